From an optimization exercise on the open Yosys and OpenROAD flow, aimed at small area, a short achievable clock period and few clock cycles per item; shortcuts taken in it are not production practice.
RTL that was checked went through simulation tests only; none was proved equivalent to the original.
The runs stand in the order in which they began. Some may have run side by side, so a run need not build on the results above it, and the first need not be the original design.
Not every run is shown, and edits may drop behaviour that the tests do not exercise.
For run 1, only the layout was checked, not whether the RTL still works.

==> flow/config.mk <==
export PLATFORM = sky130hd
export DESIGN_NAME = exec_unit
export DESIGN_NICKNAME = exec_unit
export VERILOG_FILES = /design/flow/design.v
export SDC_FILE = /design/flow/constraint.sdc
export NUM_CORES = 4
export LEC_CHECK = 0
export CAP_MARGIN = 20
export CORE_MARGIN = 10
export CORE_UTILIZATION = 30
export PLACE_DENSITY = 0.5
export SLEW_MARGIN = 20
==> flow/run.sh <==
#!/bin/bash
# synth_recipe.tcl (not shown) runs the flow's synth.tcl, then flattens the netlist and writes it again
# the make line also repeats each setting of config.mk as NAME=value (left out here)
make -C /OpenROAD-flow-scripts/flow DESIGN_CONFIG=/design/flow/config.mk WORK_HOME=/design/flow/orfs CLKGATE_MAP_FILE= SYNTH_SCRIPT=/design/flow/synth_recipe.tcl finish
==> flow/design.v <==
`default_nettype none
package rv64_isa_pkg;
  typedef enum logic [6:0] {
    op_imm    = 7'b0010011,
    op_imm_32 = 7'b0011011,
    op        = 7'b0110011,
    op_32     = 7'b0111011,
    lui       = 7'b0110111,
    auipc     = 7'b0010111,
    load      = 7'b0000011,
    store     = 7'b0100011,
    jal       = 7'b1101111,
    jalr      = 7'b1100111,
    branch    = 7'b1100011,
    system    = 7'b1110011
  } opcode_e;
  localparam logic [2:0] F3_ADD_SUB = 3'b000;
  localparam logic [2:0] F3_SLL     = 3'b001;
  localparam logic [2:0] F3_SLT     = 3'b010;
  localparam logic [2:0] F3_SLTU    = 3'b011;
  localparam logic [2:0] F3_XOR     = 3'b100;
  localparam logic [2:0] F3_SRL_SRA = 3'b101;
  localparam logic [2:0] F3_OR      = 3'b110;
  localparam logic [2:0] F3_AND     = 3'b111;
  localparam logic [2:0] F3_BEQ  = 3'b000;
  localparam logic [2:0] F3_BNE  = 3'b001;
  localparam logic [2:0] F3_BLT  = 3'b100;
  localparam logic [2:0] F3_BGE  = 3'b101;
  localparam logic [2:0] F3_BLTU = 3'b110;
  localparam logic [2:0] F3_BGEU = 3'b111;
  localparam logic [2:0] F3_MUL    = 3'b000;
  localparam logic [2:0] F3_MULH   = 3'b001;
  localparam logic [2:0] F3_MULHSU = 3'b010;
  localparam logic [2:0] F3_MULHU  = 3'b011;
  localparam logic [6:0] F7_MULDIV = 7'b0000001;
  typedef struct packed {
    logic [6:0] funct7;
    logic [4:0] rs2;
    logic [4:0] rs1;
    logic [2:0] funct3;
    logic [4:0] rd;
    opcode_e    opcode;
  } r_fields_t;
  typedef struct packed {
    logic [11:0] imm12;   
    logic [4:0]  rs1;
    logic [2:0]  funct3;
    logic [4:0]  rd;
    opcode_e     opcode;
  } i_fields_t;
  typedef union packed {
    r_fields_t r_view;
    i_fields_t i_view;
  } instr_u;
endpackage
`default_nettype wire
`default_nettype none
package exu_pkg;
  localparam int XLEN = 64;
  typedef logic [XLEN-1:0] xlen_t;
  localparam int MUL_CYCLES = 64;
  typedef enum logic [4:0] {
    alu_add,
    alu_sub,
    alu_sll,
    alu_srl,
    alu_sra,
    alu_slt,
    alu_sltu,
    alu_xor,
    alu_or,
    alu_and,
    alu_addw,
    alu_subw,
    alu_sllw,
    alu_srlw,
    alu_sraw,
    alu_pass_b,     
    alu_branch,     
    alu_jalr_tgt,
    alu_zero
  } alu_op_e;
  typedef struct packed {
    logic a_signed;
    logic b_signed;
    logic take_high;   
    logic word;        
  } mul_req_t;
endpackage
`default_nettype wire
`default_nettype none
module alu_op_decode (
  input  wire rv64_isa_pkg::instr_u instr_i,
  output exu_pkg::alu_op_e          op_o,
  output logic                      is_mul_o,
  output exu_pkg::mul_req_t         mul_req_o
);
  rv64_isa_pkg::opcode_e opcode;
  logic [2:0]            funct3;
  logic [6:0]            funct7;
  logic                  imm_arith;
  assign opcode    = instr_i.r_view.opcode;
  assign funct3    = instr_i.r_view.funct3;
  assign funct7    = instr_i.r_view.funct7;     
  assign imm_arith = instr_i.i_view.imm12[10];  
  always_comb begin
    op_o      = exu_pkg::alu_zero;
    is_mul_o  = 1'b0;
    mul_req_o = '0;
    case (opcode)
      rv64_isa_pkg::op, rv64_isa_pkg::op_imm: begin
        if (opcode == rv64_isa_pkg::op && funct7 == rv64_isa_pkg::F7_MULDIV) begin
          if (!funct3[2]) begin   
            is_mul_o            = 1'b1;
            mul_req_o.a_signed  = (funct3 == rv64_isa_pkg::F3_MULH) ||
                                  (funct3 == rv64_isa_pkg::F3_MULHSU);
            mul_req_o.b_signed  = (funct3 == rv64_isa_pkg::F3_MULH);
            mul_req_o.take_high = (funct3 != rv64_isa_pkg::F3_MUL);
          end
        end else begin
          case (funct3)
            rv64_isa_pkg::F3_ADD_SUB: op_o = (opcode == rv64_isa_pkg::op && funct7[5]) ?
                                             exu_pkg::alu_sub : exu_pkg::alu_add;
            rv64_isa_pkg::F3_SLL:     op_o = exu_pkg::alu_sll;
            rv64_isa_pkg::F3_SLT:     op_o = exu_pkg::alu_slt;
            rv64_isa_pkg::F3_SLTU:    op_o = exu_pkg::alu_sltu;
            rv64_isa_pkg::F3_XOR:     op_o = exu_pkg::alu_xor;
            rv64_isa_pkg::F3_SRL_SRA: begin
              if (imm_arith) begin   
                op_o = exu_pkg::alu_sra;
              end else begin
                op_o = exu_pkg::alu_srl;
              end
            end
            rv64_isa_pkg::F3_OR:      op_o = exu_pkg::alu_or;
            default:                  op_o = exu_pkg::alu_and;
          endcase
        end
      end
      rv64_isa_pkg::op_32, rv64_isa_pkg::op_imm_32: begin
        if (opcode == rv64_isa_pkg::op_32 && funct7 == rv64_isa_pkg::F7_MULDIV) begin
          if (funct3 == rv64_isa_pkg::F3_MUL) begin   
            is_mul_o       = 1'b1;
            mul_req_o.word = 1'b1;
          end
        end else begin
          case (funct3)
            rv64_isa_pkg::F3_ADD_SUB: op_o = (opcode == rv64_isa_pkg::op_32 && funct7[5]) ?
                                             exu_pkg::alu_subw : exu_pkg::alu_addw;
            rv64_isa_pkg::F3_SLL:     op_o = exu_pkg::alu_sllw;
            rv64_isa_pkg::F3_SRL_SRA: op_o = funct7[5] ? exu_pkg::alu_sraw : exu_pkg::alu_srlw;
            default:                  op_o = exu_pkg::alu_zero;
          endcase
        end
      end
      rv64_isa_pkg::lui:    op_o = exu_pkg::alu_pass_b;
      rv64_isa_pkg::auipc,
      rv64_isa_pkg::load,
      rv64_isa_pkg::store,
      rv64_isa_pkg::jal:    op_o = exu_pkg::alu_add;   
      rv64_isa_pkg::jalr:   op_o = exu_pkg::alu_jalr_tgt;
      rv64_isa_pkg::branch: op_o = exu_pkg::alu_branch;
      default:              op_o = exu_pkg::alu_zero;  
    endcase
  end
endmodule
`default_nettype wire
`default_nettype none
module int_alu (
  input  wire exu_pkg::alu_op_e op_i,
  input  wire [2:0]             funct3_i,
  input  wire exu_pkg::xlen_t   src_a_i,
  input  wire exu_pkg::xlen_t   src_b_i,
  output exu_pkg::xlen_t        result_o
);
  exu_pkg::xlen_t sum;
  exu_pkg::xlen_t diff;
  logic           lt_s;
  logic           lt_u;
  logic           take;
  logic [31:0]    word_res;
  assign sum  = src_a_i + src_b_i;
  assign diff = src_a_i - src_b_i;
  assign lt_s = $signed(src_a_i) < $signed(src_b_i);
  assign lt_u = src_a_i < src_b_i;
  always_comb begin
    case (funct3_i)
      rv64_isa_pkg::F3_BEQ:  take = (src_a_i == src_b_i);
      rv64_isa_pkg::F3_BNE:  take = (src_a_i != src_b_i);
      rv64_isa_pkg::F3_BLT:  take = lt_s;
      rv64_isa_pkg::F3_BGE:  take = !lt_s;
      rv64_isa_pkg::F3_BLTU: take = lt_u;
      rv64_isa_pkg::F3_BGEU: take = !lt_u;
      default:               take = 1'b0;
    endcase
  end
  always_comb begin
    case (op_i)
      exu_pkg::alu_subw: word_res = diff[31:0];
      exu_pkg::alu_sllw: word_res = src_a_i[31:0] << src_b_i[4:0];
      exu_pkg::alu_srlw: word_res = src_a_i[31:0] >> src_b_i[4:0];
      exu_pkg::alu_sraw: word_res = $signed(src_a_i[31:0]) >>> src_b_i[4:0];
      default:           word_res = sum[31:0];
    endcase
  end
  always_comb begin
    case (op_i)
      exu_pkg::alu_add:      result_o = sum;
      exu_pkg::alu_sub:      result_o = diff;
      exu_pkg::alu_sll:      result_o = src_a_i << src_b_i[5:0];
      exu_pkg::alu_srl:      result_o = src_a_i >> src_b_i[5:0];
      exu_pkg::alu_sra:      result_o = $signed(src_a_i) >>> src_b_i[5:0];
      exu_pkg::alu_slt:      result_o = {63'd0, lt_s};
      exu_pkg::alu_sltu:     result_o = {63'd0, lt_u};
      exu_pkg::alu_xor:      result_o = src_a_i ^ src_b_i;
      exu_pkg::alu_or:       result_o = src_a_i | src_b_i;
      exu_pkg::alu_and:      result_o = src_a_i & src_b_i;
      exu_pkg::alu_addw,
      exu_pkg::alu_subw,
      exu_pkg::alu_sllw,
      exu_pkg::alu_srlw,
      exu_pkg::alu_sraw:     result_o = {{32{word_res[31]}}, word_res};
      exu_pkg::alu_pass_b:   result_o = src_b_i;
      exu_pkg::alu_branch:   result_o = {63'd0, take};
      exu_pkg::alu_jalr_tgt: result_o = {sum[63:1], 1'b0};
      default:               result_o = '0;
    endcase
  end
endmodule
`default_nettype wire
`default_nettype none
module shift_add_mul #(
  parameter int MUL_CYCLES = exu_pkg::MUL_CYCLES
) (
  input  wire                    clk,
  input  wire                    arst_n_i,
  input  wire                    start_i,
  input  wire exu_pkg::mul_req_t req_i,
  input  wire exu_pkg::xlen_t    src_a_i,
  input  wire exu_pkg::xlen_t    src_b_i,
  output logic                   busy_o,
  output logic                   done_o,
  output exu_pkg::xlen_t         product_o
);
  localparam int CNT_W  = $clog2(MUL_CYCLES + 1);
  localparam int PROD_W = 2 * exu_pkg::XLEN;
  logic [CNT_W-1:0]  step_cnt;
  logic              last;
  logic              a_neg;
  logic              b_neg;
  logic              neg_q;
  exu_pkg::xlen_t    mag_a;
  exu_pkg::xlen_t    mag_b;
  exu_pkg::xlen_t    mplier;
  logic [PROD_W-1:0] mcand;
  logic [PROD_W-1:0] acc;
  logic [PROD_W-1:0] prod;
  exu_pkg::mul_req_t req_q;
  assign a_neg = req_i.a_signed & src_a_i[63];
  assign b_neg = req_i.b_signed & src_b_i[63];
  assign mag_a = a_neg ? -src_a_i : src_a_i;
  assign mag_b = b_neg ? -src_b_i : src_b_i;
  assign last  = (step_cnt == CNT_W'(MUL_CYCLES));
  always_ff @(posedge clk or negedge arst_n_i) begin
    if (!arst_n_i) begin
      busy_o   <= 1'b0;
      step_cnt <= '0;
    end else if (start_i) begin
      busy_o   <= 1'b1;
      step_cnt <= '0;
    end else if (busy_o) begin
      if (last) begin
        busy_o <= 1'b0;   
      end else begin
        step_cnt <= step_cnt + 1'b1;
      end
    end
  end
  always_ff @(posedge clk) begin
    if (start_i) begin
      acc    <= '0;
      mcand  <= {{exu_pkg::XLEN{1'b0}}, mag_a};
      mplier <= mag_b;
      neg_q  <= a_neg ^ b_neg;
      req_q  <= req_i;
    end else if (busy_o && !last) begin
      if (mplier[0]) begin
        acc <= acc + mcand;
      end
      mcand  <= mcand << 1;
      mplier <= mplier >> 1;
    end
  end
  assign prod   = neg_q ? -acc : acc;
  assign done_o = busy_o & last;
  always_comb begin
    if (req_q.word) begin
      product_o = {{32{prod[31]}}, prod[31:0]};
    end else if (req_q.take_high) begin
      product_o = prod[PROD_W-1:exu_pkg::XLEN];
    end else begin
      product_o = prod[exu_pkg::XLEN-1:0];
    end
  end
endmodule
`default_nettype wire
`default_nettype none
module exec_unit #(
  parameter int MUL_CYCLES = exu_pkg::MUL_CYCLES
) (
  input  wire                       clk,
  input  wire                       arst_n_i,
  input  wire                       valid_i,
  input  wire [31:0]                instr_i,
  input  wire [63:0]                src_a_i,
  input  wire [63:0]                src_b_i,
  output logic [63:0]               result_o,
  output logic                      done_o,
  output logic                      ready_o
);
  exu_pkg::alu_op_e  alu_op;
  exu_pkg::mul_req_t mul_req;
  exu_pkg::xlen_t    alu_result;
  exu_pkg::xlen_t    mul_product;
  logic              is_mul;
  logic              mul_busy;
  logic              mul_done;
  logic              accept;
  rv64_isa_pkg::instr_u instr;
  assign instr = rv64_isa_pkg::instr_u'(instr_i);
  assign ready_o = !mul_busy;
  assign accept  = valid_i & ready_o;
  alu_op_decode alu_op_decode_inst (
    .instr_i   (instr),
    .op_o      (alu_op),
    .is_mul_o  (is_mul),
    .mul_req_o (mul_req)
  );
  int_alu int_alu_inst (
    .op_i     (alu_op),
    .funct3_i (instr.r_view.funct3),
    .src_a_i  (src_a_i),
    .src_b_i  (src_b_i),
    .result_o (alu_result)
  );
  shift_add_mul #(
    .MUL_CYCLES (MUL_CYCLES)
  ) shift_add_mul_inst (
    .clk       (clk),
    .arst_n_i  (arst_n_i),
    .start_i   (accept & is_mul),
    .req_i     (mul_req),
    .src_a_i   (src_a_i),
    .src_b_i   (src_b_i),
    .busy_o    (mul_busy),
    .done_o    (mul_done),
    .product_o (mul_product)
  );
  always_ff @(posedge clk or negedge arst_n_i) begin
    if (!arst_n_i) begin
      done_o   <= 1'b0;
      result_o <= '0;
    end else begin
      done_o <= (accept & !is_mul) | mul_done;
      if (mul_done) begin
        result_o <= mul_product;
      end else if (accept && !is_mul) begin
        result_o <= alu_result;
      end
    end
  end
endmodule
`default_nettype wire
==> flow/constraint.sdc <==
create_clock -name core_clock -period 6.5 [get_ports {clk}]
set_input_delay 1.3000 -clock core_clock [delete_from_list [all_inputs] [get_ports {clk}]]
set_output_delay 1.3000 -clock core_clock [all_outputs]
set_load 0.01 [all_outputs]
==> out/results.ini, run 1 <==
[status]
outcome = complete, no violations

[layout]
n_fill_cell = 17900
fin_cells = 9560
drive_above_1_share = 0.120
syn_to_final_growth_pct = 18.8
final_nets = 7816
postLayoutCellArea_um2 = 59300

[setup_path]
timing.critical_path.max_delay_family = compound AO/OA/AOI/OAI gates
crit_arrival_ns = 6.74
max_stage_delay_ns = 0.63
timing.reg2reg.setup_slack_ns = 1.25
r2r_start = shift_add_mul_inst.acc[0]$_SDFFE_PP0P_
path_cells = clkdlybuf4s50_1 -> inv_1 -> ha_1 -> nor2_1 -> o311ai_0 -> buf_4 -> a21oi_1 -> a221oi_1 -> buf_4 -> o211ai_1 -> a221oi_1 -> buf_4 -> o311ai_0 -> buf_4 -> a21oi_1 -> o21ai_0 -> a21oi_1 -> a221o_1 -> a21oi_1 -> o21ai_0
crit_start = src_a_i[1]
endpoint_kind = flop
r2r_end = shift_add_mul_inst.acc[120]$_SDFFE_PP0P_
cp_num_cells = 20
required_ns = 7.05
cp-start-kind = input port
path_buf_inv = 6
rr_worst_depth = 16
cp_slowest_cell = clkdlybuf4s50_1
worstSetupPathType = input port to flop
cp_max_fo = 3
worstSetupEndpoint = result_o[53]$_DFFE_PN0P_

[yosys]
synth_commonest_cells = nand2_1 (988), a21oi_1 (751), nor2_1 (700)
syn_inst = 7011
synth.avg_cell_area_um2 = 7.12
synth_top_area_share = 0.0815
yosys.cell_types.count = 97
synth_edf_count = 131
synthXorXnorAreaFrac = 0.0722
synth-async-reset-ratio = 0.184
ys_seq_area_frac = 0.193
synth_comb_area_leader = compound AO/OA/AOI/OAI gates
yosysMostFrequentCell = nand2_1
synth_fa_ha_area_frac = 0.0827
synth_simple_gate_area_frac = 0.217
synth_compound_gate_area_share = 0.307
syn_nets = 7502
synthTopCellsByArea = ha_1 (8.2%), edfxtp_1 (7.9%), dfxtp_1 (7.7%)
yosys_warnings = 4
synth_area_um2 = 49900
synth.area.mux_share = 0.0699
ys_ff_latch = 396
synth_flop_cell = dfxtp_1
synth_top_cell_by_area = ha_1

[drt]
drt-wirelength-per-cell_um = 33.6
via_count = 59000
drt.antenna.violating_nets = 0
first_iter_violations = 6783
via_per_inst = 6.17
wirelength_um = 322000
dr.pass1.iters = 8
drc_errors = 0

[job]
max-cap-violations = 0

[clocking]
cts_buffer_depth = 3
cts.clk_slew.worst_paths_ns = 0.06
numCtsBuffers = 52
clk_latency_ns = 0.71
cts_sinks = 396
post_cts_buffers = 0
ctsHtreeMaxLevel = 2
cts-hold-fix-buffers = 0
cts_root_buf = clkbuf_16
cts_tree = done
cts_resized = 0

[floorplanning]
die_h_um = 428
ioPinCount = 229
fp-row-count = 149
design.core.area_um2 = 165000
initial_core_util = 0.302
die_area_um2 = 183000
die_w_um = 428

[sta]
slew_headroom = 0.242
finalCritPeriodShare = 0.952
drv_slew = 0
fmax_mhz = 162
setup_viol = 0
tightestPinTransition_ns = 1.13
finalClockSkew_ns = 0.0356
fin_crit_ns = 6.19
hold_viol_final = 0
rsz0062_at_grt = no

[grt]
first_global_vias = 56400
grt_pass1_wl_um = 443000
grt_max_degree = 130
grt_overflow = 0
antenna_found_initial = 31
grt_use_total = 0.337

[placed_design]
place_congestion = 1.07
placedInstanceArea_um2 = 57500
hpwl_um = 261000
portBuffers = 213
dp.cells = 9459

[worst_hold_path]
worstHoldPathType = flop to flop

final cells by class:
class                           count  area (µm²)  share of cell area
Multi-Input combinational cell   5843       37500               0.633
Sequential cell                   396        9600               0.162
Timing Repair Buffer              784        6750               0.114
Tap cell                         2189        2740              0.0462
Clock buffer                       80        1540              0.0260
Inverter                          248         935              0.0158
Clock inverter                     17         183             0.00308
Antenna cell                        3        7.51            0.000127
layer usage:
layer  track usage  vias to the layer above  share of wire
met5             0                        -        0.00022
met3        0.0521                      689          0.076
li1              -                    26300              -
met1         0.416                    29000           0.39
met2         0.544                     2974           0.45
met4         0.216                       12          0.079
cells by family (layout without fill, tap and decap cells):
logic type | Yosys count | in the layout
AOI/OAI and AO/OA | 2453 | 2453
and+or+nand+nor | 2420 | 2420
buffers and inverters | 772 | 1129
xor gates and xnor gates | 411 | 411
DFF | 396 | 396
adders and majority gates | 328 | 328
muxes | 231 | 231
other | 0 | 3
sequential cells by signal (all words and copies together) (netlist names):
name	flops
shift_add_mul_inst.acc	128
shift_add_mul_inst.step_cnt	7
shift_add_mul_inst.mcand	128
shift_add_mul_inst.mplier	64
shift_add_mul_inst.busy_o	1
done_o	1
result_o	64
shift_add_mul_inst.req_q	2
shift_add_mul_inst.neg_q	1
worst min-delay path by stage:
stage	from	to	slack (ns)	cells after the start
global placement	shift_add_mul_inst.mcand[65]$_SDFFE_PP0P_	shift_add_mul_inst.mcand[66]$_SDFFE_PP0P_	0.47	2
floorplan	shift_add_mul_inst.mcand[99]$_SDFFE_PP0P_	shift_add_mul_inst.mcand[100]$_SDFFE_PP0P_	0.45	2
finish	shift_add_mul_inst.mcand[70]$_SDFFE_PP0P_	shift_add_mul_inst.mcand[71]$_SDFFE_PP0P_	0.47	2
detailed placement	shift_add_mul_inst.mcand[69]$_SDFFE_PP0P_	shift_add_mul_inst.mcand[70]$_SDFFE_PP0P_	0.47	2
global route	shift_add_mul_inst.mcand[68]$_SDFFE_PP0P_	shift_add_mul_inst.mcand[69]$_SDFFE_PP0P_	0.49	2
CTS	arst_n_i	result_o[38]$_DFFE_PN0P_	0.46	1
tightest hold or removal path: stages, from the launching register on:
cell	delay, ns
dfxtp_1	0.32
nand2_1	0.06
a21oi_1	0.05
stage by stage:
| stage | hold WS [ns] | setup slack [ns] | TNS [ns] | util |
|---|---|---|---|---|
| after global routing | 0.493 | 0.0994 | 0 | 0.359 |
| final | 0.471 | 0.315 | 0 | 0.359 |
| after floorplan | 0.449 | 0.0842 | 0 | - |
| after global placement | 0.466 | -0.249 | -1.46 | 0.348 |
| after detailed placement | 0.469 | -0.245 | -1.23 | 0.348 |
| after CTS | 0.464 | 0.473 | 0 | 0.359 |
layout by cell type (no fill, tap or decap), types with 92 or more instances in the layout:
cell             netlist  routed
mux2i_1              112     112
nand3_1              116     114
nor2_1               700     692
nor3_1               145     143
edfxtp_1             131     131
a211oi_1             102     102
a21oi_1              751     748
nand2_1              988     984
buf_4                  0     548
xor2_1               131     131
o31ai_1               97      97
o21ai_0              682     677
xnor2_1              280     280
dfxtp_1              192     192
ha_1                 325     325
clkdlybuf4s50_1        0     206
nand4_1               92      92
inv_1                241     237
Power of run 1 is not shown: the default activity estimate is doubtful for this run.
==> inputs of run 2 (changes only) <==
==> flow/design.v (replaced) <==
`default_nettype none
package rv64_isa_pkg;
  typedef enum logic [6:0] {
    op_imm    = 7'b0010011,
    op_imm_32 = 7'b0011011,
    op        = 7'b0110011,
    op_32     = 7'b0111011,
    lui       = 7'b0110111,
    auipc     = 7'b0010111,
    load      = 7'b0000011,
    store     = 7'b0100011,
    jal       = 7'b1101111,
    jalr      = 7'b1100111,
    branch    = 7'b1100011,
    system    = 7'b1110011
  } opcode_e;
  localparam logic [2:0] F3_ADD_SUB = 3'b000;
  localparam logic [2:0] F3_SLL     = 3'b001;
  localparam logic [2:0] F3_SLT     = 3'b010;
  localparam logic [2:0] F3_SLTU    = 3'b011;
  localparam logic [2:0] F3_XOR     = 3'b100;
  localparam logic [2:0] F3_SRL_SRA = 3'b101;
  localparam logic [2:0] F3_OR      = 3'b110;
  localparam logic [2:0] F3_AND     = 3'b111;
  localparam logic [2:0] F3_BEQ  = 3'b000;
  localparam logic [2:0] F3_BNE  = 3'b001;
  localparam logic [2:0] F3_BLT  = 3'b100;
  localparam logic [2:0] F3_BGE  = 3'b101;
  localparam logic [2:0] F3_BLTU = 3'b110;
  localparam logic [2:0] F3_BGEU = 3'b111;
  localparam logic [2:0] F3_MUL    = 3'b000;
  localparam logic [2:0] F3_MULH   = 3'b001;
  localparam logic [2:0] F3_MULHSU = 3'b010;
  localparam logic [2:0] F3_MULHU  = 3'b011;
  localparam logic [6:0] F7_MULDIV = 7'b0000001;
  typedef struct packed {
    logic [6:0] funct7;
    logic [4:0] rs2;
    logic [4:0] rs1;
    logic [2:0] funct3;
    logic [4:0] rd;
    opcode_e    opcode;
  } r_fields_t;
  typedef struct packed {
    logic [11:0] imm12;   
    logic [4:0]  rs1;
    logic [2:0]  funct3;
    logic [4:0]  rd;
    opcode_e     opcode;
  } i_fields_t;
  typedef union packed {
    r_fields_t r_view;
    i_fields_t i_view;
  } instr_u;
endpackage
`default_nettype wire
`default_nettype none
package exu_pkg;
  localparam int XLEN = 64;
  typedef logic [XLEN-1:0] xlen_t;
  localparam int MUL_RADIX_BITS = 4;
  typedef struct packed {
    logic sel_sum;    
    logic clr_lsb;    
    logic sel_shr;    
    logic sel_shl;    
    logic sel_xor;
    logic sel_or;
    logic sel_and;
    logic sel_cmp;    
    logic word;       
    logic sh_arith;   
    logic cin;        
    logic c_eq;       
    logic c_lts;      
    logic c_ltu;      
    logic c_inv;      
  } alu_ctl_t;
  typedef struct packed {
    logic a_neg;       
    logic b_neg;       
    logic take_high;   
    logic word;        
  } mul_req_t;
endpackage
`default_nettype wire
`default_nettype none
module alu_op_decode (
  input  wire [31:0]            instr_i,
  input  wire exu_pkg::xlen_t   src_a_i,
  input  wire exu_pkg::xlen_t   src_b_i,
  output exu_pkg::alu_ctl_t     ctl_o,
  output logic                  is_mul_o,
  output exu_pkg::mul_req_t     mul_req_o,
  output exu_pkg::xlen_t        op_a_o,
  output exu_pkg::xlen_t        op_b_o
);
  logic [6:0] opcode;
  logic [2:0] f3;
  logic [6:0] f7;
  logic       is_op, is_opimm, is_op32, is_opimm32;
  logic       alu_rr, alu_rr32;
  logic       muldiv, muldiv32;
  logic       rev_a, zext_w, sext_w, inv_b, lui;
  logic       wshift;
  exu_pkg::xlen_t a_rev;
  assign opcode = instr_i[6:0];
  assign f3     = instr_i[14:12];
  assign f7     = instr_i[31:25];
  assign is_op      = (opcode == 7'b0110011);
  assign is_opimm   = (opcode == 7'b0010011);
  assign is_op32    = (opcode == 7'b0111011);
  assign is_opimm32 = (opcode == 7'b0011011);
  assign muldiv     = is_op   && (f7 == 7'b0000001);
  assign muldiv32   = is_op32 && (f7 == 7'b0000001);
  assign alu_rr     = (is_op || is_opimm) && !muldiv;
  assign alu_rr32   = (is_op32 || is_opimm32) && !muldiv32;
  assign lui        = (opcode == 7'b0110111);
  always_comb begin
    ctl_o    = '0;
    is_mul_o = 1'b0;
    mul_req_o = '0;
    rev_a    = 1'b0;
    zext_w   = 1'b0;
    sext_w   = 1'b0;
    inv_b    = 1'b0;
    wshift   = 1'b0;
    if (muldiv) begin
      if (!f3[2]) begin
        is_mul_o            = 1'b1;
        mul_req_o.a_neg     = (f3 == 3'd1 || f3 == 3'd2) && src_a_i[63];
        mul_req_o.b_neg     = (f3 == 3'd1) && src_b_i[63];
        mul_req_o.take_high = (f3 != 3'd0);
      end
    end else if (muldiv32) begin
      if (f3 == 3'd0) begin
        is_mul_o       = 1'b1;
        mul_req_o.word = 1'b1;
      end
    end else if (alu_rr) begin
      case (f3)
        3'd0: begin
          ctl_o.sel_sum = 1'b1;
          inv_b         = is_op && f7[5];
        end
        3'd1: begin
          ctl_o.sel_shl = 1'b1;
          rev_a         = 1'b1;
        end
        3'd2: begin
          ctl_o.sel_cmp = 1'b1;
          ctl_o.c_lts   = 1'b1;
          inv_b         = 1'b1;
        end
        3'd3: begin
          ctl_o.sel_cmp = 1'b1;
          ctl_o.c_ltu   = 1'b1;
          inv_b         = 1'b1;
        end
        3'd4: ctl_o.sel_xor = 1'b1;
        3'd5: begin
          ctl_o.sel_shr  = 1'b1;
          ctl_o.sh_arith = instr_i[30];
        end
        3'd6: ctl_o.sel_or = 1'b1;
        default: ctl_o.sel_and = 1'b1;
      endcase
    end else if (alu_rr32) begin
      case (f3)
        3'd0: begin
          ctl_o.sel_sum = 1'b1;
          ctl_o.word    = 1'b1;
          inv_b         = is_op32 && f7[5];
        end
        3'd1: begin
          ctl_o.sel_shl = 1'b1;
          ctl_o.word    = 1'b1;
          rev_a         = 1'b1;
          wshift        = 1'b1;
        end
        3'd5: begin
          ctl_o.sel_shr  = 1'b1;
          ctl_o.word     = 1'b1;
          ctl_o.sh_arith = f7[5];
          sext_w         = f7[5];
          zext_w         = !f7[5];
          wshift         = 1'b1;
        end
        default: ;
      endcase
    end else begin
      case (opcode)
        7'b0110111,                           
        7'b0010111, 7'b0000011,
        7'b0100011, 7'b1101111: ctl_o.sel_sum = 1'b1;
        7'b1100111: begin
          ctl_o.sel_sum = 1'b1;
          ctl_o.clr_lsb = 1'b1;
        end
        7'b1100011: begin
          inv_b = 1'b1;
          case (f3)
            3'd0: begin ctl_o.sel_cmp = 1'b1; ctl_o.c_eq  = 1'b1; end
            3'd1: begin ctl_o.sel_cmp = 1'b1; ctl_o.c_eq  = 1'b1; ctl_o.c_inv = 1'b1; end
            3'd4: begin ctl_o.sel_cmp = 1'b1; ctl_o.c_lts = 1'b1; end
            3'd5: begin ctl_o.sel_cmp = 1'b1; ctl_o.c_lts = 1'b1; ctl_o.c_inv = 1'b1; end
            3'd6: begin ctl_o.sel_cmp = 1'b1; ctl_o.c_ltu = 1'b1; end
            3'd7: begin ctl_o.sel_cmp = 1'b1; ctl_o.c_ltu = 1'b1; ctl_o.c_inv = 1'b1; end
            default: ;
          endcase
        end
        default: ;
      endcase
    end
    ctl_o.cin = inv_b;
  end
  always_comb begin
    for (int i = 0; i < exu_pkg::XLEN; i++) a_rev[i] = src_a_i[exu_pkg::XLEN-1-i];
  end
  always_comb begin
    if (lui)         op_a_o = '0;
    else if (rev_a)  op_a_o = a_rev;
    else if (zext_w) op_a_o = {32'd0, src_a_i[31:0]};
    else if (sext_w) op_a_o = {{32{src_a_i[31]}}, src_a_i[31:0]};
    else             op_a_o = src_a_i;
  end
  always_comb begin
    op_b_o = inv_b ? ~src_b_i : src_b_i;
    if (wshift) op_b_o[5] = 1'b0;   
  end
endmodule
`default_nettype wire
`default_nettype none
module int_alu (
  input  wire exu_pkg::alu_ctl_t ctl_i,
  input  wire exu_pkg::xlen_t    op_a_i,
  input  wire exu_pkg::xlen_t    op_b_i,
  output exu_pkg::xlen_t         result_o
);
  localparam int XLEN = exu_pkg::XLEN;
  exu_pkg::xlen_t sum;
  logic           cout;
  exu_pkg::xlen_t shr;
  exu_pkg::xlen_t shl;
  logic           eq, lt_u, lt_s, cond;
  exu_pkg::xlen_t res;
  assign {cout, sum} = {1'b0, op_a_i} + {1'b0, op_b_i} + {{XLEN{1'b0}}, ctl_i.cin};
  assign eq   = &(op_a_i ^ op_b_i);
  assign lt_u = !cout;
  assign lt_s = (op_a_i[XLEN-1] == op_b_i[XLEN-1]) ? op_a_i[XLEN-1] : lt_u;
  assign cond = ((ctl_i.c_eq & eq) | (ctl_i.c_lts & lt_s) | (ctl_i.c_ltu & lt_u)) ^ ctl_i.c_inv;
  assign shr = XLEN'($signed({ctl_i.sh_arith & op_a_i[XLEN-1], op_a_i}) >>> op_b_i[5:0]);
  always_comb begin
    for (int i = 0; i < XLEN; i++) shl[i] = shr[XLEN-1-i];
  end
  always_comb begin
    res = ({XLEN{ctl_i.sel_sum}} & {sum[XLEN-1:1], sum[0] & !ctl_i.clr_lsb})
        | ({XLEN{ctl_i.sel_shr}} & shr)
        | ({XLEN{ctl_i.sel_shl}} & shl)
        | ({XLEN{ctl_i.sel_xor}} & (op_a_i ^ op_b_i))
        | ({XLEN{ctl_i.sel_or}}  & (op_a_i | op_b_i))
        | ({XLEN{ctl_i.sel_and}} & (op_a_i & op_b_i))
        | {{(XLEN-1){1'b0}}, ctl_i.sel_cmp & cond};
    result_o = ctl_i.word ? {{32{res[31]}}, res[31:0]} : res;
  end
endmodule
`default_nettype wire
`default_nettype none
module shift_add_mul #(
  parameter int K = exu_pkg::MUL_RADIX_BITS
) (
  input  wire exu_pkg::xlen_t    mcand_i,     
  input  wire [K-1:0]            mplier_i,    
  input  wire                    a_neg_i,
  input  wire                    b_neg_i,
  input  wire [65:0]                 acc_s_i,
  input  wire [65:0]                 acc_c_i,
  input  wire                    acc_ci_i,
  output logic [65:0]                acc_s_o,
  output logic [65:0]                acc_c_o,
  output logic                   acc_ci_o,
  output logic [K-1:0]           prod_bits_o,  
  output exu_pkg::xlen_t         high_o        
);
  localparam int ACC_W = 66;
  localparam int TW    = ACC_W + K;
  typedef logic [TW-1:0] vec_t;
  function automatic [TW-1:0] csa_s(input [TW-1:0] x, input [TW-1:0] y, input [TW-1:0] z);
    csa_s = x ^ y ^ z;
  endfunction
  function automatic [TW-1:0] csa_c(input [TW-1:0] x, input [TW-1:0] y, input [TW-1:0] z);
    csa_c = {((x & y) | (x & z) | (y & z)), 1'b0};
  endfunction
  vec_t row [K];
  vec_t xs, xc;
  always_comb begin
    for (int i = 0; i < K; i++) begin
      row[i] = vec_t'({!(mplier_i[i] & a_neg_i), mplier_i[i] ? mcand_i : 64'd0}) << i;
    end
  end
  generate
    if (K == 4) begin : g_tree4
      vec_t s1, c1, s2, c2, s3, c3;
      always_comb begin
        s1 = csa_s(vec_t'(acc_s_i), vec_t'(acc_c_i), row[0]);
        c1 = csa_c(vec_t'(acc_s_i), vec_t'(acc_c_i), row[0]);
        s2 = csa_s(row[1], row[2], row[3]);
        c2 = csa_c(row[1], row[2], row[3]);
        s3 = csa_s(s1, c1, s2);
        c3 = csa_c(s1, c1, s2);
        xs = csa_s(s3, c3, c2);
        xc = csa_c(s3, c3, c2);
      end
    end else if (K == 8) begin : g_tree8
      vec_t s1, c1, s2, c2, s3, c3, s4, c4, s5, c5, s6, c6, s7, c7;
      always_comb begin
        s1 = csa_s(vec_t'(acc_s_i), vec_t'(acc_c_i), row[0]);
        c1 = csa_c(vec_t'(acc_s_i), vec_t'(acc_c_i), row[0]);
        s2 = csa_s(row[1], row[2], row[3]);
        c2 = csa_c(row[1], row[2], row[3]);
        s3 = csa_s(row[4], row[5], row[6]);
        c3 = csa_c(row[4], row[5], row[6]);
        s4 = csa_s(s1, c1, s2);
        c4 = csa_c(s1, c1, s2);
        s5 = csa_s(c2, s3, c3);
        c5 = csa_c(c2, s3, c3);
        s6 = csa_s(s4, c4, s5);
        c6 = csa_c(s4, c4, s5);
        s7 = csa_s(c5, row[7], s6);
        c7 = csa_c(c5, row[7], s6);
        xs = csa_s(s7, c7, c6);
        xc = csa_c(s7, c7, c6);
      end
    end
  endgenerate
  always_comb begin
    {acc_ci_o, prod_bits_o} = {1'b0, xs[K-1:0]} + {1'b0, xc[K-1:0]} + {{K{1'b0}}, acc_ci_i};
    acc_s_o = xs[TW-1:K];
    acc_c_o = xc[TW-1:K];
  end
  exu_pkg::xlen_t fs, fc, corr;
  always_comb begin
    corr   = b_neg_i ? ~mcand_i : 64'd0;
    fs     = acc_s_i[63:0] ^ acc_c_i[63:0] ^ corr;
    fc     = {((acc_s_i[62:0] & acc_c_i[62:0]) | (acc_s_i[62:0] & corr[62:0]) |
               (acc_c_i[62:0] & corr[62:0])), b_neg_i};
    high_o = fs + fc + {63'd0, acc_ci_i};
  end
endmodule
`default_nettype wire
`default_nettype none
module exec_unit (
  input  wire                       clk,
  input  wire                       arst_n_i,
  input  wire                       valid_i,
  input  wire [31:0]                instr_i,
  input  wire [63:0]                src_a_i,
  input  wire [63:0]                src_b_i,
  output logic [63:0]               result_o,
  output logic                      done_o,
  output logic                      ready_o
);
  localparam int K      = exu_pkg::MUL_RADIX_BITS;
  localparam int NSTEP  = 64 / K;
  localparam int NSTEPW = 32 / K;
  localparam int CNT_W  = $clog2(NSTEP);
  exu_pkg::alu_ctl_t ctl_d, ctl_q;
  exu_pkg::mul_req_t mreq_d, mreq_q;
  exu_pkg::xlen_t    op_a_d, op_b_d, op_a_q, op_b_q;
  exu_pkg::xlen_t    alu_res;
  logic              is_mul;
  logic              accept, accept_mul;
  logic              alu_v_q;
  logic              mul_run_q, mul_fin_q;
  logic [CNT_W-1:0]  cnt_q;
  logic              last_step, last_low, keep_acc, ready_set;
  logic [65:0]       acc_s_q, acc_c_q, acc_s_d, acc_c_d;
  logic              acc_ci_q, acc_ci_d;
  logic [K-1:0]      prod_bits;
  exu_pkg::xlen_t    mul_high;
  exu_pkg::xlen_t    low_next;
  alu_op_decode alu_op_decode_inst (
    .instr_i   (instr_i),
    .src_a_i   (src_a_i),
    .src_b_i   (src_b_i),
    .ctl_o     (ctl_d),
    .is_mul_o  (is_mul),
    .mul_req_o (mreq_d),
    .op_a_o    (op_a_d),
    .op_b_o    (op_b_d)
  );
  assign accept     = valid_i & ready_o;
  assign accept_mul = accept & is_mul;
  always_ff @(posedge clk) begin
    if (ready_o) begin
      op_a_q <= op_a_d;
      op_b_q <= op_b_d;
      ctl_q  <= ctl_d;
      mreq_q <= mreq_d;
    end else begin
      op_b_q <= low_next;
    end
  end
  assign last_step = mul_run_q &&
                     (cnt_q == (mreq_q.word ? CNT_W'(NSTEPW - 1) : CNT_W'(NSTEP - 1)));
  assign last_low  = last_step & !mreq_q.take_high;
  assign keep_acc  = mul_run_q & !last_low;
  assign ready_set = mreq_q.take_high ? last_step :
                     (mul_run_q &&
                      (cnt_q == (mreq_q.word ? CNT_W'(NSTEPW - 2) : CNT_W'(NSTEP - 2))));
  shift_add_mul #(
    .K (K)
  ) shift_add_mul_inst (
    .mcand_i     (op_a_q),
    .mplier_i    (op_b_q[K-1:0]),
    .a_neg_i     (mreq_q.a_neg),
    .b_neg_i     (mreq_q.b_neg),
    .acc_s_i     (acc_s_q),
    .acc_c_i     (acc_c_q),
    .acc_ci_i    (acc_ci_q),
    .acc_s_o     (acc_s_d),
    .acc_c_o     (acc_c_d),
    .acc_ci_o    (acc_ci_d),
    .prod_bits_o (prod_bits),
    .high_o      (mul_high)
  );
  assign low_next = {prod_bits, op_b_q[63:K]};
  always_ff @(posedge clk) begin
    if (keep_acc) begin
      acc_s_q  <= acc_s_d;
      acc_c_q  <= acc_c_d;
      acc_ci_q <= acc_ci_d;
    end else begin
      acc_s_q  <= 66'd1 << 64;   
      acc_c_q  <= '0;
      acc_ci_q <= 1'b0;
    end
    cnt_q <= accept_mul ? '0 : cnt_q + 1'b1;
  end
  always_ff @(posedge clk or negedge arst_n_i) begin
    if (!arst_n_i) begin
      mul_run_q <= 1'b0;
      mul_fin_q <= 1'b0;
      ready_o   <= 1'b1;
    end else begin
      mul_run_q <= accept_mul | (mul_run_q & !last_step);
      mul_fin_q <= last_step & mreq_q.take_high;
      if (accept_mul) begin
        ready_o <= 1'b0;
      end else if (ready_set) begin
        ready_o <= 1'b1;
      end
    end
  end
  int_alu int_alu_inst (
    .ctl_i    (ctl_q),
    .op_a_i   (op_a_q),
    .op_b_i   (op_b_q),
    .result_o (alu_res)
  );
  always_ff @(posedge clk) begin
    if (mul_fin_q) begin
      result_o <= mul_high;
    end else if (last_low) begin
      result_o <= mreq_q.word ? {{32{low_next[63]}}, low_next[63:32]} : low_next;
    end else begin
      result_o <= alu_res;
    end
  end
  always_ff @(posedge clk or negedge arst_n_i) begin
    if (!arst_n_i) begin
      alu_v_q <= 1'b0;
      done_o  <= 1'b0;
    end else begin
      alu_v_q <= accept & !is_mul;
      done_o  <= alu_v_q | last_low | mul_fin_q;
    end
  end
endmodule
`default_nettype wire
==> run 2 against run 1 <==
Still clean; worst setup slack gained 0.55 ns; die area shrank 23%; core utilization shrank 1.4 points; global-route usage shrank 9.3 points; first-iteration DRC count shrank 46%; synthesized cell count shrank 33%; via count shrank 39%; cell count shrank 33%; maximum frequency grew 9.7%; critical path depth shrank 5; clock skew shrank 0.0071 ns; critical endpoint is now result_o[62]$_DFF_P_; highest routed layer unchanged.
==> out/results.ini, run 2 <==
[clocking]
cts_sinks = 351  ; -11%
cts-hold-fix-buffers = 0  ; unchanged
ctsHtreeMaxLevel = 2  ; unchanged
post_cts_buffers = 0  ; unchanged
cts_buffer_depth = 3  ; unchanged
cts.clk_slew.worst_paths_ns = 0.06  ; about the same
cts_tree = done
clk_latency_ns = 0.65  ; -0.06 ns
cts_root_buf = clkbuf_16
numCtsBuffers = 47  ; -9.6%
cts_resized = 0  ; unchanged

[setup_path]
cp-start-kind = flop
worstSetupEndpoint = result_o[62]$_DFF_P_
r2r_end = result_o[62]$_DFF_P_
r2r_start = mreq_q[2]$_SDFFCE_PP0P_
timing.reg2reg.setup_slack_ns = 0.86  ; -0.39 ns
rr_worst_depth = 15  ; -1
crit_start = mreq_q[2]$_SDFFCE_PP0P_
path_cells = nor2b_1 -> fa_1 -> fa_1 -> fa_1 -> a21oi_1 -> nand4b_1 -> a21oi_2 -> o211a_1 -> a31oi_2 -> o41ai_2 -> a21oi_2 -> or4_4 -> a211o_1 -> a31o_2 -> a31o_2
crit_arrival_ns = 6.17  ; -0.57 ns
endpoint_kind = flop
max_stage_delay_ns = 0.65  ; +0.02 ns
cp_max_fo = 14  ; +11
cpMostUsedCell = fa_1
required_ns = 7.03  ; -0.02 ns
worstSetupPathType = flop to flop
cp_slowest_cell = edfxtp_1

[yosys]
synth_top_area_share = 0.171  ; +0.0891
synthTopCellsByArea = fa_1 (17%), dfxtp_1 (14%), ha_1 (6.6%)
synth_commonest_cells = nand2_1 (523), inv_1 (506), nor2_1 (460)
syn_inst = 4671  ; -33%
yosysMostFrequentCell = nand2_1
syn_nets = 5358  ; -29%
synth_edf_count = 83  ; -37%
synth_fa_ha_area_frac = 0.237  ; +0.154
synth-async-reset-ratio = 0.0142  ; -0.170
synth_flop_cell = dfxtp_1
ys_seq_area_frac = 0.208  ; +0.0155
yosys_warnings = 5  ; +1
synth_area_um2 = 37900  ; -24%
synth_comb_area_leader = adder cells
synth_simple_gate_area_frac = 0.171  ; -0.0463
synth.avg_cell_area_um2 = 8.11  ; +14%
synth_compound_gate_area_share = 0.198  ; -0.109
ys_ff_latch = 351  ; -11%
synth.area.mux_share = 0.0629  ; -0.00694
synthXorXnorAreaFrac = 0.0400  ; -0.0322
yosys.cell_types.count = 93  ; -4.1%
synth_top_cell_by_area = fa_1

[drt]
via_per_inst = 5.59  ; -9.5%
via_count = 35800  ; -39%
first_iter_violations = 3688  ; -46%
wirelength_um = 178000  ; -45%
drc_errors = 0  ; unchanged
drt-wirelength-per-cell_um = 27.7  ; -18%
drt.antenna.violating_nets = 0  ; unchanged
dr.pass1.iters = 6  ; -2

[sta]
finalCritPeriodShare = 0.867  ; -0.0842
hold_ws_ns = 0.433  ; -0.0382 ns
fin_crit_ns = 5.64  ; -0.547 ns
hold_viol_final = 0  ; unchanged
finalClockSkew_ns = 0.0286  ; -0.00708 ns
fin_tns_setup_ns = 0  ; unchanged
rsz0062_at_grt = no
setup_viol = 0  ; unchanged
tightestPinTransition_ns = 1.23  ; +0.0998 ns
fmax_mhz = 177  ; +9.7%
drv_slew = 0  ; unchanged
slew_headroom = 0.172  ; -0.0702

[layout]
n_fill_cell = 13400  ; -25%
drive_above_1_share = 0.0613  ; -0.0589
final_nets = 5399  ; -31%
final_cell_mix = nand2_1 (523), inv_1 (504), nor2_1 (459), o21ai_0 (362), a21oi_1 (361)
syn_to_final_growth_pct = 14.2
top_regs = acc_c_q x65, acc_s_q x65
post-route-util = 0.345  ; -0.0143
layout_commonest_cell = nand2_1
postLayoutCellArea_um2 = 43300  ; -27%

[floorplanning]
fp-row-count = 130  ; -13%
initial_core_util = 0.302  ; about the same
design.core.area_um2 = 126000  ; -24%
ioPinCount = 229  ; unchanged
die_w_um = 375  ; -12%
die_area_um2 = 141000  ; -23%
die_h_um = 375  ; -12%

[status]
outcome = complete, no violations

[grt]
antenna_found_initial = 13  ; -58%
grt_use_total = 0.244  ; -0.0930
grt_pass1_wl_um = 256000  ; -42%
grt_max_degree = 120  ; -7.7%
first_global_vias = 35500  ; -37%
grt_overflow = 0  ; unchanged

[placed_design]
portBuffers = 213  ; unchanged
place_congestion = 1.01  ; -5.7%
placedInstanceArea_um2 = 41600  ; -28%
hpwl_um = 142000  ; -46%

[job]
max-cap-violations = 0  ; unchanged

[worst_hold_path]
worstHoldPathType = flop to flop

## run 2: changes by cell type in the layout (fill, tap and decap cells not counted), sizes merged, moves of 215 or more
cell / before / now
a21oi: 751 / 365
buf: 576 / 87
inv: 246 / 512
nand2: 989 / 523
o21ai: 687 / 364
xnor2: 280 / 65
fa: 3 / 323
nor2: 701 / 461
## run 2: cells by family (layout without fill, tap and decap cells)
family / count (synthesis) / after routing
buffers and inverters: 821 / 900
and+or+nand+nor: 1437 / 1437
other: 0 / 4
AOI/OAI and AO/OA: 1204 / 1204
xor gates and xnor gates: 173 / 173
muxes: 161 / 161
adders and majority gates: 524 / 524
DFF: 351 / 351
## run 2: metal layers
layer  global-route usage  wire (µm)  vias to the layer above
met5                    0         74                        -
met4               0.0969       8090                       12
li1                     -          -                    15900
met1                0.331      76500                    17900
met2                0.372      77000                     1656
met3               0.0540      15900                      359
## run 2: cell type report
| type | instances | area, µm² | area share |
|---|---|---|---|
| Antenna cell | 4 | 10.0 | 0.000231 |
| Sequential cell | 351 | 7900 | 0.183 |
| Inverter | 513 | 1930 | 0.0446 |
| Multi-Input combinational cell | 3499 | 26900 | 0.621 |
| Clock inverter | 26 | 339 | 0.00784 |
| Timing Repair Buffer | 300 | 2840 | 0.0655 |
| Tap cell | 1650 | 2060 | 0.0477 |
| Clock buffer | 61 | 1300 | 0.0300 |
## run 2: how the worst min path moves through the flow
stage / start / to / slack (ns) / cells after the start
final: alu_v_q$_DFF_PN0_ / done_o$_DFF_PN0_ / 0.43 / 1
after global placement: alu_v_q$_DFF_PN0_ / done_o$_DFF_PN0_ / 0.42 / 1
after CTS: alu_v_q$_DFF_PN0_ / done_o$_DFF_PN0_ / 0.44 / 1
after detailed placement: alu_v_q$_DFF_PN0_ / done_o$_DFF_PN0_ / 0.42 / 1
after floorplan: alu_v_q$_DFF_PN0_ / done_o$_DFF_PN0_ / 0.41 / 1
after global routing: alu_v_q$_DFF_PN0_ / done_o$_DFF_PN0_ / 0.46 / 1
## run 2: worst max-delay path, delay by kind of cell (launching register included)
kind	cells	cell delay, ns
AO/OA/AOI/OAI	9	2.70
AND/OR/NAND/NOR	3	1.15
flip-flops	1	0.65
adder cells (fa/ha/maj)	3	1.00
## run 2: metrics by stage
| stage | setup slack (ns) | cells |
|---|---|---|
| 6_report | 0.862 | 6404 |
| 3_5_place_dp | 0.955 | 6313 |
| 2_1_floorplan | 1.25 | 4671 |
| 3_3_place_gp | 0.960 | 6313 |
| 5_1_grt | 0.679 | 6400 |
| 4_1_cts | 0.920 | 6400 |
Testbench counts for the RTL of run 2, summed over its fixed seeds: cycles 30,284, items 16,000.
Power of run 2 is not shown: the default activity estimate is doubtful for this run.
==> inputs of run 3 (changes only) <==
--- a/flow/design.v
+++ b/flow/design.v
@@ -59,5 +59,5 @@
   localparam int XLEN = 64;
   typedef logic [XLEN-1:0] xlen_t;
-  localparam int MUL_RADIX_BITS = 4;
+  localparam int MUL_RADIX_BITS = 8;
   typedef struct packed {
     logic sel_sum;    
==> run 3 against run 2 <==
Worst setup slack gained 0.046 ns; hold slack improved by 0.00075 ns; cell count up 19%; critical path depth is 5 higher; clock skew up 0.010 ns; clock-buffer cell count is 6 lower; still clean; routed wire length grew 21%; area after synthesis grew 21%.
==> out/results.ini, run 3 <==
[status]
outcome = complete, no violations

[layout]
syn_to_final_growth_pct = 12.9
layout_commonest_cell = inv_1
final_nets = 6483  ; +20%
n_fill_cell = 16000  ; +19%
drive_above_1_share = 0.0636  ; +0.00234
top_regs = acc_c_q x65, acc_s_q x65
final_cell_mix = inv_1 (814), nand2_1 (734), fa_1 (575), nor2_1 (437), a21oi_1 (315)

[grt]
grt_use_total = 0.248  ; +0.00467
grt_use_met3 = 0.0492  ; -0.00488
busiest_layer = met2
first_global_vias = 41500  ; +17%
grt_use_met2 = 0.380  ; +0.00725
antenna_found_initial = 14  ; +1
use_met1 = 0.339  ; +0.00797
grt_pass1_wl_um = 307000  ; +20%
grt_overflow = 0  ; unchanged
grt_max_degree = 104  ; -13%

[sta]
finalClockSkew_ns = 0.0390  ; +0.0104 ns
tightestPinTransition_ns = 1.29  ; +0.0592 ns
rsz0062_at_grt = no
fin_crit_ns = 5.59  ; -0.0460 ns
drv_slew = 0  ; unchanged
hold_viol_final = 0  ; unchanged
finalCritPeriodShare = 0.860  ; -0.00708
fmax_mhz = 179  ; +0.82%
slew_headroom = 0.132  ; -0.0399
hold_ws_ns = 0.434  ; +0.000747 ns
setup_slack_ns = 0.908  ; +0.0460 ns
setup_viol = 0  ; unchanged
fin_tns_setup_ns = 0  ; unchanged

[setup_path]
rr_worst_depth = 20  ; +5
cp_slowest_cell = edfxtp_1
endpoint_kind = flop
crit_arrival_ns = 6.12  ; -0.05 ns
worstSetupPathType = flop to flop
r2r_start = op_a_q[1]$_SDFFCE_PP0P_
path_cells = inv_1 -> nor2_1 -> fa_1 -> fa_1 -> inv_1 -> fa_1 -> inv_1 -> ha_1 -> ha_1 -> and3_1 -> a31oi_1 -> o21bai_1 -> a21oi_1 -> xnor2_1 -> buf_4 -> a21o_1 -> buf_4 -> a21o_1 -> and3_1 -> a211o_1
cp_max_fo = 9  ; -5
r2r_end = result_o[57]$_DFF_P_
cp-start-kind = flop
required_ns = 7.03  ; about the same
timing.reg2reg.setup_slack_ns = 0.91  ; +0.05 ns
max_stage_delay_ns = 0.62  ; -0.03 ns

[worst_hold_path]
worstHoldStart = alu_v_q$_DFF_PN0_
hold_depth = 1  ; unchanged
min_to = done_o$_DFF_PN0_
worstHoldPathType = flop to flop

[placed_design]
hpwl_um = 172000  ; +22%
place_congestion = 1.03  ; +2.1%
dpl_worst_slack_ns = 1.00  ; +0.0454 ns
portBuffers = 213  ; unchanged

[floorplanning]
initial_core_util = 0.301  ; -0.000336
die_w_um = 411  ; +9.4%
design.core.area_um2 = 152000  ; +21%
fp-row-count = 143  ; +10%
ioPinCount = 229  ; unchanged
die_h_um = 411  ; +9.4%
die_area_um2 = 169000  ; +20%

[yosys]
ys_seq_area_frac = 0.172  ; -0.0363
synth_edf_count = 83  ; unchanged
synth_top_cell_by_area = fa_1
synth.avg_cell_area_um2 = 8.29  ; +2.2%
ys_ff_latch = 350  ; -0.28%
synthTopCellsByArea = fa_1 (25%), dfxtp_1 (11%), inv_1 (6.7%)
synth_top_area_share = 0.251  ; +0.0808
synth-async-reset-ratio = 0.0143  ; +0.0000407
synth_flop_cell = dfxtp_1
yosysMostFrequentCell = inv_1
syn_nets = 6479  ; +21%
syn_inst = 5521  ; +18%
yosys.cell_types.count = 91  ; -2.2%
synth_commonest_cells = inv_1 (818), nand2_1 (735), fa_1 (575)
yosys_warnings = 5  ; unchanged
synth_area_um2 = 45800  ; +21%

[clocking]
cts_root_buf = clkbuf_16
cts.clk_slew.worst_paths_ns = 0.07  ; about the same
ctsHtreeMaxLevel = 2  ; unchanged
clk_latency_ns = 0.67  ; +0.02 ns
cts_tree = done
post_cts_buffers = 0  ; unchanged
cts-hold-fix-buffers = 0  ; unchanged
cts_sinks = 350  ; -0.28%
cts_buffer_depth = 3  ; unchanged
cts_resized = 0  ; unchanged
numCtsBuffers = 49  ; +4.3%

[job]
max-cap-violations = 0  ; unchanged

[drt]
drc_errors = 0  ; unchanged
drt.antenna.violating_nets = 0  ; unchanged
via_count = 42000  ; +17%
via_per_inst = 5.52  ; -1.2%
first_iter_violations = 5148  ; +40%
dr.pass1.iters = 6  ; unchanged
drt-wirelength-per-cell_um = 28.2  ; +1.9%
wirelength_um = 215000  ; +21%

## run 3: cell count changes after synthesis, moves of 36 or more
cell / change
inv_1: +312
fa_1: +252
nand2_1: +212
o21ai_0: -95
clkbuf_1: +59
a21oi_1: -45
o21ai_1: +36
## run 3: worst max-delay path by stage
stage | to | start | slack, ns
after CTS | result_o[57]$_DFF_P_ | op_a_q[1]$_SDFFCE_PP0P_ | 0.96
after global placement | result_o[57]$_DFF_P_ | op_a_q[1]$_SDFFCE_PP0P_ | 0.98
after global routing | result_o[57]$_DFF_P_ | op_a_q[1]$_SDFFCE_PP0P_ | 0.69
final | result_o[57]$_DFF_P_ | op_a_q[1]$_SDFFCE_PP0P_ | 0.91
after detailed placement | result_o[57]$_DFF_P_ | op_a_q[1]$_SDFFCE_PP0P_ | 1.00
after floorplan | result_o[38]$_DFF_P_ | op_b_q[2]$_DFF_P_ | 0.12
## run 3: cell type report
type	instances	area [µm²]	share of cell area
Clock inverter	37	435	0.00842
Multi-Input combinational cell	3964	33300	0.645
Clock buffer	55	1310	0.0254
Timing Repair Buffer	332	3070	0.0594
Sequential cell	350	7890	0.153
Inverter	828	3110	0.0602
Antenna cell	7	17.5	0.000339
Tap cell	2030	2540	0.0491
## run 3: layer usage
metal  up-vias  share of wire  routed length [µm]
met5         -        0.00026                  55
met4         8          0.050               10800
met3       406          0.090               19300
met2      2150           0.44               93700
met1     21300           0.42               90900
li1      18100              -                   -
## run 3: cells by family after synthesis
group	count (synthesis)	synth area share
simple gates	1688	0.165
compound gates	1148	0.160
xor+xnor	163	0.0312
fa+ha+maj	795	0.312
buf+inv	1207	0.101
mux	170	0.0593
flops	350	0.172
## run 3: per-stage QoR
step / util / cells / area, µm²
floorplan: - / 5521 / 45800
global placement: 0.329 / 7503 / 49900
detailed placement: 0.329 / 7503 / 49900
CTS: 0.340 / 7595 / 51700
global route: 0.340 / 7596 / 51700
finish: 0.340 / 7603 / 51700
## run 3: worst max-delay path, delay by kind of cell (launching register included)
kind,cells,cell delay (ns)
adder cells (fa/ha/maj),5,2.11
flip-flops,1,0.62
buffers and inverters,5,0.74
AND/OR/NAND/NOR,3,0.58
XOR/XNOR,1,0.12
AO/OA/AOI/OAI,6,1.26
Testbench counts for the RTL of run 3, summed over its fixed seeds: cycles 22,948, items 16,000.
Power of run 3 is not shown: the default activity estimate is doubtful for this run.
==> inputs of run 4 (changes only) <==
--- a/flow/design.v
+++ b/flow/design.v
@@ -59,5 +59,5 @@
   localparam int XLEN = 64;
   typedef logic [XLEN-1:0] xlen_t;
-  localparam int MUL_RADIX_BITS = 8;
+  localparam int MUL_RADIX_BITS = 4;
   typedef struct packed {
     logic sel_sum;    
--- a/flow/config.mk
+++ b/flow/config.mk
@@ -6,7 +6,9 @@
 export NUM_CORES = 4
 export LEC_CHECK = 0
+export ABC_CLOCK_PERIOD_IN_PS = 2500
 export CAP_MARGIN = 20
 export CORE_MARGIN = 10
-export CORE_UTILIZATION = 30
-export PLACE_DENSITY = 0.5
+export CORE_UTILIZATION = 40
+export PLACE_DENSITY = 0.6
+export SETUP_SLACK_MARGIN = 3.7
 export SLEW_MARGIN = 20
==> run 4 against run 3 <==
Via count is 7.0% lower; die area is 36% lower; global-route usage is 8.6 points higher; flip-flop and latch count is 1 higher; final area is 1.7% lower; maximum frequency is 18% higher; non-clock buffer count is 276 higher; critical path depth is 3 lower; routed wire length is 11% lower; clock-buffer cell count is 7 higher; area after synthesis is 17% lower.
==> out/results.ini, run 4 <==
[drt]
drt-wirelength-per-cell_um = 30.3  ; +7.1%
via_count = 39000  ; -7.0%
drt.antenna.violating_nets = 0  ; unchanged
wirelength_um = 191000  ; -11%
first_iter_violations = 5130  ; -0.35%
dr.pass1.iters = 7  ; +1
via_per_inst = 6.17  ; +12%
drc_errors = 0  ; unchanged

[yosys]
ys_ff_latch = 351  ; +0.29%
syn_nets = 5358  ; -17%
yosysMostFrequentCell = nand2_1
synth_commonest_cells = nand2_1 (523), inv_1 (506), nor2_1 (460)
synth_area_um2 = 37900  ; -17%
synth_flop_cell = dfxtp_1
synthTopCellsByArea = fa_1 (17%), dfxtp_1 (14%), ha_1 (6.6%)
synth_top_area_share = 0.171  ; -0.0808
yosys_warnings = 5  ; unchanged
synth_top_cell_by_area = fa_1
yosys.cell_types.count = 93  ; +2.2%
synth_edf_count = 83  ; unchanged
syn_inst = 4671  ; -15%
synth.avg_cell_area_um2 = 8.11  ; -2.2%
ys_seq_area_frac = 0.208  ; +0.0363
synth-async-reset-ratio = 0.0142  ; -0.0000407

[clocking]
clk_latency_ns = 0.68  ; about the same
cts_sinks = 351  ; +0.29%
cts_tree = done
cts_root_buf = clkbuf_16
cts.clk_slew.worst_paths_ns = 0.06  ; about the same
numCtsBuffers = 47  ; -4.1%
cts_buffer_depth = 3  ; unchanged
cts-hold-fix-buffers = 0  ; unchanged
ctsHtreeMaxLevel = 2  ; unchanged

[grt]
first_global_vias = 37700  ; -9.1%
antenna_found_initial = 17  ; +3
grt_pass1_wl_um = 265000  ; -14%
grt_use_total = 0.334  ; +0.0859
busiest_layer = met2
grt_use_met3 = 0.115  ; +0.0657
grt_max_degree = 141  ; +36%
use_met1 = 0.419  ; +0.0798
grt_overflow = 0  ; unchanged
grt_use_met2 = 0.488  ; +0.108

[floorplanning]
initial_core_util = 0.405  ; +0.103
die_area_um2 = 107000  ; -36%
ioPinCount = 229  ; unchanged
die_h_um = 328  ; -20%
fp-row-count = 112  ; -22%
die_w_um = 328  ; -20%
design.core.area_um2 = 93600  ; -38%

[job]
max-cap-violations = 0  ; unchanged

[layout]
drive_above_1_share = 0.275  ; +0.212
final_cell_mix = nand2_1 (502), inv_1 (397), nor2_1 (286), dfxtp_1 (259), a21oi_1 (256)
layout_commonest_cell = nand2_1
syn_to_final_growth_pct = 34.2
n_fill_cell = 8728  ; -46%
final_nets = 5716  ; -12%
post-route-util = 0.543  ; +0.203
top_regs = acc_c_q x65, acc_s_q x65

[sta]
hold_viol_final = 0  ; unchanged
finalClockSkew_ns = 0.0472  ; +0.00823 ns
fin_crit_ns = 4.72  ; -0.871 ns
slew_headroom = 0.149  ; +0.0171
fmax_mhz = 212  ; +18%
fin_tns_setup_ns = 0  ; unchanged
tightestPinTransition_ns = 1.27  ; -0.0160 ns
setup_viol = 0  ; unchanged
finalCritPeriodShare = 0.726  ; -0.134
rsz0062_at_grt = yes
drv_slew = 0  ; unchanged

[setup_path]
path_cells = buf_6 -> nor2b_4 -> fa_1 -> fa_2 -> fa_2 -> a21oi_2 -> nand4b_1 -> a21oi_2 -> o211a_4 -> a31oi_4 -> o41ai_4 -> buf_4 -> a21oi_4 -> or4_4 -> a211o_1 -> a31o_2 -> a31o_2
worstSetupPathType = flop to flop
endpoint_kind = flop
max_stage_delay_ns = 0.61  ; about the same
path_buf_inv = 2  ; -3
timing.critical_path.max_delay_family = compound AO/OA/AOI/OAI gates
crit_arrival_ns = 5.26  ; -0.86 ns
cp_slowest_cell = or4_4
cp_max_fo = 5  ; -4
required_ns = 7.04  ; about the same
cp-start-kind = flop

[status]
outcome = complete, no violations

[placed_design]
portBuffers = 213  ; unchanged
hpwl_um = 132000  ; -23%
place_congestion = 1.06  ; +2.8%

[worst_hold_path]
worstHoldPathType = flop to flop

==> run 4: changes by cell type after synthesis, moves of 23 or more <==
cell / previous run / this run
inv_1: 818 / 506
fa_1: 575 / 323
o21ai_0: 267 / 362
clkbuf_1: 308 / 249
o21ai_1: 38 / 2
nand2_1: 735 / 523
nor3_1: 69 / 41
a21oi_1: 317 / 362
nor2_1: 437 / 460
==> run 4: final timing paths <==
check                                       end                    start  cells after the start  slack [ns]
setup / recovery           result_o[62]$_DFF_P_  mreq_q[2]$_SDFFCE_PP0P_                     17        1.78
hold / removal                 done_o$_DFF_PN0_        alu_v_q$_DFF_PN0_                      1        0.43
setup reg to reg           result_o[62]$_DFF_P_  mreq_q[2]$_SDFFCE_PP0P_                     17        1.78
hold reg to reg                done_o$_DFF_PN0_        alu_v_q$_DFF_PN0_                      1        0.43
max in group asynchronous   ready_o$_DFFE_PN1P_                 arst_n_i                      1        5.36
min in group asynchronous      done_o$_DFF_PN0_                 arst_n_i                      1        0.88
==> run 4: layout make-up <==
class	count	area [µm²]	area share
antenna	4	10.0	0.000197
clock buffer	62	1300	0.0256
clock inverter	24	203	0.00399
inverter	513	2050	0.0404
multi-input combinational	3503	31000	0.609
sequential	351	7910	0.156
tap	1254	1570	0.0309
timing repair buffer	608	6770	0.133
timing repair inverter	5	65.1	0.00128
==> run 4: layer usage <==
| layer | routed length, µm | part of all wire |
|---|---|---|
| met5 | 152 | 0.00079 |
| met4 | 15100 | 0.079 |
| met3 | 24000 | 0.13 |
| met2 | 79300 | 0.41 |
| met1 | 72800 | 0.38 |
==> run 4: cell families (layout without fill, tap and decap cells) <==
family	count (synthesis)	after routing	share of synthesized area
adder cells (fa/ha/maj)	524	524	0.237
multiplexers	161	161	0.0629
XOR/XNOR	173	173	0.0400
flip-flops	351	351	0.208
other	0	4	0
buffers and inverters	821	1212	0.0832
AO/OA/AOI/OAI	1204	1206	0.198
AND/OR/NAND/NOR	1437	1439	0.171
==> run 4: repair_timing <==
item	4_1_cts	5_1_grt
gates resized for setup	704	349
pin swaps	166	144
setup buffers	189	103
gates cloned	27	14
setup endpoints to repair	391	291
==> run 4: through the flow <==
step           instance area [µm²]  setup slack, ns  cells  hold WS, ns
2_1_floorplan                40200             2.30   4671        0.412
3_3_place_gp                 42600             1.09   5901        0.423
3_5_place_dp                 42600             1.07   5901        0.425
4_1_cts                      48500             1.82   6203        0.437
5_1_grt                      50800             1.75   6321        0.454
6_report                     50800             1.78   6324        0.432
Testbench counts for the RTL of run 4, summed over its fixed seeds: cycles 30,284, items 16,000.
Power of run 4 is not shown: the default activity estimate is doubtful for this run.
==> inputs of run 5 (changes only) <==
--- a/flow/design.v
+++ b/flow/design.v
@@ -59,5 +59,5 @@
   localparam int XLEN = 64;
   typedef logic [XLEN-1:0] xlen_t;
-  localparam int MUL_RADIX_BITS = 4;
+  localparam int MUL_RADIX_BITS = 8;
   typedef struct packed {
     logic sel_sum;    
==> run 5 against run 4 <==
Via count is 18% higher; flip-flop and latch count is 1 lower; routed wire length is 32% higher; first-iteration DRC count is 14% higher; worst setup slack worse by 0.21 ns; area after synthesis is 21% higher; hold slack better by 0.0043 ns; clock-buffer cell count is 5 lower; non-clock buffer count is 134 higher; cell count is 19% higher; largest cell class unchanged.
==> out/results.ini, run 5 <==
[status]
outcome = complete, no violations

[placed_design]
place_congestion = 1.05  ; -0.35%
hpwl_um = 176000  ; +34%
portBuffers = 213  ; unchanged

[job]
max-cap-violations = 0  ; unchanged

[clocking]
ctsHtreeMaxLevel = 2  ; unchanged
cts_tree = done
cts-hold-fix-buffers = 0  ; unchanged
cts_sinks = 350  ; -0.28%
cts.clk_slew.worst_paths_ns = 0.07  ; about the same
clk_latency_ns = 0.68  ; about the same
numCtsBuffers = 46  ; -2.1%
cts_root_buf = clkbuf_16
cts_buffer_depth = 3  ; unchanged

[layout]
layout_commonest_cell = inv_1
drive_above_1_share = 0.263  ; -0.0124
final_cell_mix = inv_1 (667), nand2_1 (619), fa_1 (460), nor2_1 (372), buf_4 (302)
syn_to_final_growth_pct = 32.6
top_regs = acc_c_q x65, acc_s_q x65
final_nets = 6895  ; +21%

[drt]
via_per_inst = 6.16  ; -0.20%
drt.antenna.violating_nets = 0  ; unchanged
drt-wirelength-per-cell_um = 33.7  ; +11%
drc_errors = 0  ; unchanged
via_count = 46200  ; +18%
wirelength_um = 253000  ; +32%
dr.pass1.iters = 8  ; +1
first_iter_violations = 5850  ; +14%

[setup_path]
worstSetupEndpoint = result_o[42]$_DFF_P_
crit_arrival_ns = 5.48  ; +0.22 ns
r2r_end = result_o[42]$_DFF_P_
rr_worst_depth = 20  ; +3
timing.reg2reg.setup_slack_ns = 1.56  ; -0.21 ns
r2r_start = op_a_q[2]$_SDFFCE_PP0P_
crit_start = op_a_q[2]$_SDFFCE_PP0P_
required_ns = 7.04  ; about the same
endpoint_kind = flop
cp_max_fo = 7  ; +2
worstSetupPathType = flop to flop
cp-start-kind = flop

[yosys]
ys_ff_latch = 350  ; -0.28%
synth_top_cell_by_area = fa_1
ys_seq_area_frac = 0.172  ; -0.0363
yosysMostFrequentCell = inv_1
synth.avg_cell_area_um2 = 8.29  ; +2.2%
synth_area_um2 = 45800  ; +21%
synth_edf_count = 83  ; unchanged
synth_commonest_cells = inv_1 (818), nand2_1 (735), fa_1 (575)
synthTopCellsByArea = fa_1 (25%), dfxtp_1 (11%), inv_1 (6.7%)
synth_top_area_share = 0.251  ; +0.0808
syn_inst = 5521  ; +18%
synth_flop_cell = dfxtp_1
syn_nets = 6479  ; +21%
yosys.cell_types.count = 91  ; -2.2%
yosys_warnings = 5  ; unchanged
synth-async-reset-ratio = 0.0143  ; +0.0000407

[floorplanning]
design.core.area_um2 = 114000  ; +22%
die_h_um = 358  ; +9.3%
fp-row-count = 124  ; +11%
initial_core_util = 0.402  ; -0.00326
die_w_um = 358  ; +9.3%
ioPinCount = 229  ; unchanged
die_area_um2 = 128000  ; +20%

[grt]
grt_max_degree = 154  ; +9.2%
antenna_found_initial = 22  ; +5
grt_pass1_wl_um = 342000  ; +29%
grt_use_total = 0.376  ; +0.0420
grt_overflow = 0  ; unchanged
first_global_vias = 44600  ; +18%

[sta]
setup_viol = 0  ; unchanged
rsz0062_at_grt = yes
fmax_mhz = 203  ; -4.4%
finalClockSkew_ns = 0.0558  ; +0.00856 ns
hold_viol_final = 0  ; unchanged
fin_crit_ns = 4.94  ; +0.215 ns
finalCritPeriodShare = 0.759  ; +0.0331
tightestPinTransition_ns = 1.18  ; -0.0920 ns
slew_headroom = 0.211  ; +0.0624
fin_tns_setup_ns = 0  ; unchanged
drv_slew = 0  ; unchanged

[worst_hold_path]
worstHoldPathType = flop to flop

[run 5: layout make-up]
| cell class | instances | area (µm²) |
|---|---|---|
| Inverter | 828 | 3260 |
| Tap cell | 1512 | 1890 |
| Timing Repair inverter | 2 | 37.5 |
| Clock buffer | 57 | 1290 |
| Timing Repair Buffer | 742 | 8590 |
| Clock inverter | 26 | 230 |
| Antenna cell | 16 | 40.0 |
| Multi-Input combinational cell | 3967 | 37500 |
| Sequential cell | 350 | 7900 |
| Fill cell | 10400 | 53300 |
[run 5: worst min-delay path by stage]
stage                        start             endpoint  slack [ns]  depth (start not counted)
3_3_place_gp   cnt_q[0]$_SDFF_PP0_  cnt_q[0]$_SDFF_PP0_        0.43                          1
6_report         alu_v_q$_DFF_PN0_     done_o$_DFF_PN0_        0.44                          1
4_1_cts          alu_v_q$_DFF_PN0_     done_o$_DFF_PN0_        0.44                          1
3_5_place_dp     alu_v_q$_DFF_PN0_     done_o$_DFF_PN0_        0.43                          1
2_1_floorplan    alu_v_q$_DFF_PN0_     done_o$_DFF_PN0_        0.41                          1
5_1_grt          alu_v_q$_DFF_PN0_     done_o$_DFF_PN0_        0.45                          1
[run 5: worst max-delay path: stages, from the launching register on]
cell	delay, ns
edfxtp_1	0.50
ha_4	0.25
fa_1	0.50
fa_1	0.57
inv_1	0.06
fa_1	0.50
inv_2	0.05
ha_4	0.27
ha_4	0.21
and3_4	0.19
a31oi_4	0.20
o21bai_4	0.08
a21oi_4	0.21
xnor2_4	0.10
buf_12	0.16
a21oi_4	0.21
buf_8	0.18
o21ai_1	0.11
nand2_1	0.10
a21oi_1	0.04
a211o_1	0.28
[run 5: what timing repair did]
action	in CTS	in global routing
setup endpoints to repair	394	319
resized for setup	625	604
setup buffers	191	152
pin swaps	93	220
cloned	42	15
hold endpoints to repair	0	0
[run 5: logic make-up after synthesis]
logic type,synth area share
compound gates,0.160
mux,0.0593
buf+inv,0.101
xor+xnor,0.0312
flops,0.172
fa+ha+maj,0.312
simple gates,0.165
[run 5: routing by layer]
metal / global-route usage / vias up / routed length (µm)
li1: - / 19000 / -
met1: 0.451 / 23100 / 90500
met2: 0.565 / 3177 / 108000
met3: 0.114 / 959 / 29800
met4: 0.283 / 8 / 24200
met5: 0.00302 / - / 86
[run 5: through the flow]
stage	setup slack, ns	hold slack, ns	cells	utilization	cell area [µm²]
floorplan	1.33	0.412	5521	-	47200
global placement	1.09	0.427	7001	0.441	50300
detailed placement	1.04	0.433	7001	0.441	50300
CTS	1.64	0.442	7317	0.498	56800
global route	1.45	0.447	7485	0.532	60700
finish	1.56	0.437	7500	0.532	60700
Testbench counts for the RTL of run 5, summed over its fixed seeds: cycles 22,948, items 16,000.
Power of run 5 is not shown: the default activity estimate is doubtful for this run.
==> inputs of run 6 (changes only) <==
--- a/flow/design.v
+++ b/flow/design.v
@@ -59,5 +59,5 @@
   localparam int XLEN = 64;
   typedef logic [XLEN-1:0] xlen_t;
-  localparam int MUL_RADIX_BITS = 8;
+  localparam int MUL_RADIX_BITS = 4;
   typedef struct packed {
     logic sel_sum;    
@@ -273,16 +273,19 @@
   input  wire [K-1:0]            mplier_i,    
   input  wire                    a_neg_i,
-  input  wire                    b_neg_i,
-  input  wire [65:0]                 acc_s_i,
-  input  wire [65:0]                 acc_c_i,
-  input  wire                    acc_ci_i,
-  output logic [65:0]                acc_s_o,
-  output logic [65:0]                acc_c_o,
-  output logic                   acc_ci_o,
+  input  wire                    neg_row_i,   
+  input  wire [65:0]             acc_s_i,
+  input  wire [65:0]             acc_c_i,
+  input  wire [K-1:0]            ret_s_i,
+  input  wire [K-1:0]            ret_c_i,
+  input  wire                    low_ci_i,
+  output logic [65:0]            acc_s_o,
+  output logic [65:0]            acc_c_o,
+  output logic [K-1:0]           ret_s_o,
+  output logic [K-1:0]           ret_c_o,
+  output logic                   low_ci_o,
   output logic [K-1:0]           prod_bits_o,  
   output exu_pkg::xlen_t         high_o        
 );
-  localparam int ACC_W = 66;
-  localparam int TW    = ACC_W + K;
+  localparam int TW = 66 + K;
   typedef logic [TW-1:0] vec_t;
   function automatic [TW-1:0] csa_s(input [TW-1:0] x, input [TW-1:0] y, input [TW-1:0] z);
@@ -298,4 +301,5 @@
       row[i] = vec_t'({!(mplier_i[i] & a_neg_i), mplier_i[i] ? mcand_i : 64'd0}) << i;
     end
+    row[K-1] = row[K-1] ^ (vec_t'({65{neg_row_i}}) << (K - 1));
   end
   generate
@@ -335,16 +339,11 @@
   endgenerate
   always_comb begin
-    {acc_ci_o, prod_bits_o} = {1'b0, xs[K-1:0]} + {1'b0, xc[K-1:0]} + {{K{1'b0}}, acc_ci_i};
     acc_s_o = xs[TW-1:K];
     acc_c_o = xc[TW-1:K];
+    ret_s_o = xs[K-1:0];
+    ret_c_o = xc[K-1:0];
+    {low_ci_o, prod_bits_o} = {1'b0, ret_s_i} + {1'b0, ret_c_i} + {{K{1'b0}}, low_ci_i};
   end
-  exu_pkg::xlen_t fs, fc, corr;
-  always_comb begin
-    corr   = b_neg_i ? ~mcand_i : 64'd0;
-    fs     = acc_s_i[63:0] ^ acc_c_i[63:0] ^ corr;
-    fc     = {((acc_s_i[62:0] & acc_c_i[62:0]) | (acc_s_i[62:0] & corr[62:0]) |
-               (acc_c_i[62:0] & corr[62:0])), b_neg_i};
-    high_o = fs + fc + {63'd0, acc_ci_i};
-  end
+  assign high_o = acc_s_i[63:0] + acc_c_i[63:0] + {63'd0, low_ci_o};
 endmodule
 `default_nettype wire
@@ -371,10 +370,12 @@
   logic              is_mul;
   logic              accept, accept_mul;
+  logic              busy_q;   
   logic              alu_v_q;
   logic              mul_run_q, mul_fin_q;
   logic [CNT_W-1:0]  cnt_q;
-  logic              last_step, last_low, keep_acc, ready_set;
+  logic              last_step;
   logic [65:0]       acc_s_q, acc_c_q, acc_s_d, acc_c_d;
-  logic              acc_ci_q, acc_ci_d;
+  logic [K-1:0]      ret_s_q, ret_c_q, ret_s_d, ret_c_d;
+  logic              low_ci_q, low_ci_d;
   logic [K-1:0]      prod_bits;
   exu_pkg::xlen_t    mul_high;
@@ -390,8 +391,8 @@
     .op_b_o    (op_b_d)
   );
-  assign accept     = valid_i & ready_o;
+  assign accept     = valid_i & !busy_q;
   assign accept_mul = accept & is_mul;
   always_ff @(posedge clk) begin
-    if (ready_o) begin
+    if (!busy_q) begin
       op_a_q <= op_a_d;
       op_b_q <= op_b_d;
@@ -404,9 +405,4 @@
   assign last_step = mul_run_q &&
                      (cnt_q == (mreq_q.word ? CNT_W'(NSTEPW - 1) : CNT_W'(NSTEP - 1)));
-  assign last_low  = last_step & !mreq_q.take_high;
-  assign keep_acc  = mul_run_q & !last_low;
-  assign ready_set = mreq_q.take_high ? last_step :
-                     (mul_run_q &&
-                      (cnt_q == (mreq_q.word ? CNT_W'(NSTEPW - 2) : CNT_W'(NSTEP - 2))));
   shift_add_mul #(
     .K (K)
@@ -415,11 +411,15 @@
     .mplier_i    (op_b_q[K-1:0]),
     .a_neg_i     (mreq_q.a_neg),
-    .b_neg_i     (mreq_q.b_neg),
+    .neg_row_i   (last_step & mreq_q.b_neg),
     .acc_s_i     (acc_s_q),
     .acc_c_i     (acc_c_q),
-    .acc_ci_i    (acc_ci_q),
+    .ret_s_i     (ret_s_q),
+    .ret_c_i     (ret_c_q),
+    .low_ci_i    (low_ci_q),
     .acc_s_o     (acc_s_d),
     .acc_c_o     (acc_c_d),
-    .acc_ci_o    (acc_ci_d),
+    .ret_s_o     (ret_s_d),
+    .ret_c_o     (ret_c_d),
+    .low_ci_o    (low_ci_d),
     .prod_bits_o (prod_bits),
     .high_o      (mul_high)
@@ -427,12 +427,16 @@
   assign low_next = {prod_bits, op_b_q[63:K]};
   always_ff @(posedge clk) begin
-    if (keep_acc) begin
+    if (mul_run_q) begin
       acc_s_q  <= acc_s_d;
       acc_c_q  <= acc_c_d;
-      acc_ci_q <= acc_ci_d;
+      ret_s_q  <= ret_s_d;
+      ret_c_q  <= ret_c_d;
+      low_ci_q <= low_ci_d;
     end else begin
-      acc_s_q  <= 66'd1 << 64;   
+      acc_s_q  <= {2'b01, mreq_d.b_neg, 63'd0};
       acc_c_q  <= '0;
-      acc_ci_q <= 1'b0;
+      ret_s_q  <= '0;
+      ret_c_q  <= '0;
+      low_ci_q <= 1'b0;
     end
     cnt_q <= accept_mul ? '0 : cnt_q + 1'b1;
@@ -443,11 +447,14 @@
       mul_fin_q <= 1'b0;
       ready_o   <= 1'b1;
+      busy_q    <= 1'b0;
     end else begin
       mul_run_q <= accept_mul | (mul_run_q & !last_step);
-      mul_fin_q <= last_step & mreq_q.take_high;
+      mul_fin_q <= last_step;
       if (accept_mul) begin
         ready_o <= 1'b0;
-      end else if (ready_set) begin
+        busy_q  <= 1'b1;
+      end else if (last_step) begin
         ready_o <= 1'b1;
+        busy_q  <= 1'b0;
       end
     end
@@ -461,7 +468,11 @@
   always_ff @(posedge clk) begin
     if (mul_fin_q) begin
-      result_o <= mul_high;
-    end else if (last_low) begin
-      result_o <= mreq_q.word ? {{32{low_next[63]}}, low_next[63:32]} : low_next;
+      if (mreq_q.take_high) begin
+        result_o <= mul_high;
+      end else if (mreq_q.word) begin
+        result_o <= {{32{low_next[63]}}, low_next[63:32]};
+      end else begin
+        result_o <= low_next;
+      end
     end else begin
       result_o <= alu_res;
@@ -474,5 +485,5 @@
     end else begin
       alu_v_q <= accept & !is_mul;
-      done_o  <= alu_v_q | last_low | mul_fin_q;
+      done_o  <= alu_v_q | mul_fin_q;
     end
   end
--- a/flow/config.mk
+++ b/flow/config.mk
@@ -6,9 +6,8 @@
 export NUM_CORES = 4
 export LEC_CHECK = 0
-export ABC_CLOCK_PERIOD_IN_PS = 2500
 export CAP_MARGIN = 20
 export CORE_MARGIN = 10
 export CORE_UTILIZATION = 40
 export PLACE_DENSITY = 0.6
-export SETUP_SLACK_MARGIN = 3.7
+export SETUP_SLACK_MARGIN = 3.9
 export SLEW_MARGIN = 20
==> run 6 against run 5 <==
Still clean on timing, DRC and antenna; hold slack lost 0.0045 ns; clock-buffer cell count grew 1; final area shrank 14%; global-route usage shrank 2.0 points; maximum frequency grew 16%; first-iteration DRC count shrank 8.0%; non-clock buffer count shrank 102.
==> out/results.ini, run 6 <==
[status]
outcome = complete, no violations

[grt]
grt_pass1_wl_um = 279000  ; -19%
first_global_vias = 38000  ; -15%
grt_max_degree = 94  ; -39%
antenna_found_initial = 22  ; unchanged
grt_use_total = 0.356  ; -0.0200
grt_overflow = 0  ; unchanged

[setup_path]
endpoint_kind = flop
cp_max_fo = 4  ; -3
crit_arrival_ns = 4.72  ; -0.76 ns
max_stage_delay_ns = 0.39  ; -0.18 ns
required_ns = 6.95  ; -0.09 ns
timing.critical_path.max_delay_family = compound AO/OA/AOI/OAI gates
worstSetupPathType = flop to flop
path_buf_inv = 4  ; unchanged
path_cells = ha_4 -> ha_4 -> a31oi_4 -> fa_2 -> inv_2 -> fa_2 -> a211oi_4 -> o21ai_2 -> a211oi_4 -> buf_6 -> and4bb_4 -> a211oi_4 -> buf_6 -> o21ai_4 -> a211oi_4 -> buf_6 -> nor4b_1 -> a41oi_1 -> a22oi_2
cp-start-kind = flop
cpMostUsedCell = a211oi_4
cp_slowest_cell = fa_2

[drt]
via_count = 39700  ; -14%
drt.antenna.violating_nets = 0  ; unchanged
drc_errors = 0  ; unchanged
drt-wirelength-per-cell_um = 31.9  ; -5.6%
via_per_inst = 6.31  ; +2.4%
first_iter_violations = 5382  ; -8.0%
wirelength_um = 200000  ; -21%
dr.pass1.iters = 7  ; -1

[yosys]
synth-async-reset-ratio = 0.0168  ; +0.00252
ys_seq_area_frac = 0.212  ; +0.0398
synth_commonest_cells = nand2_1 (681), inv_1 (481), a21oi_1 (373)
synth_flop_cell = dfxtp_1
synth_edf_count = 83  ; unchanged
syn_inst = 4640  ; -16%
synth_top_area_share = 0.142  ; -0.110
syn_nets = 5263  ; -19%
synth_area_um2 = 37900  ; -17%
synth.avg_cell_area_um2 = 8.16  ; -1.6%
ys_ff_latch = 357  ; +2.0%
yosysMostFrequentCell = nand2_1
synth_top_cell_by_area = dfxtp_1
yosys_warnings = 5  ; unchanged
synthTopCellsByArea = dfxtp_1 (14%), fa_1 (14%), nand2_1 (6.8%)
yosys.cell_types.count = 93  ; +2.2%

[layout]
layout_commonest_cell = nand2_1
syn_to_final_growth_pct = 37.9
regArea_um2 = 8060  ; +2.0%
drive_above_1_share = 0.304  ; +0.0408
final_cell_mix = nand2_1 (555), inv_1 (426), dfxtp_1 (250), buf_4 (236), a21oi_1 (234)
n_fill_cell = 8385  ; -19%
multi_input_area_um2 = 32000  ; -15%
top_regs = acc_c_q x65, acc_s_q x65
final_nets = 5612  ; -19%

[sta]
drv_slew = 0  ; unchanged
fin_crit_ns = 4.27  ; -0.667 ns
hold_viol_final = 0  ; unchanged
rsz0062_at_grt = yes
slew_headroom = 0.295  ; +0.0838
setup_viol = 0  ; unchanged
fmax_mhz = 234  ; +16%
tightestPinTransition_ns = 1.05  ; -0.131 ns
fin_tns_setup_ns = 0  ; unchanged
finalCritPeriodShare = 0.657  ; -0.103
finalClockSkew_ns = 0.0517  ; -0.00407 ns

[floorplanning]
initial_core_util = 0.404  ; +0.00288
design.core.area_um2 = 93600  ; -18%
die_w_um = 328  ; -8.6%
die_h_um = 328  ; -8.6%
die_area_um2 = 107000  ; -16%
ioPinCount = 229  ; unchanged
fp-row-count = 112  ; -9.7%

[clocking]
ctsHtreeMaxLevel = 2  ; unchanged
numCtsBuffers = 44  ; -4.3%
cts.clk_slew.worst_paths_ns = 0.07  ; about the same
cts_sinks = 357  ; +2.0%
cts_tree = done
clk_latency_ns = 0.64  ; -0.04 ns
cts-hold-fix-buffers = 0  ; unchanged
cts_buffer_depth = 3  ; unchanged
cts_root_buf = clkbuf_16

[worst_hold_path]
worstHoldPathType = flop to flop

[job]
max-cap-violations = 0  ; unchanged

[placed_design]
place_congestion = 1.08  ; +2.8%
portBuffers = 213  ; unchanged
hpwl_um = 137000  ; -22%

-- run 6: cell types whose count changed in the layout (fill, tap and decap cells not counted), moves of 47 or more --
cell     before  now
nand2_1     619  555
nor2b_1      70    9
xnor2_4       4   51
xnor2_2       6   84
inv_2       125   54
a21oi_2      38  103
nor2_1      372  220
fa_1        460  178
buf_4       302  236
inv_1       667  426
-- run 6: logic make-up after synthesis --
group,after synthesis,share of synthesized area
AOI/OAI and AO/OA,1212,0.204
xor gates and xnor gates,235,0.0544
and+or+nand+nor,1338,0.159
adders and majority gates,460,0.204
DFF,357,0.212
buffers and inverters,838,0.0855
muxes,200,0.0825
-- run 6: metal layers --
| metal | track usage | wire length (µm) |
|---|---|---|
| met5 | 0 | 183 |
| met4 | 0.263 | 18600 |
| met3 | 0.127 | 26200 |
| met2 | 0.520 | 83000 |
| met1 | 0.430 | 72400 |
-- run 6: worst paths after layout --
path	start	endpoint	slack [ns]	cells past startpoint
worst max-delay path	low_ci_q$_SDFF_PN0_	result_o[58]$_DFF_P_	2.23	19
worst min-delay path	alu_v_q$_DFF_PN0_	done_o$_DFF_PN0_	0.43	1
worst max register to register	low_ci_q$_SDFF_PN0_	result_o[58]$_DFF_P_	2.23	19
worst min register to register	alu_v_q$_DFF_PN0_	done_o$_DFF_PN0_	0.43	1
max in group asynchronous	arst_n_i	ready_o$_DFFE_PN1P_	5.32	1
min in group asynchronous	arst_n_i	done_o$_DFF_PN0_	0.91	1
-- run 6: final cells by class --
type	instances	area share
multi-input cells	3455	0.613
diodes	10	0.000479
repair buffers	640	0.137
well taps	1254	0.0301
repair inverters	4	0.000815
inverters	487	0.0360
clock buffers	58	0.0235
flip-flops and latches	357	0.154
clock inverters	23	0.00489
-- run 6: worst reg2reg max path, stage by stage (launching register included) --
cell and delay, ns:
dfxtp_2 0.33, ha_4 0.16, ha_4 0.16, a31oi_4 0.16, fa_2 0.25, inv_2 0.04, fa_2 0.39, a211oi_4 0.29
o21ai_2 0.11, a211oi_4 0.23, buf_6 0.17, and4bb_4 0.29, a211oi_4 0.22, buf_6 0.15, o21ai_4 0.12, a211oi_4 0.37
buf_6 0.16, nor4b_1 0.05, a41oi_1 0.29, a22oi_2 0.13
-- run 6: through the flow --
step	hold WS [ns]	util	instance area, µm²	std cells	worst slack [ns]
floorplan	0.410	-	40700	4640	2.76
global placement	0.423	0.460	43100	5855	1.66
detailed placement	0.420	0.460	43100	5855	1.59
CTS	0.434	0.537	50300	6217	2.42
global route	0.448	0.557	52200	6280	2.15
finish	0.432	0.558	52200	6288	2.23
-- run 6: what timing repair did --
action / 4_1_cts / 5_1_grt
setup endpoints to repair: 401 / 321
pin swaps: 176 / 167
gates resized for setup: 742 / 299
cloned: 32 / 4
setup buffers: 249 / 57
Testbench counts for the RTL of run 6, summed over its fixed seeds: cycles 30,688, items 16,000.
Power of run 6 is not shown: the default activity estimate is doubtful for this run.
==> inputs of run 7 (changes only) <==
--- a/flow/design.v
+++ b/flow/design.v
@@ -59,5 +59,4 @@
   localparam int XLEN = 64;
   typedef logic [XLEN-1:0] xlen_t;
-  localparam int MUL_RADIX_BITS = 4;
   typedef struct packed {
     logic sel_sum;    
@@ -79,5 +78,5 @@
   typedef struct packed {
     logic a_neg;       
-    logic b_neg;       
+    logic corr;        
     logic take_high;   
     logic word;        
@@ -130,5 +129,5 @@
         is_mul_o            = 1'b1;
         mul_req_o.a_neg     = (f3 == 3'd1 || f3 == 3'd2) && src_a_i[63];
-        mul_req_o.b_neg     = (f3 == 3'd1) && src_b_i[63];
+        mul_req_o.corr      = (f3 == 3'd2 || f3 == 3'd3) && src_b_i[63];
         mul_req_o.take_high = (f3 != 3'd0);
       end
@@ -267,25 +266,26 @@
 `default_nettype wire
 `default_nettype none
-module shift_add_mul #(
-  parameter int K = exu_pkg::MUL_RADIX_BITS
-) (
+module shift_add_mul (
   input  wire exu_pkg::xlen_t    mcand_i,     
-  input  wire [K-1:0]            mplier_i,    
   input  wire                    a_neg_i,
-  input  wire                    neg_row_i,   
-  input  wire [65:0]             acc_s_i,
-  input  wire [65:0]             acc_c_i,
-  input  wire [K-1:0]            ret_s_i,
-  input  wire [K-1:0]            ret_c_i,
-  input  wire                    low_ci_i,
-  output logic [65:0]            acc_s_o,
-  output logic [65:0]            acc_c_o,
-  output logic [K-1:0]           ret_s_o,
-  output logic [K-1:0]           ret_c_o,
-  output logic                   low_ci_o,
-  output logic [K-1:0]           prod_bits_o,  
+  input  wire [7:0]              mplier_i,    
+  input  wire                    mprev_i,     
+  input  wire                    corr_i,      
+  input  wire [66:0]             acc_s_i,
+  input  wire [66:0]             acc_c_i,
+  input  wire [7:0]              ret_s_i,
+  input  wire [7:0]              ret_c_i,
+  input  wire                    ret_n_i,
+  input  wire [1:0]              low_ci_i,
+  output logic [66:0]            acc_s_o,
+  output logic [66:0]            acc_c_o,
+  output logic [7:0]             ret_s_o,
+  output logic [7:0]             ret_c_o,
+  output logic                   ret_n_o,
+  output logic [1:0]             low_ci_o,
+  output logic [7:0]             prod_bits_o,  
   output exu_pkg::xlen_t         high_o        
 );
-  localparam int TW = 66 + K;
+  localparam int TW = 75;
   typedef logic [TW-1:0] vec_t;
   function automatic [TW-1:0] csa_s(input [TW-1:0] x, input [TW-1:0] y, input [TW-1:0] z);
@@ -295,55 +295,53 @@
     csa_c = {((x & y) | (x & z) | (y & z)), 1'b0};
   endfunction
-  vec_t row [K];
-  vec_t xs, xc;
+  logic [8:0]  bits;
+  logic [3:0]  one, two, neg;
+  logic [65:0] a1, a2;
+  logic [65:0] rb [4];
+  vec_t        u [4];
+  vec_t        s1, c1, s2, c2, s3, c3, xs, xc;
+  assign bits = {mplier_i, mprev_i};
+  assign a1   = {a_neg_i, a_neg_i, mcand_i};
+  assign a2   = {a_neg_i, mcand_i, 1'b0};
   always_comb begin
-    for (int i = 0; i < K; i++) begin
-      row[i] = vec_t'({!(mplier_i[i] & a_neg_i), mplier_i[i] ? mcand_i : 64'd0}) << i;
+    for (int j = 0; j < 4; j++) begin
+      one[j] = bits[2*j+1] ^ bits[2*j];
+      two[j] = (bits[2*j+2] & !bits[2*j+1] & !bits[2*j]) |
+               (!bits[2*j+2] & bits[2*j+1] & bits[2*j]);
+      neg[j] = bits[2*j+2] & !(bits[2*j+1] & bits[2*j]);
+      rb[j]  = (({66{one[j]}} & a1) | ({66{two[j]}} & a2)) ^ {66{neg[j]}};
     end
-    row[K-1] = row[K-1] ^ (vec_t'({65{neg_row_i}}) << (K - 1));
+    u[0] = {1'b0, 2'b11, 1'b0, 1'b1, 1'b0, 1'b1, 1'b0, !rb[0][65], rb[0][65], rb[0][64:0]};
+    u[1] = {7'd0, !rb[1][65], rb[1][64:0], 1'b0, neg[0]};
+    u[2] = {5'd0, !rb[2][65], rb[2][64:0], 1'b0, neg[1], 2'b00};
+    u[3] = {3'd0, !rb[3][65], rb[3][64:0], 1'b0, neg[2], 4'b0000};
+  end
+  always_comb begin
+    s1 = csa_s(vec_t'(acc_s_i), vec_t'(acc_c_i), u[0]);
+    c1 = csa_c(vec_t'(acc_s_i), vec_t'(acc_c_i), u[0]);
+    s2 = csa_s(u[1], u[2], u[3]);
+    c2 = csa_c(u[1], u[2], u[3]);
+    s3 = csa_s(s1, c1, s2);
+    c3 = csa_c(s1, c1, s2);
+    xs = csa_s(s3, c3, c2);
+    xc = csa_c(s3, c3, c2);
   end
-  generate
-    if (K == 4) begin : g_tree4
-      vec_t s1, c1, s2, c2, s3, c3;
-      always_comb begin
-        s1 = csa_s(vec_t'(acc_s_i), vec_t'(acc_c_i), row[0]);
-        c1 = csa_c(vec_t'(acc_s_i), vec_t'(acc_c_i), row[0]);
-        s2 = csa_s(row[1], row[2], row[3]);
-        c2 = csa_c(row[1], row[2], row[3]);
-        s3 = csa_s(s1, c1, s2);
-        c3 = csa_c(s1, c1, s2);
-        xs = csa_s(s3, c3, c2);
-        xc = csa_c(s3, c3, c2);
-      end
-    end else if (K == 8) begin : g_tree8
-      vec_t s1, c1, s2, c2, s3, c3, s4, c4, s5, c5, s6, c6, s7, c7;
-      always_comb begin
-        s1 = csa_s(vec_t'(acc_s_i), vec_t'(acc_c_i), row[0]);
-        c1 = csa_c(vec_t'(acc_s_i), vec_t'(acc_c_i), row[0]);
-        s2 = csa_s(row[1], row[2], row[3]);
-        c2 = csa_c(row[1], row[2], row[3]);
-        s3 = csa_s(row[4], row[5], row[6]);
-        c3 = csa_c(row[4], row[5], row[6]);
-        s4 = csa_s(s1, c1, s2);
-        c4 = csa_c(s1, c1, s2);
-        s5 = csa_s(c2, s3, c3);
-        c5 = csa_c(c2, s3, c3);
-        s6 = csa_s(s4, c4, s5);
-        c6 = csa_c(s4, c4, s5);
-        s7 = csa_s(c5, row[7], s6);
-        c7 = csa_c(c5, row[7], s6);
-        xs = csa_s(s7, c7, c6);
-        xc = csa_c(s7, c7, c6);
-      end
-    end
-  endgenerate
   always_comb begin
-    acc_s_o = xs[TW-1:K];
-    acc_c_o = xc[TW-1:K];
-    ret_s_o = xs[K-1:0];
-    ret_c_o = xc[K-1:0];
-    {low_ci_o, prod_bits_o} = {1'b0, ret_s_i} + {1'b0, ret_c_i} + {{K{1'b0}}, low_ci_i};
+    acc_s_o  = xs[TW-1:8];
+    acc_c_o  = xc[TW-1:8];
+    ret_s_o  = xs[7:0];
+    ret_c_o  = xc[7:0];
+    ret_n_o  = neg[3];
+    {low_ci_o, prod_bits_o} = {2'b00, ret_s_i} + {2'b00, ret_c_i} + {3'b000, ret_n_i, 6'd0} +
+                              {8'd0, low_ci_i};
   end
-  assign high_o = acc_s_i[63:0] + acc_c_i[63:0] + {63'd0, low_ci_o};
+  exu_pkg::xlen_t corr, fs, fc;
+  always_comb begin
+    corr = corr_i ? mcand_i : 64'd0;
+    fs   = acc_s_i[63:0] ^ acc_c_i[63:0] ^ corr;
+    fc   = {((acc_s_i[62:0] & acc_c_i[62:0]) | (acc_s_i[62:0] & corr[62:0]) |
+             (acc_c_i[62:0] & corr[62:0])), |low_ci_o};
+  end
+  assign high_o = fs + fc + {63'd0, low_ci_o[1]};
 endmodule
 `default_nettype wire
@@ -360,5 +358,5 @@
   output logic                      ready_o
 );
-  localparam int K      = exu_pkg::MUL_RADIX_BITS;
+  localparam int K      = 8;
   localparam int NSTEP  = 64 / K;
   localparam int NSTEPW = 32 / K;
@@ -375,7 +373,9 @@
   logic [CNT_W-1:0]  cnt_q;
   logic              last_step;
-  logic [65:0]       acc_s_q, acc_c_q, acc_s_d, acc_c_d;
+  logic [66:0]       acc_s_q, acc_c_q, acc_s_d, acc_c_d;
   logic [K-1:0]      ret_s_q, ret_c_q, ret_s_d, ret_c_d;
-  logic              low_ci_q, low_ci_d;
+  logic              ret_n_q, ret_n_d;
+  logic [1:0]        low_ci_q, low_ci_d;
+  logic              mprev_q;
   logic [K-1:0]      prod_bits;
   exu_pkg::xlen_t    mul_high;
@@ -405,15 +405,15 @@
   assign last_step = mul_run_q &&
                      (cnt_q == (mreq_q.word ? CNT_W'(NSTEPW - 1) : CNT_W'(NSTEP - 1)));
-  shift_add_mul #(
-    .K (K)
-  ) shift_add_mul_inst (
+  shift_add_mul shift_add_mul_inst (
     .mcand_i     (op_a_q),
-    .mplier_i    (op_b_q[K-1:0]),
     .a_neg_i     (mreq_q.a_neg),
-    .neg_row_i   (last_step & mreq_q.b_neg),
+    .mplier_i    (op_b_q[K-1:0]),
+    .mprev_i     (mprev_q),
+    .corr_i      (mreq_q.corr),
     .acc_s_i     (acc_s_q),
     .acc_c_i     (acc_c_q),
     .ret_s_i     (ret_s_q),
     .ret_c_i     (ret_c_q),
+    .ret_n_i     (ret_n_q),
     .low_ci_i    (low_ci_q),
     .acc_s_o     (acc_s_d),
@@ -421,4 +421,5 @@
     .ret_s_o     (ret_s_d),
     .ret_c_o     (ret_c_d),
+    .ret_n_o     (ret_n_d),
     .low_ci_o    (low_ci_d),
     .prod_bits_o (prod_bits),
@@ -432,11 +433,15 @@
       ret_s_q  <= ret_s_d;
       ret_c_q  <= ret_c_d;
+      ret_n_q  <= ret_n_d;
       low_ci_q <= low_ci_d;
+      mprev_q  <= op_b_q[K-1];
     end else begin
-      acc_s_q  <= {2'b01, mreq_d.b_neg, 63'd0};
+      acc_s_q  <= 67'd1 << 66;   
       acc_c_q  <= '0;
       ret_s_q  <= '0;
       ret_c_q  <= '0;
-      low_ci_q <= 1'b0;
+      ret_n_q  <= 1'b0;
+      low_ci_q <= '0;
+      mprev_q  <= 1'b0;
     end
     cnt_q <= accept_mul ? '0 : cnt_q + 1'b1;
==> run 7 against run 6 <==
Still clean; global-route usage is 1.5 points higher; non-clock buffer count is 33 higher; first-iteration DRC count is 7.3% higher; via count is 11% higher; sequential share of layout area is 0.99 points lower; critical path depth is 6 higher; core utilization is 1.7 points lower; synthesized cell count is 11% higher; critical endpoint is now result_o[50]$_DFF_P_; highest routed layer unchanged.
==> out/results.ini, run 7 <==
[yosys]
synth_area_um2 = 42900  ; +13%
synthXorXnorAreaFrac = 0.0914  ; +0.0370
synth.avg_cell_area_um2 = 8.35  ; +2.3%
synth_top_area_share = 0.153  ; +0.0110
yosys_warnings = 6  ; +1
synth_compound_gate_area_share = 0.213  ; +0.00923
synth_flop_cell = dfxtp_1
yosys.cell_types.count = 91  ; -2.2%
synth-async-reset-ratio = 0.0163  ; -0.000547
yosysMostFrequentCell = inv_1
syn_nets = 5842  ; +11%
ys_seq_area_frac = 0.192  ; -0.0191
synth_simple_gate_area_frac = 0.135  ; -0.0238
synth_commonest_cells = inv_1 (517), nand2_1 (457), clkbuf_1 (345)
synthTopCellsByArea = fa_1 (15%), dfxtp_1 (13%), ha_1 (6.4%)
ys_ff_latch = 369  ; +3.4%
synth.area.mux_share = 0.0665  ; -0.0160
synth_top_cell_by_area = fa_1
synth_edf_count = 83  ; unchanged
synth_fa_ha_area_frac = 0.216  ; +0.0128
synth_comb_area_leader = adder cells
syn_inst = 5134  ; +11%

[sta]
fin_tns_setup_ns = 0  ; unchanged
finalClockSkew_ns = 0.0396  ; -0.0122 ns
finalCritPeriodShare = 0.815  ; +0.159
fin_crit_ns = 5.30  ; +1.03 ns
setup_viol = 0  ; unchanged
fmax_mhz = 189  ; -19%
slew_headroom = 0.115  ; -0.180
rsz0062_at_grt = yes
hold_viol_final = 0  ; unchanged
tightestPinTransition_ns = 1.31  ; +0.263 ns
drv_slew = 0  ; unchanged

[grt]
grt_pass1_wl_um = 324000  ; +16%
grt_max_degree = 105  ; +12%
antenna_found_initial = 14  ; -36%
grt_use_total = 0.372  ; +0.0153
grt_overflow = 0  ; unchanged
first_global_vias = 42700  ; +12%

[clocking]
numCtsBuffers = 47  ; +6.8%
cts_buffer_depth = 3  ; unchanged
ctsHtreeMaxLevel = 2  ; unchanged
cts_tree = done
cts_root_buf = clkbuf_16
cts_sinks = 369  ; +3.4%
cts.clk_slew.worst_paths_ns = 0.07  ; about the same
clk_latency_ns = 0.63  ; about the same

[setup_path]
crit_arrival_ns = 5.78  ; +1.06 ns
r2r_start = ret_s_q[2]$_SDFF_PN0_
endpoint_kind = flop
cp-start-kind = flop
cp_max_fo = 5  ; +1
required_ns = 6.98  ; +0.03 ns
worstSetupPathType = flop to flop
crit_start = ret_s_q[2]$_SDFF_PN0_

[floorplanning]
ioPinCount = 229  ; unchanged
fp-row-count = 120  ; +7.1%
initial_core_util = 0.401  ; -0.00294
die_h_um = 347  ; +6.0%
design.core.area_um2 = 107000  ; +14%
die_w_um = 347  ; +6.0%
die_area_um2 = 121000  ; +12%

[drt]
drc_errors = 0  ; unchanged
wirelength_um = 235000  ; +17%
via_count = 43900  ; +11%
dr.pass1.iters = 9  ; +2
first_iter_violations = 5776  ; +7.3%
drt.antenna.violating_nets = 0  ; unchanged
via_per_inst = 6.38  ; +1.0%
drt-wirelength-per-cell_um = 34.1  ; +7.1%

[layout]
top_register = acc_s_q
top_regs = acc_s_q x66, acc_c_q x65
fin_cells = 6891  ; +9.6%
syn_to_final_growth_pct = 34.8
layout_commonest_cell = inv_1
final_nets = 6144  ; +9.5%
drive_above_1_share = 0.277  ; -0.0264
final_cell_mix = inv_1 (441), nand2_1 (416), nor2_1 (248), dfxtp_1 (240), fa_1 (239)
largest_reg_flops = 66

[worst_hold_path]
worstHoldStart = cnt_q[0]$_SDFF_PP0_
worstHoldPathType = flop to flop

[placed_design]
dp.cells = 6475  ; +11%
place_congestion = 1.09  ; +0.41%
portBuffers = 213  ; unchanged
hpwl_um = 161000  ; +17%

[status]
outcome = complete, no violations

[job]
max-cap-violations = 0  ; unchanged

==> run 7: logic make-up after synthesis <==
family          after synthesis
compound gates             1386
fa+ha+maj                   545
simple gates               1229
xor+xnor                    447
flops                       369
buf+inv                     951
mux                         207
==> run 7: path summary, 6_finish.rpt <==
check                      slack, ns                   end  cells past startpoint
setup / recovery                1.20  result_o[50]$_DFF_P_                     25
hold / removal                  0.43   cnt_q[0]$_SDFF_PP0_                      1
setup reg to reg                1.20  result_o[50]$_DFF_P_                     25
hold reg to reg                 0.43   cnt_q[0]$_SDFF_PP0_                      1
max in group asynchronous       5.31   ready_o$_DFFE_PN1P_                      1
min in group asynchronous       0.92    busy_q$_DFFE_PN0P_                      1
==> run 7: through the flow <==
step | util | area, µm² | worst slack, ns | hold slack, ns
floorplan | - | 45200 | 1.94 | 0.345
global placement | 0.451 | 48100 | 1.04 | 0.409
detailed placement | 0.451 | 48100 | 0.995 | 0.421
CTS | 0.520 | 55500 | 1.37 | 0.427
global route | 0.541 | 57700 | 1.07 | 0.455
finish | 0.541 | 57800 | 1.20 | 0.430
==> run 7: cell type report <==
| cell class | count | area (µm²) |
|---|---|---|
| antenna | 14 | 35.0 |
| clock buffer | 61 | 1290 |
| clock inverter | 26 | 283 |
| fill | 9457 | 49000 |
| inverter | 524 | 2030 |
| multi-input combinational | 3821 | 35700 |
| sequential | 369 | 8350 |
| tap | 1403 | 1760 |
| timing repair buffer | 673 | 8360 |
==> run 7: layer usage <==
layer / vias to the layer above / track usage / routed length, µm
met5: - / 0 / 65
met4: 10 / 0.252 / 19300
met3: 779 / 0.140 / 31100
met2: 3035 / 0.542 / 98100
met1: 21800 / 0.452 / 86600
li1: 18300 / - / -
==> run 7: worst max-delay path, cell delays in order (launching register included) <==
cell	delay (ns)
dfxtp_2	0.33
ha_4	0.16
fa_2	0.35
a21oi_2	0.15
nor2_1	0.06
nor2_2	0.14
xnor2_2	0.09
ha_1	0.34
inv_2	0.06
nor2_2	0.12
o21ai_2	0.07
xor2_1	0.18
nor2_1	0.17
fa_2	0.30
fa_2	0.26
nor2b_4	0.06
o2111ai_4	0.27
a21oi_4	0.12
o211ai_1	0.39
nand3_4	0.26
o211a_4	0.34
or3_4	0.40
xnor2_2	0.17
a211oi_2	0.10
a21oi_1	0.16
o211ai_1	0.11
==> run 7: what timing repair did <==
action | in CTS | in global routing
pin swaps | 292 | 284
cloned | 63 | 9
endpoints found under the setup margin | 412 | 351
setup buffers | 195 | 48
resized for setup | 712 | 363
hold buffers | 0 | 0
hold endpoints to repair | 0 | 0
Testbench counts for the RTL of run 7, summed over its fixed seeds: cycles 23,352, items 16,000.
Power of run 7 is not shown: the default activity estimate is doubtful for this run.
==> inputs of run 8 (changes only) <==
--- a/flow/design.v
+++ b/flow/design.v
@@ -269,6 +269,8 @@
   input  wire exu_pkg::xlen_t    mcand_i,     
   input  wire                    a_neg_i,
-  input  wire [7:0]              mplier_i,    
-  input  wire                    mprev_i,     
+  input  wire [3:0]              one_i,       
+  input  wire [3:0]              two_i,       
+  input  wire [3:0]              neg_i,
+  input  wire                    first_i,     
   input  wire                    corr_i,      
   input  wire [66:0]             acc_s_i,
@@ -285,5 +287,7 @@
   output logic [1:0]             low_ci_o,
   output logic [7:0]             prod_bits_o,  
-  output exu_pkg::xlen_t         high_o        
+  output exu_pkg::xlen_t         high_s_o,     
+  output exu_pkg::xlen_t         high_c_o,     
+  output logic                   high_ci_o
 );
   localparam int TW = 75;
@@ -295,29 +299,32 @@
     csa_c = {((x & y) | (x & z) | (y & z)), 1'b0};
   endfunction
-  logic [8:0]  bits;
-  logic [3:0]  one, two, neg;
+  logic [66:0] fs_i, fc_i;
+  logic [7:0]  rs_i, rc_i;
+  logic        rn_i;
+  logic [1:0]  lc_i;
   logic [65:0] a1, a2;
   logic [65:0] rb [4];
   vec_t        u [4];
   vec_t        s1, c1, s2, c2, s3, c3, xs, xc;
-  assign bits = {mplier_i, mprev_i};
+  assign fs_i = first_i ? (67'd1 << 66) : acc_s_i;
+  assign fc_i = first_i ? 67'd0 : acc_c_i;
+  assign rs_i = first_i ? 8'd0 : ret_s_i;
+  assign rc_i = first_i ? 8'd0 : ret_c_i;
+  assign rn_i = !first_i & ret_n_i;
+  assign lc_i = first_i ? 2'd0 : low_ci_i;
   assign a1   = {a_neg_i, a_neg_i, mcand_i};
   assign a2   = {a_neg_i, mcand_i, 1'b0};
   always_comb begin
     for (int j = 0; j < 4; j++) begin
-      one[j] = bits[2*j+1] ^ bits[2*j];
-      two[j] = (bits[2*j+2] & !bits[2*j+1] & !bits[2*j]) |
-               (!bits[2*j+2] & bits[2*j+1] & bits[2*j]);
-      neg[j] = bits[2*j+2] & !(bits[2*j+1] & bits[2*j]);
-      rb[j]  = (({66{one[j]}} & a1) | ({66{two[j]}} & a2)) ^ {66{neg[j]}};
+      rb[j] = (({66{one_i[j]}} & a1) | ({66{two_i[j]}} & a2)) ^ {66{neg_i[j]}};
     end
     u[0] = {1'b0, 2'b11, 1'b0, 1'b1, 1'b0, 1'b1, 1'b0, !rb[0][65], rb[0][65], rb[0][64:0]};
-    u[1] = {7'd0, !rb[1][65], rb[1][64:0], 1'b0, neg[0]};
-    u[2] = {5'd0, !rb[2][65], rb[2][64:0], 1'b0, neg[1], 2'b00};
-    u[3] = {3'd0, !rb[3][65], rb[3][64:0], 1'b0, neg[2], 4'b0000};
+    u[1] = {7'd0, !rb[1][65], rb[1][64:0], 1'b0, neg_i[0]};
+    u[2] = {5'd0, !rb[2][65], rb[2][64:0], 1'b0, neg_i[1], 2'b00};
+    u[3] = {3'd0, !rb[3][65], rb[3][64:0], 1'b0, neg_i[2], 4'b0000};
   end
   always_comb begin
-    s1 = csa_s(vec_t'(acc_s_i), vec_t'(acc_c_i), u[0]);
-    c1 = csa_c(vec_t'(acc_s_i), vec_t'(acc_c_i), u[0]);
+    s1 = csa_s(vec_t'(fs_i), vec_t'(fc_i), u[0]);
+    c1 = csa_c(vec_t'(fs_i), vec_t'(fc_i), u[0]);
     s2 = csa_s(u[1], u[2], u[3]);
     c2 = csa_c(u[1], u[2], u[3]);
@@ -332,16 +339,33 @@
     ret_s_o  = xs[7:0];
     ret_c_o  = xc[7:0];
-    ret_n_o  = neg[3];
-    {low_ci_o, prod_bits_o} = {2'b00, ret_s_i} + {2'b00, ret_c_i} + {3'b000, ret_n_i, 6'd0} +
-                              {8'd0, low_ci_i};
-  end
-  exu_pkg::xlen_t corr, fs, fc;
-  always_comb begin
-    corr = corr_i ? mcand_i : 64'd0;
-    fs   = acc_s_i[63:0] ^ acc_c_i[63:0] ^ corr;
-    fc   = {((acc_s_i[62:0] & acc_c_i[62:0]) | (acc_s_i[62:0] & corr[62:0]) |
-             (acc_c_i[62:0] & corr[62:0])), |low_ci_o};
+    ret_n_o  = neg_i[3];
+    {low_ci_o, prod_bits_o} = {2'b00, rs_i} + {2'b00, rc_i} + {3'b000, rn_i, 6'd0} +
+                              {8'd0, lc_i};
+  end
+  exu_pkg::xlen_t corr;
+  always_comb begin
+    corr    = corr_i ? mcand_i : 64'd0;
+    high_s_o = acc_s_i[63:0] ^ acc_c_i[63:0] ^ corr;
+    high_c_o = {((acc_s_i[62:0] & acc_c_i[62:0]) | (acc_s_i[62:0] & corr[62:0]) |
+                 (acc_c_i[62:0] & corr[62:0])), |low_ci_o};
+    high_ci_o = low_ci_o[1];
+  end
+endmodule
+module booth_enc (
+  input  wire [7:0]  bits_i,
+  input  wire        prev_i,
+  output logic [3:0] one_o,
+  output logic [3:0] two_o,
+  output logic [3:0] neg_o
+);
+  logic [8:0] b;
+  assign b = {bits_i, prev_i};
+  always_comb begin
+    for (int j = 0; j < 4; j++) begin
+      one_o[j] = b[2*j+1] ^ b[2*j];
+      two_o[j] = (b[2*j+2] & !b[2*j+1] & !b[2*j]) | (!b[2*j+2] & b[2*j+1] & b[2*j]);
+      neg_o[j] = b[2*j+2] & !(b[2*j+1] & b[2*j]);
+    end
   end
-  assign high_o = fs + fc + {63'd0, low_ci_o[1]};
 endmodule
 `default_nettype wire
@@ -362,5 +386,5 @@
   localparam int NSTEPW = 32 / K;
   localparam int CNT_W  = $clog2(NSTEP);
-  exu_pkg::alu_ctl_t ctl_d, ctl_q;
+  exu_pkg::alu_ctl_t ctl_d, ctl_q, ctl_hi;
   exu_pkg::mul_req_t mreq_d, mreq_q;
   exu_pkg::xlen_t    op_a_d, op_b_d, op_a_q, op_b_q;
@@ -371,4 +395,5 @@
   logic              alu_v_q;
   logic              mul_run_q, mul_fin_q;
+  logic              fin_low, fin_high;
   logic [CNT_W-1:0]  cnt_q;
   logic              last_step;
@@ -377,7 +402,9 @@
   logic              ret_n_q, ret_n_d;
   logic [1:0]        low_ci_q, low_ci_d;
-  logic              mprev_q;
+  logic              first_q;
+  logic [3:0]        one_d, two_d, neg_d, one_q, two_q, neg_q;
   logic [K-1:0]      prod_bits;
-  exu_pkg::xlen_t    mul_high;
+  exu_pkg::xlen_t    high_s, high_c;
+  logic              high_ci;
   exu_pkg::xlen_t    low_next;
   alu_op_decode alu_op_decode_inst (
@@ -393,4 +420,11 @@
   assign accept     = valid_i & !busy_q;
   assign accept_mul = accept & is_mul;
+  assign fin_low  = mul_fin_q & !mreq_q.take_high;
+  assign fin_high = mul_fin_q & mreq_q.take_high;
+  always_comb begin
+    ctl_hi         = '0;
+    ctl_hi.sel_sum = 1'b1;
+    ctl_hi.cin     = high_ci;
+  end
   always_ff @(posedge clk) begin
     if (!busy_q) begin
@@ -399,4 +433,8 @@
       ctl_q  <= ctl_d;
       mreq_q <= mreq_d;
+    end else if (fin_high) begin
+      op_a_q <= high_s;
+      op_b_q <= high_c;
+      ctl_q  <= ctl_hi;
     end else begin
       op_b_q <= low_next;
@@ -408,6 +446,8 @@
     .mcand_i     (op_a_q),
     .a_neg_i     (mreq_q.a_neg),
-    .mplier_i    (op_b_q[K-1:0]),
-    .mprev_i     (mprev_q),
+    .one_i       (one_q),
+    .two_i       (two_q),
+    .neg_i       (neg_q),
+    .first_i     (first_q),
     .corr_i      (mreq_q.corr),
     .acc_s_i     (acc_s_q),
@@ -424,26 +464,28 @@
     .low_ci_o    (low_ci_d),
     .prod_bits_o (prod_bits),
-    .high_o      (mul_high)
+    .high_s_o    (high_s),
+    .high_c_o    (high_c),
+    .high_ci_o   (high_ci)
   );
   assign low_next = {prod_bits, op_b_q[63:K]};
+  booth_enc booth_enc_inst (
+    .bits_i (busy_q ? op_b_q[2*K-1:K] : src_b_i[K-1:0]),
+    .prev_i (busy_q & op_b_q[K-1]),
+    .one_o  (one_d),
+    .two_o  (two_d),
+    .neg_o  (neg_d)
+  );
   always_ff @(posedge clk) begin
-    if (mul_run_q) begin
-      acc_s_q  <= acc_s_d;
-      acc_c_q  <= acc_c_d;
-      ret_s_q  <= ret_s_d;
-      ret_c_q  <= ret_c_d;
-      ret_n_q  <= ret_n_d;
-      low_ci_q <= low_ci_d;
-      mprev_q  <= op_b_q[K-1];
-    end else begin
-      acc_s_q  <= 67'd1 << 66;   
-      acc_c_q  <= '0;
-      ret_s_q  <= '0;
-      ret_c_q  <= '0;
-      ret_n_q  <= 1'b0;
-      low_ci_q <= '0;
-      mprev_q  <= 1'b0;
-    end
-    cnt_q <= accept_mul ? '0 : cnt_q + 1'b1;
+    acc_s_q  <= acc_s_d;
+    acc_c_q  <= acc_c_d;
+    ret_s_q  <= ret_s_d;
+    ret_c_q  <= ret_c_d;
+    ret_n_q  <= ret_n_d;
+    low_ci_q <= low_ci_d;
+    one_q    <= one_d;
+    two_q    <= two_d;
+    neg_q    <= neg_d;
+    first_q  <= accept_mul;
+    cnt_q    <= accept_mul ? '0 : cnt_q + 1'b1;
   end
   always_ff @(posedge clk or negedge arst_n_i) begin
@@ -459,5 +501,5 @@
         ready_o <= 1'b0;
         busy_q  <= 1'b1;
-      end else if (last_step) begin
+      end else if ((last_step & !mreq_q.take_high) | fin_high) begin
         ready_o <= 1'b1;
         busy_q  <= 1'b0;
@@ -472,12 +514,6 @@
   );
   always_ff @(posedge clk) begin
-    if (mul_fin_q) begin
-      if (mreq_q.take_high) begin
-        result_o <= mul_high;
-      end else if (mreq_q.word) begin
-        result_o <= {{32{low_next[63]}}, low_next[63:32]};
-      end else begin
-        result_o <= low_next;
-      end
+    if (fin_low) begin
+      result_o <= mreq_q.word ? {{32{low_next[63]}}, low_next[63:32]} : low_next;
     end else begin
       result_o <= alu_res;
@@ -489,6 +525,6 @@
       done_o  <= 1'b0;
     end else begin
-      alu_v_q <= accept & !is_mul;
-      done_o  <= alu_v_q | mul_fin_q;
+      alu_v_q <= (accept & !is_mul) | fin_high;
+      done_o  <= alu_v_q | fin_low;
     end
   end
--- a/flow/config.mk
+++ b/flow/config.mk
@@ -10,4 +10,4 @@
 export CORE_UTILIZATION = 40
 export PLACE_DENSITY = 0.6
-export SETUP_SLACK_MARGIN = 3.9
+export SETUP_SLACK_MARGIN = 2.8
 export SLEW_MARGIN = 20
==> run 8 against run 7 <==
Still clean; worst setup slack improved by 0.90 ns; final area is 19% lower; non-clock buffer count down 215; first-iteration DRC count decreased by 2.6%; area after synthesis is 6.3% lower; core utilization decreased by 7.0 points; cell count is 11% lower; maximum frequency up 21%; flip-flop and latch count is 10 higher; die area fell by 5.9%; critical path depth fell by 12; synthesized cell count fell by 8.0%; critical endpoint is now result_o[0]$_DFF_P_; highest routed layer unchanged.
==> out/results.ini, run 8 <==
[status]
outcome = complete, no violations

[yosys]
yosysMostFrequentCell = inv_1
synth_top_cell_by_area = fa_1
synth_edf_count = 83  ; unchanged
synthTopCellsByArea = fa_1 (16%), dfxtp_1 (14%), edfxtp_1 (6.2%)
synth_top_area_share = 0.161  ; +0.00820
synth_commonest_cells = inv_1 (488), nand2_1 (429), o21ai_0 (325)
ys_seq_area_frac = 0.210  ; +0.0178
syn_nets = 5367  ; -8.1%
yosys.cell_types.count = 84  ; -7.7%
syn_inst = 4725  ; -8.0%
synth-async-reset-ratio = 0.0158  ; -0.000429
yosys_warnings = 7  ; +1
synth_area_um2 = 40200  ; -6.3%
synth_flop_cell = dfxtp_1
ys_ff_latch = 379  ; +2.7%
synth.avg_cell_area_um2 = 8.50  ; +1.9%

[setup_path]
cp-start-kind = flop
cp_max_fo = 3  ; -2
r2r_start = op_a_q[0]$_DFFE_PP_
crit_start = op_a_q[0]$_DFFE_PP_
endpoint_kind = flop
crit_arrival_ns = 4.89  ; -0.89 ns
worstSetupPathType = flop to flop
required_ns = 6.99  ; about the same

[floorplanning]
die_area_um2 = 114000  ; -5.9%
die_h_um = 337  ; -3.0%
ioPinCount = 229  ; unchanged
fp-row-count = 116  ; -3.3%
die_w_um = 337  ; -3.0%
initial_core_util = 0.402  ; +0.000874
design.core.area_um2 = 99900  ; -6.5%

[sta]
drv_slew = 0  ; unchanged
hold_viol_final = 0  ; unchanged
slew_headroom = 0.185  ; +0.0701
finalCritPeriodShare = 0.676  ; -0.139
rsz0062_at_grt = yes
fin_tns_setup_ns = 0  ; unchanged
finalClockSkew_ns = 0.0188  ; -0.0208 ns
setup_viol = 0  ; unchanged
fin_crit_ns = 4.40  ; -0.904 ns
fmax_mhz = 227  ; +21%
tightestPinTransition_ns = 1.22  ; -0.0973 ns

[drt]
drt.antenna.violating_nets = 0  ; unchanged
drt-wirelength-per-cell_um = 32.8  ; -4.0%
drc_errors = 0  ; unchanged
wirelength_um = 202000  ; -14%
dr.pass1.iters = 6  ; -3
via_count = 39000  ; -11%
first_iter_violations = 5624  ; -2.6%
via_per_inst = 6.34  ; -0.60%

[grt]
grt_pass1_wl_um = 281000  ; -13%
grt_max_degree = 80  ; -24%
grt_use_total = 0.345  ; -0.0265
antenna_found_initial = 18  ; +4
grt_overflow = 0  ; unchanged
first_global_vias = 37300  ; -13%

[placed_design]
place_congestion = 1.06  ; -2.1%
dp.cells = 5953  ; -8.1%
portBuffers = 213  ; unchanged
hpwl_um = 147000  ; -9.0%

[layout]
layout_commonest_cell = inv_1
final_nets = 5461  ; -11%
fin_cells = 6158  ; -11%
drive_above_1_share = 0.123  ; -0.154
n_fill_cell = 9711  ; +2.7%
syn_to_final_growth_pct = 17.1
final_cell_mix = inv_1 (484), nand2_1 (424), fa_1 (321), o21ai_0 (299), a21oi_1 (293)
largest_reg_flops = 65  ; -1.5%
top_register = acc_c_q

[clocking]
ctsHtreeMaxLevel = 2  ; unchanged
numCtsBuffers = 46  ; -2.1%
cts.clk_slew.worst_paths_ns = 0.06  ; about the same
cts_buffer_depth = 3  ; unchanged
cts-hold-fix-buffers = 0  ; unchanged
cts_tree = done
cts_sinks = 379  ; +2.7%
clk_latency_ns = 0.66  ; +0.03 ns
cts_root_buf = clkbuf_16

[worst_hold_path]
worstHoldStart = cnt_q[0]$_SDFF_PP0_
worstHoldPathType = flop to flop

[job]
max-cap-violations = 0  ; unchanged

[run 8: routing by layer]
| layer | global-route usage | up-vias | part of all wire |
|---|---|---|---|
| met2 | 0.496 | 2801 | 0.41 |
| met1 | 0.440 | 19300 | 0.38 |
| met5 | 0 | - | 0.00022 |
| li1 | - | 16300 | - |
| met3 | 0.101 | 615 | 0.12 |
| met4 | 0.243 | 6 | 0.088 |
[run 8: cells by family (layout without fill, tap and decap cells)]
logic type | Yosys count | in the layout | share of synthesized area
and+or+nand+nor | 1031 | 1033 | 0.121
buffers and inverters | 908 | 1036 | 0.0858
other | 0 | 4 | 0
muxes | 267 | 267 | 0.0853
AOI/OAI and AO/OA | 1262 | 1263 | 0.201
xor gates and xnor gates | 398 | 398 | 0.0868
DFF | 379 | 379 | 0.210
adders and majority gates | 480 | 480 | 0.210
[run 8: metrics by stage]
step | util | cell area (µm²) | hold slack, ns | worst slack [ns]
finish | 0.471 | 47100 | 0.422 | 2.10
global route | 0.471 | 47100 | 0.440 | 2.10
CTS | 0.464 | 46300 | 0.430 | 2.21
detailed placement | 0.436 | 43500 | 0.415 | 1.51
global placement | 0.436 | 43500 | 0.407 | 1.51
floorplan | - | 40300 | 0.329 | 2.82
[run 8: area by class of cell]
class,count,area [µm²],area share
multi-input combinational,3441,29200,0.620
tap,1298,1620,0.0345
antenna,4,10.0,0.000213
inverter,492,1860,0.0395
clock buffer,65,1330,0.0282
timing repair buffer,458,4300,0.0914
timing repair inverter,1,7.51,0.000160
clock inverter,20,234,0.00497
sequential,379,8530,0.181
[run 8: final timing paths]
check	slack (ns)	depth (start not counted)	endpoint
min reg2reg	0.42	1	cnt_q[0]$_SDFF_PP0_
max	2.10	13	result_o[0]$_DFF_P_
max in group asynchronous	5.30	1	ready_o$_DFFE_PN1P_
min	0.42	1	cnt_q[0]$_SDFF_PP0_
min in group asynchronous	0.91	1	alu_v_q$_DFF_PN0_
max reg2reg	2.10	13	result_o[0]$_DFF_P_
[run 8: what timing repair did]
item	4_1_cts	5_1_grt
gates resized for setup	125	98
pin swaps	16	23
cloned	3	1
endpoints found under the setup margin	156	87
setup buffers	75	35
[run 8: worst max-delay path: stages (launching register included)]
cell and delay, ns:
edfxtp_1 0.51, fa_2 0.42, fa_2 0.37, a21o_1 0.19
a221o_1 0.38, a2111oi_4 0.47, nor3b_2 0.09, buf_4 0.17
o31a_1 0.33, o31a_1 0.40, a2111o_1 0.48, nand3_2 0.15
mux2i_1 0.23, a221oi_2 0.05
Testbench counts for the RTL of run 8, summed over its fixed seeds: cycles 23,973, items 16,000.
Power of run 8 is not shown: the default activity estimate is doubtful for this run.
==> inputs of run 9 (changes only) <==
--- a/flow/config.mk
+++ b/flow/config.mk
@@ -8,6 +8,5 @@
 export CAP_MARGIN = 20
 export CORE_MARGIN = 10
-export CORE_UTILIZATION = 40
-export PLACE_DENSITY = 0.6
-export SETUP_SLACK_MARGIN = 2.8
+export CORE_UTILIZATION = 30
+export PLACE_DENSITY = 0.5
 export SLEW_MARGIN = 20
==> run 9 against run 8 <==
Routed wire length increased by 1.0%; clock skew up 0.070 ns; global-route usage down 8.1 points; hold slack worse by 0.0015 ns; final area is 2.5% lower; synthesized cell count did not move; flip-flop and latch count unchanged; sequential share of layout area rose by 0.39 points.
==> out/results.ini, run 9 <==
[status]
outcome = complete, no violations

[yosys]
synth_area_um2 = 40200  ; unchanged
synth-async-reset-ratio = 0.0158  ; unchanged
syn_nets = 5367  ; unchanged
syn_inst = 4725  ; unchanged
yosysMostFrequentCell = inv_1
synth_top_area_share = 0.161  ; unchanged
yosys_warnings = 7  ; unchanged
synthTopCellsByArea = fa_1 (16%), dfxtp_1 (14%), edfxtp_1 (6.2%)
synth_edf_count = 83  ; unchanged
synth_top_cell_by_area = fa_1
synth.avg_cell_area_um2 = 8.50  ; unchanged
ys_ff_latch = 379  ; unchanged
yosys.cell_types.count = 84  ; unchanged
synth_flop_cell = dfxtp_1
synth_commonest_cells = inv_1 (488), nand2_1 (429), o21ai_0 (325)
ys_seq_area_frac = 0.210  ; unchanged

[drt]
drt.antenna.violating_nets = 0  ; unchanged
wirelength_um = 204000  ; +1.0%
drt-wirelength-per-cell_um = 31.2  ; -4.8%
dr.pass1.iters = 6  ; unchanged
drc_errors = 0  ; unchanged
via_count = 37600  ; -3.6%
via_per_inst = 5.75  ; -9.2%
first_iter_violations = 5030  ; -11%

[sta]
hold_viol_final = 0  ; unchanged
setup_viol = 0  ; unchanged
finalCritPeriodShare = 0.796  ; +0.120
fmax_mhz = 193  ; -15%
rsz0062_at_grt = no
slew_headroom = 0.171  ; -0.0141
fin_tns_setup_ns = 0  ; unchanged
tightestPinTransition_ns = 1.23  ; +0.0141 ns
fin_crit_ns = 5.17  ; +0.778 ns
finalClockSkew_ns = 0.0888  ; +0.0700 ns
hold_ws_ns = 0.420  ; -0.00148 ns
drv_slew = 0  ; unchanged

[setup_path]
crit_start = op_b_q[1]$_DFF_P_
crit_arrival_ns = 5.59  ; +0.70 ns
cp_slowest_cell = dfxtp_4
required_ns = 6.91  ; -0.08 ns
worstSetupPathType = flop to flop
path_buf_inv = 3  ; +2
cp-start-kind = flop
timing.critical_path.max_delay_family = compound AO/OA/AOI/OAI gates
endpoint_kind = flop
cp_max_fo = 43  ; +40
path_cells = inv_1 -> ha_1 -> a211oi_1 -> o21ai_0 -> a21oi_1 -> o21ai_0 -> buf_4 -> a31o_2 -> a211oi_1 -> buf_4 -> nor2_1 -> a31oi_1 -> xor2_1 -> a2111oi_0
max_stage_delay_ns = 0.76  ; +0.25 ns
r2r_start = op_b_q[1]$_DFF_P_

[clocking]
cts-hold-fix-buffers = 0  ; unchanged
cts_tree = done
cts.clk_slew.worst_paths_ns = 0.06  ; about the same
cts_buffer_depth = 3  ; unchanged
cts_sinks = 379  ; unchanged
clk_latency_ns = 0.68  ; +0.02 ns
ctsHtreeMaxLevel = 2  ; unchanged
cts_root_buf = clkbuf_16
cts_resized = 0  ; -100%
numCtsBuffers = 50  ; +8.7%
post_cts_buffers = 0  ; -100%

[grt]
first_global_vias = 36900  ; -1.3%
grt_max_degree = 88  ; +10%
antenna_found_initial = 17  ; -1
grt_overflow = 0  ; unchanged
grt_pass1_wl_um = 285000  ; +1.2%
grt_use_total = 0.265  ; -0.0805

[floorplanning]
die_area_um2 = 149000  ; +31%
ioPinCount = 229  ; unchanged
die_w_um = 386  ; +15%
die_h_um = 386  ; +15%
design.core.area_um2 = 133000  ; +33%
initial_core_util = 0.301  ; -0.101
fp-row-count = 134  ; +16%

[layout]
syn_to_final_growth_pct = 14.2
n_fill_cell = 13900  ; +43%
largest_reg_flops = 65  ; unchanged
top_register = acc_c_q
drive_above_1_share = 0.0761  ; -0.0473
final_cell_mix = inv_1 (487), nand2_1 (427), fa_1 (323), o21ai_0 (321), a21oi_1 (314)
layout_commonest_cell = inv_1
final_nets = 5360  ; -1.8%

[placed_design]
hpwl_um = 156000  ; +6.6%
portBuffers = 213  ; unchanged
place_congestion = 1.07  ; +0.91%

[worst_hold_path]
worstHoldStart = cnt_q[0]$_SDFF_PP0_
worstHoldPathType = flop to flop

[job]
max-cap-violations = 0  ; unchanged

==> run 9: worst paths after layout <==
path	to	slack, ns	depth (start not counted)
max in group asynchronous	ready_o$_DFFE_PN1P_	5.33	1
hold reg to reg	cnt_q[0]$_SDFF_PP0_	0.42	1
min in group asynchronous	alu_v_q$_DFF_PN0_	0.89	1
setup / recovery	result_o[63]$_DFF_P_	1.33	14
hold / removal	cnt_q[0]$_SDFF_PP0_	0.42	1
setup reg to reg	result_o[63]$_DFF_P_	1.33	14
==> run 9: kinds of logic (layout without fill, tap and decap cells) <==
family	count (synthesis)	count (layout)	synth area share
AO/OA/AOI/OAI	1262	1262	0.201
buffers and inverters	908	943	0.0858
multiplexers	267	267	0.0853
adder cells (fa/ha/maj)	480	480	0.210
other	0	9	0
XOR/XNOR	398	398	0.0868
flip-flops	379	379	0.210
AND/OR/NAND/NOR	1031	1031	0.121
==> run 9: cell type report <==
cell class	instances	area [µm²]	share of cell area
multi-input combinational	3438	28400	0.619
sequential	379	8490	0.185
timing repair buffer	357	3260	0.0711
tap	1768	2210	0.0482
inverter	492	1850	0.0403
clock buffer	77	1490	0.0325
clock inverter	17	159	0.00346
antenna	9	22.5	0.000491
==> run 9: metrics by stage <==
stage / cells / worst slack (ns) / cell area (µm²) / utilization
after global routing: 6529 / 1.16 / 45900 / 0.344
final: 6537 / 1.33 / 45900 / 0.344
after global placement: 6432 / 1.55 / 44200 / 0.331
after floorplan: 4725 / 2.13 / 40200 / -
after CTS: 6527 / 1.52 / 45800 / 0.344
after detailed placement: 6433 / 1.58 / 44200 / 0.332
==> run 9: routing by layer <==
metal | global-route usage | up-vias | share of wire | wire, µm
li1 | - | 16100 | - | -
met3 | 0.0603 | 447 | 0.10 | 20500
met2 | 0.386 | 2156 | 0.42 | 85100
met4 | 0.155 | 14 | 0.070 | 14200
met5 | 0 | - | 0.00046 | 94
met1 | 0.355 | 18900 | 0.41 | 84000
==> run 9: worst reg2reg max path, cell delays in order (launching register included) <==
cell       delay (ns)
dfxtp_4          0.76
inv_1            0.45
ha_1             0.46
a211oi_1         0.34
o21ai_0          0.23
a21oi_1          0.36
o21ai_0          0.14
buf_4            0.19
a31o_2           0.29
a211oi_1         0.24
buf_4            0.18
nor2_1           0.05
a31oi_1          0.27
xor2_1           0.24
a2111oi_0        0.75
Power of run 9 is not shown: the default activity estimate is doubtful for this run.
==> inputs of run 10 (changes only) <==
--- a/flow/design.v
+++ b/flow/design.v
@@ -70,5 +70,5 @@
     logic word;       
     logic sh_arith;   
-    logic cin;        
+    logic inv;        
     logic c_eq;       
     logic c_lts;      
@@ -101,5 +101,5 @@
   logic       alu_rr, alu_rr32;
   logic       muldiv, muldiv32;
-  logic       rev_a, zext_w, sext_w, inv_b, lui;
+  logic       rev_a, zext_w, sext_w, inv_a, lui;
   logic       wshift;
   exu_pkg::xlen_t a_rev;
@@ -123,5 +123,5 @@
     zext_w   = 1'b0;
     sext_w   = 1'b0;
-    inv_b    = 1'b0;
+    inv_a    = 1'b0;
     wshift   = 1'b0;
     if (muldiv) begin
@@ -141,5 +141,6 @@
         3'd0: begin
           ctl_o.sel_sum = 1'b1;
-          inv_b         = is_op && f7[5];
+          inv_a         = is_op && f7[5];
+          ctl_o.inv     = is_op && f7[5];
         end
         3'd1: begin
@@ -150,10 +151,10 @@
           ctl_o.sel_cmp = 1'b1;
           ctl_o.c_lts   = 1'b1;
-          inv_b         = 1'b1;
+          inv_a         = 1'b1;
         end
         3'd3: begin
           ctl_o.sel_cmp = 1'b1;
           ctl_o.c_ltu   = 1'b1;
-          inv_b         = 1'b1;
+          inv_a         = 1'b1;
         end
         3'd4: ctl_o.sel_xor = 1'b1;
@@ -170,5 +171,6 @@
           ctl_o.sel_sum = 1'b1;
           ctl_o.word    = 1'b1;
-          inv_b         = is_op32 && f7[5];
+          inv_a         = is_op32 && f7[5];
+          ctl_o.inv     = is_op32 && f7[5];
         end
         3'd1: begin
@@ -198,5 +200,5 @@
         end
         7'b1100011: begin
-          inv_b = 1'b1;
+          inv_a = 1'b1;
           case (f3)
             3'd0: begin ctl_o.sel_cmp = 1'b1; ctl_o.c_eq  = 1'b1; end
@@ -212,5 +214,4 @@
       endcase
     end
-    ctl_o.cin = inv_b;
   end
   always_comb begin
@@ -222,8 +223,9 @@
     else if (zext_w) op_a_o = {32'd0, src_a_i[31:0]};
     else if (sext_w) op_a_o = {{32{src_a_i[31]}}, src_a_i[31:0]};
+    else if (inv_a)  op_a_o = ~src_a_i;
     else             op_a_o = src_a_i;
   end
   always_comb begin
-    op_b_o = inv_b ? ~src_b_i : src_b_i;
+    op_b_o = src_b_i;
     if (wshift) op_b_o[5] = 1'b0;   
   end
@@ -244,8 +246,8 @@
   logic           eq, lt_u, lt_s, cond;
   exu_pkg::xlen_t res;
-  assign {cout, sum} = {1'b0, op_a_i} + {1'b0, op_b_i} + {{XLEN{1'b0}}, ctl_i.cin};
+  assign {cout, sum} = {1'b0, op_a_i} + {1'b0, op_b_i};
   assign eq   = &(op_a_i ^ op_b_i);
-  assign lt_u = !cout;
-  assign lt_s = (op_a_i[XLEN-1] == op_b_i[XLEN-1]) ? op_a_i[XLEN-1] : lt_u;
+  assign lt_u = cout;
+  assign lt_s = (op_a_i[XLEN-1] != op_b_i[XLEN-1]) ? lt_u : !op_a_i[XLEN-1];
   assign cond = ((ctl_i.c_eq & eq) | (ctl_i.c_lts & lt_s) | (ctl_i.c_ltu & lt_u)) ^ ctl_i.c_inv;
   assign shr = XLEN'($signed({ctl_i.sh_arith & op_a_i[XLEN-1], op_a_i}) >>> op_b_i[5:0]);
@@ -254,5 +256,6 @@
   end
   always_comb begin
-    res = ({XLEN{ctl_i.sel_sum}} & {sum[XLEN-1:1], sum[0] & !ctl_i.clr_lsb})
+    res = ({XLEN{ctl_i.sel_sum}} & {sum[XLEN-1:1] ^ {(XLEN-1){ctl_i.inv}},
+                                     (sum[0] ^ ctl_i.inv) & !ctl_i.clr_lsb})
         | ({XLEN{ctl_i.sel_shr}} & shr)
         | ({XLEN{ctl_i.sel_shl}} & shl)
@@ -278,16 +281,13 @@
   input  wire [7:0]              ret_s_i,
   input  wire [7:0]              ret_c_i,
-  input  wire                    ret_n_i,
-  input  wire [1:0]              low_ci_i,
+  input  wire                    low_ci_i,
   output logic [66:0]            acc_s_o,
   output logic [66:0]            acc_c_o,
   output logic [7:0]             ret_s_o,
   output logic [7:0]             ret_c_o,
-  output logic                   ret_n_o,
-  output logic [1:0]             low_ci_o,
+  output logic                   low_ci_o,
   output logic [7:0]             prod_bits_o,  
   output exu_pkg::xlen_t         high_s_o,     
-  output exu_pkg::xlen_t         high_c_o,     
-  output logic                   high_ci_o
+  output exu_pkg::xlen_t         high_c_o      
 );
   localparam int TW = 75;
@@ -301,8 +301,8 @@
   logic [66:0] fs_i, fc_i;
   logic [7:0]  rs_i, rc_i;
-  logic        rn_i;
-  logic [1:0]  lc_i;
+  logic        lc_i;
   logic [65:0] a1, a2;
   logic [65:0] rb [4];
+  logic        n3;
   vec_t        u [4];
   vec_t        s1, c1, s2, c2, s3, c3, xs, xc;
@@ -311,8 +311,8 @@
   assign rs_i = first_i ? 8'd0 : ret_s_i;
   assign rc_i = first_i ? 8'd0 : ret_c_i;
-  assign rn_i = !first_i & ret_n_i;
-  assign lc_i = first_i ? 2'd0 : low_ci_i;
+  assign lc_i = !first_i & low_ci_i;
   assign a1   = {a_neg_i, a_neg_i, mcand_i};
   assign a2   = {a_neg_i, mcand_i, 1'b0};
+  assign n3   = neg_i[3];
   always_comb begin
     for (int j = 0; j < 4; j++) begin
@@ -320,17 +320,17 @@
     end
     u[0] = {1'b0, 2'b11, 1'b0, 1'b1, 1'b0, 1'b1, 1'b0, !rb[0][65], rb[0][65], rb[0][64:0]};
-    u[1] = {7'd0, !rb[1][65], rb[1][64:0], 1'b0, neg_i[0]};
-    u[2] = {5'd0, !rb[2][65], rb[2][64:0], 1'b0, neg_i[1], 2'b00};
-    u[3] = {3'd0, !rb[3][65], rb[3][64:0], 1'b0, neg_i[2], 4'b0000};
+    u[1] = {7'd0, !rb[1][65], rb[1][64:0], n3, neg_i[0]};
+    u[2] = {5'd0, !rb[2][65], rb[2][64:0], n3, neg_i[1], n3, n3};
+    u[3] = {3'd0, !rb[3][65], rb[3][64:0], n3, neg_i[2], n3, n3, n3, n3};
   end
   always_comb begin
     s1 = csa_s(vec_t'(fs_i), vec_t'(fc_i), u[0]);
-    c1 = csa_c(vec_t'(fs_i), vec_t'(fc_i), u[0]);
+    c1 = csa_c(vec_t'(fs_i), vec_t'(fc_i), u[0]) | vec_t'(n3);
     s2 = csa_s(u[1], u[2], u[3]);
-    c2 = csa_c(u[1], u[2], u[3]);
+    c2 = csa_c(u[1], u[2], u[3]) | vec_t'(n3);
     s3 = csa_s(s1, c1, s2);
-    c3 = csa_c(s1, c1, s2);
+    c3 = csa_c(s1, c1, s2) | vec_t'(n3);
     xs = csa_s(s3, c3, c2);
-    xc = csa_c(s3, c3, c2);
+    xc = csa_c(s3, c3, c2) | vec_t'(n3);
   end
   always_comb begin
@@ -339,15 +339,12 @@
     ret_s_o  = xs[7:0];
     ret_c_o  = xc[7:0];
-    ret_n_o  = neg_i[3];
-    {low_ci_o, prod_bits_o} = {2'b00, rs_i} + {2'b00, rc_i} + {3'b000, rn_i, 6'd0} +
-                              {8'd0, lc_i};
+    {low_ci_o, prod_bits_o} = {1'b0, rs_i} + {1'b0, rc_i} + {8'd0, lc_i};
   end
   exu_pkg::xlen_t corr;
   always_comb begin
-    corr    = corr_i ? mcand_i : 64'd0;
+    corr     = corr_i ? mcand_i : 64'd0;
     high_s_o = acc_s_i[63:0] ^ acc_c_i[63:0] ^ corr;
     high_c_o = {((acc_s_i[62:0] & acc_c_i[62:0]) | (acc_s_i[62:0] & corr[62:0]) |
-                 (acc_c_i[62:0] & corr[62:0])), |low_ci_o};
-    high_ci_o = low_ci_o[1];
+                 (acc_c_i[62:0] & corr[62:0])), low_ci_o};
   end
 endmodule
@@ -400,11 +397,9 @@
   logic [66:0]       acc_s_q, acc_c_q, acc_s_d, acc_c_d;
   logic [K-1:0]      ret_s_q, ret_c_q, ret_s_d, ret_c_d;
-  logic              ret_n_q, ret_n_d;
-  logic [1:0]        low_ci_q, low_ci_d;
+  logic              low_ci_q, low_ci_d;
   logic              first_q;
   logic [3:0]        one_d, two_d, neg_d, one_q, two_q, neg_q;
   logic [K-1:0]      prod_bits;
   exu_pkg::xlen_t    high_s, high_c;
-  logic              high_ci;
   exu_pkg::xlen_t    low_next;
   alu_op_decode alu_op_decode_inst (
@@ -425,5 +420,4 @@
     ctl_hi         = '0;
     ctl_hi.sel_sum = 1'b1;
-    ctl_hi.cin     = high_ci;
   end
   always_ff @(posedge clk) begin
@@ -455,5 +449,4 @@
     .ret_s_i     (ret_s_q),
     .ret_c_i     (ret_c_q),
-    .ret_n_i     (ret_n_q),
     .low_ci_i    (low_ci_q),
     .acc_s_o     (acc_s_d),
@@ -461,10 +454,8 @@
     .ret_s_o     (ret_s_d),
     .ret_c_o     (ret_c_d),
-    .ret_n_o     (ret_n_d),
     .low_ci_o    (low_ci_d),
     .prod_bits_o (prod_bits),
     .high_s_o    (high_s),
-    .high_c_o    (high_c),
-    .high_ci_o   (high_ci)
+    .high_c_o    (high_c)
   );
   assign low_next = {prod_bits, op_b_q[63:K]};
@@ -481,5 +472,4 @@
     ret_s_q  <= ret_s_d;
     ret_c_q  <= ret_c_d;
-    ret_n_q  <= ret_n_d;
     low_ci_q <= low_ci_d;
     one_q    <= one_d;
--- a/flow/config.mk
+++ b/flow/config.mk
@@ -8,5 +8,6 @@
 export CAP_MARGIN = 20
 export CORE_MARGIN = 10
-export CORE_UTILIZATION = 30
-export PLACE_DENSITY = 0.5
+export CORE_UTILIZATION = 40
+export PLACE_DENSITY = 0.6
+export SETUP_SLACK_MARGIN = 3.0
 export SLEW_MARGIN = 20
==> run 10 against run 9 <==
Via count up 4.9%; critical path type unchanged; area after synthesis up 1.8%; final area up 5.4%; core utilization up 13 points; cell count down 3.1%.
==> out/results.ini, run 10 <==
[sta]
finalClockSkew_ns = 0.0292  ; -0.0596 ns
hold_viol_final = 0  ; unchanged
slew_headroom = 0.146  ; -0.0250
fin_crit_ns = 3.68  ; -1.49 ns
fmax_mhz = 272  ; +41%
tightestPinTransition_ns = 1.28  ; +0.0506 ns
setup_viol = 0  ; unchanged
fin_tns_setup_ns = 0  ; unchanged
finalCritPeriodShare = 0.566  ; -0.230
rsz0062_at_grt = yes
drv_slew = 0  ; unchanged

[floorplanning]
die_h_um = 340  ; -12%
initial_core_util = 0.402  ; +0.101
die_w_um = 340  ; -12%
die_area_um2 = 115000  ; -23%
ioPinCount = 229  ; unchanged
design.core.area_um2 = 102000  ; -24%
fp-row-count = 117  ; -13%

[yosys]
synthTopCellsByArea = fa_1 (16%), dfxtp_1 (14%), edfxtp_1 (6.1%)
syn_inst = 4831  ; +2.2%
syn_nets = 5471  ; +1.9%
synth-async-reset-ratio = 0.0158  ; unchanged
ys_ff_latch = 379  ; unchanged
yosys.cell_types.count = 84  ; unchanged
yosys_warnings = 7  ; unchanged
synth_commonest_cells = inv_1 (491), nand2_1 (488), fa_1 (327)
synth_area_um2 = 40900  ; +1.8%
synth.avg_cell_area_um2 = 8.46  ; -0.45%
synth_top_cell_by_area = fa_1
synth_flop_cell = dfxtp_1
ys_seq_area_frac = 0.207  ; -0.00367
yosysMostFrequentCell = inv_1
synth_edf_count = 83  ; unchanged
synth_top_area_share = 0.160  ; -0.000854

[clocking]
cts_buffer_depth = 3  ; unchanged
cts.clk_slew.worst_paths_ns = 0.06  ; about the same
cts_sinks = 379  ; unchanged
cts_tree = done
clk_latency_ns = 0.66  ; -0.02 ns
cts_root_buf = clkbuf_16
cts-hold-fix-buffers = 0  ; unchanged
ctsHtreeMaxLevel = 2  ; unchanged
numCtsBuffers = 47  ; -6.0%

[grt]
grt_pass1_wl_um = 281000  ; -1.2%
first_global_vias = 38400  ; +4.1%
antenna_found_initial = 9  ; -8
busiest_layer = met2
grt_use_met3 = 0.0913  ; +0.0310
grt_use_met2 = 0.490  ; +0.104
grt_use_total = 0.330  ; +0.0658
grt_max_degree = 91  ; +3.4%
grt_overflow = 0  ; unchanged
use_met1 = 0.423  ; +0.0676

[drt]
drc_errors = 0  ; unchanged
via_count = 39500  ; +4.9%
drt-wirelength-per-cell_um = 31.6  ; +1.5%
via_per_inst = 6.23  ; +8.3%
drt.antenna.violating_nets = 0  ; unchanged
wirelength_um = 200000  ; -1.7%
dr.pass1.iters = 6  ; unchanged
first_iter_violations = 4817  ; -4.2%

[placed_design]
hpwl_um = 137000  ; -12%
place_congestion = 1.05  ; -2.0%
portBuffers = 213  ; unchanged

[setup_path]
cp_max_fo = 14  ; -67%
worstSetupPathType = flop to flop
cp-start-kind = flop
endpoint_kind = flop
crit_arrival_ns = 4.22  ; -1.37 ns
required_ns = 7.04  ; +0.13 ns

[layout]
largest_reg_flops = 65  ; unchanged
layout_commonest_cell = inv_1
final_cell_mix = inv_1 (485), nand2_1 (479), fa_1 (326), a22oi_1 (292), nor2_1 (271)
regArea_um2 = 8550  ; +0.62%
n_fill_cell = 9912  ; -29%
syn_to_final_growth_pct = 18.3
drive_above_1_share = 0.135  ; +0.0591
top_register = acc_c_q
final_nets = 5559  ; +3.7%
multi_input_area_um2 = 30000  ; +5.7%

[status]
outcome = complete, no violations

[worst_hold_path]
worstHoldPathType = flop to flop

[job]
max-cap-violations = 0  ; unchanged

## run 10: changes by cell type after synthesis, moves of 15 or more
cell | before | now
o21ai_0 | 325 | 236
nand2_1 | 429 | 488
mux4_2 | 58 | 88
nand4_1 | 42 | 26
a21o_1 | 25 | 51
a21oi_1 | 314 | 262
buf_1 | 74 | 89
mux2i_1 | 185 | 68
xnor2_1 | 174 | 256
nor3_1 | 37 | 63
xor2_1 | 224 | 201
nor2_1 | 193 | 280
a31oi_1 | 18 | 78
## run 10: cells by family after synthesis
group	share of synthesized area
xor gates and xnor gates	0.0979
buffers and inverters	0.0867
muxes	0.0747
and+or+nand+nor	0.134
adders and majority gates	0.206
DFF	0.207
AOI/OAI and AO/OA	0.194
## run 10: cell type report
type | instances | area share
multi-input cells | 3533 | 0.620
flip-flops and latches | 379 | 0.177
repair buffers | 458 | 0.0954
inverters | 500 | 0.0393
well taps | 1368 | 0.0354
clock buffers | 61 | 0.0264
clock inverters | 25 | 0.00618
diodes | 8 | 0.000414
## run 10: worst paths after layout
check                                         start                   to  slack (ns)  cells after the start
worst max-delay path              op_b_q[0]$_DFF_P_  result_o[8]$_DFF_P_        2.82                      9
worst min-delay path            cnt_q[0]$_SDFF_PP0_  cnt_q[0]$_SDFF_PP0_        0.42                      1
worst max register to register    op_b_q[0]$_DFF_P_  result_o[8]$_DFF_P_        2.82                      9
worst min register to register  cnt_q[0]$_SDFF_PP0_  cnt_q[0]$_SDFF_PP0_        0.42                      1
max in group asynchronous                  arst_n_i  ready_o$_DFFE_PN1P_        5.27                      1
min in group asynchronous                  arst_n_i   busy_q$_DFFE_PN0P_        0.92                      1
## run 10: through the flow
stage	cells	hold slack (ns)	setup WS (ns)	utilization	cell area (µm²)
floorplan	4831	0.399	2.94	-	41000
global placement	6091	0.410	1.37	0.433	44000
detailed placement	6091	0.414	1.34	0.433	44000
CTS	6294	0.427	2.98	0.468	47500
global route	6327	0.432	2.89	0.476	48400
finish	6332	0.422	2.82	0.476	48400
## run 10: timing repair
action | 4_1_cts | 5_1_grt
gates resized for setup | 188 | 130
endpoints found under the setup margin | 236 | 136
gates cloned | 11 | 3
pin swaps | 30 | 30
setup buffers | 106 | 27
hold endpoints to repair | 0 | 0
## run 10: critical path, stage by stage, from the launching register on
cell	delay, ns
dfxtp_4	0.39
buf_4	0.16
inv_1	0.59
mux2_2	0.31
nor2_1	0.04
a31oi_1	0.52
a21oi_1	0.22
o21ai_0	0.70
a221oi_1	0.31
a21oi_1	0.31
## run 10: layer usage
layer	routed length, µm	vias up	part of all wire
li1	-	16600	-
met1	76300	19600	0.38
met4	15100	8	0.075
met2	84800	2650	0.42
met3	24100	579	0.12
met5	48	-	0.00024
Testbench counts for the RTL of run 10, summed over its fixed seeds: cycles 23,973, items 16,000.
Power of run 10 is not shown: the default activity estimate is doubtful for this run.
==> inputs of run 11 (changes only) <==
--- a/flow/config.mk
+++ b/flow/config.mk
@@ -10,4 +10,4 @@
 export CORE_UTILIZATION = 40
 export PLACE_DENSITY = 0.6
-export SETUP_SLACK_MARGIN = 3.0
+export SETUP_SLACK_MARGIN = 3.4
 export SLEW_MARGIN = 20
==> run 11 against run 10 <==
Routed wire length rose by 9.2%; area after synthesis did not move; flip-flop and latch count did not move; first-iteration DRC count rose by 15%; synthesized cell count did not move.
==> out/results.ini, run 11 <==
[status]
outcome = complete, no violations

[yosys]
synthTopCellsByArea = fa_1 (16%), dfxtp_1 (14%), edfxtp_1 (6.1%)
synth_edf_count = 83  ; unchanged
synth_flop_cell = dfxtp_1
synth_top_area_share = 0.160  ; unchanged
yosys_warnings = 7  ; unchanged
syn_nets = 5471  ; unchanged
synth.avg_cell_area_um2 = 8.46  ; unchanged
synth-async-reset-ratio = 0.0158  ; unchanged
yosysMostFrequentCell = inv_1
synth_area_um2 = 40900  ; unchanged
synth_top_cell_by_area = fa_1
yosys.cell_types.count = 84  ; unchanged
synth_commonest_cells = inv_1 (491), nand2_1 (488), fa_1 (327)
syn_inst = 4831  ; unchanged
ys_ff_latch = 379  ; unchanged
ys_seq_area_frac = 0.207  ; unchanged

[layout]
final_cell_mix = inv_1 (483), nand2_1 (476), fa_1 (326), a22oi_1 (287), nor2_1 (266)
top_register = acc_c_q
largest_reg_flops = 65  ; unchanged
layout_commonest_cell = inv_1
n_fill_cell = 9538  ; -3.8%
final_nets = 5714  ; +2.8%
drive_above_1_share = 0.197  ; +0.0618
syn_to_final_growth_pct = 26.0

[setup_path]
max_stage_delay_ns = 0.41  ; -0.29 ns
cp_max_fo = 6  ; -8
cpMostUsedCell = buf_4
endpoint_kind = flop
crit_arrival_ns = 4.03  ; -0.19 ns
cp-start-kind = flop
worstSetupPathType = flop to flop
cp_slowest_cell = edfxtp_1
required_ns = 6.99  ; -0.05 ns
path_cells = buf_8 -> inv_4 -> ha_4 -> buf_4 -> and4_4 -> and3_4 -> a22oi_2 -> o211ai_1 -> buf_4 -> o2111ai_1 -> nand3_4 -> and2_4 -> buf_6 -> nor2_1 -> o22ai_1 -> a21o_1

[sta]
hold_viol_final = 0  ; unchanged
fin_crit_ns = 3.54  ; -0.146 ns
tightestPinTransition_ns = 1.04  ; -0.244 ns
fmax_mhz = 283  ; +4.1%
finalClockSkew_ns = 0.0620  ; +0.0328 ns
setup_viol = 0  ; unchanged
slew_headroom = 0.309  ; +0.162
rsz0062_at_grt = yes
finalCritPeriodShare = 0.544  ; -0.0225
drv_slew = 0  ; unchanged
fin_tns_setup_ns = 0  ; unchanged

[placed_design]
place_congestion = 1.04  ; -1.2%
portBuffers = 213  ; unchanged
hpwl_um = 145000  ; +5.2%

[clocking]
cts_tree = done
ctsHtreeMaxLevel = 2  ; unchanged
cts-hold-fix-buffers = 0  ; unchanged
numCtsBuffers = 48  ; +2.1%
cts_root_buf = clkbuf_16
cts_sinks = 379  ; unchanged
cts.clk_slew.worst_paths_ns = 0.06  ; about the same
clk_latency_ns = 0.66  ; about the same
cts_buffer_depth = 3  ; unchanged

[grt]
grt_pass1_wl_um = 300000  ; +6.7%
grt_use_total = 0.355  ; +0.0249
first_global_vias = 40000  ; +4.2%
antenna_found_initial = 15  ; +6
grt_overflow = 0  ; unchanged
grt_max_degree = 87  ; -4.4%

[floorplanning]
die_area_um2 = 115000  ; unchanged
ioPinCount = 229  ; unchanged
design.core.area_um2 = 102000  ; unchanged
initial_core_util = 0.402  ; unchanged
die_w_um = 340  ; unchanged
fp-row-count = 117  ; unchanged
die_h_um = 340  ; unchanged

[drt]
drt-wirelength-per-cell_um = 33.7  ; +6.6%
via_count = 41300  ; +4.8%
drc_errors = 0  ; unchanged
drt.antenna.violating_nets = 0  ; unchanged
wirelength_um = 219000  ; +9.2%
dr.pass1.iters = 6  ; unchanged
first_iter_violations = 5547  ; +15%
via_per_inst = 6.37  ; +2.3%

[worst_hold_path]
worstHoldPathType = flop to flop

[job]
max-cap-violations = 0  ; unchanged

==> run 11: changes by cell type in the layout (fill, tap and decap cells not counted), sizes merged <==
| cell | change |
|---|---|
| and2 | +2 |
| and3 | +1 |
| buf | +154 |
| bufbuf | -1 |
| bufinv | -3 |
| clkbuf | +16 |
| clkdlybuf4s50 | -8 |
| clkinvlp | -1 |
| diode | -1 |
| dlygate4sd2 | +1 |
| dlymetal6s2s | -2 |
| inv | -1 |
| o21ai | -1 |
==> run 11: cell type report <==
cell class / count / area [µm²] / area share
Antenna cell: 7 / 17.5 / 0.000340
Clock buffer: 71 / 1380 / 0.0268
Clock inverter: 18 / 176 / 0.00343
Inverter: 500 / 1910 / 0.0371
Multi-Input combinational cell: 3535 / 31100 / 0.605
Sequential cell: 379 / 8580 / 0.167
Tap cell: 1368 / 1710 / 0.0332
Timing Repair Buffer: 608 / 6570 / 0.128
Timing Repair inverter: 2 / 17.5 / 0.000340
==> run 11: per-layer routing <==
| layer | vias to the layer above | track usage | wire (µm) |
|---|---|---|---|
| met3 | 874 | 0.116 | 30500 |
| met2 | 3257 | 0.519 | 90300 |
| met4 | 14 | 0.228 | 19100 |
| li1 | 16900 | - | - |
| met1 | 20300 | 0.447 | 78700 |
| met5 | - | 0 | 101 |
==> run 11: what timing repair did <==
item,in CTS,in global routing
resized for setup,481,210
pin swaps,89,89
endpoints found under the setup margin,250,198
setup buffers,203,55
cloned,16,8
endpoints found under the hold margin,0,0
==> run 11: path summary, 6_finish.rpt <==
kind | start | end | slack, ns | depth (start not counted)
worst max register to register | op_a_q[7]$_DFFE_PP_ | result_o[60]$_DFF_P_ | 2.96 | 16
max in group asynchronous | arst_n_i | ready_o$_DFFE_PN1P_ | 5.24 | 1
min in group asynchronous | arst_n_i | busy_q$_DFFE_PN0P_ | 0.96 | 1
worst min-delay path | cnt_q[0]$_SDFF_PP0_ | cnt_q[0]$_SDFF_PP0_ | 0.42 | 1
worst min register to register | cnt_q[0]$_SDFF_PP0_ | cnt_q[0]$_SDFF_PP0_ | 0.42 | 1
worst max-delay path | op_a_q[7]$_DFFE_PP_ | result_o[60]$_DFF_P_ | 2.96 | 16
==> run 11: critical path, delay by kind of cell (launching register included) <==
| kind | cells | cell delay [ns] |
|---|---|---|
| AOI/OAI and AO/OA | 5 | 1.04 |
| buffers and inverters | 5 | 0.69 |
| adders and majority gates | 1 | 0.21 |
| DFF | 1 | 0.41 |
| and+or+nand+nor | 5 | 0.99 |
==> run 11: logic make-up after synthesis <==
group	share of synthesized area
xor+xnor	0.0979
fa+ha+maj	0.206
mux	0.0747
compound gates	0.194
buf+inv	0.0867
simple gates	0.134
flops	0.207
==> run 11: metrics by stage <==
step	cells	area [µm²]	worst slack, ns	hold WS [ns]	util
6_report	6488	51500	2.96	0.422	0.507
2_1_floorplan	4831	41400	3.08	0.399	-
3_5_place_dp	6110	44400	1.52	0.420	0.437
4_1_cts	6418	49900	3.05	0.428	0.491
3_3_place_gp	6110	44300	1.57	0.412	0.437
5_1_grt	6481	51500	2.90	0.444	0.507
Power of run 11 is not shown: the default activity estimate is doubtful for this run.
==> inputs of run 12 (changes only) <==
--- a/flow/design.v
+++ b/flow/design.v
@@ -237,4 +237,5 @@
   input  wire exu_pkg::xlen_t    op_a_i,
   input  wire exu_pkg::xlen_t    op_b_i,
+  input  wire [5:0]              shamt_i,    
   output exu_pkg::xlen_t         result_o
 );
@@ -251,5 +252,5 @@
   assign lt_s = (op_a_i[XLEN-1] != op_b_i[XLEN-1]) ? lt_u : !op_a_i[XLEN-1];
   assign cond = ((ctl_i.c_eq & eq) | (ctl_i.c_lts & lt_s) | (ctl_i.c_ltu & lt_u)) ^ ctl_i.c_inv;
-  assign shr = XLEN'($signed({ctl_i.sh_arith & op_a_i[XLEN-1], op_a_i}) >>> op_b_i[5:0]);
+  assign shr = XLEN'($signed({ctl_i.sh_arith & op_a_i[XLEN-1], op_a_i}) >>> shamt_i);
   always_comb begin
     for (int i = 0; i < XLEN; i++) shl[i] = shr[XLEN-1-i];
@@ -386,4 +387,5 @@
   exu_pkg::mul_req_t mreq_d, mreq_q;
   exu_pkg::xlen_t    op_a_d, op_b_d, op_a_q, op_b_q;
+  logic [5:0]        shamt_q;   
   exu_pkg::xlen_t    alu_res;
   logic              is_mul;
@@ -425,13 +427,13 @@
       op_a_q <= op_a_d;
       op_b_q <= op_b_d;
-      ctl_q  <= ctl_d;
       mreq_q <= mreq_d;
     end else if (fin_high) begin
       op_a_q <= high_s;
       op_b_q <= high_c;
-      ctl_q  <= ctl_hi;
     end else begin
       op_b_q <= low_next;
     end
+    ctl_q   <= busy_q ? ctl_hi : ctl_d;
+    shamt_q <= op_b_d[5:0];
   end
   assign last_step = mul_run_q &&
@@ -501,4 +503,5 @@
     .op_a_i   (op_a_q),
     .op_b_i   (op_b_q),
+    .shamt_i  (shamt_q),
     .result_o (alu_res)
   );
--- a/flow/config.mk
+++ b/flow/config.mk
@@ -10,4 +10,4 @@
 export CORE_UTILIZATION = 40
 export PLACE_DENSITY = 0.6
-export SETUP_SLACK_MARGIN = 3.4
+export SETUP_SLACK_MARGIN = 3.0
 export SLEW_MARGIN = 20
==> run 12 against run 11 <==
Maximum frequency down 3.7%; register-to-register slack worse by 0.14 ns; hold slack better by 0.010 ns; critical path type unchanged; area after synthesis up 0.66%; die area up 0.62%; highest routed layer unchanged; final area down 5.1%; routed wire length down 4.4%; largest cell class unchanged.
==> out/results.ini, run 12 <==
[grt]
antenna_found_initial = 11  ; -4
grt_use_total = 0.346  ; -0.00936
grt_pass1_wl_um = 292000  ; -2.7%
grt_overflow = 0  ; unchanged
first_global_vias = 38300  ; -4.1%
grt_max_degree = 146  ; +68%

[yosys]
synth-async-reset-ratio = 0.0156  ; -0.000247
synth_edf_count = 68  ; -18%
synth_top_area_share = 0.159  ; -0.00105
yosys_warnings = 7  ; unchanged
syn_inst = 4838  ; +0.14%
synthTopCellsByArea = fa_1 (16%), dfxtp_1 (15%), a22oi_1 (5.4%)
synth_flop_cell = dfxtp_1
ys_ff_latch = 385  ; +1.6%
yosys.cell_types.count = 90  ; +7.1%
synth.avg_cell_area_um2 = 8.51  ; +0.52%
synth_top_cell_by_area = fa_1
yosysMostFrequentCell = inv_1
ys_seq_area_frac = 0.205  ; -0.00209
syn_nets = 5478  ; +0.13%
synth_commonest_cells = inv_1 (487), nand2_1 (457), fa_1 (327)
synth_area_um2 = 41200  ; +0.66%

[floorplanning]
die_area_um2 = 116000  ; +0.62%
initial_core_util = 0.403  ; +0.000916
die_w_um = 341  ; +0.31%
ioPinCount = 229  ; unchanged
design.core.area_um2 = 102000  ; +0.43%
fp-row-count = 117  ; unchanged
die_h_um = 341  ; +0.31%

[layout]
largest_reg_flops = 65  ; unchanged
drive_above_1_share = 0.141  ; -0.0555
final_nets = 5570  ; -2.5%
final_cell_mix = inv_1 (484), nand2_1 (454), fa_1 (326), a22oi_1 (298), dfxtp_1 (267)
syn_to_final_growth_pct = 18.7
top_register = acc_c_q
layout_commonest_cell = inv_1

[sta]
fin_crit_ns = 3.67  ; +0.136 ns
fin_tns_setup_ns = 0  ; unchanged
slew_headroom = 0.128  ; -0.180
tightestPinTransition_ns = 1.29  ; +0.257 ns
rsz0062_at_grt = yes
fmax_mhz = 272  ; -3.7%
drv_slew = 0  ; unchanged
setup_viol = 0  ; unchanged
finalCritPeriodShare = 0.565  ; +0.0210
hold_viol_final = 0  ; unchanged
finalClockSkew_ns = 0.0477  ; -0.0143 ns

[drt]
drt.antenna.violating_nets = 0  ; unchanged
wirelength_um = 209000  ; -4.4%
first_iter_violations = 5564  ; +0.31%
via_per_inst = 6.26  ; -1.7%
drt-wirelength-per-cell_um = 33.0  ; -2.2%
via_count = 39700  ; -3.9%
drc_errors = 0  ; unchanged
dr.pass1.iters = 8  ; +2

[setup_path]
timing.reg2reg.setup_slack_ns = 2.83  ; -0.14 ns
cp-start-kind = flop
endpoint_kind = flop
max_stage_delay_ns = 0.56  ; +0.15 ns
path_buf_inv = 1  ; -4
rr_worst_depth = 12  ; -4
worstSetupPathType = flop to flop
r2r_start = op_a_q[10]$_DFFE_PP_
cp_max_fo = 14  ; +8
cp_slowest_cell = edfxtp_1
cpMostUsedCell = a21oi_1
crit_arrival_ns = 4.20  ; +0.17 ns
timing.critical_path.max_delay_family = compound AO/OA/AOI/OAI gates
path_cells = buf_4 -> ha_1 -> a21oi_1 -> o21ai_0 -> a21oi_1 -> o2111ai_2 -> a31oi_4 -> o21ba_2 -> o211ai_1 -> xnor2_1 -> a221oi_2 -> nor2_1
required_ns = 7.03  ; +0.04 ns
r2r_end = result_o[61]$_DFF_P_

[clocking]
clk_latency_ns = 0.67  ; about the same
cts_sinks = 385  ; +1.6%
numCtsBuffers = 49  ; +2.1%
ctsHtreeMaxLevel = 2  ; unchanged
cts_root_buf = clkbuf_16
cts_buffer_depth = 3  ; unchanged
cts_tree = done
cts.clk_slew.worst_paths_ns = 0.06  ; about the same

[placed_design]
portBuffers = 213  ; unchanged
place_congestion = 1.05  ; +0.80%
hpwl_um = 151000  ; +4.1%

[worst_hold_path]
min_to = cnt_q[0]$_SDFF_PP0_
worstHoldPathType = flop to flop
hold_depth = 1  ; unchanged
worstHoldStart = cnt_q[0]$_SDFF_PP0_

[status]
outcome = complete, no violations

[job]
max-cap-violations = 0  ; unchanged

run 12: changes by cell type after synthesis, moves of 17 or more:
cell / change
nor3_1: -41
xnor2_1: -34
nand2_1: -31
xor2_1: +31
a211oi_1: +27
buf_1: -26
nor2_1: -26
mux4_2: -22
dfxtp_1: +21
clkbuf_1: +17
run 12: kinds of logic (layout without fill, tap and decap cells):
logic type	Yosys count	count (layout)	share of synthesized area
adders and majority gates	478	478	0.205
buffers and inverters	929	1060	0.0881
xor gates and xnor gates	454	454	0.0966
DFF	385	385	0.205
AOI/OAI and AO/OA	1278	1279	0.205
muxes	193	193	0.0750
other	0	8	0
and+or+nand+nor	1121	1121	0.126
run 12: repair_timing:
item | in CTS | in global routing
gates cloned | 1 | 4
setup buffers | 97 | 33
pin swaps | 22 | 23
gates resized for setup | 183 | 146
hold buffers | 0 | 0
setup endpoints to repair | 247 | 124
run 12: layout make-up:
class / count / area (µm²)
multi-input cells: 3525 / 30200
well taps: 1368 / 1710
clock buffers: 66 / 1450
repair buffers: 474 / 4710
inverters: 495 / 1870
diodes: 8 / 20.0
clock inverters: 25 / 367
fillers: 9953 / 53200
flip-flops and latches: 385 / 8510
run 12: per-layer routing:
| metal | vias up | share of wire | global-route usage |
|---|---|---|---|
| li1 | 16700 | - | - |
| met3 | 521 | 0.13 | 0.113 |
| met5 | - | 0.00039 | 0 |
| met4 | 4 | 0.070 | 0.191 |
| met2 | 2782 | 0.41 | 0.499 |
| met1 | 19700 | 0.39 | 0.453 |
run 12: how the worst max path moves through the flow:
stage / start / cells after the start / slack [ns] / endpoint
final: op_a_q[10]$_DFFE_PP_ / 12 / 2.83 / result_o[61]$_DFF_P_
after global routing: op_a_q[10]$_DFFE_PP_ / 12 / 2.88 / result_o[61]$_DFF_P_
after floorplan: instr_i[6] / 10 / 3.00 / op_a_q[63]$_DFFE_PP_
after CTS: op_a_q[25]$_DFFE_PP_ / 12 / 2.93 / result_o[62]$_DFF_P_
after detailed placement: instr_i[30] / 9 / 1.38 / op_a_q[15]$_DFFE_PP_
after global placement: instr_i[30] / 9 / 1.40 / op_a_q[15]$_DFFE_PP_
run 12: through the flow:
step | hold WS [ns] | instances | setup slack, ns | instance area (µm²) | util
2_1_floorplan | 0.399 | 4838 | 3.00 | 41200 | -
3_3_place_gp | 0.410 | 6112 | 1.40 | 44400 | 0.435
3_5_place_dp | 0.423 | 6112 | 1.38 | 44400 | 0.435
4_1_cts | 0.430 | 6301 | 2.93 | 48000 | 0.470
5_1_grt | 0.460 | 6341 | 2.88 | 48900 | 0.479
6_report | 0.432 | 6346 | 2.83 | 48900 | 0.479
Testbench counts for the RTL of run 12, summed over its fixed seeds: cycles 23,973, items 16,000.
Power of run 12 is not shown: the default activity estimate is doubtful for this run.
==> inputs of run 13 (changes only) <==
--- a/flow/config.mk
+++ b/flow/config.mk
@@ -7,7 +7,7 @@
 export LEC_CHECK = 0
 export CAP_MARGIN = 20
-export CORE_MARGIN = 10
-export CORE_UTILIZATION = 40
-export PLACE_DENSITY = 0.6
+export CORE_MARGIN = 2
+export CORE_UTILIZATION = 55
+export PLACE_DENSITY = 0.75
 export SETUP_SLACK_MARGIN = 3.0
 export SLEW_MARGIN = 20
==> run 13 against run 12 <==
Global-route usage grew 17 points; clock skew grew 0.014 ns; critical path depth shrank 5; still clean; sequential share of layout area grew 0.095 points; synthesized cell count is the same; maximum frequency shrank 0.11%; highest routed layer unchanged.
==> out/results.ini, run 13 <==
[yosys]
ys_ff_latch = 385  ; unchanged
synth_flop_cell = dfxtp_1
yosys_warnings = 7  ; unchanged
synth_commonest_cells = inv_1 (487), nand2_1 (457), fa_1 (327)
yosysMostFrequentCell = inv_1
syn_inst = 4838  ; unchanged
synth_top_area_share = 0.159  ; unchanged
synth_area_um2 = 41200  ; unchanged
synth_edf_count = 68  ; unchanged
synth-async-reset-ratio = 0.0156  ; unchanged
synth.avg_cell_area_um2 = 8.51  ; unchanged
yosys.cell_types.count = 90  ; unchanged
synth_top_cell_by_area = fa_1
synthTopCellsByArea = fa_1 (16%), dfxtp_1 (15%), a22oi_1 (5.4%)
syn_nets = 5478  ; unchanged
ys_seq_area_frac = 0.205  ; unchanged

[setup_path]
worstSetupPathType = flop to flop
path_buf_inv = 2  ; +1
max_stage_delay_ns = 1.16  ; +0.60 ns
r2r_end = result_o[13]$_DFF_P_
cp_slowest_cell = a21oi_1
timing.reg2reg.setup_slack_ns = 2.82  ; about the same
crit_arrival_ns = 4.23  ; +0.03 ns
endpoint_kind = flop
required_ns = 7.05  ; +0.02 ns
crit_start = ctl_q[11]$_SDFF_PP0_
cp_num_cells = 7  ; -5
path_cells = buf_4 -> clkinv_1 -> a21oi_1 -> o21ai_0 -> o2111ai_1 -> a221oi_1 -> a21oi_1
rr_worst_depth = 7  ; -5
r2r_start = ctl_q[11]$_SDFF_PP0_
timing.critical_path.max_delay_family = compound AO/OA/AOI/OAI gates
worstSetupEndpoint = result_o[13]$_DFF_P_
cp-start-kind = flop
cp_max_fo = 32  ; +18
cpMostUsedCell = a21oi_1

[clocking]
cts_tree = done
ctsHtreeMaxLevel = 2  ; unchanged
cts_buffer_depth = 3  ; unchanged
numCtsBuffers = 48  ; -2.0%
clk_latency_ns = 0.65  ; -0.02 ns
cts.clk_slew.worst_paths_ns = 0.06  ; about the same
cts_root_buf = clkbuf_16
cts-hold-fix-buffers = 0  ; unchanged
cts_sinks = 385  ; unchanged

[grt]
grt_use_total = 0.517  ; +0.171
grt_overflow = 0  ; unchanged
antenna_found_initial = 20  ; +9
busiest_layer = met2
first_global_vias = 39700  ; +3.5%
use_met1 = 0.643  ; +0.190
grt_pass1_wl_um = 286000  ; -1.9%
grt_max_degree = 84  ; -42%
grt_use_met2 = 0.733  ; +0.234
grt_use_met3 = 0.203  ; +0.0906

[status]
outcome = complete, no violations

[layout]
drive_above_1_share = 0.150  ; +0.00812
final_nets = 5582  ; +0.22%
largest_reg_flops = 65  ; unchanged
layout_commonest_cell = inv_1
syn_to_final_growth_pct = 18.4
top_register = acc_c_q
final_cell_mix = inv_1 (482), nand2_1 (452), fa_1 (326), a22oi_1 (298), dfxtp_1 (256)

[sta]
hold_viol_final = 0  ; unchanged
fmax_mhz = 272  ; -0.11%
finalCritPeriodShare = 0.565  ; +0.000642
tightestPinTransition_ns = 1.25  ; -0.0441 ns
setup_slack_ns = 2.82  ; -0.00417 ns
drv_slew = 0  ; unchanged
fin_crit_ns = 3.68  ; +0.00417 ns
hold_ws_ns = 0.429  ; -0.00323 ns
fin_tns_setup_ns = 0  ; unchanged
rsz0062_at_grt = yes
setup_viol = 0  ; unchanged
finalClockSkew_ns = 0.0615  ; +0.0138 ns
slew_headroom = 0.167  ; +0.0385

[worst_hold_path]
worstHoldPathType = flop to flop

[drt]
drt.antenna.violating_nets = 0  ; unchanged
wirelength_um = 204000  ; -2.2%
first_iter_violations = 6901  ; +24%
drc_errors = 0  ; unchanged
via_count = 41700  ; +5.0%
drt-wirelength-per-cell_um = 34.3  ; +4.1%
via_per_inst = 7.00  ; +12%
dr.pass1.iters = 8  ; unchanged

[floorplanning]
design.core.area_um2 = 74300  ; -27%
die_h_um = 278  ; -19%
ioPinCount = 229  ; unchanged
initial_core_util = 0.554  ; +0.150
die_area_um2 = 77000  ; -34%
fp-row-count = 100  ; -15%
die_w_um = 278  ; -19%

[placed_design]
hpwl_um = 141000  ; -6.6%
portBuffers = 213  ; unchanged
place_congestion = 1.12  ; +6.5%
dpl_worst_slack_ns = 1.27  ; -0.113 ns

[job]
max-cap-violations = 0  ; unchanged

## run 13: metal layers
layer,wire [µm],vias to the layer above
li1,-,16700
met1,70700,20100
met2,82200,3832
met3,31600,973
met4,19600,16
met5,343,-
## run 13: cell type report
type,instances,area (µm²)
Clock inverter,23,267
Fill cell,6067,25600
Clock buffer,66,1400
Multi-Input combinational cell,3525,30500
Inverter,495,1880
Tap cell,969,1210
Sequential cell,385,8530
Timing Repair Buffer,487,4870
Antenna cell,11,27.5
## run 13: metrics by stage
step / instance area [µm²] / instances / utilization
global placement: 43800 / 5707 / 0.589
global route: 48700 / 5950 / 0.655
CTS: 47400 / 5904 / 0.638
finish: 48700 / 5961 / 0.656
detailed placement: 43800 / 5707 / 0.589
floorplan: 41200 / 4838 / -
## run 13: what timing repair did
action                     CTS  global route
setup buffers              104            41
pin swaps                   28            47
cloned                       4             3
gates resized for setup    193           206
setup endpoints to repair  222           115
## run 13: worst register-to-register path, delay by kind of cell (launching register included)
| family | cells | cell delay, ns |
|---|---|---|
| AO/OA/AOI/OAI | 5 | 2.05 |
| buffers and inverters | 2 | 1.22 |
| flip-flops | 1 | 0.31 |
## run 13: worst min path at each step
stage,endpoint,cells after the start,slack (ns),startpoint
6_report,cnt_q[0]$_SDFF_PP0_,1,0.43,cnt_q[0]$_SDFF_PP0_
4_1_cts,cnt_q[0]$_SDFF_PP0_,1,0.43,cnt_q[0]$_SDFF_PP0_
2_1_floorplan,cnt_q[0]$_SDFF_PP0_,1,0.40,cnt_q[0]$_SDFF_PP0_
3_5_place_dp,cnt_q[0]$_SDFF_PP0_,1,0.42,cnt_q[0]$_SDFF_PP0_
3_3_place_gp,cnt_q[0]$_SDFF_PP0_,1,0.41,cnt_q[0]$_SDFF_PP0_
5_1_grt,cnt_q[0]$_SDFF_PP0_,1,0.45,cnt_q[0]$_SDFF_PP0_
## run 13: logic make-up after synthesis
group,synth area share
multiplexers,0.0750
AND/OR/NAND/NOR,0.126
flip-flops,0.205
adder cells (fa/ha/maj),0.205
AO/OA/AOI/OAI,0.205
buffers and inverters,0.0881
XOR/XNOR,0.0966
Power of run 13 is not shown: the default activity estimate is doubtful for this run.
==> inputs of run 14 (changes only) <==
--- a/flow/config.mk
+++ b/flow/config.mk
@@ -7,7 +7,7 @@
 export LEC_CHECK = 0
 export CAP_MARGIN = 20
-export CORE_MARGIN = 2
-export CORE_UTILIZATION = 55
-export PLACE_DENSITY = 0.75
+export CORE_MARGIN = 10
+export CORE_UTILIZATION = 30
+export PLACE_DENSITY = 0.5
 export SETUP_SLACK_MARGIN = 3.0
 export SLEW_MARGIN = 20
==> run 14 against run 13 <==
Final area is 2.3% higher; critical path depth is 8 higher; routed wire length is 7.3% higher; flip-flop and latch count stayed put; area after synthesis stayed put; synthesized cell count stayed put; die area is 98% higher; global-route usage is 24 points lower; clock skew is 0.0063 ns lower; register-to-register slack better by 0.03 ns.
==> out/results.ini, run 14 <==
[status]
outcome = complete, no violations

[layout]
post-route-util = 0.367  ; -0.289
largest_reg_flops = 65  ; unchanged
drive_above_1_share = 0.154  ; +0.00434
top_register = acc_c_q
layout_commonest_cell = inv_1
final_nets = 5589  ; +0.13%
syn_to_final_growth_pct = 21.1
final_cell_mix = inv_1 (479), nand2_1 (452), fa_1 (326), a22oi_1 (297), dfxtp_1 (262)

[setup_path]
cp_slowest_cell = edfxtp_1
max_stage_delay_ns = 0.42  ; -0.74 ns
worstSetupPathType = flop to flop
cp_num_cells = 15  ; +8
crit_start = op_a_q[9]$_DFFE_PP_
rr_worst_depth = 15  ; +8
timing.critical_path.max_delay_family = compound AO/OA/AOI/OAI gates
path_cells = buf_12 -> buf_4 -> ha_2 -> a21oi_1 -> o21ai_1 -> a31o_4 -> a211oi_4 -> buf_6 -> o21ai_2 -> xnor2_2 -> a21oi_2 -> a21oi_4 -> buf_6 -> a211oi_2 -> a211oi_2
crit_arrival_ns = 4.15  ; -0.08 ns
path_buf_inv = 4  ; +2
required_ns = 7.01  ; -0.04 ns
endpoint_kind = flop
cp-start-kind = flop
r2r_start = op_a_q[9]$_DFFE_PP_
cp_max_fo = 14  ; -56%

[sta]
fmax_mhz = 274  ; +0.84%
rsz0062_at_grt = yes
fin_tns_setup_ns = 0  ; unchanged
finalCritPeriodShare = 0.561  ; -0.00474
hold_ws_ns = 0.416  ; -0.0132 ns
finalClockSkew_ns = 0.0552  ; -0.00627 ns
slew_headroom = 0.259  ; +0.0922
setup_viol = 0  ; unchanged
tightestPinTransition_ns = 1.11  ; -0.138 ns
hold_viol_final = 0  ; unchanged
drv_slew = 0  ; unchanged
fin_crit_ns = 3.64  ; -0.0308 ns

[clocking]
cts_buffer_depth = 3  ; unchanged
clk_latency_ns = 0.69  ; +0.04 ns
cts_tree = done
cts_root_buf = clkbuf_16
numCtsBuffers = 49  ; +2.1%
cts.clk_slew.worst_paths_ns = 0.06  ; about the same
ctsHtreeMaxLevel = 2  ; unchanged
cts_sinks = 385  ; unchanged

[yosys]
syn_inst = 4838  ; unchanged
yosys_warnings = 7  ; unchanged
synth_commonest_cells = inv_1 (487), nand2_1 (457), fa_1 (327)
synth_top_cell_by_area = fa_1
synth_flop_cell = dfxtp_1
ys_seq_area_frac = 0.205  ; unchanged
synth-async-reset-ratio = 0.0156  ; unchanged
ys_ff_latch = 385  ; unchanged
synth_edf_count = 68  ; unchanged
yosysMostFrequentCell = inv_1
synthTopCellsByArea = fa_1 (16%), dfxtp_1 (15%), a22oi_1 (5.4%)
synth_area_um2 = 41200  ; unchanged
syn_nets = 5478  ; unchanged
synth_top_area_share = 0.159  ; unchanged
synth.avg_cell_area_um2 = 8.51  ; unchanged
yosys.cell_types.count = 90  ; unchanged

[floorplanning]
ioPinCount = 229  ; unchanged
die_h_um = 390  ; +41%
initial_core_util = 0.303  ; -0.251
die_area_um2 = 152000  ; +98%
design.core.area_um2 = 136000  ; +83%
fp-row-count = 135  ; +35%
die_w_um = 390  ; +41%

[worst_hold_path]
hold_depth = 1  ; unchanged
worstHoldPathType = flop to flop
worstHoldStart = cnt_q[0]$_SDFF_PP0_

[drt]
dr.pass1.iters = 8  ; unchanged
first_iter_violations = 5209  ; -25%
drt.antenna.violating_nets = 0  ; unchanged
drc_errors = 0  ; unchanged
via_count = 39900  ; -4.4%
drt-wirelength-per-cell_um = 32.4  ; -5.7%
via_per_inst = 5.88  ; -16%
wirelength_um = 219000  ; +7.3%

[placed_design]
place_congestion = 1.06  ; -4.7%
portBuffers = 213  ; unchanged
hpwl_um = 160000  ; +14%

[grt]
grt_use_total = 0.277  ; -0.239
first_global_vias = 38200  ; -3.8%
grt_overflow = 0  ; unchanged
antenna_found_initial = 18  ; -10%
grt_pass1_wl_um = 305000  ; +6.6%
grt_max_degree = 84  ; unchanged

[job]
max-cap-violations = 0  ; unchanged

-- run 14: layout make-up --
| class | count | area, µm² |
|---|---|---|
| fill | 14100 | 86000 |
| multi-input combinational | 3525 | 30600 |
| sequential | 385 | 8520 |
| timing repair buffer | 493 | 4850 |
| tap | 1781 | 2230 |
| inverter | 495 | 1890 |
| clock buffer | 63 | 1420 |
| clock inverter | 29 | 288 |
| antenna | 7 | 17.5 |
-- run 14: cells by family after synthesis --
family | share of synthesized area
mux | 0.0750
xor+xnor | 0.0966
compound gates | 0.205
flops | 0.205
simple gates | 0.126
fa+ha+maj | 0.205
buf+inv | 0.0881
-- run 14: timing repair --
item,4_1_cts,5_1_grt
gates resized for setup,230,202
setup buffers,102,36
pin swaps,20,49
hold buffers,0,0
gates cloned,2,0
setup endpoints to repair,255,143
endpoints found under the hold margin,0,0
-- run 14: metrics by stage --
stage               cells  setup slack (ns)  instance area [µm²]
floorplan            4838              3.00                41200
global placement     6539              1.40                45000
detailed placement   6539              1.39                45000
CTS                  6735              2.85                48700
global route         6771              2.92                49800
finish               6778              2.86                49800
-- run 14: metal layers --
metal  up-vias  routed length [µm]  track usage
li1      16800                   -            -
met1     20200               91800        0.386
met2      2438               91400        0.403
met3       431               24200       0.0673
met4        10               11900        0.121
met5         -                  75            0
-- run 14: path summary, 6_finish.rpt --
check	slack, ns	end
setup reg to reg	2.86	result_o[58]$_DFF_P_
min in group asynchronous	0.89	mul_run_q$_DFF_PN0_
hold reg to reg	0.42	cnt_q[0]$_SDFF_PP0_
hold / removal	0.42	cnt_q[0]$_SDFF_PP0_
max in group asynchronous	5.33	ready_o$_DFFE_PN1P_
setup / recovery	2.86	result_o[58]$_DFF_P_
Power of run 14 is not shown: the default activity estimate is doubtful for this run.
==> inputs of run 15 (changes only) <==
--- a/flow/config.mk
+++ b/flow/config.mk
@@ -6,8 +6,8 @@
 export NUM_CORES = 4
 export LEC_CHECK = 0
-export CAP_MARGIN = 20
+export CAP_MARGIN = 5
 export CORE_MARGIN = 10
-export CORE_UTILIZATION = 30
-export PLACE_DENSITY = 0.5
+export CORE_UTILIZATION = 40
+export PLACE_DENSITY = 0.6
 export SETUP_SLACK_MARGIN = 3.0
-export SLEW_MARGIN = 20
+export SLEW_MARGIN = 5
==> run 15 against run 14 <==
Worst setup slack lost 0.081 ns; synthesized cell count is the same; die area shrank 24%; final area shrank 1.7%; non-clock buffer count shrank 18; sequential share of layout area grew 0.28 points; flip-flop and latch count is the same; critical endpoint is now result_o[61]$_DFF_P_; highest routed layer unchanged.
==> out/results.ini, run 15 <==
[setup_path]
cp_max_fo = 14  ; unchanged
endpoint_kind = flop
crit_arrival_ns = 4.25  ; +0.10 ns
worstSetupPathType = flop to flop
cp-start-kind = flop
required_ns = 7.03  ; +0.02 ns

[grt]
grt_max_degree = 146  ; +74%
first_global_vias = 38200  ; +0.19%
grt_pass1_wl_um = 292000  ; -4.4%
grt_use_total = 0.346  ; +0.0685
grt_overflow = 0  ; unchanged
antenna_found_initial = 10  ; -8

[placed_design]
dpl_worst_slack_ns = 1.38  ; -0.0142 ns
placedInstanceArea_um2 = 44400  ; -1.3%
place_congestion = 1.05  ; -1.5%
hpwl_um = 151000  ; -6.0%
portBuffers = 213  ; unchanged

[clocking]
cts.clk_slew.worst_paths_ns = 0.06  ; about the same
cts_tree = done
ctsHtreeMaxLevel = 2  ; unchanged
cts-hold-fix-buffers = 0  ; unchanged
clk_latency_ns = 0.68  ; about the same
cts_buffer_depth = 3  ; unchanged
numCtsBuffers = 49  ; unchanged
cts_root_buf = clkbuf_16
cts_sinks = 385  ; unchanged

[drt]
first_iter_violations = 5564  ; +6.8%
via_count = 39700  ; -0.35%
dr.pass1.iters = 7  ; -1
wirelength_um = 209000  ; -4.6%
via_per_inst = 6.26  ; +6.4%
drc_errors = 0  ; unchanged
drt-wirelength-per-cell_um = 33.0  ; +1.9%
drt.antenna.violating_nets = 0  ; unchanged

[sta]
finalCritPeriodShare = 0.573  ; +0.0125
setup_slack_ns = 2.77  ; -0.0811 ns
drv_slew = 0  ; unchanged
fin_crit_ns = 3.73  ; +0.0811 ns
rsz0062_at_grt = yes
hold_viol_final = 0  ; unchanged
finalClockSkew_ns = 0.0477  ; -0.00750 ns
slew_headroom = 0.204  ; -0.0553
fin_tns_setup_ns = 0  ; unchanged
setup_viol = 0  ; unchanged
fmax_mhz = 268  ; -2.2%
tightestPinTransition_ns = 1.19  ; +0.0772 ns

[yosys]
synth_top_cell_by_area = fa_1
syn_nets = 5478  ; unchanged
yosys_warnings = 7  ; unchanged
syn_inst = 4838  ; unchanged
synthTopCellsByArea = fa_1 (16%), dfxtp_1 (15%), a22oi_1 (5.4%)
ys_ff_latch = 385  ; unchanged
synth_area_um2 = 41200  ; unchanged
synth.avg_cell_area_um2 = 8.51  ; unchanged
synth_edf_count = 68  ; unchanged
yosys.cell_types.count = 90  ; unchanged
ys_seq_area_frac = 0.205  ; unchanged
synth_commonest_cells = inv_1 (487), nand2_1 (457), fa_1 (327)
synth_top_area_share = 0.159  ; unchanged
synth-async-reset-ratio = 0.0156  ; unchanged
yosysMostFrequentCell = inv_1
synth_flop_cell = dfxtp_1

[floorplanning]
initial_core_util = 0.403  ; +0.100
die_w_um = 341  ; -13%
ioPinCount = 229  ; unchanged
die_h_um = 341  ; -13%
die_area_um2 = 116000  ; -24%
fp-row-count = 117  ; -13%
design.core.area_um2 = 102000  ; -25%

[layout]
drive_above_1_share = 0.141  ; -0.0125
n_fill_cell = 9935  ; -30%
top_register = acc_c_q
largest_reg_flops = 65  ; unchanged
final_cell_mix = inv_1 (484), nand2_1 (453), fa_1 (326), a22oi_1 (298), dfxtp_1 (268)
postLayoutCellArea_um2 = 49000  ; -1.7%
syn_to_final_growth_pct = 19.0
layout_commonest_cell = inv_1
final_nets = 5571  ; -0.32%

[job]
max-cap-violations = 0  ; unchanged

[worst_hold_path]
worstHoldPathType = flop to flop

[status]
outcome = complete, no violations

run 15: cell count changes in the layout (fill, tap and decap cells not counted), sizes merged:
cell	previous run	this run
buf	279	258
bufbuf	1	0
bufinv	2	7
clkbuf	64	70
clkinv	25	18
clkinvlp	4	2
diode	7	10
dlygate4sd2	1	3
dlymetal6s2s	2	1
run 15: critical path, cell delays in order (launching register included):
cell and delay (ns):
edfxtp_1 0.56, buf_4 0.31, ha_1 0.23, a21oi_1 0.17, o21ai_0 0.18, a21oi_1 0.30, o2111ai_2 0.30, a31oi_4 0.45
o21ba_2 0.29, o211ai_1 0.13, xnor2_1 0.17, a221oi_2 0.40, nor2_1 0.08
run 15: cell type report:
cell class                      instances  area (µm²)  area share
Antenna cell                           10        25.0    0.000511
Clock buffer                           66        1450      0.0297
Clock inverter                         25         367     0.00748
Inverter                              495        1870      0.0383
Multi-Input combinational cell       3525       30300       0.618
Sequential cell                       385        8510       0.174
Tap cell                             1368        1710      0.0349
Timing Repair Buffer                  475        4760      0.0972
run 15: worst paths after layout:
check                      cells past startpoint                  from  slack [ns]                    to
min in group asynchronous                      1              arst_n_i        0.90    busy_q$_DFFE_PN0P_
max in group asynchronous                      1              arst_n_i        5.32   ready_o$_DFFE_PN1P_
max                                           12  op_a_q[10]$_DFFE_PP_        2.77  result_o[61]$_DFF_P_
min reg2reg                                    1   cnt_q[0]$_SDFF_PP0_        0.43   cnt_q[0]$_SDFF_PP0_
max reg2reg                                   12  op_a_q[10]$_DFFE_PP_        2.77  result_o[61]$_DFF_P_
min                                            1   cnt_q[0]$_SDFF_PP0_        0.43   cnt_q[0]$_SDFF_PP0_
run 15: what timing repair did:
action                     4_1_cts  5_1_grt
setup endpoints to repair      247      124
cloned                           1        4
pin swaps                       22       28
gates resized for setup        183      155
setup buffers                   95       35
run 15: logic make-up after synthesis:
| family | after synthesis | synth area share |
|---|---|---|
| AO/OA/AOI/OAI | 1278 | 0.205 |
| flip-flops | 385 | 0.205 |
| multiplexers | 193 | 0.0750 |
| buffers and inverters | 929 | 0.0881 |
| adder cells (fa/ha/maj) | 478 | 0.205 |
| XOR/XNOR | 454 | 0.0966 |
| AND/OR/NAND/NOR | 1121 | 0.126 |
run 15: through the flow:
step,hold WS (ns),cells,utilization
6_report,0.431,6349,0.480
5_1_grt,0.460,6341,0.480
4_1_cts,0.430,6299,0.470
3_5_place_dp,0.423,6112,0.435
3_3_place_gp,0.410,6112,0.435
2_1_floorplan,0.399,4838,-
run 15: per-layer routing:
layer | share of wire | wire (µm) | vias to the layer above | track usage
met2 | 0.41 | 86100 | 2661 | 0.497
met4 | 0.071 | 14900 | 2 | 0.193
met1 | 0.39 | 81000 | 19800 | 0.453
met5 | 0.000053 | 11 | - | 0
met3 | 0.13 | 27500 | 517 | 0.112
li1 | - | - | 16700 | -
Power of run 15 is not shown: the default activity estimate is doubtful for this run.
==> inputs of run 16 (changes only) <==
--- a/flow/design.v
+++ b/flow/design.v
@@ -103,4 +103,5 @@
   logic       rev_a, zext_w, sext_w, inv_a, lui;
   logic       wshift;
+  logic       zero_op;   
   exu_pkg::xlen_t a_rev;
   assign opcode = instr_i[6:0];
@@ -116,4 +117,5 @@
   assign alu_rr32   = (is_op32 || is_opimm32) && !muldiv32;
   assign lui        = (opcode == 7'b0110111);
+  assign zero_op = (src_a_i == '0) || (src_b_i == '0);
   always_comb begin
     ctl_o    = '0;
@@ -127,5 +129,5 @@
     if (muldiv) begin
       if (!f3[2]) begin
-        is_mul_o            = 1'b1;
+        is_mul_o            = !zero_op;
         mul_req_o.a_neg     = (f3 == 3'd1 || f3 == 3'd2) && src_a_i[63];
         mul_req_o.corr      = (f3 == 3'd2 || f3 == 3'd3) && src_b_i[63];
@@ -134,5 +136,5 @@
     end else if (muldiv32) begin
       if (f3 == 3'd0) begin
-        is_mul_o       = 1'b1;
+        is_mul_o       = !zero_op;
         mul_req_o.word = 1'b1;
       end
--- a/flow/config.mk
+++ b/flow/config.mk
@@ -6,8 +6,8 @@
 export NUM_CORES = 4
 export LEC_CHECK = 0
-export CAP_MARGIN = 5
+export CAP_MARGIN = 20
 export CORE_MARGIN = 10
 export CORE_UTILIZATION = 40
 export PLACE_DENSITY = 0.6
 export SETUP_SLACK_MARGIN = 3.0
-export SLEW_MARGIN = 5
+export SLEW_MARGIN = 20
==> run 16 against run 15 <==
Still clean on timing, DRC and antenna; non-clock buffer count grew 46; global-route usage grew 0.31 points; worst setup slack lost 0.029 ns; first-iteration DRC count grew 9.9%; hold slack lost 0.0072 ns; via count grew 2.8%; synthesized cell count grew 1.0%; routed wire length grew 0.98%; die area grew 0.17%; cell count grew 1.7%; clock-buffer cell count grew 5; sequential share of layout area shrank 0.12 points; critical endpoint is now result_o[55]$_DFF_P_; highest routed layer unchanged.
==> out/results.ini, run 16 <==
[setup_path]
required_ns = 6.99  ; -0.04 ns
cp_max_fo = 7  ; -7
path_buf_inv = 4  ; +3
cp-start-kind = flop
worstSetupPathType = flop to flop
cpMostUsedCell = buf_12
crit_arrival_ns = 4.25  ; about the same
max_stage_delay_ns = 0.44  ; -0.12 ns
endpoint_kind = flop
path_cells = buf_12 -> inv_1 -> ha_1 -> nand4_1 -> or3_1 -> o31a_1 -> buf_6 -> o21ai_4 -> buf_12 -> o21bai_2 -> or4_1 -> a21o_1 -> a221oi_4
timing.critical_path.max_delay_family = compound AO/OA/AOI/OAI gates
cp_slowest_cell = ha_1

[clocking]
ctsHtreeMaxLevel = 2  ; unchanged
cts_buffer_depth = 3  ; unchanged
numCtsBuffers = 48  ; -2.0%
cts_tree = done
cts_sinks = 385  ; unchanged
cts.clk_slew.worst_paths_ns = 0.06  ; about the same
cts_root_buf = clkbuf_16
clk_latency_ns = 0.67  ; about the same

[floorplanning]
die_h_um = 341  ; about the same
initial_core_util = 0.404  ; +0.000723
fp-row-count = 117  ; unchanged
die_w_um = 341  ; about the same
design.core.area_um2 = 102000  ; unchanged
die_area_um2 = 116000  ; +0.17%
ioPinCount = 229  ; unchanged

[sta]
rsz0062_at_grt = yes
finalCritPeriodShare = 0.578  ; +0.00450
drv_slew = 0  ; unchanged
slew_headroom = 0.238  ; +0.0340
fin_tns_setup_ns = 0  ; unchanged
hold_ws_ns = 0.424  ; -0.00723 ns
finalClockSkew_ns = 0.0728  ; +0.0251 ns
fin_crit_ns = 3.75  ; +0.0292 ns
fmax_mhz = 266  ; -0.78%
setup_viol = 0  ; unchanged
hold_viol_final = 0  ; unchanged
tightestPinTransition_ns = 1.11  ; -0.0740 ns

[layout]
postLayoutCellArea_um2 = 49300  ; +0.63%
syn_to_final_growth_pct = 19.5
final_cell_mix = nand2_1 (522), inv_1 (479), fa_1 (326), a22oi_1 (290), dfxtp_1 (266)
top_register = acc_c_q
final_nets = 5677  ; +1.9%
largest_reg_flops = 65  ; unchanged
n_fill_cell = 9844  ; -0.92%
layout_commonest_cell = nand2_1
drive_above_1_share = 0.150  ; +0.00850

[grt]
first_global_vias = 39100  ; +2.3%
grt_pass1_wl_um = 295000  ; +1.1%
grt_overflow = 0  ; unchanged
grt_max_degree = 81  ; -45%
antenna_found_initial = 22  ; +12
grt_use_total = 0.349  ; +0.00309

[yosys]
syn_inst = 4887  ; +1.0%
yosys_warnings = 7  ; unchanged
ys_ff_latch = 385  ; unchanged
synth_edf_count = 68  ; unchanged
synth_area_um2 = 41200  ; +0.18%
synth_top_cell_by_area = fa_1
synthTopCellsByArea = fa_1 (16%), dfxtp_1 (15%), a22oi_1 (5.3%)
synth_top_area_share = 0.159  ; -0.000285
synth_commonest_cells = nand2_1 (530), inv_1 (483), fa_1 (327)
synth_flop_cell = dfxtp_1
yosysMostFrequentCell = nand2_1
synth.avg_cell_area_um2 = 8.44  ; -0.83%
yosys.cell_types.count = 109  ; +21%
syn_nets = 5527  ; +0.89%
ys_seq_area_frac = 0.204  ; -0.000366
synth-async-reset-ratio = 0.0156  ; unchanged

[drt]
drt.antenna.violating_nets = 0  ; unchanged
drc_errors = 0  ; unchanged
wirelength_um = 211000  ; +0.98%
dr.pass1.iters = 8  ; +1
via_per_inst = 6.32  ; +1.1%
first_iter_violations = 6117  ; +9.9%
drt-wirelength-per-cell_um = 32.7  ; -0.69%
via_count = 40800  ; +2.8%

[placed_design]
placedInstanceArea_um2 = 44500  ; +0.21%
portBuffers = 213  ; unchanged
place_congestion = 1.10  ; +4.6%
hpwl_um = 153000  ; +1.4%

[job]
max-cap-violations = 0  ; unchanged

[worst_hold_path]
worstHoldPathType = flop to flop

[status]
outcome = complete, no violations

run 16: cell types whose count changed after synthesis, sizes merged, moves of 8 or more:
| cell | change |
|---|---|
| nand2 | +75 |
| o21ai | +74 |
| a21oi | -37 |
| a211oi | -34 |
| nor4 | +33 |
| xor2 | -25 |
| xnor2 | +24 |
| a21o | -20 |
| clkbuf | -20 |
| nor3 | +16 |
| and3 | -11 |
| a21boi | -10 |
| a311oi | +8 |
run 16: layer usage:
metal / GRT usage / up-vias / wire length, µm
met1: 0.442 / 20100 / 78900
li1: - / 16900 / -
met4: 0.234 / 18 / 17600
met2: 0.496 / 3068 / 86300
met3: 0.120 / 687 / 28400
met5: 0 / - / 173
run 16: metrics by stage:
step                      worst slack (ns)  utilization  cells
after detailed placement              1.30        0.436   6187
after global placement                1.32        0.436   6186
after floorplan                       3.05            -   4887
after CTS                             2.85        0.472   6401
after global routing                  2.69        0.483   6445
final                                 2.75        0.483   6456
run 16: path summary, 6_finish.rpt:
check                                      from                    to  slack [ns]  cells past startpoint
min in group asynchronous              arst_n_i     alu_v_q$_DFF_PN0_        0.92                      1
max in group asynchronous              arst_n_i   ready_o$_DFFE_PN1P_        5.29                      1
hold reg to reg             cnt_q[0]$_SDFF_PP0_   cnt_q[0]$_SDFF_PP0_        0.42                      1
setup reg to reg           op_a_q[20]$_DFFE_PP_  result_o[55]$_DFF_P_        2.75                     13
hold / removal              cnt_q[0]$_SDFF_PP0_   cnt_q[0]$_SDFF_PP0_        0.42                      1
setup / recovery           op_a_q[20]$_DFFE_PP_  result_o[55]$_DFF_P_        2.75                     13
run 16: cells by family after synthesis:
kind of cell / after synthesis / share of synthesized area
buffers and inverters: 917 / 0.0878
flip-flops: 385 / 0.204
AO/OA/AOI/OAI: 1244 / 0.199
XOR/XNOR: 453 / 0.0962
multiplexers: 180 / 0.0697
AND/OR/NAND/NOR: 1230 / 0.139
adder cells (fa/ha/maj): 478 / 0.205
run 16: final cells by class:
type                    instances  area [µm²]  share of cell area
flip-flops and latches        385        8510               0.173
repair buffers                521        5100               0.103
inverters                     494        1880              0.0381
diodes                         12        30.0            0.000609
clock inverters                18         193             0.00391
well taps                    1368        1710              0.0347
clock buffers                  71        1390              0.0282
multi-input cells            3587       30500               0.618
run 16: what timing repair did:
item,CTS,global route
gates resized for setup,204,160
setup endpoints to repair,215,130
setup buffers,124,40
pin swaps,43,50
gates cloned,1,3
hold buffers,0,0
Testbench counts for the RTL of run 16, summed over its fixed seeds: cycles 23,029, items 16,000.
Power of run 16 is not shown: the default activity estimate is doubtful for this run.
==> inputs of run 17 (changes only) <==
--- a/flow/config.mk
+++ b/flow/config.mk
@@ -6,4 +6,5 @@
 export NUM_CORES = 4
 export LEC_CHECK = 0
+export ABC_AREA = 1
 export CAP_MARGIN = 20
 export CORE_MARGIN = 10
==> run 17 against run 16 <==
Worst setup slack better by 0.11 ns; still clean on timing, DRC and antenna; largest cell class unchanged; maximum frequency rose by 3.1%; highest routed layer unchanged; non-clock buffer count down 145; flip-flop and latch count did not move.
==> out/results.ini, run 17 <==
[floorplanning]
initial_core_util = 0.402  ; -0.00246
die_w_um = 347  ; +1.9%
die_h_um = 347  ; +1.9%
fp-row-count = 120  ; +2.6%
die_area_um2 = 121000  ; +3.8%
design.core.area_um2 = 107000  ; +4.6%
ioPinCount = 229  ; unchanged

[grt]
first_global_vias = 44200  ; +13%
grt_use_total = 0.399  ; +0.0507
antenna_found_initial = 15  ; -32%
grt_overflow = 0  ; unchanged
grt_max_degree = 116  ; +43%
grt_pass1_wl_um = 344000  ; +17%

[yosys]
syn_inst = 6362  ; +30%
yosysMostFrequentCell = nand2_1
synth_top_cell_by_area = fa_1
synthTopCellsByArea = fa_1 (15%), dfxtp_1 (15%), nand2_1 (12%)
syn_nets = 7002  ; +27%
yosys_warnings = 7  ; unchanged
synth_edf_count = 68  ; unchanged
synth_flop_cell = dfxtp_1
synth.avg_cell_area_um2 = 6.74  ; -20%
ys_seq_area_frac = 0.196  ; -0.00783
synth-async-reset-ratio = 0.0156  ; unchanged
synth_area_um2 = 42900  ; +4.0%
ys_ff_latch = 385  ; unchanged
synth_top_area_share = 0.153  ; -0.00609
yosys.cell_types.count = 57  ; -48%
synth_commonest_cells = nand2_1 (1352), inv_1 (1068), nand3_1 (880)

[layout]
syn_to_final_growth_pct = 14.6
final_cell_mix = nand2_1 (1346), inv_1 (1066), nand3_1 (879), nor2_1 (418), xor2_1 (331)
top_register = acc_c_q
largest_reg_flops = 65  ; unchanged
final_nets = 7102  ; +25%
drive_above_1_share = 0.0738  ; -0.0761
layout_commonest_cell = nand2_1

[clocking]
clk_latency_ns = 0.70  ; +0.03 ns
cts_tree = done
cts_sinks = 385  ; unchanged
cts_root_buf = clkbuf_16
cts.clk_slew.worst_paths_ns = 0.07  ; about the same
numCtsBuffers = 51  ; +6.3%
cts_buffer_depth = 3  ; unchanged
ctsHtreeMaxLevel = 2  ; unchanged

[sta]
slew_headroom = 0.256  ; +0.0181
fin_tns_setup_ns = 0  ; unchanged
rsz0062_at_grt = yes
hold_viol_final = 0  ; unchanged
fmax_mhz = 275  ; +3.1%
setup_viol = 0  ; unchanged
finalCritPeriodShare = 0.560  ; -0.0173
finalClockSkew_ns = 0.0514  ; -0.0214 ns
tightestPinTransition_ns = 1.12  ; +0.00161 ns
setup_slack_ns = 2.86  ; +0.112 ns
fin_crit_ns = 3.64  ; -0.112 ns
drv_slew = 0  ; unchanged

[worst_hold_path]
worstHoldPathType = flop to flop
worstHoldStart = cnt_q[0]$_SDFF_PP0_

[setup_path]
required_ns = 7.07  ; +0.08 ns
endpoint_kind = flop
crit_arrival_ns = 4.21  ; -0.04 ns
r2r_start = op_a_q[40]$_DFFE_PP_
cp-start-kind = input port
worstSetupPathType = input port to flop
crit_start = src_b_i[57]
cp_max_fo = 6  ; -1

[drt]
drt-wirelength-per-cell_um = 31.9  ; -2.7%
via_count = 47500  ; +16%
drc_errors = 0  ; unchanged
dr.pass1.iters = 6  ; -2
wirelength_um = 252000  ; +19%
via_per_inst = 6.00  ; -5.1%
first_iter_violations = 7138  ; +17%
drt.antenna.violating_nets = 0  ; unchanged

[placed_design]
hpwl_um = 195000  ; +28%
place_congestion = 1.08  ; -1.8%
portBuffers = 213  ; unchanged
dpl_worst_slack_ns = 1.80  ; +0.498 ns

[job]
max-cap-violations = 0  ; unchanged

[status]
outcome = complete, no violations

-- run 17: path summary, 6_finish.rpt --
check                                       to  slack, ns  cells after the start
max in group asynchronous  ready_o$_DFFE_PN1P_       5.37                      1
min reg2reg                cnt_q[0]$_SDFF_PP0_       0.42                      1
min in group asynchronous     done_o$_DFF_PN0_       0.86                      1
max                        mul_run_q$_DFF_PN0_       2.86                      9
min                        cnt_q[0]$_SDFF_PP0_       0.42                      1
max reg2reg                result_o[0]$_DFF_P_       2.86                     17
-- run 17: what timing repair did --
item,CTS,global route
endpoints found under the setup margin,247,108
hold buffers,0,0
cloned,1,5
setup buffers,49,15
resized for setup,120,61
pin swaps,3,5
-- run 17: layer usage --
layer,part of all wire,GRT usage,wire length [µm]
met5,0.0014,0,343
met4,0.074,0.240,18600
met3,0.12,0.106,29300
met2,0.41,0.573,102000
met1,0.40,0.532,102000
-- run 17: cell type report --
type | count | area, µm²
tap | 1403 | 1760
clock inverter | 27 | 338
multi-input combinational | 4491 | 29000
fill | 11300 | 57600
clock buffer | 68 | 1450
timing repair buffer | 376 | 3570
antenna | 10 | 25.0
sequential | 385 | 8450
inverter | 1157 | 4510
-- run 17: cell families (layout without fill, tap and decap cells) --
family | Yosys count | in the layout | synth area share
compound gates | 857 | 858 | 0.120
mux | 1 | 1 | 0.000263
fa+ha+maj | 477 | 477 | 0.196
buf+inv | 1491 | 1628 | 0.136
simple gates | 2800 | 2804 | 0.280
flops | 385 | 385 | 0.196
other cells | 0 | 10 | 0
xor+xnor | 351 | 351 | 0.0717
-- run 17: per-stage QoR --
step | instances | instance area, µm² | hold slack (ns) | util
final | 7917 | 49100 | 0.424 | 0.460
after global routing | 7907 | 49100 | 0.457 | 0.460
after detailed placement | 7742 | 46200 | 0.418 | 0.433
after CTS | 7887 | 48700 | 0.427 | 0.456
after global placement | 7742 | 46200 | 0.406 | 0.433
after floorplan | 6362 | 42900 | 0.399 | -
-- run 17: critical path, stage by stage --
cell and delay (ns):
clkdlybuf4s50_1 0.42, nor4_1 0.78, nand4_1 0.30, nor3_1 0.24, nand4_1 0.50, nand2_2 0.38
nor3_2 0.13, inv_1 0.09, nand2_1 0.05
Power of run 17 is not shown: the default activity estimate is doubtful for this run.
==> inputs of run 18 (changes only) <==
--- a/flow/design.v
+++ b/flow/design.v
@@ -277,5 +277,8 @@
   input  wire [3:0]              one_i,       
   input  wire [3:0]              two_i,       
-  input  wire [3:0]              neg_i,
+  input  wire [3:0]              neg_i,       
+  input  wire [3:0]              one_h_i,     
+  input  wire [3:0]              two_h_i,
+  input  wire [3:0]              neg_h_i,
   input  wire                    first_i,     
   input  wire                    corr_i,      
@@ -312,7 +315,7 @@
   assign fs_i = first_i ? (67'd1 << 66) : acc_s_i;
   assign fc_i = first_i ? 67'd0 : acc_c_i;
-  assign rs_i = first_i ? 8'd0 : ret_s_i;
-  assign rc_i = first_i ? 8'd0 : ret_c_i;
-  assign lc_i = !first_i & low_ci_i;
+  assign rs_i = ret_s_i;
+  assign rc_i = ret_c_i;
+  assign lc_i = low_ci_i;
   assign a1   = {a_neg_i, a_neg_i, mcand_i};
   assign a2   = {a_neg_i, mcand_i, 1'b0};
@@ -320,5 +323,6 @@
   always_comb begin
     for (int j = 0; j < 4; j++) begin
-      rb[j] = (({66{one_i[j]}} & a1) | ({66{two_i[j]}} & a2)) ^ {66{neg_i[j]}};
+      rb[j] = (({{33{one_h_i[j]}}, {33{one_i[j]}}} & a1) |
+               ({{33{two_h_i[j]}}, {33{two_i[j]}}} & a2)) ^ {{33{neg_h_i[j]}}, {33{neg_i[j]}}};
     end
     u[0] = {1'b0, 2'b11, 1'b0, 1'b1, 1'b0, 1'b1, 1'b0, !rb[0][65], rb[0][65], rb[0][64:0]};
@@ -404,4 +408,5 @@
   logic              first_q;
   logic [3:0]        one_d, two_d, neg_d, one_q, two_q, neg_q;
+  logic [3:0]        one_h_q, two_h_q, neg_h_q;   
   logic [K-1:0]      prod_bits;
   exu_pkg::xlen_t    high_s, high_c;
@@ -447,4 +452,7 @@
     .two_i       (two_q),
     .neg_i       (neg_q),
+    .one_h_i     (one_h_q),
+    .two_h_i     (two_h_q),
+    .neg_h_i     (neg_h_q),
     .first_i     (first_q),
     .corr_i      (mreq_q.corr),
@@ -476,8 +484,11 @@
     ret_s_q  <= ret_s_d;
     ret_c_q  <= ret_c_d;
-    low_ci_q <= low_ci_d;
+    low_ci_q <= !first_q & low_ci_d;
     one_q    <= one_d;
     two_q    <= two_d;
     neg_q    <= neg_d;
+    one_h_q  <= {4{busy_q | accept_mul}} & one_d;
+    two_h_q  <= {4{busy_q | accept_mul}} & two_d;
+    neg_h_q  <= {4{busy_q | accept_mul}} & neg_d;
     first_q  <= accept_mul;
     cnt_q    <= accept_mul ? '0 : cnt_q + 1'b1;
==> run 18 against run 17 <==
Final area fell by 0.58%; global-route usage fell by 2.1 points; hold slack improved by 0.0042 ns; clock-buffer cell count is 3 lower; first-iteration DRC count down 12%; die area shrank 0.52%; area after synthesis shrank 0.55%; critical endpoint is now result_o[62]$_DFF_P_; critical path depth increased by 5.
==> out/results.ini, run 18 <==
[status]
outcome = complete, no violations

[setup_path]
crit_arrival_ns = 4.13  ; -0.08 ns
endpoint_kind = flop
cp_max_fo = 64  ; +58
timing.reg2reg.setup_slack_ns = 2.90  ; +0.04 ns
crit_start = shamt_q[0]$_DFF_P_
rr_worst_depth = 14  ; -3
worstSetupPathType = flop to flop
r2r_start = shamt_q[0]$_DFF_P_
r2r_end = result_o[62]$_DFF_P_
cp-start-kind = flop
required_ns = 7.02  ; -0.05 ns

[yosys]
synth.avg_cell_area_um2 = 6.82  ; +1.2%
synth-async-reset-ratio = 0.0151  ; -0.000471
synth_top_cell_by_area = fa_1
yosys.cell_types.count = 57  ; unchanged
ys_seq_area_frac = 0.203  ; +0.00673
synth_area_um2 = 42600  ; -0.55%
yosys_warnings = 7  ; unchanged
ys_ff_latch = 397  ; +3.1%
synth_flop_cell = dfxtp_1
synth_top_area_share = 0.154  ; +0.000851
synthTopCellsByArea = fa_1 (15%), dfxtp_1 (15%), nand2_1 (11%)
syn_inst = 6249  ; -1.8%
yosysMostFrequentCell = nand2_1
synth_commonest_cells = nand2_1 (1250), inv_1 (1004), nand3_1 (812)
synth_edf_count = 68  ; unchanged
syn_nets = 6889  ; -1.6%

[placed_design]
portBuffers = 213  ; unchanged
hpwl_um = 183000  ; -6.3%
dpl_worst_slack_ns = 1.65  ; -0.152 ns
place_congestion = 1.08  ; +0.60%

[floorplanning]
initial_core_util = 0.404  ; +0.00227
die_area_um2 = 120000  ; -0.52%
design.core.area_um2 = 106000  ; -1.1%
die_h_um = 346  ; -0.26%
die_w_um = 346  ; -0.26%
ioPinCount = 229  ; unchanged
fp-row-count = 119  ; -0.83%

[clocking]
cts.clk_slew.worst_paths_ns = 0.06  ; about the same
numCtsBuffers = 50  ; -2.0%
cts_root_buf = clkbuf_16
cts_sinks = 397  ; +3.1%
cts-hold-fix-buffers = 0  ; unchanged
ctsHtreeMaxLevel = 2  ; unchanged
cts_buffer_depth = 3  ; unchanged
cts_tree = done
clk_latency_ns = 0.66  ; -0.04 ns

[drt]
wirelength_um = 236000  ; -6.5%
via_per_inst = 5.96  ; -0.65%
dr.pass1.iters = 6  ; unchanged
drt-wirelength-per-cell_um = 30.3  ; -5.0%
via_count = 46400  ; -2.2%
drc_errors = 0  ; unchanged
drt.antenna.violating_nets = 0  ; unchanged
first_iter_violations = 6254  ; -12%

[grt]
first_global_vias = 43700  ; -1.3%
grt_overflow = 0  ; unchanged
grt_pass1_wl_um = 328000  ; -4.7%
grt_max_degree = 115  ; -0.86%
antenna_found_initial = 14  ; -1
grt_use_total = 0.378  ; -0.0213

[layout]
top_register = acc_c_q
layout_commonest_cell = nand2_1
syn_to_final_growth_pct = 14.6  ; about the same
largest_reg_flops = 65  ; unchanged
n_fill_cell = 11100  ; -1.6%
final_cell_mix = nand2_1 (1236), inv_1 (1002), nand3_1 (808), nor2_1 (427), xor2_1 (331)
final_nets = 6990  ; -1.6%
drive_above_1_share = 0.0726  ; -0.00119

[sta]
setup_slack_ns = 2.90  ; +0.0409 ns
fmax_mhz = 278  ; +1.1%
slew_headroom = 0.294  ; +0.0378
tightestPinTransition_ns = 1.06  ; -0.0566 ns
fin_tns_setup_ns = 0  ; unchanged
hold_viol_final = 0  ; unchanged
finalCritPeriodShare = 0.554  ; -0.00630
setup_viol = 0  ; unchanged
drv_slew = 0  ; unchanged
rsz0062_at_grt = yes
finalClockSkew_ns = 0.0288  ; -0.0226 ns
fin_crit_ns = 3.60  ; -0.0409 ns

[job]
max-cap-violations = 0  ; unchanged

[worst_hold_path]
worstHoldStart = cnt_q[0]$_SDFF_PP0_
min_to = cnt_q[0]$_SDFF_PP0_
hold_depth = 1  ; unchanged
worstHoldPathType = flop to flop

==> run 18: stage by stage <==
step	utilization	instance area (µm²)	hold slack (ns)	std cells
finish	0.463	48900	0.428	7790
global route	0.463	48800	0.457	7783
CTS	0.457	48300	0.426	7747
detailed placement	0.435	45900	0.419	7608
global placement	0.434	45800	0.410	7604
floorplan	-	42600	0.399	6249
==> run 18: repair_timing <==
item	in CTS	in global routing
pin swaps	8	10
resized for setup	103	97
cloned	5	2
setup buffers	42	32
setup endpoints to repair	207	119
==> run 18: worst max path at each step <==
stage	cells past startpoint	end
after CTS	10	result_o[62]$_DFF_P_
after floorplan	5	op_a_q[0]$_DFFE_PP_
after global routing	16	result_o[62]$_DFF_P_
after global placement	13	op_a_q[3]$_DFFE_PP_
final	14	result_o[62]$_DFF_P_
after detailed placement	13	op_a_q[3]$_DFFE_PP_
==> run 18: layout make-up <==
| class | instances | area [µm²] | area share |
|---|---|---|---|
| antenna | 9 | 22.5 | 0.000461 |
| sequential | 397 | 8690 | 0.178 |
| clock inverter | 27 | 263 | 0.00538 |
| tap | 1391 | 1740 | 0.0356 |
| clock buffer | 65 | 1440 | 0.0295 |
| multi-input combinational | 4448 | 29000 | 0.593 |
| timing repair buffer | 371 | 3490 | 0.0714 |
| inverter | 1082 | 4210 | 0.0862 |
==> run 18: critical path, cell delays in order (launching register included) <==
cell     delay [ns]
dfxtp_2        0.31
buf_4          0.24
inv_6          0.43
nand2_1        0.13
nand3_1        0.19
nand3_1        0.20
nand3_1        0.20
nand3_1        0.19
nand3_1        0.13
nand2_1        0.09
nor2_1         0.66
nor2_1         0.11
nand2_1        0.09
nand2_1        0.05
a21oi_1        0.34
==> run 18: per-layer routing <==
layer,global-route usage,part of all wire
met1,0.497,0.40
met2,0.548,0.41
met3,0.107,0.12
met4,0.223,0.074
met5,0,0.00022
==> run 18: cells by family (layout without fill, tap and decap cells) <==
family	Yosys count	count (layout)	synth area share
fa+ha+maj	477	477	0.198
flops	397	397	0.203
xor+xnor	348	348	0.0715
other cells	0	9	0
mux	1	1	0.000264
compound gates	956	957	0.132
buf+inv	1411	1545	0.128
simple gates	2659	2665	0.268
Testbench counts for the RTL of run 18, summed over its fixed seeds: cycles 23,029, items 16,000.
Power of run 18 is not shown: the default activity estimate is doubtful for this run.
==> inputs of run 19 (changes only) <==
--- a/flow/config.mk
+++ b/flow/config.mk
@@ -6,5 +6,4 @@
 export NUM_CORES = 4
 export LEC_CHECK = 0
-export ABC_AREA = 1
 export CAP_MARGIN = 20
 export CORE_MARGIN = 10
==> run 19 against run 18 <==
Final area is 1.7% lower; worst setup slack worse by 0.022 ns; core utilization is 0.76 points higher; critical endpoint is now result_o[54]$_DFF_P_; register-to-register slack worse by 0.02 ns; highest routed layer unchanged; routed wire length is 16% lower; synthesized cell count is 25% lower; non-clock buffer count is 64 higher; critical path type unchanged; clock-buffer cell count is 3 higher; first-iteration DRC count is 18% lower; via count is 16% lower; sequential share of layout area is 0.49 points higher.
==> out/results.ini, run 19 <==
[yosys]
synth_area_um2 = 41200  ; -3.3%
yosys_warnings = 7  ; unchanged
synth_comb_area_leader = adder cells
synth_top_area_share = 0.159  ; +0.00523
yosys.cell_types.count = 91  ; +60%
synth.area.mux_share = 0.0949  ; +0.0947
ys_ff_latch = 397  ; unchanged
synthTopCellsByArea = fa_1 (16%), dfxtp_1 (16%), a22oi_1 (5.4%)
synth_compound_gate_area_share = 0.197  ; +0.0651
ys_seq_area_frac = 0.210  ; +0.00692
synth_top_cell_by_area = fa_1
synth-async-reset-ratio = 0.0151  ; unchanged
synth_simple_gate_area_frac = 0.112  ; -0.156
synth.avg_cell_area_um2 = 8.84  ; +30%
syn_inst = 4663  ; -25%
synth_edf_count = 68  ; unchanged
synth_fa_ha_area_frac = 0.205  ; +0.00697
yosysMostFrequentCell = inv_1
syn_nets = 5303  ; -23%
synth_flop_cell = dfxtp_1
synthXorXnorAreaFrac = 0.0960  ; +0.0245
synth_commonest_cells = inv_1 (497), a21oi_1 (333), clkbuf_1 (327), fa_1 (327), dfxtp_1 (323)

[sta]
drv_slew = 0  ; unchanged
hold_ws_ns = 0.423  ; -0.00524 ns
setup_viol = 0  ; unchanged
rsz0062_at_grt = yes
tightestPinTransition_ns = 1.27  ; +0.210 ns
fmax_mhz = 276  ; -0.59%
fin_crit_ns = 3.62  ; +0.0215 ns
hold_viol_final = 0  ; unchanged
finalClockSkew_ns = 0.0481  ; +0.0192 ns
fin_tns_setup_ns = 0  ; unchanged
finalCritPeriodShare = 0.557  ; +0.00331
slew_headroom = 0.148  ; -0.146

[setup_path]
crit_arrival_ns = 4.18  ; +0.05 ns
worstSetupPathType = flop to flop
endpoint_kind = flop
timing.critical_path.max_delay_family = simple AND/OR/NAND/NOR gates
required_ns = 7.05  ; +0.03 ns
path_cells = buf_4 -> inv_1 -> ha_1 -> nand4_1 -> nor2_1 -> nand3_1 -> o21ai_1 -> nand2_1 -> o31ai_4 -> xnor2_1 -> a211oi_1 -> nor3_1
cp_max_fo = 16  ; -75%
cp_slowest_cell = ha_1
path_buf_inv = 2  ; unchanged
timing.reg2reg.setup_slack_ns = 2.88  ; -0.02 ns
max_stage_delay_ns = 0.46  ; -0.20 ns
cp-start-kind = flop

[floorplanning]
fp-row-count = 117  ; -1.7%
ioPinCount = 229  ; unchanged
design.core.area_um2 = 102000  ; -3.3%
die_h_um = 341  ; -1.6%
die_w_um = 341  ; -1.6%
die_area_um2 = 116000  ; -3.1%
initial_core_util = 0.404  ; about the same

[drt]
wirelength_um = 198000  ; -16%
top_layer = met5
drt.antenna.violating_nets = 0  ; unchanged
wl_met3_um = 27400  ; -4.4%
first_iter_violations = 5129  ; -18%
drc_errors = 0  ; unchanged
dr.pass1.iters = 6  ; unchanged
via_per_inst = 6.32  ; +6.0%
drt-wirelength-per-cell_um = 32.2  ; +6.4%
wl_met2_um = 81800  ; -15%
via_count = 38900  ; -16%
wirelength_met1_um = 73500  ; -21%

[grt]
grt_pass1_wl_um = 279000  ; -15%
grt_overflow = 0  ; unchanged
first_global_vias = 37300  ; -15%
antenna_found_initial = 17  ; +3
grt_max_degree = 118  ; +2.6%
grt_use_total = 0.329  ; -0.0493

[layout]
syn_to_final_growth_pct = 16.4
postLayoutCellArea_um2 = 48000  ; -1.7%
regArea_um2 = 8770  ; +0.94%
top_register = acc_c_q
post-route-util = 0.470  ; +0.00764
n_fill_cell = 9881  ; -11%
final_cell_mix = inv_1 (495), fa_1 (327), a21oi_1 (303), a22oi_1 (299), nand2_1 (274)
largest_reg_flops = 65  ; unchanged
multi_input_area_um2 = 29800  ; +2.8%
drive_above_1_share = 0.139  ; +0.0668
final_nets = 5376  ; -23%
layout_commonest_cell = inv_1

[clocking]
cts-hold-fix-buffers = 0  ; unchanged
cts_buffer_depth = 3  ; unchanged
numCtsBuffers = 51  ; +2.0%
cts_sinks = 397  ; unchanged
cts_tree = done
cts_root_buf = clkbuf_16
ctsHtreeMaxLevel = 2  ; unchanged
clk_latency_ns = 0.69  ; +0.03 ns
cts.clk_slew.worst_paths_ns = 0.06  ; about the same

[status]
outcome = complete, no violations

[placed_design]
place_congestion = 1.07  ; -1.4%
placedInstanceArea_um2 = 44400  ; -3.3%
hpwl_um = 146000  ; -20%
portBuffers = 213  ; unchanged

[worst_hold_path]
worstHoldPathType = flop to flop

[job]
max-cap-violations = 0  ; unchanged

-- run 19: metrics by stage --
stage,std cells,setup WS (ns)
finish,6156,2.88
global route,6146,2.91
CTS,6124,2.95
detailed placement,5938,1.84
global placement,5938,1.86
floorplan,4663,3.07
-- run 19: worst paths after layout --
| path | from | endpoint | cells past startpoint |
|---|---|---|---|
| max | op_a_q[42]$_DFFE_PP_ | result_o[54]$_DFF_P_ | 12 |
| min | cnt_q[0]$_SDFF_PP0_ | cnt_q[0]$_SDFF_PP0_ | 1 |
| max reg2reg | op_a_q[42]$_DFFE_PP_ | result_o[54]$_DFF_P_ | 12 |
| min reg2reg | cnt_q[0]$_SDFF_PP0_ | cnt_q[0]$_SDFF_PP0_ | 1 |
| max in group asynchronous | arst_n_i | ready_o$_DFFE_PN1P_ | 1 |
| min in group asynchronous | arst_n_i | mul_run_q$_DFF_PN0_ | 1 |
-- run 19: logic make-up after synthesis --
logic type                 Yosys count
AOI/OAI and AO/OA                 1200
and+or+nand+nor                    946
buffers and inverters              922
adders and majority gates          478
xor gates and xnor gates           452
DFF                                397
muxes                              268
-- run 19: worst reg2reg max path: stages (launching register included) --
cell and delay, ns:
edfxtp_1 0.32, buf_4 0.31, inv_1 0.10, ha_1 0.46, nand4_1 0.25, nor2_1 0.37, nand3_1 0.16, o21ai_1 0.29
nand2_1 0.18, o31ai_4 0.37, xnor2_1 0.21, a211oi_1 0.40, nor3_1 0.09
-- run 19: cell type report --
class,count,area share
antenna,10,0.000521
inverter,505,0.0396
multi-input combinational,3346,0.621
clock inverter,27,0.00631
timing repair buffer,435,0.0840
clock buffer,68,0.0301
tap,1368,0.0357
sequential,397,0.183
-- run 19: repair_timing --
action,CTS,global route
gates cloned,2,1
setup endpoints to repair,136,166
gates resized for setup,135,117
pin swaps,15,19
setup buffers,89,21
-- run 19: metal layers --
metal	GRT usage	up-vias
met5	0	-
met4	0.220	10
met3	0.124	551
met2	0.466	2748
met1	0.412	19300
li1	-	16300
Power of run 19 is not shown: the default activity estimate is doubtful for this run.
==> inputs of run 20 (changes only) <==
--- a/flow/config.mk
+++ b/flow/config.mk
@@ -6,8 +6,9 @@
 export NUM_CORES = 4
 export LEC_CHECK = 0
+export ABC_AREA = 1
 export CAP_MARGIN = 20
 export CORE_MARGIN = 10
 export CORE_UTILIZATION = 40
 export PLACE_DENSITY = 0.6
-export SETUP_SLACK_MARGIN = 3.0
+export SETUP_SLACK_MARGIN = 3.3
 export SLEW_MARGIN = 20
==> run 20 against run 19 <==
Critical path depth is 2 lower; global-route usage increased by 5.5 points; register-to-register slack better by 0.39 ns; non-clock buffer count is 5 lower; largest cell class unchanged; still clean; area after synthesis grew 3.4%.
==> out/results.ini, run 20 <==
[status]
outcome = complete, no violations

[setup_path]
required_ns = 7.03  ; -0.02 ns
rr_worst_depth = 13  ; +1
timing.reg2reg.setup_slack_ns = 3.27  ; +0.39 ns
crit_arrival_ns = 3.79  ; -0.39 ns
cp_max_fo = 10  ; -6
max_stage_delay_ns = 0.47  ; about the same
path_buf_inv = 2  ; unchanged
cp-start-kind = input port
timing.critical_path.max_delay_family = simple AND/OR/NAND/NOR gates
r2r_start = shamt_q[2]$_DFF_P_
r2r_end = result_o[58]$_DFF_P_
worstSetupPathType = input port to flop
path_cells = clkdlybuf4s50_1 -> nor4_4 -> nand4_1 -> nor2_4 -> nand3b_1 -> nand2_1 -> nor2_2 -> nand2_4 -> buf_12 -> a21boi_0
endpoint_kind = flop
cp_slowest_cell = clkdlybuf4s50_1

[placed_design]
portBuffers = 213  ; unchanged
hpwl_um = 183000  ; +25%
placedInstanceArea_um2 = 45900  ; +3.4%
place_congestion = 1.08  ; +1.4%

[drt]
dr.pass1.iters = 7  ; +1
via_count = 46900  ; +21%
drc_errors = 0  ; unchanged
wirelength_um = 240000  ; +21%
first_iter_violations = 6803  ; +33%
drt-wirelength-per-cell_um = 30.5  ; -5.2%
drt.antenna.violating_nets = 0  ; unchanged
via_per_inst = 5.97  ; -5.5%

[grt]
grt_use_total = 0.384  ; +0.0555
grt_overflow = 0  ; unchanged
busiest_layer = met2
grt_max_degree = 115  ; -2.5%
antenna_found_initial = 10  ; -7
grt_use_met2 = 0.555  ; +0.0886
use_met1 = 0.499  ; +0.0879
first_global_vias = 44400  ; +19%
grt_pass1_wl_um = 333000  ; +19%
grt_use_met3 = 0.113  ; -0.0112

[yosys]
synth_top_area_share = 0.154  ; -0.00523
synth_commonest_cells = nand2_1 (1250), inv_1 (1004), nand3_1 (812)
synthXorXnorAreaFrac = 0.0715  ; -0.0245
synth_flop_cell = dfxtp_1
synth_edf_count = 68  ; unchanged
synth_top_cell_by_area = fa_1
ys_ff_latch = 397  ; unchanged
synth_compound_gate_area_share = 0.132  ; -0.0651
syn_inst = 6249  ; +34%
ys_seq_area_frac = 0.203  ; -0.00692
synth_simple_gate_area_frac = 0.268  ; +0.156
yosys_warnings = 7  ; unchanged
yosys.cell_types.count = 57  ; -37%
synth_fa_ha_area_frac = 0.198  ; -0.00697
synth-async-reset-ratio = 0.0151  ; unchanged
synth_area_um2 = 42600  ; +3.4%
synth.avg_cell_area_um2 = 6.82  ; -23%
synth_comb_area_leader = simple AND/OR/NAND/NOR gates
synthTopCellsByArea = fa_1 (15%), dfxtp_1 (15%), nand2_1 (11%)
synth.area.mux_share = 0.000264  ; -0.0947
syn_nets = 6889  ; +30%
yosysMostFrequentCell = nand2_1

[worst_hold_path]
worstHoldStart = cnt_q[0]$_SDFF_PP0_
min_to = cnt_q[0]$_SDFF_PP0_
worstHoldPathType = flop to flop
hold_depth = 1  ; unchanged

[floorplanning]
die_w_um = 346  ; +1.6%
die_h_um = 346  ; +1.6%
design.core.area_um2 = 106000  ; +3.5%
ioPinCount = 229  ; unchanged
initial_core_util = 0.404  ; about the same
die_area_um2 = 120000  ; +3.2%
fp-row-count = 119  ; +1.7%

[job]
max-cap-violations = 0  ; unchanged

[sta]
fin_crit_ns = 3.26  ; -0.361 ns
fin_tns_setup_ns = 0  ; unchanged
rsz0062_at_grt = yes
slew_headroom = 0.271  ; +0.123
setup_viol = 0  ; unchanged
fmax_mhz = 307  ; +11%
finalCritPeriodShare = 0.502  ; -0.0556
drv_slew = 0  ; unchanged
hold_viol_final = 0  ; unchanged
finalClockSkew_ns = 0.0330  ; -0.0151 ns
tightestPinTransition_ns = 1.09  ; -0.177 ns

[clocking]
cts_root_buf = clkbuf_16
clk_latency_ns = 0.67  ; -0.02 ns
cts_tree = done
ctsHtreeMaxLevel = 2  ; unchanged
cts_sinks = 397  ; unchanged
cts-hold-fix-buffers = 0  ; unchanged
numCtsBuffers = 50  ; -2.0%
cts.clk_slew.worst_paths_ns = 0.05  ; about the same
cts_buffer_depth = 3  ; unchanged

[layout]
largest_reg_flops = 65  ; unchanged
drive_above_1_share = 0.0966  ; -0.0428
layout_commonest_cell = nand2_1
top_register = acc_c_q
syn_to_final_growth_pct = 17.6
final_cell_mix = nand2_1 (1221), inv_1 (996), nand3_1 (795), nor2_1 (405), xor2_1 (331)
final_nets = 7049  ; +31%
postLayoutCellArea_um2 = 50100  ; +4.5%

==> run 20: cell types whose count changed after synthesis, moves of 88 or more <==
cell,delta
xnor2_1,-237
xor2_1,+133
nand3_1,+785
nand2_1,+970
nor2b_1,-142
inv_1,+507
nor2_1,+208
mux2i_1,-138
mux4_2,-88
clkbuf_1,-130
o22ai_1,+263
a22oi_1,-296
==> run 20: cells by family after synthesis <==
kind of cell	count (synthesis)
xor+xnor	348
mux	1
simple gates	2659
buf+inv	1411
compound gates	956
fa+ha+maj	477
flops	397
==> run 20: layer usage <==
metal / part of all wire / wire length (µm)
met1: 0.39 / 94000
met2: 0.41 / 97600
met3: 0.12 / 29500
met4: 0.077 / 18500
met5: 0.00010 / 25
==> run 20: what timing repair did <==
action                                  4_1_cts  5_1_grt
cloned                                       12        0
pin swaps                                    17       25
resized for setup                           230      157
setup buffers                               106       22
endpoints found under the setup margin      273      159
==> run 20: worst max path at each step <==
stage | endpoint | slack (ns) | depth (start not counted) | from
2_1_floorplan | op_a_q[0]$_DFFE_PP_ | 3.32 | 5 | busy_q$_DFFE_PN0P_
4_1_cts | result_o[62]$_DFF_P_ | 3.10 | 14 | shamt_q[0]$_DFF_P_
5_1_grt | result_o[44]$_DFF_P_ | 3.22 | 16 | op_a_q[34]$_DFFE_PP_
3_3_place_gp | op_a_q[3]$_DFFE_PP_ | 1.68 | 13 | instr_i[30]
3_5_place_dp | op_a_q[3]$_DFFE_PP_ | 1.65 | 13 | instr_i[30]
6_report | two_h_q[1]$_DFF_P_ | 3.24 | 10 | src_b_i[29]
==> run 20: layout make-up <==
cell class	count	area, µm²
clock buffers	65	1440
fillers	11000	55400
well taps	1391	1740
clock inverters	27	263
multi-input cells	4448	29500
diodes	10	25.0
flip-flops and latches	397	8700
repair buffers	430	4140
inverters	1082	4320
==> run 20: through the flow <==
step	hold WS [ns]	util	worst slack [ns]	instances
2_1_floorplan	0.399	-	3.32	6249
3_3_place_gp	0.410	0.434	1.68	7604
3_5_place_dp	0.419	0.435	1.65	7608
4_1_cts	0.426	0.468	3.10	7818
5_1_grt	0.457	0.475	3.22	7841
6_report	0.426	0.475	3.24	7850
Power of run 20 is not shown: the default activity estimate is doubtful for this run.
==> inputs of run 21 (changes only) <==
--- a/flow/design.v
+++ b/flow/design.v
@@ -64,7 +64,6 @@
     logic sel_shr;    
     logic sel_shl;    
-    logic sel_xor;
-    logic sel_or;
-    logic sel_and;
+    logic sel_p;      
+    logic sel_g;      
     logic sel_cmp;    
     logic word;       
@@ -160,11 +159,14 @@
           inv_a         = 1'b1;
         end
-        3'd4: ctl_o.sel_xor = 1'b1;
+        3'd4: ctl_o.sel_p = 1'b1;
         3'd5: begin
           ctl_o.sel_shr  = 1'b1;
           ctl_o.sh_arith = instr_i[30];
         end
-        3'd6: ctl_o.sel_or = 1'b1;
-        default: ctl_o.sel_and = 1'b1;
+        3'd6: begin
+          ctl_o.sel_p = 1'b1;
+          ctl_o.sel_g = 1'b1;
+        end
+        default: ctl_o.sel_g = 1'b1;
       endcase
     end else if (alu_rr32) begin
@@ -263,7 +265,6 @@
         | ({XLEN{ctl_i.sel_shr}} & shr)
         | ({XLEN{ctl_i.sel_shl}} & shl)
-        | ({XLEN{ctl_i.sel_xor}} & (op_a_i ^ op_b_i))
-        | ({XLEN{ctl_i.sel_or}}  & (op_a_i | op_b_i))
-        | ({XLEN{ctl_i.sel_and}} & (op_a_i & op_b_i))
+        | ({XLEN{ctl_i.sel_p}} & (op_a_i ^ op_b_i))
+        | ({XLEN{ctl_i.sel_g}} & (op_a_i & op_b_i))
         | {{(XLEN-1){1'b0}}, ctl_i.sel_cmp & cond};
     result_o = ctl_i.word ? {{32{res[31]}}, res[31:0]} : res;
==> run 21 against run 20 <==
Sequential share of layout area rose by 0.74 points; cell count fell by 3.2%; via count fell by 4.0%; synthesized cell count fell by 2.8%; flip-flop and latch count fell by 1; maximum frequency rose by 1.3%; critical path type unchanged.
==> out/results.ini, run 21 <==
[status]
outcome = complete, no violations

[sta]
slew_headroom = 0.201  ; -0.0701
rsz0062_at_grt = yes
finalClockSkew_ns = 0.0279  ; -0.00512 ns
fmax_mhz = 311  ; +1.3%
finalCritPeriodShare = 0.495  ; -0.00641
fin_crit_ns = 3.22  ; -0.0417 ns
drv_slew = 0  ; unchanged
setup_viol = 0  ; unchanged
tightestPinTransition_ns = 1.19  ; +0.102 ns
hold_viol_final = 0  ; unchanged
fin_tns_setup_ns = 0  ; unchanged

[yosys]
synth_area_um2 = 41400  ; -2.8%
yosys.cell_types.count = 58  ; +1.8%
synth_commonest_cells = nand2_1 (1134), inv_1 (1067), nand3_1 (847)
yosys_warnings = 7  ; unchanged
yosysMostFrequentCell = nand2_1
synth_edf_count = 68  ; unchanged
synth_flop_cell = dfxtp_1
synth-async-reset-ratio = 0.0152  ; +0.0000382
synth_top_cell_by_area = fa_1
ys_seq_area_frac = 0.209  ; +0.00544
synth_top_area_share = 0.158  ; +0.00447
ys_ff_latch = 396  ; -0.25%
syn_inst = 6072  ; -2.8%
synth.avg_cell_area_um2 = 6.82  ; about the same
syn_nets = 6648  ; -3.5%
synthTopCellsByArea = fa_1 (16%), dfxtp_1 (16%), nand2_1 (10%)

[floorplanning]
ioPinCount = 229  ; unchanged
design.core.area_um2 = 102000  ; -3.1%
die_h_um = 342  ; -1.3%
die_w_um = 342  ; -1.3%
fp-row-count = 117  ; -1.7%
initial_core_util = 0.405  ; +0.000982
die_area_um2 = 117000  ; -2.7%

[layout]
n_fill_cell = 10600  ; -4.0%
layout_commonest_cell = nand2_1
regArea_um2 = 8670  ; -0.32%
drive_above_1_share = 0.0674  ; -0.0292
final_cell_mix = nand2_1 (1118), inv_1 (1060), nand3_1 (839), nor2_1 (367), xor2_1 (334)
multi_input_area_um2 = 27900  ; -5.6%
largest_reg_flops = 65  ; unchanged
top_register = acc_c_q
final_nets = 6763  ; -4.1%
syn_to_final_growth_pct = 15.7

[clocking]
clk_latency_ns = 0.68  ; about the same
cts_buffer_depth = 3  ; unchanged
cts.clk_slew.worst_paths_ns = 0.06  ; about the same
cts_root_buf = clkbuf_16
cts_tree = done
cts-hold-fix-buffers = 0  ; unchanged
ctsHtreeMaxLevel = 2  ; unchanged
numCtsBuffers = 50  ; unchanged
cts_sinks = 396  ; -0.25%

[setup_path]
endpoint_kind = flop
r2r_end = acc_s_q[27]$_DFF_P_
worstSetupPathType = input port to flop
timing.reg2reg.setup_slack_ns = 3.29  ; +0.02 ns
cp-start-kind = input port
required_ns = 7.06  ; +0.03 ns
r2r_start = op_a_q[32]$_DFFE_PP_
rr_worst_depth = 7  ; -6
crit_arrival_ns = 3.78  ; about the same
cp_max_fo = 4  ; -6
crit_start = src_b_i[4]

[grt]
grt_pass1_wl_um = 303000  ; -9.0%
grt_use_total = 0.356  ; -0.0281
grt_max_degree = 79  ; -31%
grt_overflow = 0  ; unchanged
first_global_vias = 42800  ; -3.8%
antenna_found_initial = 14  ; +4

[placed_design]
place_congestion = 1.10  ; +1.4%
hpwl_um = 163000  ; -11%
portBuffers = 213  ; unchanged

[drt]
first_iter_violations = 7099  ; +4.4%
dr.pass1.iters = 8  ; +1
wirelength_um = 216000  ; -10%
drt-wirelength-per-cell_um = 28.4  ; -7.0%
via_per_inst = 5.93  ; -0.79%
via_count = 45000  ; -4.0%
drc_errors = 0  ; unchanged
drt.antenna.violating_nets = 0  ; unchanged

[worst_hold_path]
worstHoldStart = cnt_q[0]$_SDFF_PP0_
worstHoldPathType = flop to flop
min_to = cnt_q[0]$_SDFF_PP0_
hold_depth = 1  ; unchanged

[job]
max-cap-violations = 0  ; unchanged

run 21: kinds of logic after synthesis:
| family | synth area share |
|---|---|
| compound gates | 0.136 |
| mux | 0.000272 |
| buf+inv | 0.134 |
| fa+ha+maj | 0.184 |
| simple gates | 0.264 |
| xor+xnor | 0.0738 |
| flops | 0.209 |
run 21: area by class of cell:
class / instances / share of cell area
clock buffer: 63 / 0.0282
sequential: 396 / 0.181
inverter: 1089 / 0.0861
tap: 1368 / 0.0357
timing repair buffer: 384 / 0.0796
antenna: 2 / 0.000104
clock inverter: 30 / 0.00830
multi-input combinational: 4266 / 0.581
run 21: repair_timing:
item,CTS,global route
pin swaps,11,15
setup buffers,59,31
resized for setup,52,110
setup endpoints to repair,236,180
endpoints found under the hold margin,0,0
gates cloned,5,6
run 21: through the flow:
step                      cells  hold slack [ns]  cell area [µm²]  setup WS [ns]  utilization
after global routing       7596            0.448            47900           3.24        0.468
after detailed placement   7402            0.417            44500           1.89        0.435
after floorplan            6072            0.399            41400           3.41            -
final                      7598            0.423            47900           3.28        0.468
after global placement     7399            0.410            44500           1.90        0.434
after CTS                  7559            0.425            47200           3.26        0.461
run 21: worst max-delay path by stage:
stage / endpoint / depth (start not counted)
3_3_place_gp: op_a_q[62]$_DFFE_PP_ / 14
2_1_floorplan: op_a_q[0]$_DFFE_PP_ / 5
3_5_place_dp: op_a_q[60]$_DFFE_PP_ / 14
6_report: neg_h_q[0]$_DFF_P_ / 9
5_1_grt: result_o[58]$_DFF_P_ / 13
4_1_cts: acc_s_q[27]$_DFF_P_ / 6
run 21: layer usage:
layer  part of all wire  global-route usage  up-vias
li1                   -                   -    19800
met1               0.37               0.450    21600
met2               0.41               0.512     3009
met3               0.13               0.111      659
met4              0.086               0.250        8
met5            0.00027                   0        -
run 21: worst max-delay path, cell delays in order:
cell	delay [ns]
clkdlybuf4s50_1	0.58
nor4_4	0.47
nand4_1	0.30
nor2_2	0.31
nand4_1	0.15
nand3_2	0.25
nor2_4	0.07
buf_4	0.17
o21a_1	0.17
Testbench counts for the RTL of run 21, summed over its fixed seeds: cycles 23,029, items 16,000.
Power of run 21 is not shown: the default activity estimate is doubtful for this run.
==> inputs of run 22 (changes only) <==
--- a/flow/config.mk
+++ b/flow/config.mk
@@ -11,4 +11,4 @@
 export CORE_UTILIZATION = 40
 export PLACE_DENSITY = 0.6
-export SETUP_SLACK_MARGIN = 3.3
+export SETUP_SLACK_MARGIN = 3.6
 export SLEW_MARGIN = 20
==> run 22 against run 21 <==
Still clean; via count increased by 2.9%; cell count rose by 1.7%; clock skew decreased by 0.0070 ns; core utilization rose by 3.4 points; synthesized cell count unchanged; largest cell class unchanged; sequential share of layout area decreased by 1.2 points; register-to-register slack is essentially flat; critical path depth is 1 lower; clock-buffer cell count grew 9; first-iteration DRC count shrank 16%; die area did not move.
==> out/results.ini, run 22 <==
[yosys]
synth_top_area_share = 0.158  ; unchanged
syn_nets = 6648  ; unchanged
ys_seq_area_frac = 0.209  ; unchanged
yosys_warnings = 7  ; unchanged
yosysMostFrequentCell = nand2_1
synth-async-reset-ratio = 0.0152  ; unchanged
synth_top_cell_by_area = fa_1
synth_edf_count = 68  ; unchanged
synth.avg_cell_area_um2 = 6.82  ; unchanged
yosys.cell_types.count = 58  ; unchanged
synth_area_um2 = 41400  ; unchanged
synth_flop_cell = dfxtp_1
synthTopCellsByArea = fa_1 (16%), dfxtp_1 (16%), nand2_1 (10%)
ys_ff_latch = 396  ; unchanged
synth_commonest_cells = nand2_1 (1134), inv_1 (1067), nand3_1 (847)
syn_inst = 6072  ; unchanged

[layout]
syn_to_final_growth_pct = 24.1
layout_commonest_cell = nand2_1
largest_reg_flops = 65  ; unchanged
top_register = acc_c_q
drive_above_1_share = 0.141  ; +0.0735
final_cell_mix = nand2_1 (1086), inv_1 (990), nand3_1 (825), nor2_1 (341), fa_1 (324)
final_nets = 6886  ; +1.8%

[setup_path]
r2r_start = one_q[3]$_DFF_P_
max_stage_delay_ns = 0.77  ; +0.19 ns
crit_start = one_q[3]$_DFF_P_
required_ns = 7.04  ; -0.02 ns
rr_worst_depth = 8  ; +1
path_cells = inv_1 -> buf_6 -> o22ai_4 -> xor2_4 -> fa_1 -> fa_1 -> inv_1 -> fa_1
cp_max_fo = 32  ; +28
r2r_end = acc_s_q[29]$_DFF_P_
cp-start-kind = flop
endpoint_kind = flop
cpMostUsedCell = fa_1
crit_arrival_ns = 3.75  ; -0.03 ns
worstSetupPathType = flop to flop
timing.reg2reg.setup_slack_ns = 3.30  ; about the same
cp_slowest_cell = fa_1

[clocking]
cts_root_buf = clkbuf_16
clk_latency_ns = 0.67  ; about the same
cts_tree = done
numCtsBuffers = 51  ; +2.0%
cts.clk_slew.worst_paths_ns = 0.06  ; about the same
cts_sinks = 396  ; unchanged
cts-hold-fix-buffers = 0  ; unchanged
ctsHtreeMaxLevel = 2  ; unchanged
cts_buffer_depth = 3  ; unchanged

[drt]
dr.pass1.iters = 6  ; -2
drt-wirelength-per-cell_um = 30.2  ; +6.6%
wirelength_um = 234000  ; +8.4%
drc_errors = 0  ; unchanged
via_count = 46400  ; +2.9%
drt.antenna.violating_nets = 0  ; unchanged
via_per_inst = 6.00  ; +1.2%
first_iter_violations = 5937  ; -16%

[worst_hold_path]
worstHoldStart = cnt_q[0]$_SDFF_PP0_
min_to = cnt_q[0]$_SDFF_PP0_
worstHoldPathType = flop to flop
hold_depth = 1  ; unchanged

[sta]
hold_ws_ns = 0.424  ; +0.000922 ns
setup_viol = 0  ; unchanged
fin_crit_ns = 3.20  ; -0.0158 ns
fin_tns_setup_ns = 0  ; unchanged
setup_slack_ns = 3.30  ; +0.0158 ns
fmax_mhz = 312  ; +0.49%
finalCritPeriodShare = 0.493  ; -0.00243
finalClockSkew_ns = 0.0209  ; -0.00701 ns
slew_headroom = 0.261  ; +0.0599
drv_slew = 0  ; unchanged
rsz0062_at_grt = yes
hold_viol_final = 0  ; unchanged
tightestPinTransition_ns = 1.11  ; -0.0896 ns

[floorplanning]
design.core.area_um2 = 102000  ; unchanged
die_area_um2 = 117000  ; unchanged
die_h_um = 342  ; unchanged
die_w_um = 342  ; unchanged
ioPinCount = 229  ; unchanged
initial_core_util = 0.405  ; unchanged
fp-row-count = 117  ; unchanged

[grt]
grt_use_total = 0.380  ; +0.0240
first_global_vias = 43900  ; +2.6%
grt_overflow = 0  ; unchanged
grt_pass1_wl_um = 321000  ; +5.8%
grt_max_degree = 74  ; -6.3%
antenna_found_initial = 13  ; -1

[placed_design]
dpl_worst_slack_ns = 1.66  ; -0.239 ns
place_congestion = 1.05  ; -4.6%
hpwl_um = 171000  ; +4.8%
portBuffers = 213  ; unchanged

[job]
max-cap-violations = 0  ; unchanged

[status]
outcome = complete, no violations

-- run 22: what timing repair did --
| action | in CTS | in global routing |
|---|---|---|
| setup endpoints to repair | 291 | 235 |
| pin swaps | 40 | 146 |
| setup buffers | 129 | 67 |
| cloned | 12 | 11 |
| resized for setup | 310 | 464 |
-- run 22: layout make-up --
class / count / area (µm²)
clock buffer: 72 / 1480
clock inverter: 23 / 241
tap: 1368 / 1710
sequential: 396 / 8700
multi-input combinational: 4277 / 29800
inverter: 1089 / 4350
timing repair buffer: 493 / 5100
timing repair inverter: 2 / 15.0
antenna: 8 / 20.0
fill: 10200 / 50900
-- run 22: cell families after synthesis --
family / after synthesis / share of synthesized area
muxes: 1 / 0.000272
adders and majority gates: 413 / 0.184
and+or+nand+nor: 2517 / 0.264
buffers and inverters: 1417 / 0.134
DFF: 396 / 0.209
xor gates and xnor gates: 349 / 0.0738
AOI/OAI and AO/OA: 979 / 0.136
-- run 22: worst max path at each step --
| stage | to | depth (start not counted) | slack [ns] |
|---|---|---|---|
| 2_1_floorplan | op_a_q[40]$_DFFE_PP_ | 13 | 3.61 |
| 3_3_place_gp | op_a_q[18]$_DFFE_PP_ | 15 | 1.66 |
| 3_5_place_dp | op_a_q[21]$_DFFE_PP_ | 15 | 1.66 |
| 4_1_cts | acc_s_q[29]$_DFF_P_ | 8 | 3.54 |
| 5_1_grt | acc_s_q[28]$_DFF_P_ | 7 | 3.31 |
| 6_report | acc_s_q[29]$_DFF_P_ | 8 | 3.30 |
-- run 22: worst max-delay path, delay by kind of cell, from the launching register on --
family / cells / cell delay, ns
adders and majority gates: 3 / 1.70
xor gates and xnor gates: 1 / 0.35
DFF: 1 / 0.32
AOI/OAI and AO/OA: 1 / 0.14
buffers and inverters: 3 / 0.50
-- run 22: metrics by stage --
stage	area, µm²	util	std cells
final	51400	0.503	7728
after global routing	51400	0.502	7722
after CTS	48700	0.476	7642
after detailed placement	44600	0.435	7406
after global placement	44500	0.435	7404
after floorplan	41400	-	6072
-- run 22: routing by layer --
layer,wire length [µm],track usage,vias to the layer above
met4,21900,0.287,10
met1,85900,0.473,22400
met2,97300,0.560,3149
li1,-,-,20100
met3,28600,0.0989,769
met5,63,0,-
Power of run 22 is not shown: the default activity estimate is doubtful for this run.
==> inputs of run 23 (changes only) <==
--- a/flow/design.v
+++ b/flow/design.v
@@ -399,4 +399,5 @@
   logic              accept, accept_mul;
   logic              busy_q;   
+  logic              busy_d;
   logic              alu_v_q;
   logic              mul_run_q, mul_fin_q;
@@ -495,20 +496,16 @@
     cnt_q    <= accept_mul ? '0 : cnt_q + 1'b1;
   end
+  assign busy_d = accept_mul | (mul_run_q & !(last_step & !mreq_q.take_high));
   always_ff @(posedge clk or negedge arst_n_i) begin
     if (!arst_n_i) begin
       mul_run_q <= 1'b0;
       mul_fin_q <= 1'b0;
-      ready_o   <= 1'b1;
-      busy_q    <= 1'b0;
+      ready_o   <= 1'b0;
+      busy_q    <= 1'b1;
     end else begin
       mul_run_q <= accept_mul | (mul_run_q & !last_step);
       mul_fin_q <= last_step;
-      if (accept_mul) begin
-        ready_o <= 1'b0;
-        busy_q  <= 1'b1;
-      end else if ((last_step & !mreq_q.take_high) | fin_high) begin
-        ready_o <= 1'b1;
-        busy_q  <= 1'b0;
-      end
+      ready_o   <= !busy_d;
+      busy_q    <= busy_d;
     end
   end
--- a/flow/config.mk
+++ b/flow/config.mk
@@ -11,4 +11,4 @@
 export CORE_UTILIZATION = 40
 export PLACE_DENSITY = 0.6
-export SETUP_SLACK_MARGIN = 3.6
+export SETUP_SLACK_MARGIN = 3.3
 export SLEW_MARGIN = 20
==> run 23 against run 22 <==
Cell count up 1.2%; synthesized cell count up 2.9%; critical path depth up 2; largest cell class unchanged.
==> out/results.ini, run 23 <==
[status]
outcome = complete, no violations

[setup_path]
required_ns = 7.00  ; -0.04 ns
worstSetupPathType = flop to flop
rr_worst_depth = 10  ; +2
crit_arrival_ns = 3.75  ; about the same
timing.reg2reg.setup_slack_ns = 3.25  ; -0.04 ns
r2r_start = op_a_q[63]$_DFFE_PP_
path_cells = nand2_1 -> nand2_1 -> nand3_1 -> nand3_1 -> nand3_1 -> nand3_1 -> nand3_1 -> nand3_1 -> o21ai_0 -> a21oi_2
path_buf_inv = 0  ; -3
cp_slowest_cell = edfxtp_1
cp-start-kind = flop
cpMostUsedCell = nand3_1
endpoint_kind = flop
r2r_end = result_o[37]$_DFF_P_
cp_max_fo = 6  ; -81%
cp_num_cells = 10  ; +2
worstSetupEndpoint = result_o[37]$_DFF_P_
crit_start = op_a_q[63]$_DFFE_PP_
max_stage_delay_ns = 0.60  ; -0.17 ns
timing.critical_path.max_delay_family = simple AND/OR/NAND/NOR gates

[grt]
grt_max_degree = 74  ; unchanged
grt_overflow = 0  ; unchanged
first_global_vias = 43500  ; -0.85%
grt_use_total = 0.359  ; -0.0214
grt_pass1_wl_um = 312000  ; -2.7%
antenna_found_initial = 17  ; +4

[floorplanning]
design.core.area_um2 = 105000  ; +2.7%
initial_core_util = 0.402  ; -0.00254
ioPinCount = 229  ; unchanged
fp-row-count = 119  ; +1.7%
die_h_um = 345  ; +0.98%
die_area_um2 = 119000  ; +2.0%
die_w_um = 345  ; +0.98%

[clocking]
cts-hold-fix-buffers = 0  ; unchanged
ctsHtreeMaxLevel = 2  ; unchanged
clk_latency_ns = 0.67  ; about the same
cts_root_buf = clkbuf_16
cts.clk_slew.worst_paths_ns = 0.07  ; about the same
cts_buffer_depth = 3  ; unchanged
cts_sinks = 396  ; unchanged
cts_tree = done
numCtsBuffers = 49  ; -3.9%

[sta]
fin_crit_ns = 3.25  ; +0.0436 ns
hold_viol_final = 0  ; unchanged
fin_tns_setup_ns = 0  ; unchanged
drv_slew = 0  ; unchanged
rsz0062_at_grt = yes
finalClockSkew_ns = 0.0324  ; +0.0116 ns
fmax_mhz = 308  ; -1.3%
tightestPinTransition_ns = 1.01  ; -0.0993 ns
slew_headroom = 0.329  ; +0.0686
setup_viol = 0  ; unchanged
finalCritPeriodShare = 0.500  ; +0.00670

[yosys]
synth.avg_cell_area_um2 = 6.77  ; -0.82%
synth_edf_count = 68  ; unchanged
yosysMostFrequentCell = nand2_1
synth_top_area_share = 0.155  ; -0.00323
ys_seq_area_frac = 0.204  ; -0.00426
syn_inst = 6250  ; +2.9%
yosys.cell_types.count = 55  ; -5.2%
synth_top_cell_by_area = fa_1
ys_ff_latch = 396  ; unchanged
synth_commonest_cells = nand2_1 (1306), inv_1 (1198), nand3_1 (872)
synth_flop_cell = dfxtp_1
synthTopCellsByArea = fa_1 (15%), dfxtp_1 (15%), nand2_1 (12%)
syn_nets = 6826  ; +2.7%
synth-async-reset-ratio = 0.0152  ; unchanged
synth_area_um2 = 42300  ; +2.1%
yosys_warnings = 7  ; unchanged

[drt]
dr.pass1.iters = 8  ; +2
first_iter_violations = 6212  ; +4.6%
via_per_inst = 5.82  ; -2.9%
wirelength_um = 226000  ; -3.2%
drc_errors = 0  ; unchanged
via_count = 45500  ; -1.8%
drt.antenna.violating_nets = 0  ; unchanged
drt-wirelength-per-cell_um = 28.9  ; -4.3%

[layout]
n_fill_cell = 11100  ; +8.1%
top_register = acc_c_q
final_cell_mix = nand2_1 (1287), inv_1 (1190), nand3_1 (865), nor2_1 (352), xor2_1 (330)
postLayoutCellArea_um2 = 48700  ; -5.2%
final_nets = 6959  ; +1.1%
layout_commonest_cell = nand2_1
drive_above_1_share = 0.0747  ; -0.0662
syn_to_final_growth_pct = 15.2
largest_reg_flops = 65  ; unchanged

[placed_design]
placedInstanceArea_um2 = 45300  ; +1.7%
place_congestion = 1.05  ; +0.42%
portBuffers = 213  ; unchanged
hpwl_um = 174000  ; +1.7%

[job]
max-cap-violations = 0  ; unchanged

[worst_hold_path]
worstHoldPathType = flop to flop

run 23: changes by cell type in the layout (fill, tap and decap cells not counted), moves of 26 or more:
cell	delta
a21boi_1	-26
a21oi_1	-73
a22o_1	+27
buf_6	-45
clkinvlp_4	-40
ha_1	+26
inv_1	+200
nand2_1	+201
nand3_1	+40
o211ai_1	+36
o21ai_1	-85
o22ai_1	+97
o22ai_2	-69
xor2_2	-26
run 23: cells by family (layout without fill, tap and decap cells):
| kind of cell | count (synthesis) | count (layout) | synth area share |
|---|---|---|---|
| compound gates | 841 | 842 | 0.121 |
| xor+xnor | 351 | 351 | 0.0727 |
| fa+ha+maj | 413 | 413 | 0.180 |
| buf+inv | 1542 | 1709 | 0.145 |
| flops | 396 | 396 | 0.204 |
| mux | 1 | 1 | 0.000266 |
| other cells | 0 | 3 | 0 |
| simple gates | 2706 | 2711 | 0.277 |
run 23: repair_timing:
action,4_1_cts,5_1_grt
cloned,7,6
hold endpoints to repair,0,0
resized for setup,79,102
endpoints found under the setup margin,244,168
setup buffers,53,48
pin swaps,7,18
run 23: worst min path at each step:
stage                             start             endpoint  slack [ns]  cells after the start
floorplan           cnt_q[0]$_SDFF_PP0_  cnt_q[0]$_SDFF_PP0_        0.40                      1
global placement    cnt_q[0]$_SDFF_PP0_  cnt_q[0]$_SDFF_PP0_        0.41                      1
detailed placement  cnt_q[0]$_SDFF_PP0_  cnt_q[0]$_SDFF_PP0_        0.42                      1
CTS                 cnt_q[0]$_SDFF_PP0_  cnt_q[0]$_SDFF_PP0_        0.43                      1
global route        cnt_q[0]$_SDFF_PP0_  cnt_q[0]$_SDFF_PP0_        0.46                      1
finish              cnt_q[0]$_SDFF_PP0_  cnt_q[0]$_SDFF_PP0_        0.43                      1
run 23: final cells by class:
type	instances	area [µm²]	share of cell area
antenna	3	7.51	0.000154
clock buffer	63	1330	0.0273
clock inverter	28	278	0.00570
inverter	1218	4650	0.0954
multi-input combinational	4318	28200	0.578
sequential	396	8670	0.178
tap	1391	1740	0.0357
timing repair buffer	396	3830	0.0786
timing repair inverter	4	63.8	0.00131
run 23: per-stage QoR:
stage	worst slack, ns	instances	util	hold slack [ns]
after floorplan	3.58	6250	-	0.399
after global placement	1.47	7609	0.431	0.409
after detailed placement	1.46	7609	0.431	0.417
after CTS	3.30	7760	0.454	0.426
after global routing	3.24	7814	0.464	0.456
final	3.25	7817	0.464	0.432
run 23: layer usage:
| layer | vias to the layer above | track usage | wire [µm] |
|---|---|---|---|
| met5 | - | 0 | 98 |
| met4 | 14 | 0.254 | 19700 |
| met2 | 2732 | 0.541 | 95600 |
| met1 | 22000 | 0.440 | 86100 |
| met3 | 610 | 0.0984 | 24700 |
| li1 | 20200 | - | - |
Testbench counts for the RTL of run 23, summed over its fixed seeds: cycles 23,029, items 16,000.
Power of run 23 is not shown: the default activity estimate is doubtful for this run.
==> inputs of run 24 (changes only) <==
--- a/flow/design.v
+++ b/flow/design.v
@@ -242,4 +242,5 @@
   input  wire exu_pkg::xlen_t    op_b_i,
   input  wire [5:0]              shamt_i,    
+  input  wire                    fill_i,     
   output exu_pkg::xlen_t         result_o
 );
@@ -256,5 +257,5 @@
   assign lt_s = (op_a_i[XLEN-1] != op_b_i[XLEN-1]) ? lt_u : !op_a_i[XLEN-1];
   assign cond = ((ctl_i.c_eq & eq) | (ctl_i.c_lts & lt_s) | (ctl_i.c_ltu & lt_u)) ^ ctl_i.c_inv;
-  assign shr = XLEN'($signed({ctl_i.sh_arith & op_a_i[XLEN-1], op_a_i}) >>> shamt_i);
+  assign shr = XLEN'($signed({fill_i, op_a_i}) >>> shamt_i);
   always_comb begin
     for (int i = 0; i < XLEN; i++) shl[i] = shr[XLEN-1-i];
@@ -395,4 +396,5 @@
   exu_pkg::xlen_t    op_a_d, op_b_d, op_a_q, op_b_q;
   logic [5:0]        shamt_q;   
+  logic              fill_q;    
   exu_pkg::xlen_t    alu_res;
   logic              is_mul;
@@ -445,4 +447,5 @@
     ctl_q   <= busy_q ? ctl_hi : ctl_d;
     shamt_q <= op_b_d[5:0];
+    fill_q  <= ctl_d.sh_arith & op_a_d[63];
   end
   assign last_step = mul_run_q &&
@@ -515,4 +518,5 @@
     .op_b_i   (op_b_q),
     .shamt_i  (shamt_q),
+    .fill_i   (fill_q),
     .result_o (alu_res)
   );
==> run 24 against run 23 <==
Still clean; routed wire length shrank 3.5%; global-route usage shrank 0.095 points; clock-buffer cell count grew 8; worst setup slack gained 0.050 ns; clock skew grew 0.026 ns; synthesized cell count shrank 0.62%; area after synthesis shrank 1.5%; critical path depth grew 4; die area shrank 1.4%; maximum frequency grew 1.6%; hold slack lost 0.00065 ns; highest routed layer unchanged.
==> out/results.ini, run 24 <==
[sta]
tightestPinTransition_ns = 1.13  ; +0.120 ns
finalClockSkew_ns = 0.0583  ; +0.0259 ns
hold_viol_final = 0  ; unchanged
fin_tns_setup_ns = 0  ; unchanged
rsz0062_at_grt = yes
fin_crit_ns = 3.20  ; -0.0504 ns
fmax_mhz = 313  ; +1.6%
drv_slew = 0  ; unchanged
slew_headroom = 0.247  ; -0.0826
finalCritPeriodShare = 0.492  ; -0.00775
setup_viol = 0  ; unchanged

[yosys]
syn_inst = 6211  ; -0.62%
synth_edf_count = 68  ; unchanged
ys_seq_area_frac = 0.207  ; +0.00304
synth_top_area_share = 0.157  ; +0.00230
synth_top_cell_by_area = fa_1
yosys_warnings = 7  ; unchanged
synth_area_um2 = 41700  ; -1.5%
yosysMostFrequentCell = nand2_1
synth_flop_cell = dfxtp_1
synth.avg_cell_area_um2 = 6.71  ; -0.85%
yosys.cell_types.count = 53  ; -3.6%
synth-async-reset-ratio = 0.0152  ; unchanged
ys_ff_latch = 396  ; unchanged
synthTopCellsByArea = fa_1 (16%), dfxtp_1 (15%), nand2_1 (12%)
synth_commonest_cells = nand2_1 (1373), inv_1 (1121), nand3_1 (709)
syn_nets = 6787  ; -0.57%

[layout]
multi_input_area_um2 = 28100  ; -0.12%
layout_commonest_cell = nand2_1
top_register = acc_c_q
drive_above_1_share = 0.0763  ; +0.00153
final_nets = 6909  ; -0.72%
regArea_um2 = 8670  ; about the same
final_cell_mix = nand2_1 (1338), inv_1 (1111), nand3_1 (702), nor2_1 (389), xor2_1 (329)
n_fill_cell = 10900  ; -1.5%
largest_reg_flops = 65  ; unchanged
syn_to_final_growth_pct = 16.0

[setup_path]
cp_slowest_cell = clkdlybuf4s50_1
crit_arrival_ns = 3.65  ; -0.10 ns
path_cells = clkdlybuf4s50_1 -> nand2_2 -> nor3_4 -> nand2_2 -> nor2_4 -> nor2_4 -> nor2_4 -> nand2_8 -> and2_4 -> clkbuf_16 -> nand2_1 -> o21ai_1 -> nand2_2 -> nand2_1
required_ns = 6.95  ; -0.05 ns
cp_max_fo = 8  ; +2
path_buf_inv = 2  ; +2
cp-start-kind = input port
timing.critical_path.max_delay_family = simple AND/OR/NAND/NOR gates
worstSetupPathType = input port to flop
max_stage_delay_ns = 0.47  ; -0.13 ns
endpoint_kind = flop

[floorplanning]
fp-row-count = 118  ; -0.84%
die_area_um2 = 117000  ; -1.4%
initial_core_util = 0.403  ; about the same
design.core.area_um2 = 103000  ; -1.5%
ioPinCount = 229  ; unchanged
die_w_um = 343  ; -0.69%
die_h_um = 343  ; -0.69%

[clocking]
cts_sinks = 396  ; unchanged
cts_root_buf = clkbuf_16
numCtsBuffers = 50  ; +2.0%
cts.clk_slew.worst_paths_ns = 0.06  ; about the same
cts-hold-fix-buffers = 0  ; unchanged
clk_latency_ns = 0.70  ; +0.03 ns
cts_buffer_depth = 3  ; unchanged
ctsHtreeMaxLevel = 2  ; unchanged
cts_tree = done

[grt]
grt_max_degree = 102  ; +38%
antenna_found_initial = 19  ; +2
grt_overflow = 0  ; unchanged
first_global_vias = 42400  ; -2.5%
grt_pass1_wl_um = 303000  ; -2.8%
grt_use_total = 0.358  ; -0.000946

[drt]
wirelength_um = 218000  ; -3.5%
drt-wirelength-per-cell_um = 28.1  ; -2.8%
dr.pass1.iters = 6  ; -2
via_per_inst = 5.78  ; -0.77%
first_iter_violations = 5538  ; -11%
drc_errors = 0  ; unchanged
drt.antenna.violating_nets = 0  ; unchanged
via_count = 44900  ; -1.5%

[status]
outcome = complete, no violations

[placed_design]
place_congestion = 1.06  ; +1.1%
portBuffers = 213  ; unchanged
hpwl_um = 168000  ; -3.1%

[worst_hold_path]
worstHoldPathType = flop to flop

[job]
max-cap-violations = 0  ; unchanged

run 24: kinds of logic after synthesis:
| family | count (synthesis) | synth area share |
|---|---|---|
| DFF | 396 | 0.207 |
| muxes | 1 | 0.000270 |
| xor gates and xnor gates | 353 | 0.0742 |
| adders and majority gates | 413 | 0.183 |
| and+or+nand+nor | 2651 | 0.270 |
| AOI/OAI and AO/OA | 937 | 0.129 |
| buffers and inverters | 1460 | 0.136 |
run 24: layer usage:
layer	vias up	wire [µm]	GRT usage
li1	20000	-	-
met3	593	23000	0.0747
met2	2661	93900	0.545
met1	21600	83000	0.451
met5	-	65	0
met4	10	18400	0.248
run 24: final cells by class:
class / count / area share
Timing Repair Buffer: 391 / 0.0773
Inverter: 1136 / 0.0894
Sequential cell: 396 / 0.179
Antenna cell: 9 / 0.000466
Clock inverter: 21 / 0.00541
Tap cell: 1380 / 0.0357
Clock buffer: 71 / 0.0305
Multi-Input combinational cell: 4358 / 0.582
run 24: final timing paths:
kind                                           start                   end  slack (ns)  depth (start not counted)
max in group asynchronous                   arst_n_i      busy_q$_DFF_PN1_        5.37                          1
worst min register to register   cnt_q[0]$_SDFF_PP0_   cnt_q[0]$_SDFF_PP0_        0.43                          1
min in group asynchronous                   arst_n_i     alu_v_q$_DFF_PN0_        0.85                          1
worst max-delay path                      instr_i[1]  op_a_q[57]$_DFFE_PP_        3.30                         14
worst min-delay path             cnt_q[0]$_SDFF_PP0_   cnt_q[0]$_SDFF_PP0_        0.43                          1
worst max register to register  op_a_q[33]$_DFFE_PP_  result_o[44]$_DFF_P_        3.31                         11
run 24: worst register-to-register path, cell delays in order, from the launching register on:
cell      delay (ns)
edfxtp_1        0.57
ha_1            0.51
nand2_1         0.15
nor2_1          0.23
nand2_1         0.16
nor2_2          0.25
nand3_1         0.27
nand4_1         0.19
nand3_1         0.26
nand3_1         0.24
nand2_1         0.09
a21oi_2         0.15
run 24: repair_timing:
item,in CTS,in global routing
endpoints found under the hold margin,0,0
setup buffers,43,50
gates resized for setup,105,138
cloned,2,5
pin swaps,5,25
endpoints found under the setup margin,209,138
run 24: through the flow:
step | setup slack, ns | instances | utilization | hold WS [ns] | instance area (µm²)
after floorplan | 3.46 | 6211 | - | 0.399 | 41700
after global placement | 1.65 | 7559 | 0.433 | 0.408 | 44800
after detailed placement | 1.63 | 7561 | 0.433 | 0.427 | 44800
after CTS | 3.22 | 7698 | 0.457 | 0.439 | 47300
after global routing | 3.24 | 7754 | 0.467 | 0.458 | 48300
final | 3.30 | 7762 | 0.467 | 0.431 | 48300
Testbench counts for the RTL of run 24, summed over its fixed seeds: cycles 23,029, items 16,000.
Power of run 24 is not shown: the default activity estimate is doubtful for this run.
==> inputs of run 25 (changes only) <==
--- a/flow/config.mk
+++ b/flow/config.mk
@@ -13,2 +13,3 @@
 export SETUP_SLACK_MARGIN = 3.3
 export SLEW_MARGIN = 20
+export TNS_END_PERCENT = 10
==> run 25 against run 24 <==
Global-route usage decreased by 0.32 points; core utilization down 0.36 points; highest routed layer unchanged; routed wire length down 0.64%; clock skew rose by 0.0054 ns; critical endpoint is now result_o[14]$_DFF_P_; register-to-register slack got worse by 0.11 ns; first-iteration DRC count is 2.4% higher; area after synthesis did not move; synthesized cell count unchanged; die area unchanged; maximum frequency down 3.0%; cell count shrank 0.15%; via count is essentially flat; still clean.
==> out/results.ini, run 25 <==
[status]
outcome = complete, no violations

[clocking]
cts.clk_slew.worst_paths_ns = 0.06  ; about the same
cts-hold-fix-buffers = 0  ; unchanged
cts_root_buf = clkbuf_16
clk_latency_ns = 0.70  ; about the same
ctsHtreeMaxLevel = 2  ; unchanged
cts_sinks = 396  ; unchanged
cts_buffer_depth = 3  ; unchanged
cts_tree = done
numCtsBuffers = 50  ; unchanged

[sta]
tightestPinTransition_ns = 1.13  ; -0.000168 ns
hold_viol_final = 0  ; unchanged
setup_viol = 0  ; unchanged
slew_headroom = 0.247  ; about the same
drv_slew = 0  ; unchanged
fin_crit_ns = 3.30  ; +0.100 ns
rsz0062_at_grt = yes
finalCritPeriodShare = 0.507  ; +0.0154
finalClockSkew_ns = 0.0637  ; +0.00539 ns
fin_tns_setup_ns = 0  ; unchanged
fmax_mhz = 303  ; -3.0%

[layout]
layout_commonest_cell = nand2_1
n_fill_cell = 10900  ; +0.15%
final_cell_mix = nand2_1 (1351), inv_1 (1113), nand3_1 (702), nor2_1 (396), xor2_1 (329)
largest_reg_flops = 65  ; unchanged
syn_to_final_growth_pct = 15.1
top_register = acc_c_q
drive_above_1_share = 0.0692  ; -0.00709
final_nets = 6897  ; -0.17%

[setup_path]
max_stage_delay_ns = 0.49  ; +0.02 ns
path_buf_inv = 3  ; +1
path_cells = inv_4 -> buf_4 -> nand2_1 -> nand3_1 -> nand3_1 -> nand3_1 -> nand3_1 -> nand3_1 -> nand3_1 -> nand4_1 -> o21ai_0 -> inv_1
endpoint_kind = flop
cp_max_fo = 42  ; +34
crit_arrival_ns = 3.92  ; +0.27 ns
cpMostUsedCell = nand3_1
timing.critical_path.max_delay_family = simple AND/OR/NAND/NOR gates
cp_slowest_cell = nand3_1
cp-start-kind = flop
worstSetupPathType = flop to flop
required_ns = 7.12  ; +0.17 ns

[job]
max-cap-violations = 0  ; unchanged

[grt]
first_global_vias = 42200  ; -0.47%
grt_overflow = 0  ; unchanged
grt_pass1_wl_um = 301000  ; -0.66%
antenna_found_initial = 16  ; -3
grt_use_total = 0.355  ; -0.00323
grt_max_degree = 102  ; unchanged

[floorplanning]
initial_core_util = 0.403  ; unchanged
die_w_um = 343  ; unchanged
design.core.area_um2 = 103000  ; unchanged
die_area_um2 = 117000  ; unchanged
ioPinCount = 229  ; unchanged
fp-row-count = 118  ; unchanged
die_h_um = 343  ; unchanged

[drt]
drc_errors = 0  ; unchanged
via_count = 44800  ; -0.047%
dr.pass1.iters = 8  ; +2
drt-wirelength-per-cell_um = 28.0  ; -0.49%
via_per_inst = 5.79  ; +0.11%
drt.antenna.violating_nets = 0  ; unchanged
wirelength_um = 217000  ; -0.64%
first_iter_violations = 5670  ; +2.4%

[yosys]
synth_commonest_cells = nand2_1 (1373), inv_1 (1121), nand3_1 (709)
synth-async-reset-ratio = 0.0152  ; unchanged
synth.avg_cell_area_um2 = 6.71  ; unchanged
synth_flop_cell = dfxtp_1
syn_nets = 6787  ; unchanged
synth_top_area_share = 0.157  ; unchanged
yosys_warnings = 7  ; unchanged
synth_top_cell_by_area = fa_1
synth_area_um2 = 41700  ; unchanged
ys_seq_area_frac = 0.207  ; unchanged
ys_ff_latch = 396  ; unchanged
syn_inst = 6211  ; unchanged
yosysMostFrequentCell = nand2_1
synth_edf_count = 68  ; unchanged
synthTopCellsByArea = fa_1 (16%), dfxtp_1 (15%), nand2_1 (12%)
yosys.cell_types.count = 53  ; unchanged

[placed_design]
hpwl_um = 168000  ; unchanged
place_congestion = 1.06  ; unchanged
portBuffers = 213  ; unchanged

[worst_hold_path]
worstHoldPathType = flop to flop

## run 25: metrics by stage
step | std cells | hold WS (ns) | area, µm² | setup WS [ns] | util
CTS | 7667 | 0.439 | 46900 | 2.97 | 0.453
global placement | 7559 | 0.408 | 44800 | 1.65 | 0.433
detailed placement | 7561 | 0.427 | 44800 | 1.63 | 0.433
floorplan | 6211 | 0.399 | 41700 | 3.46 | -
global route | 7743 | 0.458 | 48000 | 3.21 | 0.463
finish | 7750 | 0.431 | 48000 | 3.20 | 0.464
## run 25: per-layer routing
layer / share of wire / GRT usage / wire (µm) / vias to the layer above
met2: 0.43 / 0.542 / 94000 / 2705
met3: 0.098 / 0.0615 / 21300 / 602
met4: 0.086 / 0.253 / 18600 / 6
met1: 0.38 / 0.450 / 83000 / 21600
met5: 0.00018 / 0 / 40 / -
li1: - / - / - / 20000
## run 25: cell type report
class	count	area (µm²)	share of cell area
Tap cell	1380	1730	0.0360
Antenna cell	9	22.5	0.000469
Clock inverter	21	262	0.00545
Multi-Input combinational cell	4358	27900	0.581
Inverter	1136	4300	0.0896
Timing Repair Buffer	379	3630	0.0756
Sequential cell	396	8670	0.181
Clock buffer	71	1470	0.0307
## run 25: worst paths after layout
check                                     from              endpoint  slack (ns)  cells past startpoint
max                         shamt_q[0]$_DFF_P_  result_o[14]$_DFF_P_        3.20                     12
min                        cnt_q[0]$_SDFF_PP0_   cnt_q[0]$_SDFF_PP0_        0.43                      1
max reg2reg                 shamt_q[0]$_DFF_P_  result_o[14]$_DFF_P_        3.20                     12
min reg2reg                cnt_q[0]$_SDFF_PP0_   cnt_q[0]$_SDFF_PP0_        0.43                      1
max in group asynchronous             arst_n_i      busy_q$_DFF_PN1_        5.37                      1
min in group asynchronous             arst_n_i     alu_v_q$_DFF_PN0_        0.86                      1
## run 25: timing repair
action	4_1_cts	5_1_grt
pin swaps	3	19
resized for setup	54	128
gates cloned	2	5
setup buffers	12	69
endpoints found under the setup margin	209	196
## run 25: kinds of logic (layout without fill, tap and decap cells)
logic type	after synthesis	count (layout)	share of synthesized area
muxes	1	1	0.000270
buffers and inverters	1460	1607	0.136
and+or+nand+nor	2651	2653	0.270
adders and majority gates	413	413	0.183
xor gates and xnor gates	353	353	0.0742
DFF	396	396	0.207
AOI/OAI and AO/OA	937	938	0.129
other	0	9	0
Power of run 25 is not shown: the default activity estimate is doubtful for this run.
==> inputs of run 26 (changes only) <==
--- a/flow/config.mk
+++ b/flow/config.mk
@@ -11,5 +11,5 @@
 export CORE_UTILIZATION = 40
 export PLACE_DENSITY = 0.6
-export SETUP_SLACK_MARGIN = 3.3
+export SETUP_SLACK_MARGIN = 3.5
 export SLEW_MARGIN = 20
 export TNS_END_PERCENT = 10
==> run 26 against run 25 <==
Clock skew barely moved; flip-flop and latch count did not move; still clean on timing, DRC and antenna; highest routed layer unchanged; synthesized cell count is the same; maximum frequency grew 3.0%.
==> out/results.ini, run 26 <==
[setup_path]
endpoint_kind = flop
cp_slowest_cell = ha_1
rr_worst_depth = 15  ; +3
cp_max_fo = 5  ; -88%
required_ns = 7.03  ; -0.09 ns
worstSetupPathType = flop to flop
r2r_start = op_a_q[20]$_DFFE_PP_
timing.reg2reg.setup_slack_ns = 3.30  ; +0.10 ns
crit_arrival_ns = 3.73  ; -0.19 ns
r2r_end = result_o[38]$_DFF_P_
cp-start-kind = flop
cpMostUsedCell = nand2_1
max_stage_delay_ns = 0.42  ; -0.07 ns
path_cells = buf_4 -> ha_1 -> nand2_2 -> nor2_1 -> inv_1 -> nor2_4 -> nand3_1 -> nand3b_1 -> nand2_1 -> nand2_1 -> nand2_1 -> nand3_1 -> nand4_1 -> nand2_1 -> a21oi_2

[clocking]
clk_latency_ns = 0.70  ; about the same
cts_tree = done
cts-hold-fix-buffers = 0  ; unchanged
cts_buffer_depth = 3  ; unchanged
cts.clk_slew.worst_paths_ns = 0.06  ; about the same
ctsHtreeMaxLevel = 2  ; unchanged
cts_root_buf = clkbuf_16
numCtsBuffers = 50  ; unchanged
cts_sinks = 396  ; unchanged

[yosys]
synthTopCellsByArea = fa_1 (16%), dfxtp_1 (15%), nand2_1 (12%)
synth_commonest_cells = nand2_1 (1373), inv_1 (1121), nand3_1 (709)
synth_edf_count = 68  ; unchanged
syn_inst = 6211  ; unchanged
ys_ff_latch = 396  ; unchanged
synth_top_area_share = 0.157  ; unchanged
yosys.cell_types.count = 53  ; unchanged
synth_area_um2 = 41700  ; unchanged
synth-async-reset-ratio = 0.0152  ; unchanged
ys_seq_area_frac = 0.207  ; unchanged
syn_nets = 6787  ; unchanged
yosysMostFrequentCell = nand2_1
synth_flop_cell = dfxtp_1
yosys_warnings = 7  ; unchanged
synth.avg_cell_area_um2 = 6.71  ; unchanged
synth_top_cell_by_area = fa_1

[placed_design]
hpwl_um = 168000  ; unchanged
dpl_worst_slack_ns = 1.63  ; unchanged
place_congestion = 1.06  ; unchanged
portBuffers = 213  ; unchanged

[sta]
fin_tns_setup_ns = 0  ; unchanged
finalClockSkew_ns = 0.0636  ; -0.0000877 ns
finalCritPeriodShare = 0.493  ; -0.0146
setup_slack_ns = 3.30  ; +0.0951 ns
drv_slew = 0  ; unchanged
tightestPinTransition_ns = 1.15  ; +0.0270 ns
hold_viol_final = 0  ; unchanged
setup_viol = 0  ; unchanged
slew_headroom = 0.229  ; -0.0181
rsz0062_at_grt = yes
fin_crit_ns = 3.20  ; -0.0951 ns
fmax_mhz = 312  ; +3.0%

[floorplanning]
die_w_um = 343  ; unchanged
die_h_um = 343  ; unchanged
design.core.area_um2 = 103000  ; unchanged
initial_core_util = 0.403  ; unchanged
fp-row-count = 118  ; unchanged
die_area_um2 = 117000  ; unchanged
ioPinCount = 229  ; unchanged

[drt]
first_iter_violations = 6113  ; +7.8%
drc_errors = 0  ; unchanged
drt.antenna.violating_nets = 0  ; unchanged
via_per_inst = 5.82  ; +0.52%
wirelength_um = 221000  ; +1.8%
drt-wirelength-per-cell_um = 28.3  ; +0.94%
dr.pass1.iters = 6  ; -2
via_count = 45500  ; +1.4%

[grt]
grt_use_total = 0.360  ; +0.00551
first_global_vias = 42800  ; +1.4%
grt_max_degree = 88  ; -14%
grt_overflow = 0  ; unchanged
antenna_found_initial = 16  ; unchanged
grt_pass1_wl_um = 305000  ; +1.3%

[status]
outcome = complete, no violations

[layout]
largest_reg_flops = 65  ; unchanged
final_cell_mix = nand2_1 (1336), inv_1 (1096), nand3_1 (698), nor2_1 (379), xor2_1 (329)
top_register = acc_c_q
drive_above_1_share = 0.0928  ; +0.0236
n_fill_cell = 10800  ; -0.82%
syn_to_final_growth_pct = 18.0
final_nets = 6968  ; +1.0%
layout_commonest_cell = nand2_1

[worst_hold_path]
worstHoldPathType = flop to flop
hold_depth = 1  ; unchanged
worstHoldStart = cnt_q[0]$_SDFF_PP0_
min_to = cnt_q[0]$_SDFF_PP0_

[job]
max-cap-violations = 0  ; unchanged

run 26: cell counts after synthesis:
No cell type changed its count.
run 26: worst max-delay path by stage:
stage                     slack, ns  depth (start not counted)                    to                  from
after global placement         1.65                         11    two_h_q[3]$_DFF_P_           src_a_i[31]
after floorplan                3.46                          9   acc_s_q[49]$_DFF_P_    neg_h_q[3]$_DFF_P_
after detailed placement       1.63                         11    one_h_q[2]$_DFF_P_           src_a_i[31]
after CTS                      3.41                         13   result_o[8]$_DFF_P_   op_a_q[1]$_DFFE_PP_
after global routing           3.33                         16  result_o[62]$_DFF_P_   op_a_q[0]$_DFFE_PP_
final                          3.30                         15  result_o[38]$_DFF_P_  op_a_q[20]$_DFFE_PP_
run 26: cells by family after synthesis:
family          share of synthesized area
xor+xnor                           0.0742
buf+inv                             0.136
flops                               0.207
compound gates                      0.129
simple gates                        0.270
fa+ha+maj                           0.183
mux                              0.000270
run 26: timing repair:
action | CTS | global route
gates resized for setup | 161 | 175
setup endpoints to repair | 253 | 253
hold endpoints to repair | 0 | 0
cloned | 3 | 10
pin swaps | 22 | 19
setup buffers | 95 | 51
run 26: through the flow:
step / util / instance area [µm²] / instances / hold WS, ns
detailed placement: 0.433 / 44800 / 7561 / 0.427
global placement: 0.433 / 44800 / 7559 / 0.408
floorplan: - / 41700 / 6211 / 0.399
global route: 0.475 / 49200 / 7812 / 0.457
CTS: 0.463 / 47900 / 7751 / 0.438
finish: 0.475 / 49200 / 7817 / 0.430
run 26: layer usage:
| metal | share of wire | track usage |
|---|---|---|
| met3 | 0.10 | 0.0703 |
| met5 | 0.00011 | 0 |
| met4 | 0.087 | 0.261 |
| met1 | 0.38 | 0.456 |
| met2 | 0.43 | 0.544 |
run 26: layout make-up:
class,count,area [µm²],share of cell area
tap,1380,1730,0.0351
timing repair buffer,451,4390,0.0892
inverter,1136,4360,0.0887
antenna,5,12.5,0.000254
multi-input combinational,4357,28300,0.575
sequential,396,8680,0.176
clock inverter,21,262,0.00532
clock buffer,71,1470,0.0299
run 26: critical path, delay by kind of cell, from the launching register on:
kind,cells,cell delay [ns]
simple gates,11,1.89
fa+ha+maj,1,0.42
flops,1,0.38
buf+inv,2,0.30
compound gates,1,0.06
Power of run 26 is not shown: the default activity estimate is doubtful for this run.
==> inputs of run 27 (changes only) <==
--- a/flow/design.v
+++ b/flow/design.v
@@ -396,4 +396,5 @@
   exu_pkg::xlen_t    op_a_d, op_b_d, op_a_q, op_b_q;
   logic [5:0]        shamt_q;   
+  exu_pkg::xlen_t    mcand_q;   
   logic              fill_q;    
   exu_pkg::xlen_t    alu_res;
@@ -436,13 +437,13 @@
   always_ff @(posedge clk) begin
     if (!busy_q) begin
-      op_a_q <= op_a_d;
-      op_b_q <= op_b_d;
-      mreq_q <= mreq_d;
+      op_b_q  <= op_b_d;
+      mreq_q  <= mreq_d;
+      mcand_q <= src_a_i;
     end else if (fin_high) begin
-      op_a_q <= high_s;
-      op_b_q <= high_c;
+      op_b_q  <= high_c;
     end else begin
-      op_b_q <= low_next;
+      op_b_q  <= low_next;
     end
+    op_a_q  <= busy_q ? high_s : op_a_d;
     ctl_q   <= busy_q ? ctl_hi : ctl_d;
     shamt_q <= op_b_d[5:0];
@@ -452,5 +453,5 @@
                      (cnt_q == (mreq_q.word ? CNT_W'(NSTEPW - 1) : CNT_W'(NSTEP - 1)));
   shift_add_mul shift_add_mul_inst (
-    .mcand_i     (op_a_q),
+    .mcand_i     (mcand_q),
     .a_neg_i     (mreq_q.a_neg),
     .one_i       (one_q),
--- a/flow/config.mk
+++ b/flow/config.mk
@@ -11,5 +11,4 @@
 export CORE_UTILIZATION = 40
 export PLACE_DENSITY = 0.6
-export SETUP_SLACK_MARGIN = 3.5
+export SETUP_SLACK_MARGIN = 3.3
 export SLEW_MARGIN = 20
-export TNS_END_PERCENT = 10
==> run 27 against run 26 <==
Still clean on timing, DRC and antenna; cell count shrank 1.2%; clock skew is 0.0076 ns lower; sequential share of layout area increased by 2.8 points; hold slack worse by 0.0057 ns; maximum frequency decreased by 2.3%; synthesized cell count increased by 0.14%; global-route usage shrank 2.0 points; non-clock buffer count shrank 131; routed wire length decreased by 2.9%; worst setup slack worse by 0.076 ns.
==> out/results.ini, run 27 <==
[yosys]
synth-async-reset-ratio = 0.0130  ; -0.00211
synth_top_cell_by_area = dfxtp_1
ys_seq_area_frac = 0.232  ; +0.0248
yosysMostFrequentCell = nand2_1
synth_top_area_share = 0.181  ; +0.0237
synthTopCellsByArea = dfxtp_1 (18%), fa_1 (15%), nand2_1 (12%)
synth_flop_cell = dfxtp_1
synth.avg_cell_area_um2 = 6.87  ; +2.4%
synth_area_um2 = 42700  ; +2.6%
syn_inst = 6220  ; +0.14%
ys_ff_latch = 460  ; +16%
synth_commonest_cells = nand2_1 (1394), inv_1 (1057), nand3_1 (733)
syn_nets = 6796  ; +0.13%
yosys.cell_types.count = 53  ; unchanged
yosys_warnings = 7  ; unchanged
synth_edf_count = 68  ; unchanged

[sta]
finalClockSkew_ns = 0.0561  ; -0.00758 ns
tightestPinTransition_ns = 1.18  ; +0.0288 ns
fin_crit_ns = 3.28  ; +0.0759 ns
hold_ws_ns = 0.424  ; -0.00570 ns
fmax_mhz = 305  ; -2.3%
finalCritPeriodShare = 0.504  ; +0.0117
hold_viol_final = 0  ; unchanged
fin_tns_setup_ns = 0  ; unchanged
slew_headroom = 0.212  ; -0.0166
drv_slew = 0  ; unchanged
setup_viol = 0  ; unchanged
rsz0062_at_grt = yes
setup_slack_ns = 3.22  ; -0.0759 ns

[drt]
drt-wirelength-per-cell_um = 27.8  ; -1.7%
drt.antenna.violating_nets = 0  ; unchanged
first_iter_violations = 6120  ; +0.11%
drc_errors = 0  ; unchanged
via_count = 44700  ; -1.6%
via_per_inst = 5.79  ; -0.40%
dr.pass1.iters = 6  ; unchanged
wirelength_um = 214000  ; -2.9%

[setup_path]
endpoint_kind = flop
required_ns = 6.97  ; -0.06 ns
max_stage_delay_ns = 0.74  ; +0.32 ns
crit_arrival_ns = 3.75  ; +0.02 ns
cp_max_fo = 13  ; +8
cp_slowest_cell = clkdlybuf4s50_1
rr_worst_depth = 11  ; -4
cpMostUsedCell = nand4_1
path_cells = clkdlybuf4s50_1 -> inv_1 -> nand4_1 -> nor4_1 -> nand4_1 -> nand4_1 -> buf_12 -> a21boi_0
worstSetupPathType = input port to flop
cp-start-kind = input port

[worst_hold_path]
worstHoldPathType = flop to flop
hold_depth = 1  ; unchanged

[floorplanning]
die_area_um2 = 120000  ; +2.4%
ioPinCount = 229  ; unchanged
fp-row-count = 119  ; +0.85%
die_w_um = 347  ; +1.2%
initial_core_util = 0.404  ; +0.00166
design.core.area_um2 = 106000  ; +2.1%
die_h_um = 347  ; +1.2%

[layout]
top_register = acc_c_q
final_cell_mix = nand2_1 (1379), inv_1 (1045), nand3_1 (721), nor2_1 (393), xor2_1 (330)
drive_above_1_share = 0.0667  ; -0.0261
final_nets = 6857  ; -1.6%
syn_to_final_growth_pct = 14.7
n_fill_cell = 11000  ; +1.9%
largest_reg_flops = 65  ; unchanged
layout_commonest_cell = nand2_1
postLayoutCellArea_um2 = 49000  ; -0.34%

[clocking]
cts_sinks = 460  ; +16%
clk_latency_ns = 0.72  ; +0.02 ns
ctsHtreeMaxLevel = 2  ; unchanged
cts_root_buf = clkbuf_16
cts_buffer_depth = 3  ; unchanged
cts.clk_slew.worst_paths_ns = 0.06  ; about the same
numCtsBuffers = 55  ; +10%
cts_tree = done

[grt]
grt_use_total = 0.340  ; -0.0199
grt_pass1_wl_um = 300000  ; -1.8%
first_global_vias = 42400  ; -0.98%
grt_max_degree = 83  ; -5.7%
grt_overflow = 0  ; unchanged
antenna_found_initial = 11  ; -5

[placed_design]
hpwl_um = 167000  ; -0.88%
place_congestion = 1.06  ; -0.18%
dpl_worst_slack_ns = 1.85  ; +0.212 ns
placedInstanceArea_um2 = 45800  ; +2.3%
portBuffers = 213  ; unchanged

[status]
outcome = complete, no violations

[job]
max-cap-violations = 0  ; unchanged

[run 27: cell types whose count changed after synthesis, sizes merged, moves of 10 or more]
cell    before   now
or2         12    42
o21ai      335   203
o211ai      10    31
clkbuf     209   193
nand3      710   733
inv       1128  1068
nand2     1379  1397
nor4        16    26
dfxtp      322   386
nor2       419   402
buf        115   130
nand4       72    50
a21oi      247   316
o22ai      278   262
[run 27: cell type report]
class                   count  area [µm²]  share of cell area
multi-input cells        4370       27900               0.569
well taps                1391        1740              0.0355
diodes                      4        10.0            0.000204
repair inverters            4        35.0            0.000715
repair buffers            320        3300              0.0672
clock buffers              83        1700              0.0346
inverters                1070        4090              0.0834
flip-flops and latches    460       10000               0.204
clock inverters            21         248             0.00505
[run 27: worst paths after layout]
kind                                startpoint                    to  slack, ns
setup / recovery                    src_b_i[0]    one_h_q[1]$_DFF_P_       3.22
hold / removal             cnt_q[0]$_SDFF_PP0_   cnt_q[0]$_SDFF_PP0_       0.42
setup reg to reg            op_b_q[31]$_DFF_P_  result_o[57]$_DFF_P_       3.25
hold reg to reg            cnt_q[0]$_SDFF_PP0_   cnt_q[0]$_SDFF_PP0_       0.42
max in group asynchronous             arst_n_i      busy_q$_DFF_PN1_       5.30
min in group asynchronous             arst_n_i   mul_fin_q$_DFF_PN0_       0.90
[run 27: metrics by stage]
stage	instances	util
after global routing	7719	0.464
after CTS	7689	0.457
after detailed placement	7565	0.433
final	7723	0.464
after floorplan	6220	-
after global placement	7563	0.433
[run 27: cells by family after synthesis]
group                    count (synthesis)  share of synthesized area
multiplexers                             1                   0.000263
adder cells (fa/ha/maj)                413                      0.178
AND/OR/NAND/NOR                       2694                      0.268
AO/OA/AOI/OAI                          904                      0.123
flip-flops                             460                      0.232
buffers and inverters                 1393                      0.126
XOR/XNOR                               355                     0.0727
[run 27: metal layers]
| layer | vias up | GRT usage | share of wire |
|---|---|---|---|
| met3 | 590 | 0.0764 | 0.10 |
| met5 | - | 0 | 0.00028 |
| met2 | 2699 | 0.530 | 0.44 |
| li1 | 20000 | - | - |
| met1 | 21500 | 0.424 | 0.38 |
| met4 | 10 | 0.216 | 0.078 |
[run 27: critical path: cells and delay by family]
kind | cells | cell delay, ns
buffers and inverters | 3 | 1.18
AO/OA/AOI/OAI | 1 | 0.19
AND/OR/NAND/NOR | 4 | 1.06
[run 27: repair_timing]
action,CTS,global route
setup endpoints to repair,219,154
pin swaps,10,17
gates resized for setup,89,121
setup buffers,15,21
gates cloned,5,8
hold buffers,0,0
Testbench counts for the RTL of run 27, summed over its fixed seeds: cycles 23,029, items 16,000.
Power of run 27 is not shown: the default activity estimate is doubtful for this run.
==> inputs of run 28 (changes only) <==
--- a/flow/config.mk
+++ b/flow/config.mk
@@ -11,4 +11,4 @@
 export CORE_UTILIZATION = 40
 export PLACE_DENSITY = 0.6
-export SETUP_SLACK_MARGIN = 3.3
+export SETUP_SLACK_MARGIN = 3.5
 export SLEW_MARGIN = 20
==> run 28 against run 27 <==
Register-to-register slack better by 0.23 ns; first-iteration DRC count decreased by 6.7%; clock-buffer cell count down 11.
==> out/results.ini, run 28 <==
[status]
outcome = complete, no violations

[yosys]
synth_edf_count = 68  ; unchanged
ys_ff_latch = 460  ; unchanged
yosysMostFrequentCell = nand2_1
yosys_warnings = 7  ; unchanged
synth_top_area_share = 0.181  ; unchanged
syn_inst = 6220  ; unchanged
syn_nets = 6796  ; unchanged
synth_flop_cell = dfxtp_1
synth_area_um2 = 42700  ; unchanged
synthTopCellsByArea = dfxtp_1 (18%), fa_1 (15%), nand2_1 (12%)
synth_commonest_cells = nand2_1 (1394), inv_1 (1057), nand3_1 (733)
yosys.cell_types.count = 53  ; unchanged
synth-async-reset-ratio = 0.0130  ; unchanged
ys_seq_area_frac = 0.232  ; unchanged
synth_top_cell_by_area = dfxtp_1
synth.avg_cell_area_um2 = 6.87  ; unchanged

[drt]
via_per_inst = 5.83  ; +0.61%
wirelength_um = 218000  ; +1.8%
wl_met2_um = 94500  ; +0.50%
first_iter_violations = 5708  ; -6.7%
wirelength_met1_um = 82200  ; +0.80%
drt-wirelength-per-cell_um = 28.2  ; +1.5%
wl_met3_um = 22100  ; +0.35%
top_layer = met5
drt.antenna.violating_nets = 0  ; unchanged
drc_errors = 0  ; unchanged
via_count = 45100  ; +0.83%
dr.pass1.iters = 7  ; +1

[sta]
finalClockSkew_ns = 0.0478  ; -0.00827 ns
fin_tns_setup_ns = 0  ; unchanged
slew_headroom = 0.293  ; +0.0808
rsz0062_at_grt = yes
fin_crit_ns = 3.02  ; -0.257 ns
hold_viol_final = 0  ; unchanged
fmax_mhz = 331  ; +8.5%
setup_viol = 0  ; unchanged
drv_slew = 0  ; unchanged
finalCritPeriodShare = 0.465  ; -0.0395
tightestPinTransition_ns = 1.06  ; -0.121 ns

[clocking]
numCtsBuffers = 55  ; unchanged
cts_buffer_depth = 3  ; unchanged
cts_tree = done
ctsHtreeMaxLevel = 2  ; unchanged
clk_latency_ns = 0.70  ; -0.02 ns
cts_sinks = 460  ; unchanged
cts_root_buf = clkbuf_16
cts.clk_slew.worst_paths_ns = 0.07  ; about the same

[setup_path]
endpoint_kind = flop
crit_arrival_ns = 3.61  ; -0.14 ns
r2r_start = op_b_q[32]$_DFF_P_
worstSetupPathType = flop to flop
cp-start-kind = flop
r2r_end = result_o[58]$_DFF_P_
rr_worst_depth = 13  ; +2
required_ns = 7.09  ; +0.12 ns
cp_max_fo = 5  ; -8
timing.reg2reg.setup_slack_ns = 3.48  ; +0.23 ns

[grt]
grt_max_degree = 68  ; -18%
grt_use_total = 0.347  ; +0.00652
grt_pass1_wl_um = 305000  ; +1.6%
antenna_found_initial = 13  ; +2
grt_overflow = 0  ; unchanged
first_global_vias = 43100  ; +1.9%

[layout]
layout_commonest_cell = nand2_1
final_cell_mix = nand2_1 (1370), inv_1 (1043), nand3_1 (710), nor2_1 (376), xor2_1 (330)
final_nets = 6874  ; +0.25%
top_register = acc_c_q
largest_reg_flops = 65  ; unchanged
drive_above_1_share = 0.0846  ; +0.0180
syn_to_final_growth_pct = 16.3

[floorplanning]
ioPinCount = 229  ; unchanged
initial_core_util = 0.404  ; unchanged
design.core.area_um2 = 106000  ; unchanged
die_h_um = 347  ; unchanged
die_area_um2 = 120000  ; unchanged
die_w_um = 347  ; unchanged
fp-row-count = 119  ; unchanged

[placed_design]
portBuffers = 213  ; unchanged
place_congestion = 1.04  ; -1.6%
hpwl_um = 169000  ; +0.93%

[worst_hold_path]
min_to = cnt_q[0]$_SDFF_PP0_
worstHoldPathType = flop to flop
worstHoldStart = cnt_q[0]$_SDFF_PP0_
hold_depth = 1  ; unchanged

[job]
max-cap-violations = 0  ; unchanged

## run 28: changes by cell type in the layout (fill, tap and decap cells not counted), sizes merged, moves of 8 or more
cell,change
dlygate4sd2,+8
dlymetal6s2s,+12
clkinv,+9
clkbuf,-10
clkdlybuf4s50,-20
buf,+15
## run 28: kinds of logic (layout without fill, tap and decap cells)
family	count (synthesis)	in the layout	share of synthesized area
other	0	5	0
AO/OA/AOI/OAI	904	905	0.123
AND/OR/NAND/NOR	2694	2696	0.268
buffers and inverters	1393	1514	0.126
XOR/XNOR	355	355	0.0727
flip-flops	460	460	0.232
multiplexers	1	1	0.000263
adder cells (fa/ha/maj)	413	413	0.178
## run 28: per-layer routing
metal  vias to the layer above  GRT usage
met5                         -          0
met4                         8      0.252
met3                       703     0.0710
met2                      2816      0.538
met1                     21600      0.426
li1                      20000          -
## run 28: area by class of cell
class	count	area [µm²]
well taps	1391	1740
multi-input cells	4370	28300
clock buffers	72	1570
repair buffers	335	3550
clock inverters	31	277
diodes	5	12.5
flip-flops and latches	460	10100
fillers	10900	56000
inverters	1070	4110
repair inverters	6	56.3
## run 28: timing repair
| item | CTS | global route |
|---|---|---|
| gates cloned | 7 | 8 |
| hold buffers | 0 | 0 |
| pin swaps | 18 | 26 |
| endpoints found under the hold margin | 0 | 0 |
| gates resized for setup | 206 | 193 |
| setup buffers | 26 | 29 |
| setup endpoints to repair | 276 | 187 |
## run 28: worst max path at each step
stage	startpoint	end	slack (ns)	depth (start not counted)
global route	op_a_q[4]$_DFF_P_	result_o[63]$_DFF_P_	3.44	16
finish	op_b_q[32]$_DFF_P_	result_o[58]$_DFF_P_	3.48	13
CTS	instr_i[28]	op_a_q[5]$_DFF_P_	3.46	15
global placement	instr_i[30]	op_a_q[5]$_DFF_P_	1.54	11
detailed placement	instr_i[30]	op_a_q[5]$_DFF_P_	1.46	11
floorplan	neg_q[1]$_DFF_P_	acc_s_q[17]$_DFF_P_	3.58	8
## run 28: metrics by stage
stage          setup WS [ns]  hold slack [ns]  cell area (µm²)  instances   util
3_5_place_dp            1.46            0.419            45800       7562  0.433
4_1_cts                 3.46            0.427            48600       7698  0.460
6_report                3.48            0.425            49700       7740  0.470
3_3_place_gp            1.54            0.408            45800       7562  0.433
2_1_floorplan           3.58            0.399            42700       6220      -
5_1_grt                 3.44            0.466            49700       7735  0.470
## run 28: critical path, cell delays in order (launching register included)
cell     delay [ns]
dfxtp_4        0.41
ha_2           0.43
nand2_1        0.19
nor2_4         0.25
inv_1          0.09
nor2_2         0.30
nand2_1        0.19
nor2_1         0.13
nand2_1        0.08
nand3_1        0.10
nand3_1        0.24
nand3_1        0.16
nand2_1        0.07
a21oi_1        0.26
Power of run 28 is not shown: the default activity estimate is doubtful for this run.
==> inputs of run 29 (changes only) <==
--- a/flow/config.mk
+++ b/flow/config.mk
@@ -11,4 +11,4 @@
 export CORE_UTILIZATION = 40
 export PLACE_DENSITY = 0.6
-export SETUP_SLACK_MARGIN = 3.5
+export SETUP_SLACK_MARGIN = 3.4
 export SLEW_MARGIN = 20
==> run 29 against run 28 <==
Area after synthesis unchanged; hold slack worse by 0.0012 ns; critical endpoint is now result_o[0]$_DFF_P_; routed wire length decreased by 1.8%; non-clock buffer count decreased by 6; cell count is 0.10% lower; critical path depth did not move; global-route usage fell by 0.51 points; sequential share of layout area rose by 0.096 points; largest cell class unchanged.
==> out/results.ini, run 29 <==
[status]
outcome = complete, no violations

[worst_hold_path]
worstHoldPathType = flop to flop
hold_depth = 1  ; unchanged

[grt]
antenna_found_initial = 8  ; -5
first_global_vias = 42500  ; -1.5%
grt_overflow = 0  ; unchanged
grt_pass1_wl_um = 301000  ; -1.2%
grt_use_total = 0.342  ; -0.00513
grt_max_degree = 83  ; +22%

[clocking]
cts_buffer_depth = 3  ; unchanged
cts-hold-fix-buffers = 0  ; unchanged
cts.clk_slew.worst_paths_ns = 0.06  ; about the same
numCtsBuffers = 55  ; unchanged
cts_tree = done
cts_sinks = 460  ; unchanged
ctsHtreeMaxLevel = 2  ; unchanged
cts_root_buf = clkbuf_16
clk_latency_ns = 0.72  ; +0.02 ns

[drt]
wirelength_um = 214000  ; -1.8%
drc_errors = 0  ; unchanged
dr.pass1.iters = 9  ; +2
drt.antenna.violating_nets = 0  ; unchanged
first_iter_violations = 5875  ; +2.9%
drt-wirelength-per-cell_um = 27.7  ; -1.7%
via_per_inst = 5.76  ; -1.1%
via_count = 44600  ; -1.2%

[setup_path]
max_stage_delay_ns = 0.63  ; +0.20 ns
required_ns = 7.04  ; -0.05 ns
cp_slowest_cell = dfxtp_1
worstSetupPathType = flop to flop
crit_arrival_ns = 3.73  ; +0.12 ns
cp_max_fo = 6  ; +1
path_cells = ha_2 -> a21oi_1 -> o21ai_0 -> a21oi_1 -> nand2_1 -> a21oi_1 -> nand2_1 -> nand2_1 -> nand3_1 -> nand3_1 -> nand2_1 -> nand2_1 -> nand2_1
rr_worst_depth = 13  ; unchanged
cp-start-kind = flop
cpMostUsedCell = nand2_1
endpoint_kind = flop

[sta]
fin_crit_ns = 3.20  ; +0.174 ns
tightestPinTransition_ns = 0.988  ; -0.0723 ns
rsz0062_at_grt = yes
hold_viol_final = 0  ; unchanged
finalCritPeriodShare = 0.492  ; +0.0268
setup_viol = 0  ; unchanged
slew_headroom = 0.341  ; +0.0482
finalClockSkew_ns = 0.0567  ; +0.00894 ns
fin_tns_setup_ns = 0  ; unchanged
fmax_mhz = 313  ; -5.4%
drv_slew = 0  ; unchanged

[floorplanning]
die_area_um2 = 120000  ; unchanged
die_w_um = 347  ; unchanged
initial_core_util = 0.404  ; unchanged
ioPinCount = 229  ; unchanged
fp-row-count = 119  ; unchanged
die_h_um = 347  ; unchanged
design.core.area_um2 = 106000  ; unchanged

[yosys]
ys_ff_latch = 460  ; unchanged
synth_commonest_cells = nand2_1 (1394), inv_1 (1057), nand3_1 (733)
synth_top_cell_by_area = dfxtp_1
synth_top_area_share = 0.181  ; unchanged
synth_flop_cell = dfxtp_1
yosys_warnings = 7  ; unchanged
synth.avg_cell_area_um2 = 6.87  ; unchanged
synth_edf_count = 68  ; unchanged
ys_seq_area_frac = 0.232  ; unchanged
syn_nets = 6796  ; unchanged
syn_inst = 6220  ; unchanged
synthTopCellsByArea = dfxtp_1 (18%), fa_1 (15%), nand2_1 (12%)
yosysMostFrequentCell = nand2_1
synth-async-reset-ratio = 0.0130  ; unchanged
synth_area_um2 = 42700  ; unchanged
yosys.cell_types.count = 53  ; unchanged

[layout]
layout_commonest_cell = nand2_1
largest_reg_flops = 65  ; unchanged
top_register = acc_c_q
syn_to_final_growth_pct = 15.4
drive_above_1_share = 0.0740  ; -0.0106
final_nets = 6866  ; -0.12%
final_cell_mix = nand2_1 (1377), inv_1 (1043), nand3_1 (722), nor2_1 (390), xor2_1 (329)

[placed_design]
hpwl_um = 167000  ; -0.92%
place_congestion = 1.06  ; +1.6%
portBuffers = 213  ; unchanged

[job]
max-cap-violations = 0  ; unchanged

run 29: changes by cell type in the layout (fill, tap and decap cells not counted), sizes merged, moves of 2 or more:
cell           before  now
clkdlybuf4s50     184  193
bufbuf              0    2
dlymetal6s2s       21   17
clkinv             23   13
dlygate4sd2         8    3
clkbuf             77   88
buf               117  109
run 29: logic make-up after synthesis:
logic type	after synthesis	share of synthesized area
simple gates	2694	0.268
buf+inv	1393	0.126
compound gates	904	0.123
flops	460	0.232
fa+ha+maj	413	0.178
xor+xnor	355	0.0727
mux	1	0.000263
run 29: metal layers:
layer  GRT usage  vias up  wire (µm)  part of all wire
met2       0.528     2652      93700              0.44
li1            -    20000          -                 -
met4       0.227        6      17100             0.080
met5           0        -         35           0.00016
met3      0.0786      576      22700              0.11
met1       0.424    21400      80700              0.38
run 29: path summary, 6_finish.rpt:
path | from | slack [ns] | to
max in group asynchronous | arst_n_i | 5.28 | busy_q$_DFF_PN1_
hold reg to reg | cnt_q[0]$_SDFF_PP0_ | 0.42 | cnt_q[0]$_SDFF_PP0_
min in group asynchronous | arst_n_i | 0.91 | ready_o$_DFF_PN0_
hold / removal | cnt_q[0]$_SDFF_PP0_ | 0.42 | cnt_q[0]$_SDFF_PP0_
setup / recovery | op_b_q[63]$_DFF_P_ | 3.30 | result_o[0]$_DFF_P_
setup reg to reg | op_b_q[63]$_DFF_P_ | 3.30 | result_o[0]$_DFF_P_
run 29: area by class of cell:
class	instances	area (µm²)
fillers	11000	56400
multi-input cells	4370	28000
flip-flops and latches	460	10000
inverters	1070	4110
repair buffers	329	3450
well taps	1391	1740
clock buffers	83	1700
clock inverters	21	248
repair inverters	4	32.5
diodes	4	10.0
run 29: repair_timing:
action / in CTS / in global routing
gates cloned: 9 / 5
endpoints found under the setup margin: 222 / 175
setup buffers: 24 / 20
resized for setup: 146 / 152
pin swaps: 15 / 23
run 29: per-stage QoR:
stage	std cells	utilization	hold WS, ns	setup WS [ns]	area (µm²)
2_1_floorplan	6220	-	0.399	3.48	42700
3_3_place_gp	7563	0.433	0.413	1.84	45800
3_5_place_dp	7565	0.433	0.419	1.85	45800
4_1_cts	7702	0.459	0.428	3.14	48600
5_1_grt	7728	0.467	0.452	3.25	49300
6_report	7732	0.467	0.424	3.30	49300
run 29: critical path: cells and delay by family (launching register included):
kind	cells	cell delay [ns]
compound gates	4	0.91
simple gates	8	1.02
fa+ha+maj	1	0.49
flops	1	0.63
Power of run 29 is not shown: the default activity estimate is doubtful for this run.
==> inputs of run 30 (changes only) <==
--- a/flow/config.mk
+++ b/flow/config.mk
@@ -6,9 +6,8 @@
 export NUM_CORES = 4
 export LEC_CHECK = 0
-export ABC_AREA = 1
 export CAP_MARGIN = 20
 export CORE_MARGIN = 10
 export CORE_UTILIZATION = 40
 export PLACE_DENSITY = 0.6
-export SETUP_SLACK_MARGIN = 3.4
+export SETUP_SLACK_MARGIN = 3.5
 export SLEW_MARGIN = 20
==> run 30 against run 29 <==
Critical path depth did not move; first-iteration DRC count fell by 11%; routed wire length fell by 2.3%; clock skew fell by 0.030 ns; flip-flop and latch count did not move; register-to-register slack got worse by 0.67 ns; hold slack improved by 0.0013 ns; critical path type unchanged; critical endpoint is now result_o[61]$_DFF_P_.
==> out/results.ini, run 30 <==
[worst_hold_path]
worstHoldPathType = flop to flop

[floorplanning]
fp-row-count = 116  ; -2.5%
die_w_um = 339  ; -2.3%
initial_core_util = 0.405  ; +0.000641
die_area_um2 = 115000  ; -4.6%
ioPinCount = 229  ; unchanged
die_h_um = 339  ; -2.3%
design.core.area_um2 = 100000  ; -5.0%

[sta]
fmax_mhz = 259  ; -17%
fin_tns_setup_ns = 0  ; unchanged
finalClockSkew_ns = 0.0268  ; -0.0300 ns
hold_viol_final = 0  ; unchanged
setup_viol = 0  ; unchanged
slew_headroom = 0.279  ; -0.0625
fin_crit_ns = 3.86  ; +0.667 ns
tightestPinTransition_ns = 1.08  ; +0.0884 ns
rsz0062_at_grt = yes
drv_slew = 0  ; unchanged
finalCritPeriodShare = 0.594  ; +0.103

[clocking]
ctsHtreeMaxLevel = 2  ; unchanged
numCtsBuffers = 57  ; +3.6%
cts_buffer_depth = 3  ; unchanged
clk_latency_ns = 0.70  ; -0.02 ns
cts_tree = done
cts-hold-fix-buffers = 0  ; unchanged
cts_sinks = 460  ; unchanged
cts_root_buf = clkbuf_16
cts.clk_slew.worst_paths_ns = 0.06  ; about the same

[yosys]
synthXorXnorAreaFrac = 0.0978  ; +0.0250
synth_compound_gate_area_share = 0.193  ; +0.0704
synth.area.mux_share = 0.0871  ; +0.0868
synth_simple_gate_area_frac = 0.105  ; -0.163
synthTopCellsByArea = dfxtp_1 (19%), fa_1 (16%), xor2_1 (5.6%)
synth_area_um2 = 40700  ; -4.8%
ys_seq_area_frac = 0.244  ; +0.0118
synth_edf_count = 68  ; unchanged
synth-async-reset-ratio = 0.0130  ; unchanged
synth_top_cell_by_area = dfxtp_1
ys_ff_latch = 460  ; unchanged
synth_commonest_cells = inv_1 (493), dfxtp_1 (386), nand2_1 (381)
yosys.cell_types.count = 85  ; +60%
yosys_warnings = 7  ; unchanged
syn_inst = 4655  ; -25%
syn_nets = 5231  ; -23%
synth_flop_cell = dfxtp_1
yosysMostFrequentCell = inv_1
synth_fa_ha_area_frac = 0.188  ; +0.00932
synth_comb_area_leader = compound AO/OA/AOI/OAI gates
synth_top_area_share = 0.190  ; +0.00920
synth.avg_cell_area_um2 = 8.74  ; +27%

[drt]
dr.pass1.iters = 8  ; -1
wirelength_um = 209000  ; -2.3%
drt-wirelength-per-cell_um = 34.1  ; +23%
first_iter_violations = 5246  ; -11%
via_count = 38900  ; -13%
drt.antenna.violating_nets = 0  ; unchanged
via_per_inst = 6.33  ; +9.9%
drc_errors = 0  ; unchanged

[layout]
final_nets = 5306  ; -23%
n_fill_cell = 9732  ; -11%
top_register = acc_c_q
post-route-util = 0.493  ; +0.0258
layout_commonest_cell = inv_1
largest_reg_flops = 65  ; unchanged
drive_above_1_share = 0.184  ; +0.110
final_cell_mix = inv_1 (490), nand2_1 (369), dfxtp_1 (332), fa_1 (326), nor2_1 (308)
multi_input_area_um2 = 29400  ; +5.0%
fin_cells = 6141  ; -21%
syn_to_final_growth_pct = 21.6
regArea_um2 = 10100  ; +0.15%

[setup_path]
crit_arrival_ns = 4.41  ; +0.68 ns
worstSetupPathType = flop to flop
cp-start-kind = flop
cp_max_fo = 7  ; +1
required_ns = 7.05  ; about the same
endpoint_kind = flop

[status]
outcome = complete, no violations

[grt]
grt_overflow = 0  ; unchanged
first_global_vias = 37600  ; -12%
grt_max_degree = 71  ; -14%
grt_use_total = 0.347  ; +0.00558
antenna_found_initial = 5  ; -3
grt_pass1_wl_um = 290000  ; -3.6%

[placed_design]
hpwl_um = 154000  ; -7.8%
portBuffers = 213  ; unchanged
dp.cells = 5912  ; -22%
place_congestion = 1.07  ; +0.74%

[job]
max-cap-violations = 0  ; unchanged

run 30: logic make-up after synthesis:
| family | after synthesis |
|---|---|
| AO/OA/AOI/OAI | 1193 |
| flip-flops | 460 |
| multiplexers | 251 |
| XOR/XNOR | 454 |
| buffers and inverters | 913 |
| AND/OR/NAND/NOR | 970 |
| adder cells (fa/ha/maj) | 414 |
run 30: final timing paths:
path	startpoint	to	slack, ns	cells after the start
min in group asynchronous	arst_n_i	mul_run_q$_DFF_PN0_	0.85	1
min	cnt_q[0]$_SDFF_PP0_	cnt_q[0]$_SDFF_PP0_	0.43	1
max reg2reg	shamt_q[0]$_DFF_P_	result_o[61]$_DFF_P_	2.64	13
max in group asynchronous	arst_n_i	busy_q$_DFF_PN1_	5.38	1
max	shamt_q[0]$_DFF_P_	result_o[61]$_DFF_P_	2.64	13
min reg2reg	cnt_q[0]$_SDFF_PP0_	cnt_q[0]$_SDFF_PP0_	0.43	1
run 30: worst max-delay path, cell delays in order (launching register included):
cell     delay [ns]
dfxtp_4        0.37
buf_12         0.15
buf_6          0.11
mux4_2         0.54
mux4_2         0.50
o22a_4         0.28
and3_4         0.16
or4b_4         0.49
nor3b_4        0.35
a21oi_4        0.07
buf_12         0.18
nor2_4         0.20
and4_1         0.24
a31oi_1        0.08
run 30: per-stage QoR:
step / instance area [µm²] / setup slack [ns] / hold slack (ns)
6_report: 49500 / 2.64 / 0.425
5_1_grt: 49500 / 2.61 / 0.457
4_1_cts: 48300 / 2.70 / 0.426
3_5_place_dp: 43900 / 1.86 / 0.421
3_3_place_gp: 43900 / 1.85 / 0.408
2_1_floorplan: 40900 / 3.28 / 0.399
run 30: timing repair:
item                       4_1_cts  5_1_grt
pin swaps                       62       68
gates resized for setup        423      244
setup endpoints to repair      283      191
cloned                           7        5
setup buffers                   73       31
run 30: layout make-up:
class                           instances  share of cell area
Timing Repair inverter                  1            0.000152
Timing Repair Buffer                  429              0.0869
Inverter                              499              0.0381
Clock buffer                           68              0.0324
Multi-Input combinational cell       3282               0.594
Antenna cell                            6            0.000304
Sequential cell                       460               0.203
Tap cell                             1357              0.0343
Clock inverter                         39              0.0101
run 30: layer usage:
| layer | vias up | GRT usage | wire (µm) |
|---|---|---|---|
| met5 | - | 0 | 38 |
| met4 | 6 | 0.227 | 16900 |
| met2 | 2672 | 0.499 | 86900 |
| met3 | 644 | 0.113 | 26000 |
| met1 | 19400 | 0.441 | 79400 |
| li1 | 16200 | - | - |
Power of run 30 is not shown: the default activity estimate is doubtful for this run.
==> inputs of run 31 (changes only) <==
--- a/flow/design.v
+++ b/flow/design.v
@@ -284,5 +284,5 @@
   input  wire [3:0]              neg_h_i,
   input  wire                    first_i,     
-  input  wire                    corr_i,      
+  input  wire                    fin_ci_i,    
   input  wire [66:0]             acc_s_i,
   input  wire [66:0]             acc_c_i,
@@ -341,5 +341,5 @@
     c3 = csa_c(s1, c1, s2) | vec_t'(n3);
     xs = csa_s(s3, c3, c2);
-    xc = csa_c(s3, c3, c2) | vec_t'(n3);
+    xc = csa_c(s3, c3, c2) | vec_t'(n3 | fin_ci_i);
   end
   always_comb begin
@@ -350,11 +350,6 @@
     {low_ci_o, prod_bits_o} = {1'b0, rs_i} + {1'b0, rc_i} + {8'd0, lc_i};
   end
-  exu_pkg::xlen_t corr;
-  always_comb begin
-    corr     = corr_i ? mcand_i : 64'd0;
-    high_s_o = acc_s_i[63:0] ^ acc_c_i[63:0] ^ corr;
-    high_c_o = {((acc_s_i[62:0] & acc_c_i[62:0]) | (acc_s_i[62:0] & corr[62:0]) |
-                 (acc_c_i[62:0] & corr[62:0])), low_ci_o};
-  end
+  assign high_s_o = xs[63:0];
+  assign high_c_o = xc[63:0];
 endmodule
 module booth_enc (
@@ -462,5 +457,5 @@
     .neg_h_i     (neg_h_q),
     .first_i     (first_q),
-    .corr_i      (mreq_q.corr),
+    .fin_ci_i    (mul_fin_q & low_ci_d),
     .acc_s_i     (acc_s_q),
     .acc_c_i     (acc_c_q),
@@ -479,6 +474,7 @@
   assign low_next = {prod_bits, op_b_q[63:K]};
   booth_enc booth_enc_inst (
-    .bits_i (busy_q ? op_b_q[2*K-1:K] : src_b_i[K-1:0]),
-    .prev_i (busy_q & op_b_q[K-1]),
+    .bits_i (last_step ? {7'd0, mreq_q.corr} :
+             busy_q ? op_b_q[2*K-1:K] : src_b_i[K-1:0]),
+    .prev_i (!last_step & busy_q & op_b_q[K-1]),
     .one_o  (one_d),
     .two_o  (two_d),
--- a/flow/config.mk
+++ b/flow/config.mk
@@ -6,4 +6,5 @@
 export NUM_CORES = 4
 export LEC_CHECK = 0
+export ABC_AREA = 1
 export CAP_MARGIN = 20
 export CORE_MARGIN = 10
==> run 31 against run 30 <==
Still clean on timing, DRC and antenna; sequential share of layout area down 1.4 points; core utilization increased by 3.1 points; non-clock buffer count increased by 105; critical endpoint is now op_b_q[54]$_DFF_P_.
==> out/results.ini, run 31 <==
[grt]
antenna_found_initial = 30  ; +25
first_global_vias = 41900  ; +12%
grt_pass1_wl_um = 318000  ; +9.5%
grt_max_degree = 68  ; -4.2%
grt_use_total = 0.380  ; +0.0323
grt_overflow = 0  ; unchanged

[setup_path]
crit_start = one_h_q[1]$_DFF_P_
timing.critical_path.max_delay_family = adder cells
cpMostUsedCell = fa_1
cp_max_fo = 23  ; +16
crit_arrival_ns = 3.84  ; -0.57 ns
worstSetupPathType = flop to flop
max_stage_delay_ns = 0.52  ; -0.02 ns
path_buf_inv = 3  ; unchanged
path_cells = clkinvlp_4 -> buf_6 -> o22ai_1 -> xor2_1 -> fa_1 -> fa_1 -> inv_1 -> fa_2 -> o21ai_4 -> o21ai_1
endpoint_kind = flop
cp-start-kind = flop
required_ns = 7.08  ; +0.03 ns
cp_slowest_cell = fa_1
r2r_start = one_h_q[1]$_DFF_P_

[sta]
hold_viol_final = 0  ; unchanged
slew_headroom = 0.279  ; about the same
rsz0062_at_grt = yes
fin_tns_setup_ns = 0  ; unchanged
drv_slew = 0  ; unchanged
setup_viol = 0  ; unchanged
fin_crit_ns = 3.27  ; -0.595 ns
fmax_mhz = 306  ; +18%
finalCritPeriodShare = 0.503  ; -0.0916
finalClockSkew_ns = 0.0547  ; +0.0279 ns
hold_ws_ns = 0.423  ; -0.00268 ns
tightestPinTransition_ns = 1.08  ; +0.00146 ns

[layout]
postLayoutCellArea_um2 = 53400  ; +8.0%
n_fill_cell = 9784  ; +0.53%
regArea_um2 = 10100  ; +0.58%
layout_commonest_cell = nand2_1
multi_input_area_um2 = 29500  ; +0.25%
drive_above_1_share = 0.193  ; +0.00898
post-route-util = 0.524  ; +0.0311
final_nets = 6871  ; +29%
largest_reg_flops = 65  ; unchanged
final_cell_mix = nand2_1 (1270), inv_1 (893), nand3_1 (737), nor2_1 (371), dfxtp_1 (283)
top_register = acc_c_q
syn_to_final_growth_pct = 29.8

[yosys]
synth_flop_cell = dfxtp_1
synth_comb_area_leader = simple AND/OR/NAND/NOR gates
synth_edf_count = 68  ; unchanged
synth_top_area_share = 0.188  ; -0.00231
syn_inst = 6083  ; +31%
synthTopCellsByArea = dfxtp_1 (19%), fa_1 (13%), nand2_1 (12%)
ys_seq_area_frac = 0.241  ; -0.00296
synth_top_cell_by_area = dfxtp_1
synth_fa_ha_area_frac = 0.154  ; -0.0332
synth.avg_cell_area_um2 = 6.77  ; -23%
synth_simple_gate_area_frac = 0.274  ; +0.169
yosys.cell_types.count = 56  ; -34%
synth_commonest_cells = nand2_1 (1349), inv_1 (1020), nand3_1 (752)
synth_compound_gate_area_share = 0.128  ; -0.0654
synth.area.mux_share = 0.000273  ; -0.0868
yosysMostFrequentCell = nand2_1
ys_ff_latch = 460  ; unchanged
synth-async-reset-ratio = 0.0130  ; unchanged
syn_nets = 6596  ; +26%
synth_area_um2 = 41200  ; +1.2%
yosys_warnings = 7  ; unchanged
synthXorXnorAreaFrac = 0.0747  ; -0.0231

[placed_design]
hpwl_um = 181000  ; +18%
placedInstanceArea_um2 = 44300  ; +1.0%
place_congestion = 1.09  ; +2.1%
portBuffers = 213  ; unchanged

[drt]
drc_errors = 0  ; unchanged
drt-wirelength-per-cell_um = 30.8  ; -9.6%
via_per_inst = 5.96  ; -5.9%
drt.antenna.violating_nets = 0  ; unchanged
first_iter_violations = 6636  ; +26%
dr.pass1.iters = 7  ; -1
via_count = 46400  ; +19%
wirelength_um = 240000  ; +15%

[floorplanning]
die_h_um = 341  ; +0.58%
design.core.area_um2 = 102000  ; +1.6%
ioPinCount = 229  ; unchanged
initial_core_util = 0.404  ; -0.00144
fp-row-count = 117  ; +0.86%
die_area_um2 = 116000  ; +1.2%
die_w_um = 341  ; +0.58%

[clocking]
cts_buffer_depth = 3  ; unchanged
cts.clk_slew.worst_paths_ns = 0.07  ; about the same
cts-hold-fix-buffers = 0  ; unchanged
numCtsBuffers = 56  ; -1.8%
ctsHtreeMaxLevel = 2  ; unchanged
cts_sinks = 460  ; unchanged
cts_tree = done
clk_latency_ns = 0.72  ; +0.02 ns
cts_root_buf = clkbuf_16

[worst_hold_path]
worstHoldStart = cnt_q[0]$_SDFF_PP0_
worstHoldPathType = flop to flop

[job]
max-cap-violations = 0  ; unchanged

[status]
outcome = complete, no violations

-- run 31: per-stage QoR --
stage,setup WS [ns],std cells
after floorplan,3.50,6083
after global placement,1.94,7423
after detailed placement,1.90,7423
after CTS,3.31,7613
after global routing,3.22,7774
final,3.23,7784
-- run 31: worst paths after layout --
check	slack (ns)	end	depth (start not counted)
worst max-delay path	3.23	op_b_q[54]$_DFF_P_	10
worst min-delay path	0.42	cnt_q[0]$_SDFF_PP0_	1
worst max register to register	3.23	op_b_q[54]$_DFF_P_	10
worst min register to register	0.42	cnt_q[0]$_SDFF_PP0_	1
max in group asynchronous	5.35	busy_q$_DFF_PN1_	1
min in group asynchronous	0.87	mul_fin_q$_DFF_PN0_	1
-- run 31: cell type report --
cell class / instances / share of cell area
clock buffer: 68 / 0.0296
timing repair buffer: 534 / 0.111
timing repair inverter: 1 / 0.000164
tap: 1368 / 0.0320
antenna: 10 / 0.000468
clock inverter: 38 / 0.00777
inverter: 1037 / 0.0777
multi-input combinational: 4268 / 0.552
sequential: 460 / 0.189
-- run 31: repair_timing --
item	in CTS	in global routing
pin swaps	144	306
cloned	11	18
setup buffers	73	143
setup endpoints to repair	310	233
hold endpoints to repair	0	0
resized for setup	504	658
-- run 31: cell families (layout without fill, tap and decap cells) --
family          after synthesis  in the layout
simple gates               2657           2660
compound gates              906            906
xor+xnor                    351            351
flops                       460            460
buf+inv                    1358           1678
fa+ha+maj                   350            350
mux                           1              1
other cells                   0             10
-- run 31: per-layer routing --
layer | track usage | wire length, µm | up-vias
li1 | - | - | 20000
met5 | 0 | 179 | -
met4 | 0.259 | 21600 | 24
met3 | 0.112 | 28500 | 864
met2 | 0.546 | 98600 | 3246
met1 | 0.486 | 90900 | 22200
Testbench counts for the RTL of run 31, summed over its fixed seeds: cycles 23,029, items 16,000.
Power of run 31 is not shown: the default activity estimate is doubtful for this run.
==> inputs of run 32 (changes only) <==
--- a/flow/config.mk
+++ b/flow/config.mk
@@ -11,4 +11,4 @@
 export CORE_UTILIZATION = 40
 export PLACE_DENSITY = 0.6
-export SETUP_SLACK_MARGIN = 3.5
+export SETUP_SLACK_MARGIN = 3.6
 export SLEW_MARGIN = 20
==> run 32 against run 31 <==
Non-clock buffer count grew 46; critical path depth is the same; clock-buffer cell count grew 4; clock skew shrank 0.016 ns; core utilization grew 1.5 points; area after synthesis is the same; critical path type unchanged.
==> out/results.ini, run 32 <==
[status]
outcome = complete, no violations

[floorplanning]
die_h_um = 341  ; unchanged
initial_core_util = 0.404  ; unchanged
die_w_um = 341  ; unchanged
design.core.area_um2 = 102000  ; unchanged
die_area_um2 = 116000  ; unchanged
ioPinCount = 229  ; unchanged
fp-row-count = 117  ; unchanged

[setup_path]
cp-start-kind = flop
cp_max_fo = 8  ; -65%
worstSetupPathType = flop to flop
rr_worst_depth = 10  ; unchanged
crit_arrival_ns = 3.85  ; about the same
endpoint_kind = flop
required_ns = 7.07  ; about the same

[layout]
drive_above_1_share = 0.218  ; +0.0248
final_cell_mix = nand2_1 (1268), inv_1 (868), nand3_1 (730), nor2_1 (380), dfxtp_1 (265)
syn_to_final_growth_pct = 33.5
layout_commonest_cell = nand2_1
top_register = acc_c_q
final_nets = 6918  ; +0.68%
postLayoutCellArea_um2 = 55000  ; +2.9%
largest_reg_flops = 65  ; unchanged
post-route-util = 0.539  ; +0.0152

[drt]
drt.antenna.violating_nets = 0  ; unchanged
first_iter_violations = 6538  ; -1.5%
drt-wirelength-per-cell_um = 29.9  ; -2.9%
wirelength_um = 234000  ; -2.4%
via_count = 46600  ; +0.38%
drc_errors = 0  ; unchanged
dr.pass1.iters = 9  ; +2
via_per_inst = 5.95  ; -0.16%

[yosys]
synth_top_cell_by_area = dfxtp_1
synth_commonest_cells = nand2_1 (1349), inv_1 (1020), nand3_1 (752)
synth_edf_count = 68  ; unchanged
syn_inst = 6083  ; unchanged
synth-async-reset-ratio = 0.0130  ; unchanged
synth_area_um2 = 41200  ; unchanged
yosys.cell_types.count = 56  ; unchanged
yosys_warnings = 7  ; unchanged
syn_nets = 6596  ; unchanged
synth_top_area_share = 0.188  ; unchanged
synth.avg_cell_area_um2 = 6.77  ; unchanged
ys_ff_latch = 460  ; unchanged
yosysMostFrequentCell = nand2_1
synthTopCellsByArea = dfxtp_1 (19%), fa_1 (13%), nand2_1 (12%)
synth_flop_cell = dfxtp_1
ys_seq_area_frac = 0.241  ; unchanged

[sta]
fin_crit_ns = 3.28  ; +0.0172 ns
hold_viol_final = 0  ; unchanged
rsz0062_at_grt = yes
tightestPinTransition_ns = 1.12  ; +0.0386 ns
finalClockSkew_ns = 0.0389  ; -0.0158 ns
drv_slew = 0  ; unchanged
setup_viol = 0  ; unchanged
fin_tns_setup_ns = 0  ; unchanged
slew_headroom = 0.255  ; -0.0233
setup_slack_ns = 3.22  ; -0.0172 ns
fmax_mhz = 304  ; -0.52%
finalCritPeriodShare = 0.505  ; +0.00264

[clocking]
numCtsBuffers = 55  ; -1.8%
cts_tree = done
clk_latency_ns = 0.72  ; about the same
cts-hold-fix-buffers = 0  ; unchanged
cts_root_buf = clkbuf_16
ctsHtreeMaxLevel = 2  ; unchanged
cts_sinks = 460  ; unchanged
cts_buffer_depth = 3  ; unchanged
cts.clk_slew.worst_paths_ns = 0.08  ; about the same

[placed_design]
hpwl_um = 174000  ; -4.1%
portBuffers = 213  ; unchanged
place_congestion = 1.10  ; +1.3%
placedInstanceArea_um2 = 44300  ; -0.13%
dpl_worst_slack_ns = 1.92  ; +0.0152 ns

[grt]
first_global_vias = 42900  ; +2.5%
grt_overflow = 0  ; unchanged
grt_max_degree = 80  ; +18%
grt_use_total = 0.376  ; -0.00411
grt_pass1_wl_um = 317000  ; -0.40%
antenna_found_initial = 24  ; -20%

[worst_hold_path]
worstHoldPathType = flop to flop
hold_depth = 1  ; unchanged

[job]
max-cap-violations = 0  ; unchanged

## run 32: cell counts after synthesis
No cell type changed its count.
## run 32: worst max-delay path: stages, from the launching register on
cell	delay (ns)
edfxtp_1	0.35
inv_1	0.43
o22ai_4	0.14
xor2_2	0.17
fa_1	0.53
inv_2	0.05
fa_1	0.58
inv_2	0.05
fa_2	0.51
o21ai_2	0.24
o21ai_1	0.10
## run 32: cells by family (layout without fill, tap and decap cells)
kind of cell | after synthesis | in the layout | synth area share
AO/OA/AOI/OAI | 906 | 906 | 0.128
XOR/XNOR | 351 | 351 | 0.0747
adder cells (fa/ha/maj) | 350 | 350 | 0.154
buffers and inverters | 1358 | 1722 | 0.128
flip-flops | 460 | 460 | 0.241
multiplexers | 1 | 1 | 0.000273
other | 0 | 6 | 0
AND/OR/NAND/NOR | 2657 | 2662 | 0.274
## run 32: path summary, 6_finish.rpt
path,startpoint,endpoint,slack (ns)
worst max-delay path,mcand_q[37]$_DFFE_PN_,op_b_q[38]$_DFF_P_,3.22
worst min-delay path,cnt_q[0]$_SDFF_PP0_,cnt_q[0]$_SDFF_PP0_,0.43
worst max register to register,mcand_q[37]$_DFFE_PN_,op_b_q[38]$_DFF_P_,3.22
worst min register to register,cnt_q[0]$_SDFF_PP0_,cnt_q[0]$_SDFF_PP0_,0.43
max in group asynchronous,arst_n_i,busy_q$_DFF_PN1_,5.36
min in group asynchronous,arst_n_i,done_o$_DFF_PN0_,0.84
## run 32: layer usage
layer / share of wire / GRT usage / vias up
met4: 0.10 / 0.294 / 22
met5: 0.00058 / 0 / -
met1: 0.36 / 0.462 / 22300
met3: 0.12 / 0.105 / 928
li1: - / - / 20100
met2: 0.42 / 0.550 / 3254
## run 32: final cells by class
cell class / instances / area [µm²]
fillers: 9579 / 47100
multi-input cells: 4270 / 30500
flip-flops and latches: 460 / 10100
repair buffers: 580 / 6520
inverters: 1037 / 4150
well taps: 1368 / 1710
clock buffers: 72 / 1550
clock inverters: 32 / 364
diodes: 6 / 15.0
repair inverters: 1 / 7.51
## run 32: what timing repair did
action	in CTS	in global routing
endpoints found under the setup margin	342	313
cloned	17	8
resized for setup	918	587
pin swaps	342	230
setup buffers	156	119
## run 32: stage by stage
stage / std cells / hold WS [ns]
after detailed placement: 7416 / 0.417
after global routing: 7821 / 0.446
after CTS: 7693 / 0.433
after floorplan: 6083 / 0.399
after global placement: 7416 / 0.410
final: 7826 / 0.428
Power of run 32 is not shown: the default activity estimate is doubtful for this run.
==> inputs of run 33 (changes only) <==
--- a/flow/design.v
+++ b/flow/design.v
@@ -284,5 +284,5 @@
   input  wire [3:0]              neg_h_i,
   input  wire                    first_i,     
-  input  wire                    fin_ci_i,    
+  input  wire                    corr_i,      
   input  wire [66:0]             acc_s_i,
   input  wire [66:0]             acc_c_i,
@@ -341,5 +341,5 @@
     c3 = csa_c(s1, c1, s2) | vec_t'(n3);
     xs = csa_s(s3, c3, c2);
-    xc = csa_c(s3, c3, c2) | vec_t'(n3 | fin_ci_i);
+    xc = csa_c(s3, c3, c2) | vec_t'(n3);
   end
   always_comb begin
@@ -350,6 +350,11 @@
     {low_ci_o, prod_bits_o} = {1'b0, rs_i} + {1'b0, rc_i} + {8'd0, lc_i};
   end
-  assign high_s_o = xs[63:0];
-  assign high_c_o = xc[63:0];
+  exu_pkg::xlen_t corr;
+  always_comb begin
+    corr     = corr_i ? mcand_i : 64'd0;
+    high_s_o = acc_s_i[63:0] ^ acc_c_i[63:0] ^ corr;
+    high_c_o = {((acc_s_i[62:0] & acc_c_i[62:0]) | (acc_s_i[62:0] & corr[62:0]) |
+                 (acc_c_i[62:0] & corr[62:0])), low_ci_o};
+  end
 endmodule
 module booth_enc (
@@ -457,5 +462,5 @@
     .neg_h_i     (neg_h_q),
     .first_i     (first_q),
-    .fin_ci_i    (mul_fin_q & low_ci_d),
+    .corr_i      (mreq_q.corr),
     .acc_s_i     (acc_s_q),
     .acc_c_i     (acc_c_q),
@@ -474,7 +479,6 @@
   assign low_next = {prod_bits, op_b_q[63:K]};
   booth_enc booth_enc_inst (
-    .bits_i (last_step ? {7'd0, mreq_q.corr} :
-             busy_q ? op_b_q[2*K-1:K] : src_b_i[K-1:0]),
-    .prev_i (!last_step & busy_q & op_b_q[K-1]),
+    .bits_i (busy_q ? op_b_q[2*K-1:K] : src_b_i[K-1:0]),
+    .prev_i (busy_q & op_b_q[K-1]),
     .one_o  (one_d),
     .two_o  (two_d),
--- a/flow/config.mk
+++ b/flow/config.mk
@@ -9,6 +9,6 @@
 export CAP_MARGIN = 20
 export CORE_MARGIN = 10
-export CORE_UTILIZATION = 40
+export CORE_UTILIZATION = 35
 export PLACE_DENSITY = 0.6
-export SETUP_SLACK_MARGIN = 3.6
+export SETUP_SLACK_MARGIN = 3.5
 export SLEW_MARGIN = 20
==> run 33 against run 32 <==
Synthesized cell count rose by 2.3%; highest routed layer unchanged; die area grew 18%; non-clock buffer count down 262; worst setup slack better by 0.19 ns; critical endpoint is now result_o[0]$_DFF_P_; first-iteration DRC count is 10% lower; final area down 9.2%.
==> out/results.ini, run 33 <==
[status]
outcome = complete, no violations

[clocking]
cts_root_buf = clkbuf_16
numCtsBuffers = 55  ; unchanged
cts_buffer_depth = 3  ; unchanged
cts_sinks = 460  ; unchanged
clk_latency_ns = 0.72  ; about the same
ctsHtreeMaxLevel = 2  ; unchanged
cts.clk_slew.worst_paths_ns = 0.06  ; -0.02 ns
cts_tree = done
cts-hold-fix-buffers = 0  ; unchanged

[worst_hold_path]
min_to = cnt_q[0]$_SDFF_PP0_
worstHoldStart = cnt_q[0]$_SDFF_PP0_
hold_depth = 1  ; unchanged
worstHoldPathType = flop to flop

[grt]
first_global_vias = 42900  ; -0.20%
grt_use_total = 0.300  ; -0.0757
grt_overflow = 0  ; unchanged
antenna_found_initial = 14  ; -42%
grt_pass1_wl_um = 301000  ; -5.0%
grt_max_degree = 139  ; +74%

[sta]
setup_slack_ns = 3.40  ; +0.185 ns
setup_viol = 0  ; unchanged
drv_slew = 0  ; unchanged
slew_headroom = 0.339  ; +0.0832
finalCritPeriodShare = 0.477  ; -0.0285
hold_viol_final = 0  ; unchanged
tightestPinTransition_ns = 0.991  ; -0.126 ns
rsz0062_at_grt = yes
fin_crit_ns = 3.10  ; -0.185 ns
fin_tns_setup_ns = 0  ; unchanged
fmax_mhz = 323  ; +6.0%
finalClockSkew_ns = 0.0696  ; +0.0307 ns

[drt]
wl_met2_um = 92800  ; -4.5%
dr.pass1.iters = 7  ; -2
top_layer = met5
drt.antenna.violating_nets = 0  ; unchanged
wirelength_um = 213000  ; -8.9%
drt-wirelength-per-cell_um = 26.8  ; -10%
via_per_inst = 5.59  ; -6.1%
drc_errors = 0  ; unchanged
wirelength_met1_um = 80700  ; -5.5%
via_count = 44400  ; -4.6%
first_iter_violations = 5883  ; -10%
wl_met3_um = 23000  ; -16%

[setup_path]
endpoint_kind = flop
timing.reg2reg.setup_slack_ns = 3.40  ; +0.19 ns
cp-start-kind = flop
crit_arrival_ns = 3.68  ; -0.17 ns
required_ns = 7.08  ; about the same
worstSetupPathType = flop to flop
r2r_start = op_a_q[35]$_DFF_P_
r2r_end = result_o[0]$_DFF_P_
cp_max_fo = 5  ; -3
rr_worst_depth = 18  ; +8

[layout]
n_fill_cell = 12700  ; +33%
syn_to_final_growth_pct = 16.8
fin_cells = 7956  ; +1.7%
layout_commonest_cell = nand2_1
top_register = acc_c_q
postLayoutCellArea_um2 = 49900  ; -9.2%
drive_above_1_share = 0.0801  ; -0.138
largest_reg_flops = 65  ; unchanged
final_nets = 6856  ; -0.90%
final_cell_mix = nand2_1 (1369), inv_1 (1042), nand3_1 (717), nor2_1 (381)

[yosys]
synth.avg_cell_area_um2 = 6.87  ; +1.5%
synth-async-reset-ratio = 0.0130  ; unchanged
syn_inst = 6220  ; +2.3%
synth_flop_cell = dfxtp_1
ys_seq_area_frac = 0.232  ; -0.00884
synth_compound_gate_area_share = 0.123  ; -0.00503
synth_commonest_cells = nand2_1 (1394), inv_1 (1057), nand3_1 (733)
synth_fa_ha_area_frac = 0.178  ; +0.0238
synthXorXnorAreaFrac = 0.0727  ; -0.00192
synth_area_um2 = 42700  ; +3.8%
syn_nets = 6796  ; +3.0%
synthTopCellsByArea = dfxtp_1 (18%), fa_1 (15%), nand2_1 (12%)
synth_top_area_share = 0.181  ; -0.00689
yosys.cell_types.count = 53  ; -5.4%
yosys_warnings = 7  ; unchanged
synth_edf_count = 68  ; unchanged
synth.area.mux_share = 0.000263  ; -0.0000100
synth_comb_area_leader = simple AND/OR/NAND/NOR gates
yosysMostFrequentCell = nand2_1
synth_top_cell_by_area = dfxtp_1
ys_ff_latch = 460  ; unchanged
synth_simple_gate_area_frac = 0.268  ; -0.00629

[placed_design]
dpl_worst_slack_ns = 1.89  ; -0.0334 ns
place_congestion = 1.04  ; -6.2%
placedInstanceArea_um2 = 46100  ; +4.1%
dp.cells = 7798  ; +5.2%
portBuffers = 213  ; unchanged
hpwl_um = 166000  ; -4.6%

[job]
max-cap-violations = 0  ; unchanged

[floorplanning]
initial_core_util = 0.352  ; -0.0519
die_w_um = 369  ; +8.4%
die_h_um = 369  ; +8.4%
ioPinCount = 229  ; unchanged
die_area_um2 = 137000  ; +18%
fp-row-count = 128  ; +9.4%
design.core.area_um2 = 122000  ; +19%

run 33: cell count changes after synthesis, sizes merged, moves of 29 or more:
| cell | change |
|---|---|
| a21oi | +33 |
| fa | +63 |
| inv | +37 |
| nand2 | +46 |
| o21ai | -39 |
| or2 | +29 |
run 33: worst max path at each step:
stage	end	from	slack, ns	cells past startpoint
finish	result_o[0]$_DFF_P_	op_a_q[35]$_DFF_P_	3.40	18
floorplan	acc_s_q[17]$_DFF_P_	neg_q[1]$_DFF_P_	3.58	8
global route	result_o[0]$_DFF_P_	op_b_q[55]$_DFF_P_	3.37	15
detailed placement	op_a_q[49]$_DFF_P_	instr_i[30]	1.89	13
global placement	op_a_q[49]$_DFF_P_	instr_i[30]	1.90	13
CTS	result_o[0]$_DFF_P_	op_a_q[46]$_DFF_P_	3.18	16
run 33: kinds of logic (layout without fill, tap and decap cells):
logic type      after synthesis  count (layout)
flops                       460             460
buf+inv                    1393            1498
compound gates              904             905
xor+xnor                    355             355
other cells                   0               4
mux                           1               1
fa+ha+maj                   413             413
simple gates               2694            2695
run 33: layout make-up:
cell class,count,area (µm²),area share
sequential,460,10100,0.202
inverter,1070,4090,0.0820
multi-input combinational,4369,28300,0.566
timing repair inverter,6,62.6,0.00125
clock inverter,36,434,0.00870
clock buffer,68,1510,0.0302
antenna,4,10.0,0.000201
tap,1625,2030,0.0407
timing repair buffer,318,3450,0.0691
run 33: what timing repair did:
| item | 4_1_cts | 5_1_grt |
|---|---|---|
| setup endpoints to repair | 251 | 177 |
| resized for setup | 161 | 236 |
| pin swaps | 14 | 20 |
| endpoints found under the hold margin | 0 | 0 |
| setup buffers | 22 | 11 |
| cloned | 11 | 6 |
run 33: per-layer routing:
| layer | vias up | global-route usage |
|---|---|---|
| met3 | 606 | 0.0661 |
| met1 | 21200 | 0.377 |
| li1 | 20000 | - |
| met4 | 14 | 0.186 |
| met2 | 2667 | 0.465 |
| met5 | - | 0 |
run 33: stage by stage:
stage               hold slack, ns  utilization
finish                       0.422        0.411
CTS                          0.422        0.403
global route                 0.440        0.411
global placement             0.408        0.379
floorplan                    0.399            -
detailed placement           0.413        0.379
run 33: worst max-delay path, cell delays in order (launching register included):
cell,delay (ns)
dfxtp_1,0.61
ha_2,0.43
nand2_1,0.14
inv_1,0.05
nand2_1,0.07
nand2_1,0.07
nand2_1,0.07
nand2_1,0.11
nand2_1,0.11
nand3_1,0.12
a21oi_2,0.29
nand2_1,0.21
nand2_1,0.12
nand2_1,0.05
nand2_1,0.07
nand3_2,0.12
nand2_1,0.15
nand2_1,0.07
nand2_1,0.12
Testbench counts for the RTL of run 33, summed over its fixed seeds: cycles 23,029, items 16,000.
Power of run 33 is not shown: the default activity estimate is doubtful for this run.
==> inputs of run 34 (changes only) <==
--- a/flow/config.mk
+++ b/flow/config.mk
@@ -9,6 +9,6 @@
 export CAP_MARGIN = 20
 export CORE_MARGIN = 10
-export CORE_UTILIZATION = 35
-export PLACE_DENSITY = 0.6
+export CORE_UTILIZATION = 40
+export PLACE_DENSITY = 0.65
 export SETUP_SLACK_MARGIN = 3.5
 export SLEW_MARGIN = 20
==> run 34 against run 33 <==
Area after synthesis stayed put; still clean; first-iteration DRC count is 1.8% lower; cell count is 2.1% lower.
==> out/results.ini, run 34 <==
[setup_path]
required_ns = 7.00  ; -0.08 ns
cp-start-kind = flop
cp_max_fo = 39  ; +34
endpoint_kind = flop
path_cells = inv_1 -> nand2_1 -> buf_4 -> inv_1 -> buf_4 -> a221oi_1 -> nand3_1 -> a21oi_1 -> a21oi_1
path_buf_inv = 4  ; +3
worstSetupPathType = flop to flop
max_stage_delay_ns = 0.60  ; about the same
timing.critical_path.max_delay_family = buffers and inverters
crit_arrival_ns = 3.59  ; -0.09 ns
cp_slowest_cell = a221oi_1

[drt]
via_per_inst = 5.82  ; +4.2%
wirelength_um = 213000  ; +0.11%
drt.antenna.violating_nets = 0  ; unchanged
via_count = 45300  ; +2.0%
drt-wirelength-per-cell_um = 27.4  ; +2.3%
first_iter_violations = 5780  ; -1.8%
dr.pass1.iters = 7  ; unchanged
drc_errors = 0  ; unchanged

[floorplanning]
ioPinCount = 229  ; unchanged
die_w_um = 347  ; -6.1%
initial_core_util = 0.404  ; +0.0527
die_h_um = 347  ; -6.1%
die_area_um2 = 120000  ; -12%
design.core.area_um2 = 106000  ; -13%
fp-row-count = 119  ; -7.0%

[grt]
antenna_found_initial = 13  ; -1
grt_use_total = 0.335  ; +0.0352
grt_max_degree = 145  ; +4.3%
grt_overflow = 0  ; unchanged
grt_pass1_wl_um = 298000  ; -0.96%
first_global_vias = 42700  ; -0.33%

[layout]
final_cell_mix = nand2_1 (1367), inv_1 (1033), nand3_1 (718), nor2_1 (378), fa_1 (327)
drive_above_1_share = 0.0945  ; +0.0144
final_nets = 6918  ; +0.90%
largest_reg_flops = 65  ; unchanged
top_register = acc_c_q
post-route-util = 0.477  ; +0.0664
layout_commonest_cell = nand2_1
syn_to_final_growth_pct = 18.0

[clocking]
cts_root_buf = clkbuf_16
cts_tree = done
cts.clk_slew.worst_paths_ns = 0.06  ; about the same
numCtsBuffers = 55  ; unchanged
clk_latency_ns = 0.70  ; -0.02 ns
cts_buffer_depth = 3  ; unchanged
cts_sinks = 460  ; unchanged
ctsHtreeMaxLevel = 2  ; unchanged
cts-hold-fix-buffers = 0  ; unchanged

[yosys]
synth_fa_ha_area_frac = 0.178  ; unchanged
synth.area.mux_share = 0.000263  ; unchanged
synthTopCellsByArea = dfxtp_1 (18%), fa_1 (15%), nand2_1 (12%)
yosys_warnings = 7  ; unchanged
synth_flop_cell = dfxtp_1
synthXorXnorAreaFrac = 0.0727  ; unchanged
syn_inst = 6220  ; unchanged
synth_comb_area_leader = simple AND/OR/NAND/NOR gates
yosysMostFrequentCell = nand2_1
ys_seq_area_frac = 0.232  ; unchanged
ys_ff_latch = 460  ; unchanged
synth_commonest_cells = nand2_1 (1394), inv_1 (1057), nand3_1 (733)
synth_edf_count = 68  ; unchanged
syn_nets = 6796  ; unchanged
synth_compound_gate_area_share = 0.123  ; unchanged
synth-async-reset-ratio = 0.0130  ; unchanged
synth_top_area_share = 0.181  ; unchanged
synth_area_um2 = 42700  ; unchanged
synth_top_cell_by_area = dfxtp_1
synth.avg_cell_area_um2 = 6.87  ; unchanged
yosys.cell_types.count = 53  ; unchanged
synth_simple_gate_area_frac = 0.268  ; unchanged

[placed_design]
place_congestion = 1.09  ; +4.8%
portBuffers = 213  ; unchanged
hpwl_um = 165000  ; -0.67%

[sta]
setup_viol = 0  ; unchanged
drv_slew = 0  ; unchanged
finalCritPeriodShare = 0.476  ; -0.000677
finalClockSkew_ns = 0.0497  ; -0.0199 ns
rsz0062_at_grt = yes
hold_viol_final = 0  ; unchanged
tightestPinTransition_ns = 1.08  ; +0.0857 ns
fmax_mhz = 323  ; +0.14%
fin_crit_ns = 3.10  ; -0.00440 ns
fin_tns_setup_ns = 0  ; unchanged
slew_headroom = 0.278  ; -0.0608

[status]
outcome = complete, no violations

[job]
max-cap-violations = 0  ; unchanged

[worst_hold_path]
worstHoldPathType = flop to flop

[run 34: timing repair]
item / CTS / global route
pin swaps: 10 / 48
cloned: 7 / 21
endpoints found under the setup margin: 247 / 193
setup buffers: 26 / 49
resized for setup: 170 / 273
endpoints found under the hold margin: 0 / 0
[run 34: cells by family (layout without fill, tap and decap cells)]
kind of cell,count (synthesis),after routing
buffers and inverters,1393,1558
other,0,6
xor gates and xnor gates,355,355
muxes,1,1
DFF,460,460
and+or+nand+nor,2694,2698
adders and majority gates,413,413
AOI/OAI and AO/OA,904,904
[run 34: path summary, 6_finish.rpt]
path / end / depth (start not counted) / start / slack, ns
setup / recovery: result_o[22]$_DFF_P_ / 9 / mreq_q[1]$_SDFFCE_PP0N_ / 3.40
hold / removal: cnt_q[0]$_SDFF_PP0_ / 1 / cnt_q[0]$_SDFF_PP0_ / 0.42
setup reg to reg: result_o[22]$_DFF_P_ / 9 / mreq_q[1]$_SDFFCE_PP0N_ / 3.40
hold reg to reg: cnt_q[0]$_SDFF_PP0_ / 1 / cnt_q[0]$_SDFF_PP0_ / 0.42
max in group asynchronous: busy_q$_DFF_PN1_ / 1 / arst_n_i / 5.31
min in group asynchronous: done_o$_DFF_PN0_ / 1 / arst_n_i / 0.88
[run 34: metal layers]
| layer | up-vias | share of wire | track usage |
|---|---|---|---|
| li1 | 20100 | - | - |
| met1 | 21600 | 0.38 | 0.425 |
| met2 | 2960 | 0.43 | 0.521 |
| met3 | 658 | 0.11 | 0.0674 |
| met4 | 12 | 0.080 | 0.207 |
| met5 | - | 0.00034 | 0 |
[run 34: metrics by stage]
| step | worst slack [ns] | instances | hold WS, ns | instance area, µm² |
|---|---|---|---|---|
| 2_1_floorplan | 3.58 | 6220 | 0.399 | 42700 |
| 4_1_cts | 3.45 | 7710 | 0.424 | 48800 |
| 3_3_place_gp | 1.74 | 7571 | 0.410 | 45800 |
| 5_1_grt | 3.37 | 7780 | 0.447 | 50400 |
| 6_report | 3.40 | 7786 | 0.423 | 50400 |
| 3_5_place_dp | 1.72 | 7573 | 0.416 | 45900 |
[run 34: final cells by class]
type                       count  area (µm²)
clock inverter                22         231
timing repair inverter        11        90.1
antenna                        6        15.0
sequential                   460       10100
clock buffer                  82        1670
fill                       10800       55300
multi-input combinational   4371       28400
timing repair buffer         373        3990
inverter                    1070        4150
tap                         1391        1740
Power of run 34 is not shown: the default activity estimate is doubtful for this run.
==> inputs of run 35 (changes only) <==
--- a/flow/design.v
+++ b/flow/design.v
@@ -396,5 +396,4 @@
   exu_pkg::xlen_t    op_a_d, op_b_d, op_a_q, op_b_q;
   logic [5:0]        shamt_q;   
-  exu_pkg::xlen_t    mcand_q;   
   logic              fill_q;    
   exu_pkg::xlen_t    alu_res;
@@ -437,13 +436,13 @@
   always_ff @(posedge clk) begin
     if (!busy_q) begin
-      op_b_q  <= op_b_d;
-      mreq_q  <= mreq_d;
-      mcand_q <= src_a_i;
+      op_a_q <= op_a_d;
+      op_b_q <= op_b_d;
+      mreq_q <= mreq_d;
     end else if (fin_high) begin
-      op_b_q  <= high_c;
+      op_a_q <= high_s;
+      op_b_q <= high_c;
     end else begin
-      op_b_q  <= low_next;
+      op_b_q <= low_next;
     end
-    op_a_q  <= busy_q ? high_s : op_a_d;
     ctl_q   <= busy_q ? ctl_hi : ctl_d;
     shamt_q <= op_b_d[5:0];
@@ -453,5 +452,5 @@
                      (cnt_q == (mreq_q.word ? CNT_W'(NSTEPW - 1) : CNT_W'(NSTEP - 1)));
   shift_add_mul shift_add_mul_inst (
-    .mcand_i     (mcand_q),
+    .mcand_i     (op_a_q),
     .a_neg_i     (mreq_q.a_neg),
     .one_i       (one_q),
--- a/flow/config.mk
+++ b/flow/config.mk
@@ -10,5 +10,5 @@
 export CORE_MARGIN = 10
 export CORE_UTILIZATION = 40
-export PLACE_DENSITY = 0.65
+export PLACE_DENSITY = 0.6
 export SETUP_SLACK_MARGIN = 3.5
 export SLEW_MARGIN = 20
==> run 35 against run 34 <==
Still clean; register-to-register slack better by 0.02 ns; core utilization is 1.2 points higher; cell count is 0.57% higher; worst setup slack better by 0.022 ns; critical path type unchanged; largest cell class unchanged.
==> out/results.ini, run 35 <==
[status]
outcome = complete, no violations

[setup_path]
cpMostUsedCell = fa_1
cp_max_fo = 3  ; -92%
crit_arrival_ns = 3.62  ; +0.03 ns
timing.reg2reg.setup_slack_ns = 3.43  ; +0.02 ns
timing.critical_path.max_delay_family = adder cells
max_stage_delay_ns = 0.56  ; -0.04 ns
required_ns = 7.04  ; +0.04 ns
cp-start-kind = flop
path_cells = buf_6 -> buf_8 -> clkinvlp_4 -> buf_4 -> o22ai_1 -> xor2_1 -> fa_1 -> fa_1 -> inv_1 -> fa_1
worstSetupPathType = flop to flop
endpoint_kind = flop
cp_slowest_cell = fa_1
path_buf_inv = 5  ; +1

[grt]
use_met1 = 0.468  ; +0.0431
antenna_found_initial = 15  ; +2
grt_pass1_wl_um = 308000  ; +3.5%
grt_use_met3 = 0.0697  ; +0.00225
first_global_vias = 43000  ; +0.57%
grt_overflow = 0  ; unchanged
grt_max_degree = 79  ; -46%
grt_use_total = 0.364  ; +0.0287
busiest_layer = met2
grt_use_met2 = 0.553  ; +0.0324

[clocking]
cts.clk_slew.worst_paths_ns = 0.06  ; about the same
ctsHtreeMaxLevel = 2  ; unchanged
numCtsBuffers = 49  ; -11%
clk_latency_ns = 0.68  ; -0.02 ns
cts_root_buf = clkbuf_16
cts_sinks = 396  ; -14%
cts-hold-fix-buffers = 0  ; unchanged
cts_tree = done
cts_buffer_depth = 3  ; unchanged

[sta]
hold_viol_final = 0  ; unchanged
fin_crit_ns = 3.07  ; -0.0220 ns
rsz0062_at_grt = yes
slew_headroom = 0.269  ; -0.00893
fin_tns_setup_ns = 0  ; unchanged
fmax_mhz = 325  ; +0.72%
setup_viol = 0  ; unchanged
tightestPinTransition_ns = 1.10  ; +0.0200 ns
finalCritPeriodShare = 0.473  ; -0.00339
finalClockSkew_ns = 0.0320  ; -0.0177 ns
drv_slew = 0  ; unchanged

[drt]
drc_errors = 0  ; unchanged
first_iter_violations = 5546  ; -4.0%
drt.antenna.violating_nets = 0  ; unchanged
dr.pass1.iters = 6  ; -1
via_per_inst = 5.81  ; -0.24%
drt-wirelength-per-cell_um = 28.4  ; +3.7%
wirelength_um = 223000  ; +4.3%
via_count = 45500  ; +0.32%

[layout]
layout_commonest_cell = nand2_1
final_nets = 6982  ; +0.93%
top_register = acc_c_q
final_cell_mix = nand2_1 (1304), inv_1 (1061), nand3_1 (677), nor2_1 (376), fa_1 (326)
syn_to_final_growth_pct = 21.3
multi_input_area_um2 = 29100  ; +2.3%
regArea_um2 = 8680  ; -14%
largest_reg_flops = 65  ; unchanged
drive_above_1_share = 0.122  ; +0.0276
n_fill_cell = 10700  ; -1.1%

[floorplanning]
die_w_um = 343  ; -1.2%
initial_core_util = 0.403  ; -0.00166
design.core.area_um2 = 103000  ; -2.1%
fp-row-count = 118  ; -0.84%
ioPinCount = 229  ; unchanged
die_area_um2 = 117000  ; -2.4%
die_h_um = 343  ; -1.2%

[yosys]
ys_seq_area_frac = 0.207  ; -0.0248
synth_commonest_cells = nand2_1 (1373), inv_1 (1121), nand3_1 (709)
yosysMostFrequentCell = nand2_1
synth-async-reset-ratio = 0.0152  ; +0.00211
synth_top_area_share = 0.157  ; -0.0237
yosys_warnings = 7  ; unchanged
syn_nets = 6787  ; -0.13%
synth_flop_cell = dfxtp_1
syn_inst = 6211  ; -0.14%
synth_area_um2 = 41700  ; -2.5%
yosys.cell_types.count = 53  ; unchanged
synth_edf_count = 68  ; unchanged
ys_ff_latch = 396  ; -14%
synth_top_cell_by_area = fa_1
synth.avg_cell_area_um2 = 6.71  ; -2.4%
synthTopCellsByArea = fa_1 (16%), dfxtp_1 (15%), nand2_1 (12%)

[worst_hold_path]
worstHoldPathType = flop to flop

[placed_design]
portBuffers = 213  ; unchanged
place_congestion = 1.05  ; -3.7%
hpwl_um = 170000  ; +3.0%

[job]
max-cap-violations = 0  ; unchanged

[run 35: cell types whose count changed after synthesis, moves of 15 or more]
| cell | delta |
|---|---|
| inv_1 | +64 |
| nand3_1 | -24 |
| buf_2 | -15 |
| o21ai_1 | +20 |
| o211ai_1 | -21 |
| dfxtp_1 | -64 |
| a21oi_1 | -89 |
| o21ai_0 | +112 |
| nand4_1 | +22 |
| a21oi_2 | +20 |
| nand2_1 | -21 |
| o22ai_1 | +16 |
| or2_2 | -30 |
| clkbuf_1 | +16 |
[run 35: path summary, 6_finish.rpt]
path / from / end / depth (start not counted)
min in group asynchronous: arst_n_i / done_o$_DFF_PN0_ / 1
max in group asynchronous: arst_n_i / busy_q$_DFF_PN1_ / 1
worst max register to register: op_a_q[27]$_DFFE_PP_ / acc_s_q[23]$_DFF_P_ / 10
worst min-delay path: cnt_q[0]$_SDFF_PP0_ / cnt_q[0]$_SDFF_PP0_ / 1
worst max-delay path: op_a_q[27]$_DFFE_PP_ / acc_s_q[23]$_DFF_P_ / 10
worst min register to register: cnt_q[0]$_SDFF_PP0_ / cnt_q[0]$_SDFF_PP0_ / 1
[run 35: cell type report]
class                   instances  area share
diodes                          4    0.000198
clock buffers                  73      0.0293
clock inverters                18     0.00478
inverters                    1136      0.0877
multi-input cells            4355       0.576
flip-flops and latches        396       0.172
well taps                    1380      0.0342
repair buffers                468      0.0965
[run 35: timing repair]
| action | in CTS | in global routing |
|---|---|---|
| endpoints found under the setup margin | 285 | 237 |
| resized for setup | 262 | 353 |
| setup buffers | 127 | 45 |
| hold endpoints to repair | 0 | 0 |
| pin swaps | 54 | 97 |
| cloned | 7 | 2 |
[run 35: routing by layer]
metal  wire [µm]  share of wire  vias to the layer above
met5          15       0.000067                        -
met4       18400          0.083                        2
met3       23000           0.10                      621
met2       95700           0.43                     2774
met1       85500           0.38                    22000
li1            -              -                    20100
[run 35: metrics by stage]
stage	hold slack, ns	utilization	worst slack [ns]	instance area (µm²)	instances
6_report	0.418	0.489	3.43	50600	7830
2_1_floorplan	0.399	-	3.50	41700	6211
4_1_cts	0.424	0.471	3.28	48700	7779
3_5_place_dp	0.415	0.433	1.50	44800	7554
3_3_place_gp	0.413	0.432	1.54	44700	7553
5_1_grt	0.438	0.488	3.39	50500	7826
[run 35: kinds of logic after synthesis]
family	share of synthesized area
muxes	0.000270
xor gates and xnor gates	0.0742
adders and majority gates	0.183
DFF	0.207
and+or+nand+nor	0.270
AOI/OAI and AO/OA	0.129
buffers and inverters	0.136
Testbench counts for the RTL of run 35, summed over its fixed seeds: cycles 23,029, items 16,000.
Power of run 35 is not shown: the default activity estimate is doubtful for this run.
==> inputs of run 36 (changes only) <==
--- a/flow/design.v
+++ b/flow/design.v
@@ -396,4 +396,5 @@
   exu_pkg::xlen_t    op_a_d, op_b_d, op_a_q, op_b_q;
   logic [5:0]        shamt_q;   
+  exu_pkg::xlen_t    mcand_q;   
   logic              fill_q;    
   exu_pkg::xlen_t    alu_res;
@@ -436,13 +437,13 @@
   always_ff @(posedge clk) begin
     if (!busy_q) begin
-      op_a_q <= op_a_d;
-      op_b_q <= op_b_d;
-      mreq_q <= mreq_d;
+      op_b_q  <= op_b_d;
+      mreq_q  <= mreq_d;
+      mcand_q <= src_a_i;
     end else if (fin_high) begin
-      op_a_q <= high_s;
-      op_b_q <= high_c;
+      op_b_q  <= high_c;
     end else begin
-      op_b_q <= low_next;
+      op_b_q  <= low_next;
     end
+    op_a_q  <= busy_q ? high_s : op_a_d;
     ctl_q   <= busy_q ? ctl_hi : ctl_d;
     shamt_q <= op_b_d[5:0];
@@ -452,5 +453,5 @@
                      (cnt_q == (mreq_q.word ? CNT_W'(NSTEPW - 1) : CNT_W'(NSTEP - 1)));
   shift_add_mul shift_add_mul_inst (
-    .mcand_i     (op_a_q),
+    .mcand_i     (mcand_q),
     .a_neg_i     (mreq_q.a_neg),
     .one_i       (one_q),
--- a/flow/config.mk
+++ b/flow/config.mk
@@ -9,5 +9,5 @@
 export CAP_MARGIN = 20
 export CORE_MARGIN = 10
-export CORE_UTILIZATION = 40
+export CORE_UTILIZATION = 45
 export PLACE_DENSITY = 0.6
 export SETUP_SLACK_MARGIN = 3.5
==> run 36 against run 35 <==
Still clean on timing, DRC and antenna; final area is 1.4% lower; core utilization rose by 4.3 points; maximum frequency rose by 0.62%; flip-flop and latch count rose by 64; non-clock buffer count fell by 142; sequential share of layout area is 3.1 points higher; clock-buffer cell count up 13; critical path type is now input port to flop; largest cell class unchanged; highest routed layer unchanged.
==> out/results.ini, run 36 <==
[status]
outcome = complete, no violations

[yosys]
yosys.cell_types.count = 53  ; unchanged
synth_edf_count = 68  ; unchanged
yosys_warnings = 7  ; unchanged
synth.avg_cell_area_um2 = 6.87  ; +2.4%
synth_top_area_share = 0.181  ; +0.0237
synth_commonest_cells = nand2_1 (1394), inv_1 (1057), nand3_1 (733)
synth_top_cell_by_area = dfxtp_1
syn_inst = 6220  ; +0.14%
synth_area_um2 = 42700  ; +2.6%
yosysMostFrequentCell = nand2_1
synthTopCellsByArea = dfxtp_1 (18%), fa_1 (15%), nand2_1 (12%)
synth_flop_cell = dfxtp_1
syn_nets = 6796  ; +0.13%
synth-async-reset-ratio = 0.0130  ; -0.00211
ys_seq_area_frac = 0.232  ; +0.0248
ys_ff_latch = 460  ; +16%

[grt]
grt_use_met3 = 0.0901  ; +0.0204
use_met1 = 0.481  ; +0.0131
grt_use_total = 0.397  ; +0.0328
busiest_layer = met2
grt_pass1_wl_um = 308000  ; about the same
grt_overflow = 0  ; unchanged
antenna_found_initial = 13  ; -2
grt_use_met2 = 0.608  ; +0.0547
grt_max_degree = 79  ; unchanged
first_global_vias = 43200  ; +0.53%

[sta]
hold_viol_final = 0  ; unchanged
fin_tns_setup_ns = 0  ; unchanged
rsz0062_at_grt = yes
tightestPinTransition_ns = 1.03  ; -0.0626 ns
drv_slew = 0  ; unchanged
setup_viol = 0  ; unchanged
finalClockSkew_ns = 0.0473  ; +0.0153 ns
setup_slack_ns = 3.45  ; +0.0191 ns
slew_headroom = 0.311  ; +0.0417
fmax_mhz = 327  ; +0.62%
fin_crit_ns = 3.05  ; -0.0191 ns
finalCritPeriodShare = 0.470  ; -0.00293

[job]
max-cap-violations = 0  ; unchanged

[layout]
n_fill_cell = 9424  ; -12%
top_register = acc_c_q
layout_commonest_cell = nand2_1
regArea_um2 = 10100  ; +17%
drive_above_1_share = 0.0880  ; -0.0341
largest_reg_flops = 65  ; unchanged
final_cell_mix = nand2_1 (1363), inv_1 (1049), nand3_1 (711), nor2_1 (374), xor2_1 (330)
multi_input_area_um2 = 28600  ; -1.7%
final_nets = 6866  ; -1.7%
syn_to_final_growth_pct = 16.6

[drt]
dr.pass1.iters = 7  ; +1
drt.antenna.violating_nets = 0  ; unchanged
first_iter_violations = 6176  ; +11%
wirelength_um = 223000  ; about the same
drt-wirelength-per-cell_um = 29.3  ; +3.1%
via_count = 45400  ; -0.15%
drc_errors = 0  ; unchanged
via_per_inst = 5.97  ; +2.9%

[setup_path]
worstSetupPathType = input port to flop
crit_arrival_ns = 3.56  ; -0.06 ns
required_ns = 7.01  ; -0.03 ns
cp_max_fo = 7  ; +4
cp-start-kind = input port
endpoint_kind = flop

[floorplanning]
ioPinCount = 229  ; unchanged
die_h_um = 328  ; -4.3%
initial_core_util = 0.456  ; +0.0533
fp-row-count = 112  ; -5.1%
die_area_um2 = 108000  ; -8.3%
design.core.area_um2 = 93700  ; -9.4%
die_w_um = 328  ; -4.3%

[clocking]
cts-hold-fix-buffers = 0  ; unchanged
numCtsBuffers = 56  ; +14%
cts_sinks = 460  ; +16%
ctsHtreeMaxLevel = 2  ; unchanged
cts_tree = done
cts_root_buf = clkbuf_16
cts_buffer_depth = 3  ; unchanged
cts.clk_slew.worst_paths_ns = 0.06  ; about the same
clk_latency_ns = 0.70  ; +0.02 ns

[placed_design]
dpl_worst_slack_ns = 1.24  ; -0.262 ns
hpwl_um = 171000  ; +1.0%
portBuffers = 213  ; unchanged
place_congestion = 1.07  ; +2.4%

[worst_hold_path]
worstHoldPathType = flop to flop

==> run 36: cell count changes in the layout (fill, tap and decap cells not counted), moves of 22 or more <==
cell,delta
dfxtp_4,+25
o22ai_2,-36
clkinvlp_4,-31
nand2_2,-40
nand2_1,+59
buf_4,-96
nand4_1,-22
o21ai_0,-114
a21oi_1,+66
o22ai_1,+29
or2_2,+30
dfxtp_2,+50
buf_6,-24
nand3_1,+34
==> run 36: kinds of logic (layout without fill, tap and decap cells) <==
kind of cell,after synthesis,in the layout,synth area share
AOI/OAI and AO/OA,904,905,0.123
adders and majority gates,413,413,0.178
xor gates and xnor gates,355,355,0.0727
other,0,9,0
muxes,1,1,0.000263
buffers and inverters,1393,1509,0.126
DFF,460,460,0.232
and+or+nand+nor,2694,2695,0.268
==> run 36: cell type report <==
class | count | area share
Antenna cell | 9 | 0.000452
Clock buffer | 86 | 0.0324
Clock inverter | 20 | 0.00449
Inverter | 1070 | 0.0824
Multi-Input combinational cell | 4369 | 0.574
Sequential cell | 460 | 0.203
Tap cell | 1254 | 0.0315
Timing Repair Buffer | 326 | 0.0694
Timing Repair inverter | 7 | 0.00216
==> run 36: what timing repair did <==
item	in CTS	in global routing
pin swaps	10	28
gates resized for setup	237	241
cloned	4	15
setup buffers	18	23
setup endpoints to repair	284	138
==> run 36: routing by layer <==
metal / vias up / wire [µm]
li1: 20000 / -
met1: 21700 / 81800
met2: 2970 / 96600
met3: 707 / 23200
met4: 14 / 21200
met5: - / 92
==> run 36: worst max-delay path: stages <==
cell	delay, ns
clkdlybuf4s50_1	0.70
nor4_1	0.42
nand4_1	0.15
nor3_1	0.26
nand3_1	0.21
nand4_1	0.14
buf_4	0.17
buf_4	0.13
a21boi_0	0.07
==> run 36: metrics by stage <==
stage	hold slack, ns	cell area [µm²]	util	std cells
floorplan	0.399	42700	-	6220
global placement	0.410	45600	0.486	7425
detailed placement	0.413	45600	0.487	7426
CTS	0.427	48500	0.518	7554
global route	0.438	49800	0.531	7593
finish	0.433	49800	0.532	7601
==> run 36: path summary, 6_finish.rpt <==
check | from | to | slack, ns | cells after the start
worst max-delay path | src_a_i[63] | one_h_q[2]$_DFF_P_ | 3.45 | 9
worst min-delay path | cnt_q[0]$_SDFF_PP0_ | cnt_q[0]$_SDFF_PP0_ | 0.43 | 1
worst max register to register | op_b_q[32]$_DFF_P_ | result_o[57]$_DFF_P_ | 3.51 | 16
worst min register to register | cnt_q[0]$_SDFF_PP0_ | cnt_q[0]$_SDFF_PP0_ | 0.43 | 1
max in group asynchronous | arst_n_i | busy_q$_DFF_PN1_ | 5.20 | 1
min in group asynchronous | arst_n_i | ready_o$_DFF_PN0_ | 0.95 | 1
Testbench counts for the RTL of run 36, summed over its fixed seeds: cycles 23,029, items 16,000.
Power of run 36 is not shown: the default activity estimate is doubtful for this run.

## re-timing with driven ports
No port has a modelled driver above. Below, the same layouts with a new extraction and two added sets of constraints.
Step 1 sets driving cells, clkbuf_16 on the clock port and buf_2 on the other inputs (assumed; they add their load-dependent delay and slew).
Step 2, shift: input delay + t, output delay - t, t = (earliest + latest rising clock arrival at the registers) / 2. This alone moves slack from input paths to output paths.
Three values: no drivers, after step 1, after step 2; two values: the first two.
| run | t (ns) | slack for setup (ns) | latest minus earliest clock arrival (ns) | worst register clock-pin slew, ns | worst slew at a driven data input, ns |
|---|---|---|---|---|---|
| run 1 | 0.770 | 0.315 / 0.285 / -0.486 | 0.047 / 0.047 | 0.08 / 0.08 | 0.22 |
| run 2 | 0.710 | 0.862 / 0.862 / 0.862 | 0.029 / 0.029 | 0.07 / 0.07 | 0.11 |
| run 3 | 0.738 | 0.908 / 0.908 / 0.908 | 0.042 / 0.041 | 0.08 / 0.08 | 0.07 |
| run 4 | 0.730 | 1.779 / 1.779 / 1.779 | 0.049 / 0.049 | 0.08 / 0.08 | 0.10 |
| run 5 | 0.728 | 1.565 / 1.565 / 1.565 | 0.058 / 0.058 | 0.08 / 0.08 | 0.09 |
| run 6 | 0.693 | 2.231 / 2.231 / 2.231 | 0.051 / 0.051 | 0.07 / 0.07 | 0.07 |
| run 7 | 0.690 | 1.200 / 1.200 / 1.200 | 0.040 / 0.040 | 0.07 / 0.07 | 0.07 |
| run 8 | 0.720 | 2.104 / 2.104 / 2.104 | 0.019 / 0.019 | 0.07 / 0.07 | 0.07 |
| run 9 | 0.714 | 1.326 / 1.326 / 1.326 | 0.088 / 0.089 | 0.07 / 0.07 | 0.07 |
| run 10 | 0.718 | 2.819 / 2.819 / 2.372 | 0.029 / 0.029 | 0.08 / 0.08 | 0.07 |
| run 11 | 0.702 | 2.965 / 2.965 / 2.641 | 0.062 / 0.062 | 0.07 / 0.07 | 0.08 |
| run 12 | 0.727 | 2.829 / 2.829 / 2.387 | 0.050 / 0.050 | 0.07 / 0.07 | 0.09 |
| run 13 | 0.691 | 2.825 / 2.825 / 2.332 | 0.062 / 0.061 | 0.07 / 0.07 | 0.12 |
| run 14 | 0.738 | 2.855 / 2.855 / 2.368 | 0.056 / 0.056 | 0.08 / 0.08 | 0.11 |
| run 15 | 0.728 | 2.774 / 2.774 / 2.373 | 0.048 / 0.049 | 0.07 / 0.07 | 0.09 |
| run 16 | 0.706 | 2.745 / 2.745 / 2.436 | 0.073 / 0.073 | 0.07 / 0.07 | 0.05 |
| run 17 | 0.746 | 2.857 / 2.860 / 2.158 | 0.052 / 0.051 | 0.08 / 0.08 | 0.08 |
| run 18 | 0.730 | 2.898 / 2.898 / 2.374 | 0.030 / 0.030 | 0.07 / 0.07 | 0.13 |
| run 19 | 0.734 | 2.877 / 2.877 / 2.264 | 0.048 / 0.048 | 0.07 / 0.07 | 0.11 |
| run 20 | 0.720 | 3.238 / 3.274 / 2.561 | 0.033 / 0.033 | 0.07 / 0.07 | 0.13 |
| run 21 | 0.742 | 3.280 / 3.287 / 2.585 | 0.029 / 0.029 | 0.07 / 0.07 | 0.11 |
| run 22 | 0.744 | 3.296 / 3.296 / 2.864 | 0.021 / 0.021 | 0.07 / 0.07 | 0.08 |
| run 23 | 0.736 | 3.252 / 3.252 / 2.645 | 0.032 / 0.032 | 0.07 / 0.07 | 0.07 |
| run 24 | 0.744 | 3.302 / 3.307 / 2.603 | 0.061 / 0.060 | 0.07 / 0.07 | 0.06 |
| run 25 | 0.738 | 3.202 / 3.202 / 2.541 | 0.065 / 0.065 | 0.08 / 0.08 | 0.06 |
| run 26 | 0.743 | 3.297 / 3.297 / 2.731 | 0.066 / 0.066 | 0.07 / 0.07 | 0.06 |
| run 27 | 0.766 | 3.221 / 3.247 / 2.508 | 0.057 / 0.057 | 0.07 / 0.07 | 0.05 |
| run 28 | 0.752 | 3.478 / 3.478 / 2.780 | 0.050 / 0.050 | 0.08 / 0.08 | 0.05 |
| run 29 | 0.768 | 3.304 / 3.304 / 2.672 | 0.057 / 0.058 | 0.07 / 0.07 | 0.05 |
| run 30 | 0.758 | 2.637 / 2.637 / 2.637 | 0.027 / 0.027 | 0.07 / 0.07 | 0.08 |
| run 31 | 0.761 | 3.232 / 3.232 / 2.688 | 0.056 / 0.056 | 0.07 / 0.07 | 0.11 |
| run 32 | 0.776 | 3.215 / 3.215 / 2.803 | 0.039 / 0.039 | 0.08 / 0.08 | 0.07 |
| run 33 | 0.768 | 3.400 / 3.400 / 2.805 | 0.071 / 0.071 | 0.07 / 0.07 | 0.09 |
| run 34 | 0.757 | 3.405 / 3.405 / 2.698 | 0.050 / 0.050 | 0.07 / 0.07 | 0.08 |
| run 35 | 0.734 | 3.427 / 3.427 / 2.827 | 0.032 / 0.032 | 0.07 / 0.07 | 0.06 |
| run 36 | 0.750 | 3.446 / 3.491 / 2.740 | 0.049 / 0.049 | 0.08 / 0.08 | 0.07 |
With both steps, setup timing fails in run 1, where it was met with ideal ports. The setup slack of run 1, which loses most, moves by -0.030 ns with the drivers and by -0.801 ns with both steps.
